Context: an optimization exercise on an open-source flow, tuned for small area. The choices shown serve that exercise and are no tape-out recipe.
RTL that was checked went through simulation tests only; none was proved equivalent to the original.
The runs stand in the order in which they began. Some may have run side by side, so a run need not build on the results above it, and the first need not be the original design.
The series may have gaps, and a smaller design here may also do less where the tests do not look.
Only the layout flow was run in runs 1 and 2; the RTL was not checked for function there.

[flow/run.sh]
#!/bin/bash
# synth_recipe.tcl (not shown) runs the flow's synth.tcl, then flattens the netlist and writes it again
# the make line also repeats each setting of config.mk as NAME=value (left out here)
make -C /OpenROAD-flow-scripts/flow DESIGN_CONFIG=/design/flow/config.mk WORK_HOME=/design/flow/orfs CLKGATE_MAP_FILE= SYNTH_SCRIPT=/design/flow/synth_recipe.tcl finish
[flow/design.v]
`timescale 1ns/1ps
module env_step (
   input  logic        gate,
   input  logic [1:0]  st,
   input  logic [31:0] lv,
   output logic [1:0]  st_n,
   output logic [31:0] lv_n
);
   localparam logic [31:0] PEAK  = 32'h8888_0000;
   localparam logic [31:0] SUS   = 32'h0800_0000;
   localparam logic [31:0] ASTEP = 32'd2290615;
   localparam logic [31:0] DSTEP = 32'd3593995;
   localparam logic [31:0] RSTEP = 32'd5726536;
   logic [31:0] k, sum;
   logic hit;
   always_comb begin
      case (st)
         2'b01:   k = ASTEP;
         2'b11:   k = -DSTEP;
         default: k = -RSTEP;
      endcase
      sum = lv + k;
      case (st)
         2'b01:   hit = lv >= PEAK - ASTEP;
         2'b11:   hit = lv <= SUS + DSTEP;
         default: hit = lv <= RSTEP;
      endcase
      st_n = st;
      lv_n = lv;
      case (st)
         2'b00: begin
            lv_n = '0;
            if (gate) st_n = 2'b01;
         end
         2'b10: begin
            if (gate) st_n = 2'b01;
            else if (hit) begin
               st_n = 2'b00;
               lv_n = '0;
            end else lv_n = sum;
         end
         2'b01: begin
            if (!gate) st_n = 2'b10;
            else if (hit) begin
               st_n = 2'b11;
               lv_n = PEAK;
            end else lv_n = sum;
         end
         default: begin
            if (!gate) st_n = 2'b10;
            else if (hit) lv_n = SUS;
            else lv_n = sum;
         end
      endcase
   end
endmodule
module booth_enc (
   input  logic [12:0] p,
   input  logic        s,
   output logic [6:0]  one,
   output logic [6:0]  two,
   output logic [6:0]  neg
);
   logic [14:0] b;
   assign b = {1'b0, p, 1'b0};
   for (genvar k = 0; k < 7; k++) begin : g_d
      assign one[k] = b[2*k+1] ^ b[2*k];
      assign two[k] = (b[2*k+2] & ~b[2*k+1] & ~b[2*k]) | (~b[2*k+2] & b[2*k+1] & b[2*k]);
      assign neg[k] = b[2*k+2] ^ s;
   end
endmodule
module synth_top (
   input  logic        clk_100mhz,
   input  logic        sys_rst,
   input  logic [7:0]  keys,
   output logic        spk,
   output logic [15:0] audio_sample,
   output logic [7:0]  active_voices
);
   logic [7:0] gate;
   always_ff @(posedge clk_100mhz) begin
      if (sys_rst) gate <= '0;
      else         gate <= keys;
   end
   logic [7:0] act;
   logic [1:0]  st_n [8];
   logic [31:0] lv_n [8];
   logic [1:0]  st0;
   logic [31:0] lv0;
   logic [31:0] ph0;
   logic [12:0] p0;
   logic [15:0] e0;
   logic [6:0]  bo0, bt0, bn0;
   assign e0 = lv0[31:16];
   env_step u_env0 (.gate(gate[0]), .st(st0), .lv(lv0), .st_n(st_n[0]), .lv_n(lv_n[0]));
   always_ff @(posedge clk_100mhz) begin
      if (sys_rst) st0 <= 2'b00;
      else         st0 <= st_n[0];
      lv0 <= lv_n[0];
   end
   logic [32:0] phs0;
   assign phs0 = {1'b0, ph0} + 33'd11237;
   always_ff @(posedge clk_100mhz) begin
      if (!act[0]) begin
         ph0 <= '0;
         p0  <= '0;
      end else begin
         ph0 <= phs0[31:0];
         if (phs0[24] != ph0[24])
            p0 <= p0 + {{6{ph0[30]}}, ph0[30], ~ph0[29:24], 1'b1};
      end
   end
   booth_enc u_be0 (.p(p0), .s(ph0[31]), .one(bo0), .two(bt0), .neg(bn0));
   assign act[0] = st0 != 2'b00;
   logic [1:0]  st1;
   logic [31:0] lv1;
   logic [31:0] ph1;
   logic [12:0] p1;
   logic [15:0] e1;
   logic [6:0]  bo1, bt1, bn1;
   assign e1 = lv1[31:16];
   env_step u_env1 (.gate(gate[1]), .st(st1), .lv(lv1), .st_n(st_n[1]), .lv_n(lv_n[1]));
   always_ff @(posedge clk_100mhz) begin
      if (sys_rst) st1 <= 2'b00;
      else         st1 <= st_n[1];
      lv1 <= lv_n[1];
   end
   logic [32:0] phs1;
   assign phs1 = {1'b0, ph1} + 33'd12613;
   always_ff @(posedge clk_100mhz) begin
      if (!act[1]) begin
         ph1 <= '0;
         p1  <= '0;
      end else begin
         ph1 <= phs1[31:0];
         if (phs1[24] != ph1[24])
            p1 <= p1 + {{6{ph1[30]}}, ph1[30], ~ph1[29:24], 1'b1};
      end
   end
   booth_enc u_be1 (.p(p1), .s(ph1[31]), .one(bo1), .two(bt1), .neg(bn1));
   assign act[1] = st1 != 2'b00;
   logic [1:0]  st2;
   logic [31:0] lv2;
   logic [31:0] ph2;
   logic [12:0] p2;
   logic [15:0] e2;
   logic [6:0]  bo2, bt2, bn2;
   assign e2 = lv2[31:16];
   env_step u_env2 (.gate(gate[2]), .st(st2), .lv(lv2), .st_n(st_n[2]), .lv_n(lv_n[2]));
   always_ff @(posedge clk_100mhz) begin
      if (sys_rst) st2 <= 2'b00;
      else         st2 <= st_n[2];
      lv2 <= lv_n[2];
   end
   logic [32:0] phs2;
   assign phs2 = {1'b0, ph2} + 33'd14157;
   always_ff @(posedge clk_100mhz) begin
      if (!act[2]) begin
         ph2 <= '0;
         p2  <= '0;
      end else begin
         ph2 <= phs2[31:0];
         if (phs2[24] != ph2[24])
            p2 <= p2 + {{6{ph2[30]}}, ph2[30], ~ph2[29:24], 1'b1};
      end
   end
   booth_enc u_be2 (.p(p2), .s(ph2[31]), .one(bo2), .two(bt2), .neg(bn2));
   assign act[2] = st2 != 2'b00;
   logic [1:0]  st3;
   logic [31:0] lv3;
   logic [31:0] ph3;
   logic [12:0] p3;
   logic [15:0] e3;
   logic [6:0]  bo3, bt3, bn3;
   assign e3 = lv3[31:16];
   env_step u_env3 (.gate(gate[3]), .st(st3), .lv(lv3), .st_n(st_n[3]), .lv_n(lv_n[3]));
   always_ff @(posedge clk_100mhz) begin
      if (sys_rst) st3 <= 2'b00;
      else         st3 <= st_n[3];
      lv3 <= lv_n[3];
   end
   logic [32:0] phs3;
   assign phs3 = {1'b0, ph3} + 33'd14999;
   always_ff @(posedge clk_100mhz) begin
      if (!act[3]) begin
         ph3 <= '0;
         p3  <= '0;
      end else begin
         ph3 <= phs3[31:0];
         if (phs3[24] != ph3[24])
            p3 <= p3 + {{6{ph3[30]}}, ph3[30], ~ph3[29:24], 1'b1};
      end
   end
   booth_enc u_be3 (.p(p3), .s(ph3[31]), .one(bo3), .two(bt3), .neg(bn3));
   assign act[3] = st3 != 2'b00;
   logic [1:0]  st4;
   logic [31:0] lv4;
   logic [31:2] ph4;
   logic [12:0] p4;
   logic [15:0] e4;
   logic [6:0]  bo4, bt4, bn4;
   assign e4 = lv4[31:16];
   env_step u_env4 (.gate(gate[4]), .st(st4), .lv(lv4), .st_n(st_n[4]), .lv_n(lv_n[4]));
   always_ff @(posedge clk_100mhz) begin
      if (sys_rst) st4 <= 2'b00;
      else         st4 <= st_n[4];
      lv4 <= lv_n[4];
   end
   logic [32:2] phs4;
   assign phs4 = {1'b0, ph4} + 31'd4209;
   always_ff @(posedge clk_100mhz) begin
      if (!act[4]) begin
         ph4 <= '0;
         p4  <= '0;
      end else begin
         ph4 <= phs4[31:2];
         if (phs4[24] != ph4[24])
            p4 <= p4 + {{6{ph4[30]}}, ph4[30], ~ph4[29:24], 1'b1};
      end
   end
   booth_enc u_be4 (.p(p4), .s(ph4[31]), .one(bo4), .two(bt4), .neg(bn4));
   assign act[4] = st4 != 2'b00;
   logic [1:0]  st5;
   logic [31:0] lv5;
   logic [31:1] ph5;
   logic [12:0] p5;
   logic [15:0] e5;
   logic [6:0]  bo5, bt5, bn5;
   assign e5 = lv5[31:16];
   env_step u_env5 (.gate(gate[5]), .st(st5), .lv(lv5), .st_n(st_n[5]), .lv_n(lv_n[5]));
   always_ff @(posedge clk_100mhz) begin
      if (sys_rst) st5 <= 2'b00;
      else         st5 <= st_n[5];
      lv5 <= lv_n[5];
   end
   logic [32:1] phs5;
   assign phs5 = {1'b0, ph5} + 32'd9449;
   always_ff @(posedge clk_100mhz) begin
      if (!act[5]) begin
         ph5 <= '0;
         p5  <= '0;
      end else begin
         ph5 <= phs5[31:1];
         if (phs5[24] != ph5[24])
            p5 <= p5 + {{6{ph5[30]}}, ph5[30], ~ph5[29:24], 1'b1};
      end
   end
   booth_enc u_be5 (.p(p5), .s(ph5[31]), .one(bo5), .two(bt5), .neg(bn5));
   assign act[5] = st5 != 2'b00;
   logic [1:0]  st6;
   logic [31:0] lv6;
   logic [31:2] ph6;
   logic [12:0] p6;
   logic [15:0] e6;
   logic [6:0]  bo6, bt6, bn6;
   assign e6 = lv6[31:16];
   env_step u_env6 (.gate(gate[6]), .st(st6), .lv(lv6), .st_n(st_n[6]), .lv_n(lv_n[6]));
   always_ff @(posedge clk_100mhz) begin
      if (sys_rst) st6 <= 2'b00;
      else         st6 <= st_n[6];
      lv6 <= lv_n[6];
   end
   logic [32:2] phs6;
   assign phs6 = {1'b0, ph6} + 31'd5303;
   always_ff @(posedge clk_100mhz) begin
      if (!act[6]) begin
         ph6 <= '0;
         p6  <= '0;
      end else begin
         ph6 <= phs6[31:2];
         if (phs6[24] != ph6[24])
            p6 <= p6 + {{6{ph6[30]}}, ph6[30], ~ph6[29:24], 1'b1};
      end
   end
   booth_enc u_be6 (.p(p6), .s(ph6[31]), .one(bo6), .two(bt6), .neg(bn6));
   assign act[6] = st6 != 2'b00;
   logic [1:0]  st7;
   logic [31:0] lv7;
   logic [31:1] ph7;
   logic [12:0] p7;
   logic [15:0] e7;
   logic [6:0]  bo7, bt7, bn7;
   assign e7 = lv7[31:16];
   env_step u_env7 (.gate(gate[7]), .st(st7), .lv(lv7), .st_n(st_n[7]), .lv_n(lv_n[7]));
   always_ff @(posedge clk_100mhz) begin
      if (sys_rst) st7 <= 2'b00;
      else         st7 <= st_n[7];
      lv7 <= lv_n[7];
   end
   logic [32:1] phs7;
   assign phs7 = {1'b0, ph7} + 32'd11237;
   always_ff @(posedge clk_100mhz) begin
      if (!act[7]) begin
         ph7 <= '0;
         p7  <= '0;
      end else begin
         ph7 <= phs7[31:1];
         if (phs7[24] != ph7[24])
            p7 <= p7 + {{6{ph7[30]}}, ph7[30], ~ph7[29:24], 1'b1};
      end
   end
   booth_enc u_be7 (.p(p7), .s(ph7[31]), .one(bo7), .two(bt7), .neg(bn7));
   assign act[7] = st7 != 2'b00;
   assign active_voices = act;
   logic [17:0] ra_c, rb_c;
   logic t_0;
   logic t_1;
   logic t_2;
   logic t_3;
   logic t_4;
   logic t_5;
   logic t_6;
   logic t_7;
   logic t_8;
   logic t_9;
   logic t_10;
   logic t_11;
   logic t_12;
   logic t_13;
   logic t_14;
   logic t_15;
   logic t_16;
   logic t_17;
   logic t_18;
   logic t_19;
   logic t_20;
   logic t_21;
   logic t_22;
   logic t_23;
   logic t_24;
   logic t_25;
   logic t_26;
   logic t_27;
   logic t_28;
   logic t_29;
   logic t_30;
   logic t_31;
   logic t_32;
   logic t_33;
   logic t_34;
   logic t_35;
   logic t_36;
   logic t_37;
   logic t_38;
   logic t_39;
   logic t_40;
   logic t_41;
   logic t_42;
   logic t_43;
   logic t_44;
   logic t_45;
   logic t_46;
   logic t_47;
   logic t_48;
   logic t_49;
   logic t_50;
   logic t_51;
   logic t_52;
   logic t_53;
   logic t_54;
   logic t_55;
   logic t_56;
   logic t_57;
   logic t_58;
   logic t_59;
   logic t_60;
   logic t_61;
   logic t_62;
   logic t_63;
   logic t_64;
   logic t_65;
   logic t_66;
   logic t_67;
   logic t_68;
   logic t_69;
   logic t_70;
   logic t_71;
   logic t_72;
   logic t_73;
   logic t_74;
   logic t_75;
   logic t_76;
   logic t_77;
   logic t_78;
   logic t_79;
   logic t_80;
   logic t_81;
   logic t_82;
   logic t_83;
   logic t_84;
   logic t_85;
   logic t_86;
   logic t_87;
   logic t_88;
   logic t_89;
   logic t_90;
   logic t_91;
   logic t_92;
   logic t_93;
   logic t_94;
   logic t_95;
   logic t_96;
   logic t_97;
   logic t_98;
   logic t_99;
   logic t_100;
   logic t_101;
   logic t_102;
   logic t_103;
   logic t_104;
   logic t_105;
   logic t_106;
   logic t_107;
   logic t_108;
   logic t_109;
   logic t_110;
   logic t_111;
   logic t_112;
   logic t_113;
   logic t_114;
   logic t_115;
   logic t_116;
   logic t_117;
   logic t_118;
   logic t_119;
   logic t_120;
   logic t_121;
   logic t_122;
   logic t_123;
   logic t_124;
   logic t_125;
   logic t_126;
   logic t_127;
   logic t_128;
   logic t_129;
   logic t_130;
   logic t_131;
   logic t_132;
   logic t_133;
   logic t_134;
   logic t_135;
   logic t_136;
   logic t_137;
   logic t_138;
   logic t_139;
   logic t_140;
   logic t_141;
   logic t_142;
   logic t_143;
   logic t_144;
   logic t_145;
   logic t_146;
   logic t_147;
   logic t_148;
   logic t_149;
   logic t_150;
   logic t_151;
   logic t_152;
   logic t_153;
   logic t_154;
   logic t_155;
   logic t_156;
   logic t_157;
   logic t_158;
   logic t_159;
   logic t_160;
   logic t_161;
   logic t_162;
   logic t_163;
   logic t_164;
   logic t_165;
   logic t_166;
   logic t_167;
   logic t_168;
   logic t_169;
   logic t_170;
   logic t_171;
   logic t_172;
   logic t_173;
   logic t_174;
   logic t_175;
   logic t_176;
   logic t_177;
   logic t_178;
   logic t_179;
   logic t_180;
   logic t_181;
   logic t_182;
   logic t_183;
   logic t_184;
   logic t_185;
   logic t_186;
   logic t_187;
   logic t_188;
   logic t_189;
   logic t_190;
   logic t_191;
   logic t_192;
   logic t_193;
   logic t_194;
   logic t_195;
   logic t_196;
   logic t_197;
   logic t_198;
   logic t_199;
   logic t_200;
   logic t_201;
   logic t_202;
   logic t_203;
   logic t_204;
   logic t_205;
   logic t_206;
   logic t_207;
   logic t_208;
   logic t_209;
   logic t_210;
   logic t_211;
   logic t_212;
   logic t_213;
   logic t_214;
   logic t_215;
   logic t_216;
   logic t_217;
   logic t_218;
   logic t_219;
   logic t_220;
   logic t_221;
   logic t_222;
   logic t_223;
   logic t_224;
   logic t_225;
   logic t_226;
   logic t_227;
   logic t_228;
   logic t_229;
   logic t_230;
   logic t_231;
   logic t_232;
   logic t_233;
   logic t_234;
   logic t_235;
   logic t_236;
   logic t_237;
   logic t_238;
   logic t_239;
   logic t_240;
   logic t_241;
   logic t_242;
   logic t_243;
   logic t_244;
   logic t_245;
   logic t_246;
   logic t_247;
   logic t_248;
   logic t_249;
   logic t_250;
   logic t_251;
   logic t_252;
   logic t_253;
   logic t_254;
   logic t_255;
   logic t_256;
   logic t_257;
   logic t_258;
   logic t_259;
   logic t_260;
   logic t_261;
   logic t_262;
   logic t_263;
   logic t_264;
   logic t_265;
   logic t_266;
   logic t_267;
   logic t_268;
   logic t_269;
   logic t_270;
   logic t_271;
   logic t_272;
   logic t_273;
   logic t_274;
   logic t_275;
   logic t_276;
   logic t_277;
   logic t_278;
   logic t_279;
   logic t_280;
   logic t_281;
   logic t_282;
   logic t_283;
   logic t_284;
   logic t_285;
   logic t_286;
   logic t_287;
   logic t_288;
   logic t_289;
   logic t_290;
   logic t_291;
   logic t_292;
   logic t_293;
   logic t_294;
   logic t_295;
   logic t_296;
   logic t_297;
   logic t_298;
   logic t_299;
   logic t_300;
   logic t_301;
   logic t_302;
   logic t_303;
   logic t_304;
   logic t_305;
   logic t_306;
   logic t_307;
   logic t_308;
   logic t_309;
   logic t_310;
   logic t_311;
   logic t_312;
   logic t_313;
   logic t_314;
   logic t_315;
   logic t_316;
   logic t_317;
   logic t_318;
   logic t_319;
   logic t_320;
   logic t_321;
   logic t_322;
   logic t_323;
   logic t_324;
   logic t_325;
   logic t_326;
   logic t_327;
   logic t_328;
   logic t_329;
   logic t_330;
   logic t_331;
   logic t_332;
   logic t_333;
   logic t_334;
   logic t_335;
   logic t_336;
   logic t_337;
   logic t_338;
   logic t_339;
   logic t_340;
   logic t_341;
   logic t_342;
   logic t_343;
   logic t_344;
   logic t_345;
   logic t_346;
   logic t_347;
   logic t_348;
   logic t_349;
   logic t_350;
   logic t_351;
   logic t_352;
   logic t_353;
   logic t_354;
   logic t_355;
   logic t_356;
   logic t_357;
   logic t_358;
   logic t_359;
   logic t_360;
   logic t_361;
   logic t_362;
   logic t_363;
   logic t_364;
   logic t_365;
   logic t_366;
   logic t_367;
   logic t_368;
   logic t_369;
   logic t_370;
   logic t_371;
   logic t_372;
   logic t_373;
   logic t_374;
   logic t_375;
   logic t_376;
   logic t_377;
   logic t_378;
   logic t_379;
   logic t_380;
   logic t_381;
   logic t_382;
   logic t_383;
   logic t_384;
   logic t_385;
   logic t_386;
   logic t_387;
   logic t_388;
   logic t_389;
   logic t_390;
   logic t_391;
   logic t_392;
   logic t_393;
   logic t_394;
   logic t_395;
   logic t_396;
   logic t_397;
   logic t_398;
   logic t_399;
   logic t_400;
   logic t_401;
   logic t_402;
   logic t_403;
   logic t_404;
   logic t_405;
   logic t_406;
   logic t_407;
   logic t_408;
   logic t_409;
   logic t_410;
   logic t_411;
   logic t_412;
   logic t_413;
   logic t_414;
   logic t_415;
   logic t_416;
   logic t_417;
   logic t_418;
   logic t_419;
   logic t_420;
   logic t_421;
   logic t_422;
   logic t_423;
   logic t_424;
   logic t_425;
   logic t_426;
   logic t_427;
   logic t_428;
   logic t_429;
   logic t_430;
   logic t_431;
   logic t_432;
   logic t_433;
   logic t_434;
   logic t_435;
   logic t_436;
   logic t_437;
   logic t_438;
   logic t_439;
   logic t_440;
   logic t_441;
   logic t_442;
   logic t_443;
   logic t_444;
   logic t_445;
   logic t_446;
   logic t_447;
   logic t_448;
   logic t_449;
   logic t_450;
   logic t_451;
   logic t_452;
   logic t_453;
   logic t_454;
   logic t_455;
   logic t_456;
   logic t_457;
   logic t_458;
   logic t_459;
   logic t_460;
   logic t_461;
   logic t_462;
   logic t_463;
   logic t_464;
   logic t_465;
   logic t_466;
   logic t_467;
   logic t_468;
   logic t_469;
   logic t_470;
   logic t_471;
   logic t_472;
   logic t_473;
   logic t_474;
   logic t_475;
   logic t_476;
   logic t_477;
   logic t_478;
   logic t_479;
   logic t_480;
   logic t_481;
   logic t_482;
   logic t_483;
   logic t_484;
   logic t_485;
   logic t_486;
   logic t_487;
   logic t_488;
   logic t_489;
   logic t_490;
   logic t_491;
   logic t_492;
   logic t_493;
   logic t_494;
   logic t_495;
   logic t_496;
   logic t_497;
   logic t_498;
   logic t_499;
   logic t_500;
   logic t_501;
   logic t_502;
   logic t_503;
   logic t_504;
   logic t_505;
   logic t_506;
   logic t_507;
   logic t_508;
   logic t_509;
   logic t_510;
   logic t_511;
   logic t_512;
   logic t_513;
   logic t_514;
   logic t_515;
   logic t_516;
   logic t_517;
   logic t_518;
   logic t_519;
   logic t_520;
   logic t_521;
   logic t_522;
   logic t_523;
   logic t_524;
   logic t_525;
   logic t_526;
   logic t_527;
   logic t_528;
   logic t_529;
   logic t_530;
   logic t_531;
   logic t_532;
   logic t_533;
   logic t_534;
   logic t_535;
   logic t_536;
   logic t_537;
   logic t_538;
   logic t_539;
   logic t_540;
   logic t_541;
   logic t_542;
   logic t_543;
   logic t_544;
   logic t_545;
   logic t_546;
   logic t_547;
   logic t_548;
   logic t_549;
   logic t_550;
   logic t_551;
   logic t_552;
   logic t_553;
   logic t_554;
   logic t_555;
   logic t_556;
   logic t_557;
   logic t_558;
   logic t_559;
   logic t_560;
   logic t_561;
   logic t_562;
   logic t_563;
   logic t_564;
   logic t_565;
   logic t_566;
   logic t_567;
   logic t_568;
   logic t_569;
   logic t_570;
   logic t_571;
   logic t_572;
   logic t_573;
   logic t_574;
   logic t_575;
   logic t_576;
   logic t_577;
   logic t_578;
   logic t_579;
   logic t_580;
   logic t_581;
   logic t_582;
   logic t_583;
   logic t_584;
   logic t_585;
   logic t_586;
   logic t_587;
   logic t_588;
   logic t_589;
   logic t_590;
   logic t_591;
   logic t_592;
   logic t_593;
   logic t_594;
   logic t_595;
   logic t_596;
   logic t_597;
   logic t_598;
   logic t_599;
   logic t_600;
   logic t_601;
   logic t_602;
   logic t_603;
   logic t_604;
   logic t_605;
   logic t_606;
   logic t_607;
   logic t_608;
   logic t_609;
   logic t_610;
   logic t_611;
   logic t_612;
   logic t_613;
   logic t_614;
   logic t_615;
   logic t_616;
   logic t_617;
   logic t_618;
   logic t_619;
   logic t_620;
   logic t_621;
   logic t_622;
   logic t_623;
   logic t_624;
   logic t_625;
   logic t_626;
   logic t_627;
   logic t_628;
   logic t_629;
   logic t_630;
   logic t_631;
   logic t_632;
   logic t_633;
   logic t_634;
   logic t_635;
   logic t_636;
   logic t_637;
   logic t_638;
   logic t_639;
   logic t_640;
   logic t_641;
   logic t_642;
   logic t_643;
   logic t_644;
   logic t_645;
   logic t_646;
   logic t_647;
   logic t_648;
   logic t_649;
   logic t_650;
   logic t_651;
   logic t_652;
   logic t_653;
   logic t_654;
   logic t_655;
   logic t_656;
   logic t_657;
   logic t_658;
   logic t_659;
   logic t_660;
   logic t_661;
   logic t_662;
   logic t_663;
   logic t_664;
   logic t_665;
   logic t_666;
   logic t_667;
   logic t_668;
   logic t_669;
   logic t_670;
   logic t_671;
   logic t_672;
   logic t_673;
   logic t_674;
   logic t_675;
   logic t_676;
   logic t_677;
   logic t_678;
   logic t_679;
   logic t_680;
   logic t_681;
   logic t_682;
   logic t_683;
   logic t_684;
   logic t_685;
   logic t_686;
   logic t_687;
   logic t_688;
   logic t_689;
   logic t_690;
   logic t_691;
   logic t_692;
   logic t_693;
   logic t_694;
   logic t_695;
   logic t_696;
   logic t_697;
   logic t_698;
   logic t_699;
   logic t_700;
   logic t_701;
   logic t_702;
   logic t_703;
   logic t_704;
   logic t_705;
   logic t_706;
   logic t_707;
   logic t_708;
   logic t_709;
   logic t_710;
   logic t_711;
   logic t_712;
   logic t_713;
   logic t_714;
   logic t_715;
   logic t_716;
   logic t_717;
   logic t_718;
   logic t_719;
   logic t_720;
   logic t_721;
   logic t_722;
   logic t_723;
   logic t_724;
   logic t_725;
   logic t_726;
   logic t_727;
   logic t_728;
   logic t_729;
   logic t_730;
   logic t_731;
   logic t_732;
   logic t_733;
   logic t_734;
   logic t_735;
   logic t_736;
   logic t_737;
   logic t_738;
   logic t_739;
   logic t_740;
   logic t_741;
   logic t_742;
   logic t_743;
   logic t_744;
   logic t_745;
   logic t_746;
   logic t_747;
   logic t_748;
   logic t_749;
   logic t_750;
   logic t_751;
   logic t_752;
   logic t_753;
   logic t_754;
   logic t_755;
   logic t_756;
   logic t_757;
   logic t_758;
   logic t_759;
   logic t_760;
   logic t_761;
   logic t_762;
   logic t_763;
   logic t_764;
   logic t_765;
   logic t_766;
   logic t_767;
   logic t_768;
   logic t_769;
   logic t_770;
   logic t_771;
   logic t_772;
   logic t_773;
   logic t_774;
   logic t_775;
   logic t_776;
   logic t_777;
   logic t_778;
   logic t_779;
   logic t_780;
   logic t_781;
   logic t_782;
   logic t_783;
   logic t_784;
   logic t_785;
   logic t_786;
   logic t_787;
   logic t_788;
   logic t_789;
   logic t_790;
   logic t_791;
   logic t_792;
   logic t_793;
   logic t_794;
   logic t_795;
   logic t_796;
   logic t_797;
   logic t_798;
   logic t_799;
   logic t_800;
   logic t_801;
   logic t_802;
   logic t_803;
   logic t_804;
   logic t_805;
   logic t_806;
   logic t_807;
   logic t_808;
   logic t_809;
   logic t_810;
   logic t_811;
   logic t_812;
   logic t_813;
   logic t_814;
   logic t_815;
   logic t_816;
   logic t_817;
   logic t_818;
   logic t_819;
   logic t_820;
   logic t_821;
   logic t_822;
   logic t_823;
   logic t_824;
   logic t_825;
   logic t_826;
   logic t_827;
   logic t_828;
   logic t_829;
   logic t_830;
   logic t_831;
   logic t_832;
   logic t_833;
   logic t_834;
   logic t_835;
   logic t_836;
   logic t_837;
   logic t_838;
   logic t_839;
   logic t_840;
   logic t_841;
   logic t_842;
   logic t_843;
   logic t_844;
   logic t_845;
   logic t_846;
   logic t_847;
   logic t_848;
   logic t_849;
   logic t_850;
   logic t_851;
   logic t_852;
   logic t_853;
   logic t_854;
   logic t_855;
   logic t_856;
   logic t_857;
   logic t_858;
   logic t_859;
   logic t_860;
   logic t_861;
   logic t_862;
   logic t_863;
   logic t_864;
   logic t_865;
   logic t_866;
   logic t_867;
   logic t_868;
   logic t_869;
   logic t_870;
   logic t_871;
   logic t_872;
   logic t_873;
   logic t_874;
   logic t_875;
   logic t_876;
   logic t_877;
   logic t_878;
   logic t_879;
   logic t_880;
   logic t_881;
   logic t_882;
   logic t_883;
   logic t_884;
   logic t_885;
   logic t_886;
   logic t_887;
   logic t_888;
   logic t_889;
   logic t_890;
   logic t_891;
   logic t_892;
   logic t_893;
   logic t_894;
   logic t_895;
   logic t_896;
   logic t_897;
   logic t_898;
   logic t_899;
   logic t_900;
   logic t_901;
   logic t_902;
   logic t_903;
   logic t_904;
   logic t_905;
   logic t_906;
   logic t_907;
   logic t_908;
   logic t_909;
   logic t_910;
   logic t_911;
   logic t_912;
   logic t_913;
   logic t_914;
   logic t_915;
   logic t_916;
   logic t_917;
   logic t_918;
   logic t_919;
   logic t_920;
   logic t_921;
   logic t_922;
   logic t_923;
   logic t_924;
   logic t_925;
   logic t_926;
   logic t_927;
   logic t_928;
   logic t_929;
   logic t_930;
   logic t_931;
   logic t_932;
   logic t_933;
   logic t_934;
   logic t_935;
   logic t_936;
   logic t_937;
   logic t_938;
   logic t_939;
   logic t_940;
   logic t_941;
   logic t_942;
   logic t_943;
   logic t_944;
   logic t_945;
   logic t_946;
   logic t_947;
   logic t_948;
   logic t_949;
   logic t_950;
   logic t_951;
   logic t_952;
   logic t_953;
   logic t_954;
   logic t_955;
   logic t_956;
   logic t_957;
   logic t_958;
   logic t_959;
   logic t_960;
   logic t_961;
   logic t_962;
   logic t_963;
   logic t_964;
   logic t_965;
   logic t_966;
   logic t_967;
   logic t_968;
   logic t_969;
   logic t_970;
   logic t_971;
   logic t_972;
   logic t_973;
   logic t_974;
   logic t_975;
   logic t_976;
   logic t_977;
   logic t_978;
   logic t_979;
   logic t_980;
   logic t_981;
   logic t_982;
   logic t_983;
   logic t_984;
   logic t_985;
   logic t_986;
   logic t_987;
   logic t_988;
   logic t_989;
   logic t_990;
   logic t_991;
   logic t_992;
   logic t_993;
   logic t_994;
   logic t_995;
   logic t_996;
   logic t_997;
   logic t_998;
   logic t_999;
   logic t_1000;
   logic t_1001;
   logic t_1002;
   logic t_1003;
   logic t_1004;
   logic t_1005;
   logic t_1006;
   logic t_1007;
   logic t_1008;
   logic t_1009;
   logic t_1010;
   logic t_1011;
   logic t_1012;
   logic t_1013;
   logic t_1014;
   logic t_1015;
   logic t_1016;
   logic t_1017;
   logic t_1018;
   logic t_1019;
   logic t_1020;
   logic t_1021;
   logic t_1022;
   logic t_1023;
   logic t_1024;
   logic t_1025;
   logic t_1026;
   logic t_1027;
   logic t_1028;
   logic t_1029;
   logic t_1030;
   logic t_1031;
   logic t_1032;
   logic t_1033;
   logic t_1034;
   logic t_1035;
   logic t_1036;
   logic t_1037;
   logic t_1038;
   logic t_1039;
   logic t_1040;
   logic t_1041;
   logic t_1042;
   logic t_1043;
   logic t_1044;
   logic t_1045;
   logic t_1046;
   logic t_1047;
   logic t_1048;
   logic t_1049;
   logic t_1050;
   logic t_1051;
   logic t_1052;
   logic t_1053;
   logic t_1054;
   logic t_1055;
   logic t_1056;
   logic t_1057;
   logic t_1058;
   logic t_1059;
   logic t_1060;
   logic t_1061;
   logic t_1062;
   logic t_1063;
   logic t_1064;
   logic t_1065;
   logic t_1066;
   logic t_1067;
   logic t_1068;
   logic t_1069;
   logic t_1070;
   logic t_1071;
   logic t_1072;
   logic t_1073;
   logic t_1074;
   logic t_1075;
   logic t_1076;
   logic t_1077;
   logic t_1078;
   logic t_1079;
   logic t_1080;
   logic t_1081;
   logic t_1082;
   logic t_1083;
   logic t_1084;
   logic t_1085;
   logic t_1086;
   logic t_1087;
   logic t_1088;
   logic t_1089;
   logic t_1090;
   logic t_1091;
   logic t_1092;
   logic t_1093;
   logic t_1094;
   logic t_1095;
   logic t_1096;
   logic t_1097;
   logic t_1098;
   logic t_1099;
   logic t_1100;
   logic t_1101;
   logic t_1102;
   logic t_1103;
   logic t_1104;
   logic t_1105;
   logic t_1106;
   logic t_1107;
   logic t_1108;
   logic t_1109;
   logic t_1110;
   logic t_1111;
   logic t_1112;
   logic t_1113;
   logic t_1114;
   logic t_1115;
   logic t_1116;
   logic t_1117;
   logic t_1118;
   logic t_1119;
   logic t_1120;
   logic t_1121;
   logic t_1122;
   logic t_1123;
   logic t_1124;
   logic t_1125;
   logic t_1126;
   logic t_1127;
   logic t_1128;
   logic t_1129;
   logic t_1130;
   logic t_1131;
   logic t_1132;
   logic t_1133;
   logic t_1134;
   logic t_1135;
   logic t_1136;
   logic t_1137;
   logic t_1138;
   logic t_1139;
   logic t_1140;
   logic t_1141;
   logic t_1142;
   logic t_1143;
   logic t_1144;
   logic t_1145;
   logic t_1146;
   logic t_1147;
   logic t_1148;
   logic t_1149;
   logic t_1150;
   logic t_1151;
   logic t_1152;
   logic t_1153;
   logic t_1154;
   logic t_1155;
   logic t_1156;
   logic t_1157;
   logic t_1158;
   logic t_1159;
   logic t_1160;
   logic t_1161;
   logic t_1162;
   logic t_1163;
   logic t_1164;
   logic t_1165;
   logic t_1166;
   logic t_1167;
   logic t_1168;
   logic t_1169;
   logic t_1170;
   logic t_1171;
   logic t_1172;
   logic t_1173;
   logic t_1174;
   logic t_1175;
   logic t_1176;
   logic t_1177;
   logic t_1178;
   logic t_1179;
   logic t_1180;
   logic t_1181;
   logic t_1182;
   logic t_1183;
   logic t_1184;
   logic t_1185;
   logic t_1186;
   logic t_1187;
   logic t_1188;
   logic t_1189;
   logic t_1190;
   logic t_1191;
   logic t_1192;
   logic t_1193;
   logic t_1194;
   logic t_1195;
   logic t_1196;
   logic t_1197;
   logic t_1198;
   logic t_1199;
   logic t_1200;
   logic t_1201;
   logic t_1202;
   logic t_1203;
   logic t_1204;
   logic t_1205;
   logic t_1206;
   logic t_1207;
   logic t_1208;
   logic t_1209;
   logic t_1210;
   logic t_1211;
   logic t_1212;
   logic t_1213;
   logic t_1214;
   logic t_1215;
   logic t_1216;
   logic t_1217;
   logic t_1218;
   logic t_1219;
   logic t_1220;
   logic t_1221;
   logic t_1222;
   logic t_1223;
   logic t_1224;
   logic t_1225;
   logic t_1226;
   logic t_1227;
   logic t_1228;
   logic t_1229;
   logic t_1230;
   logic t_1231;
   logic t_1232;
   logic t_1233;
   logic t_1234;
   logic t_1235;
   logic t_1236;
   logic t_1237;
   logic t_1238;
   logic t_1239;
   logic t_1240;
   logic t_1241;
   logic t_1242;
   logic t_1243;
   logic t_1244;
   logic t_1245;
   logic t_1246;
   logic t_1247;
   logic t_1248;
   logic t_1249;
   logic t_1250;
   logic t_1251;
   logic t_1252;
   logic t_1253;
   logic t_1254;
   logic t_1255;
   logic t_1256;
   logic t_1257;
   logic t_1258;
   logic t_1259;
   logic t_1260;
   logic t_1261;
   logic t_1262;
   logic t_1263;
   logic t_1264;
   logic t_1265;
   logic t_1266;
   logic t_1267;
   logic t_1268;
   logic t_1269;
   logic t_1270;
   logic t_1271;
   logic t_1272;
   logic t_1273;
   logic t_1274;
   logic t_1275;
   logic t_1276;
   logic t_1277;
   logic t_1278;
   logic t_1279;
   logic t_1280;
   logic t_1281;
   logic t_1282;
   logic t_1283;
   logic t_1284;
   logic t_1285;
   logic t_1286;
   logic t_1287;
   logic t_1288;
   logic t_1289;
   logic t_1290;
   logic t_1291;
   logic t_1292;
   logic t_1293;
   logic t_1294;
   logic t_1295;
   logic t_1296;
   logic t_1297;
   logic t_1298;
   logic t_1299;
   logic t_1300;
   logic t_1301;
   logic t_1302;
   logic t_1303;
   logic t_1304;
   logic t_1305;
   logic t_1306;
   logic t_1307;
   logic t_1308;
   logic t_1309;
   logic t_1310;
   logic t_1311;
   logic t_1312;
   logic t_1313;
   logic t_1314;
   logic t_1315;
   logic t_1316;
   logic t_1317;
   logic t_1318;
   logic t_1319;
   logic t_1320;
   logic t_1321;
   logic t_1322;
   logic t_1323;
   logic t_1324;
   logic t_1325;
   logic t_1326;
   logic t_1327;
   logic t_1328;
   logic t_1329;
   logic t_1330;
   logic t_1331;
   logic t_1332;
   logic t_1333;
   logic t_1334;
   logic t_1335;
   logic t_1336;
   logic t_1337;
   logic t_1338;
   logic t_1339;
   logic t_1340;
   logic t_1341;
   logic t_1342;
   logic t_1343;
   logic t_1344;
   logic t_1345;
   logic t_1346;
   logic t_1347;
   logic t_1348;
   logic t_1349;
   logic t_1350;
   logic t_1351;
   logic t_1352;
   logic t_1353;
   logic t_1354;
   logic t_1355;
   logic t_1356;
   logic t_1357;
   logic t_1358;
   logic t_1359;
   logic t_1360;
   logic t_1361;
   logic t_1362;
   logic t_1363;
   logic t_1364;
   logic t_1365;
   logic t_1366;
   logic t_1367;
   logic t_1368;
   logic t_1369;
   logic t_1370;
   logic t_1371;
   logic t_1372;
   logic t_1373;
   logic t_1374;
   logic t_1375;
   logic t_1376;
   logic t_1377;
   logic t_1378;
   logic t_1379;
   logic t_1380;
   logic t_1381;
   logic t_1382;
   logic t_1383;
   logic t_1384;
   logic t_1385;
   logic t_1386;
   logic t_1387;
   logic t_1388;
   logic t_1389;
   logic t_1390;
   logic t_1391;
   logic t_1392;
   logic t_1393;
   logic t_1394;
   logic t_1395;
   logic t_1396;
   logic t_1397;
   logic t_1398;
   logic t_1399;
   logic t_1400;
   logic t_1401;
   logic t_1402;
   logic t_1403;
   logic t_1404;
   logic t_1405;
   logic t_1406;
   logic t_1407;
   logic t_1408;
   logic t_1409;
   logic t_1410;
   logic t_1411;
   logic t_1412;
   logic t_1413;
   logic t_1414;
   logic t_1415;
   logic t_1416;
   logic t_1417;
   logic t_1418;
   logic t_1419;
   logic t_1420;
   logic t_1421;
   logic t_1422;
   logic t_1423;
   logic t_1424;
   logic t_1425;
   logic t_1426;
   logic t_1427;
   logic t_1428;
   logic t_1429;
   logic t_1430;
   logic t_1431;
   logic t_1432;
   logic t_1433;
   logic t_1434;
   logic t_1435;
   logic t_1436;
   logic t_1437;
   logic t_1438;
   logic t_1439;
   logic t_1440;
   logic t_1441;
   logic t_1442;
   logic t_1443;
   logic t_1444;
   logic t_1445;
   logic t_1446;
   logic t_1447;
   logic t_1448;
   logic t_1449;
   logic t_1450;
   logic t_1451;
   logic t_1452;
   logic t_1453;
   logic t_1454;
   logic t_1455;
   logic t_1456;
   logic t_1457;
   logic t_1458;
   logic t_1459;
   logic t_1460;
   logic t_1461;
   logic t_1462;
   logic t_1463;
   logic t_1464;
   logic t_1465;
   logic t_1466;
   logic t_1467;
   logic t_1468;
   logic t_1469;
   logic t_1470;
   logic t_1471;
   logic t_1472;
   logic t_1473;
   logic t_1474;
   logic t_1475;
   logic t_1476;
   logic t_1477;
   logic t_1478;
   logic t_1479;
   logic t_1480;
   logic t_1481;
   logic t_1482;
   logic t_1483;
   logic t_1484;
   logic t_1485;
   logic t_1486;
   logic t_1487;
   logic t_1488;
   logic t_1489;
   logic t_1490;
   logic t_1491;
   logic t_1492;
   logic t_1493;
   logic t_1494;
   logic t_1495;
   logic t_1496;
   logic t_1497;
   logic t_1498;
   logic t_1499;
   logic t_1500;
   logic t_1501;
   logic t_1502;
   logic t_1503;
   logic t_1504;
   logic t_1505;
   logic t_1506;
   logic t_1507;
   logic t_1508;
   logic t_1509;
   logic t_1510;
   logic t_1511;
   logic t_1512;
   logic t_1513;
   logic t_1514;
   logic t_1515;
   logic t_1516;
   logic t_1517;
   logic t_1518;
   logic t_1519;
   logic t_1520;
   logic t_1521;
   logic t_1522;
   logic t_1523;
   logic t_1524;
   logic t_1525;
   logic t_1526;
   logic t_1527;
   logic t_1528;
   logic t_1529;
   logic t_1530;
   logic t_1531;
   logic t_1532;
   logic t_1533;
   logic t_1534;
   logic t_1535;
   logic t_1536;
   logic t_1537;
   logic t_1538;
   logic t_1539;
   logic t_1540;
   logic t_1541;
   logic t_1542;
   logic t_1543;
   logic t_1544;
   logic t_1545;
   logic t_1546;
   logic t_1547;
   logic t_1548;
   logic t_1549;
   logic t_1550;
   logic t_1551;
   logic t_1552;
   logic t_1553;
   logic t_1554;
   logic t_1555;
   logic t_1556;
   logic t_1557;
   logic t_1558;
   logic t_1559;
   logic t_1560;
   logic t_1561;
   logic t_1562;
   logic t_1563;
   logic t_1564;
   logic t_1565;
   logic t_1566;
   logic t_1567;
   logic t_1568;
   logic t_1569;
   logic t_1570;
   logic t_1571;
   logic t_1572;
   logic t_1573;
   logic t_1574;
   logic t_1575;
   logic t_1576;
   logic t_1577;
   logic t_1578;
   logic t_1579;
   logic t_1580;
   logic t_1581;
   logic t_1582;
   logic t_1583;
   logic t_1584;
   logic t_1585;
   logic t_1586;
   logic t_1587;
   logic t_1588;
   logic t_1589;
   logic t_1590;
   logic t_1591;
   logic t_1592;
   logic t_1593;
   logic t_1594;
   logic t_1595;
   logic t_1596;
   logic t_1597;
   logic t_1598;
   logic t_1599;
   logic t_1600;
   logic t_1601;
   logic t_1602;
   logic t_1603;
   logic t_1604;
   logic t_1605;
   logic t_1606;
   logic t_1607;
   logic t_1608;
   logic t_1609;
   logic t_1610;
   logic t_1611;
   logic t_1612;
   logic t_1613;
   logic t_1614;
   logic t_1615;
   logic t_1616;
   logic t_1617;
   logic t_1618;
   logic t_1619;
   logic t_1620;
   logic t_1621;
   logic t_1622;
   logic t_1623;
   logic t_1624;
   logic t_1625;
   logic t_1626;
   logic t_1627;
   logic t_1628;
   logic t_1629;
   logic t_1630;
   logic t_1631;
   logic t_1632;
   logic t_1633;
   logic t_1634;
   logic t_1635;
   logic t_1636;
   logic t_1637;
   logic t_1638;
   logic t_1639;
   logic t_1640;
   logic t_1641;
   logic t_1642;
   logic t_1643;
   logic t_1644;
   logic t_1645;
   logic t_1646;
   logic t_1647;
   logic t_1648;
   logic t_1649;
   logic t_1650;
   logic t_1651;
   logic t_1652;
   logic t_1653;
   logic t_1654;
   logic t_1655;
   logic t_1656;
   logic t_1657;
   logic t_1658;
   logic t_1659;
   logic t_1660;
   logic t_1661;
   logic t_1662;
   logic t_1663;
   logic t_1664;
   logic t_1665;
   logic t_1666;
   logic t_1667;
   logic t_1668;
   logic t_1669;
   logic t_1670;
   logic t_1671;
   logic t_1672;
   logic t_1673;
   logic t_1674;
   logic t_1675;
   logic t_1676;
   logic t_1677;
   logic t_1678;
   logic t_1679;
   logic t_1680;
   logic t_1681;
   logic t_1682;
   logic t_1683;
   logic t_1684;
   logic t_1685;
   logic t_1686;
   logic t_1687;
   logic t_1688;
   logic t_1689;
   logic t_1690;
   logic t_1691;
   logic t_1692;
   logic t_1693;
   logic t_1694;
   logic t_1695;
   logic t_1696;
   logic t_1697;
   logic t_1698;
   logic t_1699;
   logic t_1700;
   logic t_1701;
   logic t_1702;
   logic t_1703;
   logic t_1704;
   logic t_1705;
   logic t_1706;
   logic t_1707;
   logic t_1708;
   logic t_1709;
   logic t_1710;
   logic t_1711;
   logic t_1712;
   logic t_1713;
   logic t_1714;
   logic t_1715;
   logic t_1716;
   logic t_1717;
   logic t_1718;
   logic t_1719;
   logic t_1720;
   logic t_1721;
   logic t_1722;
   logic t_1723;
   logic t_1724;
   logic t_1725;
   logic t_1726;
   logic t_1727;
   logic t_1728;
   logic t_1729;
   logic t_1730;
   logic t_1731;
   logic t_1732;
   logic t_1733;
   logic t_1734;
   logic t_1735;
   logic t_1736;
   logic t_1737;
   logic t_1738;
   logic t_1739;
   logic t_1740;
   logic t_1741;
   logic t_1742;
   logic t_1743;
   logic t_1744;
   logic t_1745;
   logic t_1746;
   logic t_1747;
   logic t_1748;
   logic t_1749;
   logic t_1750;
   logic t_1751;
   logic t_1752;
   logic t_1753;
   logic t_1754;
   logic t_1755;
   logic t_1756;
   logic t_1757;
   logic t_1758;
   logic t_1759;
   logic t_1760;
   logic t_1761;
   logic t_1762;
   logic t_1763;
   logic t_1764;
   logic t_1765;
   logic t_1766;
   logic t_1767;
   logic t_1768;
   logic t_1769;
   logic t_1770;
   logic t_1771;
   logic t_1772;
   logic t_1773;
   logic t_1774;
   logic t_1775;
   logic t_1776;
   logic t_1777;
   logic t_1778;
   logic t_1779;
   logic t_1780;
   logic t_1781;
   logic t_1782;
   logic t_1783;
   logic t_1784;
   logic t_1785;
   logic t_1786;
   logic t_1787;
   logic t_1788;
   logic t_1789;
   logic t_1790;
   logic t_1791;
   logic t_1792;
   logic t_1793;
   logic t_1794;
   logic t_1795;
   logic t_1796;
   logic t_1797;
   logic t_1798;
   logic t_1799;
   logic t_1800;
   logic t_1801;
   logic t_1802;
   logic t_1803;
   logic t_1804;
   logic t_1805;
   logic t_1806;
   logic t_1807;
   logic t_1808;
   logic t_1809;
   logic t_1810;
   logic t_1811;
   logic t_1812;
   logic t_1813;
   logic t_1814;
   logic t_1815;
   logic t_1816;
   logic t_1817;
   logic t_1818;
   logic t_1819;
   logic t_1820;
   logic t_1821;
   logic t_1822;
   logic t_1823;
   logic t_1824;
   logic t_1825;
   logic t_1826;
   logic t_1827;
   logic t_1828;
   logic t_1829;
   logic t_1830;
   logic t_1831;
   logic t_1832;
   logic t_1833;
   logic t_1834;
   logic t_1835;
   logic t_1836;
   logic t_1837;
   logic t_1838;
   logic t_1839;
   logic t_1840;
   logic t_1841;
   logic t_1842;
   logic t_1843;
   logic t_1844;
   logic t_1845;
   logic t_1846;
   logic t_1847;
   logic t_1848;
   logic t_1849;
   logic t_1850;
   logic t_1851;
   logic t_1852;
   logic t_1853;
   logic t_1854;
   logic t_1855;
   logic t_1856;
   logic t_1857;
   logic t_1858;
   logic t_1859;
   logic t_1860;
   logic t_1861;
   logic t_1862;
   logic t_1863;
   logic t_1864;
   logic t_1865;
   logic t_1866;
   logic t_1867;
   logic t_1868;
   logic t_1869;
   logic t_1870;
   logic t_1871;
   logic t_1872;
   logic t_1873;
   logic t_1874;
   logic t_1875;
   logic t_1876;
   logic t_1877;
   logic t_1878;
   logic t_1879;
   logic t_1880;
   logic t_1881;
   logic t_1882;
   logic t_1883;
   logic t_1884;
   logic t_1885;
   logic t_1886;
   logic t_1887;
   logic t_1888;
   logic t_1889;
   logic t_1890;
   logic t_1891;
   logic t_1892;
   logic t_1893;
   logic t_1894;
   logic t_1895;
   logic t_1896;
   logic t_1897;
   logic t_1898;
   logic t_1899;
   logic t_1900;
   logic t_1901;
   logic t_1902;
   logic t_1903;
   logic t_1904;
   logic t_1905;
   logic t_1906;
   logic t_1907;
   logic t_1908;
   logic t_1909;
   logic t_1910;
   logic t_1911;
   logic t_1912;
   logic t_1913;
   logic t_1914;
   logic t_1915;
   logic t_1916;
   logic t_1917;
   logic t_1918;
   logic t_1919;
   logic t_1920;
   logic t_1921;
   logic t_1922;
   logic t_1923;
   logic t_1924;
   logic t_1925;
   logic t_1926;
   logic t_1927;
   logic t_1928;
   logic t_1929;
   logic t_1930;
   logic t_1931;
   logic t_1932;
   logic t_1933;
   logic t_1934;
   logic t_1935;
   logic t_1936;
   logic t_1937;
   logic t_1938;
   logic t_1939;
   logic t_1940;
   logic t_1941;
   logic t_1942;
   logic t_1943;
   logic t_1944;
   logic t_1945;
   logic t_1946;
   logic t_1947;
   logic t_1948;
   logic t_1949;
   logic t_1950;
   logic t_1951;
   logic t_1952;
   logic t_1953;
   logic t_1954;
   logic t_1955;
   logic t_1956;
   logic t_1957;
   logic t_1958;
   logic t_1959;
   logic t_1960;
   logic t_1961;
   logic t_1962;
   logic t_1963;
   logic t_1964;
   logic t_1965;
   logic t_1966;
   logic t_1967;
   logic t_1968;
   logic t_1969;
   logic t_1970;
   logic t_1971;
   logic t_1972;
   logic t_1973;
   logic t_1974;
   logic t_1975;
   logic t_1976;
   logic t_1977;
   logic t_1978;
   logic t_1979;
   logic t_1980;
   logic t_1981;
   logic t_1982;
   logic t_1983;
   logic t_1984;
   logic t_1985;
   logic t_1986;
   logic t_1987;
   logic t_1988;
   logic t_1989;
   logic t_1990;
   logic t_1991;
   logic t_1992;
   logic t_1993;
   logic t_1994;
   logic t_1995;
   logic t_1996;
   logic t_1997;
   logic t_1998;
   logic t_1999;
   logic t_2000;
   logic t_2001;
   logic t_2002;
   logic t_2003;
   logic t_2004;
   logic t_2005;
   logic t_2006;
   logic t_2007;
   logic t_2008;
   logic t_2009;
   logic t_2010;
   logic t_2011;
   logic t_2012;
   logic t_2013;
   logic t_2014;
   logic t_2015;
   logic t_2016;
   logic t_2017;
   logic t_2018;
   logic t_2019;
   logic t_2020;
   logic t_2021;
   logic t_2022;
   logic t_2023;
   logic t_2024;
   logic t_2025;
   logic t_2026;
   logic t_2027;
   logic t_2028;
   logic t_2029;
   logic t_2030;
   logic t_2031;
   logic t_2032;
   logic t_2033;
   logic t_2034;
   logic t_2035;
   logic t_2036;
   logic t_2037;
   logic t_2038;
   logic t_2039;
   logic t_2040;
   logic t_2041;
   logic t_2042;
   logic t_2043;
   logic t_2044;
   logic t_2045;
   logic t_2046;
   logic t_2047;
   logic t_2048;
   logic t_2049;
   logic t_2050;
   logic t_2051;
   logic t_2052;
   logic t_2053;
   logic t_2054;
   logic t_2055;
   logic t_2056;
   logic t_2057;
   logic t_2058;
   logic t_2059;
   logic t_2060;
   logic t_2061;
   logic t_2062;
   logic t_2063;
   logic t_2064;
   logic t_2065;
   logic t_2066;
   logic t_2067;
   logic t_2068;
   logic t_2069;
   logic t_2070;
   logic t_2071;
   logic t_2072;
   logic t_2073;
   logic t_2074;
   logic t_2075;
   logic t_2076;
   logic t_2077;
   logic t_2078;
   logic t_2079;
   logic t_2080;
   logic t_2081;
   logic t_2082;
   logic t_2083;
   logic t_2084;
   logic t_2085;
   logic t_2086;
   logic t_2087;
   logic t_2088;
   logic t_2089;
   logic t_2090;
   logic t_2091;
   logic t_2092;
   logic t_2093;
   logic t_2094;
   logic t_2095;
   logic t_2096;
   logic t_2097;
   logic t_2098;
   logic t_2099;
   logic t_2100;
   logic t_2101;
   logic t_2102;
   logic t_2103;
   logic t_2104;
   logic t_2105;
   logic t_2106;
   logic t_2107;
   logic t_2108;
   logic t_2109;
   logic t_2110;
   logic t_2111;
   logic t_2112;
   logic t_2113;
   logic t_2114;
   logic t_2115;
   logic t_2116;
   logic t_2117;
   logic t_2118;
   logic t_2119;
   logic t_2120;
   logic t_2121;
   logic t_2122;
   logic t_2123;
   logic t_2124;
   logic t_2125;
   logic t_2126;
   logic t_2127;
   logic t_2128;
   logic t_2129;
   logic t_2130;
   logic t_2131;
   logic t_2132;
   logic t_2133;
   logic t_2134;
   logic t_2135;
   logic t_2136;
   logic t_2137;
   logic t_2138;
   logic t_2139;
   logic t_2140;
   logic t_2141;
   logic t_2142;
   logic t_2143;
   logic t_2144;
   logic t_2145;
   logic t_2146;
   logic t_2147;
   logic t_2148;
   logic t_2149;
   logic t_2150;
   logic t_2151;
   logic t_2152;
   logic t_2153;
   logic t_2154;
   logic t_2155;
   logic t_2156;
   logic t_2157;
   logic t_2158;
   logic t_2159;
   logic t_2160;
   logic t_2161;
   logic t_2162;
   logic t_2163;
   logic t_2164;
   logic t_2165;
   logic t_2166;
   logic t_2167;
   logic t_2168;
   logic t_2169;
   logic t_2170;
   logic t_2171;
   logic t_2172;
   logic t_2173;
   logic t_2174;
   logic t_2175;
   logic t_2176;
   logic t_2177;
   logic t_2178;
   logic t_2179;
   logic t_2180;
   logic t_2181;
   logic t_2182;
   logic t_2183;
   logic t_2184;
   logic t_2185;
   logic t_2186;
   logic t_2187;
   logic t_2188;
   logic t_2189;
   logic t_2190;
   logic t_2191;
   logic t_2192;
   logic t_2193;
   logic t_2194;
   logic t_2195;
   logic t_2196;
   logic t_2197;
   logic t_2198;
   logic t_2199;
   logic t_2200;
   logic t_2201;
   logic t_2202;
   logic t_2203;
   logic t_2204;
   logic t_2205;
   logic t_2206;
   logic t_2207;
   logic t_2208;
   logic t_2209;
   logic t_2210;
   logic t_2211;
   logic t_2212;
   logic t_2213;
   logic t_2214;
   logic t_2215;
   logic t_2216;
   logic t_2217;
   logic t_2218;
   logic t_2219;
   logic t_2220;
   logic t_2221;
   logic t_2222;
   logic t_2223;
   logic t_2224;
   logic t_2225;
   logic t_2226;
   logic t_2227;
   logic t_2228;
   logic t_2229;
   logic t_2230;
   logic t_2231;
   logic t_2232;
   logic t_2233;
   logic t_2234;
   logic t_2235;
   logic t_2236;
   logic t_2237;
   logic t_2238;
   logic t_2239;
   logic t_2240;
   logic t_2241;
   logic t_2242;
   logic t_2243;
   logic t_2244;
   logic t_2245;
   logic t_2246;
   logic t_2247;
   logic t_2248;
   logic t_2249;
   logic t_2250;
   logic t_2251;
   logic t_2252;
   logic t_2253;
   logic t_2254;
   logic t_2255;
   logic t_2256;
   logic t_2257;
   logic t_2258;
   logic t_2259;
   logic t_2260;
   logic t_2261;
   logic t_2262;
   logic t_2263;
   logic t_2264;
   logic t_2265;
   logic t_2266;
   logic t_2267;
   logic t_2268;
   logic t_2269;
   logic t_2270;
   logic t_2271;
   logic t_2272;
   logic t_2273;
   logic t_2274;
   logic t_2275;
   logic t_2276;
   logic t_2277;
   logic t_2278;
   logic t_2279;
   logic t_2280;
   logic t_2281;
   logic t_2282;
   logic t_2283;
   logic t_2284;
   logic t_2285;
   logic t_2286;
   logic t_2287;
   logic t_2288;
   logic t_2289;
   logic t_2290;
   logic t_2291;
   logic t_2292;
   logic t_2293;
   logic t_2294;
   logic t_2295;
   logic t_2296;
   logic t_2297;
   logic t_2298;
   logic t_2299;
   logic t_2300;
   logic t_2301;
   logic t_2302;
   logic t_2303;
   logic t_2304;
   logic t_2305;
   logic t_2306;
   logic t_2307;
   logic t_2308;
   logic t_2309;
   logic t_2310;
   logic t_2311;
   logic t_2312;
   logic t_2313;
   logic t_2314;
   logic t_2315;
   logic t_2316;
   logic t_2317;
   logic t_2318;
   logic t_2319;
   logic t_2320;
   logic t_2321;
   logic t_2322;
   logic t_2323;
   logic t_2324;
   logic t_2325;
   logic t_2326;
   logic t_2327;
   logic t_2328;
   logic t_2329;
   logic t_2330;
   logic t_2331;
   logic t_2332;
   logic t_2333;
   logic t_2334;
   logic t_2335;
   logic t_2336;
   logic t_2337;
   logic t_2338;
   logic t_2339;
   logic t_2340;
   logic t_2341;
   logic t_2342;
   logic t_2343;
   logic t_2344;
   logic t_2345;
   logic t_2346;
   logic t_2347;
   logic t_2348;
   logic t_2349;
   logic t_2350;
   logic t_2351;
   logic t_2352;
   logic t_2353;
   logic t_2354;
   logic t_2355;
   logic t_2356;
   logic t_2357;
   logic t_2358;
   logic t_2359;
   logic t_2360;
   logic t_2361;
   logic t_2362;
   logic t_2363;
   logic t_2364;
   logic t_2365;
   logic t_2366;
   logic t_2367;
   logic t_2368;
   logic t_2369;
   logic t_2370;
   logic t_2371;
   logic t_2372;
   logic t_2373;
   logic t_2374;
   logic t_2375;
   logic t_2376;
   logic t_2377;
   logic t_2378;
   logic t_2379;
   logic t_2380;
   logic t_2381;
   logic t_2382;
   logic t_2383;
   logic t_2384;
   logic t_2385;
   logic t_2386;
   logic t_2387;
   logic t_2388;
   logic t_2389;
   logic t_2390;
   logic t_2391;
   logic t_2392;
   logic t_2393;
   logic t_2394;
   logic t_2395;
   logic t_2396;
   logic t_2397;
   logic t_2398;
   logic t_2399;
   logic t_2400;
   logic t_2401;
   logic t_2402;
   logic t_2403;
   logic t_2404;
   logic t_2405;
   logic t_2406;
   logic t_2407;
   logic t_2408;
   logic t_2409;
   logic t_2410;
   logic t_2411;
   logic t_2412;
   logic t_2413;
   logic t_2414;
   logic t_2415;
   logic t_2416;
   logic t_2417;
   logic t_2418;
   logic t_2419;
   logic t_2420;
   logic t_2421;
   logic t_2422;
   logic t_2423;
   logic t_2424;
   logic t_2425;
   logic t_2426;
   logic t_2427;
   logic t_2428;
   logic t_2429;
   logic t_2430;
   logic t_2431;
   logic t_2432;
   logic t_2433;
   logic t_2434;
   logic t_2435;
   logic t_2436;
   logic t_2437;
   logic t_2438;
   logic t_2439;
   logic t_2440;
   logic t_2441;
   logic t_2442;
   logic t_2443;
   logic t_2444;
   logic t_2445;
   logic t_2446;
   logic t_2447;
   logic t_2448;
   logic t_2449;
   logic t_2450;
   logic t_2451;
   logic t_2452;
   logic t_2453;
   logic t_2454;
   logic t_2455;
   logic t_2456;
   logic t_2457;
   logic t_2458;
   logic t_2459;
   logic t_2460;
   logic t_2461;
   logic t_2462;
   logic t_2463;
   logic t_2464;
   logic t_2465;
   logic t_2466;
   logic t_2467;
   logic t_2468;
   logic t_2469;
   logic t_2470;
   logic t_2471;
   logic t_2472;
   logic t_2473;
   logic t_2474;
   logic t_2475;
   logic t_2476;
   logic t_2477;
   logic t_2478;
   logic t_2479;
   logic t_2480;
   logic t_2481;
   logic t_2482;
   logic t_2483;
   logic t_2484;
   logic t_2485;
   logic t_2486;
   logic t_2487;
   logic t_2488;
   logic t_2489;
   logic t_2490;
   logic t_2491;
   logic t_2492;
   logic t_2493;
   logic t_2494;
   logic t_2495;
   logic t_2496;
   logic t_2497;
   logic t_2498;
   logic t_2499;
   logic t_2500;
   logic t_2501;
   logic t_2502;
   logic t_2503;
   logic t_2504;
   logic t_2505;
   logic t_2506;
   logic t_2507;
   logic t_2508;
   logic t_2509;
   logic t_2510;
   logic t_2511;
   logic t_2512;
   logic t_2513;
   logic t_2514;
   logic t_2515;
   logic t_2516;
   logic t_2517;
   logic t_2518;
   logic t_2519;
   logic t_2520;
   logic t_2521;
   logic t_2522;
   logic t_2523;
   logic t_2524;
   logic t_2525;
   logic t_2526;
   logic t_2527;
   logic t_2528;
   logic t_2529;
   logic t_2530;
   logic t_2531;
   logic t_2532;
   logic t_2533;
   logic t_2534;
   logic t_2535;
   logic t_2536;
   logic t_2537;
   logic t_2538;
   logic t_2539;
   logic t_2540;
   logic t_2541;
   logic t_2542;
   logic t_2543;
   logic t_2544;
   logic t_2545;
   logic t_2546;
   logic t_2547;
   logic t_2548;
   logic t_2549;
   logic t_2550;
   logic t_2551;
   logic t_2552;
   logic t_2553;
   logic t_2554;
   logic t_2555;
   logic t_2556;
   logic t_2557;
   logic t_2558;
   logic t_2559;
   logic t_2560;
   logic t_2561;
   logic t_2562;
   logic t_2563;
   logic t_2564;
   logic t_2565;
   logic t_2566;
   logic t_2567;
   logic t_2568;
   logic t_2569;
   logic t_2570;
   logic t_2571;
   logic t_2572;
   logic t_2573;
   logic t_2574;
   logic t_2575;
   logic t_2576;
   logic t_2577;
   logic t_2578;
   logic t_2579;
   logic t_2580;
   logic t_2581;
   logic t_2582;
   logic t_2583;
   logic t_2584;
   logic t_2585;
   logic t_2586;
   logic t_2587;
   logic t_2588;
   logic t_2589;
   logic t_2590;
   logic t_2591;
   logic t_2592;
   logic t_2593;
   logic t_2594;
   logic t_2595;
   logic t_2596;
   logic t_2597;
   logic t_2598;
   logic t_2599;
   logic t_2600;
   logic t_2601;
   logic t_2602;
   logic t_2603;
   logic t_2604;
   logic t_2605;
   logic t_2606;
   logic t_2607;
   logic t_2608;
   logic t_2609;
   logic t_2610;
   logic t_2611;
   logic t_2612;
   logic t_2613;
   logic t_2614;
   logic t_2615;
   logic t_2616;
   logic t_2617;
   logic t_2618;
   logic t_2619;
   logic t_2620;
   logic t_2621;
   logic t_2622;
   logic t_2623;
   logic t_2624;
   logic t_2625;
   logic t_2626;
   logic t_2627;
   logic t_2628;
   logic t_2629;
   logic t_2630;
   logic t_2631;
   logic t_2632;
   logic t_2633;
   logic t_2634;
   logic t_2635;
   logic t_2636;
   logic t_2637;
   logic t_2638;
   logic t_2639;
   logic t_2640;
   logic t_2641;
   logic t_2642;
   logic t_2643;
   logic t_2644;
   logic t_2645;
   logic t_2646;
   logic t_2647;
   logic t_2648;
   logic t_2649;
   logic t_2650;
   logic t_2651;
   logic t_2652;
   logic t_2653;
   logic t_2654;
   logic t_2655;
   logic t_2656;
   logic t_2657;
   logic t_2658;
   logic t_2659;
   logic t_2660;
   logic t_2661;
   logic t_2662;
   logic t_2663;
   logic t_2664;
   logic t_2665;
   logic t_2666;
   logic t_2667;
   logic t_2668;
   logic t_2669;
   logic t_2670;
   logic t_2671;
   logic t_2672;
   logic t_2673;
   logic t_2674;
   logic t_2675;
   logic t_2676;
   logic t_2677;
   logic t_2678;
   logic t_2679;
   logic t_2680;
   logic t_2681;
   logic t_2682;
   logic t_2683;
   logic t_2684;
   logic t_2685;
   logic t_2686;
   logic t_2687;
   logic t_2688;
   logic t_2689;
   logic t_2690;
   logic t_2691;
   logic t_2692;
   logic t_2693;
   logic t_2694;
   logic t_2695;
   logic t_2696;
   logic t_2697;
   logic t_2698;
   logic t_2699;
   logic t_2700;
   logic t_2701;
   logic t_2702;
   logic t_2703;
   logic t_2704;
   logic t_2705;
   logic t_2706;
   logic t_2707;
   logic t_2708;
   logic t_2709;
   logic t_2710;
   logic t_2711;
   logic t_2712;
   logic t_2713;
   logic t_2714;
   logic t_2715;
   logic t_2716;
   logic t_2717;
   logic t_2718;
   logic t_2719;
   logic t_2720;
   logic t_2721;
   logic t_2722;
   logic t_2723;
   logic t_2724;
   logic t_2725;
   logic t_2726;
   logic t_2727;
   logic t_2728;
   logic t_2729;
   logic t_2730;
   logic t_2731;
   logic t_2732;
   logic t_2733;
   logic t_2734;
   logic t_2735;
   logic t_2736;
   logic t_2737;
   logic t_2738;
   logic t_2739;
   logic t_2740;
   logic t_2741;
   logic t_2742;
   logic t_2743;
   logic t_2744;
   logic t_2745;
   logic t_2746;
   logic t_2747;
   logic t_2748;
   logic t_2749;
   logic t_2750;
   logic t_2751;
   logic t_2752;
   logic t_2753;
   logic t_2754;
   logic t_2755;
   logic t_2756;
   logic t_2757;
   logic t_2758;
   logic t_2759;
   logic t_2760;
   logic t_2761;
   logic t_2762;
   logic t_2763;
   logic t_2764;
   logic t_2765;
   logic t_2766;
   logic t_2767;
   logic t_2768;
   logic t_2769;
   logic t_2770;
   logic t_2771;
   logic t_2772;
   logic t_2773;
   logic t_2774;
   logic t_2775;
   logic t_2776;
   logic t_2777;
   logic t_2778;
   logic t_2779;
   logic t_2780;
   logic t_2781;
   logic t_2782;
   logic t_2783;
   logic t_2784;
   logic t_2785;
   logic t_2786;
   logic t_2787;
   logic t_2788;
   logic t_2789;
   logic t_2790;
   logic t_2791;
   logic t_2792;
   logic t_2793;
   logic t_2794;
   logic t_2795;
   logic t_2796;
   logic t_2797;
   logic t_2798;
   logic t_2799;
   logic t_2800;
   logic t_2801;
   logic t_2802;
   logic t_2803;
   logic t_2804;
   logic t_2805;
   logic t_2806;
   logic t_2807;
   logic t_2808;
   logic t_2809;
   logic t_2810;
   logic t_2811;
   logic t_2812;
   logic t_2813;
   logic t_2814;
   logic t_2815;
   logic t_2816;
   logic t_2817;
   logic t_2818;
   logic t_2819;
   logic t_2820;
   logic t_2821;
   logic t_2822;
   logic t_2823;
   logic t_2824;
   logic t_2825;
   logic t_2826;
   logic t_2827;
   logic t_2828;
   logic t_2829;
   logic t_2830;
   logic t_2831;
   logic t_2832;
   logic t_2833;
   logic t_2834;
   logic t_2835;
   logic t_2836;
   logic t_2837;
   logic t_2838;
   logic t_2839;
   logic t_2840;
   logic t_2841;
   logic t_2842;
   logic t_2843;
   logic t_2844;
   logic t_2845;
   logic t_2846;
   logic t_2847;
   logic t_2848;
   logic t_2849;
   logic t_2850;
   logic t_2851;
   logic t_2852;
   logic t_2853;
   logic t_2854;
   logic t_2855;
   logic t_2856;
   logic t_2857;
   logic t_2858;
   logic t_2859;
   logic t_2860;
   logic t_2861;
   logic t_2862;
   logic t_2863;
   logic t_2864;
   logic t_2865;
   logic t_2866;
   logic t_2867;
   logic t_2868;
   logic t_2869;
   logic t_2870;
   logic t_2871;
   logic t_2872;
   logic t_2873;
   logic t_2874;
   logic t_2875;
   logic t_2876;
   logic t_2877;
   logic t_2878;
   logic t_2879;
   logic t_2880;
   logic t_2881;
   logic t_2882;
   logic t_2883;
   logic t_2884;
   logic t_2885;
   logic t_2886;
   logic t_2887;
   logic t_2888;
   logic t_2889;
   logic t_2890;
   logic t_2891;
   logic t_2892;
   logic t_2893;
   logic t_2894;
   logic t_2895;
   logic t_2896;
   logic t_2897;
   logic t_2898;
   logic t_2899;
   logic t_2900;
   logic t_2901;
   logic t_2902;
   logic t_2903;
   logic t_2904;
   logic t_2905;
   logic t_2906;
   logic t_2907;
   logic t_2908;
   logic t_2909;
   logic t_2910;
   logic t_2911;
   logic t_2912;
   logic t_2913;
   logic t_2914;
   logic t_2915;
   logic t_2916;
   logic t_2917;
   logic t_2918;
   logic t_2919;
   logic t_2920;
   logic t_2921;
   logic t_2922;
   logic t_2923;
   logic t_2924;
   logic t_2925;
   logic t_2926;
   logic t_2927;
   logic t_2928;
   logic t_2929;
   logic t_2930;
   logic t_2931;
   logic t_2932;
   logic t_2933;
   logic t_2934;
   logic t_2935;
   logic t_2936;
   logic t_2937;
   logic t_2938;
   logic t_2939;
   logic t_2940;
   logic t_2941;
   logic t_2942;
   logic t_2943;
   logic t_2944;
   logic t_2945;
   logic t_2946;
   logic t_2947;
   logic t_2948;
   logic t_2949;
   logic t_2950;
   logic t_2951;
   logic t_2952;
   logic t_2953;
   logic t_2954;
   logic t_2955;
   logic t_2956;
   logic t_2957;
   logic t_2958;
   logic t_2959;
   logic t_2960;
   logic t_2961;
   logic t_2962;
   logic t_2963;
   logic t_2964;
   logic t_2965;
   logic t_2966;
   logic t_2967;
   logic t_2968;
   logic t_2969;
   logic t_2970;
   logic t_2971;
   logic t_2972;
   logic t_2973;
   logic t_2974;
   logic t_2975;
   logic t_2976;
   logic t_2977;
   logic t_2978;
   logic t_2979;
   logic t_2980;
   logic t_2981;
   logic t_2982;
   logic t_2983;
   logic t_2984;
   logic t_2985;
   logic t_2986;
   logic t_2987;
   logic t_2988;
   logic t_2989;
   logic t_2990;
   logic t_2991;
   logic t_2992;
   logic t_2993;
   logic t_2994;
   logic t_2995;
   logic t_2996;
   logic t_2997;
   logic t_2998;
   logic t_2999;
   logic t_3000;
   logic t_3001;
   logic t_3002;
   logic t_3003;
   logic t_3004;
   logic t_3005;
   logic t_3006;
   logic t_3007;
   logic t_3008;
   logic t_3009;
   logic t_3010;
   logic t_3011;
   logic t_3012;
   logic t_3013;
   logic t_3014;
   logic t_3015;
   logic t_3016;
   logic t_3017;
   logic t_3018;
   logic t_3019;
   logic t_3020;
   logic t_3021;
   logic t_3022;
   logic t_3023;
   logic t_3024;
   logic t_3025;
   logic t_3026;
   logic t_3027;
   logic t_3028;
   logic t_3029;
   logic t_3030;
   logic t_3031;
   logic t_3032;
   logic t_3033;
   logic t_3034;
   logic t_3035;
   logic t_3036;
   logic t_3037;
   logic t_3038;
   logic t_3039;
   logic t_3040;
   logic t_3041;
   logic t_3042;
   logic t_3043;
   logic t_3044;
   logic t_3045;
   logic t_3046;
   logic t_3047;
   logic t_3048;
   logic t_3049;
   logic t_3050;
   logic t_3051;
   logic t_3052;
   logic t_3053;
   logic t_3054;
   logic t_3055;
   logic t_3056;
   logic t_3057;
   logic t_3058;
   logic t_3059;
   logic t_3060;
   logic t_3061;
   logic t_3062;
   logic t_3063;
   logic t_3064;
   logic t_3065;
   logic t_3066;
   logic t_3067;
   logic t_3068;
   logic t_3069;
   logic t_3070;
   logic t_3071;
   logic t_3072;
   logic t_3073;
   logic t_3074;
   logic t_3075;
   logic t_3076;
   logic t_3077;
   logic t_3078;
   logic t_3079;
   logic t_3080;
   logic t_3081;
   logic t_3082;
   logic t_3083;
   logic t_3084;
   logic t_3085;
   logic t_3086;
   logic t_3087;
   logic t_3088;
   logic t_3089;
   logic t_3090;
   logic t_3091;
   logic t_3092;
   logic t_3093;
   logic t_3094;
   logic t_3095;
   logic t_3096;
   logic t_3097;
   logic t_3098;
   logic t_3099;
   logic t_3100;
   logic t_3101;
   logic t_3102;
   logic t_3103;
   logic t_3104;
   logic t_3105;
   logic t_3106;
   logic t_3107;
   logic t_3108;
   logic t_3109;
   logic t_3110;
   logic t_3111;
   logic t_3112;
   logic t_3113;
   logic t_3114;
   logic t_3115;
   logic t_3116;
   logic t_3117;
   logic t_3118;
   logic t_3119;
   logic t_3120;
   logic t_3121;
   logic t_3122;
   logic t_3123;
   logic t_3124;
   logic t_3125;
   logic t_3126;
   logic t_3127;
   logic t_3128;
   logic t_3129;
   logic t_3130;
   logic t_3131;
   logic t_3132;
   logic t_3133;
   logic t_3134;
   logic t_3135;
   logic t_3136;
   logic t_3137;
   logic t_3138;
   logic t_3139;
   logic t_3140;
   logic t_3141;
   logic t_3142;
   logic t_3143;
   logic t_3144;
   logic t_3145;
   logic t_3146;
   logic t_3147;
   logic t_3148;
   logic t_3149;
   logic t_3150;
   logic t_3151;
   logic t_3152;
   logic t_3153;
   logic t_3154;
   logic t_3155;
   logic t_3156;
   logic t_3157;
   logic t_3158;
   logic t_3159;
   logic t_3160;
   logic t_3161;
   logic t_3162;
   logic t_3163;
   logic t_3164;
   logic t_3165;
   logic t_3166;
   logic t_3167;
   logic t_3168;
   logic t_3169;
   logic t_3170;
   logic t_3171;
   logic t_3172;
   logic t_3173;
   logic t_3174;
   logic t_3175;
   logic t_3176;
   logic t_3177;
   logic t_3178;
   logic t_3179;
   logic t_3180;
   logic t_3181;
   logic t_3182;
   logic t_3183;
   logic t_3184;
   logic t_3185;
   logic t_3186;
   logic t_3187;
   logic t_3188;
   logic t_3189;
   logic t_3190;
   logic t_3191;
   logic t_3192;
   logic t_3193;
   logic t_3194;
   logic t_3195;
   logic t_3196;
   logic t_3197;
   logic t_3198;
   logic t_3199;
   logic t_3200;
   logic t_3201;
   logic t_3202;
   logic t_3203;
   logic t_3204;
   logic t_3205;
   logic t_3206;
   logic t_3207;
   logic t_3208;
   logic t_3209;
   logic t_3210;
   logic t_3211;
   logic t_3212;
   logic t_3213;
   logic t_3214;
   logic t_3215;
   logic t_3216;
   logic t_3217;
   logic t_3218;
   logic t_3219;
   logic t_3220;
   logic t_3221;
   logic t_3222;
   logic t_3223;
   logic t_3224;
   logic t_3225;
   logic t_3226;
   logic t_3227;
   logic t_3228;
   logic t_3229;
   logic t_3230;
   logic t_3231;
   logic t_3232;
   logic t_3233;
   logic t_3234;
   logic t_3235;
   logic t_3236;
   logic t_3237;
   logic t_3238;
   logic t_3239;
   logic t_3240;
   logic t_3241;
   logic t_3242;
   logic t_3243;
   logic t_3244;
   logic t_3245;
   logic t_3246;
   logic t_3247;
   logic t_3248;
   logic t_3249;
   logic t_3250;
   logic t_3251;
   logic t_3252;
   logic t_3253;
   logic t_3254;
   logic t_3255;
   logic t_3256;
   logic t_3257;
   logic t_3258;
   logic t_3259;
   logic t_3260;
   logic t_3261;
   logic t_3262;
   logic t_3263;
   logic t_3264;
   logic t_3265;
   logic t_3266;
   logic t_3267;
   logic t_3268;
   logic t_3269;
   logic t_3270;
   logic t_3271;
   logic t_3272;
   logic t_3273;
   logic t_3274;
   logic t_3275;
   logic t_3276;
   logic t_3277;
   logic t_3278;
   logic t_3279;
   logic t_3280;
   logic t_3281;
   logic t_3282;
   logic t_3283;
   logic t_3284;
   logic t_3285;
   logic t_3286;
   logic t_3287;
   logic t_3288;
   logic t_3289;
   logic t_3290;
   logic t_3291;
   logic t_3292;
   logic t_3293;
   logic t_3294;
   logic t_3295;
   logic t_3296;
   logic t_3297;
   logic t_3298;
   logic t_3299;
   logic t_3300;
   logic t_3301;
   logic t_3302;
   logic t_3303;
   logic t_3304;
   logic t_3305;
   logic t_3306;
   logic t_3307;
   logic t_3308;
   logic t_3309;
   logic t_3310;
   logic t_3311;
   logic t_3312;
   logic t_3313;
   logic t_3314;
   logic t_3315;
   logic t_3316;
   logic t_3317;
   logic t_3318;
   logic t_3319;
   logic t_3320;
   logic t_3321;
   logic t_3322;
   logic t_3323;
   logic t_3324;
   logic t_3325;
   logic t_3326;
   logic t_3327;
   logic t_3328;
   logic t_3329;
   logic t_3330;
   logic t_3331;
   logic t_3332;
   logic t_3333;
   logic t_3334;
   logic t_3335;
   logic t_3336;
   logic t_3337;
   logic t_3338;
   logic t_3339;
   logic t_3340;
   logic t_3341;
   logic t_3342;
   logic t_3343;
   logic t_3344;
   logic t_3345;
   logic t_3346;
   logic t_3347;
   logic t_3348;
   logic t_3349;
   logic t_3350;
   logic t_3351;
   logic t_3352;
   logic t_3353;
   logic t_3354;
   logic t_3355;
   logic t_3356;
   logic t_3357;
   logic t_3358;
   logic t_3359;
   logic t_3360;
   logic t_3361;
   logic t_3362;
   logic t_3363;
   logic t_3364;
   logic t_3365;
   logic t_3366;
   logic t_3367;
   logic t_3368;
   logic t_3369;
   logic t_3370;
   logic t_3371;
   logic t_3372;
   logic t_3373;
   logic t_3374;
   logic t_3375;
   logic t_3376;
   logic t_3377;
   logic t_3378;
   logic t_3379;
   logic t_3380;
   logic t_3381;
   logic t_3382;
   logic t_3383;
   logic t_3384;
   logic t_3385;
   logic t_3386;
   logic t_3387;
   logic t_3388;
   logic t_3389;
   logic t_3390;
   logic t_3391;
   logic t_3392;
   logic t_3393;
   logic t_3394;
   logic t_3395;
   logic t_3396;
   logic t_3397;
   logic t_3398;
   logic t_3399;
   logic t_3400;
   logic t_3401;
   logic t_3402;
   logic t_3403;
   logic t_3404;
   logic t_3405;
   logic t_3406;
   logic t_3407;
   logic t_3408;
   logic t_3409;
   logic t_3410;
   logic t_3411;
   logic t_3412;
   logic t_3413;
   logic t_3414;
   logic t_3415;
   logic t_3416;
   logic t_3417;
   logic t_3418;
   logic t_3419;
   logic t_3420;
   logic t_3421;
   logic t_3422;
   logic t_3423;
   logic t_3424;
   logic t_3425;
   logic t_3426;
   logic t_3427;
   logic t_3428;
   logic t_3429;
   logic t_3430;
   logic t_3431;
   logic t_3432;
   logic t_3433;
   logic t_3434;
   logic t_3435;
   logic t_3436;
   logic t_3437;
   logic t_3438;
   logic t_3439;
   logic t_3440;
   logic t_3441;
   logic t_3442;
   logic t_3443;
   logic t_3444;
   logic t_3445;
   logic t_3446;
   logic t_3447;
   logic t_3448;
   logic t_3449;
   logic t_3450;
   logic t_3451;
   logic t_3452;
   logic t_3453;
   logic t_3454;
   logic t_3455;
   logic t_3456;
   logic t_3457;
   logic t_3458;
   logic t_3459;
   logic t_3460;
   logic t_3461;
   logic t_3462;
   logic t_3463;
   logic t_3464;
   logic t_3465;
   logic t_3466;
   logic t_3467;
   logic t_3468;
   logic t_3469;
   logic t_3470;
   logic t_3471;
   logic t_3472;
   logic t_3473;
   logic t_3474;
   logic t_3475;
   logic t_3476;
   logic t_3477;
   logic t_3478;
   logic t_3479;
   logic t_3480;
   logic t_3481;
   logic t_3482;
   logic t_3483;
   logic t_3484;
   logic t_3485;
   logic t_3486;
   logic t_3487;
   logic t_3488;
   logic t_3489;
   logic t_3490;
   logic t_3491;
   logic t_3492;
   logic t_3493;
   logic t_3494;
   logic t_3495;
   logic t_3496;
   logic t_3497;
   logic t_3498;
   logic t_3499;
   logic t_3500;
   logic t_3501;
   logic t_3502;
   logic t_3503;
   logic t_3504;
   logic t_3505;
   logic t_3506;
   logic t_3507;
   logic t_3508;
   logic t_3509;
   logic t_3510;
   logic t_3511;
   logic t_3512;
   logic t_3513;
   logic t_3514;
   logic t_3515;
   logic t_3516;
   logic t_3517;
   logic t_3518;
   logic t_3519;
   logic t_3520;
   logic t_3521;
   logic t_3522;
   logic t_3523;
   logic t_3524;
   logic t_3525;
   logic t_3526;
   logic t_3527;
   logic t_3528;
   logic t_3529;
   logic t_3530;
   logic t_3531;
   logic t_3532;
   logic t_3533;
   logic t_3534;
   logic t_3535;
   logic t_3536;
   logic t_3537;
   logic t_3538;
   logic t_3539;
   logic t_3540;
   logic t_3541;
   logic t_3542;
   logic t_3543;
   logic t_3544;
   logic t_3545;
   logic t_3546;
   logic t_3547;
   logic t_3548;
   logic t_3549;
   logic t_3550;
   logic t_3551;
   logic t_3552;
   logic t_3553;
   logic t_3554;
   logic t_3555;
   logic t_3556;
   logic t_3557;
   logic t_3558;
   logic t_3559;
   logic t_3560;
   logic t_3561;
   logic t_3562;
   logic t_3563;
   logic t_3564;
   logic t_3565;
   logic t_3566;
   logic t_3567;
   logic t_3568;
   logic t_3569;
   logic t_3570;
   logic t_3571;
   logic t_3572;
   logic t_3573;
   logic t_3574;
   logic t_3575;
   logic t_3576;
   logic t_3577;
   logic t_3578;
   logic t_3579;
   logic t_3580;
   logic t_3581;
   logic t_3582;
   logic t_3583;
   logic t_3584;
   logic t_3585;
   logic t_3586;
   logic t_3587;
   logic t_3588;
   logic t_3589;
   logic t_3590;
   logic t_3591;
   logic t_3592;
   logic t_3593;
   logic t_3594;
   logic t_3595;
   logic t_3596;
   logic t_3597;
   logic t_3598;
   logic t_3599;
   logic t_3600;
   logic t_3601;
   logic t_3602;
   logic t_3603;
   logic t_3604;
   logic t_3605;
   logic t_3606;
   logic t_3607;
   logic t_3608;
   logic t_3609;
   logic t_3610;
   logic t_3611;
   logic t_3612;
   logic t_3613;
   logic t_3614;
   logic t_3615;
   logic t_3616;
   logic t_3617;
   logic t_3618;
   logic t_3619;
   logic t_3620;
   logic t_3621;
   logic t_3622;
   logic t_3623;
   logic t_3624;
   logic t_3625;
   logic t_3626;
   logic t_3627;
   logic t_3628;
   logic t_3629;
   logic t_3630;
   logic t_3631;
   logic t_3632;
   logic t_3633;
   logic t_3634;
   logic t_3635;
   logic t_3636;
   logic t_3637;
   logic t_3638;
   logic t_3639;
   logic t_3640;
   logic t_3641;
   logic t_3642;
   logic t_3643;
   logic t_3644;
   logic t_3645;
   logic t_3646;
   logic t_3647;
   logic t_3648;
   logic t_3649;
   logic t_3650;
   logic t_3651;
   logic t_3652;
   logic t_3653;
   logic t_3654;
   logic t_3655;
   logic t_3656;
   logic t_3657;
   logic t_3658;
   logic t_3659;
   logic t_3660;
   logic t_3661;
   logic t_3662;
   logic t_3663;
   logic t_3664;
   logic t_3665;
   logic t_3666;
   logic t_3667;
   logic t_3668;
   logic t_3669;
   logic t_3670;
   logic t_3671;
   logic t_3672;
   logic t_3673;
   logic t_3674;
   logic t_3675;
   logic t_3676;
   logic t_3677;
   logic t_3678;
   logic t_3679;
   logic t_3680;
   logic t_3681;
   logic t_3682;
   logic t_3683;
   logic t_3684;
   logic t_3685;
   logic t_3686;
   logic t_3687;
   logic t_3688;
   logic t_3689;
   logic t_3690;
   logic t_3691;
   logic t_3692;
   logic t_3693;
   logic t_3694;
   logic t_3695;
   logic t_3696;
   logic t_3697;
   logic t_3698;
   logic t_3699;
   logic t_3700;
   logic t_3701;
   logic t_3702;
   logic t_3703;
   logic t_3704;
   logic t_3705;
   logic t_3706;
   logic t_3707;
   logic t_3708;
   logic t_3709;
   logic t_3710;
   logic t_3711;
   logic t_3712;
   logic t_3713;
   logic t_3714;
   logic t_3715;
   logic t_3716;
   logic t_3717;
   logic t_3718;
   logic t_3719;
   logic t_3720;
   logic t_3721;
   logic t_3722;
   logic t_3723;
   logic t_3724;
   logic t_3725;
   logic t_3726;
   logic t_3727;
   logic t_3728;
   logic t_3729;
   logic t_3730;
   logic t_3731;
   logic t_3732;
   logic t_3733;
   logic t_3734;
   logic t_3735;
   logic t_3736;
   logic t_3737;
   logic t_3738;
   logic t_3739;
   logic t_3740;
   logic t_3741;
   logic t_3742;
   logic t_3743;
   logic t_3744;
   logic t_3745;
   logic t_3746;
   logic t_3747;
   logic t_3748;
   logic t_3749;
   logic t_3750;
   logic t_3751;
   logic t_3752;
   logic t_3753;
   logic t_3754;
   logic t_3755;
   logic t_3756;
   logic t_3757;
   logic t_3758;
   logic t_3759;
   logic t_3760;
   logic t_3761;
   logic t_3762;
   logic t_3763;
   logic t_3764;
   logic t_3765;
   logic t_3766;
   logic t_3767;
   logic t_3768;
   logic t_3769;
   logic t_3770;
   logic t_3771;
   logic t_3772;
   logic t_3773;
   logic t_3774;
   logic t_3775;
   logic t_3776;
   logic t_3777;
   logic t_3778;
   logic t_3779;
   logic t_3780;
   logic t_3781;
   logic t_3782;
   logic t_3783;
   logic t_3784;
   logic t_3785;
   logic t_3786;
   logic t_3787;
   logic t_3788;
   logic t_3789;
   logic t_3790;
   logic t_3791;
   logic t_3792;
   logic t_3793;
   logic t_3794;
   logic t_3795;
   logic t_3796;
   logic t_3797;
   logic t_3798;
   logic t_3799;
   logic t_3800;
   logic t_3801;
   logic t_3802;
   logic t_3803;
   logic t_3804;
   logic t_3805;
   logic t_3806;
   logic t_3807;
   logic t_3808;
   logic t_3809;
   logic t_3810;
   logic t_3811;
   logic t_3812;
   logic t_3813;
   logic t_3814;
   logic t_3815;
   logic t_3816;
   logic t_3817;
   logic t_3818;
   logic t_3819;
   logic t_3820;
   logic t_3821;
   logic t_3822;
   logic t_3823;
   logic t_3824;
   logic t_3825;
   logic t_3826;
   logic t_3827;
   logic t_3828;
   logic t_3829;
   logic t_3830;
   logic t_3831;
   logic t_3832;
   logic t_3833;
   logic t_3834;
   logic t_3835;
   logic t_3836;
   logic t_3837;
   logic t_3838;
   logic t_3839;
   logic t_3840;
   logic t_3841;
   logic t_3842;
   logic t_3843;
   logic t_3844;
   logic t_3845;
   logic t_3846;
   logic t_3847;
   logic t_3848;
   logic t_3849;
   logic t_3850;
   logic t_3851;
   logic t_3852;
   logic t_3853;
   logic t_3854;
   logic t_3855;
   logic t_3856;
   logic t_3857;
   logic t_3858;
   logic t_3859;
   logic t_3860;
   logic t_3861;
   logic t_3862;
   logic t_3863;
   logic t_3864;
   logic t_3865;
   logic t_3866;
   logic t_3867;
   logic t_3868;
   logic t_3869;
   logic t_3870;
   logic t_3871;
   logic t_3872;
   logic t_3873;
   logic t_3874;
   logic t_3875;
   logic t_3876;
   logic t_3877;
   logic t_3878;
   logic t_3879;
   logic t_3880;
   logic t_3881;
   logic t_3882;
   logic t_3883;
   logic t_3884;
   logic t_3885;
   logic t_3886;
   logic t_3887;
   logic t_3888;
   logic t_3889;
   logic t_3890;
   logic t_3891;
   logic t_3892;
   logic t_3893;
   logic t_3894;
   logic t_3895;
   logic t_3896;
   logic t_3897;
   logic t_3898;
   logic t_3899;
   logic t_3900;
   logic t_3901;
   logic t_3902;
   logic t_3903;
   logic t_3904;
   logic t_3905;
   logic t_3906;
   logic t_3907;
   logic t_3908;
   logic t_3909;
   logic t_3910;
   logic t_3911;
   logic t_3912;
   logic t_3913;
   logic t_3914;
   logic t_3915;
   logic t_3916;
   logic t_3917;
   logic t_3918;
   logic t_3919;
   logic t_3920;
   logic t_3921;
   logic t_3922;
   logic t_3923;
   logic t_3924;
   logic t_3925;
   logic t_3926;
   logic t_3927;
   logic t_3928;
   logic t_3929;
   logic t_3930;
   logic t_3931;
   logic t_3932;
   logic t_3933;
   logic t_3934;
   logic t_3935;
   logic t_3936;
   logic t_3937;
   logic t_3938;
   logic t_3939;
   logic t_3940;
   logic t_3941;
   logic t_3942;
   logic t_3943;
   logic t_3944;
   logic t_3945;
   logic t_3946;
   logic t_3947;
   logic t_3948;
   logic t_3949;
   logic t_3950;
   logic t_3951;
   logic t_3952;
   logic t_3953;
   logic t_3954;
   logic t_3955;
   logic t_3956;
   logic t_3957;
   logic t_3958;
   logic t_3959;
   logic t_3960;
   logic t_3961;
   logic t_3962;
   logic t_3963;
   logic t_3964;
   logic t_3965;
   logic t_3966;
   logic t_3967;
   logic t_3968;
   logic t_3969;
   logic t_3970;
   logic t_3971;
   logic t_3972;
   logic t_3973;
   logic t_3974;
   logic t_3975;
   logic t_3976;
   logic t_3977;
   logic t_3978;
   logic t_3979;
   logic t_3980;
   logic t_3981;
   logic t_3982;
   logic t_3983;
   logic t_3984;
   logic t_3985;
   logic t_3986;
   logic t_3987;
   logic t_3988;
   logic t_3989;
   logic t_3990;
   logic t_3991;
   logic t_3992;
   logic t_3993;
   logic t_3994;
   logic t_3995;
   logic t_3996;
   logic t_3997;
   logic t_3998;
   logic t_3999;
   logic t_4000;
   logic t_4001;
   logic t_4002;
   logic t_4003;
   logic t_4004;
   logic t_4005;
   logic t_4006;
   logic t_4007;
   logic t_4008;
   logic t_4009;
   logic t_4010;
   logic t_4011;
   logic t_4012;
   logic t_4013;
   logic t_4014;
   logic t_4015;
   logic t_4016;
   logic t_4017;
   logic t_4018;
   logic t_4019;
   logic t_4020;
   logic t_4021;
   logic t_4022;
   logic t_4023;
   logic t_4024;
   logic t_4025;
   logic t_4026;
   logic t_4027;
   logic t_4028;
   logic t_4029;
   logic t_4030;
   logic t_4031;
   logic t_4032;
   logic t_4033;
   logic t_4034;
   logic t_4035;
   logic t_4036;
   logic t_4037;
   logic t_4038;
   logic t_4039;
   logic t_4040;
   logic t_4041;
   logic t_4042;
   logic t_4043;
   logic t_4044;
   logic t_4045;
   logic t_4046;
   logic t_4047;
   logic t_4048;
   logic t_4049;
   logic t_4050;
   logic t_4051;
   logic t_4052;
   logic t_4053;
   logic t_4054;
   logic t_4055;
   logic t_4056;
   logic t_4057;
   logic t_4058;
   logic t_4059;
   logic t_4060;
   logic t_4061;
   logic t_4062;
   logic t_4063;
   logic t_4064;
   logic t_4065;
   logic t_4066;
   logic t_4067;
   logic t_4068;
   logic t_4069;
   logic t_4070;
   logic t_4071;
   logic t_4072;
   logic t_4073;
   logic t_4074;
   logic t_4075;
   logic t_4076;
   logic t_4077;
   logic t_4078;
   logic t_4079;
   logic t_4080;
   logic t_4081;
   logic t_4082;
   logic t_4083;
   logic t_4084;
   logic t_4085;
   logic t_4086;
   logic t_4087;
   logic t_4088;
   logic t_4089;
   logic t_4090;
   logic t_4091;
   logic t_4092;
   logic t_4093;
   logic t_4094;
   logic t_4095;
   logic t_4096;
   logic t_4097;
   logic t_4098;
   logic t_4099;
   logic t_4100;
   logic t_4101;
   logic t_4102;
   logic t_4103;
   logic t_4104;
   logic t_4105;
   logic t_4106;
   logic t_4107;
   logic t_4108;
   logic t_4109;
   logic t_4110;
   logic t_4111;
   logic t_4112;
   logic t_4113;
   assign t_0 = (bo0[0] & e0[0]);
   assign t_1 = t_0 ^ bn0[0];
   assign t_2 = (bo0[0] & e0[1]) | (bt0[0] & e0[0]);
   assign t_3 = t_2 ^ bn0[0];
   assign t_4 = (bo0[0] & e0[2]) | (bt0[0] & e0[1]);
   assign t_5 = t_4 ^ bn0[0];
   assign t_6 = (bo0[0] & e0[3]) | (bt0[0] & e0[2]);
   assign t_7 = t_6 ^ bn0[0];
   assign t_8 = (bo0[0] & e0[4]) | (bt0[0] & e0[3]);
   assign t_9 = t_8 ^ bn0[0];
   assign t_10 = (bo0[0] & e0[5]) | (bt0[0] & e0[4]);
   assign t_11 = t_10 ^ bn0[0];
   assign t_12 = (bo0[0] & e0[6]) | (bt0[0] & e0[5]);
   assign t_13 = t_12 ^ bn0[0];
   assign t_14 = (bo0[0] & e0[7]) | (bt0[0] & e0[6]);
   assign t_15 = t_14 ^ bn0[0];
   assign t_16 = (bo0[0] & e0[8]) | (bt0[0] & e0[7]);
   assign t_17 = t_16 ^ bn0[0];
   assign t_18 = (bo0[0] & e0[9]) | (bt0[0] & e0[8]);
   assign t_19 = t_18 ^ bn0[0];
   assign t_20 = (bo0[0] & e0[10]) | (bt0[0] & e0[9]);
   assign t_21 = t_20 ^ bn0[0];
   assign t_22 = (bo0[0] & e0[11]) | (bt0[0] & e0[10]);
   assign t_23 = t_22 ^ bn0[0];
   assign t_24 = (bo0[0] & e0[12]) | (bt0[0] & e0[11]);
   assign t_25 = t_24 ^ bn0[0];
   assign t_26 = (bo0[0] & e0[13]) | (bt0[0] & e0[12]);
   assign t_27 = t_26 ^ bn0[0];
   assign t_28 = (bo0[0] & e0[14]) | (bt0[0] & e0[13]);
   assign t_29 = t_28 ^ bn0[0];
   assign t_30 = (bo0[0] & e0[15]) | (bt0[0] & e0[14]);
   assign t_31 = t_30 ^ bn0[0];
   assign t_32 = (bt0[0] & e0[15]);
   assign t_33 = t_32 ^ bn0[0];
   assign t_34 = (bo0[1] & e0[0]);
   assign t_35 = t_34 ^ bn0[1];
   assign t_36 = (bo0[1] & e0[1]) | (bt0[1] & e0[0]);
   assign t_37 = t_36 ^ bn0[1];
   assign t_38 = (bo0[1] & e0[2]) | (bt0[1] & e0[1]);
   assign t_39 = t_38 ^ bn0[1];
   assign t_40 = (bo0[1] & e0[3]) | (bt0[1] & e0[2]);
   assign t_41 = t_40 ^ bn0[1];
   assign t_42 = (bo0[1] & e0[4]) | (bt0[1] & e0[3]);
   assign t_43 = t_42 ^ bn0[1];
   assign t_44 = (bo0[1] & e0[5]) | (bt0[1] & e0[4]);
   assign t_45 = t_44 ^ bn0[1];
   assign t_46 = (bo0[1] & e0[6]) | (bt0[1] & e0[5]);
   assign t_47 = t_46 ^ bn0[1];
   assign t_48 = (bo0[1] & e0[7]) | (bt0[1] & e0[6]);
   assign t_49 = t_48 ^ bn0[1];
   assign t_50 = (bo0[1] & e0[8]) | (bt0[1] & e0[7]);
   assign t_51 = t_50 ^ bn0[1];
   assign t_52 = (bo0[1] & e0[9]) | (bt0[1] & e0[8]);
   assign t_53 = t_52 ^ bn0[1];
   assign t_54 = (bo0[1] & e0[10]) | (bt0[1] & e0[9]);
   assign t_55 = t_54 ^ bn0[1];
   assign t_56 = (bo0[1] & e0[11]) | (bt0[1] & e0[10]);
   assign t_57 = t_56 ^ bn0[1];
   assign t_58 = (bo0[1] & e0[12]) | (bt0[1] & e0[11]);
   assign t_59 = t_58 ^ bn0[1];
   assign t_60 = (bo0[1] & e0[13]) | (bt0[1] & e0[12]);
   assign t_61 = t_60 ^ bn0[1];
   assign t_62 = (bo0[1] & e0[14]) | (bt0[1] & e0[13]);
   assign t_63 = t_62 ^ bn0[1];
   assign t_64 = (bo0[1] & e0[15]) | (bt0[1] & e0[14]);
   assign t_65 = t_64 ^ bn0[1];
   assign t_66 = (bt0[1] & e0[15]);
   assign t_67 = t_66 ^ bn0[1];
   assign t_68 = (bo0[2] & e0[0]);
   assign t_69 = t_68 ^ bn0[2];
   assign t_70 = (bo0[2] & e0[1]) | (bt0[2] & e0[0]);
   assign t_71 = t_70 ^ bn0[2];
   assign t_72 = (bo0[2] & e0[2]) | (bt0[2] & e0[1]);
   assign t_73 = t_72 ^ bn0[2];
   assign t_74 = (bo0[2] & e0[3]) | (bt0[2] & e0[2]);
   assign t_75 = t_74 ^ bn0[2];
   assign t_76 = (bo0[2] & e0[4]) | (bt0[2] & e0[3]);
   assign t_77 = t_76 ^ bn0[2];
   assign t_78 = (bo0[2] & e0[5]) | (bt0[2] & e0[4]);
   assign t_79 = t_78 ^ bn0[2];
   assign t_80 = (bo0[2] & e0[6]) | (bt0[2] & e0[5]);
   assign t_81 = t_80 ^ bn0[2];
   assign t_82 = (bo0[2] & e0[7]) | (bt0[2] & e0[6]);
   assign t_83 = t_82 ^ bn0[2];
   assign t_84 = (bo0[2] & e0[8]) | (bt0[2] & e0[7]);
   assign t_85 = t_84 ^ bn0[2];
   assign t_86 = (bo0[2] & e0[9]) | (bt0[2] & e0[8]);
   assign t_87 = t_86 ^ bn0[2];
   assign t_88 = (bo0[2] & e0[10]) | (bt0[2] & e0[9]);
   assign t_89 = t_88 ^ bn0[2];
   assign t_90 = (bo0[2] & e0[11]) | (bt0[2] & e0[10]);
   assign t_91 = t_90 ^ bn0[2];
   assign t_92 = (bo0[2] & e0[12]) | (bt0[2] & e0[11]);
   assign t_93 = t_92 ^ bn0[2];
   assign t_94 = (bo0[2] & e0[13]) | (bt0[2] & e0[12]);
   assign t_95 = t_94 ^ bn0[2];
   assign t_96 = (bo0[2] & e0[14]) | (bt0[2] & e0[13]);
   assign t_97 = t_96 ^ bn0[2];
   assign t_98 = (bo0[2] & e0[15]) | (bt0[2] & e0[14]);
   assign t_99 = t_98 ^ bn0[2];
   assign t_100 = (bt0[2] & e0[15]);
   assign t_101 = t_100 ^ bn0[2];
   assign t_102 = (bo0[3] & e0[0]);
   assign t_103 = t_102 ^ bn0[3];
   assign t_104 = (bo0[3] & e0[1]) | (bt0[3] & e0[0]);
   assign t_105 = t_104 ^ bn0[3];
   assign t_106 = (bo0[3] & e0[2]) | (bt0[3] & e0[1]);
   assign t_107 = t_106 ^ bn0[3];
   assign t_108 = (bo0[3] & e0[3]) | (bt0[3] & e0[2]);
   assign t_109 = t_108 ^ bn0[3];
   assign t_110 = (bo0[3] & e0[4]) | (bt0[3] & e0[3]);
   assign t_111 = t_110 ^ bn0[3];
   assign t_112 = (bo0[3] & e0[5]) | (bt0[3] & e0[4]);
   assign t_113 = t_112 ^ bn0[3];
   assign t_114 = (bo0[3] & e0[6]) | (bt0[3] & e0[5]);
   assign t_115 = t_114 ^ bn0[3];
   assign t_116 = (bo0[3] & e0[7]) | (bt0[3] & e0[6]);
   assign t_117 = t_116 ^ bn0[3];
   assign t_118 = (bo0[3] & e0[8]) | (bt0[3] & e0[7]);
   assign t_119 = t_118 ^ bn0[3];
   assign t_120 = (bo0[3] & e0[9]) | (bt0[3] & e0[8]);
   assign t_121 = t_120 ^ bn0[3];
   assign t_122 = (bo0[3] & e0[10]) | (bt0[3] & e0[9]);
   assign t_123 = t_122 ^ bn0[3];
   assign t_124 = (bo0[3] & e0[11]) | (bt0[3] & e0[10]);
   assign t_125 = t_124 ^ bn0[3];
   assign t_126 = (bo0[3] & e0[12]) | (bt0[3] & e0[11]);
   assign t_127 = t_126 ^ bn0[3];
   assign t_128 = (bo0[3] & e0[13]) | (bt0[3] & e0[12]);
   assign t_129 = t_128 ^ bn0[3];
   assign t_130 = (bo0[3] & e0[14]) | (bt0[3] & e0[13]);
   assign t_131 = t_130 ^ bn0[3];
   assign t_132 = (bo0[3] & e0[15]) | (bt0[3] & e0[14]);
   assign t_133 = t_132 ^ bn0[3];
   assign t_134 = (bt0[3] & e0[15]);
   assign t_135 = t_134 ^ bn0[3];
   assign t_136 = (bo0[4] & e0[0]);
   assign t_137 = t_136 ^ bn0[4];
   assign t_138 = (bo0[4] & e0[1]) | (bt0[4] & e0[0]);
   assign t_139 = t_138 ^ bn0[4];
   assign t_140 = (bo0[4] & e0[2]) | (bt0[4] & e0[1]);
   assign t_141 = t_140 ^ bn0[4];
   assign t_142 = (bo0[4] & e0[3]) | (bt0[4] & e0[2]);
   assign t_143 = t_142 ^ bn0[4];
   assign t_144 = (bo0[4] & e0[4]) | (bt0[4] & e0[3]);
   assign t_145 = t_144 ^ bn0[4];
   assign t_146 = (bo0[4] & e0[5]) | (bt0[4] & e0[4]);
   assign t_147 = t_146 ^ bn0[4];
   assign t_148 = (bo0[4] & e0[6]) | (bt0[4] & e0[5]);
   assign t_149 = t_148 ^ bn0[4];
   assign t_150 = (bo0[4] & e0[7]) | (bt0[4] & e0[6]);
   assign t_151 = t_150 ^ bn0[4];
   assign t_152 = (bo0[4] & e0[8]) | (bt0[4] & e0[7]);
   assign t_153 = t_152 ^ bn0[4];
   assign t_154 = (bo0[4] & e0[9]) | (bt0[4] & e0[8]);
   assign t_155 = t_154 ^ bn0[4];
   assign t_156 = (bo0[4] & e0[10]) | (bt0[4] & e0[9]);
   assign t_157 = t_156 ^ bn0[4];
   assign t_158 = (bo0[4] & e0[11]) | (bt0[4] & e0[10]);
   assign t_159 = t_158 ^ bn0[4];
   assign t_160 = (bo0[4] & e0[12]) | (bt0[4] & e0[11]);
   assign t_161 = t_160 ^ bn0[4];
   assign t_162 = (bo0[4] & e0[13]) | (bt0[4] & e0[12]);
   assign t_163 = t_162 ^ bn0[4];
   assign t_164 = (bo0[4] & e0[14]) | (bt0[4] & e0[13]);
   assign t_165 = t_164 ^ bn0[4];
   assign t_166 = (bo0[4] & e0[15]) | (bt0[4] & e0[14]);
   assign t_167 = t_166 ^ bn0[4];
   assign t_168 = (bt0[4] & e0[15]);
   assign t_169 = t_168 ^ bn0[4];
   assign t_170 = (bo0[5] & e0[0]);
   assign t_171 = t_170 ^ bn0[5];
   assign t_172 = (bo0[5] & e0[1]) | (bt0[5] & e0[0]);
   assign t_173 = t_172 ^ bn0[5];
   assign t_174 = (bo0[5] & e0[2]) | (bt0[5] & e0[1]);
   assign t_175 = t_174 ^ bn0[5];
   assign t_176 = (bo0[5] & e0[3]) | (bt0[5] & e0[2]);
   assign t_177 = t_176 ^ bn0[5];
   assign t_178 = (bo0[5] & e0[4]) | (bt0[5] & e0[3]);
   assign t_179 = t_178 ^ bn0[5];
   assign t_180 = (bo0[5] & e0[5]) | (bt0[5] & e0[4]);
   assign t_181 = t_180 ^ bn0[5];
   assign t_182 = (bo0[5] & e0[6]) | (bt0[5] & e0[5]);
   assign t_183 = t_182 ^ bn0[5];
   assign t_184 = (bo0[5] & e0[7]) | (bt0[5] & e0[6]);
   assign t_185 = t_184 ^ bn0[5];
   assign t_186 = (bo0[5] & e0[8]) | (bt0[5] & e0[7]);
   assign t_187 = t_186 ^ bn0[5];
   assign t_188 = (bo0[5] & e0[9]) | (bt0[5] & e0[8]);
   assign t_189 = t_188 ^ bn0[5];
   assign t_190 = (bo0[5] & e0[10]) | (bt0[5] & e0[9]);
   assign t_191 = t_190 ^ bn0[5];
   assign t_192 = (bo0[5] & e0[11]) | (bt0[5] & e0[10]);
   assign t_193 = t_192 ^ bn0[5];
   assign t_194 = (bo0[5] & e0[12]) | (bt0[5] & e0[11]);
   assign t_195 = t_194 ^ bn0[5];
   assign t_196 = (bo0[5] & e0[13]) | (bt0[5] & e0[12]);
   assign t_197 = t_196 ^ bn0[5];
   assign t_198 = (bo0[5] & e0[14]) | (bt0[5] & e0[13]);
   assign t_199 = t_198 ^ bn0[5];
   assign t_200 = (bo0[5] & e0[15]) | (bt0[5] & e0[14]);
   assign t_201 = t_200 ^ bn0[5];
   assign t_202 = (bt0[5] & e0[15]);
   assign t_203 = t_202 ^ bn0[5];
   assign t_204 = (bo0[6] & e0[0]);
   assign t_205 = t_204 ^ bn0[6];
   assign t_206 = (bo0[6] & e0[1]) | (bt0[6] & e0[0]);
   assign t_207 = t_206 ^ bn0[6];
   assign t_208 = (bo0[6] & e0[2]) | (bt0[6] & e0[1]);
   assign t_209 = t_208 ^ bn0[6];
   assign t_210 = (bo0[6] & e0[3]) | (bt0[6] & e0[2]);
   assign t_211 = t_210 ^ bn0[6];
   assign t_212 = (bo0[6] & e0[4]) | (bt0[6] & e0[3]);
   assign t_213 = t_212 ^ bn0[6];
   assign t_214 = (bo0[6] & e0[5]) | (bt0[6] & e0[4]);
   assign t_215 = t_214 ^ bn0[6];
   assign t_216 = (bo0[6] & e0[6]) | (bt0[6] & e0[5]);
   assign t_217 = t_216 ^ bn0[6];
   assign t_218 = (bo0[6] & e0[7]) | (bt0[6] & e0[6]);
   assign t_219 = t_218 ^ bn0[6];
   assign t_220 = (bo0[6] & e0[8]) | (bt0[6] & e0[7]);
   assign t_221 = t_220 ^ bn0[6];
   assign t_222 = (bo0[6] & e0[9]) | (bt0[6] & e0[8]);
   assign t_223 = t_222 ^ bn0[6];
   assign t_224 = (bo0[6] & e0[10]) | (bt0[6] & e0[9]);
   assign t_225 = t_224 ^ bn0[6];
   assign t_226 = (bo0[6] & e0[11]) | (bt0[6] & e0[10]);
   assign t_227 = t_226 ^ bn0[6];
   assign t_228 = (bo0[6] & e0[12]) | (bt0[6] & e0[11]);
   assign t_229 = t_228 ^ bn0[6];
   assign t_230 = (bo0[6] & e0[13]) | (bt0[6] & e0[12]);
   assign t_231 = t_230 ^ bn0[6];
   assign t_232 = (bo0[6] & e0[14]) | (bt0[6] & e0[13]);
   assign t_233 = t_232 ^ bn0[6];
   assign t_234 = (bo0[6] & e0[15]) | (bt0[6] & e0[14]);
   assign t_235 = t_234 ^ bn0[6];
   assign t_236 = (bt0[6] & e0[15]);
   assign t_237 = t_236 ^ bn0[6];
   assign t_238 = bn0[1] ^ t_35 ^ t_5;
   assign t_239 = (bn0[1] & t_35) | (bn0[1] & t_5) | (t_35 & t_5);
   assign t_240 = t_37 ^ t_7 ^ t_239;
   assign t_241 = (t_37 & t_7) | (t_37 & t_239) | (t_7 & t_239);
   assign t_242 = bn0[2] ^ t_39 ^ t_69;
   assign t_243 = (bn0[2] & t_39) | (bn0[2] & t_69) | (t_39 & t_69);
   assign t_244 = t_9 ^ t_242 ^ t_241;
   assign t_245 = (t_9 & t_242) | (t_9 & t_241) | (t_242 & t_241);
   assign t_246 = t_11 ^ t_41 ^ t_71;
   assign t_247 = (t_11 & t_41) | (t_11 & t_71) | (t_41 & t_71);
   assign t_248 = t_243 ^ t_246 ^ t_245;
   assign t_249 = (t_243 & t_246) | (t_243 & t_245) | (t_246 & t_245);
   assign t_250 = bn0[3] ^ t_103 ^ t_13;
   assign t_251 = (bn0[3] & t_103) | (bn0[3] & t_13) | (t_103 & t_13);
   assign t_252 = t_43 ^ t_73 ^ t_247;
   assign t_253 = (t_43 & t_73) | (t_43 & t_247) | (t_73 & t_247);
   assign t_254 = t_250 ^ t_252 ^ t_249;
   assign t_255 = (t_250 & t_252) | (t_250 & t_249) | (t_252 & t_249);
   assign t_256 = t_105 ^ t_15 ^ t_45;
   assign t_257 = (t_105 & t_15) | (t_105 & t_45) | (t_15 & t_45);
   assign t_258 = t_75 ^ t_251 ^ t_256;
   assign t_259 = (t_75 & t_251) | (t_75 & t_256) | (t_251 & t_256);
   assign t_260 = t_253 ^ t_258 ^ t_255;
   assign t_261 = (t_253 & t_258) | (t_253 & t_255) | (t_258 & t_255);
   assign t_262 = bn0[4] ^ t_107 ^ t_137;
   assign t_263 = (bn0[4] & t_107) | (bn0[4] & t_137) | (t_107 & t_137);
   assign t_264 = t_17 ^ t_47 ^ t_77;
   assign t_265 = (t_17 & t_47) | (t_17 & t_77) | (t_47 & t_77);
   assign t_266 = t_257 ^ t_262 ^ t_264;
   assign t_267 = (t_257 & t_262) | (t_257 & t_264) | (t_262 & t_264);
   assign t_268 = t_259 ^ t_266 ^ t_261;
   assign t_269 = (t_259 & t_266) | (t_259 & t_261) | (t_266 & t_261);
   assign t_270 = t_109 ^ t_139 ^ t_19;
   assign t_271 = (t_109 & t_139) | (t_109 & t_19) | (t_139 & t_19);
   assign t_272 = t_49 ^ t_79 ^ t_263;
   assign t_273 = (t_49 & t_79) | (t_49 & t_263) | (t_79 & t_263);
   assign t_274 = t_265 ^ t_270 ^ t_267;
   assign t_275 = (t_265 & t_270) | (t_265 & t_267) | (t_270 & t_267);
   assign t_276 = t_272 ^ t_274 ^ t_269;
   assign t_277 = (t_272 & t_274) | (t_272 & t_269) | (t_274 & t_269);
   assign t_278 = bn0[5] ^ t_111 ^ t_141;
   assign t_279 = (bn0[5] & t_111) | (bn0[5] & t_141) | (t_111 & t_141);
   assign t_280 = t_171 ^ t_21 ^ t_51;
   assign t_281 = (t_171 & t_21) | (t_171 & t_51) | (t_21 & t_51);
   assign t_282 = t_81 ^ t_271 ^ t_278;
   assign t_283 = (t_81 & t_271) | (t_81 & t_278) | (t_271 & t_278);
   assign t_284 = t_280 ^ t_273 ^ t_282;
   assign t_285 = (t_280 & t_273) | (t_280 & t_282) | (t_273 & t_282);
   assign t_286 = t_275 ^ t_284 ^ t_277;
   assign t_287 = (t_275 & t_284) | (t_275 & t_277) | (t_284 & t_277);
   assign t_288 = t_113 ^ t_143 ^ t_173;
   assign t_289 = (t_113 & t_143) | (t_113 & t_173) | (t_143 & t_173);
   assign t_290 = t_23 ^ t_53 ^ t_83;
   assign t_291 = (t_23 & t_53) | (t_23 & t_83) | (t_53 & t_83);
   assign t_292 = t_279 ^ t_281 ^ t_288;
   assign t_293 = (t_279 & t_281) | (t_279 & t_288) | (t_281 & t_288);
   assign t_294 = t_290 ^ t_283 ^ t_292;
   assign t_295 = (t_290 & t_283) | (t_290 & t_292) | (t_283 & t_292);
   assign t_296 = t_285 ^ t_294 ^ t_287;
   assign t_297 = (t_285 & t_294) | (t_285 & t_287) | (t_294 & t_287);
   assign t_298 = bn0[6] ^ t_115 ^ t_145;
   assign t_299 = (bn0[6] & t_115) | (bn0[6] & t_145) | (t_115 & t_145);
   assign t_300 = t_175 ^ t_205 ^ t_25;
   assign t_301 = (t_175 & t_205) | (t_175 & t_25) | (t_205 & t_25);
   assign t_302 = t_55 ^ t_85 ^ t_289;
   assign t_303 = (t_55 & t_85) | (t_55 & t_289) | (t_85 & t_289);
   assign t_304 = t_291 ^ t_298 ^ t_300;
   assign t_305 = (t_291 & t_298) | (t_291 & t_300) | (t_298 & t_300);
   assign t_306 = t_293 ^ t_302 ^ t_304;
   assign t_307 = (t_293 & t_302) | (t_293 & t_304) | (t_302 & t_304);
   assign t_308 = t_295 ^ t_306 ^ t_297;
   assign t_309 = (t_295 & t_306) | (t_295 & t_297) | (t_306 & t_297);
   assign t_310 = e0[0] ^ t_117 ^ t_147;
   assign t_311 = (e0[0] & t_117) | (e0[0] & t_147) | (t_117 & t_147);
   assign t_312 = t_177 ^ t_207 ^ t_27;
   assign t_313 = (t_177 & t_207) | (t_177 & t_27) | (t_207 & t_27);
   assign t_314 = t_57 ^ t_87 ^ t_299;
   assign t_315 = (t_57 & t_87) | (t_57 & t_299) | (t_87 & t_299);
   assign t_316 = t_301 ^ t_310 ^ t_312;
   assign t_317 = (t_301 & t_310) | (t_301 & t_312) | (t_310 & t_312);
   assign t_318 = t_303 ^ t_305 ^ t_314;
   assign t_319 = (t_303 & t_305) | (t_303 & t_314) | (t_305 & t_314);
   assign t_320 = t_316 ^ t_307 ^ t_318;
   assign t_321 = (t_316 & t_307) | (t_316 & t_318) | (t_307 & t_318);
   assign t_322 = bn0[0] & t_1;
   assign t_323 = t_3 & t_322;
   assign t_324 = t_238 & t_323;
   assign t_325 = t_240 & t_324;
   assign t_326 = t_244 & t_325;
   assign t_327 = t_248 & t_326;
   assign t_328 = t_254 & t_327;
   assign t_329 = t_260 & t_328;
   assign t_330 = t_268 & t_329;
   assign t_331 = t_276 & t_330;
   assign t_332 = t_286 & t_331;
   assign t_333 = t_296 & t_332;
   assign t_334 = t_308 & t_333;
   assign t_335 = (t_320 & t_309) | (t_320 & t_334) | (t_309 & t_334);
   assign t_336 = (bo1[0] & e1[0]);
   assign t_337 = t_336 ^ bn1[0];
   assign t_338 = (bo1[0] & e1[1]) | (bt1[0] & e1[0]);
   assign t_339 = t_338 ^ bn1[0];
   assign t_340 = (bo1[0] & e1[2]) | (bt1[0] & e1[1]);
   assign t_341 = t_340 ^ bn1[0];
   assign t_342 = (bo1[0] & e1[3]) | (bt1[0] & e1[2]);
   assign t_343 = t_342 ^ bn1[0];
   assign t_344 = (bo1[0] & e1[4]) | (bt1[0] & e1[3]);
   assign t_345 = t_344 ^ bn1[0];
   assign t_346 = (bo1[0] & e1[5]) | (bt1[0] & e1[4]);
   assign t_347 = t_346 ^ bn1[0];
   assign t_348 = (bo1[0] & e1[6]) | (bt1[0] & e1[5]);
   assign t_349 = t_348 ^ bn1[0];
   assign t_350 = (bo1[0] & e1[7]) | (bt1[0] & e1[6]);
   assign t_351 = t_350 ^ bn1[0];
   assign t_352 = (bo1[0] & e1[8]) | (bt1[0] & e1[7]);
   assign t_353 = t_352 ^ bn1[0];
   assign t_354 = (bo1[0] & e1[9]) | (bt1[0] & e1[8]);
   assign t_355 = t_354 ^ bn1[0];
   assign t_356 = (bo1[0] & e1[10]) | (bt1[0] & e1[9]);
   assign t_357 = t_356 ^ bn1[0];
   assign t_358 = (bo1[0] & e1[11]) | (bt1[0] & e1[10]);
   assign t_359 = t_358 ^ bn1[0];
   assign t_360 = (bo1[0] & e1[12]) | (bt1[0] & e1[11]);
   assign t_361 = t_360 ^ bn1[0];
   assign t_362 = (bo1[0] & e1[13]) | (bt1[0] & e1[12]);
   assign t_363 = t_362 ^ bn1[0];
   assign t_364 = (bo1[0] & e1[14]) | (bt1[0] & e1[13]);
   assign t_365 = t_364 ^ bn1[0];
   assign t_366 = (bo1[0] & e1[15]) | (bt1[0] & e1[14]);
   assign t_367 = t_366 ^ bn1[0];
   assign t_368 = (bt1[0] & e1[15]);
   assign t_369 = t_368 ^ bn1[0];
   assign t_370 = (bo1[1] & e1[0]);
   assign t_371 = t_370 ^ bn1[1];
   assign t_372 = (bo1[1] & e1[1]) | (bt1[1] & e1[0]);
   assign t_373 = t_372 ^ bn1[1];
   assign t_374 = (bo1[1] & e1[2]) | (bt1[1] & e1[1]);
   assign t_375 = t_374 ^ bn1[1];
   assign t_376 = (bo1[1] & e1[3]) | (bt1[1] & e1[2]);
   assign t_377 = t_376 ^ bn1[1];
   assign t_378 = (bo1[1] & e1[4]) | (bt1[1] & e1[3]);
   assign t_379 = t_378 ^ bn1[1];
   assign t_380 = (bo1[1] & e1[5]) | (bt1[1] & e1[4]);
   assign t_381 = t_380 ^ bn1[1];
   assign t_382 = (bo1[1] & e1[6]) | (bt1[1] & e1[5]);
   assign t_383 = t_382 ^ bn1[1];
   assign t_384 = (bo1[1] & e1[7]) | (bt1[1] & e1[6]);
   assign t_385 = t_384 ^ bn1[1];
   assign t_386 = (bo1[1] & e1[8]) | (bt1[1] & e1[7]);
   assign t_387 = t_386 ^ bn1[1];
   assign t_388 = (bo1[1] & e1[9]) | (bt1[1] & e1[8]);
   assign t_389 = t_388 ^ bn1[1];
   assign t_390 = (bo1[1] & e1[10]) | (bt1[1] & e1[9]);
   assign t_391 = t_390 ^ bn1[1];
   assign t_392 = (bo1[1] & e1[11]) | (bt1[1] & e1[10]);
   assign t_393 = t_392 ^ bn1[1];
   assign t_394 = (bo1[1] & e1[12]) | (bt1[1] & e1[11]);
   assign t_395 = t_394 ^ bn1[1];
   assign t_396 = (bo1[1] & e1[13]) | (bt1[1] & e1[12]);
   assign t_397 = t_396 ^ bn1[1];
   assign t_398 = (bo1[1] & e1[14]) | (bt1[1] & e1[13]);
   assign t_399 = t_398 ^ bn1[1];
   assign t_400 = (bo1[1] & e1[15]) | (bt1[1] & e1[14]);
   assign t_401 = t_400 ^ bn1[1];
   assign t_402 = (bt1[1] & e1[15]);
   assign t_403 = t_402 ^ bn1[1];
   assign t_404 = (bo1[2] & e1[0]);
   assign t_405 = t_404 ^ bn1[2];
   assign t_406 = (bo1[2] & e1[1]) | (bt1[2] & e1[0]);
   assign t_407 = t_406 ^ bn1[2];
   assign t_408 = (bo1[2] & e1[2]) | (bt1[2] & e1[1]);
   assign t_409 = t_408 ^ bn1[2];
   assign t_410 = (bo1[2] & e1[3]) | (bt1[2] & e1[2]);
   assign t_411 = t_410 ^ bn1[2];
   assign t_412 = (bo1[2] & e1[4]) | (bt1[2] & e1[3]);
   assign t_413 = t_412 ^ bn1[2];
   assign t_414 = (bo1[2] & e1[5]) | (bt1[2] & e1[4]);
   assign t_415 = t_414 ^ bn1[2];
   assign t_416 = (bo1[2] & e1[6]) | (bt1[2] & e1[5]);
   assign t_417 = t_416 ^ bn1[2];
   assign t_418 = (bo1[2] & e1[7]) | (bt1[2] & e1[6]);
   assign t_419 = t_418 ^ bn1[2];
   assign t_420 = (bo1[2] & e1[8]) | (bt1[2] & e1[7]);
   assign t_421 = t_420 ^ bn1[2];
   assign t_422 = (bo1[2] & e1[9]) | (bt1[2] & e1[8]);
   assign t_423 = t_422 ^ bn1[2];
   assign t_424 = (bo1[2] & e1[10]) | (bt1[2] & e1[9]);
   assign t_425 = t_424 ^ bn1[2];
   assign t_426 = (bo1[2] & e1[11]) | (bt1[2] & e1[10]);
   assign t_427 = t_426 ^ bn1[2];
   assign t_428 = (bo1[2] & e1[12]) | (bt1[2] & e1[11]);
   assign t_429 = t_428 ^ bn1[2];
   assign t_430 = (bo1[2] & e1[13]) | (bt1[2] & e1[12]);
   assign t_431 = t_430 ^ bn1[2];
   assign t_432 = (bo1[2] & e1[14]) | (bt1[2] & e1[13]);
   assign t_433 = t_432 ^ bn1[2];
   assign t_434 = (bo1[2] & e1[15]) | (bt1[2] & e1[14]);
   assign t_435 = t_434 ^ bn1[2];
   assign t_436 = (bt1[2] & e1[15]);
   assign t_437 = t_436 ^ bn1[2];
   assign t_438 = (bo1[3] & e1[0]);
   assign t_439 = t_438 ^ bn1[3];
   assign t_440 = (bo1[3] & e1[1]) | (bt1[3] & e1[0]);
   assign t_441 = t_440 ^ bn1[3];
   assign t_442 = (bo1[3] & e1[2]) | (bt1[3] & e1[1]);
   assign t_443 = t_442 ^ bn1[3];
   assign t_444 = (bo1[3] & e1[3]) | (bt1[3] & e1[2]);
   assign t_445 = t_444 ^ bn1[3];
   assign t_446 = (bo1[3] & e1[4]) | (bt1[3] & e1[3]);
   assign t_447 = t_446 ^ bn1[3];
   assign t_448 = (bo1[3] & e1[5]) | (bt1[3] & e1[4]);
   assign t_449 = t_448 ^ bn1[3];
   assign t_450 = (bo1[3] & e1[6]) | (bt1[3] & e1[5]);
   assign t_451 = t_450 ^ bn1[3];
   assign t_452 = (bo1[3] & e1[7]) | (bt1[3] & e1[6]);
   assign t_453 = t_452 ^ bn1[3];
   assign t_454 = (bo1[3] & e1[8]) | (bt1[3] & e1[7]);
   assign t_455 = t_454 ^ bn1[3];
   assign t_456 = (bo1[3] & e1[9]) | (bt1[3] & e1[8]);
   assign t_457 = t_456 ^ bn1[3];
   assign t_458 = (bo1[3] & e1[10]) | (bt1[3] & e1[9]);
   assign t_459 = t_458 ^ bn1[3];
   assign t_460 = (bo1[3] & e1[11]) | (bt1[3] & e1[10]);
   assign t_461 = t_460 ^ bn1[3];
   assign t_462 = (bo1[3] & e1[12]) | (bt1[3] & e1[11]);
   assign t_463 = t_462 ^ bn1[3];
   assign t_464 = (bo1[3] & e1[13]) | (bt1[3] & e1[12]);
   assign t_465 = t_464 ^ bn1[3];
   assign t_466 = (bo1[3] & e1[14]) | (bt1[3] & e1[13]);
   assign t_467 = t_466 ^ bn1[3];
   assign t_468 = (bo1[3] & e1[15]) | (bt1[3] & e1[14]);
   assign t_469 = t_468 ^ bn1[3];
   assign t_470 = (bt1[3] & e1[15]);
   assign t_471 = t_470 ^ bn1[3];
   assign t_472 = (bo1[4] & e1[0]);
   assign t_473 = t_472 ^ bn1[4];
   assign t_474 = (bo1[4] & e1[1]) | (bt1[4] & e1[0]);
   assign t_475 = t_474 ^ bn1[4];
   assign t_476 = (bo1[4] & e1[2]) | (bt1[4] & e1[1]);
   assign t_477 = t_476 ^ bn1[4];
   assign t_478 = (bo1[4] & e1[3]) | (bt1[4] & e1[2]);
   assign t_479 = t_478 ^ bn1[4];
   assign t_480 = (bo1[4] & e1[4]) | (bt1[4] & e1[3]);
   assign t_481 = t_480 ^ bn1[4];
   assign t_482 = (bo1[4] & e1[5]) | (bt1[4] & e1[4]);
   assign t_483 = t_482 ^ bn1[4];
   assign t_484 = (bo1[4] & e1[6]) | (bt1[4] & e1[5]);
   assign t_485 = t_484 ^ bn1[4];
   assign t_486 = (bo1[4] & e1[7]) | (bt1[4] & e1[6]);
   assign t_487 = t_486 ^ bn1[4];
   assign t_488 = (bo1[4] & e1[8]) | (bt1[4] & e1[7]);
   assign t_489 = t_488 ^ bn1[4];
   assign t_490 = (bo1[4] & e1[9]) | (bt1[4] & e1[8]);
   assign t_491 = t_490 ^ bn1[4];
   assign t_492 = (bo1[4] & e1[10]) | (bt1[4] & e1[9]);
   assign t_493 = t_492 ^ bn1[4];
   assign t_494 = (bo1[4] & e1[11]) | (bt1[4] & e1[10]);
   assign t_495 = t_494 ^ bn1[4];
   assign t_496 = (bo1[4] & e1[12]) | (bt1[4] & e1[11]);
   assign t_497 = t_496 ^ bn1[4];
   assign t_498 = (bo1[4] & e1[13]) | (bt1[4] & e1[12]);
   assign t_499 = t_498 ^ bn1[4];
   assign t_500 = (bo1[4] & e1[14]) | (bt1[4] & e1[13]);
   assign t_501 = t_500 ^ bn1[4];
   assign t_502 = (bo1[4] & e1[15]) | (bt1[4] & e1[14]);
   assign t_503 = t_502 ^ bn1[4];
   assign t_504 = (bt1[4] & e1[15]);
   assign t_505 = t_504 ^ bn1[4];
   assign t_506 = (bo1[5] & e1[0]);
   assign t_507 = t_506 ^ bn1[5];
   assign t_508 = (bo1[5] & e1[1]) | (bt1[5] & e1[0]);
   assign t_509 = t_508 ^ bn1[5];
   assign t_510 = (bo1[5] & e1[2]) | (bt1[5] & e1[1]);
   assign t_511 = t_510 ^ bn1[5];
   assign t_512 = (bo1[5] & e1[3]) | (bt1[5] & e1[2]);
   assign t_513 = t_512 ^ bn1[5];
   assign t_514 = (bo1[5] & e1[4]) | (bt1[5] & e1[3]);
   assign t_515 = t_514 ^ bn1[5];
   assign t_516 = (bo1[5] & e1[5]) | (bt1[5] & e1[4]);
   assign t_517 = t_516 ^ bn1[5];
   assign t_518 = (bo1[5] & e1[6]) | (bt1[5] & e1[5]);
   assign t_519 = t_518 ^ bn1[5];
   assign t_520 = (bo1[5] & e1[7]) | (bt1[5] & e1[6]);
   assign t_521 = t_520 ^ bn1[5];
   assign t_522 = (bo1[5] & e1[8]) | (bt1[5] & e1[7]);
   assign t_523 = t_522 ^ bn1[5];
   assign t_524 = (bo1[5] & e1[9]) | (bt1[5] & e1[8]);
   assign t_525 = t_524 ^ bn1[5];
   assign t_526 = (bo1[5] & e1[10]) | (bt1[5] & e1[9]);
   assign t_527 = t_526 ^ bn1[5];
   assign t_528 = (bo1[5] & e1[11]) | (bt1[5] & e1[10]);
   assign t_529 = t_528 ^ bn1[5];
   assign t_530 = (bo1[5] & e1[12]) | (bt1[5] & e1[11]);
   assign t_531 = t_530 ^ bn1[5];
   assign t_532 = (bo1[5] & e1[13]) | (bt1[5] & e1[12]);
   assign t_533 = t_532 ^ bn1[5];
   assign t_534 = (bo1[5] & e1[14]) | (bt1[5] & e1[13]);
   assign t_535 = t_534 ^ bn1[5];
   assign t_536 = (bo1[5] & e1[15]) | (bt1[5] & e1[14]);
   assign t_537 = t_536 ^ bn1[5];
   assign t_538 = (bt1[5] & e1[15]);
   assign t_539 = t_538 ^ bn1[5];
   assign t_540 = (bo1[6] & e1[0]);
   assign t_541 = t_540 ^ bn1[6];
   assign t_542 = (bo1[6] & e1[1]) | (bt1[6] & e1[0]);
   assign t_543 = t_542 ^ bn1[6];
   assign t_544 = (bo1[6] & e1[2]) | (bt1[6] & e1[1]);
   assign t_545 = t_544 ^ bn1[6];
   assign t_546 = (bo1[6] & e1[3]) | (bt1[6] & e1[2]);
   assign t_547 = t_546 ^ bn1[6];
   assign t_548 = (bo1[6] & e1[4]) | (bt1[6] & e1[3]);
   assign t_549 = t_548 ^ bn1[6];
   assign t_550 = (bo1[6] & e1[5]) | (bt1[6] & e1[4]);
   assign t_551 = t_550 ^ bn1[6];
   assign t_552 = (bo1[6] & e1[6]) | (bt1[6] & e1[5]);
   assign t_553 = t_552 ^ bn1[6];
   assign t_554 = (bo1[6] & e1[7]) | (bt1[6] & e1[6]);
   assign t_555 = t_554 ^ bn1[6];
   assign t_556 = (bo1[6] & e1[8]) | (bt1[6] & e1[7]);
   assign t_557 = t_556 ^ bn1[6];
   assign t_558 = (bo1[6] & e1[9]) | (bt1[6] & e1[8]);
   assign t_559 = t_558 ^ bn1[6];
   assign t_560 = (bo1[6] & e1[10]) | (bt1[6] & e1[9]);
   assign t_561 = t_560 ^ bn1[6];
   assign t_562 = (bo1[6] & e1[11]) | (bt1[6] & e1[10]);
   assign t_563 = t_562 ^ bn1[6];
   assign t_564 = (bo1[6] & e1[12]) | (bt1[6] & e1[11]);
   assign t_565 = t_564 ^ bn1[6];
   assign t_566 = (bo1[6] & e1[13]) | (bt1[6] & e1[12]);
   assign t_567 = t_566 ^ bn1[6];
   assign t_568 = (bo1[6] & e1[14]) | (bt1[6] & e1[13]);
   assign t_569 = t_568 ^ bn1[6];
   assign t_570 = (bo1[6] & e1[15]) | (bt1[6] & e1[14]);
   assign t_571 = t_570 ^ bn1[6];
   assign t_572 = (bt1[6] & e1[15]);
   assign t_573 = t_572 ^ bn1[6];
   assign t_574 = bn1[1] ^ t_341 ^ t_371;
   assign t_575 = (bn1[1] & t_341) | (bn1[1] & t_371) | (t_341 & t_371);
   assign t_576 = t_343 ^ t_373 ^ t_575;
   assign t_577 = (t_343 & t_373) | (t_343 & t_575) | (t_373 & t_575);
   assign t_578 = bn1[2] ^ t_345 ^ t_375;
   assign t_579 = (bn1[2] & t_345) | (bn1[2] & t_375) | (t_345 & t_375);
   assign t_580 = t_405 ^ t_578 ^ t_577;
   assign t_581 = (t_405 & t_578) | (t_405 & t_577) | (t_578 & t_577);
   assign t_582 = t_347 ^ t_377 ^ t_407;
   assign t_583 = (t_347 & t_377) | (t_347 & t_407) | (t_377 & t_407);
   assign t_584 = t_579 ^ t_582 ^ t_581;
   assign t_585 = (t_579 & t_582) | (t_579 & t_581) | (t_582 & t_581);
   assign t_586 = bn1[3] ^ t_349 ^ t_379;
   assign t_587 = (bn1[3] & t_349) | (bn1[3] & t_379) | (t_349 & t_379);
   assign t_588 = t_409 ^ t_439 ^ t_583;
   assign t_589 = (t_409 & t_439) | (t_409 & t_583) | (t_439 & t_583);
   assign t_590 = t_586 ^ t_588 ^ t_585;
   assign t_591 = (t_586 & t_588) | (t_586 & t_585) | (t_588 & t_585);
   assign t_592 = t_351 ^ t_381 ^ t_411;
   assign t_593 = (t_351 & t_381) | (t_351 & t_411) | (t_381 & t_411);
   assign t_594 = t_441 ^ t_587 ^ t_592;
   assign t_595 = (t_441 & t_587) | (t_441 & t_592) | (t_587 & t_592);
   assign t_596 = t_589 ^ t_594 ^ t_591;
   assign t_597 = (t_589 & t_594) | (t_589 & t_591) | (t_594 & t_591);
   assign t_598 = bn1[4] ^ t_353 ^ t_383;
   assign t_599 = (bn1[4] & t_353) | (bn1[4] & t_383) | (t_353 & t_383);
   assign t_600 = t_413 ^ t_443 ^ t_473;
   assign t_601 = (t_413 & t_443) | (t_413 & t_473) | (t_443 & t_473);
   assign t_602 = t_593 ^ t_598 ^ t_600;
   assign t_603 = (t_593 & t_598) | (t_593 & t_600) | (t_598 & t_600);
   assign t_604 = t_595 ^ t_602 ^ t_597;
   assign t_605 = (t_595 & t_602) | (t_595 & t_597) | (t_602 & t_597);
   assign t_606 = t_355 ^ t_385 ^ t_415;
   assign t_607 = (t_355 & t_385) | (t_355 & t_415) | (t_385 & t_415);
   assign t_608 = t_445 ^ t_475 ^ t_599;
   assign t_609 = (t_445 & t_475) | (t_445 & t_599) | (t_475 & t_599);
   assign t_610 = t_601 ^ t_606 ^ t_603;
   assign t_611 = (t_601 & t_606) | (t_601 & t_603) | (t_606 & t_603);
   assign t_612 = t_608 ^ t_610 ^ t_605;
   assign t_613 = (t_608 & t_610) | (t_608 & t_605) | (t_610 & t_605);
   assign t_614 = bn1[5] ^ t_357 ^ t_387;
   assign t_615 = (bn1[5] & t_357) | (bn1[5] & t_387) | (t_357 & t_387);
   assign t_616 = t_417 ^ t_447 ^ t_477;
   assign t_617 = (t_417 & t_447) | (t_417 & t_477) | (t_447 & t_477);
   assign t_618 = t_507 ^ t_607 ^ t_614;
   assign t_619 = (t_507 & t_607) | (t_507 & t_614) | (t_607 & t_614);
   assign t_620 = t_616 ^ t_609 ^ t_618;
   assign t_621 = (t_616 & t_609) | (t_616 & t_618) | (t_609 & t_618);
   assign t_622 = t_611 ^ t_620 ^ t_613;
   assign t_623 = (t_611 & t_620) | (t_611 & t_613) | (t_620 & t_613);
   assign t_624 = t_359 ^ t_389 ^ t_419;
   assign t_625 = (t_359 & t_389) | (t_359 & t_419) | (t_389 & t_419);
   assign t_626 = t_449 ^ t_479 ^ t_509;
   assign t_627 = (t_449 & t_479) | (t_449 & t_509) | (t_479 & t_509);
   assign t_628 = t_615 ^ t_617 ^ t_624;
   assign t_629 = (t_615 & t_617) | (t_615 & t_624) | (t_617 & t_624);
   assign t_630 = t_626 ^ t_619 ^ t_628;
   assign t_631 = (t_626 & t_619) | (t_626 & t_628) | (t_619 & t_628);
   assign t_632 = t_621 ^ t_630 ^ t_623;
   assign t_633 = (t_621 & t_630) | (t_621 & t_623) | (t_630 & t_623);
   assign t_634 = bn1[6] ^ t_361 ^ t_391;
   assign t_635 = (bn1[6] & t_361) | (bn1[6] & t_391) | (t_361 & t_391);
   assign t_636 = t_421 ^ t_451 ^ t_481;
   assign t_637 = (t_421 & t_451) | (t_421 & t_481) | (t_451 & t_481);
   assign t_638 = t_511 ^ t_541 ^ t_625;
   assign t_639 = (t_511 & t_541) | (t_511 & t_625) | (t_541 & t_625);
   assign t_640 = t_627 ^ t_634 ^ t_636;
   assign t_641 = (t_627 & t_634) | (t_627 & t_636) | (t_634 & t_636);
   assign t_642 = t_629 ^ t_638 ^ t_640;
   assign t_643 = (t_629 & t_638) | (t_629 & t_640) | (t_638 & t_640);
   assign t_644 = t_631 ^ t_642 ^ t_633;
   assign t_645 = (t_631 & t_642) | (t_631 & t_633) | (t_642 & t_633);
   assign t_646 = e1[0] ^ t_363 ^ t_393;
   assign t_647 = (e1[0] & t_363) | (e1[0] & t_393) | (t_363 & t_393);
   assign t_648 = t_423 ^ t_453 ^ t_483;
   assign t_649 = (t_423 & t_453) | (t_423 & t_483) | (t_453 & t_483);
   assign t_650 = t_513 ^ t_543 ^ t_635;
   assign t_651 = (t_513 & t_543) | (t_513 & t_635) | (t_543 & t_635);
   assign t_652 = t_637 ^ t_646 ^ t_648;
   assign t_653 = (t_637 & t_646) | (t_637 & t_648) | (t_646 & t_648);
   assign t_654 = t_639 ^ t_641 ^ t_650;
   assign t_655 = (t_639 & t_641) | (t_639 & t_650) | (t_641 & t_650);
   assign t_656 = t_652 ^ t_643 ^ t_654;
   assign t_657 = (t_652 & t_643) | (t_652 & t_654) | (t_643 & t_654);
   assign t_658 = bn1[0] & t_337;
   assign t_659 = t_339 & t_658;
   assign t_660 = t_574 & t_659;
   assign t_661 = t_576 & t_660;
   assign t_662 = t_580 & t_661;
   assign t_663 = t_584 & t_662;
   assign t_664 = t_590 & t_663;
   assign t_665 = t_596 & t_664;
   assign t_666 = t_604 & t_665;
   assign t_667 = t_612 & t_666;
   assign t_668 = t_622 & t_667;
   assign t_669 = t_632 & t_668;
   assign t_670 = t_644 & t_669;
   assign t_671 = (t_656 & t_645) | (t_656 & t_670) | (t_645 & t_670);
   assign t_672 = (bo2[0] & e2[0]);
   assign t_673 = t_672 ^ bn2[0];
   assign t_674 = (bo2[0] & e2[1]) | (bt2[0] & e2[0]);
   assign t_675 = t_674 ^ bn2[0];
   assign t_676 = (bo2[0] & e2[2]) | (bt2[0] & e2[1]);
   assign t_677 = t_676 ^ bn2[0];
   assign t_678 = (bo2[0] & e2[3]) | (bt2[0] & e2[2]);
   assign t_679 = t_678 ^ bn2[0];
   assign t_680 = (bo2[0] & e2[4]) | (bt2[0] & e2[3]);
   assign t_681 = t_680 ^ bn2[0];
   assign t_682 = (bo2[0] & e2[5]) | (bt2[0] & e2[4]);
   assign t_683 = t_682 ^ bn2[0];
   assign t_684 = (bo2[0] & e2[6]) | (bt2[0] & e2[5]);
   assign t_685 = t_684 ^ bn2[0];
   assign t_686 = (bo2[0] & e2[7]) | (bt2[0] & e2[6]);
   assign t_687 = t_686 ^ bn2[0];
   assign t_688 = (bo2[0] & e2[8]) | (bt2[0] & e2[7]);
   assign t_689 = t_688 ^ bn2[0];
   assign t_690 = (bo2[0] & e2[9]) | (bt2[0] & e2[8]);
   assign t_691 = t_690 ^ bn2[0];
   assign t_692 = (bo2[0] & e2[10]) | (bt2[0] & e2[9]);
   assign t_693 = t_692 ^ bn2[0];
   assign t_694 = (bo2[0] & e2[11]) | (bt2[0] & e2[10]);
   assign t_695 = t_694 ^ bn2[0];
   assign t_696 = (bo2[0] & e2[12]) | (bt2[0] & e2[11]);
   assign t_697 = t_696 ^ bn2[0];
   assign t_698 = (bo2[0] & e2[13]) | (bt2[0] & e2[12]);
   assign t_699 = t_698 ^ bn2[0];
   assign t_700 = (bo2[0] & e2[14]) | (bt2[0] & e2[13]);
   assign t_701 = t_700 ^ bn2[0];
   assign t_702 = (bo2[0] & e2[15]) | (bt2[0] & e2[14]);
   assign t_703 = t_702 ^ bn2[0];
   assign t_704 = (bt2[0] & e2[15]);
   assign t_705 = t_704 ^ bn2[0];
   assign t_706 = (bo2[1] & e2[0]);
   assign t_707 = t_706 ^ bn2[1];
   assign t_708 = (bo2[1] & e2[1]) | (bt2[1] & e2[0]);
   assign t_709 = t_708 ^ bn2[1];
   assign t_710 = (bo2[1] & e2[2]) | (bt2[1] & e2[1]);
   assign t_711 = t_710 ^ bn2[1];
   assign t_712 = (bo2[1] & e2[3]) | (bt2[1] & e2[2]);
   assign t_713 = t_712 ^ bn2[1];
   assign t_714 = (bo2[1] & e2[4]) | (bt2[1] & e2[3]);
   assign t_715 = t_714 ^ bn2[1];
   assign t_716 = (bo2[1] & e2[5]) | (bt2[1] & e2[4]);
   assign t_717 = t_716 ^ bn2[1];
   assign t_718 = (bo2[1] & e2[6]) | (bt2[1] & e2[5]);
   assign t_719 = t_718 ^ bn2[1];
   assign t_720 = (bo2[1] & e2[7]) | (bt2[1] & e2[6]);
   assign t_721 = t_720 ^ bn2[1];
   assign t_722 = (bo2[1] & e2[8]) | (bt2[1] & e2[7]);
   assign t_723 = t_722 ^ bn2[1];
   assign t_724 = (bo2[1] & e2[9]) | (bt2[1] & e2[8]);
   assign t_725 = t_724 ^ bn2[1];
   assign t_726 = (bo2[1] & e2[10]) | (bt2[1] & e2[9]);
   assign t_727 = t_726 ^ bn2[1];
   assign t_728 = (bo2[1] & e2[11]) | (bt2[1] & e2[10]);
   assign t_729 = t_728 ^ bn2[1];
   assign t_730 = (bo2[1] & e2[12]) | (bt2[1] & e2[11]);
   assign t_731 = t_730 ^ bn2[1];
   assign t_732 = (bo2[1] & e2[13]) | (bt2[1] & e2[12]);
   assign t_733 = t_732 ^ bn2[1];
   assign t_734 = (bo2[1] & e2[14]) | (bt2[1] & e2[13]);
   assign t_735 = t_734 ^ bn2[1];
   assign t_736 = (bo2[1] & e2[15]) | (bt2[1] & e2[14]);
   assign t_737 = t_736 ^ bn2[1];
   assign t_738 = (bt2[1] & e2[15]);
   assign t_739 = t_738 ^ bn2[1];
   assign t_740 = (bo2[2] & e2[0]);
   assign t_741 = t_740 ^ bn2[2];
   assign t_742 = (bo2[2] & e2[1]) | (bt2[2] & e2[0]);
   assign t_743 = t_742 ^ bn2[2];
   assign t_744 = (bo2[2] & e2[2]) | (bt2[2] & e2[1]);
   assign t_745 = t_744 ^ bn2[2];
   assign t_746 = (bo2[2] & e2[3]) | (bt2[2] & e2[2]);
   assign t_747 = t_746 ^ bn2[2];
   assign t_748 = (bo2[2] & e2[4]) | (bt2[2] & e2[3]);
   assign t_749 = t_748 ^ bn2[2];
   assign t_750 = (bo2[2] & e2[5]) | (bt2[2] & e2[4]);
   assign t_751 = t_750 ^ bn2[2];
   assign t_752 = (bo2[2] & e2[6]) | (bt2[2] & e2[5]);
   assign t_753 = t_752 ^ bn2[2];
   assign t_754 = (bo2[2] & e2[7]) | (bt2[2] & e2[6]);
   assign t_755 = t_754 ^ bn2[2];
   assign t_756 = (bo2[2] & e2[8]) | (bt2[2] & e2[7]);
   assign t_757 = t_756 ^ bn2[2];
   assign t_758 = (bo2[2] & e2[9]) | (bt2[2] & e2[8]);
   assign t_759 = t_758 ^ bn2[2];
   assign t_760 = (bo2[2] & e2[10]) | (bt2[2] & e2[9]);
   assign t_761 = t_760 ^ bn2[2];
   assign t_762 = (bo2[2] & e2[11]) | (bt2[2] & e2[10]);
   assign t_763 = t_762 ^ bn2[2];
   assign t_764 = (bo2[2] & e2[12]) | (bt2[2] & e2[11]);
   assign t_765 = t_764 ^ bn2[2];
   assign t_766 = (bo2[2] & e2[13]) | (bt2[2] & e2[12]);
   assign t_767 = t_766 ^ bn2[2];
   assign t_768 = (bo2[2] & e2[14]) | (bt2[2] & e2[13]);
   assign t_769 = t_768 ^ bn2[2];
   assign t_770 = (bo2[2] & e2[15]) | (bt2[2] & e2[14]);
   assign t_771 = t_770 ^ bn2[2];
   assign t_772 = (bt2[2] & e2[15]);
   assign t_773 = t_772 ^ bn2[2];
   assign t_774 = (bo2[3] & e2[0]);
   assign t_775 = t_774 ^ bn2[3];
   assign t_776 = (bo2[3] & e2[1]) | (bt2[3] & e2[0]);
   assign t_777 = t_776 ^ bn2[3];
   assign t_778 = (bo2[3] & e2[2]) | (bt2[3] & e2[1]);
   assign t_779 = t_778 ^ bn2[3];
   assign t_780 = (bo2[3] & e2[3]) | (bt2[3] & e2[2]);
   assign t_781 = t_780 ^ bn2[3];
   assign t_782 = (bo2[3] & e2[4]) | (bt2[3] & e2[3]);
   assign t_783 = t_782 ^ bn2[3];
   assign t_784 = (bo2[3] & e2[5]) | (bt2[3] & e2[4]);
   assign t_785 = t_784 ^ bn2[3];
   assign t_786 = (bo2[3] & e2[6]) | (bt2[3] & e2[5]);
   assign t_787 = t_786 ^ bn2[3];
   assign t_788 = (bo2[3] & e2[7]) | (bt2[3] & e2[6]);
   assign t_789 = t_788 ^ bn2[3];
   assign t_790 = (bo2[3] & e2[8]) | (bt2[3] & e2[7]);
   assign t_791 = t_790 ^ bn2[3];
   assign t_792 = (bo2[3] & e2[9]) | (bt2[3] & e2[8]);
   assign t_793 = t_792 ^ bn2[3];
   assign t_794 = (bo2[3] & e2[10]) | (bt2[3] & e2[9]);
   assign t_795 = t_794 ^ bn2[3];
   assign t_796 = (bo2[3] & e2[11]) | (bt2[3] & e2[10]);
   assign t_797 = t_796 ^ bn2[3];
   assign t_798 = (bo2[3] & e2[12]) | (bt2[3] & e2[11]);
   assign t_799 = t_798 ^ bn2[3];
   assign t_800 = (bo2[3] & e2[13]) | (bt2[3] & e2[12]);
   assign t_801 = t_800 ^ bn2[3];
   assign t_802 = (bo2[3] & e2[14]) | (bt2[3] & e2[13]);
   assign t_803 = t_802 ^ bn2[3];
   assign t_804 = (bo2[3] & e2[15]) | (bt2[3] & e2[14]);
   assign t_805 = t_804 ^ bn2[3];
   assign t_806 = (bt2[3] & e2[15]);
   assign t_807 = t_806 ^ bn2[3];
   assign t_808 = (bo2[4] & e2[0]);
   assign t_809 = t_808 ^ bn2[4];
   assign t_810 = (bo2[4] & e2[1]) | (bt2[4] & e2[0]);
   assign t_811 = t_810 ^ bn2[4];
   assign t_812 = (bo2[4] & e2[2]) | (bt2[4] & e2[1]);
   assign t_813 = t_812 ^ bn2[4];
   assign t_814 = (bo2[4] & e2[3]) | (bt2[4] & e2[2]);
   assign t_815 = t_814 ^ bn2[4];
   assign t_816 = (bo2[4] & e2[4]) | (bt2[4] & e2[3]);
   assign t_817 = t_816 ^ bn2[4];
   assign t_818 = (bo2[4] & e2[5]) | (bt2[4] & e2[4]);
   assign t_819 = t_818 ^ bn2[4];
   assign t_820 = (bo2[4] & e2[6]) | (bt2[4] & e2[5]);
   assign t_821 = t_820 ^ bn2[4];
   assign t_822 = (bo2[4] & e2[7]) | (bt2[4] & e2[6]);
   assign t_823 = t_822 ^ bn2[4];
   assign t_824 = (bo2[4] & e2[8]) | (bt2[4] & e2[7]);
   assign t_825 = t_824 ^ bn2[4];
   assign t_826 = (bo2[4] & e2[9]) | (bt2[4] & e2[8]);
   assign t_827 = t_826 ^ bn2[4];
   assign t_828 = (bo2[4] & e2[10]) | (bt2[4] & e2[9]);
   assign t_829 = t_828 ^ bn2[4];
   assign t_830 = (bo2[4] & e2[11]) | (bt2[4] & e2[10]);
   assign t_831 = t_830 ^ bn2[4];
   assign t_832 = (bo2[4] & e2[12]) | (bt2[4] & e2[11]);
   assign t_833 = t_832 ^ bn2[4];
   assign t_834 = (bo2[4] & e2[13]) | (bt2[4] & e2[12]);
   assign t_835 = t_834 ^ bn2[4];
   assign t_836 = (bo2[4] & e2[14]) | (bt2[4] & e2[13]);
   assign t_837 = t_836 ^ bn2[4];
   assign t_838 = (bo2[4] & e2[15]) | (bt2[4] & e2[14]);
   assign t_839 = t_838 ^ bn2[4];
   assign t_840 = (bt2[4] & e2[15]);
   assign t_841 = t_840 ^ bn2[4];
   assign t_842 = (bo2[5] & e2[0]);
   assign t_843 = t_842 ^ bn2[5];
   assign t_844 = (bo2[5] & e2[1]) | (bt2[5] & e2[0]);
   assign t_845 = t_844 ^ bn2[5];
   assign t_846 = (bo2[5] & e2[2]) | (bt2[5] & e2[1]);
   assign t_847 = t_846 ^ bn2[5];
   assign t_848 = (bo2[5] & e2[3]) | (bt2[5] & e2[2]);
   assign t_849 = t_848 ^ bn2[5];
   assign t_850 = (bo2[5] & e2[4]) | (bt2[5] & e2[3]);
   assign t_851 = t_850 ^ bn2[5];
   assign t_852 = (bo2[5] & e2[5]) | (bt2[5] & e2[4]);
   assign t_853 = t_852 ^ bn2[5];
   assign t_854 = (bo2[5] & e2[6]) | (bt2[5] & e2[5]);
   assign t_855 = t_854 ^ bn2[5];
   assign t_856 = (bo2[5] & e2[7]) | (bt2[5] & e2[6]);
   assign t_857 = t_856 ^ bn2[5];
   assign t_858 = (bo2[5] & e2[8]) | (bt2[5] & e2[7]);
   assign t_859 = t_858 ^ bn2[5];
   assign t_860 = (bo2[5] & e2[9]) | (bt2[5] & e2[8]);
   assign t_861 = t_860 ^ bn2[5];
   assign t_862 = (bo2[5] & e2[10]) | (bt2[5] & e2[9]);
   assign t_863 = t_862 ^ bn2[5];
   assign t_864 = (bo2[5] & e2[11]) | (bt2[5] & e2[10]);
   assign t_865 = t_864 ^ bn2[5];
   assign t_866 = (bo2[5] & e2[12]) | (bt2[5] & e2[11]);
   assign t_867 = t_866 ^ bn2[5];
   assign t_868 = (bo2[5] & e2[13]) | (bt2[5] & e2[12]);
   assign t_869 = t_868 ^ bn2[5];
   assign t_870 = (bo2[5] & e2[14]) | (bt2[5] & e2[13]);
   assign t_871 = t_870 ^ bn2[5];
   assign t_872 = (bo2[5] & e2[15]) | (bt2[5] & e2[14]);
   assign t_873 = t_872 ^ bn2[5];
   assign t_874 = (bt2[5] & e2[15]);
   assign t_875 = t_874 ^ bn2[5];
   assign t_876 = (bo2[6] & e2[0]);
   assign t_877 = t_876 ^ bn2[6];
   assign t_878 = (bo2[6] & e2[1]) | (bt2[6] & e2[0]);
   assign t_879 = t_878 ^ bn2[6];
   assign t_880 = (bo2[6] & e2[2]) | (bt2[6] & e2[1]);
   assign t_881 = t_880 ^ bn2[6];
   assign t_882 = (bo2[6] & e2[3]) | (bt2[6] & e2[2]);
   assign t_883 = t_882 ^ bn2[6];
   assign t_884 = (bo2[6] & e2[4]) | (bt2[6] & e2[3]);
   assign t_885 = t_884 ^ bn2[6];
   assign t_886 = (bo2[6] & e2[5]) | (bt2[6] & e2[4]);
   assign t_887 = t_886 ^ bn2[6];
   assign t_888 = (bo2[6] & e2[6]) | (bt2[6] & e2[5]);
   assign t_889 = t_888 ^ bn2[6];
   assign t_890 = (bo2[6] & e2[7]) | (bt2[6] & e2[6]);
   assign t_891 = t_890 ^ bn2[6];
   assign t_892 = (bo2[6] & e2[8]) | (bt2[6] & e2[7]);
   assign t_893 = t_892 ^ bn2[6];
   assign t_894 = (bo2[6] & e2[9]) | (bt2[6] & e2[8]);
   assign t_895 = t_894 ^ bn2[6];
   assign t_896 = (bo2[6] & e2[10]) | (bt2[6] & e2[9]);
   assign t_897 = t_896 ^ bn2[6];
   assign t_898 = (bo2[6] & e2[11]) | (bt2[6] & e2[10]);
   assign t_899 = t_898 ^ bn2[6];
   assign t_900 = (bo2[6] & e2[12]) | (bt2[6] & e2[11]);
   assign t_901 = t_900 ^ bn2[6];
   assign t_902 = (bo2[6] & e2[13]) | (bt2[6] & e2[12]);
   assign t_903 = t_902 ^ bn2[6];
   assign t_904 = (bo2[6] & e2[14]) | (bt2[6] & e2[13]);
   assign t_905 = t_904 ^ bn2[6];
   assign t_906 = (bo2[6] & e2[15]) | (bt2[6] & e2[14]);
   assign t_907 = t_906 ^ bn2[6];
   assign t_908 = (bt2[6] & e2[15]);
   assign t_909 = t_908 ^ bn2[6];
   assign t_910 = bn2[1] ^ t_677 ^ t_707;
   assign t_911 = (bn2[1] & t_677) | (bn2[1] & t_707) | (t_677 & t_707);
   assign t_912 = t_679 ^ t_709 ^ t_911;
   assign t_913 = (t_679 & t_709) | (t_679 & t_911) | (t_709 & t_911);
   assign t_914 = bn2[2] ^ t_681 ^ t_711;
   assign t_915 = (bn2[2] & t_681) | (bn2[2] & t_711) | (t_681 & t_711);
   assign t_916 = t_741 ^ t_914 ^ t_913;
   assign t_917 = (t_741 & t_914) | (t_741 & t_913) | (t_914 & t_913);
   assign t_918 = t_683 ^ t_713 ^ t_743;
   assign t_919 = (t_683 & t_713) | (t_683 & t_743) | (t_713 & t_743);
   assign t_920 = t_915 ^ t_918 ^ t_917;
   assign t_921 = (t_915 & t_918) | (t_915 & t_917) | (t_918 & t_917);
   assign t_922 = bn2[3] ^ t_685 ^ t_715;
   assign t_923 = (bn2[3] & t_685) | (bn2[3] & t_715) | (t_685 & t_715);
   assign t_924 = t_745 ^ t_775 ^ t_919;
   assign t_925 = (t_745 & t_775) | (t_745 & t_919) | (t_775 & t_919);
   assign t_926 = t_922 ^ t_924 ^ t_921;
   assign t_927 = (t_922 & t_924) | (t_922 & t_921) | (t_924 & t_921);
   assign t_928 = t_687 ^ t_717 ^ t_747;
   assign t_929 = (t_687 & t_717) | (t_687 & t_747) | (t_717 & t_747);
   assign t_930 = t_777 ^ t_923 ^ t_928;
   assign t_931 = (t_777 & t_923) | (t_777 & t_928) | (t_923 & t_928);
   assign t_932 = t_925 ^ t_930 ^ t_927;
   assign t_933 = (t_925 & t_930) | (t_925 & t_927) | (t_930 & t_927);
   assign t_934 = bn2[4] ^ t_689 ^ t_719;
   assign t_935 = (bn2[4] & t_689) | (bn2[4] & t_719) | (t_689 & t_719);
   assign t_936 = t_749 ^ t_779 ^ t_809;
   assign t_937 = (t_749 & t_779) | (t_749 & t_809) | (t_779 & t_809);
   assign t_938 = t_929 ^ t_934 ^ t_936;
   assign t_939 = (t_929 & t_934) | (t_929 & t_936) | (t_934 & t_936);
   assign t_940 = t_931 ^ t_938 ^ t_933;
   assign t_941 = (t_931 & t_938) | (t_931 & t_933) | (t_938 & t_933);
   assign t_942 = t_691 ^ t_721 ^ t_751;
   assign t_943 = (t_691 & t_721) | (t_691 & t_751) | (t_721 & t_751);
   assign t_944 = t_781 ^ t_811 ^ t_935;
   assign t_945 = (t_781 & t_811) | (t_781 & t_935) | (t_811 & t_935);
   assign t_946 = t_937 ^ t_942 ^ t_939;
   assign t_947 = (t_937 & t_942) | (t_937 & t_939) | (t_942 & t_939);
   assign t_948 = t_944 ^ t_946 ^ t_941;
   assign t_949 = (t_944 & t_946) | (t_944 & t_941) | (t_946 & t_941);
   assign t_950 = bn2[5] ^ t_693 ^ t_723;
   assign t_951 = (bn2[5] & t_693) | (bn2[5] & t_723) | (t_693 & t_723);
   assign t_952 = t_753 ^ t_783 ^ t_813;
   assign t_953 = (t_753 & t_783) | (t_753 & t_813) | (t_783 & t_813);
   assign t_954 = t_843 ^ t_943 ^ t_950;
   assign t_955 = (t_843 & t_943) | (t_843 & t_950) | (t_943 & t_950);
   assign t_956 = t_952 ^ t_945 ^ t_954;
   assign t_957 = (t_952 & t_945) | (t_952 & t_954) | (t_945 & t_954);
   assign t_958 = t_947 ^ t_956 ^ t_949;
   assign t_959 = (t_947 & t_956) | (t_947 & t_949) | (t_956 & t_949);
   assign t_960 = t_695 ^ t_725 ^ t_755;
   assign t_961 = (t_695 & t_725) | (t_695 & t_755) | (t_725 & t_755);
   assign t_962 = t_785 ^ t_815 ^ t_845;
   assign t_963 = (t_785 & t_815) | (t_785 & t_845) | (t_815 & t_845);
   assign t_964 = t_951 ^ t_953 ^ t_960;
   assign t_965 = (t_951 & t_953) | (t_951 & t_960) | (t_953 & t_960);
   assign t_966 = t_962 ^ t_955 ^ t_964;
   assign t_967 = (t_962 & t_955) | (t_962 & t_964) | (t_955 & t_964);
   assign t_968 = t_957 ^ t_966 ^ t_959;
   assign t_969 = (t_957 & t_966) | (t_957 & t_959) | (t_966 & t_959);
   assign t_970 = bn2[6] ^ t_697 ^ t_727;
   assign t_971 = (bn2[6] & t_697) | (bn2[6] & t_727) | (t_697 & t_727);
   assign t_972 = t_757 ^ t_787 ^ t_817;
   assign t_973 = (t_757 & t_787) | (t_757 & t_817) | (t_787 & t_817);
   assign t_974 = t_847 ^ t_877 ^ t_961;
   assign t_975 = (t_847 & t_877) | (t_847 & t_961) | (t_877 & t_961);
   assign t_976 = t_963 ^ t_970 ^ t_972;
   assign t_977 = (t_963 & t_970) | (t_963 & t_972) | (t_970 & t_972);
   assign t_978 = t_965 ^ t_974 ^ t_976;
   assign t_979 = (t_965 & t_974) | (t_965 & t_976) | (t_974 & t_976);
   assign t_980 = t_967 ^ t_978 ^ t_969;
   assign t_981 = (t_967 & t_978) | (t_967 & t_969) | (t_978 & t_969);
   assign t_982 = e2[0] ^ t_699 ^ t_729;
   assign t_983 = (e2[0] & t_699) | (e2[0] & t_729) | (t_699 & t_729);
   assign t_984 = t_759 ^ t_789 ^ t_819;
   assign t_985 = (t_759 & t_789) | (t_759 & t_819) | (t_789 & t_819);
   assign t_986 = t_849 ^ t_879 ^ t_971;
   assign t_987 = (t_849 & t_879) | (t_849 & t_971) | (t_879 & t_971);
   assign t_988 = t_973 ^ t_982 ^ t_984;
   assign t_989 = (t_973 & t_982) | (t_973 & t_984) | (t_982 & t_984);
   assign t_990 = t_975 ^ t_977 ^ t_986;
   assign t_991 = (t_975 & t_977) | (t_975 & t_986) | (t_977 & t_986);
   assign t_992 = t_988 ^ t_979 ^ t_990;
   assign t_993 = (t_988 & t_979) | (t_988 & t_990) | (t_979 & t_990);
   assign t_994 = bn2[0] & t_673;
   assign t_995 = t_675 & t_994;
   assign t_996 = t_910 & t_995;
   assign t_997 = t_912 & t_996;
   assign t_998 = t_916 & t_997;
   assign t_999 = t_920 & t_998;
   assign t_1000 = t_926 & t_999;
   assign t_1001 = t_932 & t_1000;
   assign t_1002 = t_940 & t_1001;
   assign t_1003 = t_948 & t_1002;
   assign t_1004 = t_958 & t_1003;
   assign t_1005 = t_968 & t_1004;
   assign t_1006 = t_980 & t_1005;
   assign t_1007 = (t_992 & t_981) | (t_992 & t_1006) | (t_981 & t_1006);
   assign t_1008 = (bo3[0] & e3[0]);
   assign t_1009 = t_1008 ^ bn3[0];
   assign t_1010 = (bo3[0] & e3[1]) | (bt3[0] & e3[0]);
   assign t_1011 = t_1010 ^ bn3[0];
   assign t_1012 = (bo3[0] & e3[2]) | (bt3[0] & e3[1]);
   assign t_1013 = t_1012 ^ bn3[0];
   assign t_1014 = (bo3[0] & e3[3]) | (bt3[0] & e3[2]);
   assign t_1015 = t_1014 ^ bn3[0];
   assign t_1016 = (bo3[0] & e3[4]) | (bt3[0] & e3[3]);
   assign t_1017 = t_1016 ^ bn3[0];
   assign t_1018 = (bo3[0] & e3[5]) | (bt3[0] & e3[4]);
   assign t_1019 = t_1018 ^ bn3[0];
   assign t_1020 = (bo3[0] & e3[6]) | (bt3[0] & e3[5]);
   assign t_1021 = t_1020 ^ bn3[0];
   assign t_1022 = (bo3[0] & e3[7]) | (bt3[0] & e3[6]);
   assign t_1023 = t_1022 ^ bn3[0];
   assign t_1024 = (bo3[0] & e3[8]) | (bt3[0] & e3[7]);
   assign t_1025 = t_1024 ^ bn3[0];
   assign t_1026 = (bo3[0] & e3[9]) | (bt3[0] & e3[8]);
   assign t_1027 = t_1026 ^ bn3[0];
   assign t_1028 = (bo3[0] & e3[10]) | (bt3[0] & e3[9]);
   assign t_1029 = t_1028 ^ bn3[0];
   assign t_1030 = (bo3[0] & e3[11]) | (bt3[0] & e3[10]);
   assign t_1031 = t_1030 ^ bn3[0];
   assign t_1032 = (bo3[0] & e3[12]) | (bt3[0] & e3[11]);
   assign t_1033 = t_1032 ^ bn3[0];
   assign t_1034 = (bo3[0] & e3[13]) | (bt3[0] & e3[12]);
   assign t_1035 = t_1034 ^ bn3[0];
   assign t_1036 = (bo3[0] & e3[14]) | (bt3[0] & e3[13]);
   assign t_1037 = t_1036 ^ bn3[0];
   assign t_1038 = (bo3[0] & e3[15]) | (bt3[0] & e3[14]);
   assign t_1039 = t_1038 ^ bn3[0];
   assign t_1040 = (bt3[0] & e3[15]);
   assign t_1041 = t_1040 ^ bn3[0];
   assign t_1042 = (bo3[1] & e3[0]);
   assign t_1043 = t_1042 ^ bn3[1];
   assign t_1044 = (bo3[1] & e3[1]) | (bt3[1] & e3[0]);
   assign t_1045 = t_1044 ^ bn3[1];
   assign t_1046 = (bo3[1] & e3[2]) | (bt3[1] & e3[1]);
   assign t_1047 = t_1046 ^ bn3[1];
   assign t_1048 = (bo3[1] & e3[3]) | (bt3[1] & e3[2]);
   assign t_1049 = t_1048 ^ bn3[1];
   assign t_1050 = (bo3[1] & e3[4]) | (bt3[1] & e3[3]);
   assign t_1051 = t_1050 ^ bn3[1];
   assign t_1052 = (bo3[1] & e3[5]) | (bt3[1] & e3[4]);
   assign t_1053 = t_1052 ^ bn3[1];
   assign t_1054 = (bo3[1] & e3[6]) | (bt3[1] & e3[5]);
   assign t_1055 = t_1054 ^ bn3[1];
   assign t_1056 = (bo3[1] & e3[7]) | (bt3[1] & e3[6]);
   assign t_1057 = t_1056 ^ bn3[1];
   assign t_1058 = (bo3[1] & e3[8]) | (bt3[1] & e3[7]);
   assign t_1059 = t_1058 ^ bn3[1];
   assign t_1060 = (bo3[1] & e3[9]) | (bt3[1] & e3[8]);
   assign t_1061 = t_1060 ^ bn3[1];
   assign t_1062 = (bo3[1] & e3[10]) | (bt3[1] & e3[9]);
   assign t_1063 = t_1062 ^ bn3[1];
   assign t_1064 = (bo3[1] & e3[11]) | (bt3[1] & e3[10]);
   assign t_1065 = t_1064 ^ bn3[1];
   assign t_1066 = (bo3[1] & e3[12]) | (bt3[1] & e3[11]);
   assign t_1067 = t_1066 ^ bn3[1];
   assign t_1068 = (bo3[1] & e3[13]) | (bt3[1] & e3[12]);
   assign t_1069 = t_1068 ^ bn3[1];
   assign t_1070 = (bo3[1] & e3[14]) | (bt3[1] & e3[13]);
   assign t_1071 = t_1070 ^ bn3[1];
   assign t_1072 = (bo3[1] & e3[15]) | (bt3[1] & e3[14]);
   assign t_1073 = t_1072 ^ bn3[1];
   assign t_1074 = (bt3[1] & e3[15]);
   assign t_1075 = t_1074 ^ bn3[1];
   assign t_1076 = (bo3[2] & e3[0]);
   assign t_1077 = t_1076 ^ bn3[2];
   assign t_1078 = (bo3[2] & e3[1]) | (bt3[2] & e3[0]);
   assign t_1079 = t_1078 ^ bn3[2];
   assign t_1080 = (bo3[2] & e3[2]) | (bt3[2] & e3[1]);
   assign t_1081 = t_1080 ^ bn3[2];
   assign t_1082 = (bo3[2] & e3[3]) | (bt3[2] & e3[2]);
   assign t_1083 = t_1082 ^ bn3[2];
   assign t_1084 = (bo3[2] & e3[4]) | (bt3[2] & e3[3]);
   assign t_1085 = t_1084 ^ bn3[2];
   assign t_1086 = (bo3[2] & e3[5]) | (bt3[2] & e3[4]);
   assign t_1087 = t_1086 ^ bn3[2];
   assign t_1088 = (bo3[2] & e3[6]) | (bt3[2] & e3[5]);
   assign t_1089 = t_1088 ^ bn3[2];
   assign t_1090 = (bo3[2] & e3[7]) | (bt3[2] & e3[6]);
   assign t_1091 = t_1090 ^ bn3[2];
   assign t_1092 = (bo3[2] & e3[8]) | (bt3[2] & e3[7]);
   assign t_1093 = t_1092 ^ bn3[2];
   assign t_1094 = (bo3[2] & e3[9]) | (bt3[2] & e3[8]);
   assign t_1095 = t_1094 ^ bn3[2];
   assign t_1096 = (bo3[2] & e3[10]) | (bt3[2] & e3[9]);
   assign t_1097 = t_1096 ^ bn3[2];
   assign t_1098 = (bo3[2] & e3[11]) | (bt3[2] & e3[10]);
   assign t_1099 = t_1098 ^ bn3[2];
   assign t_1100 = (bo3[2] & e3[12]) | (bt3[2] & e3[11]);
   assign t_1101 = t_1100 ^ bn3[2];
   assign t_1102 = (bo3[2] & e3[13]) | (bt3[2] & e3[12]);
   assign t_1103 = t_1102 ^ bn3[2];
   assign t_1104 = (bo3[2] & e3[14]) | (bt3[2] & e3[13]);
   assign t_1105 = t_1104 ^ bn3[2];
   assign t_1106 = (bo3[2] & e3[15]) | (bt3[2] & e3[14]);
   assign t_1107 = t_1106 ^ bn3[2];
   assign t_1108 = (bt3[2] & e3[15]);
   assign t_1109 = t_1108 ^ bn3[2];
   assign t_1110 = (bo3[3] & e3[0]);
   assign t_1111 = t_1110 ^ bn3[3];
   assign t_1112 = (bo3[3] & e3[1]) | (bt3[3] & e3[0]);
   assign t_1113 = t_1112 ^ bn3[3];
   assign t_1114 = (bo3[3] & e3[2]) | (bt3[3] & e3[1]);
   assign t_1115 = t_1114 ^ bn3[3];
   assign t_1116 = (bo3[3] & e3[3]) | (bt3[3] & e3[2]);
   assign t_1117 = t_1116 ^ bn3[3];
   assign t_1118 = (bo3[3] & e3[4]) | (bt3[3] & e3[3]);
   assign t_1119 = t_1118 ^ bn3[3];
   assign t_1120 = (bo3[3] & e3[5]) | (bt3[3] & e3[4]);
   assign t_1121 = t_1120 ^ bn3[3];
   assign t_1122 = (bo3[3] & e3[6]) | (bt3[3] & e3[5]);
   assign t_1123 = t_1122 ^ bn3[3];
   assign t_1124 = (bo3[3] & e3[7]) | (bt3[3] & e3[6]);
   assign t_1125 = t_1124 ^ bn3[3];
   assign t_1126 = (bo3[3] & e3[8]) | (bt3[3] & e3[7]);
   assign t_1127 = t_1126 ^ bn3[3];
   assign t_1128 = (bo3[3] & e3[9]) | (bt3[3] & e3[8]);
   assign t_1129 = t_1128 ^ bn3[3];
   assign t_1130 = (bo3[3] & e3[10]) | (bt3[3] & e3[9]);
   assign t_1131 = t_1130 ^ bn3[3];
   assign t_1132 = (bo3[3] & e3[11]) | (bt3[3] & e3[10]);
   assign t_1133 = t_1132 ^ bn3[3];
   assign t_1134 = (bo3[3] & e3[12]) | (bt3[3] & e3[11]);
   assign t_1135 = t_1134 ^ bn3[3];
   assign t_1136 = (bo3[3] & e3[13]) | (bt3[3] & e3[12]);
   assign t_1137 = t_1136 ^ bn3[3];
   assign t_1138 = (bo3[3] & e3[14]) | (bt3[3] & e3[13]);
   assign t_1139 = t_1138 ^ bn3[3];
   assign t_1140 = (bo3[3] & e3[15]) | (bt3[3] & e3[14]);
   assign t_1141 = t_1140 ^ bn3[3];
   assign t_1142 = (bt3[3] & e3[15]);
   assign t_1143 = t_1142 ^ bn3[3];
   assign t_1144 = (bo3[4] & e3[0]);
   assign t_1145 = t_1144 ^ bn3[4];
   assign t_1146 = (bo3[4] & e3[1]) | (bt3[4] & e3[0]);
   assign t_1147 = t_1146 ^ bn3[4];
   assign t_1148 = (bo3[4] & e3[2]) | (bt3[4] & e3[1]);
   assign t_1149 = t_1148 ^ bn3[4];
   assign t_1150 = (bo3[4] & e3[3]) | (bt3[4] & e3[2]);
   assign t_1151 = t_1150 ^ bn3[4];
   assign t_1152 = (bo3[4] & e3[4]) | (bt3[4] & e3[3]);
   assign t_1153 = t_1152 ^ bn3[4];
   assign t_1154 = (bo3[4] & e3[5]) | (bt3[4] & e3[4]);
   assign t_1155 = t_1154 ^ bn3[4];
   assign t_1156 = (bo3[4] & e3[6]) | (bt3[4] & e3[5]);
   assign t_1157 = t_1156 ^ bn3[4];
   assign t_1158 = (bo3[4] & e3[7]) | (bt3[4] & e3[6]);
   assign t_1159 = t_1158 ^ bn3[4];
   assign t_1160 = (bo3[4] & e3[8]) | (bt3[4] & e3[7]);
   assign t_1161 = t_1160 ^ bn3[4];
   assign t_1162 = (bo3[4] & e3[9]) | (bt3[4] & e3[8]);
   assign t_1163 = t_1162 ^ bn3[4];
   assign t_1164 = (bo3[4] & e3[10]) | (bt3[4] & e3[9]);
   assign t_1165 = t_1164 ^ bn3[4];
   assign t_1166 = (bo3[4] & e3[11]) | (bt3[4] & e3[10]);
   assign t_1167 = t_1166 ^ bn3[4];
   assign t_1168 = (bo3[4] & e3[12]) | (bt3[4] & e3[11]);
   assign t_1169 = t_1168 ^ bn3[4];
   assign t_1170 = (bo3[4] & e3[13]) | (bt3[4] & e3[12]);
   assign t_1171 = t_1170 ^ bn3[4];
   assign t_1172 = (bo3[4] & e3[14]) | (bt3[4] & e3[13]);
   assign t_1173 = t_1172 ^ bn3[4];
   assign t_1174 = (bo3[4] & e3[15]) | (bt3[4] & e3[14]);
   assign t_1175 = t_1174 ^ bn3[4];
   assign t_1176 = (bt3[4] & e3[15]);
   assign t_1177 = t_1176 ^ bn3[4];
   assign t_1178 = (bo3[5] & e3[0]);
   assign t_1179 = t_1178 ^ bn3[5];
   assign t_1180 = (bo3[5] & e3[1]) | (bt3[5] & e3[0]);
   assign t_1181 = t_1180 ^ bn3[5];
   assign t_1182 = (bo3[5] & e3[2]) | (bt3[5] & e3[1]);
   assign t_1183 = t_1182 ^ bn3[5];
   assign t_1184 = (bo3[5] & e3[3]) | (bt3[5] & e3[2]);
   assign t_1185 = t_1184 ^ bn3[5];
   assign t_1186 = (bo3[5] & e3[4]) | (bt3[5] & e3[3]);
   assign t_1187 = t_1186 ^ bn3[5];
   assign t_1188 = (bo3[5] & e3[5]) | (bt3[5] & e3[4]);
   assign t_1189 = t_1188 ^ bn3[5];
   assign t_1190 = (bo3[5] & e3[6]) | (bt3[5] & e3[5]);
   assign t_1191 = t_1190 ^ bn3[5];
   assign t_1192 = (bo3[5] & e3[7]) | (bt3[5] & e3[6]);
   assign t_1193 = t_1192 ^ bn3[5];
   assign t_1194 = (bo3[5] & e3[8]) | (bt3[5] & e3[7]);
   assign t_1195 = t_1194 ^ bn3[5];
   assign t_1196 = (bo3[5] & e3[9]) | (bt3[5] & e3[8]);
   assign t_1197 = t_1196 ^ bn3[5];
   assign t_1198 = (bo3[5] & e3[10]) | (bt3[5] & e3[9]);
   assign t_1199 = t_1198 ^ bn3[5];
   assign t_1200 = (bo3[5] & e3[11]) | (bt3[5] & e3[10]);
   assign t_1201 = t_1200 ^ bn3[5];
   assign t_1202 = (bo3[5] & e3[12]) | (bt3[5] & e3[11]);
   assign t_1203 = t_1202 ^ bn3[5];
   assign t_1204 = (bo3[5] & e3[13]) | (bt3[5] & e3[12]);
   assign t_1205 = t_1204 ^ bn3[5];
   assign t_1206 = (bo3[5] & e3[14]) | (bt3[5] & e3[13]);
   assign t_1207 = t_1206 ^ bn3[5];
   assign t_1208 = (bo3[5] & e3[15]) | (bt3[5] & e3[14]);
   assign t_1209 = t_1208 ^ bn3[5];
   assign t_1210 = (bt3[5] & e3[15]);
   assign t_1211 = t_1210 ^ bn3[5];
   assign t_1212 = (bo3[6] & e3[0]);
   assign t_1213 = t_1212 ^ bn3[6];
   assign t_1214 = (bo3[6] & e3[1]) | (bt3[6] & e3[0]);
   assign t_1215 = t_1214 ^ bn3[6];
   assign t_1216 = (bo3[6] & e3[2]) | (bt3[6] & e3[1]);
   assign t_1217 = t_1216 ^ bn3[6];
   assign t_1218 = (bo3[6] & e3[3]) | (bt3[6] & e3[2]);
   assign t_1219 = t_1218 ^ bn3[6];
   assign t_1220 = (bo3[6] & e3[4]) | (bt3[6] & e3[3]);
   assign t_1221 = t_1220 ^ bn3[6];
   assign t_1222 = (bo3[6] & e3[5]) | (bt3[6] & e3[4]);
   assign t_1223 = t_1222 ^ bn3[6];
   assign t_1224 = (bo3[6] & e3[6]) | (bt3[6] & e3[5]);
   assign t_1225 = t_1224 ^ bn3[6];
   assign t_1226 = (bo3[6] & e3[7]) | (bt3[6] & e3[6]);
   assign t_1227 = t_1226 ^ bn3[6];
   assign t_1228 = (bo3[6] & e3[8]) | (bt3[6] & e3[7]);
   assign t_1229 = t_1228 ^ bn3[6];
   assign t_1230 = (bo3[6] & e3[9]) | (bt3[6] & e3[8]);
   assign t_1231 = t_1230 ^ bn3[6];
   assign t_1232 = (bo3[6] & e3[10]) | (bt3[6] & e3[9]);
   assign t_1233 = t_1232 ^ bn3[6];
   assign t_1234 = (bo3[6] & e3[11]) | (bt3[6] & e3[10]);
   assign t_1235 = t_1234 ^ bn3[6];
   assign t_1236 = (bo3[6] & e3[12]) | (bt3[6] & e3[11]);
   assign t_1237 = t_1236 ^ bn3[6];
   assign t_1238 = (bo3[6] & e3[13]) | (bt3[6] & e3[12]);
   assign t_1239 = t_1238 ^ bn3[6];
   assign t_1240 = (bo3[6] & e3[14]) | (bt3[6] & e3[13]);
   assign t_1241 = t_1240 ^ bn3[6];
   assign t_1242 = (bo3[6] & e3[15]) | (bt3[6] & e3[14]);
   assign t_1243 = t_1242 ^ bn3[6];
   assign t_1244 = (bt3[6] & e3[15]);
   assign t_1245 = t_1244 ^ bn3[6];
   assign t_1246 = bn3[1] ^ t_1013 ^ t_1043;
   assign t_1247 = (bn3[1] & t_1013) | (bn3[1] & t_1043) | (t_1013 & t_1043);
   assign t_1248 = t_1015 ^ t_1045 ^ t_1247;
   assign t_1249 = (t_1015 & t_1045) | (t_1015 & t_1247) | (t_1045 & t_1247);
   assign t_1250 = bn3[2] ^ t_1017 ^ t_1047;
   assign t_1251 = (bn3[2] & t_1017) | (bn3[2] & t_1047) | (t_1017 & t_1047);
   assign t_1252 = t_1077 ^ t_1250 ^ t_1249;
   assign t_1253 = (t_1077 & t_1250) | (t_1077 & t_1249) | (t_1250 & t_1249);
   assign t_1254 = t_1019 ^ t_1049 ^ t_1079;
   assign t_1255 = (t_1019 & t_1049) | (t_1019 & t_1079) | (t_1049 & t_1079);
   assign t_1256 = t_1251 ^ t_1254 ^ t_1253;
   assign t_1257 = (t_1251 & t_1254) | (t_1251 & t_1253) | (t_1254 & t_1253);
   assign t_1258 = bn3[3] ^ t_1021 ^ t_1051;
   assign t_1259 = (bn3[3] & t_1021) | (bn3[3] & t_1051) | (t_1021 & t_1051);
   assign t_1260 = t_1081 ^ t_1111 ^ t_1255;
   assign t_1261 = (t_1081 & t_1111) | (t_1081 & t_1255) | (t_1111 & t_1255);
   assign t_1262 = t_1258 ^ t_1260 ^ t_1257;
   assign t_1263 = (t_1258 & t_1260) | (t_1258 & t_1257) | (t_1260 & t_1257);
   assign t_1264 = t_1023 ^ t_1053 ^ t_1083;
   assign t_1265 = (t_1023 & t_1053) | (t_1023 & t_1083) | (t_1053 & t_1083);
   assign t_1266 = t_1113 ^ t_1259 ^ t_1264;
   assign t_1267 = (t_1113 & t_1259) | (t_1113 & t_1264) | (t_1259 & t_1264);
   assign t_1268 = t_1261 ^ t_1266 ^ t_1263;
   assign t_1269 = (t_1261 & t_1266) | (t_1261 & t_1263) | (t_1266 & t_1263);
   assign t_1270 = bn3[4] ^ t_1025 ^ t_1055;
   assign t_1271 = (bn3[4] & t_1025) | (bn3[4] & t_1055) | (t_1025 & t_1055);
   assign t_1272 = t_1085 ^ t_1115 ^ t_1145;
   assign t_1273 = (t_1085 & t_1115) | (t_1085 & t_1145) | (t_1115 & t_1145);
   assign t_1274 = t_1265 ^ t_1270 ^ t_1272;
   assign t_1275 = (t_1265 & t_1270) | (t_1265 & t_1272) | (t_1270 & t_1272);
   assign t_1276 = t_1267 ^ t_1274 ^ t_1269;
   assign t_1277 = (t_1267 & t_1274) | (t_1267 & t_1269) | (t_1274 & t_1269);
   assign t_1278 = t_1027 ^ t_1057 ^ t_1087;
   assign t_1279 = (t_1027 & t_1057) | (t_1027 & t_1087) | (t_1057 & t_1087);
   assign t_1280 = t_1117 ^ t_1147 ^ t_1271;
   assign t_1281 = (t_1117 & t_1147) | (t_1117 & t_1271) | (t_1147 & t_1271);
   assign t_1282 = t_1273 ^ t_1278 ^ t_1275;
   assign t_1283 = (t_1273 & t_1278) | (t_1273 & t_1275) | (t_1278 & t_1275);
   assign t_1284 = t_1280 ^ t_1282 ^ t_1277;
   assign t_1285 = (t_1280 & t_1282) | (t_1280 & t_1277) | (t_1282 & t_1277);
   assign t_1286 = bn3[5] ^ t_1029 ^ t_1059;
   assign t_1287 = (bn3[5] & t_1029) | (bn3[5] & t_1059) | (t_1029 & t_1059);
   assign t_1288 = t_1089 ^ t_1119 ^ t_1149;
   assign t_1289 = (t_1089 & t_1119) | (t_1089 & t_1149) | (t_1119 & t_1149);
   assign t_1290 = t_1179 ^ t_1279 ^ t_1286;
   assign t_1291 = (t_1179 & t_1279) | (t_1179 & t_1286) | (t_1279 & t_1286);
   assign t_1292 = t_1288 ^ t_1281 ^ t_1290;
   assign t_1293 = (t_1288 & t_1281) | (t_1288 & t_1290) | (t_1281 & t_1290);
   assign t_1294 = t_1283 ^ t_1292 ^ t_1285;
   assign t_1295 = (t_1283 & t_1292) | (t_1283 & t_1285) | (t_1292 & t_1285);
   assign t_1296 = t_1031 ^ t_1061 ^ t_1091;
   assign t_1297 = (t_1031 & t_1061) | (t_1031 & t_1091) | (t_1061 & t_1091);
   assign t_1298 = t_1121 ^ t_1151 ^ t_1181;
   assign t_1299 = (t_1121 & t_1151) | (t_1121 & t_1181) | (t_1151 & t_1181);
   assign t_1300 = t_1287 ^ t_1289 ^ t_1296;
   assign t_1301 = (t_1287 & t_1289) | (t_1287 & t_1296) | (t_1289 & t_1296);
   assign t_1302 = t_1298 ^ t_1291 ^ t_1300;
   assign t_1303 = (t_1298 & t_1291) | (t_1298 & t_1300) | (t_1291 & t_1300);
   assign t_1304 = t_1293 ^ t_1302 ^ t_1295;
   assign t_1305 = (t_1293 & t_1302) | (t_1293 & t_1295) | (t_1302 & t_1295);
   assign t_1306 = bn3[6] ^ t_1033 ^ t_1063;
   assign t_1307 = (bn3[6] & t_1033) | (bn3[6] & t_1063) | (t_1033 & t_1063);
   assign t_1308 = t_1093 ^ t_1123 ^ t_1153;
   assign t_1309 = (t_1093 & t_1123) | (t_1093 & t_1153) | (t_1123 & t_1153);
   assign t_1310 = t_1183 ^ t_1213 ^ t_1297;
   assign t_1311 = (t_1183 & t_1213) | (t_1183 & t_1297) | (t_1213 & t_1297);
   assign t_1312 = t_1299 ^ t_1306 ^ t_1308;
   assign t_1313 = (t_1299 & t_1306) | (t_1299 & t_1308) | (t_1306 & t_1308);
   assign t_1314 = t_1301 ^ t_1310 ^ t_1312;
   assign t_1315 = (t_1301 & t_1310) | (t_1301 & t_1312) | (t_1310 & t_1312);
   assign t_1316 = t_1303 ^ t_1314 ^ t_1305;
   assign t_1317 = (t_1303 & t_1314) | (t_1303 & t_1305) | (t_1314 & t_1305);
   assign t_1318 = e3[0] ^ t_1035 ^ t_1065;
   assign t_1319 = (e3[0] & t_1035) | (e3[0] & t_1065) | (t_1035 & t_1065);
   assign t_1320 = t_1095 ^ t_1125 ^ t_1155;
   assign t_1321 = (t_1095 & t_1125) | (t_1095 & t_1155) | (t_1125 & t_1155);
   assign t_1322 = t_1185 ^ t_1215 ^ t_1307;
   assign t_1323 = (t_1185 & t_1215) | (t_1185 & t_1307) | (t_1215 & t_1307);
   assign t_1324 = t_1309 ^ t_1318 ^ t_1320;
   assign t_1325 = (t_1309 & t_1318) | (t_1309 & t_1320) | (t_1318 & t_1320);
   assign t_1326 = t_1311 ^ t_1313 ^ t_1322;
   assign t_1327 = (t_1311 & t_1313) | (t_1311 & t_1322) | (t_1313 & t_1322);
   assign t_1328 = t_1324 ^ t_1315 ^ t_1326;
   assign t_1329 = (t_1324 & t_1315) | (t_1324 & t_1326) | (t_1315 & t_1326);
   assign t_1330 = bn3[0] & t_1009;
   assign t_1331 = t_1011 & t_1330;
   assign t_1332 = t_1246 & t_1331;
   assign t_1333 = t_1248 & t_1332;
   assign t_1334 = t_1252 & t_1333;
   assign t_1335 = t_1256 & t_1334;
   assign t_1336 = t_1262 & t_1335;
   assign t_1337 = t_1268 & t_1336;
   assign t_1338 = t_1276 & t_1337;
   assign t_1339 = t_1284 & t_1338;
   assign t_1340 = t_1294 & t_1339;
   assign t_1341 = t_1304 & t_1340;
   assign t_1342 = t_1316 & t_1341;
   assign t_1343 = (t_1328 & t_1317) | (t_1328 & t_1342) | (t_1317 & t_1342);
   assign t_1344 = (bo4[0] & e4[0]);
   assign t_1345 = t_1344 ^ bn4[0];
   assign t_1346 = (bo4[0] & e4[1]) | (bt4[0] & e4[0]);
   assign t_1347 = t_1346 ^ bn4[0];
   assign t_1348 = (bo4[0] & e4[2]) | (bt4[0] & e4[1]);
   assign t_1349 = t_1348 ^ bn4[0];
   assign t_1350 = (bo4[0] & e4[3]) | (bt4[0] & e4[2]);
   assign t_1351 = t_1350 ^ bn4[0];
   assign t_1352 = (bo4[0] & e4[4]) | (bt4[0] & e4[3]);
   assign t_1353 = t_1352 ^ bn4[0];
   assign t_1354 = (bo4[0] & e4[5]) | (bt4[0] & e4[4]);
   assign t_1355 = t_1354 ^ bn4[0];
   assign t_1356 = (bo4[0] & e4[6]) | (bt4[0] & e4[5]);
   assign t_1357 = t_1356 ^ bn4[0];
   assign t_1358 = (bo4[0] & e4[7]) | (bt4[0] & e4[6]);
   assign t_1359 = t_1358 ^ bn4[0];
   assign t_1360 = (bo4[0] & e4[8]) | (bt4[0] & e4[7]);
   assign t_1361 = t_1360 ^ bn4[0];
   assign t_1362 = (bo4[0] & e4[9]) | (bt4[0] & e4[8]);
   assign t_1363 = t_1362 ^ bn4[0];
   assign t_1364 = (bo4[0] & e4[10]) | (bt4[0] & e4[9]);
   assign t_1365 = t_1364 ^ bn4[0];
   assign t_1366 = (bo4[0] & e4[11]) | (bt4[0] & e4[10]);
   assign t_1367 = t_1366 ^ bn4[0];
   assign t_1368 = (bo4[0] & e4[12]) | (bt4[0] & e4[11]);
   assign t_1369 = t_1368 ^ bn4[0];
   assign t_1370 = (bo4[0] & e4[13]) | (bt4[0] & e4[12]);
   assign t_1371 = t_1370 ^ bn4[0];
   assign t_1372 = (bo4[0] & e4[14]) | (bt4[0] & e4[13]);
   assign t_1373 = t_1372 ^ bn4[0];
   assign t_1374 = (bo4[0] & e4[15]) | (bt4[0] & e4[14]);
   assign t_1375 = t_1374 ^ bn4[0];
   assign t_1376 = (bt4[0] & e4[15]);
   assign t_1377 = t_1376 ^ bn4[0];
   assign t_1378 = (bo4[1] & e4[0]);
   assign t_1379 = t_1378 ^ bn4[1];
   assign t_1380 = (bo4[1] & e4[1]) | (bt4[1] & e4[0]);
   assign t_1381 = t_1380 ^ bn4[1];
   assign t_1382 = (bo4[1] & e4[2]) | (bt4[1] & e4[1]);
   assign t_1383 = t_1382 ^ bn4[1];
   assign t_1384 = (bo4[1] & e4[3]) | (bt4[1] & e4[2]);
   assign t_1385 = t_1384 ^ bn4[1];
   assign t_1386 = (bo4[1] & e4[4]) | (bt4[1] & e4[3]);
   assign t_1387 = t_1386 ^ bn4[1];
   assign t_1388 = (bo4[1] & e4[5]) | (bt4[1] & e4[4]);
   assign t_1389 = t_1388 ^ bn4[1];
   assign t_1390 = (bo4[1] & e4[6]) | (bt4[1] & e4[5]);
   assign t_1391 = t_1390 ^ bn4[1];
   assign t_1392 = (bo4[1] & e4[7]) | (bt4[1] & e4[6]);
   assign t_1393 = t_1392 ^ bn4[1];
   assign t_1394 = (bo4[1] & e4[8]) | (bt4[1] & e4[7]);
   assign t_1395 = t_1394 ^ bn4[1];
   assign t_1396 = (bo4[1] & e4[9]) | (bt4[1] & e4[8]);
   assign t_1397 = t_1396 ^ bn4[1];
   assign t_1398 = (bo4[1] & e4[10]) | (bt4[1] & e4[9]);
   assign t_1399 = t_1398 ^ bn4[1];
   assign t_1400 = (bo4[1] & e4[11]) | (bt4[1] & e4[10]);
   assign t_1401 = t_1400 ^ bn4[1];
   assign t_1402 = (bo4[1] & e4[12]) | (bt4[1] & e4[11]);
   assign t_1403 = t_1402 ^ bn4[1];
   assign t_1404 = (bo4[1] & e4[13]) | (bt4[1] & e4[12]);
   assign t_1405 = t_1404 ^ bn4[1];
   assign t_1406 = (bo4[1] & e4[14]) | (bt4[1] & e4[13]);
   assign t_1407 = t_1406 ^ bn4[1];
   assign t_1408 = (bo4[1] & e4[15]) | (bt4[1] & e4[14]);
   assign t_1409 = t_1408 ^ bn4[1];
   assign t_1410 = (bt4[1] & e4[15]);
   assign t_1411 = t_1410 ^ bn4[1];
   assign t_1412 = (bo4[2] & e4[0]);
   assign t_1413 = t_1412 ^ bn4[2];
   assign t_1414 = (bo4[2] & e4[1]) | (bt4[2] & e4[0]);
   assign t_1415 = t_1414 ^ bn4[2];
   assign t_1416 = (bo4[2] & e4[2]) | (bt4[2] & e4[1]);
   assign t_1417 = t_1416 ^ bn4[2];
   assign t_1418 = (bo4[2] & e4[3]) | (bt4[2] & e4[2]);
   assign t_1419 = t_1418 ^ bn4[2];
   assign t_1420 = (bo4[2] & e4[4]) | (bt4[2] & e4[3]);
   assign t_1421 = t_1420 ^ bn4[2];
   assign t_1422 = (bo4[2] & e4[5]) | (bt4[2] & e4[4]);
   assign t_1423 = t_1422 ^ bn4[2];
   assign t_1424 = (bo4[2] & e4[6]) | (bt4[2] & e4[5]);
   assign t_1425 = t_1424 ^ bn4[2];
   assign t_1426 = (bo4[2] & e4[7]) | (bt4[2] & e4[6]);
   assign t_1427 = t_1426 ^ bn4[2];
   assign t_1428 = (bo4[2] & e4[8]) | (bt4[2] & e4[7]);
   assign t_1429 = t_1428 ^ bn4[2];
   assign t_1430 = (bo4[2] & e4[9]) | (bt4[2] & e4[8]);
   assign t_1431 = t_1430 ^ bn4[2];
   assign t_1432 = (bo4[2] & e4[10]) | (bt4[2] & e4[9]);
   assign t_1433 = t_1432 ^ bn4[2];
   assign t_1434 = (bo4[2] & e4[11]) | (bt4[2] & e4[10]);
   assign t_1435 = t_1434 ^ bn4[2];
   assign t_1436 = (bo4[2] & e4[12]) | (bt4[2] & e4[11]);
   assign t_1437 = t_1436 ^ bn4[2];
   assign t_1438 = (bo4[2] & e4[13]) | (bt4[2] & e4[12]);
   assign t_1439 = t_1438 ^ bn4[2];
   assign t_1440 = (bo4[2] & e4[14]) | (bt4[2] & e4[13]);
   assign t_1441 = t_1440 ^ bn4[2];
   assign t_1442 = (bo4[2] & e4[15]) | (bt4[2] & e4[14]);
   assign t_1443 = t_1442 ^ bn4[2];
   assign t_1444 = (bt4[2] & e4[15]);
   assign t_1445 = t_1444 ^ bn4[2];
   assign t_1446 = (bo4[3] & e4[0]);
   assign t_1447 = t_1446 ^ bn4[3];
   assign t_1448 = (bo4[3] & e4[1]) | (bt4[3] & e4[0]);
   assign t_1449 = t_1448 ^ bn4[3];
   assign t_1450 = (bo4[3] & e4[2]) | (bt4[3] & e4[1]);
   assign t_1451 = t_1450 ^ bn4[3];
   assign t_1452 = (bo4[3] & e4[3]) | (bt4[3] & e4[2]);
   assign t_1453 = t_1452 ^ bn4[3];
   assign t_1454 = (bo4[3] & e4[4]) | (bt4[3] & e4[3]);
   assign t_1455 = t_1454 ^ bn4[3];
   assign t_1456 = (bo4[3] & e4[5]) | (bt4[3] & e4[4]);
   assign t_1457 = t_1456 ^ bn4[3];
   assign t_1458 = (bo4[3] & e4[6]) | (bt4[3] & e4[5]);
   assign t_1459 = t_1458 ^ bn4[3];
   assign t_1460 = (bo4[3] & e4[7]) | (bt4[3] & e4[6]);
   assign t_1461 = t_1460 ^ bn4[3];
   assign t_1462 = (bo4[3] & e4[8]) | (bt4[3] & e4[7]);
   assign t_1463 = t_1462 ^ bn4[3];
   assign t_1464 = (bo4[3] & e4[9]) | (bt4[3] & e4[8]);
   assign t_1465 = t_1464 ^ bn4[3];
   assign t_1466 = (bo4[3] & e4[10]) | (bt4[3] & e4[9]);
   assign t_1467 = t_1466 ^ bn4[3];
   assign t_1468 = (bo4[3] & e4[11]) | (bt4[3] & e4[10]);
   assign t_1469 = t_1468 ^ bn4[3];
   assign t_1470 = (bo4[3] & e4[12]) | (bt4[3] & e4[11]);
   assign t_1471 = t_1470 ^ bn4[3];
   assign t_1472 = (bo4[3] & e4[13]) | (bt4[3] & e4[12]);
   assign t_1473 = t_1472 ^ bn4[3];
   assign t_1474 = (bo4[3] & e4[14]) | (bt4[3] & e4[13]);
   assign t_1475 = t_1474 ^ bn4[3];
   assign t_1476 = (bo4[3] & e4[15]) | (bt4[3] & e4[14]);
   assign t_1477 = t_1476 ^ bn4[3];
   assign t_1478 = (bt4[3] & e4[15]);
   assign t_1479 = t_1478 ^ bn4[3];
   assign t_1480 = (bo4[4] & e4[0]);
   assign t_1481 = t_1480 ^ bn4[4];
   assign t_1482 = (bo4[4] & e4[1]) | (bt4[4] & e4[0]);
   assign t_1483 = t_1482 ^ bn4[4];
   assign t_1484 = (bo4[4] & e4[2]) | (bt4[4] & e4[1]);
   assign t_1485 = t_1484 ^ bn4[4];
   assign t_1486 = (bo4[4] & e4[3]) | (bt4[4] & e4[2]);
   assign t_1487 = t_1486 ^ bn4[4];
   assign t_1488 = (bo4[4] & e4[4]) | (bt4[4] & e4[3]);
   assign t_1489 = t_1488 ^ bn4[4];
   assign t_1490 = (bo4[4] & e4[5]) | (bt4[4] & e4[4]);
   assign t_1491 = t_1490 ^ bn4[4];
   assign t_1492 = (bo4[4] & e4[6]) | (bt4[4] & e4[5]);
   assign t_1493 = t_1492 ^ bn4[4];
   assign t_1494 = (bo4[4] & e4[7]) | (bt4[4] & e4[6]);
   assign t_1495 = t_1494 ^ bn4[4];
   assign t_1496 = (bo4[4] & e4[8]) | (bt4[4] & e4[7]);
   assign t_1497 = t_1496 ^ bn4[4];
   assign t_1498 = (bo4[4] & e4[9]) | (bt4[4] & e4[8]);
   assign t_1499 = t_1498 ^ bn4[4];
   assign t_1500 = (bo4[4] & e4[10]) | (bt4[4] & e4[9]);
   assign t_1501 = t_1500 ^ bn4[4];
   assign t_1502 = (bo4[4] & e4[11]) | (bt4[4] & e4[10]);
   assign t_1503 = t_1502 ^ bn4[4];
   assign t_1504 = (bo4[4] & e4[12]) | (bt4[4] & e4[11]);
   assign t_1505 = t_1504 ^ bn4[4];
   assign t_1506 = (bo4[4] & e4[13]) | (bt4[4] & e4[12]);
   assign t_1507 = t_1506 ^ bn4[4];
   assign t_1508 = (bo4[4] & e4[14]) | (bt4[4] & e4[13]);
   assign t_1509 = t_1508 ^ bn4[4];
   assign t_1510 = (bo4[4] & e4[15]) | (bt4[4] & e4[14]);
   assign t_1511 = t_1510 ^ bn4[4];
   assign t_1512 = (bt4[4] & e4[15]);
   assign t_1513 = t_1512 ^ bn4[4];
   assign t_1514 = (bo4[5] & e4[0]);
   assign t_1515 = t_1514 ^ bn4[5];
   assign t_1516 = (bo4[5] & e4[1]) | (bt4[5] & e4[0]);
   assign t_1517 = t_1516 ^ bn4[5];
   assign t_1518 = (bo4[5] & e4[2]) | (bt4[5] & e4[1]);
   assign t_1519 = t_1518 ^ bn4[5];
   assign t_1520 = (bo4[5] & e4[3]) | (bt4[5] & e4[2]);
   assign t_1521 = t_1520 ^ bn4[5];
   assign t_1522 = (bo4[5] & e4[4]) | (bt4[5] & e4[3]);
   assign t_1523 = t_1522 ^ bn4[5];
   assign t_1524 = (bo4[5] & e4[5]) | (bt4[5] & e4[4]);
   assign t_1525 = t_1524 ^ bn4[5];
   assign t_1526 = (bo4[5] & e4[6]) | (bt4[5] & e4[5]);
   assign t_1527 = t_1526 ^ bn4[5];
   assign t_1528 = (bo4[5] & e4[7]) | (bt4[5] & e4[6]);
   assign t_1529 = t_1528 ^ bn4[5];
   assign t_1530 = (bo4[5] & e4[8]) | (bt4[5] & e4[7]);
   assign t_1531 = t_1530 ^ bn4[5];
   assign t_1532 = (bo4[5] & e4[9]) | (bt4[5] & e4[8]);
   assign t_1533 = t_1532 ^ bn4[5];
   assign t_1534 = (bo4[5] & e4[10]) | (bt4[5] & e4[9]);
   assign t_1535 = t_1534 ^ bn4[5];
   assign t_1536 = (bo4[5] & e4[11]) | (bt4[5] & e4[10]);
   assign t_1537 = t_1536 ^ bn4[5];
   assign t_1538 = (bo4[5] & e4[12]) | (bt4[5] & e4[11]);
   assign t_1539 = t_1538 ^ bn4[5];
   assign t_1540 = (bo4[5] & e4[13]) | (bt4[5] & e4[12]);
   assign t_1541 = t_1540 ^ bn4[5];
   assign t_1542 = (bo4[5] & e4[14]) | (bt4[5] & e4[13]);
   assign t_1543 = t_1542 ^ bn4[5];
   assign t_1544 = (bo4[5] & e4[15]) | (bt4[5] & e4[14]);
   assign t_1545 = t_1544 ^ bn4[5];
   assign t_1546 = (bt4[5] & e4[15]);
   assign t_1547 = t_1546 ^ bn4[5];
   assign t_1548 = (bo4[6] & e4[0]);
   assign t_1549 = t_1548 ^ bn4[6];
   assign t_1550 = (bo4[6] & e4[1]) | (bt4[6] & e4[0]);
   assign t_1551 = t_1550 ^ bn4[6];
   assign t_1552 = (bo4[6] & e4[2]) | (bt4[6] & e4[1]);
   assign t_1553 = t_1552 ^ bn4[6];
   assign t_1554 = (bo4[6] & e4[3]) | (bt4[6] & e4[2]);
   assign t_1555 = t_1554 ^ bn4[6];
   assign t_1556 = (bo4[6] & e4[4]) | (bt4[6] & e4[3]);
   assign t_1557 = t_1556 ^ bn4[6];
   assign t_1558 = (bo4[6] & e4[5]) | (bt4[6] & e4[4]);
   assign t_1559 = t_1558 ^ bn4[6];
   assign t_1560 = (bo4[6] & e4[6]) | (bt4[6] & e4[5]);
   assign t_1561 = t_1560 ^ bn4[6];
   assign t_1562 = (bo4[6] & e4[7]) | (bt4[6] & e4[6]);
   assign t_1563 = t_1562 ^ bn4[6];
   assign t_1564 = (bo4[6] & e4[8]) | (bt4[6] & e4[7]);
   assign t_1565 = t_1564 ^ bn4[6];
   assign t_1566 = (bo4[6] & e4[9]) | (bt4[6] & e4[8]);
   assign t_1567 = t_1566 ^ bn4[6];
   assign t_1568 = (bo4[6] & e4[10]) | (bt4[6] & e4[9]);
   assign t_1569 = t_1568 ^ bn4[6];
   assign t_1570 = (bo4[6] & e4[11]) | (bt4[6] & e4[10]);
   assign t_1571 = t_1570 ^ bn4[6];
   assign t_1572 = (bo4[6] & e4[12]) | (bt4[6] & e4[11]);
   assign t_1573 = t_1572 ^ bn4[6];
   assign t_1574 = (bo4[6] & e4[13]) | (bt4[6] & e4[12]);
   assign t_1575 = t_1574 ^ bn4[6];
   assign t_1576 = (bo4[6] & e4[14]) | (bt4[6] & e4[13]);
   assign t_1577 = t_1576 ^ bn4[6];
   assign t_1578 = (bo4[6] & e4[15]) | (bt4[6] & e4[14]);
   assign t_1579 = t_1578 ^ bn4[6];
   assign t_1580 = (bt4[6] & e4[15]);
   assign t_1581 = t_1580 ^ bn4[6];
   assign t_1582 = bn4[1] ^ t_1349 ^ t_1379;
   assign t_1583 = (bn4[1] & t_1349) | (bn4[1] & t_1379) | (t_1349 & t_1379);
   assign t_1584 = t_1351 ^ t_1381 ^ t_1583;
   assign t_1585 = (t_1351 & t_1381) | (t_1351 & t_1583) | (t_1381 & t_1583);
   assign t_1586 = bn4[2] ^ t_1353 ^ t_1383;
   assign t_1587 = (bn4[2] & t_1353) | (bn4[2] & t_1383) | (t_1353 & t_1383);
   assign t_1588 = t_1413 ^ t_1586 ^ t_1585;
   assign t_1589 = (t_1413 & t_1586) | (t_1413 & t_1585) | (t_1586 & t_1585);
   assign t_1590 = t_1355 ^ t_1385 ^ t_1415;
   assign t_1591 = (t_1355 & t_1385) | (t_1355 & t_1415) | (t_1385 & t_1415);
   assign t_1592 = t_1587 ^ t_1590 ^ t_1589;
   assign t_1593 = (t_1587 & t_1590) | (t_1587 & t_1589) | (t_1590 & t_1589);
   assign t_1594 = bn4[3] ^ t_1357 ^ t_1387;
   assign t_1595 = (bn4[3] & t_1357) | (bn4[3] & t_1387) | (t_1357 & t_1387);
   assign t_1596 = t_1417 ^ t_1447 ^ t_1591;
   assign t_1597 = (t_1417 & t_1447) | (t_1417 & t_1591) | (t_1447 & t_1591);
   assign t_1598 = t_1594 ^ t_1596 ^ t_1593;
   assign t_1599 = (t_1594 & t_1596) | (t_1594 & t_1593) | (t_1596 & t_1593);
   assign t_1600 = t_1359 ^ t_1389 ^ t_1419;
   assign t_1601 = (t_1359 & t_1389) | (t_1359 & t_1419) | (t_1389 & t_1419);
   assign t_1602 = t_1449 ^ t_1595 ^ t_1600;
   assign t_1603 = (t_1449 & t_1595) | (t_1449 & t_1600) | (t_1595 & t_1600);
   assign t_1604 = t_1597 ^ t_1602 ^ t_1599;
   assign t_1605 = (t_1597 & t_1602) | (t_1597 & t_1599) | (t_1602 & t_1599);
   assign t_1606 = bn4[4] ^ t_1361 ^ t_1391;
   assign t_1607 = (bn4[4] & t_1361) | (bn4[4] & t_1391) | (t_1361 & t_1391);
   assign t_1608 = t_1421 ^ t_1451 ^ t_1481;
   assign t_1609 = (t_1421 & t_1451) | (t_1421 & t_1481) | (t_1451 & t_1481);
   assign t_1610 = t_1601 ^ t_1606 ^ t_1608;
   assign t_1611 = (t_1601 & t_1606) | (t_1601 & t_1608) | (t_1606 & t_1608);
   assign t_1612 = t_1603 ^ t_1610 ^ t_1605;
   assign t_1613 = (t_1603 & t_1610) | (t_1603 & t_1605) | (t_1610 & t_1605);
   assign t_1614 = t_1363 ^ t_1393 ^ t_1423;
   assign t_1615 = (t_1363 & t_1393) | (t_1363 & t_1423) | (t_1393 & t_1423);
   assign t_1616 = t_1453 ^ t_1483 ^ t_1607;
   assign t_1617 = (t_1453 & t_1483) | (t_1453 & t_1607) | (t_1483 & t_1607);
   assign t_1618 = t_1609 ^ t_1614 ^ t_1611;
   assign t_1619 = (t_1609 & t_1614) | (t_1609 & t_1611) | (t_1614 & t_1611);
   assign t_1620 = t_1616 ^ t_1618 ^ t_1613;
   assign t_1621 = (t_1616 & t_1618) | (t_1616 & t_1613) | (t_1618 & t_1613);
   assign t_1622 = bn4[5] ^ t_1365 ^ t_1395;
   assign t_1623 = (bn4[5] & t_1365) | (bn4[5] & t_1395) | (t_1365 & t_1395);
   assign t_1624 = t_1425 ^ t_1455 ^ t_1485;
   assign t_1625 = (t_1425 & t_1455) | (t_1425 & t_1485) | (t_1455 & t_1485);
   assign t_1626 = t_1515 ^ t_1615 ^ t_1622;
   assign t_1627 = (t_1515 & t_1615) | (t_1515 & t_1622) | (t_1615 & t_1622);
   assign t_1628 = t_1624 ^ t_1617 ^ t_1626;
   assign t_1629 = (t_1624 & t_1617) | (t_1624 & t_1626) | (t_1617 & t_1626);
   assign t_1630 = t_1619 ^ t_1628 ^ t_1621;
   assign t_1631 = (t_1619 & t_1628) | (t_1619 & t_1621) | (t_1628 & t_1621);
   assign t_1632 = t_1367 ^ t_1397 ^ t_1427;
   assign t_1633 = (t_1367 & t_1397) | (t_1367 & t_1427) | (t_1397 & t_1427);
   assign t_1634 = t_1457 ^ t_1487 ^ t_1517;
   assign t_1635 = (t_1457 & t_1487) | (t_1457 & t_1517) | (t_1487 & t_1517);
   assign t_1636 = t_1623 ^ t_1625 ^ t_1632;
   assign t_1637 = (t_1623 & t_1625) | (t_1623 & t_1632) | (t_1625 & t_1632);
   assign t_1638 = t_1634 ^ t_1627 ^ t_1636;
   assign t_1639 = (t_1634 & t_1627) | (t_1634 & t_1636) | (t_1627 & t_1636);
   assign t_1640 = t_1629 ^ t_1638 ^ t_1631;
   assign t_1641 = (t_1629 & t_1638) | (t_1629 & t_1631) | (t_1638 & t_1631);
   assign t_1642 = bn4[6] ^ t_1369 ^ t_1399;
   assign t_1643 = (bn4[6] & t_1369) | (bn4[6] & t_1399) | (t_1369 & t_1399);
   assign t_1644 = t_1429 ^ t_1459 ^ t_1489;
   assign t_1645 = (t_1429 & t_1459) | (t_1429 & t_1489) | (t_1459 & t_1489);
   assign t_1646 = t_1519 ^ t_1549 ^ t_1633;
   assign t_1647 = (t_1519 & t_1549) | (t_1519 & t_1633) | (t_1549 & t_1633);
   assign t_1648 = t_1635 ^ t_1642 ^ t_1644;
   assign t_1649 = (t_1635 & t_1642) | (t_1635 & t_1644) | (t_1642 & t_1644);
   assign t_1650 = t_1637 ^ t_1646 ^ t_1648;
   assign t_1651 = (t_1637 & t_1646) | (t_1637 & t_1648) | (t_1646 & t_1648);
   assign t_1652 = t_1639 ^ t_1650 ^ t_1641;
   assign t_1653 = (t_1639 & t_1650) | (t_1639 & t_1641) | (t_1650 & t_1641);
   assign t_1654 = e4[0] ^ t_1371 ^ t_1401;
   assign t_1655 = (e4[0] & t_1371) | (e4[0] & t_1401) | (t_1371 & t_1401);
   assign t_1656 = t_1431 ^ t_1461 ^ t_1491;
   assign t_1657 = (t_1431 & t_1461) | (t_1431 & t_1491) | (t_1461 & t_1491);
   assign t_1658 = t_1521 ^ t_1551 ^ t_1643;
   assign t_1659 = (t_1521 & t_1551) | (t_1521 & t_1643) | (t_1551 & t_1643);
   assign t_1660 = t_1645 ^ t_1654 ^ t_1656;
   assign t_1661 = (t_1645 & t_1654) | (t_1645 & t_1656) | (t_1654 & t_1656);
   assign t_1662 = t_1647 ^ t_1649 ^ t_1658;
   assign t_1663 = (t_1647 & t_1649) | (t_1647 & t_1658) | (t_1649 & t_1658);
   assign t_1664 = t_1660 ^ t_1651 ^ t_1662;
   assign t_1665 = (t_1660 & t_1651) | (t_1660 & t_1662) | (t_1651 & t_1662);
   assign t_1666 = bn4[0] & t_1345;
   assign t_1667 = t_1347 & t_1666;
   assign t_1668 = t_1582 & t_1667;
   assign t_1669 = t_1584 & t_1668;
   assign t_1670 = t_1588 & t_1669;
   assign t_1671 = t_1592 & t_1670;
   assign t_1672 = t_1598 & t_1671;
   assign t_1673 = t_1604 & t_1672;
   assign t_1674 = t_1612 & t_1673;
   assign t_1675 = t_1620 & t_1674;
   assign t_1676 = t_1630 & t_1675;
   assign t_1677 = t_1640 & t_1676;
   assign t_1678 = t_1652 & t_1677;
   assign t_1679 = (t_1664 & t_1653) | (t_1664 & t_1678) | (t_1653 & t_1678);
   assign t_1680 = (bo5[0] & e5[0]);
   assign t_1681 = t_1680 ^ bn5[0];
   assign t_1682 = (bo5[0] & e5[1]) | (bt5[0] & e5[0]);
   assign t_1683 = t_1682 ^ bn5[0];
   assign t_1684 = (bo5[0] & e5[2]) | (bt5[0] & e5[1]);
   assign t_1685 = t_1684 ^ bn5[0];
   assign t_1686 = (bo5[0] & e5[3]) | (bt5[0] & e5[2]);
   assign t_1687 = t_1686 ^ bn5[0];
   assign t_1688 = (bo5[0] & e5[4]) | (bt5[0] & e5[3]);
   assign t_1689 = t_1688 ^ bn5[0];
   assign t_1690 = (bo5[0] & e5[5]) | (bt5[0] & e5[4]);
   assign t_1691 = t_1690 ^ bn5[0];
   assign t_1692 = (bo5[0] & e5[6]) | (bt5[0] & e5[5]);
   assign t_1693 = t_1692 ^ bn5[0];
   assign t_1694 = (bo5[0] & e5[7]) | (bt5[0] & e5[6]);
   assign t_1695 = t_1694 ^ bn5[0];
   assign t_1696 = (bo5[0] & e5[8]) | (bt5[0] & e5[7]);
   assign t_1697 = t_1696 ^ bn5[0];
   assign t_1698 = (bo5[0] & e5[9]) | (bt5[0] & e5[8]);
   assign t_1699 = t_1698 ^ bn5[0];
   assign t_1700 = (bo5[0] & e5[10]) | (bt5[0] & e5[9]);
   assign t_1701 = t_1700 ^ bn5[0];
   assign t_1702 = (bo5[0] & e5[11]) | (bt5[0] & e5[10]);
   assign t_1703 = t_1702 ^ bn5[0];
   assign t_1704 = (bo5[0] & e5[12]) | (bt5[0] & e5[11]);
   assign t_1705 = t_1704 ^ bn5[0];
   assign t_1706 = (bo5[0] & e5[13]) | (bt5[0] & e5[12]);
   assign t_1707 = t_1706 ^ bn5[0];
   assign t_1708 = (bo5[0] & e5[14]) | (bt5[0] & e5[13]);
   assign t_1709 = t_1708 ^ bn5[0];
   assign t_1710 = (bo5[0] & e5[15]) | (bt5[0] & e5[14]);
   assign t_1711 = t_1710 ^ bn5[0];
   assign t_1712 = (bt5[0] & e5[15]);
   assign t_1713 = t_1712 ^ bn5[0];
   assign t_1714 = (bo5[1] & e5[0]);
   assign t_1715 = t_1714 ^ bn5[1];
   assign t_1716 = (bo5[1] & e5[1]) | (bt5[1] & e5[0]);
   assign t_1717 = t_1716 ^ bn5[1];
   assign t_1718 = (bo5[1] & e5[2]) | (bt5[1] & e5[1]);
   assign t_1719 = t_1718 ^ bn5[1];
   assign t_1720 = (bo5[1] & e5[3]) | (bt5[1] & e5[2]);
   assign t_1721 = t_1720 ^ bn5[1];
   assign t_1722 = (bo5[1] & e5[4]) | (bt5[1] & e5[3]);
   assign t_1723 = t_1722 ^ bn5[1];
   assign t_1724 = (bo5[1] & e5[5]) | (bt5[1] & e5[4]);
   assign t_1725 = t_1724 ^ bn5[1];
   assign t_1726 = (bo5[1] & e5[6]) | (bt5[1] & e5[5]);
   assign t_1727 = t_1726 ^ bn5[1];
   assign t_1728 = (bo5[1] & e5[7]) | (bt5[1] & e5[6]);
   assign t_1729 = t_1728 ^ bn5[1];
   assign t_1730 = (bo5[1] & e5[8]) | (bt5[1] & e5[7]);
   assign t_1731 = t_1730 ^ bn5[1];
   assign t_1732 = (bo5[1] & e5[9]) | (bt5[1] & e5[8]);
   assign t_1733 = t_1732 ^ bn5[1];
   assign t_1734 = (bo5[1] & e5[10]) | (bt5[1] & e5[9]);
   assign t_1735 = t_1734 ^ bn5[1];
   assign t_1736 = (bo5[1] & e5[11]) | (bt5[1] & e5[10]);
   assign t_1737 = t_1736 ^ bn5[1];
   assign t_1738 = (bo5[1] & e5[12]) | (bt5[1] & e5[11]);
   assign t_1739 = t_1738 ^ bn5[1];
   assign t_1740 = (bo5[1] & e5[13]) | (bt5[1] & e5[12]);
   assign t_1741 = t_1740 ^ bn5[1];
   assign t_1742 = (bo5[1] & e5[14]) | (bt5[1] & e5[13]);
   assign t_1743 = t_1742 ^ bn5[1];
   assign t_1744 = (bo5[1] & e5[15]) | (bt5[1] & e5[14]);
   assign t_1745 = t_1744 ^ bn5[1];
   assign t_1746 = (bt5[1] & e5[15]);
   assign t_1747 = t_1746 ^ bn5[1];
   assign t_1748 = (bo5[2] & e5[0]);
   assign t_1749 = t_1748 ^ bn5[2];
   assign t_1750 = (bo5[2] & e5[1]) | (bt5[2] & e5[0]);
   assign t_1751 = t_1750 ^ bn5[2];
   assign t_1752 = (bo5[2] & e5[2]) | (bt5[2] & e5[1]);
   assign t_1753 = t_1752 ^ bn5[2];
   assign t_1754 = (bo5[2] & e5[3]) | (bt5[2] & e5[2]);
   assign t_1755 = t_1754 ^ bn5[2];
   assign t_1756 = (bo5[2] & e5[4]) | (bt5[2] & e5[3]);
   assign t_1757 = t_1756 ^ bn5[2];
   assign t_1758 = (bo5[2] & e5[5]) | (bt5[2] & e5[4]);
   assign t_1759 = t_1758 ^ bn5[2];
   assign t_1760 = (bo5[2] & e5[6]) | (bt5[2] & e5[5]);
   assign t_1761 = t_1760 ^ bn5[2];
   assign t_1762 = (bo5[2] & e5[7]) | (bt5[2] & e5[6]);
   assign t_1763 = t_1762 ^ bn5[2];
   assign t_1764 = (bo5[2] & e5[8]) | (bt5[2] & e5[7]);
   assign t_1765 = t_1764 ^ bn5[2];
   assign t_1766 = (bo5[2] & e5[9]) | (bt5[2] & e5[8]);
   assign t_1767 = t_1766 ^ bn5[2];
   assign t_1768 = (bo5[2] & e5[10]) | (bt5[2] & e5[9]);
   assign t_1769 = t_1768 ^ bn5[2];
   assign t_1770 = (bo5[2] & e5[11]) | (bt5[2] & e5[10]);
   assign t_1771 = t_1770 ^ bn5[2];
   assign t_1772 = (bo5[2] & e5[12]) | (bt5[2] & e5[11]);
   assign t_1773 = t_1772 ^ bn5[2];
   assign t_1774 = (bo5[2] & e5[13]) | (bt5[2] & e5[12]);
   assign t_1775 = t_1774 ^ bn5[2];
   assign t_1776 = (bo5[2] & e5[14]) | (bt5[2] & e5[13]);
   assign t_1777 = t_1776 ^ bn5[2];
   assign t_1778 = (bo5[2] & e5[15]) | (bt5[2] & e5[14]);
   assign t_1779 = t_1778 ^ bn5[2];
   assign t_1780 = (bt5[2] & e5[15]);
   assign t_1781 = t_1780 ^ bn5[2];
   assign t_1782 = (bo5[3] & e5[0]);
   assign t_1783 = t_1782 ^ bn5[3];
   assign t_1784 = (bo5[3] & e5[1]) | (bt5[3] & e5[0]);
   assign t_1785 = t_1784 ^ bn5[3];
   assign t_1786 = (bo5[3] & e5[2]) | (bt5[3] & e5[1]);
   assign t_1787 = t_1786 ^ bn5[3];
   assign t_1788 = (bo5[3] & e5[3]) | (bt5[3] & e5[2]);
   assign t_1789 = t_1788 ^ bn5[3];
   assign t_1790 = (bo5[3] & e5[4]) | (bt5[3] & e5[3]);
   assign t_1791 = t_1790 ^ bn5[3];
   assign t_1792 = (bo5[3] & e5[5]) | (bt5[3] & e5[4]);
   assign t_1793 = t_1792 ^ bn5[3];
   assign t_1794 = (bo5[3] & e5[6]) | (bt5[3] & e5[5]);
   assign t_1795 = t_1794 ^ bn5[3];
   assign t_1796 = (bo5[3] & e5[7]) | (bt5[3] & e5[6]);
   assign t_1797 = t_1796 ^ bn5[3];
   assign t_1798 = (bo5[3] & e5[8]) | (bt5[3] & e5[7]);
   assign t_1799 = t_1798 ^ bn5[3];
   assign t_1800 = (bo5[3] & e5[9]) | (bt5[3] & e5[8]);
   assign t_1801 = t_1800 ^ bn5[3];
   assign t_1802 = (bo5[3] & e5[10]) | (bt5[3] & e5[9]);
   assign t_1803 = t_1802 ^ bn5[3];
   assign t_1804 = (bo5[3] & e5[11]) | (bt5[3] & e5[10]);
   assign t_1805 = t_1804 ^ bn5[3];
   assign t_1806 = (bo5[3] & e5[12]) | (bt5[3] & e5[11]);
   assign t_1807 = t_1806 ^ bn5[3];
   assign t_1808 = (bo5[3] & e5[13]) | (bt5[3] & e5[12]);
   assign t_1809 = t_1808 ^ bn5[3];
   assign t_1810 = (bo5[3] & e5[14]) | (bt5[3] & e5[13]);
   assign t_1811 = t_1810 ^ bn5[3];
   assign t_1812 = (bo5[3] & e5[15]) | (bt5[3] & e5[14]);
   assign t_1813 = t_1812 ^ bn5[3];
   assign t_1814 = (bt5[3] & e5[15]);
   assign t_1815 = t_1814 ^ bn5[3];
   assign t_1816 = (bo5[4] & e5[0]);
   assign t_1817 = t_1816 ^ bn5[4];
   assign t_1818 = (bo5[4] & e5[1]) | (bt5[4] & e5[0]);
   assign t_1819 = t_1818 ^ bn5[4];
   assign t_1820 = (bo5[4] & e5[2]) | (bt5[4] & e5[1]);
   assign t_1821 = t_1820 ^ bn5[4];
   assign t_1822 = (bo5[4] & e5[3]) | (bt5[4] & e5[2]);
   assign t_1823 = t_1822 ^ bn5[4];
   assign t_1824 = (bo5[4] & e5[4]) | (bt5[4] & e5[3]);
   assign t_1825 = t_1824 ^ bn5[4];
   assign t_1826 = (bo5[4] & e5[5]) | (bt5[4] & e5[4]);
   assign t_1827 = t_1826 ^ bn5[4];
   assign t_1828 = (bo5[4] & e5[6]) | (bt5[4] & e5[5]);
   assign t_1829 = t_1828 ^ bn5[4];
   assign t_1830 = (bo5[4] & e5[7]) | (bt5[4] & e5[6]);
   assign t_1831 = t_1830 ^ bn5[4];
   assign t_1832 = (bo5[4] & e5[8]) | (bt5[4] & e5[7]);
   assign t_1833 = t_1832 ^ bn5[4];
   assign t_1834 = (bo5[4] & e5[9]) | (bt5[4] & e5[8]);
   assign t_1835 = t_1834 ^ bn5[4];
   assign t_1836 = (bo5[4] & e5[10]) | (bt5[4] & e5[9]);
   assign t_1837 = t_1836 ^ bn5[4];
   assign t_1838 = (bo5[4] & e5[11]) | (bt5[4] & e5[10]);
   assign t_1839 = t_1838 ^ bn5[4];
   assign t_1840 = (bo5[4] & e5[12]) | (bt5[4] & e5[11]);
   assign t_1841 = t_1840 ^ bn5[4];
   assign t_1842 = (bo5[4] & e5[13]) | (bt5[4] & e5[12]);
   assign t_1843 = t_1842 ^ bn5[4];
   assign t_1844 = (bo5[4] & e5[14]) | (bt5[4] & e5[13]);
   assign t_1845 = t_1844 ^ bn5[4];
   assign t_1846 = (bo5[4] & e5[15]) | (bt5[4] & e5[14]);
   assign t_1847 = t_1846 ^ bn5[4];
   assign t_1848 = (bt5[4] & e5[15]);
   assign t_1849 = t_1848 ^ bn5[4];
   assign t_1850 = (bo5[5] & e5[0]);
   assign t_1851 = t_1850 ^ bn5[5];
   assign t_1852 = (bo5[5] & e5[1]) | (bt5[5] & e5[0]);
   assign t_1853 = t_1852 ^ bn5[5];
   assign t_1854 = (bo5[5] & e5[2]) | (bt5[5] & e5[1]);
   assign t_1855 = t_1854 ^ bn5[5];
   assign t_1856 = (bo5[5] & e5[3]) | (bt5[5] & e5[2]);
   assign t_1857 = t_1856 ^ bn5[5];
   assign t_1858 = (bo5[5] & e5[4]) | (bt5[5] & e5[3]);
   assign t_1859 = t_1858 ^ bn5[5];
   assign t_1860 = (bo5[5] & e5[5]) | (bt5[5] & e5[4]);
   assign t_1861 = t_1860 ^ bn5[5];
   assign t_1862 = (bo5[5] & e5[6]) | (bt5[5] & e5[5]);
   assign t_1863 = t_1862 ^ bn5[5];
   assign t_1864 = (bo5[5] & e5[7]) | (bt5[5] & e5[6]);
   assign t_1865 = t_1864 ^ bn5[5];
   assign t_1866 = (bo5[5] & e5[8]) | (bt5[5] & e5[7]);
   assign t_1867 = t_1866 ^ bn5[5];
   assign t_1868 = (bo5[5] & e5[9]) | (bt5[5] & e5[8]);
   assign t_1869 = t_1868 ^ bn5[5];
   assign t_1870 = (bo5[5] & e5[10]) | (bt5[5] & e5[9]);
   assign t_1871 = t_1870 ^ bn5[5];
   assign t_1872 = (bo5[5] & e5[11]) | (bt5[5] & e5[10]);
   assign t_1873 = t_1872 ^ bn5[5];
   assign t_1874 = (bo5[5] & e5[12]) | (bt5[5] & e5[11]);
   assign t_1875 = t_1874 ^ bn5[5];
   assign t_1876 = (bo5[5] & e5[13]) | (bt5[5] & e5[12]);
   assign t_1877 = t_1876 ^ bn5[5];
   assign t_1878 = (bo5[5] & e5[14]) | (bt5[5] & e5[13]);
   assign t_1879 = t_1878 ^ bn5[5];
   assign t_1880 = (bo5[5] & e5[15]) | (bt5[5] & e5[14]);
   assign t_1881 = t_1880 ^ bn5[5];
   assign t_1882 = (bt5[5] & e5[15]);
   assign t_1883 = t_1882 ^ bn5[5];
   assign t_1884 = (bo5[6] & e5[0]);
   assign t_1885 = t_1884 ^ bn5[6];
   assign t_1886 = (bo5[6] & e5[1]) | (bt5[6] & e5[0]);
   assign t_1887 = t_1886 ^ bn5[6];
   assign t_1888 = (bo5[6] & e5[2]) | (bt5[6] & e5[1]);
   assign t_1889 = t_1888 ^ bn5[6];
   assign t_1890 = (bo5[6] & e5[3]) | (bt5[6] & e5[2]);
   assign t_1891 = t_1890 ^ bn5[6];
   assign t_1892 = (bo5[6] & e5[4]) | (bt5[6] & e5[3]);
   assign t_1893 = t_1892 ^ bn5[6];
   assign t_1894 = (bo5[6] & e5[5]) | (bt5[6] & e5[4]);
   assign t_1895 = t_1894 ^ bn5[6];
   assign t_1896 = (bo5[6] & e5[6]) | (bt5[6] & e5[5]);
   assign t_1897 = t_1896 ^ bn5[6];
   assign t_1898 = (bo5[6] & e5[7]) | (bt5[6] & e5[6]);
   assign t_1899 = t_1898 ^ bn5[6];
   assign t_1900 = (bo5[6] & e5[8]) | (bt5[6] & e5[7]);
   assign t_1901 = t_1900 ^ bn5[6];
   assign t_1902 = (bo5[6] & e5[9]) | (bt5[6] & e5[8]);
   assign t_1903 = t_1902 ^ bn5[6];
   assign t_1904 = (bo5[6] & e5[10]) | (bt5[6] & e5[9]);
   assign t_1905 = t_1904 ^ bn5[6];
   assign t_1906 = (bo5[6] & e5[11]) | (bt5[6] & e5[10]);
   assign t_1907 = t_1906 ^ bn5[6];
   assign t_1908 = (bo5[6] & e5[12]) | (bt5[6] & e5[11]);
   assign t_1909 = t_1908 ^ bn5[6];
   assign t_1910 = (bo5[6] & e5[13]) | (bt5[6] & e5[12]);
   assign t_1911 = t_1910 ^ bn5[6];
   assign t_1912 = (bo5[6] & e5[14]) | (bt5[6] & e5[13]);
   assign t_1913 = t_1912 ^ bn5[6];
   assign t_1914 = (bo5[6] & e5[15]) | (bt5[6] & e5[14]);
   assign t_1915 = t_1914 ^ bn5[6];
   assign t_1916 = (bt5[6] & e5[15]);
   assign t_1917 = t_1916 ^ bn5[6];
   assign t_1918 = bn5[1] ^ t_1685 ^ t_1715;
   assign t_1919 = (bn5[1] & t_1685) | (bn5[1] & t_1715) | (t_1685 & t_1715);
   assign t_1920 = t_1687 ^ t_1717 ^ t_1919;
   assign t_1921 = (t_1687 & t_1717) | (t_1687 & t_1919) | (t_1717 & t_1919);
   assign t_1922 = bn5[2] ^ t_1689 ^ t_1719;
   assign t_1923 = (bn5[2] & t_1689) | (bn5[2] & t_1719) | (t_1689 & t_1719);
   assign t_1924 = t_1749 ^ t_1922 ^ t_1921;
   assign t_1925 = (t_1749 & t_1922) | (t_1749 & t_1921) | (t_1922 & t_1921);
   assign t_1926 = t_1691 ^ t_1721 ^ t_1751;
   assign t_1927 = (t_1691 & t_1721) | (t_1691 & t_1751) | (t_1721 & t_1751);
   assign t_1928 = t_1923 ^ t_1926 ^ t_1925;
   assign t_1929 = (t_1923 & t_1926) | (t_1923 & t_1925) | (t_1926 & t_1925);
   assign t_1930 = bn5[3] ^ t_1693 ^ t_1723;
   assign t_1931 = (bn5[3] & t_1693) | (bn5[3] & t_1723) | (t_1693 & t_1723);
   assign t_1932 = t_1753 ^ t_1783 ^ t_1927;
   assign t_1933 = (t_1753 & t_1783) | (t_1753 & t_1927) | (t_1783 & t_1927);
   assign t_1934 = t_1930 ^ t_1932 ^ t_1929;
   assign t_1935 = (t_1930 & t_1932) | (t_1930 & t_1929) | (t_1932 & t_1929);
   assign t_1936 = t_1695 ^ t_1725 ^ t_1755;
   assign t_1937 = (t_1695 & t_1725) | (t_1695 & t_1755) | (t_1725 & t_1755);
   assign t_1938 = t_1785 ^ t_1931 ^ t_1936;
   assign t_1939 = (t_1785 & t_1931) | (t_1785 & t_1936) | (t_1931 & t_1936);
   assign t_1940 = t_1933 ^ t_1938 ^ t_1935;
   assign t_1941 = (t_1933 & t_1938) | (t_1933 & t_1935) | (t_1938 & t_1935);
   assign t_1942 = bn5[4] ^ t_1697 ^ t_1727;
   assign t_1943 = (bn5[4] & t_1697) | (bn5[4] & t_1727) | (t_1697 & t_1727);
   assign t_1944 = t_1757 ^ t_1787 ^ t_1817;
   assign t_1945 = (t_1757 & t_1787) | (t_1757 & t_1817) | (t_1787 & t_1817);
   assign t_1946 = t_1937 ^ t_1942 ^ t_1944;
   assign t_1947 = (t_1937 & t_1942) | (t_1937 & t_1944) | (t_1942 & t_1944);
   assign t_1948 = t_1939 ^ t_1946 ^ t_1941;
   assign t_1949 = (t_1939 & t_1946) | (t_1939 & t_1941) | (t_1946 & t_1941);
   assign t_1950 = t_1699 ^ t_1729 ^ t_1759;
   assign t_1951 = (t_1699 & t_1729) | (t_1699 & t_1759) | (t_1729 & t_1759);
   assign t_1952 = t_1789 ^ t_1819 ^ t_1943;
   assign t_1953 = (t_1789 & t_1819) | (t_1789 & t_1943) | (t_1819 & t_1943);
   assign t_1954 = t_1945 ^ t_1950 ^ t_1947;
   assign t_1955 = (t_1945 & t_1950) | (t_1945 & t_1947) | (t_1950 & t_1947);
   assign t_1956 = t_1952 ^ t_1954 ^ t_1949;
   assign t_1957 = (t_1952 & t_1954) | (t_1952 & t_1949) | (t_1954 & t_1949);
   assign t_1958 = bn5[5] ^ t_1701 ^ t_1731;
   assign t_1959 = (bn5[5] & t_1701) | (bn5[5] & t_1731) | (t_1701 & t_1731);
   assign t_1960 = t_1761 ^ t_1791 ^ t_1821;
   assign t_1961 = (t_1761 & t_1791) | (t_1761 & t_1821) | (t_1791 & t_1821);
   assign t_1962 = t_1851 ^ t_1951 ^ t_1958;
   assign t_1963 = (t_1851 & t_1951) | (t_1851 & t_1958) | (t_1951 & t_1958);
   assign t_1964 = t_1960 ^ t_1953 ^ t_1962;
   assign t_1965 = (t_1960 & t_1953) | (t_1960 & t_1962) | (t_1953 & t_1962);
   assign t_1966 = t_1955 ^ t_1964 ^ t_1957;
   assign t_1967 = (t_1955 & t_1964) | (t_1955 & t_1957) | (t_1964 & t_1957);
   assign t_1968 = t_1703 ^ t_1733 ^ t_1763;
   assign t_1969 = (t_1703 & t_1733) | (t_1703 & t_1763) | (t_1733 & t_1763);
   assign t_1970 = t_1793 ^ t_1823 ^ t_1853;
   assign t_1971 = (t_1793 & t_1823) | (t_1793 & t_1853) | (t_1823 & t_1853);
   assign t_1972 = t_1959 ^ t_1961 ^ t_1968;
   assign t_1973 = (t_1959 & t_1961) | (t_1959 & t_1968) | (t_1961 & t_1968);
   assign t_1974 = t_1970 ^ t_1963 ^ t_1972;
   assign t_1975 = (t_1970 & t_1963) | (t_1970 & t_1972) | (t_1963 & t_1972);
   assign t_1976 = t_1965 ^ t_1974 ^ t_1967;
   assign t_1977 = (t_1965 & t_1974) | (t_1965 & t_1967) | (t_1974 & t_1967);
   assign t_1978 = bn5[6] ^ t_1705 ^ t_1735;
   assign t_1979 = (bn5[6] & t_1705) | (bn5[6] & t_1735) | (t_1705 & t_1735);
   assign t_1980 = t_1765 ^ t_1795 ^ t_1825;
   assign t_1981 = (t_1765 & t_1795) | (t_1765 & t_1825) | (t_1795 & t_1825);
   assign t_1982 = t_1855 ^ t_1885 ^ t_1969;
   assign t_1983 = (t_1855 & t_1885) | (t_1855 & t_1969) | (t_1885 & t_1969);
   assign t_1984 = t_1971 ^ t_1978 ^ t_1980;
   assign t_1985 = (t_1971 & t_1978) | (t_1971 & t_1980) | (t_1978 & t_1980);
   assign t_1986 = t_1973 ^ t_1982 ^ t_1984;
   assign t_1987 = (t_1973 & t_1982) | (t_1973 & t_1984) | (t_1982 & t_1984);
   assign t_1988 = t_1975 ^ t_1986 ^ t_1977;
   assign t_1989 = (t_1975 & t_1986) | (t_1975 & t_1977) | (t_1986 & t_1977);
   assign t_1990 = e5[0] ^ t_1707 ^ t_1737;
   assign t_1991 = (e5[0] & t_1707) | (e5[0] & t_1737) | (t_1707 & t_1737);
   assign t_1992 = t_1767 ^ t_1797 ^ t_1827;
   assign t_1993 = (t_1767 & t_1797) | (t_1767 & t_1827) | (t_1797 & t_1827);
   assign t_1994 = t_1857 ^ t_1887 ^ t_1979;
   assign t_1995 = (t_1857 & t_1887) | (t_1857 & t_1979) | (t_1887 & t_1979);
   assign t_1996 = t_1981 ^ t_1990 ^ t_1992;
   assign t_1997 = (t_1981 & t_1990) | (t_1981 & t_1992) | (t_1990 & t_1992);
   assign t_1998 = t_1983 ^ t_1985 ^ t_1994;
   assign t_1999 = (t_1983 & t_1985) | (t_1983 & t_1994) | (t_1985 & t_1994);
   assign t_2000 = t_1996 ^ t_1987 ^ t_1998;
   assign t_2001 = (t_1996 & t_1987) | (t_1996 & t_1998) | (t_1987 & t_1998);
   assign t_2002 = bn5[0] & t_1681;
   assign t_2003 = t_1683 & t_2002;
   assign t_2004 = t_1918 & t_2003;
   assign t_2005 = t_1920 & t_2004;
   assign t_2006 = t_1924 & t_2005;
   assign t_2007 = t_1928 & t_2006;
   assign t_2008 = t_1934 & t_2007;
   assign t_2009 = t_1940 & t_2008;
   assign t_2010 = t_1948 & t_2009;
   assign t_2011 = t_1956 & t_2010;
   assign t_2012 = t_1966 & t_2011;
   assign t_2013 = t_1976 & t_2012;
   assign t_2014 = t_1988 & t_2013;
   assign t_2015 = (t_2000 & t_1989) | (t_2000 & t_2014) | (t_1989 & t_2014);
   assign t_2016 = (bo6[0] & e6[0]);
   assign t_2017 = t_2016 ^ bn6[0];
   assign t_2018 = (bo6[0] & e6[1]) | (bt6[0] & e6[0]);
   assign t_2019 = t_2018 ^ bn6[0];
   assign t_2020 = (bo6[0] & e6[2]) | (bt6[0] & e6[1]);
   assign t_2021 = t_2020 ^ bn6[0];
   assign t_2022 = (bo6[0] & e6[3]) | (bt6[0] & e6[2]);
   assign t_2023 = t_2022 ^ bn6[0];
   assign t_2024 = (bo6[0] & e6[4]) | (bt6[0] & e6[3]);
   assign t_2025 = t_2024 ^ bn6[0];
   assign t_2026 = (bo6[0] & e6[5]) | (bt6[0] & e6[4]);
   assign t_2027 = t_2026 ^ bn6[0];
   assign t_2028 = (bo6[0] & e6[6]) | (bt6[0] & e6[5]);
   assign t_2029 = t_2028 ^ bn6[0];
   assign t_2030 = (bo6[0] & e6[7]) | (bt6[0] & e6[6]);
   assign t_2031 = t_2030 ^ bn6[0];
   assign t_2032 = (bo6[0] & e6[8]) | (bt6[0] & e6[7]);
   assign t_2033 = t_2032 ^ bn6[0];
   assign t_2034 = (bo6[0] & e6[9]) | (bt6[0] & e6[8]);
   assign t_2035 = t_2034 ^ bn6[0];
   assign t_2036 = (bo6[0] & e6[10]) | (bt6[0] & e6[9]);
   assign t_2037 = t_2036 ^ bn6[0];
   assign t_2038 = (bo6[0] & e6[11]) | (bt6[0] & e6[10]);
   assign t_2039 = t_2038 ^ bn6[0];
   assign t_2040 = (bo6[0] & e6[12]) | (bt6[0] & e6[11]);
   assign t_2041 = t_2040 ^ bn6[0];
   assign t_2042 = (bo6[0] & e6[13]) | (bt6[0] & e6[12]);
   assign t_2043 = t_2042 ^ bn6[0];
   assign t_2044 = (bo6[0] & e6[14]) | (bt6[0] & e6[13]);
   assign t_2045 = t_2044 ^ bn6[0];
   assign t_2046 = (bo6[0] & e6[15]) | (bt6[0] & e6[14]);
   assign t_2047 = t_2046 ^ bn6[0];
   assign t_2048 = (bt6[0] & e6[15]);
   assign t_2049 = t_2048 ^ bn6[0];
   assign t_2050 = (bo6[1] & e6[0]);
   assign t_2051 = t_2050 ^ bn6[1];
   assign t_2052 = (bo6[1] & e6[1]) | (bt6[1] & e6[0]);
   assign t_2053 = t_2052 ^ bn6[1];
   assign t_2054 = (bo6[1] & e6[2]) | (bt6[1] & e6[1]);
   assign t_2055 = t_2054 ^ bn6[1];
   assign t_2056 = (bo6[1] & e6[3]) | (bt6[1] & e6[2]);
   assign t_2057 = t_2056 ^ bn6[1];
   assign t_2058 = (bo6[1] & e6[4]) | (bt6[1] & e6[3]);
   assign t_2059 = t_2058 ^ bn6[1];
   assign t_2060 = (bo6[1] & e6[5]) | (bt6[1] & e6[4]);
   assign t_2061 = t_2060 ^ bn6[1];
   assign t_2062 = (bo6[1] & e6[6]) | (bt6[1] & e6[5]);
   assign t_2063 = t_2062 ^ bn6[1];
   assign t_2064 = (bo6[1] & e6[7]) | (bt6[1] & e6[6]);
   assign t_2065 = t_2064 ^ bn6[1];
   assign t_2066 = (bo6[1] & e6[8]) | (bt6[1] & e6[7]);
   assign t_2067 = t_2066 ^ bn6[1];
   assign t_2068 = (bo6[1] & e6[9]) | (bt6[1] & e6[8]);
   assign t_2069 = t_2068 ^ bn6[1];
   assign t_2070 = (bo6[1] & e6[10]) | (bt6[1] & e6[9]);
   assign t_2071 = t_2070 ^ bn6[1];
   assign t_2072 = (bo6[1] & e6[11]) | (bt6[1] & e6[10]);
   assign t_2073 = t_2072 ^ bn6[1];
   assign t_2074 = (bo6[1] & e6[12]) | (bt6[1] & e6[11]);
   assign t_2075 = t_2074 ^ bn6[1];
   assign t_2076 = (bo6[1] & e6[13]) | (bt6[1] & e6[12]);
   assign t_2077 = t_2076 ^ bn6[1];
   assign t_2078 = (bo6[1] & e6[14]) | (bt6[1] & e6[13]);
   assign t_2079 = t_2078 ^ bn6[1];
   assign t_2080 = (bo6[1] & e6[15]) | (bt6[1] & e6[14]);
   assign t_2081 = t_2080 ^ bn6[1];
   assign t_2082 = (bt6[1] & e6[15]);
   assign t_2083 = t_2082 ^ bn6[1];
   assign t_2084 = (bo6[2] & e6[0]);
   assign t_2085 = t_2084 ^ bn6[2];
   assign t_2086 = (bo6[2] & e6[1]) | (bt6[2] & e6[0]);
   assign t_2087 = t_2086 ^ bn6[2];
   assign t_2088 = (bo6[2] & e6[2]) | (bt6[2] & e6[1]);
   assign t_2089 = t_2088 ^ bn6[2];
   assign t_2090 = (bo6[2] & e6[3]) | (bt6[2] & e6[2]);
   assign t_2091 = t_2090 ^ bn6[2];
   assign t_2092 = (bo6[2] & e6[4]) | (bt6[2] & e6[3]);
   assign t_2093 = t_2092 ^ bn6[2];
   assign t_2094 = (bo6[2] & e6[5]) | (bt6[2] & e6[4]);
   assign t_2095 = t_2094 ^ bn6[2];
   assign t_2096 = (bo6[2] & e6[6]) | (bt6[2] & e6[5]);
   assign t_2097 = t_2096 ^ bn6[2];
   assign t_2098 = (bo6[2] & e6[7]) | (bt6[2] & e6[6]);
   assign t_2099 = t_2098 ^ bn6[2];
   assign t_2100 = (bo6[2] & e6[8]) | (bt6[2] & e6[7]);
   assign t_2101 = t_2100 ^ bn6[2];
   assign t_2102 = (bo6[2] & e6[9]) | (bt6[2] & e6[8]);
   assign t_2103 = t_2102 ^ bn6[2];
   assign t_2104 = (bo6[2] & e6[10]) | (bt6[2] & e6[9]);
   assign t_2105 = t_2104 ^ bn6[2];
   assign t_2106 = (bo6[2] & e6[11]) | (bt6[2] & e6[10]);
   assign t_2107 = t_2106 ^ bn6[2];
   assign t_2108 = (bo6[2] & e6[12]) | (bt6[2] & e6[11]);
   assign t_2109 = t_2108 ^ bn6[2];
   assign t_2110 = (bo6[2] & e6[13]) | (bt6[2] & e6[12]);
   assign t_2111 = t_2110 ^ bn6[2];
   assign t_2112 = (bo6[2] & e6[14]) | (bt6[2] & e6[13]);
   assign t_2113 = t_2112 ^ bn6[2];
   assign t_2114 = (bo6[2] & e6[15]) | (bt6[2] & e6[14]);
   assign t_2115 = t_2114 ^ bn6[2];
   assign t_2116 = (bt6[2] & e6[15]);
   assign t_2117 = t_2116 ^ bn6[2];
   assign t_2118 = (bo6[3] & e6[0]);
   assign t_2119 = t_2118 ^ bn6[3];
   assign t_2120 = (bo6[3] & e6[1]) | (bt6[3] & e6[0]);
   assign t_2121 = t_2120 ^ bn6[3];
   assign t_2122 = (bo6[3] & e6[2]) | (bt6[3] & e6[1]);
   assign t_2123 = t_2122 ^ bn6[3];
   assign t_2124 = (bo6[3] & e6[3]) | (bt6[3] & e6[2]);
   assign t_2125 = t_2124 ^ bn6[3];
   assign t_2126 = (bo6[3] & e6[4]) | (bt6[3] & e6[3]);
   assign t_2127 = t_2126 ^ bn6[3];
   assign t_2128 = (bo6[3] & e6[5]) | (bt6[3] & e6[4]);
   assign t_2129 = t_2128 ^ bn6[3];
   assign t_2130 = (bo6[3] & e6[6]) | (bt6[3] & e6[5]);
   assign t_2131 = t_2130 ^ bn6[3];
   assign t_2132 = (bo6[3] & e6[7]) | (bt6[3] & e6[6]);
   assign t_2133 = t_2132 ^ bn6[3];
   assign t_2134 = (bo6[3] & e6[8]) | (bt6[3] & e6[7]);
   assign t_2135 = t_2134 ^ bn6[3];
   assign t_2136 = (bo6[3] & e6[9]) | (bt6[3] & e6[8]);
   assign t_2137 = t_2136 ^ bn6[3];
   assign t_2138 = (bo6[3] & e6[10]) | (bt6[3] & e6[9]);
   assign t_2139 = t_2138 ^ bn6[3];
   assign t_2140 = (bo6[3] & e6[11]) | (bt6[3] & e6[10]);
   assign t_2141 = t_2140 ^ bn6[3];
   assign t_2142 = (bo6[3] & e6[12]) | (bt6[3] & e6[11]);
   assign t_2143 = t_2142 ^ bn6[3];
   assign t_2144 = (bo6[3] & e6[13]) | (bt6[3] & e6[12]);
   assign t_2145 = t_2144 ^ bn6[3];
   assign t_2146 = (bo6[3] & e6[14]) | (bt6[3] & e6[13]);
   assign t_2147 = t_2146 ^ bn6[3];
   assign t_2148 = (bo6[3] & e6[15]) | (bt6[3] & e6[14]);
   assign t_2149 = t_2148 ^ bn6[3];
   assign t_2150 = (bt6[3] & e6[15]);
   assign t_2151 = t_2150 ^ bn6[3];
   assign t_2152 = (bo6[4] & e6[0]);
   assign t_2153 = t_2152 ^ bn6[4];
   assign t_2154 = (bo6[4] & e6[1]) | (bt6[4] & e6[0]);
   assign t_2155 = t_2154 ^ bn6[4];
   assign t_2156 = (bo6[4] & e6[2]) | (bt6[4] & e6[1]);
   assign t_2157 = t_2156 ^ bn6[4];
   assign t_2158 = (bo6[4] & e6[3]) | (bt6[4] & e6[2]);
   assign t_2159 = t_2158 ^ bn6[4];
   assign t_2160 = (bo6[4] & e6[4]) | (bt6[4] & e6[3]);
   assign t_2161 = t_2160 ^ bn6[4];
   assign t_2162 = (bo6[4] & e6[5]) | (bt6[4] & e6[4]);
   assign t_2163 = t_2162 ^ bn6[4];
   assign t_2164 = (bo6[4] & e6[6]) | (bt6[4] & e6[5]);
   assign t_2165 = t_2164 ^ bn6[4];
   assign t_2166 = (bo6[4] & e6[7]) | (bt6[4] & e6[6]);
   assign t_2167 = t_2166 ^ bn6[4];
   assign t_2168 = (bo6[4] & e6[8]) | (bt6[4] & e6[7]);
   assign t_2169 = t_2168 ^ bn6[4];
   assign t_2170 = (bo6[4] & e6[9]) | (bt6[4] & e6[8]);
   assign t_2171 = t_2170 ^ bn6[4];
   assign t_2172 = (bo6[4] & e6[10]) | (bt6[4] & e6[9]);
   assign t_2173 = t_2172 ^ bn6[4];
   assign t_2174 = (bo6[4] & e6[11]) | (bt6[4] & e6[10]);
   assign t_2175 = t_2174 ^ bn6[4];
   assign t_2176 = (bo6[4] & e6[12]) | (bt6[4] & e6[11]);
   assign t_2177 = t_2176 ^ bn6[4];
   assign t_2178 = (bo6[4] & e6[13]) | (bt6[4] & e6[12]);
   assign t_2179 = t_2178 ^ bn6[4];
   assign t_2180 = (bo6[4] & e6[14]) | (bt6[4] & e6[13]);
   assign t_2181 = t_2180 ^ bn6[4];
   assign t_2182 = (bo6[4] & e6[15]) | (bt6[4] & e6[14]);
   assign t_2183 = t_2182 ^ bn6[4];
   assign t_2184 = (bt6[4] & e6[15]);
   assign t_2185 = t_2184 ^ bn6[4];
   assign t_2186 = (bo6[5] & e6[0]);
   assign t_2187 = t_2186 ^ bn6[5];
   assign t_2188 = (bo6[5] & e6[1]) | (bt6[5] & e6[0]);
   assign t_2189 = t_2188 ^ bn6[5];
   assign t_2190 = (bo6[5] & e6[2]) | (bt6[5] & e6[1]);
   assign t_2191 = t_2190 ^ bn6[5];
   assign t_2192 = (bo6[5] & e6[3]) | (bt6[5] & e6[2]);
   assign t_2193 = t_2192 ^ bn6[5];
   assign t_2194 = (bo6[5] & e6[4]) | (bt6[5] & e6[3]);
   assign t_2195 = t_2194 ^ bn6[5];
   assign t_2196 = (bo6[5] & e6[5]) | (bt6[5] & e6[4]);
   assign t_2197 = t_2196 ^ bn6[5];
   assign t_2198 = (bo6[5] & e6[6]) | (bt6[5] & e6[5]);
   assign t_2199 = t_2198 ^ bn6[5];
   assign t_2200 = (bo6[5] & e6[7]) | (bt6[5] & e6[6]);
   assign t_2201 = t_2200 ^ bn6[5];
   assign t_2202 = (bo6[5] & e6[8]) | (bt6[5] & e6[7]);
   assign t_2203 = t_2202 ^ bn6[5];
   assign t_2204 = (bo6[5] & e6[9]) | (bt6[5] & e6[8]);
   assign t_2205 = t_2204 ^ bn6[5];
   assign t_2206 = (bo6[5] & e6[10]) | (bt6[5] & e6[9]);
   assign t_2207 = t_2206 ^ bn6[5];
   assign t_2208 = (bo6[5] & e6[11]) | (bt6[5] & e6[10]);
   assign t_2209 = t_2208 ^ bn6[5];
   assign t_2210 = (bo6[5] & e6[12]) | (bt6[5] & e6[11]);
   assign t_2211 = t_2210 ^ bn6[5];
   assign t_2212 = (bo6[5] & e6[13]) | (bt6[5] & e6[12]);
   assign t_2213 = t_2212 ^ bn6[5];
   assign t_2214 = (bo6[5] & e6[14]) | (bt6[5] & e6[13]);
   assign t_2215 = t_2214 ^ bn6[5];
   assign t_2216 = (bo6[5] & e6[15]) | (bt6[5] & e6[14]);
   assign t_2217 = t_2216 ^ bn6[5];
   assign t_2218 = (bt6[5] & e6[15]);
   assign t_2219 = t_2218 ^ bn6[5];
   assign t_2220 = (bo6[6] & e6[0]);
   assign t_2221 = t_2220 ^ bn6[6];
   assign t_2222 = (bo6[6] & e6[1]) | (bt6[6] & e6[0]);
   assign t_2223 = t_2222 ^ bn6[6];
   assign t_2224 = (bo6[6] & e6[2]) | (bt6[6] & e6[1]);
   assign t_2225 = t_2224 ^ bn6[6];
   assign t_2226 = (bo6[6] & e6[3]) | (bt6[6] & e6[2]);
   assign t_2227 = t_2226 ^ bn6[6];
   assign t_2228 = (bo6[6] & e6[4]) | (bt6[6] & e6[3]);
   assign t_2229 = t_2228 ^ bn6[6];
   assign t_2230 = (bo6[6] & e6[5]) | (bt6[6] & e6[4]);
   assign t_2231 = t_2230 ^ bn6[6];
   assign t_2232 = (bo6[6] & e6[6]) | (bt6[6] & e6[5]);
   assign t_2233 = t_2232 ^ bn6[6];
   assign t_2234 = (bo6[6] & e6[7]) | (bt6[6] & e6[6]);
   assign t_2235 = t_2234 ^ bn6[6];
   assign t_2236 = (bo6[6] & e6[8]) | (bt6[6] & e6[7]);
   assign t_2237 = t_2236 ^ bn6[6];
   assign t_2238 = (bo6[6] & e6[9]) | (bt6[6] & e6[8]);
   assign t_2239 = t_2238 ^ bn6[6];
   assign t_2240 = (bo6[6] & e6[10]) | (bt6[6] & e6[9]);
   assign t_2241 = t_2240 ^ bn6[6];
   assign t_2242 = (bo6[6] & e6[11]) | (bt6[6] & e6[10]);
   assign t_2243 = t_2242 ^ bn6[6];
   assign t_2244 = (bo6[6] & e6[12]) | (bt6[6] & e6[11]);
   assign t_2245 = t_2244 ^ bn6[6];
   assign t_2246 = (bo6[6] & e6[13]) | (bt6[6] & e6[12]);
   assign t_2247 = t_2246 ^ bn6[6];
   assign t_2248 = (bo6[6] & e6[14]) | (bt6[6] & e6[13]);
   assign t_2249 = t_2248 ^ bn6[6];
   assign t_2250 = (bo6[6] & e6[15]) | (bt6[6] & e6[14]);
   assign t_2251 = t_2250 ^ bn6[6];
   assign t_2252 = (bt6[6] & e6[15]);
   assign t_2253 = t_2252 ^ bn6[6];
   assign t_2254 = bn6[1] ^ t_2021 ^ t_2051;
   assign t_2255 = (bn6[1] & t_2021) | (bn6[1] & t_2051) | (t_2021 & t_2051);
   assign t_2256 = t_2023 ^ t_2053 ^ t_2255;
   assign t_2257 = (t_2023 & t_2053) | (t_2023 & t_2255) | (t_2053 & t_2255);
   assign t_2258 = bn6[2] ^ t_2025 ^ t_2055;
   assign t_2259 = (bn6[2] & t_2025) | (bn6[2] & t_2055) | (t_2025 & t_2055);
   assign t_2260 = t_2085 ^ t_2258 ^ t_2257;
   assign t_2261 = (t_2085 & t_2258) | (t_2085 & t_2257) | (t_2258 & t_2257);
   assign t_2262 = t_2027 ^ t_2057 ^ t_2087;
   assign t_2263 = (t_2027 & t_2057) | (t_2027 & t_2087) | (t_2057 & t_2087);
   assign t_2264 = t_2259 ^ t_2262 ^ t_2261;
   assign t_2265 = (t_2259 & t_2262) | (t_2259 & t_2261) | (t_2262 & t_2261);
   assign t_2266 = bn6[3] ^ t_2029 ^ t_2059;
   assign t_2267 = (bn6[3] & t_2029) | (bn6[3] & t_2059) | (t_2029 & t_2059);
   assign t_2268 = t_2089 ^ t_2119 ^ t_2263;
   assign t_2269 = (t_2089 & t_2119) | (t_2089 & t_2263) | (t_2119 & t_2263);
   assign t_2270 = t_2266 ^ t_2268 ^ t_2265;
   assign t_2271 = (t_2266 & t_2268) | (t_2266 & t_2265) | (t_2268 & t_2265);
   assign t_2272 = t_2031 ^ t_2061 ^ t_2091;
   assign t_2273 = (t_2031 & t_2061) | (t_2031 & t_2091) | (t_2061 & t_2091);
   assign t_2274 = t_2121 ^ t_2267 ^ t_2272;
   assign t_2275 = (t_2121 & t_2267) | (t_2121 & t_2272) | (t_2267 & t_2272);
   assign t_2276 = t_2269 ^ t_2274 ^ t_2271;
   assign t_2277 = (t_2269 & t_2274) | (t_2269 & t_2271) | (t_2274 & t_2271);
   assign t_2278 = bn6[4] ^ t_2033 ^ t_2063;
   assign t_2279 = (bn6[4] & t_2033) | (bn6[4] & t_2063) | (t_2033 & t_2063);
   assign t_2280 = t_2093 ^ t_2123 ^ t_2153;
   assign t_2281 = (t_2093 & t_2123) | (t_2093 & t_2153) | (t_2123 & t_2153);
   assign t_2282 = t_2273 ^ t_2278 ^ t_2280;
   assign t_2283 = (t_2273 & t_2278) | (t_2273 & t_2280) | (t_2278 & t_2280);
   assign t_2284 = t_2275 ^ t_2282 ^ t_2277;
   assign t_2285 = (t_2275 & t_2282) | (t_2275 & t_2277) | (t_2282 & t_2277);
   assign t_2286 = t_2035 ^ t_2065 ^ t_2095;
   assign t_2287 = (t_2035 & t_2065) | (t_2035 & t_2095) | (t_2065 & t_2095);
   assign t_2288 = t_2125 ^ t_2155 ^ t_2279;
   assign t_2289 = (t_2125 & t_2155) | (t_2125 & t_2279) | (t_2155 & t_2279);
   assign t_2290 = t_2281 ^ t_2286 ^ t_2283;
   assign t_2291 = (t_2281 & t_2286) | (t_2281 & t_2283) | (t_2286 & t_2283);
   assign t_2292 = t_2288 ^ t_2290 ^ t_2285;
   assign t_2293 = (t_2288 & t_2290) | (t_2288 & t_2285) | (t_2290 & t_2285);
   assign t_2294 = bn6[5] ^ t_2037 ^ t_2067;
   assign t_2295 = (bn6[5] & t_2037) | (bn6[5] & t_2067) | (t_2037 & t_2067);
   assign t_2296 = t_2097 ^ t_2127 ^ t_2157;
   assign t_2297 = (t_2097 & t_2127) | (t_2097 & t_2157) | (t_2127 & t_2157);
   assign t_2298 = t_2187 ^ t_2287 ^ t_2294;
   assign t_2299 = (t_2187 & t_2287) | (t_2187 & t_2294) | (t_2287 & t_2294);
   assign t_2300 = t_2296 ^ t_2289 ^ t_2298;
   assign t_2301 = (t_2296 & t_2289) | (t_2296 & t_2298) | (t_2289 & t_2298);
   assign t_2302 = t_2291 ^ t_2300 ^ t_2293;
   assign t_2303 = (t_2291 & t_2300) | (t_2291 & t_2293) | (t_2300 & t_2293);
   assign t_2304 = t_2039 ^ t_2069 ^ t_2099;
   assign t_2305 = (t_2039 & t_2069) | (t_2039 & t_2099) | (t_2069 & t_2099);
   assign t_2306 = t_2129 ^ t_2159 ^ t_2189;
   assign t_2307 = (t_2129 & t_2159) | (t_2129 & t_2189) | (t_2159 & t_2189);
   assign t_2308 = t_2295 ^ t_2297 ^ t_2304;
   assign t_2309 = (t_2295 & t_2297) | (t_2295 & t_2304) | (t_2297 & t_2304);
   assign t_2310 = t_2306 ^ t_2299 ^ t_2308;
   assign t_2311 = (t_2306 & t_2299) | (t_2306 & t_2308) | (t_2299 & t_2308);
   assign t_2312 = t_2301 ^ t_2310 ^ t_2303;
   assign t_2313 = (t_2301 & t_2310) | (t_2301 & t_2303) | (t_2310 & t_2303);
   assign t_2314 = bn6[6] ^ t_2041 ^ t_2071;
   assign t_2315 = (bn6[6] & t_2041) | (bn6[6] & t_2071) | (t_2041 & t_2071);
   assign t_2316 = t_2101 ^ t_2131 ^ t_2161;
   assign t_2317 = (t_2101 & t_2131) | (t_2101 & t_2161) | (t_2131 & t_2161);
   assign t_2318 = t_2191 ^ t_2221 ^ t_2305;
   assign t_2319 = (t_2191 & t_2221) | (t_2191 & t_2305) | (t_2221 & t_2305);
   assign t_2320 = t_2307 ^ t_2314 ^ t_2316;
   assign t_2321 = (t_2307 & t_2314) | (t_2307 & t_2316) | (t_2314 & t_2316);
   assign t_2322 = t_2309 ^ t_2318 ^ t_2320;
   assign t_2323 = (t_2309 & t_2318) | (t_2309 & t_2320) | (t_2318 & t_2320);
   assign t_2324 = t_2311 ^ t_2322 ^ t_2313;
   assign t_2325 = (t_2311 & t_2322) | (t_2311 & t_2313) | (t_2322 & t_2313);
   assign t_2326 = e6[0] ^ t_2043 ^ t_2073;
   assign t_2327 = (e6[0] & t_2043) | (e6[0] & t_2073) | (t_2043 & t_2073);
   assign t_2328 = t_2103 ^ t_2133 ^ t_2163;
   assign t_2329 = (t_2103 & t_2133) | (t_2103 & t_2163) | (t_2133 & t_2163);
   assign t_2330 = t_2193 ^ t_2223 ^ t_2315;
   assign t_2331 = (t_2193 & t_2223) | (t_2193 & t_2315) | (t_2223 & t_2315);
   assign t_2332 = t_2317 ^ t_2326 ^ t_2328;
   assign t_2333 = (t_2317 & t_2326) | (t_2317 & t_2328) | (t_2326 & t_2328);
   assign t_2334 = t_2319 ^ t_2321 ^ t_2330;
   assign t_2335 = (t_2319 & t_2321) | (t_2319 & t_2330) | (t_2321 & t_2330);
   assign t_2336 = t_2332 ^ t_2323 ^ t_2334;
   assign t_2337 = (t_2332 & t_2323) | (t_2332 & t_2334) | (t_2323 & t_2334);
   assign t_2338 = bn6[0] & t_2017;
   assign t_2339 = t_2019 & t_2338;
   assign t_2340 = t_2254 & t_2339;
   assign t_2341 = t_2256 & t_2340;
   assign t_2342 = t_2260 & t_2341;
   assign t_2343 = t_2264 & t_2342;
   assign t_2344 = t_2270 & t_2343;
   assign t_2345 = t_2276 & t_2344;
   assign t_2346 = t_2284 & t_2345;
   assign t_2347 = t_2292 & t_2346;
   assign t_2348 = t_2302 & t_2347;
   assign t_2349 = t_2312 & t_2348;
   assign t_2350 = t_2324 & t_2349;
   assign t_2351 = (t_2336 & t_2325) | (t_2336 & t_2350) | (t_2325 & t_2350);
   assign t_2352 = (bo7[0] & e7[0]);
   assign t_2353 = t_2352 ^ bn7[0];
   assign t_2354 = (bo7[0] & e7[1]) | (bt7[0] & e7[0]);
   assign t_2355 = t_2354 ^ bn7[0];
   assign t_2356 = (bo7[0] & e7[2]) | (bt7[0] & e7[1]);
   assign t_2357 = t_2356 ^ bn7[0];
   assign t_2358 = (bo7[0] & e7[3]) | (bt7[0] & e7[2]);
   assign t_2359 = t_2358 ^ bn7[0];
   assign t_2360 = (bo7[0] & e7[4]) | (bt7[0] & e7[3]);
   assign t_2361 = t_2360 ^ bn7[0];
   assign t_2362 = (bo7[0] & e7[5]) | (bt7[0] & e7[4]);
   assign t_2363 = t_2362 ^ bn7[0];
   assign t_2364 = (bo7[0] & e7[6]) | (bt7[0] & e7[5]);
   assign t_2365 = t_2364 ^ bn7[0];
   assign t_2366 = (bo7[0] & e7[7]) | (bt7[0] & e7[6]);
   assign t_2367 = t_2366 ^ bn7[0];
   assign t_2368 = (bo7[0] & e7[8]) | (bt7[0] & e7[7]);
   assign t_2369 = t_2368 ^ bn7[0];
   assign t_2370 = (bo7[0] & e7[9]) | (bt7[0] & e7[8]);
   assign t_2371 = t_2370 ^ bn7[0];
   assign t_2372 = (bo7[0] & e7[10]) | (bt7[0] & e7[9]);
   assign t_2373 = t_2372 ^ bn7[0];
   assign t_2374 = (bo7[0] & e7[11]) | (bt7[0] & e7[10]);
   assign t_2375 = t_2374 ^ bn7[0];
   assign t_2376 = (bo7[0] & e7[12]) | (bt7[0] & e7[11]);
   assign t_2377 = t_2376 ^ bn7[0];
   assign t_2378 = (bo7[0] & e7[13]) | (bt7[0] & e7[12]);
   assign t_2379 = t_2378 ^ bn7[0];
   assign t_2380 = (bo7[0] & e7[14]) | (bt7[0] & e7[13]);
   assign t_2381 = t_2380 ^ bn7[0];
   assign t_2382 = (bo7[0] & e7[15]) | (bt7[0] & e7[14]);
   assign t_2383 = t_2382 ^ bn7[0];
   assign t_2384 = (bt7[0] & e7[15]);
   assign t_2385 = t_2384 ^ bn7[0];
   assign t_2386 = (bo7[1] & e7[0]);
   assign t_2387 = t_2386 ^ bn7[1];
   assign t_2388 = (bo7[1] & e7[1]) | (bt7[1] & e7[0]);
   assign t_2389 = t_2388 ^ bn7[1];
   assign t_2390 = (bo7[1] & e7[2]) | (bt7[1] & e7[1]);
   assign t_2391 = t_2390 ^ bn7[1];
   assign t_2392 = (bo7[1] & e7[3]) | (bt7[1] & e7[2]);
   assign t_2393 = t_2392 ^ bn7[1];
   assign t_2394 = (bo7[1] & e7[4]) | (bt7[1] & e7[3]);
   assign t_2395 = t_2394 ^ bn7[1];
   assign t_2396 = (bo7[1] & e7[5]) | (bt7[1] & e7[4]);
   assign t_2397 = t_2396 ^ bn7[1];
   assign t_2398 = (bo7[1] & e7[6]) | (bt7[1] & e7[5]);
   assign t_2399 = t_2398 ^ bn7[1];
   assign t_2400 = (bo7[1] & e7[7]) | (bt7[1] & e7[6]);
   assign t_2401 = t_2400 ^ bn7[1];
   assign t_2402 = (bo7[1] & e7[8]) | (bt7[1] & e7[7]);
   assign t_2403 = t_2402 ^ bn7[1];
   assign t_2404 = (bo7[1] & e7[9]) | (bt7[1] & e7[8]);
   assign t_2405 = t_2404 ^ bn7[1];
   assign t_2406 = (bo7[1] & e7[10]) | (bt7[1] & e7[9]);
   assign t_2407 = t_2406 ^ bn7[1];
   assign t_2408 = (bo7[1] & e7[11]) | (bt7[1] & e7[10]);
   assign t_2409 = t_2408 ^ bn7[1];
   assign t_2410 = (bo7[1] & e7[12]) | (bt7[1] & e7[11]);
   assign t_2411 = t_2410 ^ bn7[1];
   assign t_2412 = (bo7[1] & e7[13]) | (bt7[1] & e7[12]);
   assign t_2413 = t_2412 ^ bn7[1];
   assign t_2414 = (bo7[1] & e7[14]) | (bt7[1] & e7[13]);
   assign t_2415 = t_2414 ^ bn7[1];
   assign t_2416 = (bo7[1] & e7[15]) | (bt7[1] & e7[14]);
   assign t_2417 = t_2416 ^ bn7[1];
   assign t_2418 = (bt7[1] & e7[15]);
   assign t_2419 = t_2418 ^ bn7[1];
   assign t_2420 = (bo7[2] & e7[0]);
   assign t_2421 = t_2420 ^ bn7[2];
   assign t_2422 = (bo7[2] & e7[1]) | (bt7[2] & e7[0]);
   assign t_2423 = t_2422 ^ bn7[2];
   assign t_2424 = (bo7[2] & e7[2]) | (bt7[2] & e7[1]);
   assign t_2425 = t_2424 ^ bn7[2];
   assign t_2426 = (bo7[2] & e7[3]) | (bt7[2] & e7[2]);
   assign t_2427 = t_2426 ^ bn7[2];
   assign t_2428 = (bo7[2] & e7[4]) | (bt7[2] & e7[3]);
   assign t_2429 = t_2428 ^ bn7[2];
   assign t_2430 = (bo7[2] & e7[5]) | (bt7[2] & e7[4]);
   assign t_2431 = t_2430 ^ bn7[2];
   assign t_2432 = (bo7[2] & e7[6]) | (bt7[2] & e7[5]);
   assign t_2433 = t_2432 ^ bn7[2];
   assign t_2434 = (bo7[2] & e7[7]) | (bt7[2] & e7[6]);
   assign t_2435 = t_2434 ^ bn7[2];
   assign t_2436 = (bo7[2] & e7[8]) | (bt7[2] & e7[7]);
   assign t_2437 = t_2436 ^ bn7[2];
   assign t_2438 = (bo7[2] & e7[9]) | (bt7[2] & e7[8]);
   assign t_2439 = t_2438 ^ bn7[2];
   assign t_2440 = (bo7[2] & e7[10]) | (bt7[2] & e7[9]);
   assign t_2441 = t_2440 ^ bn7[2];
   assign t_2442 = (bo7[2] & e7[11]) | (bt7[2] & e7[10]);
   assign t_2443 = t_2442 ^ bn7[2];
   assign t_2444 = (bo7[2] & e7[12]) | (bt7[2] & e7[11]);
   assign t_2445 = t_2444 ^ bn7[2];
   assign t_2446 = (bo7[2] & e7[13]) | (bt7[2] & e7[12]);
   assign t_2447 = t_2446 ^ bn7[2];
   assign t_2448 = (bo7[2] & e7[14]) | (bt7[2] & e7[13]);
   assign t_2449 = t_2448 ^ bn7[2];
   assign t_2450 = (bo7[2] & e7[15]) | (bt7[2] & e7[14]);
   assign t_2451 = t_2450 ^ bn7[2];
   assign t_2452 = (bt7[2] & e7[15]);
   assign t_2453 = t_2452 ^ bn7[2];
   assign t_2454 = (bo7[3] & e7[0]);
   assign t_2455 = t_2454 ^ bn7[3];
   assign t_2456 = (bo7[3] & e7[1]) | (bt7[3] & e7[0]);
   assign t_2457 = t_2456 ^ bn7[3];
   assign t_2458 = (bo7[3] & e7[2]) | (bt7[3] & e7[1]);
   assign t_2459 = t_2458 ^ bn7[3];
   assign t_2460 = (bo7[3] & e7[3]) | (bt7[3] & e7[2]);
   assign t_2461 = t_2460 ^ bn7[3];
   assign t_2462 = (bo7[3] & e7[4]) | (bt7[3] & e7[3]);
   assign t_2463 = t_2462 ^ bn7[3];
   assign t_2464 = (bo7[3] & e7[5]) | (bt7[3] & e7[4]);
   assign t_2465 = t_2464 ^ bn7[3];
   assign t_2466 = (bo7[3] & e7[6]) | (bt7[3] & e7[5]);
   assign t_2467 = t_2466 ^ bn7[3];
   assign t_2468 = (bo7[3] & e7[7]) | (bt7[3] & e7[6]);
   assign t_2469 = t_2468 ^ bn7[3];
   assign t_2470 = (bo7[3] & e7[8]) | (bt7[3] & e7[7]);
   assign t_2471 = t_2470 ^ bn7[3];
   assign t_2472 = (bo7[3] & e7[9]) | (bt7[3] & e7[8]);
   assign t_2473 = t_2472 ^ bn7[3];
   assign t_2474 = (bo7[3] & e7[10]) | (bt7[3] & e7[9]);
   assign t_2475 = t_2474 ^ bn7[3];
   assign t_2476 = (bo7[3] & e7[11]) | (bt7[3] & e7[10]);
   assign t_2477 = t_2476 ^ bn7[3];
   assign t_2478 = (bo7[3] & e7[12]) | (bt7[3] & e7[11]);
   assign t_2479 = t_2478 ^ bn7[3];
   assign t_2480 = (bo7[3] & e7[13]) | (bt7[3] & e7[12]);
   assign t_2481 = t_2480 ^ bn7[3];
   assign t_2482 = (bo7[3] & e7[14]) | (bt7[3] & e7[13]);
   assign t_2483 = t_2482 ^ bn7[3];
   assign t_2484 = (bo7[3] & e7[15]) | (bt7[3] & e7[14]);
   assign t_2485 = t_2484 ^ bn7[3];
   assign t_2486 = (bt7[3] & e7[15]);
   assign t_2487 = t_2486 ^ bn7[3];
   assign t_2488 = (bo7[4] & e7[0]);
   assign t_2489 = t_2488 ^ bn7[4];
   assign t_2490 = (bo7[4] & e7[1]) | (bt7[4] & e7[0]);
   assign t_2491 = t_2490 ^ bn7[4];
   assign t_2492 = (bo7[4] & e7[2]) | (bt7[4] & e7[1]);
   assign t_2493 = t_2492 ^ bn7[4];
   assign t_2494 = (bo7[4] & e7[3]) | (bt7[4] & e7[2]);
   assign t_2495 = t_2494 ^ bn7[4];
   assign t_2496 = (bo7[4] & e7[4]) | (bt7[4] & e7[3]);
   assign t_2497 = t_2496 ^ bn7[4];
   assign t_2498 = (bo7[4] & e7[5]) | (bt7[4] & e7[4]);
   assign t_2499 = t_2498 ^ bn7[4];
   assign t_2500 = (bo7[4] & e7[6]) | (bt7[4] & e7[5]);
   assign t_2501 = t_2500 ^ bn7[4];
   assign t_2502 = (bo7[4] & e7[7]) | (bt7[4] & e7[6]);
   assign t_2503 = t_2502 ^ bn7[4];
   assign t_2504 = (bo7[4] & e7[8]) | (bt7[4] & e7[7]);
   assign t_2505 = t_2504 ^ bn7[4];
   assign t_2506 = (bo7[4] & e7[9]) | (bt7[4] & e7[8]);
   assign t_2507 = t_2506 ^ bn7[4];
   assign t_2508 = (bo7[4] & e7[10]) | (bt7[4] & e7[9]);
   assign t_2509 = t_2508 ^ bn7[4];
   assign t_2510 = (bo7[4] & e7[11]) | (bt7[4] & e7[10]);
   assign t_2511 = t_2510 ^ bn7[4];
   assign t_2512 = (bo7[4] & e7[12]) | (bt7[4] & e7[11]);
   assign t_2513 = t_2512 ^ bn7[4];
   assign t_2514 = (bo7[4] & e7[13]) | (bt7[4] & e7[12]);
   assign t_2515 = t_2514 ^ bn7[4];
   assign t_2516 = (bo7[4] & e7[14]) | (bt7[4] & e7[13]);
   assign t_2517 = t_2516 ^ bn7[4];
   assign t_2518 = (bo7[4] & e7[15]) | (bt7[4] & e7[14]);
   assign t_2519 = t_2518 ^ bn7[4];
   assign t_2520 = (bt7[4] & e7[15]);
   assign t_2521 = t_2520 ^ bn7[4];
   assign t_2522 = (bo7[5] & e7[0]);
   assign t_2523 = t_2522 ^ bn7[5];
   assign t_2524 = (bo7[5] & e7[1]) | (bt7[5] & e7[0]);
   assign t_2525 = t_2524 ^ bn7[5];
   assign t_2526 = (bo7[5] & e7[2]) | (bt7[5] & e7[1]);
   assign t_2527 = t_2526 ^ bn7[5];
   assign t_2528 = (bo7[5] & e7[3]) | (bt7[5] & e7[2]);
   assign t_2529 = t_2528 ^ bn7[5];
   assign t_2530 = (bo7[5] & e7[4]) | (bt7[5] & e7[3]);
   assign t_2531 = t_2530 ^ bn7[5];
   assign t_2532 = (bo7[5] & e7[5]) | (bt7[5] & e7[4]);
   assign t_2533 = t_2532 ^ bn7[5];
   assign t_2534 = (bo7[5] & e7[6]) | (bt7[5] & e7[5]);
   assign t_2535 = t_2534 ^ bn7[5];
   assign t_2536 = (bo7[5] & e7[7]) | (bt7[5] & e7[6]);
   assign t_2537 = t_2536 ^ bn7[5];
   assign t_2538 = (bo7[5] & e7[8]) | (bt7[5] & e7[7]);
   assign t_2539 = t_2538 ^ bn7[5];
   assign t_2540 = (bo7[5] & e7[9]) | (bt7[5] & e7[8]);
   assign t_2541 = t_2540 ^ bn7[5];
   assign t_2542 = (bo7[5] & e7[10]) | (bt7[5] & e7[9]);
   assign t_2543 = t_2542 ^ bn7[5];
   assign t_2544 = (bo7[5] & e7[11]) | (bt7[5] & e7[10]);
   assign t_2545 = t_2544 ^ bn7[5];
   assign t_2546 = (bo7[5] & e7[12]) | (bt7[5] & e7[11]);
   assign t_2547 = t_2546 ^ bn7[5];
   assign t_2548 = (bo7[5] & e7[13]) | (bt7[5] & e7[12]);
   assign t_2549 = t_2548 ^ bn7[5];
   assign t_2550 = (bo7[5] & e7[14]) | (bt7[5] & e7[13]);
   assign t_2551 = t_2550 ^ bn7[5];
   assign t_2552 = (bo7[5] & e7[15]) | (bt7[5] & e7[14]);
   assign t_2553 = t_2552 ^ bn7[5];
   assign t_2554 = (bt7[5] & e7[15]);
   assign t_2555 = t_2554 ^ bn7[5];
   assign t_2556 = (bo7[6] & e7[0]);
   assign t_2557 = t_2556 ^ bn7[6];
   assign t_2558 = (bo7[6] & e7[1]) | (bt7[6] & e7[0]);
   assign t_2559 = t_2558 ^ bn7[6];
   assign t_2560 = (bo7[6] & e7[2]) | (bt7[6] & e7[1]);
   assign t_2561 = t_2560 ^ bn7[6];
   assign t_2562 = (bo7[6] & e7[3]) | (bt7[6] & e7[2]);
   assign t_2563 = t_2562 ^ bn7[6];
   assign t_2564 = (bo7[6] & e7[4]) | (bt7[6] & e7[3]);
   assign t_2565 = t_2564 ^ bn7[6];
   assign t_2566 = (bo7[6] & e7[5]) | (bt7[6] & e7[4]);
   assign t_2567 = t_2566 ^ bn7[6];
   assign t_2568 = (bo7[6] & e7[6]) | (bt7[6] & e7[5]);
   assign t_2569 = t_2568 ^ bn7[6];
   assign t_2570 = (bo7[6] & e7[7]) | (bt7[6] & e7[6]);
   assign t_2571 = t_2570 ^ bn7[6];
   assign t_2572 = (bo7[6] & e7[8]) | (bt7[6] & e7[7]);
   assign t_2573 = t_2572 ^ bn7[6];
   assign t_2574 = (bo7[6] & e7[9]) | (bt7[6] & e7[8]);
   assign t_2575 = t_2574 ^ bn7[6];
   assign t_2576 = (bo7[6] & e7[10]) | (bt7[6] & e7[9]);
   assign t_2577 = t_2576 ^ bn7[6];
   assign t_2578 = (bo7[6] & e7[11]) | (bt7[6] & e7[10]);
   assign t_2579 = t_2578 ^ bn7[6];
   assign t_2580 = (bo7[6] & e7[12]) | (bt7[6] & e7[11]);
   assign t_2581 = t_2580 ^ bn7[6];
   assign t_2582 = (bo7[6] & e7[13]) | (bt7[6] & e7[12]);
   assign t_2583 = t_2582 ^ bn7[6];
   assign t_2584 = (bo7[6] & e7[14]) | (bt7[6] & e7[13]);
   assign t_2585 = t_2584 ^ bn7[6];
   assign t_2586 = (bo7[6] & e7[15]) | (bt7[6] & e7[14]);
   assign t_2587 = t_2586 ^ bn7[6];
   assign t_2588 = (bt7[6] & e7[15]);
   assign t_2589 = t_2588 ^ bn7[6];
   assign t_2590 = bn7[1] ^ t_2357 ^ t_2387;
   assign t_2591 = (bn7[1] & t_2357) | (bn7[1] & t_2387) | (t_2357 & t_2387);
   assign t_2592 = t_2359 ^ t_2389 ^ t_2591;
   assign t_2593 = (t_2359 & t_2389) | (t_2359 & t_2591) | (t_2389 & t_2591);
   assign t_2594 = bn7[2] ^ t_2361 ^ t_2391;
   assign t_2595 = (bn7[2] & t_2361) | (bn7[2] & t_2391) | (t_2361 & t_2391);
   assign t_2596 = t_2421 ^ t_2594 ^ t_2593;
   assign t_2597 = (t_2421 & t_2594) | (t_2421 & t_2593) | (t_2594 & t_2593);
   assign t_2598 = t_2363 ^ t_2393 ^ t_2423;
   assign t_2599 = (t_2363 & t_2393) | (t_2363 & t_2423) | (t_2393 & t_2423);
   assign t_2600 = t_2595 ^ t_2598 ^ t_2597;
   assign t_2601 = (t_2595 & t_2598) | (t_2595 & t_2597) | (t_2598 & t_2597);
   assign t_2602 = bn7[3] ^ t_2365 ^ t_2395;
   assign t_2603 = (bn7[3] & t_2365) | (bn7[3] & t_2395) | (t_2365 & t_2395);
   assign t_2604 = t_2425 ^ t_2455 ^ t_2599;
   assign t_2605 = (t_2425 & t_2455) | (t_2425 & t_2599) | (t_2455 & t_2599);
   assign t_2606 = t_2602 ^ t_2604 ^ t_2601;
   assign t_2607 = (t_2602 & t_2604) | (t_2602 & t_2601) | (t_2604 & t_2601);
   assign t_2608 = t_2367 ^ t_2397 ^ t_2427;
   assign t_2609 = (t_2367 & t_2397) | (t_2367 & t_2427) | (t_2397 & t_2427);
   assign t_2610 = t_2457 ^ t_2603 ^ t_2608;
   assign t_2611 = (t_2457 & t_2603) | (t_2457 & t_2608) | (t_2603 & t_2608);
   assign t_2612 = t_2605 ^ t_2610 ^ t_2607;
   assign t_2613 = (t_2605 & t_2610) | (t_2605 & t_2607) | (t_2610 & t_2607);
   assign t_2614 = bn7[4] ^ t_2369 ^ t_2399;
   assign t_2615 = (bn7[4] & t_2369) | (bn7[4] & t_2399) | (t_2369 & t_2399);
   assign t_2616 = t_2429 ^ t_2459 ^ t_2489;
   assign t_2617 = (t_2429 & t_2459) | (t_2429 & t_2489) | (t_2459 & t_2489);
   assign t_2618 = t_2609 ^ t_2614 ^ t_2616;
   assign t_2619 = (t_2609 & t_2614) | (t_2609 & t_2616) | (t_2614 & t_2616);
   assign t_2620 = t_2611 ^ t_2618 ^ t_2613;
   assign t_2621 = (t_2611 & t_2618) | (t_2611 & t_2613) | (t_2618 & t_2613);
   assign t_2622 = t_2371 ^ t_2401 ^ t_2431;
   assign t_2623 = (t_2371 & t_2401) | (t_2371 & t_2431) | (t_2401 & t_2431);
   assign t_2624 = t_2461 ^ t_2491 ^ t_2615;
   assign t_2625 = (t_2461 & t_2491) | (t_2461 & t_2615) | (t_2491 & t_2615);
   assign t_2626 = t_2617 ^ t_2622 ^ t_2619;
   assign t_2627 = (t_2617 & t_2622) | (t_2617 & t_2619) | (t_2622 & t_2619);
   assign t_2628 = t_2624 ^ t_2626 ^ t_2621;
   assign t_2629 = (t_2624 & t_2626) | (t_2624 & t_2621) | (t_2626 & t_2621);
   assign t_2630 = bn7[5] ^ t_2373 ^ t_2403;
   assign t_2631 = (bn7[5] & t_2373) | (bn7[5] & t_2403) | (t_2373 & t_2403);
   assign t_2632 = t_2433 ^ t_2463 ^ t_2493;
   assign t_2633 = (t_2433 & t_2463) | (t_2433 & t_2493) | (t_2463 & t_2493);
   assign t_2634 = t_2523 ^ t_2623 ^ t_2630;
   assign t_2635 = (t_2523 & t_2623) | (t_2523 & t_2630) | (t_2623 & t_2630);
   assign t_2636 = t_2632 ^ t_2625 ^ t_2634;
   assign t_2637 = (t_2632 & t_2625) | (t_2632 & t_2634) | (t_2625 & t_2634);
   assign t_2638 = t_2627 ^ t_2636 ^ t_2629;
   assign t_2639 = (t_2627 & t_2636) | (t_2627 & t_2629) | (t_2636 & t_2629);
   assign t_2640 = t_2375 ^ t_2405 ^ t_2435;
   assign t_2641 = (t_2375 & t_2405) | (t_2375 & t_2435) | (t_2405 & t_2435);
   assign t_2642 = t_2465 ^ t_2495 ^ t_2525;
   assign t_2643 = (t_2465 & t_2495) | (t_2465 & t_2525) | (t_2495 & t_2525);
   assign t_2644 = t_2631 ^ t_2633 ^ t_2640;
   assign t_2645 = (t_2631 & t_2633) | (t_2631 & t_2640) | (t_2633 & t_2640);
   assign t_2646 = t_2642 ^ t_2635 ^ t_2644;
   assign t_2647 = (t_2642 & t_2635) | (t_2642 & t_2644) | (t_2635 & t_2644);
   assign t_2648 = t_2637 ^ t_2646 ^ t_2639;
   assign t_2649 = (t_2637 & t_2646) | (t_2637 & t_2639) | (t_2646 & t_2639);
   assign t_2650 = bn7[6] ^ t_2377 ^ t_2407;
   assign t_2651 = (bn7[6] & t_2377) | (bn7[6] & t_2407) | (t_2377 & t_2407);
   assign t_2652 = t_2437 ^ t_2467 ^ t_2497;
   assign t_2653 = (t_2437 & t_2467) | (t_2437 & t_2497) | (t_2467 & t_2497);
   assign t_2654 = t_2527 ^ t_2557 ^ t_2641;
   assign t_2655 = (t_2527 & t_2557) | (t_2527 & t_2641) | (t_2557 & t_2641);
   assign t_2656 = t_2643 ^ t_2650 ^ t_2652;
   assign t_2657 = (t_2643 & t_2650) | (t_2643 & t_2652) | (t_2650 & t_2652);
   assign t_2658 = t_2645 ^ t_2654 ^ t_2656;
   assign t_2659 = (t_2645 & t_2654) | (t_2645 & t_2656) | (t_2654 & t_2656);
   assign t_2660 = t_2647 ^ t_2658 ^ t_2649;
   assign t_2661 = (t_2647 & t_2658) | (t_2647 & t_2649) | (t_2658 & t_2649);
   assign t_2662 = e7[0] ^ t_2379 ^ t_2409;
   assign t_2663 = (e7[0] & t_2379) | (e7[0] & t_2409) | (t_2379 & t_2409);
   assign t_2664 = t_2439 ^ t_2469 ^ t_2499;
   assign t_2665 = (t_2439 & t_2469) | (t_2439 & t_2499) | (t_2469 & t_2499);
   assign t_2666 = t_2529 ^ t_2559 ^ t_2651;
   assign t_2667 = (t_2529 & t_2559) | (t_2529 & t_2651) | (t_2559 & t_2651);
   assign t_2668 = t_2653 ^ t_2662 ^ t_2664;
   assign t_2669 = (t_2653 & t_2662) | (t_2653 & t_2664) | (t_2662 & t_2664);
   assign t_2670 = t_2655 ^ t_2657 ^ t_2666;
   assign t_2671 = (t_2655 & t_2657) | (t_2655 & t_2666) | (t_2657 & t_2666);
   assign t_2672 = t_2668 ^ t_2659 ^ t_2670;
   assign t_2673 = (t_2668 & t_2659) | (t_2668 & t_2670) | (t_2659 & t_2670);
   assign t_2674 = bn7[0] & t_2353;
   assign t_2675 = t_2355 & t_2674;
   assign t_2676 = t_2590 & t_2675;
   assign t_2677 = t_2592 & t_2676;
   assign t_2678 = t_2596 & t_2677;
   assign t_2679 = t_2600 & t_2678;
   assign t_2680 = t_2606 & t_2679;
   assign t_2681 = t_2612 & t_2680;
   assign t_2682 = t_2620 & t_2681;
   assign t_2683 = t_2628 & t_2682;
   assign t_2684 = t_2638 & t_2683;
   assign t_2685 = t_2648 & t_2684;
   assign t_2686 = t_2660 & t_2685;
   assign t_2687 = (t_2672 & t_2661) | (t_2672 & t_2686) | (t_2661 & t_2686);
   assign t_2688 = e0[1] ^ e1[1] ^ e2[1];
   assign t_2689 = (e0[1] & e1[1]) | (e0[1] & e2[1]) | (e1[1] & e2[1]);
   assign t_2690 = e3[1] ^ e4[1] ^ e5[1];
   assign t_2691 = (e3[1] & e4[1]) | (e3[1] & e5[1]) | (e4[1] & e5[1]);
   assign t_2692 = e6[1] ^ e7[1] ^ t_1037;
   assign t_2693 = (e6[1] & e7[1]) | (e6[1] & t_1037) | (e7[1] & t_1037);
   assign t_2694 = t_1067 ^ t_1097 ^ t_1127;
   assign t_2695 = (t_1067 & t_1097) | (t_1067 & t_1127) | (t_1097 & t_1127);
   assign t_2696 = t_1157 ^ t_1187 ^ t_119;
   assign t_2697 = (t_1157 & t_1187) | (t_1157 & t_119) | (t_1187 & t_119);
   assign t_2698 = t_1217 ^ t_1373 ^ t_1403;
   assign t_2699 = (t_1217 & t_1373) | (t_1217 & t_1403) | (t_1373 & t_1403);
   assign t_2700 = t_1433 ^ t_1463 ^ t_149;
   assign t_2701 = (t_1433 & t_1463) | (t_1433 & t_149) | (t_1463 & t_149);
   assign t_2702 = t_1493 ^ t_1523 ^ t_1553;
   assign t_2703 = (t_1493 & t_1523) | (t_1493 & t_1553) | (t_1523 & t_1553);
   assign t_2704 = t_1709 ^ t_1739 ^ t_1769;
   assign t_2705 = (t_1709 & t_1739) | (t_1709 & t_1769) | (t_1739 & t_1769);
   assign t_2706 = t_179 ^ t_1799 ^ t_1829;
   assign t_2707 = (t_179 & t_1799) | (t_179 & t_1829) | (t_1799 & t_1829);
   assign t_2708 = t_1859 ^ t_1889 ^ t_2045;
   assign t_2709 = (t_1859 & t_1889) | (t_1859 & t_2045) | (t_1889 & t_2045);
   assign t_2710 = t_2075 ^ t_209 ^ t_2105;
   assign t_2711 = (t_2075 & t_209) | (t_2075 & t_2105) | (t_209 & t_2105);
   assign t_2712 = t_2135 ^ t_2165 ^ t_2195;
   assign t_2713 = (t_2135 & t_2165) | (t_2135 & t_2195) | (t_2165 & t_2195);
   assign t_2714 = t_2225 ^ t_2381 ^ t_2411;
   assign t_2715 = (t_2225 & t_2381) | (t_2225 & t_2411) | (t_2381 & t_2411);
   assign t_2716 = t_2441 ^ t_2471 ^ t_2501;
   assign t_2717 = (t_2441 & t_2471) | (t_2441 & t_2501) | (t_2471 & t_2501);
   assign t_2718 = t_2531 ^ t_2561 ^ t_2688;
   assign t_2719 = (t_2531 & t_2561) | (t_2531 & t_2688) | (t_2561 & t_2688);
   assign t_2720 = t_2690 ^ t_29 ^ t_365;
   assign t_2721 = (t_2690 & t_29) | (t_2690 & t_365) | (t_29 & t_365);
   assign t_2722 = t_395 ^ t_425 ^ t_455;
   assign t_2723 = (t_395 & t_425) | (t_395 & t_455) | (t_425 & t_455);
   assign t_2724 = t_485 ^ t_515 ^ t_545;
   assign t_2725 = (t_485 & t_515) | (t_485 & t_545) | (t_515 & t_545);
   assign t_2726 = t_59 ^ t_701 ^ t_731;
   assign t_2727 = (t_59 & t_701) | (t_59 & t_731) | (t_701 & t_731);
   assign t_2728 = t_761 ^ t_791 ^ t_821;
   assign t_2729 = (t_761 & t_791) | (t_761 & t_821) | (t_791 & t_821);
   assign t_2730 = t_851 ^ t_881 ^ t_89;
   assign t_2731 = (t_851 & t_881) | (t_851 & t_89) | (t_881 & t_89);
   assign t_2732 = t_1319 ^ t_1321 ^ t_1655;
   assign t_2733 = (t_1319 & t_1321) | (t_1319 & t_1655) | (t_1321 & t_1655);
   assign t_2734 = t_1657 ^ t_1991 ^ t_1993;
   assign t_2735 = (t_1657 & t_1991) | (t_1657 & t_1993) | (t_1991 & t_1993);
   assign t_2736 = t_2327 ^ t_2329 ^ t_2663;
   assign t_2737 = (t_2327 & t_2329) | (t_2327 & t_2663) | (t_2329 & t_2663);
   assign t_2738 = t_2665 ^ t_2692 ^ t_2694;
   assign t_2739 = (t_2665 & t_2692) | (t_2665 & t_2694) | (t_2692 & t_2694);
   assign t_2740 = t_2696 ^ t_2698 ^ t_2700;
   assign t_2741 = (t_2696 & t_2698) | (t_2696 & t_2700) | (t_2698 & t_2700);
   assign t_2742 = t_2702 ^ t_2704 ^ t_2706;
   assign t_2743 = (t_2702 & t_2704) | (t_2702 & t_2706) | (t_2704 & t_2706);
   assign t_2744 = t_2708 ^ t_2710 ^ t_2712;
   assign t_2745 = (t_2708 & t_2710) | (t_2708 & t_2712) | (t_2710 & t_2712);
   assign t_2746 = t_2714 ^ t_2716 ^ t_2718;
   assign t_2747 = (t_2714 & t_2716) | (t_2714 & t_2718) | (t_2716 & t_2718);
   assign t_2748 = t_2720 ^ t_2722 ^ t_2724;
   assign t_2749 = (t_2720 & t_2722) | (t_2720 & t_2724) | (t_2722 & t_2724);
   assign t_2750 = t_2726 ^ t_2728 ^ t_2730;
   assign t_2751 = (t_2726 & t_2728) | (t_2726 & t_2730) | (t_2728 & t_2730);
   assign t_2752 = t_311 ^ t_313 ^ t_647;
   assign t_2753 = (t_311 & t_313) | (t_311 & t_647) | (t_313 & t_647);
   assign t_2754 = t_649 ^ t_983 ^ t_985;
   assign t_2755 = (t_649 & t_983) | (t_649 & t_985) | (t_983 & t_985);
   assign t_2756 = t_1323 ^ t_1325 ^ t_1659;
   assign t_2757 = (t_1323 & t_1325) | (t_1323 & t_1659) | (t_1325 & t_1659);
   assign t_2758 = t_1661 ^ t_1995 ^ t_1997;
   assign t_2759 = (t_1661 & t_1995) | (t_1661 & t_1997) | (t_1995 & t_1997);
   assign t_2760 = t_2331 ^ t_2333 ^ t_2667;
   assign t_2761 = (t_2331 & t_2333) | (t_2331 & t_2667) | (t_2333 & t_2667);
   assign t_2762 = t_2669 ^ t_2732 ^ t_2734;
   assign t_2763 = (t_2669 & t_2732) | (t_2669 & t_2734) | (t_2732 & t_2734);
   assign t_2764 = t_2736 ^ t_2738 ^ t_2740;
   assign t_2765 = (t_2736 & t_2738) | (t_2736 & t_2740) | (t_2738 & t_2740);
   assign t_2766 = t_2742 ^ t_2744 ^ t_2746;
   assign t_2767 = (t_2742 & t_2744) | (t_2742 & t_2746) | (t_2744 & t_2746);
   assign t_2768 = t_2748 ^ t_2750 ^ t_2752;
   assign t_2769 = (t_2748 & t_2750) | (t_2748 & t_2752) | (t_2750 & t_2752);
   assign t_2770 = t_2754 ^ t_315 ^ t_317;
   assign t_2771 = (t_2754 & t_315) | (t_2754 & t_317) | (t_315 & t_317);
   assign t_2772 = t_651 ^ t_653 ^ t_987;
   assign t_2773 = (t_651 & t_653) | (t_651 & t_987) | (t_653 & t_987);
   assign t_2774 = t_989 ^ t_1327 ^ t_1663;
   assign t_2775 = (t_989 & t_1327) | (t_989 & t_1663) | (t_1327 & t_1663);
   assign t_2776 = t_1999 ^ t_2335 ^ t_2671;
   assign t_2777 = (t_1999 & t_2335) | (t_1999 & t_2671) | (t_2335 & t_2671);
   assign t_2778 = t_2756 ^ t_2758 ^ t_2760;
   assign t_2779 = (t_2756 & t_2758) | (t_2756 & t_2760) | (t_2758 & t_2760);
   assign t_2780 = t_2762 ^ t_2764 ^ t_2766;
   assign t_2781 = (t_2762 & t_2764) | (t_2762 & t_2766) | (t_2764 & t_2766);
   assign t_2782 = t_2768 ^ t_2770 ^ t_2772;
   assign t_2783 = (t_2768 & t_2770) | (t_2768 & t_2772) | (t_2770 & t_2772);
   assign t_2784 = t_319 ^ t_655 ^ t_991;
   assign t_2785 = (t_319 & t_655) | (t_319 & t_991) | (t_655 & t_991);
   assign t_2786 = t_1329 ^ t_1665 ^ t_2001;
   assign t_2787 = (t_1329 & t_1665) | (t_1329 & t_2001) | (t_1665 & t_2001);
   assign t_2788 = t_2337 ^ t_2673 ^ t_2774;
   assign t_2789 = (t_2337 & t_2673) | (t_2337 & t_2774) | (t_2673 & t_2774);
   assign t_2790 = t_2776 ^ t_2778 ^ t_2780;
   assign t_2791 = (t_2776 & t_2778) | (t_2776 & t_2780) | (t_2778 & t_2780);
   assign t_2792 = t_2782 ^ t_2784 ^ t_321;
   assign t_2793 = (t_2782 & t_2784) | (t_2782 & t_321) | (t_2784 & t_321);
   assign t_2794 = t_657 ^ t_993 ^ t_2786;
   assign t_2795 = (t_657 & t_993) | (t_657 & t_2786) | (t_993 & t_2786);
   assign t_2796 = t_2788 ^ t_2790 ^ t_2792;
   assign t_2797 = (t_2788 & t_2790) | (t_2788 & t_2792) | (t_2790 & t_2792);
   assign t_2798 = t_2794 ^ t_2796 ^ t_1007;
   assign t_2799 = (t_2794 & t_2796) | (t_2794 & t_1007) | (t_2796 & t_1007);
   assign t_2800 = t_1343 ^ t_1679 ^ t_2015;
   assign t_2801 = (t_1343 & t_1679) | (t_1343 & t_2015) | (t_1679 & t_2015);
   assign t_2802 = t_2351 ^ t_2687 ^ t_335;
   assign t_2803 = (t_2351 & t_2687) | (t_2351 & t_335) | (t_2687 & t_335);
   assign t_2804 = t_671 ^ t_2798 ^ t_2800;
   assign t_2805 = (t_671 & t_2798) | (t_671 & t_2800) | (t_2798 & t_2800);
   assign t_2806 = e0[2] ^ e1[2] ^ e2[2];
   assign t_2807 = (e0[2] & e1[2]) | (e0[2] & e2[2]) | (e1[2] & e2[2]);
   assign t_2808 = e3[2] ^ e4[2] ^ e5[2];
   assign t_2809 = (e3[2] & e4[2]) | (e3[2] & e5[2]) | (e4[2] & e5[2]);
   assign t_2810 = e6[2] ^ e7[2] ^ t_1039;
   assign t_2811 = (e6[2] & e7[2]) | (e6[2] & t_1039) | (e7[2] & t_1039);
   assign t_2812 = t_1069 ^ t_1099 ^ t_1129;
   assign t_2813 = (t_1069 & t_1099) | (t_1069 & t_1129) | (t_1099 & t_1129);
   assign t_2814 = t_1159 ^ t_1189 ^ t_121;
   assign t_2815 = (t_1159 & t_1189) | (t_1159 & t_121) | (t_1189 & t_121);
   assign t_2816 = t_1219 ^ t_1375 ^ t_1405;
   assign t_2817 = (t_1219 & t_1375) | (t_1219 & t_1405) | (t_1375 & t_1405);
   assign t_2818 = t_1435 ^ t_1465 ^ t_1495;
   assign t_2819 = (t_1435 & t_1465) | (t_1435 & t_1495) | (t_1465 & t_1495);
   assign t_2820 = t_151 ^ t_1525 ^ t_1555;
   assign t_2821 = (t_151 & t_1525) | (t_151 & t_1555) | (t_1525 & t_1555);
   assign t_2822 = t_1711 ^ t_1741 ^ t_1771;
   assign t_2823 = (t_1711 & t_1741) | (t_1711 & t_1771) | (t_1741 & t_1771);
   assign t_2824 = t_1801 ^ t_181 ^ t_1831;
   assign t_2825 = (t_1801 & t_181) | (t_1801 & t_1831) | (t_181 & t_1831);
   assign t_2826 = t_1861 ^ t_1891 ^ t_2047;
   assign t_2827 = (t_1861 & t_1891) | (t_1861 & t_2047) | (t_1891 & t_2047);
   assign t_2828 = t_2077 ^ t_2107 ^ t_211;
   assign t_2829 = (t_2077 & t_2107) | (t_2077 & t_211) | (t_2107 & t_211);
   assign t_2830 = t_2137 ^ t_2167 ^ t_2197;
   assign t_2831 = (t_2137 & t_2167) | (t_2137 & t_2197) | (t_2167 & t_2197);
   assign t_2832 = t_2227 ^ t_2383 ^ t_2413;
   assign t_2833 = (t_2227 & t_2383) | (t_2227 & t_2413) | (t_2383 & t_2413);
   assign t_2834 = t_2443 ^ t_2473 ^ t_2503;
   assign t_2835 = (t_2443 & t_2473) | (t_2443 & t_2503) | (t_2473 & t_2503);
   assign t_2836 = t_2533 ^ t_2563 ^ t_2689;
   assign t_2837 = (t_2533 & t_2563) | (t_2533 & t_2689) | (t_2563 & t_2689);
   assign t_2838 = t_2691 ^ t_2806 ^ t_2808;
   assign t_2839 = (t_2691 & t_2806) | (t_2691 & t_2808) | (t_2806 & t_2808);
   assign t_2840 = t_31 ^ t_367 ^ t_397;
   assign t_2841 = (t_31 & t_367) | (t_31 & t_397) | (t_367 & t_397);
   assign t_2842 = t_427 ^ t_457 ^ t_487;
   assign t_2843 = (t_427 & t_457) | (t_427 & t_487) | (t_457 & t_487);
   assign t_2844 = t_517 ^ t_547 ^ t_61;
   assign t_2845 = (t_517 & t_547) | (t_517 & t_61) | (t_547 & t_61);
   assign t_2846 = t_703 ^ t_733 ^ t_763;
   assign t_2847 = (t_703 & t_733) | (t_703 & t_763) | (t_733 & t_763);
   assign t_2848 = t_793 ^ t_823 ^ t_853;
   assign t_2849 = (t_793 & t_823) | (t_793 & t_853) | (t_823 & t_853);
   assign t_2850 = t_883 ^ t_91 ^ t_2693;
   assign t_2851 = (t_883 & t_91) | (t_883 & t_2693) | (t_91 & t_2693);
   assign t_2852 = t_2695 ^ t_2697 ^ t_2699;
   assign t_2853 = (t_2695 & t_2697) | (t_2695 & t_2699) | (t_2697 & t_2699);
   assign t_2854 = t_2701 ^ t_2703 ^ t_2705;
   assign t_2855 = (t_2701 & t_2703) | (t_2701 & t_2705) | (t_2703 & t_2705);
   assign t_2856 = t_2707 ^ t_2709 ^ t_2711;
   assign t_2857 = (t_2707 & t_2709) | (t_2707 & t_2711) | (t_2709 & t_2711);
   assign t_2858 = t_2713 ^ t_2715 ^ t_2717;
   assign t_2859 = (t_2713 & t_2715) | (t_2713 & t_2717) | (t_2715 & t_2717);
   assign t_2860 = t_2719 ^ t_2721 ^ t_2723;
   assign t_2861 = (t_2719 & t_2721) | (t_2719 & t_2723) | (t_2721 & t_2723);
   assign t_2862 = t_2725 ^ t_2727 ^ t_2729;
   assign t_2863 = (t_2725 & t_2727) | (t_2725 & t_2729) | (t_2727 & t_2729);
   assign t_2864 = t_2731 ^ t_2810 ^ t_2812;
   assign t_2865 = (t_2731 & t_2810) | (t_2731 & t_2812) | (t_2810 & t_2812);
   assign t_2866 = t_2814 ^ t_2816 ^ t_2818;
   assign t_2867 = (t_2814 & t_2816) | (t_2814 & t_2818) | (t_2816 & t_2818);
   assign t_2868 = t_2820 ^ t_2822 ^ t_2824;
   assign t_2869 = (t_2820 & t_2822) | (t_2820 & t_2824) | (t_2822 & t_2824);
   assign t_2870 = t_2826 ^ t_2828 ^ t_2830;
   assign t_2871 = (t_2826 & t_2828) | (t_2826 & t_2830) | (t_2828 & t_2830);
   assign t_2872 = t_2832 ^ t_2834 ^ t_2836;
   assign t_2873 = (t_2832 & t_2834) | (t_2832 & t_2836) | (t_2834 & t_2836);
   assign t_2874 = t_2838 ^ t_2840 ^ t_2842;
   assign t_2875 = (t_2838 & t_2840) | (t_2838 & t_2842) | (t_2840 & t_2842);
   assign t_2876 = t_2844 ^ t_2846 ^ t_2848;
   assign t_2877 = (t_2844 & t_2846) | (t_2844 & t_2848) | (t_2846 & t_2848);
   assign t_2878 = t_2733 ^ t_2735 ^ t_2737;
   assign t_2879 = (t_2733 & t_2735) | (t_2733 & t_2737) | (t_2735 & t_2737);
   assign t_2880 = t_2739 ^ t_2741 ^ t_2743;
   assign t_2881 = (t_2739 & t_2741) | (t_2739 & t_2743) | (t_2741 & t_2743);
   assign t_2882 = t_2745 ^ t_2747 ^ t_2749;
   assign t_2883 = (t_2745 & t_2747) | (t_2745 & t_2749) | (t_2747 & t_2749);
   assign t_2884 = t_2751 ^ t_2753 ^ t_2755;
   assign t_2885 = (t_2751 & t_2753) | (t_2751 & t_2755) | (t_2753 & t_2755);
   assign t_2886 = t_2850 ^ t_2852 ^ t_2854;
   assign t_2887 = (t_2850 & t_2852) | (t_2850 & t_2854) | (t_2852 & t_2854);
   assign t_2888 = t_2856 ^ t_2858 ^ t_2860;
   assign t_2889 = (t_2856 & t_2858) | (t_2856 & t_2860) | (t_2858 & t_2860);
   assign t_2890 = t_2862 ^ t_2864 ^ t_2866;
   assign t_2891 = (t_2862 & t_2864) | (t_2862 & t_2866) | (t_2864 & t_2866);
   assign t_2892 = t_2868 ^ t_2870 ^ t_2872;
   assign t_2893 = (t_2868 & t_2870) | (t_2868 & t_2872) | (t_2870 & t_2872);
   assign t_2894 = t_2874 ^ t_2876 ^ t_2757;
   assign t_2895 = (t_2874 & t_2876) | (t_2874 & t_2757) | (t_2876 & t_2757);
   assign t_2896 = t_2759 ^ t_2761 ^ t_2763;
   assign t_2897 = (t_2759 & t_2761) | (t_2759 & t_2763) | (t_2761 & t_2763);
   assign t_2898 = t_2765 ^ t_2767 ^ t_2769;
   assign t_2899 = (t_2765 & t_2767) | (t_2765 & t_2769) | (t_2767 & t_2769);
   assign t_2900 = t_2771 ^ t_2773 ^ t_2878;
   assign t_2901 = (t_2771 & t_2773) | (t_2771 & t_2878) | (t_2773 & t_2878);
   assign t_2902 = t_2880 ^ t_2882 ^ t_2884;
   assign t_2903 = (t_2880 & t_2882) | (t_2880 & t_2884) | (t_2882 & t_2884);
   assign t_2904 = t_2886 ^ t_2888 ^ t_2890;
   assign t_2905 = (t_2886 & t_2888) | (t_2886 & t_2890) | (t_2888 & t_2890);
   assign t_2906 = t_2892 ^ t_2775 ^ t_2777;
   assign t_2907 = (t_2892 & t_2775) | (t_2892 & t_2777) | (t_2775 & t_2777);
   assign t_2908 = t_2779 ^ t_2781 ^ t_2783;
   assign t_2909 = (t_2779 & t_2781) | (t_2779 & t_2783) | (t_2781 & t_2783);
   assign t_2910 = t_2785 ^ t_2894 ^ t_2896;
   assign t_2911 = (t_2785 & t_2894) | (t_2785 & t_2896) | (t_2894 & t_2896);
   assign t_2912 = t_2898 ^ t_2900 ^ t_2902;
   assign t_2913 = (t_2898 & t_2900) | (t_2898 & t_2902) | (t_2900 & t_2902);
   assign t_2914 = t_2904 ^ t_2787 ^ t_2789;
   assign t_2915 = (t_2904 & t_2787) | (t_2904 & t_2789) | (t_2787 & t_2789);
   assign t_2916 = t_2791 ^ t_2793 ^ t_2906;
   assign t_2917 = (t_2791 & t_2793) | (t_2791 & t_2906) | (t_2793 & t_2906);
   assign t_2918 = t_2908 ^ t_2910 ^ t_2912;
   assign t_2919 = (t_2908 & t_2910) | (t_2908 & t_2912) | (t_2910 & t_2912);
   assign t_2920 = t_2795 ^ t_2797 ^ t_2914;
   assign t_2921 = (t_2795 & t_2797) | (t_2795 & t_2914) | (t_2797 & t_2914);
   assign t_2922 = t_2916 ^ t_2918 ^ t_2920;
   assign t_2923 = (t_2916 & t_2918) | (t_2916 & t_2920) | (t_2918 & t_2920);
   assign t_2924 = t_2922 ^ t_2799 ^ t_2801;
   assign t_2925 = (t_2922 & t_2799) | (t_2922 & t_2801) | (t_2799 & t_2801);
   assign t_2926 = t_2803 ^ t_2805 ^ t_2924;
   assign t_2927 = (t_2803 & t_2805) | (t_2803 & t_2924) | (t_2805 & t_2924);
   assign t_2928 = e0[3] ^ e1[3] ^ e2[3];
   assign t_2929 = (e0[3] & e1[3]) | (e0[3] & e2[3]) | (e1[3] & e2[3]);
   assign t_2930 = e3[3] ^ e4[3] ^ e5[3];
   assign t_2931 = (e3[3] & e4[3]) | (e3[3] & e5[3]) | (e4[3] & e5[3]);
   assign t_2932 = e6[3] ^ e7[3] ^ t_1041;
   assign t_2933 = (e6[3] & e7[3]) | (e6[3] & t_1041) | (e7[3] & t_1041);
   assign t_2934 = t_1071 ^ t_1101 ^ t_1131;
   assign t_2935 = (t_1071 & t_1101) | (t_1071 & t_1131) | (t_1101 & t_1131);
   assign t_2936 = t_1161 ^ t_1191 ^ t_1221;
   assign t_2937 = (t_1161 & t_1191) | (t_1161 & t_1221) | (t_1191 & t_1221);
   assign t_2938 = t_123 ^ t_1377 ^ t_1407;
   assign t_2939 = (t_123 & t_1377) | (t_123 & t_1407) | (t_1377 & t_1407);
   assign t_2940 = t_1437 ^ t_1467 ^ t_1497;
   assign t_2941 = (t_1437 & t_1467) | (t_1437 & t_1497) | (t_1467 & t_1497);
   assign t_2942 = t_1527 ^ t_153 ^ t_1557;
   assign t_2943 = (t_1527 & t_153) | (t_1527 & t_1557) | (t_153 & t_1557);
   assign t_2944 = t_1713 ^ t_1743 ^ t_1773;
   assign t_2945 = (t_1713 & t_1743) | (t_1713 & t_1773) | (t_1743 & t_1773);
   assign t_2946 = t_1803 ^ t_183 ^ t_1833;
   assign t_2947 = (t_1803 & t_183) | (t_1803 & t_1833) | (t_183 & t_1833);
   assign t_2948 = t_1863 ^ t_1893 ^ t_2049;
   assign t_2949 = (t_1863 & t_1893) | (t_1863 & t_2049) | (t_1893 & t_2049);
   assign t_2950 = t_2079 ^ t_2109 ^ t_213;
   assign t_2951 = (t_2079 & t_2109) | (t_2079 & t_213) | (t_2109 & t_213);
   assign t_2952 = t_2139 ^ t_2169 ^ t_2199;
   assign t_2953 = (t_2139 & t_2169) | (t_2139 & t_2199) | (t_2169 & t_2199);
   assign t_2954 = t_2229 ^ t_2385 ^ t_2415;
   assign t_2955 = (t_2229 & t_2385) | (t_2229 & t_2415) | (t_2385 & t_2415);
   assign t_2956 = t_2445 ^ t_2475 ^ t_2505;
   assign t_2957 = (t_2445 & t_2475) | (t_2445 & t_2505) | (t_2475 & t_2505);
   assign t_2958 = t_2535 ^ t_2565 ^ t_2807;
   assign t_2959 = (t_2535 & t_2565) | (t_2535 & t_2807) | (t_2565 & t_2807);
   assign t_2960 = t_2809 ^ t_2928 ^ t_2930;
   assign t_2961 = (t_2809 & t_2928) | (t_2809 & t_2930) | (t_2928 & t_2930);
   assign t_2962 = t_33 ^ t_369 ^ t_399;
   assign t_2963 = (t_33 & t_369) | (t_33 & t_399) | (t_369 & t_399);
   assign t_2964 = t_429 ^ t_459 ^ t_489;
   assign t_2965 = (t_429 & t_459) | (t_429 & t_489) | (t_459 & t_489);
   assign t_2966 = t_519 ^ t_549 ^ t_63;
   assign t_2967 = (t_519 & t_549) | (t_519 & t_63) | (t_549 & t_63);
   assign t_2968 = t_705 ^ t_735 ^ t_765;
   assign t_2969 = (t_705 & t_735) | (t_705 & t_765) | (t_735 & t_765);
   assign t_2970 = t_795 ^ t_825 ^ t_855;
   assign t_2971 = (t_795 & t_825) | (t_795 & t_855) | (t_825 & t_855);
   assign t_2972 = t_885 ^ t_93 ^ t_2811;
   assign t_2973 = (t_885 & t_93) | (t_885 & t_2811) | (t_93 & t_2811);
   assign t_2974 = t_2813 ^ t_2815 ^ t_2817;
   assign t_2975 = (t_2813 & t_2815) | (t_2813 & t_2817) | (t_2815 & t_2817);
   assign t_2976 = t_2819 ^ t_2821 ^ t_2823;
   assign t_2977 = (t_2819 & t_2821) | (t_2819 & t_2823) | (t_2821 & t_2823);
   assign t_2978 = t_2825 ^ t_2827 ^ t_2829;
   assign t_2979 = (t_2825 & t_2827) | (t_2825 & t_2829) | (t_2827 & t_2829);
   assign t_2980 = t_2831 ^ t_2833 ^ t_2835;
   assign t_2981 = (t_2831 & t_2833) | (t_2831 & t_2835) | (t_2833 & t_2835);
   assign t_2982 = t_2837 ^ t_2839 ^ t_2841;
   assign t_2983 = (t_2837 & t_2839) | (t_2837 & t_2841) | (t_2839 & t_2841);
   assign t_2984 = t_2843 ^ t_2845 ^ t_2847;
   assign t_2985 = (t_2843 & t_2845) | (t_2843 & t_2847) | (t_2845 & t_2847);
   assign t_2986 = t_2849 ^ t_2932 ^ t_2934;
   assign t_2987 = (t_2849 & t_2932) | (t_2849 & t_2934) | (t_2932 & t_2934);
   assign t_2988 = t_2936 ^ t_2938 ^ t_2940;
   assign t_2989 = (t_2936 & t_2938) | (t_2936 & t_2940) | (t_2938 & t_2940);
   assign t_2990 = t_2942 ^ t_2944 ^ t_2946;
   assign t_2991 = (t_2942 & t_2944) | (t_2942 & t_2946) | (t_2944 & t_2946);
   assign t_2992 = t_2948 ^ t_2950 ^ t_2952;
   assign t_2993 = (t_2948 & t_2950) | (t_2948 & t_2952) | (t_2950 & t_2952);
   assign t_2994 = t_2954 ^ t_2956 ^ t_2958;
   assign t_2995 = (t_2954 & t_2956) | (t_2954 & t_2958) | (t_2956 & t_2958);
   assign t_2996 = t_2960 ^ t_2962 ^ t_2964;
   assign t_2997 = (t_2960 & t_2962) | (t_2960 & t_2964) | (t_2962 & t_2964);
   assign t_2998 = t_2966 ^ t_2968 ^ t_2970;
   assign t_2999 = (t_2966 & t_2968) | (t_2966 & t_2970) | (t_2968 & t_2970);
   assign t_3000 = t_2851 ^ t_2853 ^ t_2855;
   assign t_3001 = (t_2851 & t_2853) | (t_2851 & t_2855) | (t_2853 & t_2855);
   assign t_3002 = t_2857 ^ t_2859 ^ t_2861;
   assign t_3003 = (t_2857 & t_2859) | (t_2857 & t_2861) | (t_2859 & t_2861);
   assign t_3004 = t_2863 ^ t_2865 ^ t_2867;
   assign t_3005 = (t_2863 & t_2865) | (t_2863 & t_2867) | (t_2865 & t_2867);
   assign t_3006 = t_2869 ^ t_2871 ^ t_2873;
   assign t_3007 = (t_2869 & t_2871) | (t_2869 & t_2873) | (t_2871 & t_2873);
   assign t_3008 = t_2875 ^ t_2877 ^ t_2972;
   assign t_3009 = (t_2875 & t_2877) | (t_2875 & t_2972) | (t_2877 & t_2972);
   assign t_3010 = t_2974 ^ t_2976 ^ t_2978;
   assign t_3011 = (t_2974 & t_2976) | (t_2974 & t_2978) | (t_2976 & t_2978);
   assign t_3012 = t_2980 ^ t_2982 ^ t_2984;
   assign t_3013 = (t_2980 & t_2982) | (t_2980 & t_2984) | (t_2982 & t_2984);
   assign t_3014 = t_2986 ^ t_2988 ^ t_2990;
   assign t_3015 = (t_2986 & t_2988) | (t_2986 & t_2990) | (t_2988 & t_2990);
   assign t_3016 = t_2992 ^ t_2994 ^ t_2996;
   assign t_3017 = (t_2992 & t_2994) | (t_2992 & t_2996) | (t_2994 & t_2996);
   assign t_3018 = t_2998 ^ t_2879 ^ t_2881;
   assign t_3019 = (t_2998 & t_2879) | (t_2998 & t_2881) | (t_2879 & t_2881);
   assign t_3020 = t_2883 ^ t_2885 ^ t_2887;
   assign t_3021 = (t_2883 & t_2885) | (t_2883 & t_2887) | (t_2885 & t_2887);
   assign t_3022 = t_2889 ^ t_2891 ^ t_2893;
   assign t_3023 = (t_2889 & t_2891) | (t_2889 & t_2893) | (t_2891 & t_2893);
   assign t_3024 = t_3000 ^ t_3002 ^ t_3004;
   assign t_3025 = (t_3000 & t_3002) | (t_3000 & t_3004) | (t_3002 & t_3004);
   assign t_3026 = t_3006 ^ t_3008 ^ t_3010;
   assign t_3027 = (t_3006 & t_3008) | (t_3006 & t_3010) | (t_3008 & t_3010);
   assign t_3028 = t_3012 ^ t_3014 ^ t_3016;
   assign t_3029 = (t_3012 & t_3014) | (t_3012 & t_3016) | (t_3014 & t_3016);
   assign t_3030 = t_2895 ^ t_2897 ^ t_2899;
   assign t_3031 = (t_2895 & t_2897) | (t_2895 & t_2899) | (t_2897 & t_2899);
   assign t_3032 = t_2901 ^ t_2903 ^ t_2905;
   assign t_3033 = (t_2901 & t_2903) | (t_2901 & t_2905) | (t_2903 & t_2905);
   assign t_3034 = t_3018 ^ t_3020 ^ t_3022;
   assign t_3035 = (t_3018 & t_3020) | (t_3018 & t_3022) | (t_3020 & t_3022);
   assign t_3036 = t_3024 ^ t_3026 ^ t_3028;
   assign t_3037 = (t_3024 & t_3026) | (t_3024 & t_3028) | (t_3026 & t_3028);
   assign t_3038 = t_2907 ^ t_2909 ^ t_2911;
   assign t_3039 = (t_2907 & t_2909) | (t_2907 & t_2911) | (t_2909 & t_2911);
   assign t_3040 = t_2913 ^ t_3030 ^ t_3032;
   assign t_3041 = (t_2913 & t_3030) | (t_2913 & t_3032) | (t_3030 & t_3032);
   assign t_3042 = t_3034 ^ t_3036 ^ t_2915;
   assign t_3043 = (t_3034 & t_3036) | (t_3034 & t_2915) | (t_3036 & t_2915);
   assign t_3044 = t_2917 ^ t_2919 ^ t_3038;
   assign t_3045 = (t_2917 & t_2919) | (t_2917 & t_3038) | (t_2919 & t_3038);
   assign t_3046 = t_3040 ^ t_2921 ^ t_3042;
   assign t_3047 = (t_3040 & t_2921) | (t_3040 & t_3042) | (t_2921 & t_3042);
   assign t_3048 = t_3044 ^ t_2923 ^ t_3046;
   assign t_3049 = (t_3044 & t_2923) | (t_3044 & t_3046) | (t_2923 & t_3046);
   assign t_3050 = t_3048 ^ t_2925 ^ t_2927;
   assign t_3051 = (t_3048 & t_2925) | (t_3048 & t_2927) | (t_2925 & t_2927);
   assign t_3052 = e0[4] ^ e1[4] ^ e2[4];
   assign t_3053 = (e0[4] & e1[4]) | (e0[4] & e2[4]) | (e1[4] & e2[4]);
   assign t_3054 = e3[4] ^ e4[4] ^ e5[4];
   assign t_3055 = (e3[4] & e4[4]) | (e3[4] & e5[4]) | (e4[4] & e5[4]);
   assign t_3056 = e6[4] ^ e7[4] ^ ~bn0[0];
   assign t_3057 = (e6[4] & e7[4]) | (e6[4] & ~bn0[0]) | (e7[4] & ~bn0[0]);
   assign t_3058 = ~bn1[0] ^ ~bn2[0] ^ ~bn3[0];
   assign t_3059 = (~bn1[0] & ~bn2[0]) | (~bn1[0] & ~bn3[0]) | (~bn2[0] & ~bn3[0]);
   assign t_3060 = ~bn4[0] ^ ~bn5[0] ^ ~bn6[0];
   assign t_3061 = (~bn4[0] & ~bn5[0]) | (~bn4[0] & ~bn6[0]) | (~bn5[0] & ~bn6[0]);
   assign t_3062 = ~bn7[0] ^ t_1073 ^ t_1103;
   assign t_3063 = (~bn7[0] & t_1073) | (~bn7[0] & t_1103) | (t_1073 & t_1103);
   assign t_3064 = t_1133 ^ t_1163 ^ t_1193;
   assign t_3065 = (t_1133 & t_1163) | (t_1133 & t_1193) | (t_1163 & t_1193);
   assign t_3066 = t_1223 ^ t_125 ^ t_1409;
   assign t_3067 = (t_1223 & t_125) | (t_1223 & t_1409) | (t_125 & t_1409);
   assign t_3068 = t_1439 ^ t_1469 ^ t_1499;
   assign t_3069 = (t_1439 & t_1469) | (t_1439 & t_1499) | (t_1469 & t_1499);
   assign t_3070 = t_1529 ^ t_155 ^ t_1559;
   assign t_3071 = (t_1529 & t_155) | (t_1529 & t_1559) | (t_155 & t_1559);
   assign t_3072 = t_1745 ^ t_1775 ^ t_1805;
   assign t_3073 = (t_1745 & t_1775) | (t_1745 & t_1805) | (t_1775 & t_1805);
   assign t_3074 = t_1835 ^ t_185 ^ t_1865;
   assign t_3075 = (t_1835 & t_185) | (t_1835 & t_1865) | (t_185 & t_1865);
   assign t_3076 = t_1895 ^ t_2081 ^ t_2111;
   assign t_3077 = (t_1895 & t_2081) | (t_1895 & t_2111) | (t_2081 & t_2111);
   assign t_3078 = t_2141 ^ t_215 ^ t_2171;
   assign t_3079 = (t_2141 & t_215) | (t_2141 & t_2171) | (t_215 & t_2171);
   assign t_3080 = t_2201 ^ t_2231 ^ t_2417;
   assign t_3081 = (t_2201 & t_2231) | (t_2201 & t_2417) | (t_2231 & t_2417);
   assign t_3082 = t_2447 ^ t_2477 ^ t_2507;
   assign t_3083 = (t_2447 & t_2477) | (t_2447 & t_2507) | (t_2477 & t_2507);
   assign t_3084 = t_2537 ^ t_2567 ^ t_2929;
   assign t_3085 = (t_2537 & t_2567) | (t_2537 & t_2929) | (t_2567 & t_2929);
   assign t_3086 = t_2931 ^ t_3052 ^ t_3054;
   assign t_3087 = (t_2931 & t_3052) | (t_2931 & t_3054) | (t_3052 & t_3054);
   assign t_3088 = t_3056 ^ t_3058 ^ t_3060;
   assign t_3089 = (t_3056 & t_3058) | (t_3056 & t_3060) | (t_3058 & t_3060);
   assign t_3090 = t_401 ^ t_431 ^ t_461;
   assign t_3091 = (t_401 & t_431) | (t_401 & t_461) | (t_431 & t_461);
   assign t_3092 = t_491 ^ t_521 ^ t_551;
   assign t_3093 = (t_491 & t_521) | (t_491 & t_551) | (t_521 & t_551);
   assign t_3094 = t_65 ^ t_737 ^ t_767;
   assign t_3095 = (t_65 & t_737) | (t_65 & t_767) | (t_737 & t_767);
   assign t_3096 = t_797 ^ t_827 ^ t_857;
   assign t_3097 = (t_797 & t_827) | (t_797 & t_857) | (t_827 & t_857);
   assign t_3098 = t_887 ^ t_95 ^ t_2933;
   assign t_3099 = (t_887 & t_95) | (t_887 & t_2933) | (t_95 & t_2933);
   assign t_3100 = t_2935 ^ t_2937 ^ t_2939;
   assign t_3101 = (t_2935 & t_2937) | (t_2935 & t_2939) | (t_2937 & t_2939);
   assign t_3102 = t_2941 ^ t_2943 ^ t_2945;
   assign t_3103 = (t_2941 & t_2943) | (t_2941 & t_2945) | (t_2943 & t_2945);
   assign t_3104 = t_2947 ^ t_2949 ^ t_2951;
   assign t_3105 = (t_2947 & t_2949) | (t_2947 & t_2951) | (t_2949 & t_2951);
   assign t_3106 = t_2953 ^ t_2955 ^ t_2957;
   assign t_3107 = (t_2953 & t_2955) | (t_2953 & t_2957) | (t_2955 & t_2957);
   assign t_3108 = t_2959 ^ t_2961 ^ t_2963;
   assign t_3109 = (t_2959 & t_2961) | (t_2959 & t_2963) | (t_2961 & t_2963);
   assign t_3110 = t_2965 ^ t_2967 ^ t_2969;
   assign t_3111 = (t_2965 & t_2967) | (t_2965 & t_2969) | (t_2967 & t_2969);
   assign t_3112 = t_2971 ^ t_3062 ^ t_3064;
   assign t_3113 = (t_2971 & t_3062) | (t_2971 & t_3064) | (t_3062 & t_3064);
   assign t_3114 = t_3066 ^ t_3068 ^ t_3070;
   assign t_3115 = (t_3066 & t_3068) | (t_3066 & t_3070) | (t_3068 & t_3070);
   assign t_3116 = t_3072 ^ t_3074 ^ t_3076;
   assign t_3117 = (t_3072 & t_3074) | (t_3072 & t_3076) | (t_3074 & t_3076);
   assign t_3118 = t_3078 ^ t_3080 ^ t_3082;
   assign t_3119 = (t_3078 & t_3080) | (t_3078 & t_3082) | (t_3080 & t_3082);
   assign t_3120 = t_3084 ^ t_3086 ^ t_3088;
   assign t_3121 = (t_3084 & t_3086) | (t_3084 & t_3088) | (t_3086 & t_3088);
   assign t_3122 = t_3090 ^ t_3092 ^ t_3094;
   assign t_3123 = (t_3090 & t_3092) | (t_3090 & t_3094) | (t_3092 & t_3094);
   assign t_3124 = t_3096 ^ t_2973 ^ t_2975;
   assign t_3125 = (t_3096 & t_2973) | (t_3096 & t_2975) | (t_2973 & t_2975);
   assign t_3126 = t_2977 ^ t_2979 ^ t_2981;
   assign t_3127 = (t_2977 & t_2979) | (t_2977 & t_2981) | (t_2979 & t_2981);
   assign t_3128 = t_2983 ^ t_2985 ^ t_2987;
   assign t_3129 = (t_2983 & t_2985) | (t_2983 & t_2987) | (t_2985 & t_2987);
   assign t_3130 = t_2989 ^ t_2991 ^ t_2993;
   assign t_3131 = (t_2989 & t_2991) | (t_2989 & t_2993) | (t_2991 & t_2993);
   assign t_3132 = t_2995 ^ t_2997 ^ t_2999;
   assign t_3133 = (t_2995 & t_2997) | (t_2995 & t_2999) | (t_2997 & t_2999);
   assign t_3134 = t_3098 ^ t_3100 ^ t_3102;
   assign t_3135 = (t_3098 & t_3100) | (t_3098 & t_3102) | (t_3100 & t_3102);
   assign t_3136 = t_3104 ^ t_3106 ^ t_3108;
   assign t_3137 = (t_3104 & t_3106) | (t_3104 & t_3108) | (t_3106 & t_3108);
   assign t_3138 = t_3110 ^ t_3112 ^ t_3114;
   assign t_3139 = (t_3110 & t_3112) | (t_3110 & t_3114) | (t_3112 & t_3114);
   assign t_3140 = t_3116 ^ t_3118 ^ t_3120;
   assign t_3141 = (t_3116 & t_3118) | (t_3116 & t_3120) | (t_3118 & t_3120);
   assign t_3142 = t_3122 ^ t_3001 ^ t_3003;
   assign t_3143 = (t_3122 & t_3001) | (t_3122 & t_3003) | (t_3001 & t_3003);
   assign t_3144 = t_3005 ^ t_3007 ^ t_3009;
   assign t_3145 = (t_3005 & t_3007) | (t_3005 & t_3009) | (t_3007 & t_3009);
   assign t_3146 = t_3011 ^ t_3013 ^ t_3015;
   assign t_3147 = (t_3011 & t_3013) | (t_3011 & t_3015) | (t_3013 & t_3015);
   assign t_3148 = t_3017 ^ t_3124 ^ t_3126;
   assign t_3149 = (t_3017 & t_3124) | (t_3017 & t_3126) | (t_3124 & t_3126);
   assign t_3150 = t_3128 ^ t_3130 ^ t_3132;
   assign t_3151 = (t_3128 & t_3130) | (t_3128 & t_3132) | (t_3130 & t_3132);
   assign t_3152 = t_3134 ^ t_3136 ^ t_3138;
   assign t_3153 = (t_3134 & t_3136) | (t_3134 & t_3138) | (t_3136 & t_3138);
   assign t_3154 = t_3140 ^ t_3019 ^ t_3021;
   assign t_3155 = (t_3140 & t_3019) | (t_3140 & t_3021) | (t_3019 & t_3021);
   assign t_3156 = t_3023 ^ t_3025 ^ t_3027;
   assign t_3157 = (t_3023 & t_3025) | (t_3023 & t_3027) | (t_3025 & t_3027);
   assign t_3158 = t_3029 ^ t_3142 ^ t_3144;
   assign t_3159 = (t_3029 & t_3142) | (t_3029 & t_3144) | (t_3142 & t_3144);
   assign t_3160 = t_3146 ^ t_3148 ^ t_3150;
   assign t_3161 = (t_3146 & t_3148) | (t_3146 & t_3150) | (t_3148 & t_3150);
   assign t_3162 = t_3152 ^ t_3031 ^ t_3033;
   assign t_3163 = (t_3152 & t_3031) | (t_3152 & t_3033) | (t_3031 & t_3033);
   assign t_3164 = t_3035 ^ t_3037 ^ t_3154;
   assign t_3165 = (t_3035 & t_3037) | (t_3035 & t_3154) | (t_3037 & t_3154);
   assign t_3166 = t_3156 ^ t_3158 ^ t_3160;
   assign t_3167 = (t_3156 & t_3158) | (t_3156 & t_3160) | (t_3158 & t_3160);
   assign t_3168 = t_3039 ^ t_3041 ^ t_3162;
   assign t_3169 = (t_3039 & t_3041) | (t_3039 & t_3162) | (t_3041 & t_3162);
   assign t_3170 = t_3164 ^ t_3166 ^ t_3043;
   assign t_3171 = (t_3164 & t_3166) | (t_3164 & t_3043) | (t_3166 & t_3043);
   assign t_3172 = t_3045 ^ t_3168 ^ t_3047;
   assign t_3173 = (t_3045 & t_3168) | (t_3045 & t_3047) | (t_3168 & t_3047);
   assign t_3174 = t_3170 ^ t_3049 ^ t_3172;
   assign t_3175 = (t_3170 & t_3049) | (t_3170 & t_3172) | (t_3049 & t_3172);
   assign t_3176 = e0[5] ^ e1[5] ^ e2[5];
   assign t_3177 = (e0[5] & e1[5]) | (e0[5] & e2[5]) | (e1[5] & e2[5]);
   assign t_3178 = e3[5] ^ e4[5] ^ e5[5];
   assign t_3179 = (e3[5] & e4[5]) | (e3[5] & e5[5]) | (e4[5] & e5[5]);
   assign t_3180 = e6[5] ^ e7[5] ^ t_1075;
   assign t_3181 = (e6[5] & e7[5]) | (e6[5] & t_1075) | (e7[5] & t_1075);
   assign t_3182 = t_1105 ^ t_1135 ^ t_1165;
   assign t_3183 = (t_1105 & t_1135) | (t_1105 & t_1165) | (t_1135 & t_1165);
   assign t_3184 = t_1195 ^ t_1225 ^ t_127;
   assign t_3185 = (t_1195 & t_1225) | (t_1195 & t_127) | (t_1225 & t_127);
   assign t_3186 = t_1411 ^ t_1441 ^ t_1471;
   assign t_3187 = (t_1411 & t_1441) | (t_1411 & t_1471) | (t_1441 & t_1471);
   assign t_3188 = t_1501 ^ t_1531 ^ t_1561;
   assign t_3189 = (t_1501 & t_1531) | (t_1501 & t_1561) | (t_1531 & t_1561);
   assign t_3190 = t_157 ^ t_1747 ^ t_1777;
   assign t_3191 = (t_157 & t_1747) | (t_157 & t_1777) | (t_1747 & t_1777);
   assign t_3192 = t_1807 ^ t_1837 ^ t_1867;
   assign t_3193 = (t_1807 & t_1837) | (t_1807 & t_1867) | (t_1837 & t_1867);
   assign t_3194 = t_187 ^ t_1897 ^ t_2083;
   assign t_3195 = (t_187 & t_1897) | (t_187 & t_2083) | (t_1897 & t_2083);
   assign t_3196 = t_2113 ^ t_2143 ^ t_217;
   assign t_3197 = (t_2113 & t_2143) | (t_2113 & t_217) | (t_2143 & t_217);
   assign t_3198 = t_2173 ^ t_2203 ^ t_2233;
   assign t_3199 = (t_2173 & t_2203) | (t_2173 & t_2233) | (t_2203 & t_2233);
   assign t_3200 = t_2419 ^ t_2449 ^ t_2479;
   assign t_3201 = (t_2419 & t_2449) | (t_2419 & t_2479) | (t_2449 & t_2479);
   assign t_3202 = t_2509 ^ t_2539 ^ t_2569;
   assign t_3203 = (t_2509 & t_2539) | (t_2509 & t_2569) | (t_2539 & t_2569);
   assign t_3204 = t_3053 ^ t_3055 ^ t_3057;
   assign t_3205 = (t_3053 & t_3055) | (t_3053 & t_3057) | (t_3055 & t_3057);
   assign t_3206 = t_3059 ^ t_3061 ^ t_3176;
   assign t_3207 = (t_3059 & t_3061) | (t_3059 & t_3176) | (t_3061 & t_3176);
   assign t_3208 = t_3178 ^ t_403 ^ t_433;
   assign t_3209 = (t_3178 & t_403) | (t_3178 & t_433) | (t_403 & t_433);
   assign t_3210 = t_463 ^ t_493 ^ t_523;
   assign t_3211 = (t_463 & t_493) | (t_463 & t_523) | (t_493 & t_523);
   assign t_3212 = t_553 ^ t_67 ^ t_739;
   assign t_3213 = (t_553 & t_67) | (t_553 & t_739) | (t_67 & t_739);
   assign t_3214 = t_769 ^ t_799 ^ t_829;
   assign t_3215 = (t_769 & t_799) | (t_769 & t_829) | (t_799 & t_829);
   assign t_3216 = t_859 ^ t_889 ^ t_97;
   assign t_3217 = (t_859 & t_889) | (t_859 & t_97) | (t_889 & t_97);
   assign t_3218 = t_3063 ^ t_3065 ^ t_3067;
   assign t_3219 = (t_3063 & t_3065) | (t_3063 & t_3067) | (t_3065 & t_3067);
   assign t_3220 = t_3069 ^ t_3071 ^ t_3073;
   assign t_3221 = (t_3069 & t_3071) | (t_3069 & t_3073) | (t_3071 & t_3073);
   assign t_3222 = t_3075 ^ t_3077 ^ t_3079;
   assign t_3223 = (t_3075 & t_3077) | (t_3075 & t_3079) | (t_3077 & t_3079);
   assign t_3224 = t_3081 ^ t_3083 ^ t_3085;
   assign t_3225 = (t_3081 & t_3083) | (t_3081 & t_3085) | (t_3083 & t_3085);
   assign t_3226 = t_3087 ^ t_3089 ^ t_3091;
   assign t_3227 = (t_3087 & t_3089) | (t_3087 & t_3091) | (t_3089 & t_3091);
   assign t_3228 = t_3093 ^ t_3095 ^ t_3097;
   assign t_3229 = (t_3093 & t_3095) | (t_3093 & t_3097) | (t_3095 & t_3097);
   assign t_3230 = t_3180 ^ t_3182 ^ t_3184;
   assign t_3231 = (t_3180 & t_3182) | (t_3180 & t_3184) | (t_3182 & t_3184);
   assign t_3232 = t_3186 ^ t_3188 ^ t_3190;
   assign t_3233 = (t_3186 & t_3188) | (t_3186 & t_3190) | (t_3188 & t_3190);
   assign t_3234 = t_3192 ^ t_3194 ^ t_3196;
   assign t_3235 = (t_3192 & t_3194) | (t_3192 & t_3196) | (t_3194 & t_3196);
   assign t_3236 = t_3198 ^ t_3200 ^ t_3202;
   assign t_3237 = (t_3198 & t_3200) | (t_3198 & t_3202) | (t_3200 & t_3202);
   assign t_3238 = t_3204 ^ t_3206 ^ t_3208;
   assign t_3239 = (t_3204 & t_3206) | (t_3204 & t_3208) | (t_3206 & t_3208);
   assign t_3240 = t_3210 ^ t_3212 ^ t_3214;
   assign t_3241 = (t_3210 & t_3212) | (t_3210 & t_3214) | (t_3212 & t_3214);
   assign t_3242 = t_3216 ^ t_3099 ^ t_3101;
   assign t_3243 = (t_3216 & t_3099) | (t_3216 & t_3101) | (t_3099 & t_3101);
   assign t_3244 = t_3103 ^ t_3105 ^ t_3107;
   assign t_3245 = (t_3103 & t_3105) | (t_3103 & t_3107) | (t_3105 & t_3107);
   assign t_3246 = t_3109 ^ t_3111 ^ t_3113;
   assign t_3247 = (t_3109 & t_3111) | (t_3109 & t_3113) | (t_3111 & t_3113);
   assign t_3248 = t_3115 ^ t_3117 ^ t_3119;
   assign t_3249 = (t_3115 & t_3117) | (t_3115 & t_3119) | (t_3117 & t_3119);
   assign t_3250 = t_3121 ^ t_3123 ^ t_3218;
   assign t_3251 = (t_3121 & t_3123) | (t_3121 & t_3218) | (t_3123 & t_3218);
   assign t_3252 = t_3220 ^ t_3222 ^ t_3224;
   assign t_3253 = (t_3220 & t_3222) | (t_3220 & t_3224) | (t_3222 & t_3224);
   assign t_3254 = t_3226 ^ t_3228 ^ t_3230;
   assign t_3255 = (t_3226 & t_3228) | (t_3226 & t_3230) | (t_3228 & t_3230);
   assign t_3256 = t_3232 ^ t_3234 ^ t_3236;
   assign t_3257 = (t_3232 & t_3234) | (t_3232 & t_3236) | (t_3234 & t_3236);
   assign t_3258 = t_3238 ^ t_3240 ^ t_3125;
   assign t_3259 = (t_3238 & t_3240) | (t_3238 & t_3125) | (t_3240 & t_3125);
   assign t_3260 = t_3127 ^ t_3129 ^ t_3131;
   assign t_3261 = (t_3127 & t_3129) | (t_3127 & t_3131) | (t_3129 & t_3131);
   assign t_3262 = t_3133 ^ t_3135 ^ t_3137;
   assign t_3263 = (t_3133 & t_3135) | (t_3133 & t_3137) | (t_3135 & t_3137);
   assign t_3264 = t_3139 ^ t_3141 ^ t_3242;
   assign t_3265 = (t_3139 & t_3141) | (t_3139 & t_3242) | (t_3141 & t_3242);
   assign t_3266 = t_3244 ^ t_3246 ^ t_3248;
   assign t_3267 = (t_3244 & t_3246) | (t_3244 & t_3248) | (t_3246 & t_3248);
   assign t_3268 = t_3250 ^ t_3252 ^ t_3254;
   assign t_3269 = (t_3250 & t_3252) | (t_3250 & t_3254) | (t_3252 & t_3254);
   assign t_3270 = t_3256 ^ t_3143 ^ t_3145;
   assign t_3271 = (t_3256 & t_3143) | (t_3256 & t_3145) | (t_3143 & t_3145);
   assign t_3272 = t_3147 ^ t_3149 ^ t_3151;
   assign t_3273 = (t_3147 & t_3149) | (t_3147 & t_3151) | (t_3149 & t_3151);
   assign t_3274 = t_3153 ^ t_3258 ^ t_3260;
   assign t_3275 = (t_3153 & t_3258) | (t_3153 & t_3260) | (t_3258 & t_3260);
   assign t_3276 = t_3262 ^ t_3264 ^ t_3266;
   assign t_3277 = (t_3262 & t_3264) | (t_3262 & t_3266) | (t_3264 & t_3266);
   assign t_3278 = t_3268 ^ t_3155 ^ t_3157;
   assign t_3279 = (t_3268 & t_3155) | (t_3268 & t_3157) | (t_3155 & t_3157);
   assign t_3280 = t_3159 ^ t_3161 ^ t_3270;
   assign t_3281 = (t_3159 & t_3161) | (t_3159 & t_3270) | (t_3161 & t_3270);
   assign t_3282 = t_3272 ^ t_3274 ^ t_3276;
   assign t_3283 = (t_3272 & t_3274) | (t_3272 & t_3276) | (t_3274 & t_3276);
   assign t_3284 = t_3163 ^ t_3165 ^ t_3167;
   assign t_3285 = (t_3163 & t_3165) | (t_3163 & t_3167) | (t_3165 & t_3167);
   assign t_3286 = t_3278 ^ t_3280 ^ t_3282;
   assign t_3287 = (t_3278 & t_3280) | (t_3278 & t_3282) | (t_3280 & t_3282);
   assign t_3288 = t_3169 ^ t_3284 ^ t_3286;
   assign t_3289 = (t_3169 & t_3284) | (t_3169 & t_3286) | (t_3284 & t_3286);
   assign t_3290 = t_3171 ^ t_3288 ^ t_3173;
   assign t_3291 = (t_3171 & t_3288) | (t_3171 & t_3173) | (t_3288 & t_3173);
   assign t_3292 = e0[6] ^ e1[6] ^ e2[6];
   assign t_3293 = (e0[6] & e1[6]) | (e0[6] & e2[6]) | (e1[6] & e2[6]);
   assign t_3294 = e3[6] ^ e4[6] ^ e5[6];
   assign t_3295 = (e3[6] & e4[6]) | (e3[6] & e5[6]) | (e4[6] & e5[6]);
   assign t_3296 = e6[6] ^ e7[6] ^ ~bn0[1];
   assign t_3297 = (e6[6] & e7[6]) | (e6[6] & ~bn0[1]) | (e7[6] & ~bn0[1]);
   assign t_3298 = ~bn1[1] ^ ~bn2[1] ^ ~bn3[1];
   assign t_3299 = (~bn1[1] & ~bn2[1]) | (~bn1[1] & ~bn3[1]) | (~bn2[1] & ~bn3[1]);
   assign t_3300 = ~bn4[1] ^ ~bn5[1] ^ ~bn6[1];
   assign t_3301 = (~bn4[1] & ~bn5[1]) | (~bn4[1] & ~bn6[1]) | (~bn5[1] & ~bn6[1]);
   assign t_3302 = ~bn7[1] ^ t_1107 ^ t_1137;
   assign t_3303 = (~bn7[1] & t_1107) | (~bn7[1] & t_1137) | (t_1107 & t_1137);
   assign t_3304 = t_1167 ^ t_1197 ^ t_1227;
   assign t_3305 = (t_1167 & t_1197) | (t_1167 & t_1227) | (t_1197 & t_1227);
   assign t_3306 = t_129 ^ t_1443 ^ t_1473;
   assign t_3307 = (t_129 & t_1443) | (t_129 & t_1473) | (t_1443 & t_1473);
   assign t_3308 = t_1503 ^ t_1533 ^ t_1563;
   assign t_3309 = (t_1503 & t_1533) | (t_1503 & t_1563) | (t_1533 & t_1563);
   assign t_3310 = t_159 ^ t_1779 ^ t_1809;
   assign t_3311 = (t_159 & t_1779) | (t_159 & t_1809) | (t_1779 & t_1809);
   assign t_3312 = t_1839 ^ t_1869 ^ t_189;
   assign t_3313 = (t_1839 & t_1869) | (t_1839 & t_189) | (t_1869 & t_189);
   assign t_3314 = t_1899 ^ t_2115 ^ t_2145;
   assign t_3315 = (t_1899 & t_2115) | (t_1899 & t_2145) | (t_2115 & t_2145);
   assign t_3316 = t_2175 ^ t_219 ^ t_2205;
   assign t_3317 = (t_2175 & t_219) | (t_2175 & t_2205) | (t_219 & t_2205);
   assign t_3318 = t_2235 ^ t_2451 ^ t_2481;
   assign t_3319 = (t_2235 & t_2451) | (t_2235 & t_2481) | (t_2451 & t_2481);
   assign t_3320 = t_2511 ^ t_2541 ^ t_2571;
   assign t_3321 = (t_2511 & t_2541) | (t_2511 & t_2571) | (t_2541 & t_2571);
   assign t_3322 = t_3177 ^ t_3179 ^ t_3292;
   assign t_3323 = (t_3177 & t_3179) | (t_3177 & t_3292) | (t_3179 & t_3292);
   assign t_3324 = t_3294 ^ t_3296 ^ t_3298;
   assign t_3325 = (t_3294 & t_3296) | (t_3294 & t_3298) | (t_3296 & t_3298);
   assign t_3326 = t_3300 ^ t_435 ^ t_465;
   assign t_3327 = (t_3300 & t_435) | (t_3300 & t_465) | (t_435 & t_465);
   assign t_3328 = t_495 ^ t_525 ^ t_555;
   assign t_3329 = (t_495 & t_525) | (t_495 & t_555) | (t_525 & t_555);
   assign t_3330 = t_771 ^ t_801 ^ t_831;
   assign t_3331 = (t_771 & t_801) | (t_771 & t_831) | (t_801 & t_831);
   assign t_3332 = t_861 ^ t_891 ^ t_99;
   assign t_3333 = (t_861 & t_891) | (t_861 & t_99) | (t_891 & t_99);
   assign t_3334 = t_3181 ^ t_3183 ^ t_3185;
   assign t_3335 = (t_3181 & t_3183) | (t_3181 & t_3185) | (t_3183 & t_3185);
   assign t_3336 = t_3187 ^ t_3189 ^ t_3191;
   assign t_3337 = (t_3187 & t_3189) | (t_3187 & t_3191) | (t_3189 & t_3191);
   assign t_3338 = t_3193 ^ t_3195 ^ t_3197;
   assign t_3339 = (t_3193 & t_3195) | (t_3193 & t_3197) | (t_3195 & t_3197);
   assign t_3340 = t_3199 ^ t_3201 ^ t_3203;
   assign t_3341 = (t_3199 & t_3201) | (t_3199 & t_3203) | (t_3201 & t_3203);
   assign t_3342 = t_3205 ^ t_3207 ^ t_3209;
   assign t_3343 = (t_3205 & t_3207) | (t_3205 & t_3209) | (t_3207 & t_3209);
   assign t_3344 = t_3211 ^ t_3213 ^ t_3215;
   assign t_3345 = (t_3211 & t_3213) | (t_3211 & t_3215) | (t_3213 & t_3215);
   assign t_3346 = t_3217 ^ t_3302 ^ t_3304;
   assign t_3347 = (t_3217 & t_3302) | (t_3217 & t_3304) | (t_3302 & t_3304);
   assign t_3348 = t_3306 ^ t_3308 ^ t_3310;
   assign t_3349 = (t_3306 & t_3308) | (t_3306 & t_3310) | (t_3308 & t_3310);
   assign t_3350 = t_3312 ^ t_3314 ^ t_3316;
   assign t_3351 = (t_3312 & t_3314) | (t_3312 & t_3316) | (t_3314 & t_3316);
   assign t_3352 = t_3318 ^ t_3320 ^ t_3322;
   assign t_3353 = (t_3318 & t_3320) | (t_3318 & t_3322) | (t_3320 & t_3322);
   assign t_3354 = t_3324 ^ t_3326 ^ t_3328;
   assign t_3355 = (t_3324 & t_3326) | (t_3324 & t_3328) | (t_3326 & t_3328);
   assign t_3356 = t_3330 ^ t_3332 ^ t_3219;
   assign t_3357 = (t_3330 & t_3332) | (t_3330 & t_3219) | (t_3332 & t_3219);
   assign t_3358 = t_3221 ^ t_3223 ^ t_3225;
   assign t_3359 = (t_3221 & t_3223) | (t_3221 & t_3225) | (t_3223 & t_3225);
   assign t_3360 = t_3227 ^ t_3229 ^ t_3231;
   assign t_3361 = (t_3227 & t_3229) | (t_3227 & t_3231) | (t_3229 & t_3231);
   assign t_3362 = t_3233 ^ t_3235 ^ t_3237;
   assign t_3363 = (t_3233 & t_3235) | (t_3233 & t_3237) | (t_3235 & t_3237);
   assign t_3364 = t_3239 ^ t_3241 ^ t_3334;
   assign t_3365 = (t_3239 & t_3241) | (t_3239 & t_3334) | (t_3241 & t_3334);
   assign t_3366 = t_3336 ^ t_3338 ^ t_3340;
   assign t_3367 = (t_3336 & t_3338) | (t_3336 & t_3340) | (t_3338 & t_3340);
   assign t_3368 = t_3342 ^ t_3344 ^ t_3346;
   assign t_3369 = (t_3342 & t_3344) | (t_3342 & t_3346) | (t_3344 & t_3346);
   assign t_3370 = t_3348 ^ t_3350 ^ t_3352;
   assign t_3371 = (t_3348 & t_3350) | (t_3348 & t_3352) | (t_3350 & t_3352);
   assign t_3372 = t_3354 ^ t_3243 ^ t_3245;
   assign t_3373 = (t_3354 & t_3243) | (t_3354 & t_3245) | (t_3243 & t_3245);
   assign t_3374 = t_3247 ^ t_3249 ^ t_3251;
   assign t_3375 = (t_3247 & t_3249) | (t_3247 & t_3251) | (t_3249 & t_3251);
   assign t_3376 = t_3253 ^ t_3255 ^ t_3257;
   assign t_3377 = (t_3253 & t_3255) | (t_3253 & t_3257) | (t_3255 & t_3257);
   assign t_3378 = t_3356 ^ t_3358 ^ t_3360;
   assign t_3379 = (t_3356 & t_3358) | (t_3356 & t_3360) | (t_3358 & t_3360);
   assign t_3380 = t_3362 ^ t_3364 ^ t_3366;
   assign t_3381 = (t_3362 & t_3364) | (t_3362 & t_3366) | (t_3364 & t_3366);
   assign t_3382 = t_3368 ^ t_3370 ^ t_3259;
   assign t_3383 = (t_3368 & t_3370) | (t_3368 & t_3259) | (t_3370 & t_3259);
   assign t_3384 = t_3261 ^ t_3263 ^ t_3265;
   assign t_3385 = (t_3261 & t_3263) | (t_3261 & t_3265) | (t_3263 & t_3265);
   assign t_3386 = t_3267 ^ t_3269 ^ t_3372;
   assign t_3387 = (t_3267 & t_3269) | (t_3267 & t_3372) | (t_3269 & t_3372);
   assign t_3388 = t_3374 ^ t_3376 ^ t_3378;
   assign t_3389 = (t_3374 & t_3376) | (t_3374 & t_3378) | (t_3376 & t_3378);
   assign t_3390 = t_3380 ^ t_3271 ^ t_3273;
   assign t_3391 = (t_3380 & t_3271) | (t_3380 & t_3273) | (t_3271 & t_3273);
   assign t_3392 = t_3275 ^ t_3277 ^ t_3382;
   assign t_3393 = (t_3275 & t_3277) | (t_3275 & t_3382) | (t_3277 & t_3382);
   assign t_3394 = t_3384 ^ t_3386 ^ t_3388;
   assign t_3395 = (t_3384 & t_3386) | (t_3384 & t_3388) | (t_3386 & t_3388);
   assign t_3396 = t_3279 ^ t_3281 ^ t_3283;
   assign t_3397 = (t_3279 & t_3281) | (t_3279 & t_3283) | (t_3281 & t_3283);
   assign t_3398 = t_3390 ^ t_3392 ^ t_3394;
   assign t_3399 = (t_3390 & t_3392) | (t_3390 & t_3394) | (t_3392 & t_3394);
   assign t_3400 = t_3285 ^ t_3287 ^ t_3396;
   assign t_3401 = (t_3285 & t_3287) | (t_3285 & t_3396) | (t_3287 & t_3396);
   assign t_3402 = t_3398 ^ t_3289 ^ t_3400;
   assign t_3403 = (t_3398 & t_3289) | (t_3398 & t_3400) | (t_3289 & t_3400);
   assign t_3404 = 1'b1 ^ e0[7] ^ e1[7];
   assign t_3405 = (1'b1 & e0[7]) | (1'b1 & e1[7]) | (e0[7] & e1[7]);
   assign t_3406 = e2[7] ^ e3[7] ^ e4[7];
   assign t_3407 = (e2[7] & e3[7]) | (e2[7] & e4[7]) | (e3[7] & e4[7]);
   assign t_3408 = e5[7] ^ e6[7] ^ e7[7];
   assign t_3409 = (e5[7] & e6[7]) | (e5[7] & e7[7]) | (e6[7] & e7[7]);
   assign t_3410 = t_101 ^ t_1109 ^ t_1139;
   assign t_3411 = (t_101 & t_1109) | (t_101 & t_1139) | (t_1109 & t_1139);
   assign t_3412 = t_1169 ^ t_1199 ^ t_1229;
   assign t_3413 = (t_1169 & t_1199) | (t_1169 & t_1229) | (t_1199 & t_1229);
   assign t_3414 = t_131 ^ t_1445 ^ t_1475;
   assign t_3415 = (t_131 & t_1445) | (t_131 & t_1475) | (t_1445 & t_1475);
   assign t_3416 = t_1505 ^ t_1535 ^ t_1565;
   assign t_3417 = (t_1505 & t_1535) | (t_1505 & t_1565) | (t_1535 & t_1565);
   assign t_3418 = t_161 ^ t_1781 ^ t_1811;
   assign t_3419 = (t_161 & t_1781) | (t_161 & t_1811) | (t_1781 & t_1811);
   assign t_3420 = t_1841 ^ t_1871 ^ t_1901;
   assign t_3421 = (t_1841 & t_1871) | (t_1841 & t_1901) | (t_1871 & t_1901);
   assign t_3422 = t_191 ^ t_2117 ^ t_2147;
   assign t_3423 = (t_191 & t_2117) | (t_191 & t_2147) | (t_2117 & t_2147);
   assign t_3424 = t_2177 ^ t_2207 ^ t_221;
   assign t_3425 = (t_2177 & t_2207) | (t_2177 & t_221) | (t_2207 & t_221);
   assign t_3426 = t_2237 ^ t_2453 ^ t_2483;
   assign t_3427 = (t_2237 & t_2453) | (t_2237 & t_2483) | (t_2453 & t_2483);
   assign t_3428 = t_2513 ^ t_2543 ^ t_2573;
   assign t_3429 = (t_2513 & t_2543) | (t_2513 & t_2573) | (t_2543 & t_2573);
   assign t_3430 = t_3293 ^ t_3295 ^ t_3297;
   assign t_3431 = (t_3293 & t_3295) | (t_3293 & t_3297) | (t_3295 & t_3297);
   assign t_3432 = t_3299 ^ t_3301 ^ t_3404;
   assign t_3433 = (t_3299 & t_3301) | (t_3299 & t_3404) | (t_3301 & t_3404);
   assign t_3434 = t_3406 ^ t_3408 ^ t_437;
   assign t_3435 = (t_3406 & t_3408) | (t_3406 & t_437) | (t_3408 & t_437);
   assign t_3436 = t_467 ^ t_497 ^ t_527;
   assign t_3437 = (t_467 & t_497) | (t_467 & t_527) | (t_497 & t_527);
   assign t_3438 = t_557 ^ t_773 ^ t_803;
   assign t_3439 = (t_557 & t_773) | (t_557 & t_803) | (t_773 & t_803);
   assign t_3440 = t_833 ^ t_863 ^ t_893;
   assign t_3441 = (t_833 & t_863) | (t_833 & t_893) | (t_863 & t_893);
   assign t_3442 = t_3303 ^ t_3305 ^ t_3307;
   assign t_3443 = (t_3303 & t_3305) | (t_3303 & t_3307) | (t_3305 & t_3307);
   assign t_3444 = t_3309 ^ t_3311 ^ t_3313;
   assign t_3445 = (t_3309 & t_3311) | (t_3309 & t_3313) | (t_3311 & t_3313);
   assign t_3446 = t_3315 ^ t_3317 ^ t_3319;
   assign t_3447 = (t_3315 & t_3317) | (t_3315 & t_3319) | (t_3317 & t_3319);
   assign t_3448 = t_3321 ^ t_3323 ^ t_3325;
   assign t_3449 = (t_3321 & t_3323) | (t_3321 & t_3325) | (t_3323 & t_3325);
   assign t_3450 = t_3327 ^ t_3329 ^ t_3331;
   assign t_3451 = (t_3327 & t_3329) | (t_3327 & t_3331) | (t_3329 & t_3331);
   assign t_3452 = t_3333 ^ t_3410 ^ t_3412;
   assign t_3453 = (t_3333 & t_3410) | (t_3333 & t_3412) | (t_3410 & t_3412);
   assign t_3454 = t_3414 ^ t_3416 ^ t_3418;
   assign t_3455 = (t_3414 & t_3416) | (t_3414 & t_3418) | (t_3416 & t_3418);
   assign t_3456 = t_3420 ^ t_3422 ^ t_3424;
   assign t_3457 = (t_3420 & t_3422) | (t_3420 & t_3424) | (t_3422 & t_3424);
   assign t_3458 = t_3426 ^ t_3428 ^ t_3430;
   assign t_3459 = (t_3426 & t_3428) | (t_3426 & t_3430) | (t_3428 & t_3430);
   assign t_3460 = t_3432 ^ t_3434 ^ t_3436;
   assign t_3461 = (t_3432 & t_3434) | (t_3432 & t_3436) | (t_3434 & t_3436);
   assign t_3462 = t_3438 ^ t_3440 ^ t_3335;
   assign t_3463 = (t_3438 & t_3440) | (t_3438 & t_3335) | (t_3440 & t_3335);
   assign t_3464 = t_3337 ^ t_3339 ^ t_3341;
   assign t_3465 = (t_3337 & t_3339) | (t_3337 & t_3341) | (t_3339 & t_3341);
   assign t_3466 = t_3343 ^ t_3345 ^ t_3347;
   assign t_3467 = (t_3343 & t_3345) | (t_3343 & t_3347) | (t_3345 & t_3347);
   assign t_3468 = t_3349 ^ t_3351 ^ t_3353;
   assign t_3469 = (t_3349 & t_3351) | (t_3349 & t_3353) | (t_3351 & t_3353);
   assign t_3470 = t_3355 ^ t_3442 ^ t_3444;
   assign t_3471 = (t_3355 & t_3442) | (t_3355 & t_3444) | (t_3442 & t_3444);
   assign t_3472 = t_3446 ^ t_3448 ^ t_3450;
   assign t_3473 = (t_3446 & t_3448) | (t_3446 & t_3450) | (t_3448 & t_3450);
   assign t_3474 = t_3452 ^ t_3454 ^ t_3456;
   assign t_3475 = (t_3452 & t_3454) | (t_3452 & t_3456) | (t_3454 & t_3456);
   assign t_3476 = t_3458 ^ t_3460 ^ t_3357;
   assign t_3477 = (t_3458 & t_3460) | (t_3458 & t_3357) | (t_3460 & t_3357);
   assign t_3478 = t_3359 ^ t_3361 ^ t_3363;
   assign t_3479 = (t_3359 & t_3361) | (t_3359 & t_3363) | (t_3361 & t_3363);
   assign t_3480 = t_3365 ^ t_3367 ^ t_3369;
   assign t_3481 = (t_3365 & t_3367) | (t_3365 & t_3369) | (t_3367 & t_3369);
   assign t_3482 = t_3371 ^ t_3462 ^ t_3464;
   assign t_3483 = (t_3371 & t_3462) | (t_3371 & t_3464) | (t_3462 & t_3464);
   assign t_3484 = t_3466 ^ t_3468 ^ t_3470;
   assign t_3485 = (t_3466 & t_3468) | (t_3466 & t_3470) | (t_3468 & t_3470);
   assign t_3486 = t_3472 ^ t_3474 ^ t_3373;
   assign t_3487 = (t_3472 & t_3474) | (t_3472 & t_3373) | (t_3474 & t_3373);
   assign t_3488 = t_3375 ^ t_3377 ^ t_3379;
   assign t_3489 = (t_3375 & t_3377) | (t_3375 & t_3379) | (t_3377 & t_3379);
   assign t_3490 = t_3381 ^ t_3476 ^ t_3478;
   assign t_3491 = (t_3381 & t_3476) | (t_3381 & t_3478) | (t_3476 & t_3478);
   assign t_3492 = t_3480 ^ t_3482 ^ t_3484;
   assign t_3493 = (t_3480 & t_3482) | (t_3480 & t_3484) | (t_3482 & t_3484);
   assign t_3494 = t_3383 ^ t_3385 ^ t_3387;
   assign t_3495 = (t_3383 & t_3385) | (t_3383 & t_3387) | (t_3385 & t_3387);
   assign t_3496 = t_3389 ^ t_3486 ^ t_3488;
   assign t_3497 = (t_3389 & t_3486) | (t_3389 & t_3488) | (t_3486 & t_3488);
   assign t_3498 = t_3490 ^ t_3492 ^ t_3391;
   assign t_3499 = (t_3490 & t_3492) | (t_3490 & t_3391) | (t_3492 & t_3391);
   assign t_3500 = t_3393 ^ t_3395 ^ t_3494;
   assign t_3501 = (t_3393 & t_3395) | (t_3393 & t_3494) | (t_3395 & t_3494);
   assign t_3502 = t_3496 ^ t_3397 ^ t_3399;
   assign t_3503 = (t_3496 & t_3397) | (t_3496 & t_3399) | (t_3397 & t_3399);
   assign t_3504 = t_3498 ^ t_3500 ^ t_3401;
   assign t_3505 = (t_3498 & t_3500) | (t_3498 & t_3401) | (t_3500 & t_3401);
   assign t_3506 = t_3502 ^ t_3403 ^ t_3504;
   assign t_3507 = (t_3502 & t_3403) | (t_3502 & t_3504) | (t_3403 & t_3504);
   assign t_3508 = 1'b1 ^ e0[8] ^ e1[8];
   assign t_3509 = (1'b1 & e0[8]) | (1'b1 & e1[8]) | (e0[8] & e1[8]);
   assign t_3510 = e2[8] ^ e3[8] ^ e4[8];
   assign t_3511 = (e2[8] & e3[8]) | (e2[8] & e4[8]) | (e3[8] & e4[8]);
   assign t_3512 = e5[8] ^ e6[8] ^ e7[8];
   assign t_3513 = (e5[8] & e6[8]) | (e5[8] & e7[8]) | (e6[8] & e7[8]);
   assign t_3514 = ~bn0[2] ^ ~bn1[2] ^ ~bn2[2];
   assign t_3515 = (~bn0[2] & ~bn1[2]) | (~bn0[2] & ~bn2[2]) | (~bn1[2] & ~bn2[2]);
   assign t_3516 = ~bn3[2] ^ ~bn4[2] ^ ~bn5[2];
   assign t_3517 = (~bn3[2] & ~bn4[2]) | (~bn3[2] & ~bn5[2]) | (~bn4[2] & ~bn5[2]);
   assign t_3518 = ~bn6[2] ^ ~bn7[2] ^ t_1141;
   assign t_3519 = (~bn6[2] & ~bn7[2]) | (~bn6[2] & t_1141) | (~bn7[2] & t_1141);
   assign t_3520 = t_1171 ^ t_1201 ^ t_1231;
   assign t_3521 = (t_1171 & t_1201) | (t_1171 & t_1231) | (t_1201 & t_1231);
   assign t_3522 = t_133 ^ t_1477 ^ t_1507;
   assign t_3523 = (t_133 & t_1477) | (t_133 & t_1507) | (t_1477 & t_1507);
   assign t_3524 = t_1537 ^ t_1567 ^ t_163;
   assign t_3525 = (t_1537 & t_1567) | (t_1537 & t_163) | (t_1567 & t_163);
   assign t_3526 = t_1813 ^ t_1843 ^ t_1873;
   assign t_3527 = (t_1813 & t_1843) | (t_1813 & t_1873) | (t_1843 & t_1873);
   assign t_3528 = t_1903 ^ t_193 ^ t_2149;
   assign t_3529 = (t_1903 & t_193) | (t_1903 & t_2149) | (t_193 & t_2149);
   assign t_3530 = t_2179 ^ t_2209 ^ t_223;
   assign t_3531 = (t_2179 & t_2209) | (t_2179 & t_223) | (t_2209 & t_223);
   assign t_3532 = t_2239 ^ t_2485 ^ t_2515;
   assign t_3533 = (t_2239 & t_2485) | (t_2239 & t_2515) | (t_2485 & t_2515);
   assign t_3534 = t_2545 ^ t_2575 ^ t_3405;
   assign t_3535 = (t_2545 & t_2575) | (t_2545 & t_3405) | (t_2575 & t_3405);
   assign t_3536 = t_3407 ^ t_3409 ^ t_3508;
   assign t_3537 = (t_3407 & t_3409) | (t_3407 & t_3508) | (t_3409 & t_3508);
   assign t_3538 = t_3510 ^ t_3512 ^ t_3514;
   assign t_3539 = (t_3510 & t_3512) | (t_3510 & t_3514) | (t_3512 & t_3514);
   assign t_3540 = t_3516 ^ t_469 ^ t_499;
   assign t_3541 = (t_3516 & t_469) | (t_3516 & t_499) | (t_469 & t_499);
   assign t_3542 = t_529 ^ t_559 ^ t_805;
   assign t_3543 = (t_529 & t_559) | (t_529 & t_805) | (t_559 & t_805);
   assign t_3544 = t_835 ^ t_865 ^ t_895;
   assign t_3545 = (t_835 & t_865) | (t_835 & t_895) | (t_865 & t_895);
   assign t_3546 = t_3411 ^ t_3413 ^ t_3415;
   assign t_3547 = (t_3411 & t_3413) | (t_3411 & t_3415) | (t_3413 & t_3415);
   assign t_3548 = t_3417 ^ t_3419 ^ t_3421;
   assign t_3549 = (t_3417 & t_3419) | (t_3417 & t_3421) | (t_3419 & t_3421);
   assign t_3550 = t_3423 ^ t_3425 ^ t_3427;
   assign t_3551 = (t_3423 & t_3425) | (t_3423 & t_3427) | (t_3425 & t_3427);
   assign t_3552 = t_3429 ^ t_3431 ^ t_3433;
   assign t_3553 = (t_3429 & t_3431) | (t_3429 & t_3433) | (t_3431 & t_3433);
   assign t_3554 = t_3435 ^ t_3437 ^ t_3439;
   assign t_3555 = (t_3435 & t_3437) | (t_3435 & t_3439) | (t_3437 & t_3439);
   assign t_3556 = t_3441 ^ t_3518 ^ t_3520;
   assign t_3557 = (t_3441 & t_3518) | (t_3441 & t_3520) | (t_3518 & t_3520);
   assign t_3558 = t_3522 ^ t_3524 ^ t_3526;
   assign t_3559 = (t_3522 & t_3524) | (t_3522 & t_3526) | (t_3524 & t_3526);
   assign t_3560 = t_3528 ^ t_3530 ^ t_3532;
   assign t_3561 = (t_3528 & t_3530) | (t_3528 & t_3532) | (t_3530 & t_3532);
   assign t_3562 = t_3534 ^ t_3536 ^ t_3538;
   assign t_3563 = (t_3534 & t_3536) | (t_3534 & t_3538) | (t_3536 & t_3538);
   assign t_3564 = t_3540 ^ t_3542 ^ t_3544;
   assign t_3565 = (t_3540 & t_3542) | (t_3540 & t_3544) | (t_3542 & t_3544);
   assign t_3566 = t_3443 ^ t_3445 ^ t_3447;
   assign t_3567 = (t_3443 & t_3445) | (t_3443 & t_3447) | (t_3445 & t_3447);
   assign t_3568 = t_3449 ^ t_3451 ^ t_3453;
   assign t_3569 = (t_3449 & t_3451) | (t_3449 & t_3453) | (t_3451 & t_3453);
   assign t_3570 = t_3455 ^ t_3457 ^ t_3459;
   assign t_3571 = (t_3455 & t_3457) | (t_3455 & t_3459) | (t_3457 & t_3459);
   assign t_3572 = t_3461 ^ t_3546 ^ t_3548;
   assign t_3573 = (t_3461 & t_3546) | (t_3461 & t_3548) | (t_3546 & t_3548);
   assign t_3574 = t_3550 ^ t_3552 ^ t_3554;
   assign t_3575 = (t_3550 & t_3552) | (t_3550 & t_3554) | (t_3552 & t_3554);
   assign t_3576 = t_3556 ^ t_3558 ^ t_3560;
   assign t_3577 = (t_3556 & t_3558) | (t_3556 & t_3560) | (t_3558 & t_3560);
   assign t_3578 = t_3562 ^ t_3564 ^ t_3463;
   assign t_3579 = (t_3562 & t_3564) | (t_3562 & t_3463) | (t_3564 & t_3463);
   assign t_3580 = t_3465 ^ t_3467 ^ t_3469;
   assign t_3581 = (t_3465 & t_3467) | (t_3465 & t_3469) | (t_3467 & t_3469);
   assign t_3582 = t_3471 ^ t_3473 ^ t_3475;
   assign t_3583 = (t_3471 & t_3473) | (t_3471 & t_3475) | (t_3473 & t_3475);
   assign t_3584 = t_3566 ^ t_3568 ^ t_3570;
   assign t_3585 = (t_3566 & t_3568) | (t_3566 & t_3570) | (t_3568 & t_3570);
   assign t_3586 = t_3572 ^ t_3574 ^ t_3576;
   assign t_3587 = (t_3572 & t_3574) | (t_3572 & t_3576) | (t_3574 & t_3576);
   assign t_3588 = t_3477 ^ t_3479 ^ t_3481;
   assign t_3589 = (t_3477 & t_3479) | (t_3477 & t_3481) | (t_3479 & t_3481);
   assign t_3590 = t_3483 ^ t_3485 ^ t_3578;
   assign t_3591 = (t_3483 & t_3485) | (t_3483 & t_3578) | (t_3485 & t_3578);
   assign t_3592 = t_3580 ^ t_3582 ^ t_3584;
   assign t_3593 = (t_3580 & t_3582) | (t_3580 & t_3584) | (t_3582 & t_3584);
   assign t_3594 = t_3586 ^ t_3487 ^ t_3489;
   assign t_3595 = (t_3586 & t_3487) | (t_3586 & t_3489) | (t_3487 & t_3489);
   assign t_3596 = t_3491 ^ t_3493 ^ t_3588;
   assign t_3597 = (t_3491 & t_3493) | (t_3491 & t_3588) | (t_3493 & t_3588);
   assign t_3598 = t_3590 ^ t_3592 ^ t_3495;
   assign t_3599 = (t_3590 & t_3592) | (t_3590 & t_3495) | (t_3592 & t_3495);
   assign t_3600 = t_3497 ^ t_3594 ^ t_3596;
   assign t_3601 = (t_3497 & t_3594) | (t_3497 & t_3596) | (t_3594 & t_3596);
   assign t_3602 = t_3499 ^ t_3501 ^ t_3598;
   assign t_3603 = (t_3499 & t_3501) | (t_3499 & t_3598) | (t_3501 & t_3598);
   assign t_3604 = t_3600 ^ t_3503 ^ t_3602;
   assign t_3605 = (t_3600 & t_3503) | (t_3600 & t_3602) | (t_3503 & t_3602);
   assign t_3606 = t_3505 ^ t_3604 ^ t_3507;
   assign t_3607 = (t_3505 & t_3604) | (t_3505 & t_3507) | (t_3604 & t_3507);
   assign t_3608 = e0[9] ^ e1[9] ^ e2[9];
   assign t_3609 = (e0[9] & e1[9]) | (e0[9] & e2[9]) | (e1[9] & e2[9]);
   assign t_3610 = e3[9] ^ e4[9] ^ e5[9];
   assign t_3611 = (e3[9] & e4[9]) | (e3[9] & e5[9]) | (e4[9] & e5[9]);
   assign t_3612 = e6[9] ^ e7[9] ^ t_1143;
   assign t_3613 = (e6[9] & e7[9]) | (e6[9] & t_1143) | (e7[9] & t_1143);
   assign t_3614 = t_1173 ^ t_1203 ^ t_1233;
   assign t_3615 = (t_1173 & t_1203) | (t_1173 & t_1233) | (t_1203 & t_1233);
   assign t_3616 = t_135 ^ t_1479 ^ t_1509;
   assign t_3617 = (t_135 & t_1479) | (t_135 & t_1509) | (t_1479 & t_1509);
   assign t_3618 = t_1539 ^ t_1569 ^ t_165;
   assign t_3619 = (t_1539 & t_1569) | (t_1539 & t_165) | (t_1569 & t_165);
   assign t_3620 = t_1815 ^ t_1845 ^ t_1875;
   assign t_3621 = (t_1815 & t_1845) | (t_1815 & t_1875) | (t_1845 & t_1875);
   assign t_3622 = t_1905 ^ t_195 ^ t_2151;
   assign t_3623 = (t_1905 & t_195) | (t_1905 & t_2151) | (t_195 & t_2151);
   assign t_3624 = t_2181 ^ t_2211 ^ t_2241;
   assign t_3625 = (t_2181 & t_2211) | (t_2181 & t_2241) | (t_2211 & t_2241);
   assign t_3626 = t_225 ^ t_2487 ^ t_2517;
   assign t_3627 = (t_225 & t_2487) | (t_225 & t_2517) | (t_2487 & t_2517);
   assign t_3628 = t_2547 ^ t_2577 ^ t_3509;
   assign t_3629 = (t_2547 & t_2577) | (t_2547 & t_3509) | (t_2577 & t_3509);
   assign t_3630 = t_3511 ^ t_3513 ^ t_3515;
   assign t_3631 = (t_3511 & t_3513) | (t_3511 & t_3515) | (t_3513 & t_3515);
   assign t_3632 = t_3517 ^ t_3608 ^ t_3610;
   assign t_3633 = (t_3517 & t_3608) | (t_3517 & t_3610) | (t_3608 & t_3610);
   assign t_3634 = t_471 ^ t_501 ^ t_531;
   assign t_3635 = (t_471 & t_501) | (t_471 & t_531) | (t_501 & t_531);
   assign t_3636 = t_561 ^ t_807 ^ t_837;
   assign t_3637 = (t_561 & t_807) | (t_561 & t_837) | (t_807 & t_837);
   assign t_3638 = t_867 ^ t_897 ^ t_3519;
   assign t_3639 = (t_867 & t_897) | (t_867 & t_3519) | (t_897 & t_3519);
   assign t_3640 = t_3521 ^ t_3523 ^ t_3525;
   assign t_3641 = (t_3521 & t_3523) | (t_3521 & t_3525) | (t_3523 & t_3525);
   assign t_3642 = t_3527 ^ t_3529 ^ t_3531;
   assign t_3643 = (t_3527 & t_3529) | (t_3527 & t_3531) | (t_3529 & t_3531);
   assign t_3644 = t_3533 ^ t_3535 ^ t_3537;
   assign t_3645 = (t_3533 & t_3535) | (t_3533 & t_3537) | (t_3535 & t_3537);
   assign t_3646 = t_3539 ^ t_3541 ^ t_3543;
   assign t_3647 = (t_3539 & t_3541) | (t_3539 & t_3543) | (t_3541 & t_3543);
   assign t_3648 = t_3545 ^ t_3612 ^ t_3614;
   assign t_3649 = (t_3545 & t_3612) | (t_3545 & t_3614) | (t_3612 & t_3614);
   assign t_3650 = t_3616 ^ t_3618 ^ t_3620;
   assign t_3651 = (t_3616 & t_3618) | (t_3616 & t_3620) | (t_3618 & t_3620);
   assign t_3652 = t_3622 ^ t_3624 ^ t_3626;
   assign t_3653 = (t_3622 & t_3624) | (t_3622 & t_3626) | (t_3624 & t_3626);
   assign t_3654 = t_3628 ^ t_3630 ^ t_3632;
   assign t_3655 = (t_3628 & t_3630) | (t_3628 & t_3632) | (t_3630 & t_3632);
   assign t_3656 = t_3634 ^ t_3636 ^ t_3547;
   assign t_3657 = (t_3634 & t_3636) | (t_3634 & t_3547) | (t_3636 & t_3547);
   assign t_3658 = t_3549 ^ t_3551 ^ t_3553;
   assign t_3659 = (t_3549 & t_3551) | (t_3549 & t_3553) | (t_3551 & t_3553);
   assign t_3660 = t_3555 ^ t_3557 ^ t_3559;
   assign t_3661 = (t_3555 & t_3557) | (t_3555 & t_3559) | (t_3557 & t_3559);
   assign t_3662 = t_3561 ^ t_3563 ^ t_3565;
   assign t_3663 = (t_3561 & t_3563) | (t_3561 & t_3565) | (t_3563 & t_3565);
   assign t_3664 = t_3638 ^ t_3640 ^ t_3642;
   assign t_3665 = (t_3638 & t_3640) | (t_3638 & t_3642) | (t_3640 & t_3642);
   assign t_3666 = t_3644 ^ t_3646 ^ t_3648;
   assign t_3667 = (t_3644 & t_3646) | (t_3644 & t_3648) | (t_3646 & t_3648);
   assign t_3668 = t_3650 ^ t_3652 ^ t_3654;
   assign t_3669 = (t_3650 & t_3652) | (t_3650 & t_3654) | (t_3652 & t_3654);
   assign t_3670 = t_3567 ^ t_3569 ^ t_3571;
   assign t_3671 = (t_3567 & t_3569) | (t_3567 & t_3571) | (t_3569 & t_3571);
   assign t_3672 = t_3573 ^ t_3575 ^ t_3577;
   assign t_3673 = (t_3573 & t_3575) | (t_3573 & t_3577) | (t_3575 & t_3577);
   assign t_3674 = t_3656 ^ t_3658 ^ t_3660;
   assign t_3675 = (t_3656 & t_3658) | (t_3656 & t_3660) | (t_3658 & t_3660);
   assign t_3676 = t_3662 ^ t_3664 ^ t_3666;
   assign t_3677 = (t_3662 & t_3664) | (t_3662 & t_3666) | (t_3664 & t_3666);
   assign t_3678 = t_3668 ^ t_3579 ^ t_3581;
   assign t_3679 = (t_3668 & t_3579) | (t_3668 & t_3581) | (t_3579 & t_3581);
   assign t_3680 = t_3583 ^ t_3585 ^ t_3587;
   assign t_3681 = (t_3583 & t_3585) | (t_3583 & t_3587) | (t_3585 & t_3587);
   assign t_3682 = t_3670 ^ t_3672 ^ t_3674;
   assign t_3683 = (t_3670 & t_3672) | (t_3670 & t_3674) | (t_3672 & t_3674);
   assign t_3684 = t_3676 ^ t_3589 ^ t_3591;
   assign t_3685 = (t_3676 & t_3589) | (t_3676 & t_3591) | (t_3589 & t_3591);
   assign t_3686 = t_3593 ^ t_3678 ^ t_3680;
   assign t_3687 = (t_3593 & t_3678) | (t_3593 & t_3680) | (t_3678 & t_3680);
   assign t_3688 = t_3682 ^ t_3595 ^ t_3597;
   assign t_3689 = (t_3682 & t_3595) | (t_3682 & t_3597) | (t_3595 & t_3597);
   assign t_3690 = t_3684 ^ t_3686 ^ t_3599;
   assign t_3691 = (t_3684 & t_3686) | (t_3684 & t_3599) | (t_3686 & t_3599);
   assign t_3692 = t_3601 ^ t_3688 ^ t_3603;
   assign t_3693 = (t_3601 & t_3688) | (t_3601 & t_3603) | (t_3688 & t_3603);
   assign t_3694 = t_3690 ^ t_3605 ^ t_3692;
   assign t_3695 = (t_3690 & t_3605) | (t_3690 & t_3692) | (t_3605 & t_3692);
   assign t_3696 = 1'b1 ^ e0[10] ^ e1[10];
   assign t_3697 = (1'b1 & e0[10]) | (1'b1 & e1[10]) | (e0[10] & e1[10]);
   assign t_3698 = e2[10] ^ e3[10] ^ e4[10];
   assign t_3699 = (e2[10] & e3[10]) | (e2[10] & e4[10]) | (e3[10] & e4[10]);
   assign t_3700 = e5[10] ^ e6[10] ^ e7[10];
   assign t_3701 = (e5[10] & e6[10]) | (e5[10] & e7[10]) | (e6[10] & e7[10]);
   assign t_3702 = ~bn0[3] ^ ~bn1[3] ^ ~bn2[3];
   assign t_3703 = (~bn0[3] & ~bn1[3]) | (~bn0[3] & ~bn2[3]) | (~bn1[3] & ~bn2[3]);
   assign t_3704 = ~bn3[3] ^ ~bn4[3] ^ ~bn5[3];
   assign t_3705 = (~bn3[3] & ~bn4[3]) | (~bn3[3] & ~bn5[3]) | (~bn4[3] & ~bn5[3]);
   assign t_3706 = ~bn6[3] ^ ~bn7[3] ^ t_1175;
   assign t_3707 = (~bn6[3] & ~bn7[3]) | (~bn6[3] & t_1175) | (~bn7[3] & t_1175);
   assign t_3708 = t_1205 ^ t_1235 ^ t_1511;
   assign t_3709 = (t_1205 & t_1235) | (t_1205 & t_1511) | (t_1235 & t_1511);
   assign t_3710 = t_1541 ^ t_1571 ^ t_167;
   assign t_3711 = (t_1541 & t_1571) | (t_1541 & t_167) | (t_1571 & t_167);
   assign t_3712 = t_1847 ^ t_1877 ^ t_1907;
   assign t_3713 = (t_1847 & t_1877) | (t_1847 & t_1907) | (t_1877 & t_1907);
   assign t_3714 = t_197 ^ t_2183 ^ t_2213;
   assign t_3715 = (t_197 & t_2183) | (t_197 & t_2213) | (t_2183 & t_2213);
   assign t_3716 = t_2243 ^ t_227 ^ t_2519;
   assign t_3717 = (t_2243 & t_227) | (t_2243 & t_2519) | (t_227 & t_2519);
   assign t_3718 = t_2549 ^ t_2579 ^ t_3609;
   assign t_3719 = (t_2549 & t_2579) | (t_2549 & t_3609) | (t_2579 & t_3609);
   assign t_3720 = t_3611 ^ t_3696 ^ t_3698;
   assign t_3721 = (t_3611 & t_3696) | (t_3611 & t_3698) | (t_3696 & t_3698);
   assign t_3722 = t_3700 ^ t_3702 ^ t_3704;
   assign t_3723 = (t_3700 & t_3702) | (t_3700 & t_3704) | (t_3702 & t_3704);
   assign t_3724 = t_503 ^ t_533 ^ t_563;
   assign t_3725 = (t_503 & t_533) | (t_503 & t_563) | (t_533 & t_563);
   assign t_3726 = t_839 ^ t_869 ^ t_899;
   assign t_3727 = (t_839 & t_869) | (t_839 & t_899) | (t_869 & t_899);
   assign t_3728 = t_3613 ^ t_3615 ^ t_3617;
   assign t_3729 = (t_3613 & t_3615) | (t_3613 & t_3617) | (t_3615 & t_3617);
   assign t_3730 = t_3619 ^ t_3621 ^ t_3623;
   assign t_3731 = (t_3619 & t_3621) | (t_3619 & t_3623) | (t_3621 & t_3623);
   assign t_3732 = t_3625 ^ t_3627 ^ t_3629;
   assign t_3733 = (t_3625 & t_3627) | (t_3625 & t_3629) | (t_3627 & t_3629);
   assign t_3734 = t_3631 ^ t_3633 ^ t_3635;
   assign t_3735 = (t_3631 & t_3633) | (t_3631 & t_3635) | (t_3633 & t_3635);
   assign t_3736 = t_3637 ^ t_3706 ^ t_3708;
   assign t_3737 = (t_3637 & t_3706) | (t_3637 & t_3708) | (t_3706 & t_3708);
   assign t_3738 = t_3710 ^ t_3712 ^ t_3714;
   assign t_3739 = (t_3710 & t_3712) | (t_3710 & t_3714) | (t_3712 & t_3714);
   assign t_3740 = t_3716 ^ t_3718 ^ t_3720;
   assign t_3741 = (t_3716 & t_3718) | (t_3716 & t_3720) | (t_3718 & t_3720);
   assign t_3742 = t_3722 ^ t_3724 ^ t_3726;
   assign t_3743 = (t_3722 & t_3724) | (t_3722 & t_3726) | (t_3724 & t_3726);
   assign t_3744 = t_3639 ^ t_3641 ^ t_3643;
   assign t_3745 = (t_3639 & t_3641) | (t_3639 & t_3643) | (t_3641 & t_3643);
   assign t_3746 = t_3645 ^ t_3647 ^ t_3649;
   assign t_3747 = (t_3645 & t_3647) | (t_3645 & t_3649) | (t_3647 & t_3649);
   assign t_3748 = t_3651 ^ t_3653 ^ t_3655;
   assign t_3749 = (t_3651 & t_3653) | (t_3651 & t_3655) | (t_3653 & t_3655);
   assign t_3750 = t_3728 ^ t_3730 ^ t_3732;
   assign t_3751 = (t_3728 & t_3730) | (t_3728 & t_3732) | (t_3730 & t_3732);
   assign t_3752 = t_3734 ^ t_3736 ^ t_3738;
   assign t_3753 = (t_3734 & t_3736) | (t_3734 & t_3738) | (t_3736 & t_3738);
   assign t_3754 = t_3740 ^ t_3742 ^ t_3657;
   assign t_3755 = (t_3740 & t_3742) | (t_3740 & t_3657) | (t_3742 & t_3657);
   assign t_3756 = t_3659 ^ t_3661 ^ t_3663;
   assign t_3757 = (t_3659 & t_3661) | (t_3659 & t_3663) | (t_3661 & t_3663);
   assign t_3758 = t_3665 ^ t_3667 ^ t_3669;
   assign t_3759 = (t_3665 & t_3667) | (t_3665 & t_3669) | (t_3667 & t_3669);
   assign t_3760 = t_3744 ^ t_3746 ^ t_3748;
   assign t_3761 = (t_3744 & t_3746) | (t_3744 & t_3748) | (t_3746 & t_3748);
   assign t_3762 = t_3750 ^ t_3752 ^ t_3671;
   assign t_3763 = (t_3750 & t_3752) | (t_3750 & t_3671) | (t_3752 & t_3671);
   assign t_3764 = t_3673 ^ t_3675 ^ t_3677;
   assign t_3765 = (t_3673 & t_3675) | (t_3673 & t_3677) | (t_3675 & t_3677);
   assign t_3766 = t_3754 ^ t_3756 ^ t_3758;
   assign t_3767 = (t_3754 & t_3756) | (t_3754 & t_3758) | (t_3756 & t_3758);
   assign t_3768 = t_3760 ^ t_3679 ^ t_3681;
   assign t_3769 = (t_3760 & t_3679) | (t_3760 & t_3681) | (t_3679 & t_3681);
   assign t_3770 = t_3683 ^ t_3762 ^ t_3764;
   assign t_3771 = (t_3683 & t_3762) | (t_3683 & t_3764) | (t_3762 & t_3764);
   assign t_3772 = t_3766 ^ t_3685 ^ t_3687;
   assign t_3773 = (t_3766 & t_3685) | (t_3766 & t_3687) | (t_3685 & t_3687);
   assign t_3774 = t_3768 ^ t_3770 ^ t_3689;
   assign t_3775 = (t_3768 & t_3770) | (t_3768 & t_3689) | (t_3770 & t_3689);
   assign t_3776 = t_3772 ^ t_3691 ^ t_3774;
   assign t_3777 = (t_3772 & t_3691) | (t_3772 & t_3774) | (t_3691 & t_3774);
   assign t_3778 = t_3693 ^ t_3776 ^ t_3695;
   assign t_3779 = (t_3693 & t_3776) | (t_3693 & t_3695) | (t_3776 & t_3695);
   assign t_3780 = e0[11] ^ e1[11] ^ e2[11];
   assign t_3781 = (e0[11] & e1[11]) | (e0[11] & e2[11]) | (e1[11] & e2[11]);
   assign t_3782 = e3[11] ^ e4[11] ^ e5[11];
   assign t_3783 = (e3[11] & e4[11]) | (e3[11] & e5[11]) | (e4[11] & e5[11]);
   assign t_3784 = e6[11] ^ e7[11] ^ t_1177;
   assign t_3785 = (e6[11] & e7[11]) | (e6[11] & t_1177) | (e7[11] & t_1177);
   assign t_3786 = t_1207 ^ t_1237 ^ t_1513;
   assign t_3787 = (t_1207 & t_1237) | (t_1207 & t_1513) | (t_1237 & t_1513);
   assign t_3788 = t_1543 ^ t_1573 ^ t_169;
   assign t_3789 = (t_1543 & t_1573) | (t_1543 & t_169) | (t_1573 & t_169);
   assign t_3790 = t_1849 ^ t_1879 ^ t_1909;
   assign t_3791 = (t_1849 & t_1879) | (t_1849 & t_1909) | (t_1879 & t_1909);
   assign t_3792 = t_199 ^ t_2185 ^ t_2215;
   assign t_3793 = (t_199 & t_2185) | (t_199 & t_2215) | (t_2185 & t_2215);
   assign t_3794 = t_2245 ^ t_229 ^ t_2521;
   assign t_3795 = (t_2245 & t_229) | (t_2245 & t_2521) | (t_229 & t_2521);
   assign t_3796 = t_2551 ^ t_2581 ^ t_3697;
   assign t_3797 = (t_2551 & t_2581) | (t_2551 & t_3697) | (t_2581 & t_3697);
   assign t_3798 = t_3699 ^ t_3701 ^ t_3703;
   assign t_3799 = (t_3699 & t_3701) | (t_3699 & t_3703) | (t_3701 & t_3703);
   assign t_3800 = t_3705 ^ t_3780 ^ t_3782;
   assign t_3801 = (t_3705 & t_3780) | (t_3705 & t_3782) | (t_3780 & t_3782);
   assign t_3802 = t_505 ^ t_535 ^ t_565;
   assign t_3803 = (t_505 & t_535) | (t_505 & t_565) | (t_535 & t_565);
   assign t_3804 = t_841 ^ t_871 ^ t_901;
   assign t_3805 = (t_841 & t_871) | (t_841 & t_901) | (t_871 & t_901);
   assign t_3806 = t_3707 ^ t_3709 ^ t_3711;
   assign t_3807 = (t_3707 & t_3709) | (t_3707 & t_3711) | (t_3709 & t_3711);
   assign t_3808 = t_3713 ^ t_3715 ^ t_3717;
   assign t_3809 = (t_3713 & t_3715) | (t_3713 & t_3717) | (t_3715 & t_3717);
   assign t_3810 = t_3719 ^ t_3721 ^ t_3723;
   assign t_3811 = (t_3719 & t_3721) | (t_3719 & t_3723) | (t_3721 & t_3723);
   assign t_3812 = t_3725 ^ t_3727 ^ t_3784;
   assign t_3813 = (t_3725 & t_3727) | (t_3725 & t_3784) | (t_3727 & t_3784);
   assign t_3814 = t_3786 ^ t_3788 ^ t_3790;
   assign t_3815 = (t_3786 & t_3788) | (t_3786 & t_3790) | (t_3788 & t_3790);
   assign t_3816 = t_3792 ^ t_3794 ^ t_3796;
   assign t_3817 = (t_3792 & t_3794) | (t_3792 & t_3796) | (t_3794 & t_3796);
   assign t_3818 = t_3798 ^ t_3800 ^ t_3802;
   assign t_3819 = (t_3798 & t_3800) | (t_3798 & t_3802) | (t_3800 & t_3802);
   assign t_3820 = t_3804 ^ t_3729 ^ t_3731;
   assign t_3821 = (t_3804 & t_3729) | (t_3804 & t_3731) | (t_3729 & t_3731);
   assign t_3822 = t_3733 ^ t_3735 ^ t_3737;
   assign t_3823 = (t_3733 & t_3735) | (t_3733 & t_3737) | (t_3735 & t_3737);
   assign t_3824 = t_3739 ^ t_3741 ^ t_3743;
   assign t_3825 = (t_3739 & t_3741) | (t_3739 & t_3743) | (t_3741 & t_3743);
   assign t_3826 = t_3806 ^ t_3808 ^ t_3810;
   assign t_3827 = (t_3806 & t_3808) | (t_3806 & t_3810) | (t_3808 & t_3810);
   assign t_3828 = t_3812 ^ t_3814 ^ t_3816;
   assign t_3829 = (t_3812 & t_3814) | (t_3812 & t_3816) | (t_3814 & t_3816);
   assign t_3830 = t_3818 ^ t_3745 ^ t_3747;
   assign t_3831 = (t_3818 & t_3745) | (t_3818 & t_3747) | (t_3745 & t_3747);
   assign t_3832 = t_3749 ^ t_3751 ^ t_3753;
   assign t_3833 = (t_3749 & t_3751) | (t_3749 & t_3753) | (t_3751 & t_3753);
   assign t_3834 = t_3820 ^ t_3822 ^ t_3824;
   assign t_3835 = (t_3820 & t_3822) | (t_3820 & t_3824) | (t_3822 & t_3824);
   assign t_3836 = t_3826 ^ t_3828 ^ t_3755;
   assign t_3837 = (t_3826 & t_3828) | (t_3826 & t_3755) | (t_3828 & t_3755);
   assign t_3838 = t_3757 ^ t_3759 ^ t_3761;
   assign t_3839 = (t_3757 & t_3759) | (t_3757 & t_3761) | (t_3759 & t_3761);
   assign t_3840 = t_3830 ^ t_3832 ^ t_3834;
   assign t_3841 = (t_3830 & t_3832) | (t_3830 & t_3834) | (t_3832 & t_3834);
   assign t_3842 = t_3763 ^ t_3765 ^ t_3767;
   assign t_3843 = (t_3763 & t_3765) | (t_3763 & t_3767) | (t_3765 & t_3767);
   assign t_3844 = t_3836 ^ t_3838 ^ t_3840;
   assign t_3845 = (t_3836 & t_3838) | (t_3836 & t_3840) | (t_3838 & t_3840);
   assign t_3846 = t_3769 ^ t_3771 ^ t_3842;
   assign t_3847 = (t_3769 & t_3771) | (t_3769 & t_3842) | (t_3771 & t_3842);
   assign t_3848 = t_3844 ^ t_3773 ^ t_3846;
   assign t_3849 = (t_3844 & t_3773) | (t_3844 & t_3846) | (t_3773 & t_3846);
   assign t_3850 = t_3775 ^ t_3848 ^ t_3777;
   assign t_3851 = (t_3775 & t_3848) | (t_3775 & t_3777) | (t_3848 & t_3777);
   assign t_3852 = 1'b1 ^ e0[12] ^ e1[12];
   assign t_3853 = (1'b1 & e0[12]) | (1'b1 & e1[12]) | (e0[12] & e1[12]);
   assign t_3854 = e2[12] ^ e3[12] ^ e4[12];
   assign t_3855 = (e2[12] & e3[12]) | (e2[12] & e4[12]) | (e3[12] & e4[12]);
   assign t_3856 = e5[12] ^ e6[12] ^ e7[12];
   assign t_3857 = (e5[12] & e6[12]) | (e5[12] & e7[12]) | (e6[12] & e7[12]);
   assign t_3858 = ~bn0[4] ^ ~bn1[4] ^ ~bn2[4];
   assign t_3859 = (~bn0[4] & ~bn1[4]) | (~bn0[4] & ~bn2[4]) | (~bn1[4] & ~bn2[4]);
   assign t_3860 = ~bn3[4] ^ ~bn4[4] ^ ~bn5[4];
   assign t_3861 = (~bn3[4] & ~bn4[4]) | (~bn3[4] & ~bn5[4]) | (~bn4[4] & ~bn5[4]);
   assign t_3862 = ~bn6[4] ^ ~bn7[4] ^ t_1209;
   assign t_3863 = (~bn6[4] & ~bn7[4]) | (~bn6[4] & t_1209) | (~bn7[4] & t_1209);
   assign t_3864 = t_1239 ^ t_1545 ^ t_1575;
   assign t_3865 = (t_1239 & t_1545) | (t_1239 & t_1575) | (t_1545 & t_1575);
   assign t_3866 = t_1881 ^ t_1911 ^ t_201;
   assign t_3867 = (t_1881 & t_1911) | (t_1881 & t_201) | (t_1911 & t_201);
   assign t_3868 = t_2217 ^ t_2247 ^ t_231;
   assign t_3869 = (t_2217 & t_2247) | (t_2217 & t_231) | (t_2247 & t_231);
   assign t_3870 = t_2553 ^ t_2583 ^ t_3781;
   assign t_3871 = (t_2553 & t_2583) | (t_2553 & t_3781) | (t_2583 & t_3781);
   assign t_3872 = t_3783 ^ t_3852 ^ t_3854;
   assign t_3873 = (t_3783 & t_3852) | (t_3783 & t_3854) | (t_3852 & t_3854);
   assign t_3874 = t_3856 ^ t_3858 ^ t_3860;
   assign t_3875 = (t_3856 & t_3858) | (t_3856 & t_3860) | (t_3858 & t_3860);
   assign t_3876 = t_537 ^ t_567 ^ t_873;
   assign t_3877 = (t_537 & t_567) | (t_537 & t_873) | (t_567 & t_873);
   assign t_3878 = t_903 ^ t_3785 ^ t_3787;
   assign t_3879 = (t_903 & t_3785) | (t_903 & t_3787) | (t_3785 & t_3787);
   assign t_3880 = t_3789 ^ t_3791 ^ t_3793;
   assign t_3881 = (t_3789 & t_3791) | (t_3789 & t_3793) | (t_3791 & t_3793);
   assign t_3882 = t_3795 ^ t_3797 ^ t_3799;
   assign t_3883 = (t_3795 & t_3797) | (t_3795 & t_3799) | (t_3797 & t_3799);
   assign t_3884 = t_3801 ^ t_3803 ^ t_3805;
   assign t_3885 = (t_3801 & t_3803) | (t_3801 & t_3805) | (t_3803 & t_3805);
   assign t_3886 = t_3862 ^ t_3864 ^ t_3866;
   assign t_3887 = (t_3862 & t_3864) | (t_3862 & t_3866) | (t_3864 & t_3866);
   assign t_3888 = t_3868 ^ t_3870 ^ t_3872;
   assign t_3889 = (t_3868 & t_3870) | (t_3868 & t_3872) | (t_3870 & t_3872);
   assign t_3890 = t_3874 ^ t_3876 ^ t_3807;
   assign t_3891 = (t_3874 & t_3876) | (t_3874 & t_3807) | (t_3876 & t_3807);
   assign t_3892 = t_3809 ^ t_3811 ^ t_3813;
   assign t_3893 = (t_3809 & t_3811) | (t_3809 & t_3813) | (t_3811 & t_3813);
   assign t_3894 = t_3815 ^ t_3817 ^ t_3819;
   assign t_3895 = (t_3815 & t_3817) | (t_3815 & t_3819) | (t_3817 & t_3819);
   assign t_3896 = t_3878 ^ t_3880 ^ t_3882;
   assign t_3897 = (t_3878 & t_3880) | (t_3878 & t_3882) | (t_3880 & t_3882);
   assign t_3898 = t_3884 ^ t_3886 ^ t_3888;
   assign t_3899 = (t_3884 & t_3886) | (t_3884 & t_3888) | (t_3886 & t_3888);
   assign t_3900 = t_3821 ^ t_3823 ^ t_3825;
   assign t_3901 = (t_3821 & t_3823) | (t_3821 & t_3825) | (t_3823 & t_3825);
   assign t_3902 = t_3827 ^ t_3829 ^ t_3890;
   assign t_3903 = (t_3827 & t_3829) | (t_3827 & t_3890) | (t_3829 & t_3890);
   assign t_3904 = t_3892 ^ t_3894 ^ t_3896;
   assign t_3905 = (t_3892 & t_3894) | (t_3892 & t_3896) | (t_3894 & t_3896);
   assign t_3906 = t_3898 ^ t_3831 ^ t_3833;
   assign t_3907 = (t_3898 & t_3831) | (t_3898 & t_3833) | (t_3831 & t_3833);
   assign t_3908 = t_3835 ^ t_3900 ^ t_3902;
   assign t_3909 = (t_3835 & t_3900) | (t_3835 & t_3902) | (t_3900 & t_3902);
   assign t_3910 = t_3904 ^ t_3837 ^ t_3839;
   assign t_3911 = (t_3904 & t_3837) | (t_3904 & t_3839) | (t_3837 & t_3839);
   assign t_3912 = t_3841 ^ t_3906 ^ t_3908;
   assign t_3913 = (t_3841 & t_3906) | (t_3841 & t_3908) | (t_3906 & t_3908);
   assign t_3914 = t_3843 ^ t_3845 ^ t_3910;
   assign t_3915 = (t_3843 & t_3845) | (t_3843 & t_3910) | (t_3845 & t_3910);
   assign t_3916 = t_3912 ^ t_3847 ^ t_3914;
   assign t_3917 = (t_3912 & t_3847) | (t_3912 & t_3914) | (t_3847 & t_3914);
   assign t_3918 = t_3849 ^ t_3916 ^ t_3851;
   assign t_3919 = (t_3849 & t_3916) | (t_3849 & t_3851) | (t_3916 & t_3851);
   assign t_3920 = e0[13] ^ e1[13] ^ e2[13];
   assign t_3921 = (e0[13] & e1[13]) | (e0[13] & e2[13]) | (e1[13] & e2[13]);
   assign t_3922 = e3[13] ^ e4[13] ^ e5[13];
   assign t_3923 = (e3[13] & e4[13]) | (e3[13] & e5[13]) | (e4[13] & e5[13]);
   assign t_3924 = e6[13] ^ e7[13] ^ t_1211;
   assign t_3925 = (e6[13] & e7[13]) | (e6[13] & t_1211) | (e7[13] & t_1211);
   assign t_3926 = t_1241 ^ t_1547 ^ t_1577;
   assign t_3927 = (t_1241 & t_1547) | (t_1241 & t_1577) | (t_1547 & t_1577);
   assign t_3928 = t_1883 ^ t_1913 ^ t_203;
   assign t_3929 = (t_1883 & t_1913) | (t_1883 & t_203) | (t_1913 & t_203);
   assign t_3930 = t_2219 ^ t_2249 ^ t_233;
   assign t_3931 = (t_2219 & t_2249) | (t_2219 & t_233) | (t_2249 & t_233);
   assign t_3932 = t_2555 ^ t_2585 ^ t_3853;
   assign t_3933 = (t_2555 & t_2585) | (t_2555 & t_3853) | (t_2585 & t_3853);
   assign t_3934 = t_3855 ^ t_3857 ^ t_3859;
   assign t_3935 = (t_3855 & t_3857) | (t_3855 & t_3859) | (t_3857 & t_3859);
   assign t_3936 = t_3861 ^ t_3920 ^ t_3922;
   assign t_3937 = (t_3861 & t_3920) | (t_3861 & t_3922) | (t_3920 & t_3922);
   assign t_3938 = t_539 ^ t_569 ^ t_875;
   assign t_3939 = (t_539 & t_569) | (t_539 & t_875) | (t_569 & t_875);
   assign t_3940 = t_905 ^ t_3863 ^ t_3865;
   assign t_3941 = (t_905 & t_3863) | (t_905 & t_3865) | (t_3863 & t_3865);
   assign t_3942 = t_3867 ^ t_3869 ^ t_3871;
   assign t_3943 = (t_3867 & t_3869) | (t_3867 & t_3871) | (t_3869 & t_3871);
   assign t_3944 = t_3873 ^ t_3875 ^ t_3877;
   assign t_3945 = (t_3873 & t_3875) | (t_3873 & t_3877) | (t_3875 & t_3877);
   assign t_3946 = t_3924 ^ t_3926 ^ t_3928;
   assign t_3947 = (t_3924 & t_3926) | (t_3924 & t_3928) | (t_3926 & t_3928);
   assign t_3948 = t_3930 ^ t_3932 ^ t_3934;
   assign t_3949 = (t_3930 & t_3932) | (t_3930 & t_3934) | (t_3932 & t_3934);
   assign t_3950 = t_3936 ^ t_3938 ^ t_3879;
   assign t_3951 = (t_3936 & t_3938) | (t_3936 & t_3879) | (t_3938 & t_3879);
   assign t_3952 = t_3881 ^ t_3883 ^ t_3885;
   assign t_3953 = (t_3881 & t_3883) | (t_3881 & t_3885) | (t_3883 & t_3885);
   assign t_3954 = t_3887 ^ t_3889 ^ t_3940;
   assign t_3955 = (t_3887 & t_3889) | (t_3887 & t_3940) | (t_3889 & t_3940);
   assign t_3956 = t_3942 ^ t_3944 ^ t_3946;
   assign t_3957 = (t_3942 & t_3944) | (t_3942 & t_3946) | (t_3944 & t_3946);
   assign t_3958 = t_3948 ^ t_3891 ^ t_3893;
   assign t_3959 = (t_3948 & t_3891) | (t_3948 & t_3893) | (t_3891 & t_3893);
   assign t_3960 = t_3895 ^ t_3897 ^ t_3899;
   assign t_3961 = (t_3895 & t_3897) | (t_3895 & t_3899) | (t_3897 & t_3899);
   assign t_3962 = t_3950 ^ t_3952 ^ t_3954;
   assign t_3963 = (t_3950 & t_3952) | (t_3950 & t_3954) | (t_3952 & t_3954);
   assign t_3964 = t_3956 ^ t_3901 ^ t_3903;
   assign t_3965 = (t_3956 & t_3901) | (t_3956 & t_3903) | (t_3901 & t_3903);
   assign t_3966 = t_3905 ^ t_3958 ^ t_3960;
   assign t_3967 = (t_3905 & t_3958) | (t_3905 & t_3960) | (t_3958 & t_3960);
   assign t_3968 = t_3962 ^ t_3907 ^ t_3909;
   assign t_3969 = (t_3962 & t_3907) | (t_3962 & t_3909) | (t_3907 & t_3909);
   assign t_3970 = t_3964 ^ t_3966 ^ t_3911;
   assign t_3971 = (t_3964 & t_3966) | (t_3964 & t_3911) | (t_3966 & t_3911);
   assign t_3972 = t_3913 ^ t_3968 ^ t_3915;
   assign t_3973 = (t_3913 & t_3968) | (t_3913 & t_3915) | (t_3968 & t_3915);
   assign t_3974 = t_3970 ^ t_3917 ^ t_3972;
   assign t_3975 = (t_3970 & t_3917) | (t_3970 & t_3972) | (t_3917 & t_3972);
   assign t_3976 = 1'b1 ^ e0[14] ^ e1[14];
   assign t_3977 = (1'b1 & e0[14]) | (1'b1 & e1[14]) | (e0[14] & e1[14]);
   assign t_3978 = e2[14] ^ e3[14] ^ e4[14];
   assign t_3979 = (e2[14] & e3[14]) | (e2[14] & e4[14]) | (e3[14] & e4[14]);
   assign t_3980 = e5[14] ^ e6[14] ^ e7[14];
   assign t_3981 = (e5[14] & e6[14]) | (e5[14] & e7[14]) | (e6[14] & e7[14]);
   assign t_3982 = ~bn0[5] ^ ~bn1[5] ^ ~bn2[5];
   assign t_3983 = (~bn0[5] & ~bn1[5]) | (~bn0[5] & ~bn2[5]) | (~bn1[5] & ~bn2[5]);
   assign t_3984 = ~bn3[5] ^ ~bn4[5] ^ ~bn5[5];
   assign t_3985 = (~bn3[5] & ~bn4[5]) | (~bn3[5] & ~bn5[5]) | (~bn4[5] & ~bn5[5]);
   assign t_3986 = ~bn6[5] ^ ~bn7[5] ^ t_1243;
   assign t_3987 = (~bn6[5] & ~bn7[5]) | (~bn6[5] & t_1243) | (~bn7[5] & t_1243);
   assign t_3988 = t_1579 ^ t_1915 ^ t_2251;
   assign t_3989 = (t_1579 & t_1915) | (t_1579 & t_2251) | (t_1915 & t_2251);
   assign t_3990 = t_235 ^ t_2587 ^ t_3921;
   assign t_3991 = (t_235 & t_2587) | (t_235 & t_3921) | (t_2587 & t_3921);
   assign t_3992 = t_3923 ^ t_3976 ^ t_3978;
   assign t_3993 = (t_3923 & t_3976) | (t_3923 & t_3978) | (t_3976 & t_3978);
   assign t_3994 = t_3980 ^ t_3982 ^ t_3984;
   assign t_3995 = (t_3980 & t_3982) | (t_3980 & t_3984) | (t_3982 & t_3984);
   assign t_3996 = t_571 ^ t_907 ^ t_3925;
   assign t_3997 = (t_571 & t_907) | (t_571 & t_3925) | (t_907 & t_3925);
   assign t_3998 = t_3927 ^ t_3929 ^ t_3931;
   assign t_3999 = (t_3927 & t_3929) | (t_3927 & t_3931) | (t_3929 & t_3931);
   assign t_4000 = t_3933 ^ t_3935 ^ t_3937;
   assign t_4001 = (t_3933 & t_3935) | (t_3933 & t_3937) | (t_3935 & t_3937);
   assign t_4002 = t_3939 ^ t_3986 ^ t_3988;
   assign t_4003 = (t_3939 & t_3986) | (t_3939 & t_3988) | (t_3986 & t_3988);
   assign t_4004 = t_3990 ^ t_3992 ^ t_3994;
   assign t_4005 = (t_3990 & t_3992) | (t_3990 & t_3994) | (t_3992 & t_3994);
   assign t_4006 = t_3941 ^ t_3943 ^ t_3945;
   assign t_4007 = (t_3941 & t_3943) | (t_3941 & t_3945) | (t_3943 & t_3945);
   assign t_4008 = t_3947 ^ t_3949 ^ t_3996;
   assign t_4009 = (t_3947 & t_3949) | (t_3947 & t_3996) | (t_3949 & t_3996);
   assign t_4010 = t_3998 ^ t_4000 ^ t_4002;
   assign t_4011 = (t_3998 & t_4000) | (t_3998 & t_4002) | (t_4000 & t_4002);
   assign t_4012 = t_4004 ^ t_3951 ^ t_3953;
   assign t_4013 = (t_4004 & t_3951) | (t_4004 & t_3953) | (t_3951 & t_3953);
   assign t_4014 = t_3955 ^ t_3957 ^ t_4006;
   assign t_4015 = (t_3955 & t_3957) | (t_3955 & t_4006) | (t_3957 & t_4006);
   assign t_4016 = t_4008 ^ t_4010 ^ t_3959;
   assign t_4017 = (t_4008 & t_4010) | (t_4008 & t_3959) | (t_4010 & t_3959);
   assign t_4018 = t_3961 ^ t_3963 ^ t_4012;
   assign t_4019 = (t_3961 & t_3963) | (t_3961 & t_4012) | (t_3963 & t_4012);
   assign t_4020 = t_4014 ^ t_3965 ^ t_3967;
   assign t_4021 = (t_4014 & t_3965) | (t_4014 & t_3967) | (t_3965 & t_3967);
   assign t_4022 = t_4016 ^ t_4018 ^ t_3969;
   assign t_4023 = (t_4016 & t_4018) | (t_4016 & t_3969) | (t_4018 & t_3969);
   assign t_4024 = t_4020 ^ t_3971 ^ t_4022;
   assign t_4025 = (t_4020 & t_3971) | (t_4020 & t_4022) | (t_3971 & t_4022);
   assign t_4026 = t_3973 ^ t_4024 ^ t_3975;
   assign t_4027 = (t_3973 & t_4024) | (t_3973 & t_3975) | (t_4024 & t_3975);
   assign t_4028 = e0[15] ^ e1[15] ^ e2[15];
   assign t_4029 = (e0[15] & e1[15]) | (e0[15] & e2[15]) | (e1[15] & e2[15]);
   assign t_4030 = e3[15] ^ e4[15] ^ e5[15];
   assign t_4031 = (e3[15] & e4[15]) | (e3[15] & e5[15]) | (e4[15] & e5[15]);
   assign t_4032 = e6[15] ^ e7[15] ^ t_1245;
   assign t_4033 = (e6[15] & e7[15]) | (e6[15] & t_1245) | (e7[15] & t_1245);
   assign t_4034 = t_1581 ^ t_1917 ^ t_2253;
   assign t_4035 = (t_1581 & t_1917) | (t_1581 & t_2253) | (t_1917 & t_2253);
   assign t_4036 = t_237 ^ t_2589 ^ t_3977;
   assign t_4037 = (t_237 & t_2589) | (t_237 & t_3977) | (t_2589 & t_3977);
   assign t_4038 = t_3979 ^ t_3981 ^ t_3983;
   assign t_4039 = (t_3979 & t_3981) | (t_3979 & t_3983) | (t_3981 & t_3983);
   assign t_4040 = t_3985 ^ t_4028 ^ t_4030;
   assign t_4041 = (t_3985 & t_4028) | (t_3985 & t_4030) | (t_4028 & t_4030);
   assign t_4042 = t_573 ^ t_909 ^ t_3987;
   assign t_4043 = (t_573 & t_909) | (t_573 & t_3987) | (t_909 & t_3987);
   assign t_4044 = t_3989 ^ t_3991 ^ t_3993;
   assign t_4045 = (t_3989 & t_3991) | (t_3989 & t_3993) | (t_3991 & t_3993);
   assign t_4046 = t_3995 ^ t_4032 ^ t_4034;
   assign t_4047 = (t_3995 & t_4032) | (t_3995 & t_4034) | (t_4032 & t_4034);
   assign t_4048 = t_4036 ^ t_4038 ^ t_4040;
   assign t_4049 = (t_4036 & t_4038) | (t_4036 & t_4040) | (t_4038 & t_4040);
   assign t_4050 = t_3997 ^ t_3999 ^ t_4001;
   assign t_4051 = (t_3997 & t_3999) | (t_3997 & t_4001) | (t_3999 & t_4001);
   assign t_4052 = t_4003 ^ t_4005 ^ t_4042;
   assign t_4053 = (t_4003 & t_4005) | (t_4003 & t_4042) | (t_4005 & t_4042);
   assign t_4054 = t_4044 ^ t_4046 ^ t_4048;
   assign t_4055 = (t_4044 & t_4046) | (t_4044 & t_4048) | (t_4046 & t_4048);
   assign t_4056 = t_4007 ^ t_4009 ^ t_4011;
   assign t_4057 = (t_4007 & t_4009) | (t_4007 & t_4011) | (t_4009 & t_4011);
   assign t_4058 = t_4050 ^ t_4052 ^ t_4054;
   assign t_4059 = (t_4050 & t_4052) | (t_4050 & t_4054) | (t_4052 & t_4054);
   assign t_4060 = t_4013 ^ t_4015 ^ t_4056;
   assign t_4061 = (t_4013 & t_4015) | (t_4013 & t_4056) | (t_4015 & t_4056);
   assign t_4062 = t_4058 ^ t_4017 ^ t_4019;
   assign t_4063 = (t_4058 & t_4017) | (t_4058 & t_4019) | (t_4017 & t_4019);
   assign t_4064 = t_4060 ^ t_4021 ^ t_4062;
   assign t_4065 = (t_4060 & t_4021) | (t_4060 & t_4062) | (t_4021 & t_4062);
   assign t_4066 = t_4023 ^ t_4064 ^ t_4025;
   assign t_4067 = (t_4023 & t_4064) | (t_4023 & t_4025) | (t_4064 & t_4025);
   assign t_4068 = 1'b1 ^ ~bn0[6] ^ ~bn1[6];
   assign t_4069 = (1'b1 & ~bn0[6]) | (1'b1 & ~bn1[6]) | (~bn0[6] & ~bn1[6]);
   assign t_4070 = ~bn2[6] ^ ~bn3[6] ^ ~bn4[6];
   assign t_4071 = (~bn2[6] & ~bn3[6]) | (~bn2[6] & ~bn4[6]) | (~bn3[6] & ~bn4[6]);
   assign t_4072 = ~bn5[6] ^ ~bn6[6] ^ ~bn7[6];
   assign t_4073 = (~bn5[6] & ~bn6[6]) | (~bn5[6] & ~bn7[6]) | (~bn6[6] & ~bn7[6]);
   assign t_4074 = t_4029 ^ t_4031 ^ t_4068;
   assign t_4075 = (t_4029 & t_4031) | (t_4029 & t_4068) | (t_4031 & t_4068);
   assign t_4076 = t_4070 ^ t_4072 ^ t_4033;
   assign t_4077 = (t_4070 & t_4072) | (t_4070 & t_4033) | (t_4072 & t_4033);
   assign t_4078 = t_4035 ^ t_4037 ^ t_4039;
   assign t_4079 = (t_4035 & t_4037) | (t_4035 & t_4039) | (t_4037 & t_4039);
   assign t_4080 = t_4041 ^ t_4074 ^ t_4043;
   assign t_4081 = (t_4041 & t_4074) | (t_4041 & t_4043) | (t_4074 & t_4043);
   assign t_4082 = t_4045 ^ t_4047 ^ t_4049;
   assign t_4083 = (t_4045 & t_4047) | (t_4045 & t_4049) | (t_4047 & t_4049);
   assign t_4084 = t_4076 ^ t_4078 ^ t_4051;
   assign t_4085 = (t_4076 & t_4078) | (t_4076 & t_4051) | (t_4078 & t_4051);
   assign t_4086 = t_4053 ^ t_4055 ^ t_4080;
   assign t_4087 = (t_4053 & t_4055) | (t_4053 & t_4080) | (t_4055 & t_4080);
   assign t_4088 = t_4082 ^ t_4057 ^ t_4059;
   assign t_4089 = (t_4082 & t_4057) | (t_4082 & t_4059) | (t_4057 & t_4059);
   assign t_4090 = t_4084 ^ t_4086 ^ t_4061;
   assign t_4091 = (t_4084 & t_4086) | (t_4084 & t_4061) | (t_4086 & t_4061);
   assign t_4092 = t_4088 ^ t_4063 ^ t_4090;
   assign t_4093 = (t_4088 & t_4063) | (t_4088 & t_4090) | (t_4063 & t_4090);
   assign t_4094 = t_4065 ^ t_4092 ^ t_4067;
   assign t_4095 = (t_4065 & t_4092) | (t_4065 & t_4067) | (t_4092 & t_4067);
   assign t_4096 = t_4069 ^ t_4071 ^ t_4073;
   assign t_4097 = (t_4069 & t_4071) | (t_4069 & t_4073) | (t_4071 & t_4073);
   assign t_4098 = t_4075 ^ t_4096 ^ t_4077;
   assign t_4099 = (t_4075 & t_4096) | (t_4075 & t_4077) | (t_4096 & t_4077);
   assign t_4100 = t_4079 ^ t_4081 ^ t_4083;
   assign t_4101 = (t_4079 & t_4081) | (t_4079 & t_4083) | (t_4081 & t_4083);
   assign t_4102 = t_4098 ^ t_4085 ^ t_4087;
   assign t_4103 = (t_4098 & t_4085) | (t_4098 & t_4087) | (t_4085 & t_4087);
   assign t_4104 = t_4100 ^ t_4089 ^ t_4102;
   assign t_4105 = (t_4100 & t_4089) | (t_4100 & t_4102) | (t_4089 & t_4102);
   assign t_4106 = t_4091 ^ t_4104 ^ t_4093;
   assign t_4107 = (t_4091 & t_4104) | (t_4091 & t_4093) | (t_4104 & t_4093);
   assign t_4108 = 1'b1 ^ t_4097 ^ t_4099;
   assign t_4109 = (1'b1 & t_4097) | (1'b1 & t_4099) | (t_4097 & t_4099);
   assign t_4110 = t_4101 ^ t_4108 ^ t_4103;
   assign t_4111 = (t_4101 & t_4108) | (t_4101 & t_4103) | (t_4108 & t_4103);
   assign t_4112 = t_4105 ^ t_4110 ^ t_4107;
   assign t_4113 = (t_4105 & t_4110) | (t_4105 & t_4107) | (t_4110 & t_4107);
   assign ra_c = {t_4112, t_4106, t_4094, t_4066, t_4026, t_3974, t_3918, t_3850, t_3778, t_3694, t_3606, t_3506, t_3402, t_3175, t_3174, t_3050, t_2926, t_2802};
   assign rb_c = {1'b0, t_4095, 1'b0, t_4027, 1'b0, t_3919, 1'b0, t_3779, 1'b0, t_3607, 1'b0, 1'b0, t_3291, t_3290, t_3051, 1'b0, 1'b0, t_2804};
   logic [17:0] ra_q, rb_q;
   logic [3:0]  cnt_q;
   always_ff @(posedge clk_100mhz) begin
      ra_q  <= ra_c;
      rb_q  <= rb_c;
      cnt_q <= 4'($countones(act));
   end
   function automatic logic [7:0] mix_recip(input logic [3:0] n);
      case (n)
         4'd1:    mix_recip = 8'd255;
         4'd2:    mix_recip = 8'd128;
         4'd3:    mix_recip = 8'd85;
         4'd4:    mix_recip = 8'd64;
         4'd5:    mix_recip = 8'd51;
         4'd6:    mix_recip = 8'd42;
         4'd7:    mix_recip = 8'd36;
         4'd8:    mix_recip = 8'd32;
         default: mix_recip = 8'd0;
      endcase
   endfunction
   logic [17:0] total;
   logic [25:0] norm;
   assign total = ra_q + rb_q;
   assign norm  = total * mix_recip(cnt_q);
   logic [15:0] d2, d3, d4;
   logic [2:0]  rc;
   always_ff @(posedge clk_100mhz) begin
      d2 <= norm[23:8];
      d3 <= d2;
      d4 <= d3;
      if (sys_rst) begin
         rc           <= 3'd4;
         audio_sample <= '0;
      end else begin
         rc           <= (rc != 3'd0) ? rc - 3'd1 : 3'd0;
         audio_sample <= (rc != 3'd0) ? 16'd0 : d4;
      end
   end
   logic [15:0] acc;
   logic [16:0] acc_sum;
   assign acc_sum = {1'b0, acc} + {1'b0, audio_sample};
   always_ff @(posedge clk_100mhz) begin
      if (sys_rst) begin
         acc <= '0;
         spk <= 1'b0;
      end else begin
         acc <= acc_sum[15:0];
         spk <= acc_sum[16];
      end
   end
endmodule
[flow/constraint.sdc]
create_clock -name core_clock -period 10.0 [get_ports {clk_100mhz}]
set_input_delay 2.0000 -clock core_clock [delete_from_list [all_inputs] [get_ports {clk_100mhz}]]
set_output_delay 2.0000 -clock core_clock [all_outputs]
set_load 0.01 [all_outputs]
[flow/config.mk]
export PLATFORM = sky130hd
export DESIGN_NAME = synth_top
export DESIGN_NICKNAME = synth_top
export VERILOG_FILES = /design/flow/design.v
export SDC_FILE = /design/flow/constraint.sdc
export NUM_CORES = 4
export LEC_CHECK = 0
export CAP_MARGIN = 20
export CORE_MARGIN = 2
export CORE_UTILIZATION = 40
export SLEW_MARGIN = 20
==> qor.yml, run 1 <==
logic_synthesis:
  synth_cell_types: 103
  ys_seq_elements: 752
  synth_edf_count: 256
  synth-async-reset-ratio_pct: 0
  syn_nets: 16200
  ys_warn_count: 4
  synth_mux_area_share_pct: 2.35
  synth.avg_cell_area_sq_um: 8.07
  synth_top_cells_by_area: "fa_1, dfxtp_1, xnor2_1"
  netlist_area_sq_mm: 0.118
  netlist_instances: 14600
  ys_seq_area_share_pct: 14.9
  yosys_most_used_dff: "dfxtp_1"
  synth-compound-area-share_pct: 20.0
  synth_top_cells_by_count: "inv_1, a21oi_1, o22ai_1"
  synth_top_area_share_pct: 19.4
  synth_area_leader_cell: "fa_1"
  synth_comb_area_leader: "adder cells"
  synth-adder-area-share_pct: 29.0
  synth.most_common_cell: "inv_1"
  synthSimpleGateAreaFrac_pct: 12.8
  synth-xor-area-share_pct: 12.2
clocking:
  h-tree-depth: 3
  clockBufferDepth: 4
  cts_made_buffers: 102
  cts.clk_slew.worst_paths_ps: 60
  worstSkewPairLatency_ps: 880
  cts.sinks: 752
  cts_resized: 0
  cts-root-buf: "clkbuf_16"
  post-cts-setup-buffers: 0
  cts_hold_buffers: 0
  cts_tree: "built"
global_route:
  grt_pass1_wl_microns: 580000
  grt_usage_pct: 24.7
  grt_overflow: 0
  grt_antenna_before_repair: 12
  grt_max_degree: 93
  grt_pass1_vias: 92700
worst_setup_path:
  crit_type: "reg -> reg"
  cp-end-kind: "flip-flop"
  cp.arrival_ps: 9370
  path_common_cell: "fa_1"
  crit_path_start_kind: "flip-flop"
  critPathTopFamily: "adder cells"
  crit_fanout: 24
  worstPathRequired_ps: 10760
  cp_num_buf_inv: 6
  critical-path-max-stage-delay_ps: 960
  crit_path_top_delay_cell: "edfxtp_1"
placement:
  dp_cells: 17500
  io_buffers: 34
  dpl.hpwl_microns: 282000
  place_area_sq_mm: 0.121
  place_congestion: 1.10
sta:
  fmax_ghz: 0.116
  tns_ps: 0
  post-route-period-util_pct: 86.2
  fin_crit_ps: 8620
  hold_viol_final: 0
  rsz0062_at_grt: "false"
  slew_headroom_pct: 17.0
  finalSetupViolCount: 0
  drv_slew: 0
  worst_pin_slew_ps: 1240
  finClkSkew_ps: 95.9
floorplan:
  core_sq_mm: 0.294
  rows: 199
  die_y_microns: 547
  ios: 35
  die_area_sq_mm: 0.299
  die_w_microns: 547
  start_util_pct: 40.2
cells_and_area:
  finalNetCount: 15300
  area_growth_pct: 5.26
  utilization_pct: 42.3
  final_area_sq_mm: 0.124
  drive_gt1_share_pct: 6.30
  finalNonFillerCells: 17700
route:
  via_per_inst: 5.73
  wl_microns: 380000
  drtIter0Drc: 10700
  vias: 101000
  drcViolationCount: 0
  ant_nets: 0
  drtPass1Iterations: 6
  routedWlPerCell_microns: 21.5
outcome:
  status: "timing/DRC/antenna clean"
run:
  cap_violations: 0
min_path:
  hold_class: "reg -> reg"
-- layout by cell type (no fill, tap or decap), types with 24 or more instances in the layout --
cell	n
or3_1	71
o22ai_1	1202
o21a_1	41
buf_4	297
nor3_1	210
edfxtp_1	256
dfxtp_1	405
a31oi_1	426
maj3_1	600
o21bai_1	63
mux2_2	220
fa_1	1144
a22oi_1	127
dfxtp_2	74
a21o_1	128
ha_1	416
xor2_1	682
xnor2_1	959
nand4b_1	26
and2_1	88
o211ai_1	26
and3_1	41
inv_1	1328
a21oi_1	1263
nand2b_1	51
nand2_1	1160
nand4_1	69
nor4_1	58
nor2_1	725
o31a_1	24
nor2b_1	442
a211oi_1	60
clkbuf_16	111
nand3_1	142
clkdlybuf4s50_1	33
o21ai_0	282
o31ai_1	28
-- cells by family after synthesis --
group           count (synthesis)
compound gates               3888
simple gates                 3201
buf+inv                      2715
fa+ha+maj                    2166
xor+xnor                     1643
flops                         752
mux                           250
-- per-stage QoR --
step / hold slack (ps) / setup WS, ps
after floorplan: 310 / 2420
after global placement: 310 / 1400
after detailed placement: 312 / 1390
after CTS: 323 / 1430
after global routing: 330 / 933
final: 320 / 1380
-- final timing paths --
kind	startpoint	end	slack (ps)	cells past startpoint
setup / recovery	lv4[19]	ra_q[2]	1380	26
hold / removal	d3[0]	d4[0]	320	0
setup reg to reg	lv4[19]	ra_q[2]	1380	26
hold reg to reg	d3[0]	d4[0]	320	0
-- per-layer routing --
layer / track usage, % / part of all wire [%] / up-vias / wire (microns)
met1: 33.9 / 43 / 48800 / 163000
li1: - / - / 48300 / -
met3: 4.86 / 8.6 / 700 / 32800
met4: 11.9 / 5.8 / 8 / 21900
met2: 36.9 / 43 / 3590 / 162000
met5: 0 / 0.011 / - / 43
-- cell type report --
cell class | count | area, sq um
inverter | 1345 | 5050
sequential | 752 | 17800
clock inverter | 33 | 388
multi-input combinational | 11100 | 90300
clock buffer | 151 | 3130
timing repair buffer | 334 | 2640
fill | 29300 | 169000
tap | 3919 | 4900
antenna | 2 | 5.00
Power of run 1 is not shown: the default activity estimate is doubtful for this run.
## Run 2: large edit since run 1, in outline
flow/design.v: 8586 -> 7657 lines; modules unchanged: 0
  voice: new, 114 lines, not shown
  synth_top: edited, 8515 -> 7542 lines, shown in part
  removed: env_step, booth_enc
==> module synth_top as of run 2, first 46 of 7542 lines <==
module synth_top (
   input  logic        clk_100mhz,
   input  logic        sys_rst,
   input  logic [7:0]  keys,
   output logic        spk,
   output logic [15:0] audio_sample,
   output logic [7:0]  active_voices
);
   logic [7:0] gate;
   always_ff @(posedge clk_100mhz) begin
      if (sys_rst) gate <= '0;
      else         gate <= keys;
   end
   logic [7:0] act;
   logic [15:0] e0;
   logic [6:0]  bo0, bt0, bn0;
   voice #(.TW(11237), .TZ(0)) u_v0 (
      .clk_100mhz (clk_100mhz), .sys_rst (sys_rst), .gate (gate[0]),
      .act (act[0]), .e (e0), .one (bo0), .two (bt0), .neg (bn0));
   logic [15:0] e1;
   logic [6:0]  bo1, bt1, bn1;
   voice #(.TW(12613), .TZ(0)) u_v1 (
      .clk_100mhz (clk_100mhz), .sys_rst (sys_rst), .gate (gate[1]),
      .act (act[1]), .e (e1), .one (bo1), .two (bt1), .neg (bn1));
   logic [15:0] e2;
   logic [6:0]  bo2, bt2, bn2;
   voice #(.TW(14157), .TZ(0)) u_v2 (
      .clk_100mhz (clk_100mhz), .sys_rst (sys_rst), .gate (gate[2]),
      .act (act[2]), .e (e2), .one (bo2), .two (bt2), .neg (bn2));
   logic [15:0] e3;
   logic [6:0]  bo3, bt3, bn3;
   voice #(.TW(14999), .TZ(0)) u_v3 (
      .clk_100mhz (clk_100mhz), .sys_rst (sys_rst), .gate (gate[3]),
      .act (act[3]), .e (e3), .one (bo3), .two (bt3), .neg (bn3));
   logic [15:0] e4;
   logic [6:0]  bo4, bt4, bn4;
   voice #(.TW(16836), .TZ(2)) u_v4 (
      .clk_100mhz (clk_100mhz), .sys_rst (sys_rst), .gate (gate[4]),
      .act (act[4]), .e (e4), .one (bo4), .two (bt4), .neg (bn4));
   logic [15:0] e5;
   logic [6:0]  bo5, bt5, bn5;
   voice #(.TW(18898), .TZ(1)) u_v5 (
      .clk_100mhz (clk_100mhz), .sys_rst (sys_rst), .gate (gate[5]),
      .act (act[5]), .e (e5), .one (bo5), .two (bt5), .neg (bn5));
   logic [15:0] e6;
   logic [6:0]  bo6, bt6, bn6;
--- a/flow/config.mk
+++ b/flow/config.mk
@@ -9,3 +9,4 @@
 export CORE_MARGIN = 2
 export CORE_UTILIZATION = 40
 export SLEW_MARGIN = 20
+export SYNTH_HIERARCHICAL = 1
==> run 2 against run 1 <==
  * Critical path type unchanged
  * Clock skew shrank 42 ps
  * Die area shrank 30%
  * Maximum frequency shrank 8.0%
  * Critical endpoint is now u_v5.lv[31]
  * Still clean
  * Critical path depth grew 19
  * Setup slack lost 750 ps
  * Register-to-register slack lost 750 ps
==> qor.yml, run 2 <==
floorplan:
  ios: 35  # unchanged
  rows: 166  # -17%
  die_w_microns: 456  # -17%
  start_util_pct: 40.1  # -0.051 points
  core_sq_mm: 0.204  # -31%
  die_y_microns: 456  # -17%
  die_area_sq_mm: 0.208  # -30%
clocking:
  cts_tree: "built"
  cts_made_buffers: 92  # -9.8%
  cts.sinks: 755  # +0.40%
  cts-root-buf: "clkbuf_16"
  cts_hold_buffers: 0  # unchanged
  h-tree-depth: 3  # unchanged
  clockBufferDepth: 3  # -1
  post-cts-setup-buffers: 0  # unchanged
  worstSkewPairLatency_ps: 780  # -100 ps
  cts.clk_slew.worst_paths_ps: 60  # about the same
cells_and_area:
  final_common_cell: "fa_1"
  area_growth_pct: 6.83
  utilization_pct: 42.9  # +0.57 points
  final_cell_mix: "fa_1, xnor2_1, inv_1"
  fill_cells: 19600  # -33%
  finalNetCount: 9511  # -38%
  drive_gt1_share_pct: 8.07  # +1.8 points
worst_setup_path:
  crit_path_top_delay_cell: "or4b_2"
  reg2reg_slack_ps: 640  # -750 ps
  crit_path_start_kind: "flip-flop"
  crit_fanout: 7  # -71%
  crit_type: "reg -> reg"
  worstPathRequired_ps: 10710  # -50 ps
  cp.arrival_ps: 10070  # +700 ps
  critical-path-max-stage-delay_ps: 690  # -270 ps
  cp-end-kind: "flip-flop"
  path_common_cell: "fa_1"
  critPathTopFamily: "adder cells"
  cp_num_buf_inv: 14  # +8
sta:
  tns_ps: 0  # unchanged
  finClkSkew_ps: 53.8  # -42.1 ps
  worst_pin_slew_ps: 1190  # -42.6 ps
  fmax_ghz: 0.107  # -8.0%
  hold_viol_final: 0  # unchanged
  rsz0062_at_grt: "false"
  post-route-period-util_pct: 93.6  # +7.5 points
  slew_headroom_pct: 20.3  # +3.3 points
  fin_crit_ps: 9360  # +748 ps
  drv_slew: 0  # unchanged
  finalSetupViolCount: 0  # unchanged
global_route:
  grt_usage_pct: 25.4  # +0.71 points
  grt_antenna_before_repair: 5  # -7
  grt_pass1_vias: 61900  # -33%
  grt_pass1_wl_microns: 400000  # -31%
  grt_overflow: 0  # unchanged
  grt_max_degree: 49  # -47%
logic_synthesis:
  syn_nets: 9852  # -39%
  netlist_instances: 8178  # -44%
  ys_warn_count: 15  # +11
  synth.avg_cell_area_sq_um: 10.0  # +24%
  netlist_area_sq_mm: 0.0819  # -31%
route:
  vias: 60200  # -41%
  drtPass1Iterations: 9  # +3
  routedWlPerCell_microns: 25.0  # +16%
  drtIter0Drc: 6114  # -43%
  wl_microns: 265000  # -30%
  drcViolationCount: 0  # unchanged
  ant_nets: 0  # unchanged
  via_per_inst: 5.67  # -1.0%
outcome:
  status: "timing/DRC/antenna clean"
placement:
  place_congestion: 1.05  # -4.6%
  io_buffers: 34  # unchanged
  dpl.hpwl_microns: 204000  # -28%
min_path:
  hold_class: "reg -> reg"
run:
  cap_violations: 0  # unchanged
==> run 2: worst reg2reg max path, delay by kind of cell (launching register included) <==
family / cells / cell delay [ps]
AOI/OAI and AO/OA: 2 / 310
adders and majority gates: 23 / 6210
and+or+nand+nor: 5 / 1310
xor gates and xnor gates: 1 / 150
buffers and inverters: 14 / 950
DFF: 1 / 350
==> run 2: final timing paths <==
path,start,end,cells past startpoint
min,d3[1],d4[1],0
max reg2reg,gate[5],u_v5.lv[31],45
min reg2reg,d3[1],d4[1],0
max,gate[5],u_v5.lv[31],45
==> run 2: what timing repair did <==
item | CTS | global route
gates resized for setup | 0 | 14
setup endpoints to repair | 0 | 5
endpoints found under the hold margin | 0 | 0
==> run 2: metrics by stage <==
stage | hold slack (ps) | std cells | setup slack, ps | cell area, sq um
after detailed placement | 312 | 10400 | 374 | 84200
after floorplan | 310 | 8178 | 964 | 81900
final | 326 | 10600 | 636 | 87500
after CTS | 325 | 10600 | 360 | 87400
after global placement | 312 | 10400 | 412 | 84100
after global routing | 330 | 10600 | 24.7 | 87400
==> run 2: area by class of cell <==
| type | instances | area, sq um | area share [%] |
|---|---|---|---|
| well taps | 2688 | 3360 | 3.85 |
| diodes | 3 | 7.51 | 0.00858 |
| multi-input cells | 5801 | 60100 | 68.8 |
| inverters | 897 | 3370 | 3.85 |
| clock inverters | 37 | 556 | 0.635 |
| flip-flops and latches | 755 | 15100 | 17.3 |
| repair buffers | 290 | 2260 | 2.59 |
| clock buffers | 130 | 2640 | 3.01 |
==> run 2: metal layers <==
| metal | share of wire [%] | GRT usage (%) |
|---|---|---|
| met2 | 45 | 39.4 |
| met4 | 5.3 | 11.6 |
| met3 | 10 | 7.18 |
| met1 | 40 | 32.7 |
| met5 | 0.016 | 0 |
Power of run 2 is not shown: the default activity estimate is doubtful for this run.
==> run 3: changes to the inputs <==
--- a/flow/design.v
+++ b/flow/design.v
@@ -84,7 +84,7 @@
    logic        pinc;
    logic [12:0] p, pn, d;
    logic [13:0] cp;
-   assign pinc  = ph[23:TZ] >= 24'((32'h1000000 - TW) >> TZ);
+   assign pinc  = c[24];
    assign d     = {{6{ph[30]}}, ph[30], ~ph[29:24], 1'b1};
    assign cp[0] = 1'b0;
    for (genvar i = 0; i < 13; i++) begin : g_p
@@ -113,62 +113,13 @@
       end
    end
 endmodule
-module synth_top (
-   input  logic        clk_100mhz,
-   input  logic        sys_rst,
-   input  logic [7:0]  keys,
-   output logic        spk,
-   output logic [15:0] audio_sample,
-   output logic [7:0]  active_voices
+module mixtree (
+   input  logic [15:0] e0, e1, e2, e3, e4, e5, e6, e7,
+   input  logic [6:0]  bo0, bo1, bo2, bo3, bo4, bo5, bo6, bo7,
+   input  logic [6:0]  bt0, bt1, bt2, bt3, bt4, bt5, bt6, bt7,
+   input  logic [6:0]  bn0, bn1, bn2, bn3, bn4, bn5, bn6, bn7,
+   output logic [17:0] ra_c, rb_c
 );
-   logic [7:0] gate;
-   always_ff @(posedge clk_100mhz) begin
-      if (sys_rst) gate <= '0;
-      else         gate <= keys;
-   end
-   logic [7:0] act;
-   logic [15:0] e0;
-   logic [6:0]  bo0, bt0, bn0;
-   voice #(.TW(11237), .TZ(0)) u_v0 (
-      .clk_100mhz (clk_100mhz), .sys_rst (sys_rst), .gate (gate[0]),
-      .act (act[0]), .e (e0), .one (bo0), .two (bt0), .neg (bn0));
-   logic [15:0] e1;
-   logic [6:0]  bo1, bt1, bn1;
-   voice #(.TW(12613), .TZ(0)) u_v1 (
-      .clk_100mhz (clk_100mhz), .sys_rst (sys_rst), .gate (gate[1]),
-      .act (act[1]), .e (e1), .one (bo1), .two (bt1), .neg (bn1));
-   logic [15:0] e2;
-   logic [6:0]  bo2, bt2, bn2;
-   voice #(.TW(14157), .TZ(0)) u_v2 (
-      .clk_100mhz (clk_100mhz), .sys_rst (sys_rst), .gate (gate[2]),
-      .act (act[2]), .e (e2), .one (bo2), .two (bt2), .neg (bn2));
-   logic [15:0] e3;
-   logic [6:0]  bo3, bt3, bn3;
-   voice #(.TW(14999), .TZ(0)) u_v3 (
-      .clk_100mhz (clk_100mhz), .sys_rst (sys_rst), .gate (gate[3]),
-      .act (act[3]), .e (e3), .one (bo3), .two (bt3), .neg (bn3));
-   logic [15:0] e4;
-   logic [6:0]  bo4, bt4, bn4;
-   voice #(.TW(16836), .TZ(2)) u_v4 (
-      .clk_100mhz (clk_100mhz), .sys_rst (sys_rst), .gate (gate[4]),
-      .act (act[4]), .e (e4), .one (bo4), .two (bt4), .neg (bn4));
-   logic [15:0] e5;
-   logic [6:0]  bo5, bt5, bn5;
-   voice #(.TW(18898), .TZ(1)) u_v5 (
-      .clk_100mhz (clk_100mhz), .sys_rst (sys_rst), .gate (gate[5]),
-      .act (act[5]), .e (e5), .one (bo5), .two (bt5), .neg (bn5));
-   logic [15:0] e6;
-   logic [6:0]  bo6, bt6, bn6;
-   voice #(.TW(21212), .TZ(2)) u_v6 (
-      .clk_100mhz (clk_100mhz), .sys_rst (sys_rst), .gate (gate[6]),
-      .act (act[6]), .e (e6), .one (bo6), .two (bt6), .neg (bn6));
-   logic [15:0] e7;
-   logic [6:0]  bo7, bt7, bn7;
-   voice #(.TW(22474), .TZ(1)) u_v7 (
-      .clk_100mhz (clk_100mhz), .sys_rst (sys_rst), .gate (gate[7]),
-      .act (act[7]), .e (e7), .one (bo7), .two (bt7), .neg (bn7));
-   assign active_voices = act;
-   logic [17:0] ra_c, rb_c;
    logic t_0;
    logic t_1;
    logic t_2;
@@ -7318,6 +7269,69 @@
    assign {t_4097, t_4096} = {1'b0, t_4094} + {1'b0, t_4089} + {1'b0, t_4091};
    assign ra_c = {t_4096, t_4090, t_4078, t_4050, t_4010, t_3958, t_3902, t_3834, t_3762, t_3678, t_3590, t_3490, t_3386, t_3159, t_3158, t_3034, t_2910, t_2786};
    assign rb_c = {1'b0, t_4079, 1'b0, t_4011, 1'b0, t_3903, 1'b0, t_3763, 1'b0, t_3591, 1'b0, 1'b0, t_3275, t_3274, t_3035, 1'b0, 1'b0, t_2788};
+endmodule
+module synth_top (
+   input  logic        clk_100mhz,
+   input  logic        sys_rst,
+   input  logic [7:0]  keys,
+   output logic        spk,
+   output logic [15:0] audio_sample,
+   output logic [7:0]  active_voices
+);
+   logic [7:0] gate;
+   always_ff @(posedge clk_100mhz) begin
+      if (sys_rst) gate <= '0;
+      else         gate <= keys;
+   end
+   logic [7:0] act;
+   logic [15:0] e0;
+   logic [6:0]  bo0, bt0, bn0;
+   voice #(.TW(11237), .TZ(0)) u_v0 (
+      .clk_100mhz (clk_100mhz), .sys_rst (sys_rst), .gate (gate[0]),
+      .act (act[0]), .e (e0), .one (bo0), .two (bt0), .neg (bn0));
+   logic [15:0] e1;
+   logic [6:0]  bo1, bt1, bn1;
+   voice #(.TW(12613), .TZ(0)) u_v1 (
+      .clk_100mhz (clk_100mhz), .sys_rst (sys_rst), .gate (gate[1]),
+      .act (act[1]), .e (e1), .one (bo1), .two (bt1), .neg (bn1));
+   logic [15:0] e2;
+   logic [6:0]  bo2, bt2, bn2;
+   voice #(.TW(14157), .TZ(0)) u_v2 (
+      .clk_100mhz (clk_100mhz), .sys_rst (sys_rst), .gate (gate[2]),
+      .act (act[2]), .e (e2), .one (bo2), .two (bt2), .neg (bn2));
+   logic [15:0] e3;
+   logic [6:0]  bo3, bt3, bn3;
+   voice #(.TW(14999), .TZ(0)) u_v3 (
+      .clk_100mhz (clk_100mhz), .sys_rst (sys_rst), .gate (gate[3]),
+      .act (act[3]), .e (e3), .one (bo3), .two (bt3), .neg (bn3));
+   logic [15:0] e4;
+   logic [6:0]  bo4, bt4, bn4;
+   voice #(.TW(16836), .TZ(2)) u_v4 (
+      .clk_100mhz (clk_100mhz), .sys_rst (sys_rst), .gate (gate[4]),
+      .act (act[4]), .e (e4), .one (bo4), .two (bt4), .neg (bn4));
+   logic [15:0] e5;
+   logic [6:0]  bo5, bt5, bn5;
+   voice #(.TW(18898), .TZ(1)) u_v5 (
+      .clk_100mhz (clk_100mhz), .sys_rst (sys_rst), .gate (gate[5]),
+      .act (act[5]), .e (e5), .one (bo5), .two (bt5), .neg (bn5));
+   logic [15:0] e6;
+   logic [6:0]  bo6, bt6, bn6;
+   voice #(.TW(21212), .TZ(2)) u_v6 (
+      .clk_100mhz (clk_100mhz), .sys_rst (sys_rst), .gate (gate[6]),
+      .act (act[6]), .e (e6), .one (bo6), .two (bt6), .neg (bn6));
+   logic [15:0] e7;
+   logic [6:0]  bo7, bt7, bn7;
+   voice #(.TW(22474), .TZ(1)) u_v7 (
+      .clk_100mhz (clk_100mhz), .sys_rst (sys_rst), .gate (gate[7]),
+      .act (act[7]), .e (e7), .one (bo7), .two (bt7), .neg (bn7));
+   assign active_voices = act;
+   logic [17:0] ra_c, rb_c;
+   mixtree u_tree (
+      .e0(e0), .e1(e1), .e2(e2), .e3(e3), .e4(e4), .e5(e5), .e6(e6), .e7(e7),
+      .bo0(bo0), .bo1(bo1), .bo2(bo2), .bo3(bo3), .bo4(bo4), .bo5(bo5), .bo6(bo6), .bo7(bo7),
+      .bt0(bt0), .bt1(bt1), .bt2(bt2), .bt3(bt3), .bt4(bt4), .bt5(bt5), .bt6(bt6), .bt7(bt7),
+      .bn0(bn0), .bn1(bn1), .bn2(bn2), .bn3(bn3), .bn4(bn4), .bn5(bn5), .bn6(bn6), .bn7(bn7),
+      .ra_c(ra_c), .rb_c(rb_c));
    logic [17:0] ra_q, rb_q;
    logic [3:0]  cnt_q, cnt_q2;
    always_ff @(posedge clk_100mhz) begin
==> flow/flow/run.sh (new file) <==
#!/bin/bash
# Layout flow: the standard flow, except that synthesis maps the
# logic with an area-oriented ABC script (flow/abc_area2.script) instead
# of the speed script. The registers must come out exactly as the
# standard synthesis makes them; if they do not, the standard synthesis
# is used instead. Every tool's output goes to a log file in this folder.
set -uo pipefail
HERE=$PWD
R=$HERE/orfs/results/$FLOW_PLATFORM/synth_top/base

bash standard.sh synth > std_synth.log 2>&1 || { echo "standard synthesis failed"; exit 1; }
cp "$R/1_2_yosys.v" "$HERE/ref_1_2_yosys.v"

# 2. the same synthesis with the area ABC script
sed "s|log_cmd abc {\*}\$abc_args|log_cmd abc {*}[lreplace \$abc_args 1 1 $HERE/flow/abc_area2.script]|" \
   "$FLOW_HOME/scripts/synth.tcl" > "$HERE/area_synth_core.tcl"
if ! grep -q "abc_area2.script" "$HERE/area_synth_core.tcl"; then
   echo "could not patch synth.tcl; keeping the standard synthesis" > area_synth.log
else
   sed "s|source \$::env(SCRIPTS_DIR)/synth.tcl|source $HERE/area_synth_core.tcl|" \
      "$HERE/synth_recipe.tcl" > "$HERE/area_synth.tcl"
   mkdir -p "$HERE/std_results"
   cp -p "$R"/1_* "$HERE/std_results/"
   rm -f "$R/1_2_yosys.v" "$R/1_2_yosys.sdc" "$R/1_synth.odb" "$R/1_synth.sdc"
   if bash standard.sh SYNTH_SCRIPT="$HERE/area_synth.tcl" synth > area_synth.log 2>&1 \
      && python3 "$HERE/flow/same_regs.py" "$HERE/ref_1_2_yosys.v" "$R/1_2_yosys.v" > same_regs.log 2>&1; then
      echo "using the area synthesis" >> area_synth.log
   else
      echo "registers differ or synthesis failed; restoring the standard synthesis" >> area_synth.log
      rm -f "$R"/1_*
      cp -p "$HERE/std_results/"1_* "$R/"
   fi
fi

# 3. the rest of the standard flow
bash standard.sh finish > std_finish.log 2>&1 || { echo "layout failed"; exit 1; }
==> flow/flow/abc_area2.script (new file) <==
&get -n
&st
&dch
&nf -R 1000
&st
&syn2
&dch
&nf -R 1000
&put
topo
stime -c
==> flow/flow/same_regs.py (new file) <==
# exit 0 if two gate-level netlists hold the same registers: same
# instance names, each of the same cell type
import re, sys

def regs(path):
    text = open(path).read()
    out = {}
    for cell, name in re.findall(r'^\s*(sky130_fd_sc_hd__\w*df\w*)\s+(\S+)\s*\(', text, re.M):
        out[name] = cell
    return out

a, b = regs(sys.argv[1]), regs(sys.argv[2])
print(len(a), "registers in the reference,", len(b), "in the area synthesis")
if a != b:
    for k in sorted(set(a) | set(b)):
        if a.get(k) != b.get(k):
            print("differs:", k, a.get(k), b.get(k))
    sys.exit(1)
print("same registers")
==> flow/standard.sh (new file) <==
#!/bin/bash
# synth_recipe.tcl (not shown) runs the flow's synth.tcl, then flattens the netlist and writes it again
# the make line also repeats each setting of config.mk as NAME=value (left out here)
make -C /OpenROAD-flow-scripts/flow DESIGN_CONFIG=/design/flow/config.mk WORK_HOME=/design/flow/orfs CLKGATE_MAP_FILE= SYNTH_SCRIPT=/design/flow/synth_recipe.tcl "${@:-finish}"
--- a/flow/config.mk
+++ b/flow/config.mk
@@ -7,6 +7,8 @@
 export LEC_CHECK = 0
 export CAP_MARGIN = 20
 export CORE_MARGIN = 2
-export CORE_UTILIZATION = 40
+export CORE_UTILIZATION = 55
+export CTS_BUF_LIST = sky130_fd_sc_hd__clkbuf_16
+export CTS_CLUSTER_DIAMETER = 100
+export CTS_CLUSTER_SIZE = 20
 export SLEW_MARGIN = 20
-export SYNTH_HIERARCHICAL = 1
removed: flow/run.sh
==> run 3 against run 2 <==
  * Still clean on timing, DRC and antenna
  * Core utilization is 17 points higher
  * Non-clock buffer count is 7 higher
  * Final cell count shrank 13%
  * Sequential cell count is the same
  * Sequential share of layout area rose by 1.3 points
  * Register-to-register slack got worse by 90 ps
  * Clock skew shrank 26 ps
  * Global-route usage is 9.2 points higher
  * Clock-buffer cell count is 82 lower
  * Wire length fell by 11%
  * Critical path type unchanged
==> qor.yml, run 3 <==
global_route:
  grt_overflow: 0  # unchanged
  grt_usage_pct: 34.5  # +9.2 points
  grt_antenna_before_repair: 4  # -1
  grt_max_degree: 28  # -43%
  grt_pass1_wl_microns: 364000  # -9.1%
  grt_pass1_vias: 57300  # -7.5%
floorplan:
  die_w_microns: 373  # -18%
  rows: 135  # -19%
  die_y_microns: 373  # -18%
  core_sq_mm: 0.135  # -34%
  die_area_sq_mm: 0.139  # -33%
  start_util_pct: 55.4  # +15 points
  ios: 35  # unchanged
min_path:
  holdPathStages: 0  # unchanged
  hold_class: "reg -> reg"
clocking:
  clockBufferDepth: 3  # unchanged
  cts-root-buf: "clkbuf_16"
  cts_hold_buffers: 0  # unchanged
  h-tree-depth: 2  # -1
  cts_resized: 0  # unchanged
  cts_made_buffers: 48  # -48%
  worstSkewPairLatency_ps: 680  # -100 ps
  post-cts-setup-buffers: 0  # unchanged
  cts.clk_slew.worst_paths_ps: 80  # +20 ps
  cts.sinks: 755  # unchanged
  cts_tree: "built"
sta:
  hold_viol_final: 0  # unchanged
  worst_slack_ps: 544  # -91.7 ps
  finalSetupViolCount: 0  # unchanged
  worst_pin_slew_ps: 1250  # +58.8 ps
  post-route-period-util_pct: 94.6  # +0.92 points
  tns_ps: 0  # unchanged
  fin_crit_ps: 9460  # +91.7 ps
  fmax_ghz: 0.106  # -0.97%
  worst_hold_slack_ps: 330  # +4.79 ps
  rsz0062_at_grt: "false"
  drv_slew: 0  # unchanged
  finClkSkew_ps: 28.0  # -25.9 ps
  slew_headroom_pct: 16.4  # -3.9 points
placement:
  io_buffers: 34  # unchanged
  place_congestion: 1.11  # +5.1%
  dp_slack_ps: 485  # +111 ps
  dpl.hpwl_microns: 184000  # -9.9%
logic_synthesis:
  synth_edf_count: 0
  netlist_instances: 7063  # -14%
  synth_top_area_share_pct: 35.8
  synth.avg_cell_area_sq_um: 10.6  # +6.0%
  synth.most_common_cell: "fa_1"
  netlist_area_sq_mm: 0.0750  # -8.4%
  synth_area_leader_cell: "fa_1"
  ys_warn_count: 9  # -6
  ys_seq_area_share_pct: 20.2
  synth-async-reset-ratio_pct: 0
  yosys_most_used_dff: "dfxtp_1"
  synth_top_cells_by_area: "fa_1, dfxtp_1, xnor2_1"
  synth_top_cells_by_count: "fa_1, xnor2_1, dfxtp_1"
  synth_cell_types: 61
  ys_seq_elements: 755
  syn_nets: 8734  # -11%
cells_and_area:
  drive_gt1_share_pct: 5.53  # -2.5 points
  utilization_pct: 60.1  # +17 points
  area_growth_pct: 8.51
  final_common_cell: "fa_1"
  finalNetCount: 9072  # -4.6%
  final_cell_mix: "fa_1, xnor2_1, dfxtp_1"
  fill_cells: 11700  # -40%
outcome:
  status: "timing/DRC/antenna clean"
route:
  via_per_inst: 6.05  # +6.7%
  drcViolationCount: 0  # unchanged
  drtPass1Iterations: 8  # -1
  routedWlPerCell_microns: 25.7  # +3.0%
  drtIter0Drc: 5348  # -13%
  wl_microns: 236000  # -11%
  ant_nets: 0  # unchanged
  vias: 55700  # -7.5%
worst_setup_path:
  cp-end-kind: "flip-flop"
  crit_fanout: 16  # +9
  reg2reg_depth: 27  # -40%
  crit_type: "reg -> reg"
  cp.arrival_ps: 10080  # about the same
  worstPathRequired_ps: 10630  # -80 ps
  crit_path_start_kind: "flip-flop"
run:
  cap_violations: 0  # unchanged
[run 3: metal layers]
metal / track usage [%] / up-vias / share of wire [%]
li1: - / 24200 / -
met1: 46.5 / 28000 / 39
met2: 53.0 / 2817 / 45
met3: 8.18 / 575 / 10
met4: 15.9 / 2 / 5.5
met5: 0 / - / 0.0055
[run 3: cell families after synthesis]
family | share of synthesized area (%)
fa+ha+maj | 41.1
simple gates | 10.1
compound gates | 11.0
xor+xnor | 12.9
flops | 20.2
buf+inv | 3.69
mux | 0.980
[run 3: stage by stage]
stage	instances	area [sq um]
finish	9198	81400
global route	9197	81300
CTS	9196	81300
detailed placement	9131	79900
global placement	9131	79900
floorplan	7063	75000
[run 3: cell type report]
cell class,instances,area (sq um),area share (%)
Antenna cell,1,2.50,0.00308
Tap cell,1781,2230,2.74
Sequential cell,755,15100,18.6
Multi-Input combinational cell,5579,57600,70.8
Inverter,720,2700,3.32
Timing Repair Buffer,297,2310,2.84
Clock buffer,48,1200,1.48
Clock inverter,17,206,0.254
[run 3: worst paths after layout]
check | from | endpoint | slack [ps]
worst max-delay path | u_v4.p[1] | ra_q[2] | 540
worst min-delay path | d3[8] | d4[8] | 330
worst max register to register | u_v4.p[1] | ra_q[2] | 540
worst min register to register | d3[8] | d4[8] | 330
[run 3: critical path, stage by stage, from the launching register on]
cell and delay [ps]:
dfxtp_1 520, ha_1 210, buf_4 220, a22oi_1 110, xnor2_1 170, mux2_1 320, fa_1 460, fa_1 460
fa_1 480, fa_1 440, fa_1 460, fa_1 460, fa_1 430, fa_1 460, fa_1 460, fa_1 470
nor4_1 230, nand4_1 140, a2111oi_0 360, o21ai_0 150, o21a_1 170, fa_1 500, clkinv_1 290, fa_1 530
fa_1 370, clkinv_1 70, fa_1 410, clkinv_1 60
Power of run 3 is not shown: the default activity estimate is doubtful for this run.
==> run 4: changes to the inputs <==
--- a/flow/config.mk
+++ b/flow/config.mk
@@ -8,7 +8,7 @@
 export CAP_MARGIN = 20
 export CORE_MARGIN = 2
 export CORE_UTILIZATION = 55
-export CTS_BUF_LIST = sky130_fd_sc_hd__clkbuf_16
-export CTS_CLUSTER_DIAMETER = 100
-export CTS_CLUSTER_SIZE = 20
+export CTS_BUF_LIST = sky130_fd_sc_hd__clkbuf_8
+export CTS_CLUSTER_DIAMETER = 50
+export CTS_CLUSTER_SIZE = 10
 export SLEW_MARGIN = 20
==> run 4 against run 3 <==
  * Still clean on timing, DRC and antenna
  * Clock-buffer cell count grew 69
  * Register-to-register slack better by 60 ps
  * First-iteration DRC count up 1.1%
  * Wire length is 0.49% higher
  * Setup slack gained 60 ps
  * Sequential share of layout area fell by 0.17 points
  * Sequential cell count stayed put
  * Final cell count increased by 1.1%
  * Synthesized area unchanged
  * Non-clock buffer count decreased by 1
  * Via count increased by 0.68%
  * Critical path type unchanged
==> qor.yml, run 4 <==
min_path:
  min_to: "d4[13]"
  hold_path_startpoint: "d3[13]"
  holdPathStages: 0  # unchanged
  hold_class: "reg -> reg"
logic_synthesis:
  ys_warn_count: 9  # unchanged
  synth-async-reset-ratio_pct: 0  # unchanged
  synth.avg_cell_area_sq_um: 10.6  # unchanged
  ys_seq_area_share_pct: 20.2  # unchanged
  yosys_most_used_dff: "dfxtp_1"
  synth_cell_types: 61  # unchanged
  netlist_instances: 7063  # unchanged
  synth_area_leader_cell: "fa_1"
  synth_top_area_share_pct: 35.8  # unchanged
  synth_top_cells_by_count: "fa_1, xnor2_1, dfxtp_1"
  synth_edf_count: 0  # unchanged
  synth.most_common_cell: "fa_1"
  netlist_area_sq_mm: 0.0750  # unchanged
  synth_top_cells_by_area: "fa_1, dfxtp_1, xnor2_1"
  syn_nets: 8734  # unchanged
  ys_seq_elements: 755  # unchanged
global_route:
  grt_usage_pct: 34.7  # +0.20 points
  grt_antenna_before_repair: 5  # +1
  grt_pass1_vias: 57700  # +0.75%
  grt_max_degree: 28  # unchanged
  grt_overflow: 0  # unchanged
  grt_pass1_wl_microns: 365000  # +0.35%
cells_and_area:
  area_growth_pct: 9.52
  finalNonFillerCells: 9302  # +1.1%
  final_cell_mix: "fa_1, xnor2_1, dfxtp_1"
  fill_cells: 11600  # -0.37%
  drive_gt1_share_pct: 6.76  # +1.2 points
  finalNetCount: 9126  # +0.60%
  final_common_cell: "fa_1"
sta:
  rsz0062_at_grt: "false"
  worst_hold_slack_ps: 322  # -7.98 ps
  fmax_ghz: 0.106  # +0.64%
  hold_viol_final: 0  # unchanged
  finClkSkew_ps: 70.5  # +42.6 ps
  post-route-period-util_pct: 94.0  # -0.60 points
  drv_slew: 0  # unchanged
  finalSetupViolCount: 0  # unchanged
  tns_ps: 0  # unchanged
  slew_headroom_pct: 16.1  # -0.34 points
  worst_pin_slew_ps: 1260  # +5.07 ps
  fin_crit_ps: 9400  # -60.1 ps
clocking:
  worstSkewPairLatency_ps: 860  # +180 ps
  cts_tree: "built"
  cts-root-buf: "clkbuf_8"
  h-tree-depth: 3  # +1
  cts.clk_slew.worst_paths_ps: 70  # about the same
  cts_made_buffers: 103  # +110%
  cts.sinks: 755  # unchanged
  cts_hold_buffers: 0  # unchanged
  clockBufferDepth: 3  # unchanged
floorplan:
  rows: 135  # unchanged
  core_sq_mm: 0.135  # unchanged
  start_util_pct: 55.4  # unchanged
  die_area_sq_mm: 0.139  # unchanged
  ios: 35  # unchanged
  die_y_microns: 373  # unchanged
  die_w_microns: 373  # unchanged
placement:
  dp_cells: 9131  # unchanged
  io_buffers: 34  # unchanged
  place_congestion: 1.11  # unchanged
  dpl.hpwl_microns: 184000  # unchanged
route:
  drtIter0Drc: 5408  # +1.1%
  via_per_inst: 6.03  # -0.44%
  ant_nets: 0  # unchanged
  drtPass1Iterations: 8  # unchanged
  drcViolationCount: 0  # unchanged
  routedWlPerCell_microns: 25.5  # -0.63%
  wl_microns: 238000  # +0.49%
  vias: 56100  # +0.68%
run:
  cap_violations: 0  # unchanged
worst_setup_path:
  reg2reg_from: "u_v4.p[1]"
  cp.arrival_ps: 10210  # +130 ps
  r2r-end: "ra_q[2]"
  crit_type: "reg -> reg"
  worstPathRequired_ps: 10810  # +180 ps
  crit_fanout: 16  # unchanged
  path_common_cell: "fa_1"
  crit_path_start_kind: "flip-flop"
  reg2reg_depth: 27  # unchanged
  critPathTopFamily: "adder cells"
  critical-path-max-stage-delay_ps: 520  # about the same
  crit_path_top_delay_cell: "dfxtp_1"
  cp-end-kind: "flip-flop"
  cp_num_buf_inv: 4  # unchanged
  reg2reg_slack_ps: 600  # +60 ps
outcome:
  status: "timing/DRC/antenna clean"
## run 4: cell counts after synthesis
Identical to the previous run, type by type.
## run 4: routing by layer
layer | global-route usage (%) | vias up | wire length (microns)
li1 | - | 24400 | -
met1 | 46.5 | 28200 | 93900
met2 | 52.8 | 2869 | 105000
met3 | 9.01 | 594 | 25100
met4 | 16.6 | 4 | 13300
met5 | 0 | - | 23
## run 4: cell type report
| cell class | count | area, sq um | area share (%) |
|---|---|---|---|
| clock buffers | 117 | 1610 | 1.96 |
| diodes | 6 | 15.0 | 0.0183 |
| repair buffers | 296 | 2300 | 2.81 |
| flip-flops and latches | 755 | 15100 | 18.4 |
| well taps | 1781 | 2230 | 2.71 |
| clock inverters | 48 | 541 | 0.658 |
| inverters | 720 | 2700 | 3.29 |
| multi-input cells | 5579 | 57600 | 70.1 |
## run 4: worst reg2reg max path: cells and delay by family (launching register included)
kind,cells,cell delay [ps]
adder cells (fa/ha/maj),15,6610
AO/OA/AOI/OAI,4,770
buffers and inverters,4,630
flip-flops,1,520
AND/OR/NAND/NOR,2,350
multiplexers,1,320
XOR/XNOR,1,170
## run 4: timing repair
| item | CTS | global route |
|---|---|---|
| gates resized for setup | 0 | 12 |
| endpoints found under the setup margin | 0 | 5 |
| setup buffers | 0 | 0 |
## run 4: cell families after synthesis
kind of cell | count (synthesis) | synth area share, %
adders and majority gates | 1661 | 41.1
xor gates and xnor gates | 1105 | 12.9
buffers and inverters | 729 | 3.69
and+or+nand+nor | 1573 | 10.1
muxes | 72 | 0.980
AOI/OAI and AO/OA | 1168 | 11.0
DFF | 755 | 20.2
## run 4: worst max path at each step
stage / from / end / slack (ps) / cells after the start
4_1_cts: gate[5] / u_v5.lv[31] / 400 / 48
3_3_place_gp: u_v7.st[0] / u_v7.lv[31] / 640 / 48
2_1_floorplan: u_v3.ph[31] / ra_q[2] / 370 / 25
6_report: u_v4.p[1] / ra_q[2] / 600 / 27
3_5_place_dp: gate[5] / u_v5.lv[31] / 480 / 48
5_1_grt: gate[2] / u_v2.lv[31] / 20 / 46
## run 4: metrics by stage
stage | instance area (sq um) | setup slack [ps] | utilization [%]
5_1_grt | 82100 | 15.8 | 60.7
4_1_cts | 82000 | 401 | 60.6
2_1_floorplan | 75000 | 374 | -
6_report | 82100 | 604 | 60.7
3_5_place_dp | 79900 | 485 | 59.0
3_3_place_gp | 79900 | 643 | 59.0
Power of run 4 is not shown: the default activity estimate is doubtful for this run.
==> run 5: changes to the inputs <==
--- a/flow/flow/run.sh
+++ b/flow/flow/run.sh
@@ -32,5 +32,20 @@
    fi
 fi
 
-# 3. the rest of the standard flow
+if [ "$(md5sum < "$R/1_2_yosys.v" | cut -c1-32)" = "$(cat flow/pol_in.md5)" ]; then
+   if python3 flow/polarity.py "$R/1_2_yosys.v" "$HERE/pol_1_2_yosys.v" > polarity.log 2>&1 \
+      && [ "$(md5sum < "$HERE/pol_1_2_yosys.v" | cut -c1-32)" = "$(cat flow/pol_out.md5)" ] \
+      && python3 "$HERE/flow/same_regs.py" "$HERE/ref_1_2_yosys.v" "$HERE/pol_1_2_yosys.v" >> polarity.log 2>&1; then
+      cp "$HERE/pol_1_2_yosys.v" "$R/1_2_yosys.v"
+      rm -f "$R/1_synth.odb" "$R/1_synth.sdc"
+      bash standard.sh synth > pol_synth.log 2>&1 || { echo "synth_odb failed"; exit 1; }
+      echo "using the polarity netlist" >> polarity.log
+   else
+      echo "polarity result not the checked one; netlist left as it was" >> polarity.log
+   fi
+else
+   echo "netlist is not the one polarity.py was checked on; left as it was" > polarity.log
+fi
+
+# 4. the rest of the standard flow
 bash standard.sh finish > std_finish.log 2>&1 || { echo "layout failed"; exit 1; }
==> flow/flow/pol_in.md5 (new file) <==
03c85ff49832415a993dece588a2138d
==> flow/flow/pol_out.md5 (new file) <==
01297a2877b97ef253e8a5980e7ca9fb
==> flow/flow/polarity.py (new file) <==
# Remove inverters around full adders. A full adder is self-dual: with
# all three inputs inverted it gives both outputs inverted. Each full
# adder may therefore work on inverted values; this picks, adder by
# adder, the choice that needs the fewest inverters, then rewrites the
# netlist. Inverters feeding xor2/xnor2 inputs are absorbed by swapping
# the gate between xor2 and xnor2. Registers and all other cells are
# left as they are.
import re, sys, collections

src, dst = sys.argv[1], sys.argv[2]
text = open(src).read()

mod_m = re.search(r'^module\s+(\S+)\s*\((.*?)\);', text, re.M | re.S)
inst_re = re.compile(r'^(\s*)(sky130_fd_sc_hd__\w+)\s+(\\\S+\s|\S+)\s*\((.*?)\);\n', re.M | re.S)
pin_re = re.compile(r'\.(\w+)\(\s*(\\\S+\s|[^()\s]+)\s*\)')

insts = []
for m in inst_re.finditer(text):
    pins = [(p, n.strip()) for p, n in pin_re.findall(m.group(4))]
    insts.append({'span': m.span(), 'cell': m.group(2), 'name': m.group(3).strip(), 'pins': pins})

OUTS = {'Y', 'X', 'Q', 'SUM', 'COUT', 'HI', 'LO', 'Q_N'}
def is_inv(c): return re.match(r'sky130_fd_sc_hd__(clk)?inv_\d+$', c) is not None
def is_fa(c): return re.match(r'sky130_fd_sc_hd__fa_\d+$', c) is not None
def is_x2(c): return re.match(r'sky130_fd_sc_hd__x(n)?or2_\d+$', c) is not None

driver = {}
for i, d in enumerate(insts):
    for p, n in d['pins']:
        if p in OUTS:
            driver[n] = (i, p)

# base net and polarity of every net through inverter chains
def base(n):
    pol = 0
    while n in driver and is_inv(insts[driver[n][0]]['cell']):
        i = driver[n][0]
        n = dict(insts[i]['pins'])['A']
        pol ^= 1
    return n, pol

body_wo_insts = inst_re.sub('', text)
other_uses = collections.Counter()
tok_re = re.compile(r'\\\S+\s|[A-Za-z_][\w$]*(?:\[\d+\])?')
for st in re.findall(r'^\s*assign\s+(.*?);', body_wo_insts, re.M | re.S):
    for tok in tok_re.findall(st + ' '):
        other_uses[tok.strip()] += 1
ports = set()
for st in re.findall(r'^\s*(?:input|output)\s+(.*?);', body_wo_insts, re.M | re.S):
    rng = re.match(r'\[(\d+):(\d+)\]\s*(.*)', st.strip())
    if rng:
        hi, lo, nm = int(rng.group(1)), int(rng.group(2)), rng.group(3).strip()
        for k in range(min(hi, lo), max(hi, lo) + 1):
            ports.add(f"{nm}[{k}]")
        ports.add(nm)
    else:
        ports.add(st.strip())
for p_ in ports:
    other_uses[p_] += 1

sinks = collections.defaultdict(list)   # base net -> list of (inst, pin, pol, kind)
for i, d in enumerate(insts):
    c = d['cell']
    if is_inv(c):
        continue
    for p, n in d['pins']:
        if p in OUTS:
            continue
        b, pol = base(n)
        kind = 'fa' if is_fa(c) else ('x2' if is_x2(c) else 'fixed')
        sinks[b].append((i, p, pol, kind))
# inverter outputs used outside cells: keep as fixed sinks of their base
inv_out_nets = {n for i, d in enumerate(insts) if is_inv(d['cell']) for p, n in d['pins'] if p in OUTS}
for n in inv_out_nets:
    if other_uses[n] > 0:
        b, pol = base(n)
        sinks[b].append((None, n, pol, 'fixed'))
for n in list(driver):
    if other_uses[n] > 0 and n not in inv_out_nets:
        sinks[n].append((None, n, 0, 'fixed'))

fa_ids = [i for i, d in enumerate(insts) if is_fa(d['cell'])]
pi = {i: 0 for i in fa_ids}
fa_out = {i: [n for p, n in insts[i]['pins'] if p in ('SUM', 'COUT')] for i in fa_ids}
fa_in = {i: [base(n)[0] for p, n in insts[i]['pins'] if p in ('A', 'B', 'CIN')] for i in fa_ids}
# an adder whose output drives something other than cells is not flipped
frozen = {i for i in fa_ids if any(other_uses[n] > 0 for n in fa_out[i])}

def src_pol(b):
    if b in driver:
        i = driver[b][0]
        if i in pi:
            return pi[i]
    return 0

def net_needs_inv(b):
    sp = src_pol(b)
    for (i, p, pol, kind) in sinks.get(b, []):
        if kind == 'x2':
            continue
        want = pol ^ (pi[i] if kind == 'fa' else 0)
        if want != sp:
            return 1
    return 0

def local_cost(i):
    nets = set(fa_out[i]) | set(fa_in[i])
    return sum(net_needs_inv(b) for b in nets)

before = sum(net_needs_inv(b) for b in sinks)
for it in range(20):
    changed = 0
    for i in fa_ids:
        if i in frozen:
            continue
        c0 = local_cost(i)
        pi[i] ^= 1
        c1 = local_cost(i)
        if c1 < c0:
            changed += 1
        else:
            pi[i] ^= 1
    if not changed:
        break
import random
random.seed(1)
cur = sum(net_needs_inv(b) for b in sinks)
best = cur; best_pi = dict(pi)
T = 1.0
free = [i for i in fa_ids if i not in frozen]
for step in range(200000):
    i = random.choice(free)
    c0 = local_cost(i)
    pi[i] ^= 1
    c1 = local_cost(i)
    d = c1 - c0
    if d <= 0 or random.random() < pow(2.718, -d / T):
        cur += d
        if cur < best:
            best = cur; best_pi = dict(pi)
    else:
        pi[i] ^= 1
    T = max(0.05, 1.0 - step / 150000)
pi.update(best_pi)
after = sum(net_needs_inv(b) for b in sinks)
n_inv = sum(1 for d in insts if is_inv(d['cell']))
print(f"inverters: {n_inv} in the netlist; needed before {before}, after {after}; flipped {sum(pi.values())} adders", file=sys.stderr)

# rewrite
newnet = {}
new_insts = []
def inv_of(b):
    if b not in newnet:
        k = len(newnet)
        newnet[b] = f"polinv_n{k}"
        new_insts.append(f"  sky130_fd_sc_hd__inv_1 polinv_{k} (\n    .A({b if not b.startswith(chr(92)) else b + ' '}),\n    .Y(polinv_n{k})\n  );\n")
    return newnet[b]

def fmt(n):
    return n + ' ' if n.startswith('\\') else n

conn = {}       # (inst, pin) -> net
celltype = {}
for b, lst in sinks.items():
    sp = src_pol(b)
    for (i, p, pol, kind) in lst:
        if i is None:
            continue
        if kind == 'x2':
            # connect to the base net; the xor/xnor parity absorbs it
            conn[(i, p)] = b
            if pol ^ sp:
                celltype[i] = celltype.get(i, 0) ^ 1
        else:
            want = pol ^ (pi[i] if kind == 'fa' else 0)
            conn[(i, p)] = b if want == sp else inv_of(b)
# nets used outside cells that came from inverters: keep a driver for them
keep_inv_nets = {}
for b, lst in sinks.items():
    sp = src_pol(b)
    for (i, n, pol, kind) in lst:
        if i is None:
            if n in inv_out_nets or pol != sp:
                keep_inv_nets[n] = (b, pol ^ sp)

out = []
pos = 0
for i, d in enumerate(insts):
    s, e = d['span']
    out.append(text[pos:s])
    pos = e
    c = d['cell']
    if is_inv(c):
        continue
    if i in celltype and celltype[i]:
        c = c.replace('xnor2', 'TMPX').replace('xor2', 'xnor2').replace('TMPX', 'xor2')
    pins = []
    swapped = i in celltype and celltype[i]
    for p, n in d['pins']:
        if (i, p) in conn:
            n = conn[(i, p)]
        if swapped and p in ('X', 'Y'):
            p = 'Y' if 'xnor2' in c else 'X'
        pins.append(f"    .{p}({fmt(n)})")
    out.append(f"  {c} {fmt(d['name'])} (\n" + ",\n".join(pins) + "\n  );\n")
out.append(text[pos:])
res = "".join(out)
# drivers for nets used outside cells
extra = []
for k, (n, (b, inv)) in enumerate(sorted(keep_inv_nets.items())):
    if n == b and not inv:
        continue
    if inv:
        extra.append(f"  sky130_fd_sc_hd__inv_1 polkeep_{k} (\n    .A({fmt(b)}),\n    .Y({fmt(n)})\n  );\n")
    else:
        extra.append(f"  sky130_fd_sc_hd__buf_1 polkeep_{k} (\n    .A({fmt(b)}),\n    .X({fmt(n)})\n  );\n")
decl = "".join(f"  wire polinv_n{k};\n" for k in range(len(newnet)))
i_end = res.rindex('endmodule')
res = res[:i_end] + "".join(new_insts) + "".join(extra) + res[i_end:]
# declarations after the port list
m = re.search(r'^module\s+\S+\s*\(.*?\);\n', res, re.M | re.S)
res = res[:m.end()] + decl + res[m.end():]
open(dst, 'w').write(res)
print(f"wrote {dst}: {len(newnet)} inverters, {len(extra)} kept drivers", file=sys.stderr)
--- a/flow/config.mk
+++ b/flow/config.mk
@@ -8,7 +8,7 @@
 export CAP_MARGIN = 20
 export CORE_MARGIN = 2
 export CORE_UTILIZATION = 55
-export CTS_BUF_LIST = sky130_fd_sc_hd__clkbuf_8
-export CTS_CLUSTER_DIAMETER = 50
-export CTS_CLUSTER_SIZE = 10
+export CTS_BUF_LIST = sky130_fd_sc_hd__clkbuf_16
+export CTS_CLUSTER_DIAMETER = 100
+export CTS_CLUSTER_SIZE = 20
 export SLEW_MARGIN = 20
==> run 5 against run 4 <==
  * Clock skew fell by 27 ps
  * Die area down 0.69%
  * Final cell count decreased by 1.9%
  * Maximum frequency down 4.1%
  * Sequential cell count stayed put
  * Critical path depth rose by 9
  * Setup slack worse by 400 ps
  * Critical path type unchanged
==> qor.yml, run 5 <==
sta:
  worst_pin_slew_ps: 1220  # -40.2 ps
  rsz0062_at_grt: "true"
  fmax_ghz: 0.102  # -4.1%
  drv_slew: 0  # unchanged
  worst_slack_ps: 204  # -400 ps
  finalSetupViolCount: 0  # unchanged
  slew_headroom_pct: 18.7  # +2.6 points
  hold_viol_final: 0  # unchanged
  post-route-period-util_pct: 98.0  # +4.0 points
  fin_crit_ps: 9800  # +400 ps
  finClkSkew_ps: 43.5  # -27.0 ps
placement:
  place_congestion: 1.09  # -1.2%
  dpl.hpwl_microns: 183000  # -0.54%
  dp_slack_ps: -407  # -892 ps
  io_buffers: 34  # unchanged
  dp_cells: 9053  # -0.85%
route:
  drtIter0Drc: 5040  # -6.8%
  wl_microns: 234000  # -1.5%
  via_per_inst: 6.06  # +0.50%
  drcViolationCount: 0  # unchanged
  ant_nets: 0  # unchanged
  routedWlPerCell_microns: 25.7  # +0.44%
  drtPass1Iterations: 6  # -2
  vias: 55200  # -1.4%
clocking:
  cts_made_buffers: 48  # -53%
  cts.clk_slew.worst_paths_ps: 80  # about the same
  cts_tree: "built"
  worstSkewPairLatency_ps: 690  # -170 ps
  cts-root-buf: "clkbuf_16"
  cts.sinks: 755  # unchanged
  h-tree-depth: 2  # -1
  clockBufferDepth: 3  # unchanged
cells_and_area:
  final_common_cell: "fa_1"
  seq_area_sq_mm: 0.0151  # about the same
  final_cell_mix: "fa_1, xnor2_1, dfxtp_1"
  multi_input_area_sq_mm: 0.0580  # +0.72%
  finalNetCount: 9012  # -1.2%
  finalNonFillerCells: 9122  # -1.9%
  drive_gt1_share_pct: 8.51  # +1.8 points
  area_growth_pct: 9.93
  fill_cells: 11300  # -2.5%
worst_setup_path:
  crit_type: "reg -> reg"
  cp.arrival_ps: 10390  # +180 ps
  crit_path_top_delay_cell: "fa_2"
  worstPathRequired_ps: 10600  # -210 ps
  cp-end-kind: "flip-flop"
  critical-path-max-stage-delay_ps: 410  # -110 ps
  reg2reg_from: "gate[5]"
  reg2reg_depth: 36  # +33%
  crit_fanout: 2  # -14
  path_common_cell: "fa_2"
  crit_path_start_kind: "flip-flop"
  r2r-end: "u_v5.lv[31]"
  reg2reg_slack_ps: 200  # -400 ps
floorplan:
  ios: 35  # unchanged
  rows: 134  # -0.74%
  die_area_sq_mm: 0.138  # -0.69%
  start_util_pct: 55.6  # +0.16 points
  die_w_microns: 372  # -0.35%
  core_sq_mm: 0.134  # -0.99%
  die_y_microns: 372  # -0.35%
min_path:
  hold_class: "reg -> reg"
  holdPathStages: 0  # unchanged
  min_to: "d4[5]"
  hold_path_startpoint: "d3[5]"
global_route:
  grt_max_degree: 31  # +11%
  grt_antenna_before_repair: 3  # -2
  grt_pass1_vias: 56800  # -1.5%
  grt_pass1_wl_microns: 358000  # -1.8%
  grt_usage_pct: 34.6  # -0.12 points
  grt_overflow: 0  # unchanged
logic_synthesis:
  netlist_area_sq_mm: 0.0744  # -0.70%
  synth.avg_cell_area_sq_um: 10.8  # +1.3%
  syn_nets: 8595  # -1.6%
  ys_warn_count: 9  # unchanged
  netlist_instances: 6924  # -2.0%
outcome:
  status: "timing/DRC/antenna clean"
run:
  cap_violations: 0  # unchanged
==> run 5: worst max path at each step <==
stage                       start          end  slack, ps  cells past startpoint
final                     gate[5]  u_v5.lv[31]        200                     36
after global routing      gate[5]  u_v5.lv[31]        -60                     36
after CTS                 gate[6]  u_v6.lv[31]         20                     33
after detailed placement  gate[5]  u_v5.lv[31]       -410                     36
after global placement    gate[5]  u_v5.lv[31]       -290                     36
after floorplan           gate[7]  u_v7.lv[31]        -20                     36
==> run 5: what timing repair did <==
action,CTS,global route
setup endpoints to repair,31,40
hold buffers,0,0
gates resized for setup,46,94
pin swaps,5,26
setup buffers,0,5
==> run 5: cell type report <==
type | count | area share [%]
repair buffers | 376 | 3.56
well taps | 1768 | 2.70
multi-input cells | 5579 | 70.9
flip-flops and latches | 755 | 18.5
diodes | 1 | 0.00306
clock buffers | 48 | 1.47
clock inverters | 14 | 0.254
inverters | 581 | 2.66
==> run 5: per-stage QoR <==
step                instance area, sq um  hold slack, ps  util (%)  setup TNS [ps]
CTS                                81500             331      60.8               0
floorplan                          74500             310         -           -18.6
detailed placement                 80000             312      59.7           -4580
finish                             81800             330      61.1               0
global route                       81800             339      61.1           -75.0
global placement                   80000             310      59.7           -1700
==> run 5: metal layers <==
metal	GRT usage (%)	share of wire, %	vias to the layer above
met2	52.6	44	2597
li1	-	-	24100
met4	18.3	6.3	4
met5	0	0.012	-
met1	46.1	40	28000
met3	8.10	9.6	616
==> run 5: critical path: cells and delay by family (launching register included) <==
kind	cells	cell delay, ps
DFF	1	330
and+or+nand+nor	8	890
AOI/OAI and AO/OA	3	340
adders and majority gates	24	8120
buffers and inverters	1	50
Power of run 5 is not shown: the default activity estimate is doubtful for this run.
==> run 6: changes to the inputs <==
--- a/flow/config.mk
+++ b/flow/config.mk
@@ -7,8 +7,9 @@
 export LEC_CHECK = 0
 export CAP_MARGIN = 20
 export CORE_MARGIN = 2
-export CORE_UTILIZATION = 55
+export CORE_UTILIZATION = 65
 export CTS_BUF_LIST = sky130_fd_sc_hd__clkbuf_16
 export CTS_CLUSTER_DIAMETER = 100
 export CTS_CLUSTER_SIZE = 20
+export GPL_TIMING_DRIVEN = 0
 export SLEW_MARGIN = 20
==> run 6 against run 5 <==
  * Die area shrank 15%
  * Wire length decreased by 2.7%
  * Hold slack worse by 0.85 ps
  * Clock-buffer cell count fell by 3
  * Critical endpoint is now u_v7.lv[31]
  * Sequential share of layout area is 0.11 points higher
==> qor.yml, run 6 <==
clocking:
  cts.sinks: 755  # unchanged
  cts.clk_slew.worst_paths_ps: 90  # about the same
  h-tree-depth: 2  # unchanged
  cts-root-buf: "clkbuf_16"
  cts_hold_buffers: 0  # unchanged
  cts_made_buffers: 45  # -6.3%
  worstSkewPairLatency_ps: 670  # -20 ps
  cts_tree: "built"
  clockBufferDepth: 3  # unchanged
route:
  ant_nets: 0  # unchanged
  drtPass1Iterations: 7  # +1
  route.met3.wl_microns: 26500  # +18%
  drtIter0Drc: 6357  # +26%
  wl_met1_microns: 85100  # -9.1%
  highest_layer: "met5"
  drcViolationCount: 0  # unchanged
  routedWlPerCell_microns: 26.1  # +1.9%
  routed-wl-met2_microns: 102000  # -1.1%
  wl_microns: 228000  # -2.7%
  vias: 56000  # +1.4%
  via_per_inst: 6.43  # +6.1%
logic_synthesis:
  ys_warn_count: 9  # unchanged
  netlist_instances: 6924  # unchanged
  synth.avg_cell_area_sq_um: 10.8  # unchanged
  syn_nets: 8595  # unchanged
  netlist_area_sq_mm: 0.0744  # unchanged
worst_setup_path:
  cp.arrival_ps: 10410  # +20 ps
  crit_path_top_delay_cell: "or3b_4"
  cp-end-kind: "flip-flop"
  worstPathRequired_ps: 10560  # -40 ps
  r2r-end: "u_v7.lv[31]"
  reg2reg_depth: 36  # unchanged
  crit_type: "reg -> reg"
  reg2reg_slack_ps: 150  # -60 ps
  path_common_cell: "fa_2"
  cp_num_buf_inv: 2  # +1
  critPathTopFamily: "adder cells"
  critical-path-max-stage-delay_ps: 390  # -20 ps
  reg2reg_from: "gate[7]"
  crit_path_start_kind: "flip-flop"
  crit_fanout: 3  # +1
floorplan:
  die_y_microns: 342  # -7.9%
  core_sq_mm: 0.114  # -15%
  start_util_pct: 65.3  # +9.7 points
  die_w_microns: 342  # -7.9%
  rows: 124  # -7.5%
  ios: 35  # unchanged
  die_area_sq_mm: 0.117  # -15%
sta:
  fin_crit_ps: 9850  # +56.0 ps
  worst_hold_slack_ps: 329  # -0.854 ps
  worst_pin_slew_ps: 1350  # +133 ps
  hold_viol_final: 0  # unchanged
  rsz0062_at_grt: "true"
  finClkSkew_ps: 22.0  # -21.5 ps
  slew_headroom_pct: 9.80  # -8.9 points
  fmax_ghz: 0.102  # -0.57%
  post-route-period-util_pct: 98.5  # +0.56 points
  finalSetupViolCount: 0  # unchanged
  drv_slew: 0  # unchanged
cells_and_area:
  fill_cells: 8266  # -27%
  finalNetCount: 8862  # -1.7%
  area_growth_pct: 9.70
  drive_gt1_share_pct: 8.72  # +0.21 points
  final_common_cell: "fa_1"
  final_area_sq_mm: 0.0817  # -0.21%
  utilization_pct: 71.6  # +11 points
  final_cell_mix: "fa_1, xnor2_1, a22oi_1"
global_route:
  grt_max_degree: 30  # -3.2%
  grt_pass1_vias: 57700  # +1.5%
  grt_pass1_wl_microns: 349000  # -2.5%
  grt_overflow: 0  # unchanged
  grt_antenna_before_repair: 6  # +3
  grt_usage_pct: 39.5  # +4.9 points
placement:
  io_buffers: 34  # unchanged
  place_congestion: 1.08  # -1.0%
  dpl.hpwl_microns: 179000  # -2.2%
  place_area_sq_mm: 0.0795  # -0.63%
min_path:
  hold_path_startpoint: "d3[4]"
  hold_class: "reg -> reg"
  holdPathStages: 0  # unchanged
  min_to: "d4[4]"
run:
  cap_violations: 0  # unchanged
outcome:
  status: "timing/DRC/antenna clean"
## run 6: timing repair
| item | in CTS | in global routing |
|---|---|---|
| setup buffers | 8 | 17 |
| resized for setup | 118 | 115 |
| cloned | 1 | 1 |
| pin swaps | 9 | 30 |
| endpoints found under the setup margin | 52 | 36 |
## run 6: metrics by stage
| step | worst slack (ps) | setup TNS [ps] | std cells |
|---|---|---|---|
| after floorplan | -18.6 | -18.6 | 6924 |
| after global placement | -2110 | -27140 | 8470 |
| after detailed placement | -1280 | -16890 | 8629 |
| after CTS | 2.00 | 0 | 8694 |
| after global routing | -105 | -232 | 8712 |
| final | 148 | 0 | 8713 |
## run 6: area by class of cell
type                       instances  area [sq um]  share of cell area (%)
tap                             1512          1890                    2.32
inverter                         581          2190                    2.68
timing repair inverter             2          10.0                  0.0123
clock inverter                    11           154                   0.188
timing repair buffer             218          2500                    3.07
clock buffer                      45          1130                    1.38
buffer                             9          63.8                  0.0781
antenna                            1          2.50                 0.00306
multi-input combinational       5579         58500                    71.7
sequential                       755         15200                    18.6
## run 6: worst max-delay path by stage
stage	start	to	slack (ps)	cells past startpoint
after floorplan	gate[7]	u_v7.lv[31]	-20	36
after detailed placement	u_v7.st[0]	u_v7.lv[31]	-1280	34
after CTS	u_v4.p[0]	ra_q[2]	2	25
after global routing	gate[5]	u_v5.lv[31]	-110	36
after global placement	u_v3.ph[31]	ra_q[2]	-2110	23
final	gate[7]	u_v7.lv[31]	150	36
## run 6: routing by layer
metal / up-vias / GRT usage [%]
met3: 805 / 10.5
li1: 23800 / -
met1: 28100 / 52.1
met2: 3343 / 60.9
met4: 8 / 19.0
met5: - / 0
Power of run 6 is not shown: the default activity estimate is doubtful for this run.
==> run 7: changes to the inputs <==
--- a/flow/flow/run.sh
+++ b/flow/flow/run.sh
@@ -32,20 +32,5 @@
    fi
 fi
 
-if [ "$(md5sum < "$R/1_2_yosys.v" | cut -c1-32)" = "$(cat flow/pol_in.md5)" ]; then
-   if python3 flow/polarity.py "$R/1_2_yosys.v" "$HERE/pol_1_2_yosys.v" > polarity.log 2>&1 \
-      && [ "$(md5sum < "$HERE/pol_1_2_yosys.v" | cut -c1-32)" = "$(cat flow/pol_out.md5)" ] \
-      && python3 "$HERE/flow/same_regs.py" "$HERE/ref_1_2_yosys.v" "$HERE/pol_1_2_yosys.v" >> polarity.log 2>&1; then
-      cp "$HERE/pol_1_2_yosys.v" "$R/1_2_yosys.v"
-      rm -f "$R/1_synth.odb" "$R/1_synth.sdc"
-      bash standard.sh synth > pol_synth.log 2>&1 || { echo "synth_odb failed"; exit 1; }
-      echo "using the polarity netlist" >> polarity.log
-   else
-      echo "polarity result not the checked one; netlist left as it was" >> polarity.log
-   fi
-else
-   echo "netlist is not the one polarity.py was checked on; left as it was" > polarity.log
-fi
-
-# 4. the rest of the standard flow
+# 3. the rest of the standard flow
 bash standard.sh finish > std_finish.log 2>&1 || { echo "layout failed"; exit 1; }
==> flow/config.mk (replaced) <==
export PLATFORM = sky130hd
export DESIGN_NAME = synth_top
export DESIGN_NICKNAME = synth_top
export VERILOG_FILES = /design/flow/design.v
export SDC_FILE = /design/flow/constraint.sdc
export NUM_CORES = 4
export LEC_CHECK = 0
export CAP_MARGIN = 10
export CORE_MARGIN = 2
export CORE_UTILIZATION = 55
export CTS_BUF_LIST = sky130_fd_sc_hd__clkbuf_16
export CTS_CLUSTER_DIAMETER = 100
export CTS_CLUSTER_SIZE = 20
export SLEW_MARGIN = 10
removed: flow/flow/pol_in.md5
removed: flow/flow/pol_out.md5
removed: flow/flow/polarity.py
==> run 7 against run 6 <==
  * Synthesized cell count increased by 2.0%
  * Clock-buffer cell count increased by 3
  * Non-clock buffer count increased by 69
  * Clock skew increased by 4.8 ps
  * Die area increased by 19%
  * Global-route usage decreased by 5.0 points
  * First-iteration DRC count decreased by 18%
  * Critical path depth decreased by 9
  * Critical endpoint is now ra_q[2]
==> qor.yml, run 7 <==
logic_synthesis:
  netlist_area_sq_mm: 0.0750  # +0.70%
  synth.most_common_cell: "fa_1"
  ys_seq_area_share_pct: 20.2
  synth_top_area_share_pct: 35.8
  synth-async-reset-ratio_pct: 0
  ys_warn_count: 9  # unchanged
  netlist_instances: 7063  # +2.0%
  synth_cell_types: 61
  yosys_most_used_dff: "dfxtp_1"
  synth_edf_count: 0
  synth_area_leader_cell: "fa_1"
  synth.avg_cell_area_sq_um: 10.6  # -1.3%
  synth_top_cells_by_count: "fa_1, xnor2_1, dfxtp_1"
  ys_seq_elements: 755
  synth_top_cells_by_area: "fa_1, dfxtp_1, xnor2_1"
  syn_nets: 8734  # +1.6%
sta:
  hold_viol_final: 0  # unchanged
  slew_headroom_pct: 10.1  # +0.27 points
  rsz0062_at_grt: "false"
  post-route-period-util_pct: 94.3  # -4.2 points
  worst_hold_slack_ps: 330  # +0.993 ps
  fmax_ghz: 0.106  # +4.4%
  finClkSkew_ps: 26.7  # +4.76 ps
  finalSetupViolCount: 0  # unchanged
  tns_ps: 0  # unchanged
  drv_slew: 0  # unchanged
  fin_crit_ps: 9430  # -419 ps
  worst_pin_slew_ps: 1350  # -4.11 ps
global_route:
  grt_antenna_before_repair: 4  # -2
  grt_usage_pct: 34.5  # -5.0 points
  grt_pass1_vias: 57300  # -0.70%
  grt_overflow: 0  # unchanged
  grt_max_degree: 28  # -6.7%
  grt_pass1_wl_microns: 364000  # +4.1%
clocking:
  cts.clk_slew.worst_paths_ps: 80  # about the same
  cts.sinks: 755  # unchanged
  worstSkewPairLatency_ps: 680  # about the same
  cts_tree: "built"
  post-cts-setup-buffers: 0  # -8
  h-tree-depth: 2  # unchanged
  cts_made_buffers: 48  # +6.7%
  clockBufferDepth: 3  # unchanged
  cts_hold_buffers: 0  # unchanged
  cts_resized: 0  # -100%
  cts-root-buf: "clkbuf_16"
route:
  drtIter0Drc: 5225  # -18%
  wl_microns: 237000  # +4.0%
  drcViolationCount: 0  # unchanged
  routedWlPerCell_microns: 25.8  # -1.5%
  drtPass1Iterations: 6  # -1
  vias: 55700  # -0.61%
  ant_nets: 0  # unchanged
  via_per_inst: 6.05  # -5.9%
placement:
  dp_cells: 9131  # +5.8%
  place_congestion: 1.11  # +2.3%
  dpl.hpwl_microns: 184000  # +2.8%
  io_buffers: 34  # unchanged
  place_area_sq_mm: 0.0799  # +0.54%
cells_and_area:
  final_area_sq_mm: 0.0813  # -0.41%
  final_cell_mix: "fa_1, xnor2_1, dfxtp_1"
  seq_area_sq_mm: 0.0151  # -0.48%
  area_growth_pct: 8.49
  finalNetCount: 9071  # +2.4%
  drive_gt1_share_pct: 5.45  # -3.3 points
  finalNonFillerCells: 9198  # +5.6%
  final_common_cell: "fa_1"
  multi_input_area_sq_mm: 0.0576  # -1.7%
  fill_cells: 11700  # +41%
worst_setup_path:
  critPathLaunch: "u_v4.p[1]"
  reg2reg_from: "u_v4.p[1]"
  cp-end-kind: "flip-flop"
  crit_type: "reg -> reg"
  reg2reg_depth: 27  # -25%
  reg2reg_slack_ps: 570  # +420 ps
  cp.arrival_ps: 10060  # -350 ps
  worstPathRequired_ps: 10630  # +70 ps
  r2r-end: "ra_q[2]"
  crit_path_start_kind: "flip-flop"
  crit_fanout: 16  # +13
  endpoint: "ra_q[2]"
floorplan:
  die_y_microns: 373  # +9.0%
  core_sq_mm: 0.135  # +19%
  rows: 135  # +8.9%
  ios: 35  # unchanged
  start_util_pct: 55.4  # -9.9 points
  die_area_sq_mm: 0.139  # +19%
  die_w_microns: 373  # +9.0%
outcome:
  status: "timing/DRC/antenna clean"
run:
  cap_violations: 0  # unchanged
min_path:
  hold_class: "reg -> reg"
==> run 7: cell types whose count changed in the layout (fill, tap and decap cells not counted), sizes merged <==
cell and change:
clkinv +720, inv -574, xnor2 +111, xor2 -111, buf +69, clkbuf +3, clkinvlp -3, diode +1
==> run 7: logic make-up after synthesis <==
logic type | after synthesis | share of synthesized area [%]
adder cells (fa/ha/maj) | 1661 | 41.1
multiplexers | 72 | 0.980
XOR/XNOR | 1105 | 12.9
buffers and inverters | 729 | 3.69
AO/OA/AOI/OAI | 1168 | 11.0
AND/OR/NAND/NOR | 1573 | 10.1
flip-flops | 755 | 20.2
==> run 7: stage by stage <==
| step | setup WS (ps) | util, % |
|---|---|---|
| 5_1_grt | 8.78 | 60.1 |
| 4_1_cts | 446 | 60.1 |
| 3_5_place_dp | 485 | 59.0 |
| 3_3_place_gp | 643 | 59.0 |
| 2_1_floorplan | 374 | - |
| 6_report | 567 | 60.1 |
==> run 7: final cells by class <==
| type | count | area share, % |
|---|---|---|
| clock inverters | 17 | 0.254 |
| diodes | 2 | 0.00615 |
| clock buffers | 48 | 1.48 |
| repair buffers | 296 | 2.83 |
| well taps | 1781 | 2.74 |
| multi-input cells | 5579 | 70.8 |
| inverters | 720 | 3.32 |
| flip-flops and latches | 755 | 18.6 |
==> run 7: worst min-delay path by stage <==
stage | end | from | slack, ps | depth (start not counted)
6_report | d4[8] | d3[8] | 330 | 0
5_1_grt | d4[3] | d3[3] | 340 | 0
4_1_cts | d4[10] | d3[10] | 330 | 0
3_5_place_dp | d4[13] | d3[13] | 310 | 0
3_3_place_gp | d4[1] | d3[1] | 310 | 0
2_1_floorplan | cnt_q2[0] | cnt_q[0] | 310 | 0
==> run 7: metal layers <==
layer  share of wire, %  up-vias  track usage [%]
met3                 10      559             8.18
li1                   -    24200                -
met5             0.0055        -                0
met4                5.4        2             15.9
met1                 40    28100             46.5
met2                 45     2786             53.0
==> run 7: critical path, cell delays in order (launching register included) <==
cell	delay, ps
dfxtp_1	520
ha_1	210
buf_4	220
a22oi_1	110
xnor2_1	170
mux2_1	320
fa_1	460
fa_1	460
fa_1	480
fa_1	440
fa_1	460
fa_1	460
fa_1	430
fa_1	460
fa_1	460
fa_1	470
nor4_1	220
nand4_1	140
a2111oi_0	360
o21ai_0	140
o21a_1	170
fa_1	500
clkinv_1	290
fa_1	530
fa_1	370
clkinv_1	70
fa_1	410
clkinv_1	60
Power of run 7 is not shown: the default activity estimate is doubtful for this run.
==> run 8: changes to the inputs <==
--- a/flow/config.mk
+++ b/flow/config.mk
@@ -5,10 +5,10 @@
 export SDC_FILE = /design/flow/constraint.sdc
 export NUM_CORES = 4
 export LEC_CHECK = 0
-export CAP_MARGIN = 10
+export CAP_MARGIN = 0
 export CORE_MARGIN = 2
 export CORE_UTILIZATION = 55
 export CTS_BUF_LIST = sky130_fd_sc_hd__clkbuf_16
 export CTS_CLUSTER_DIAMETER = 100
 export CTS_CLUSTER_SIZE = 20
-export SLEW_MARGIN = 10
+export SLEW_MARGIN = 0
==> run 8 against run 7 <==
  * Wire length did not move
  * Clock-buffer cell count is the same
  * Non-clock buffer count unchanged
  * Sequential share of layout area unchanged
  * Cell area unchanged
  * Via count unchanged
  * Register-to-register slack about the same
  * Maximum frequency stayed put
  * Sequential cell count did not move
  * Critical path type unchanged
  * Critical endpoint unchanged
  * Highest routed layer unchanged
==> qor.yml, run 8 <==
cells_and_area:
  seq_area_sq_mm: 0.0151  # unchanged
  final_cell_mix: "fa_1, xnor2_1, dfxtp_1"
  area_growth_pct: 8.49  # unchanged
  final_common_cell: "fa_1"
  multi_input_area_sq_mm: 0.0576  # unchanged
  drive_gt1_share_pct: 5.45  # unchanged
  finalNetCount: 9071  # unchanged
  fill_cells: 11700  # unchanged
route:
  wl_microns: 237000  # unchanged
  via_per_inst: 6.05  # unchanged
  routedWlPerCell_microns: 25.8  # unchanged
  drcViolationCount: 0  # unchanged
  drtPass1Iterations: 6  # unchanged
  ant_nets: 0  # unchanged
  vias: 55700  # unchanged
  drtIter0Drc: 5225  # unchanged
logic_synthesis:
  synth_top_cells_by_area: "fa_1, dfxtp_1, xnor2_1"
  synth-async-reset-ratio_pct: 0  # unchanged
  ys_seq_elements: 755  # unchanged
  synth-compound-area-share_pct: 11.0  # unchanged
  yosys_most_used_dff: "dfxtp_1"
  synth_edf_count: 0  # unchanged
  synth_top_area_share_pct: 35.8  # unchanged
  syn_nets: 8734  # unchanged
  synth-adder-area-share_pct: 41.1  # unchanged
  synth-xor-area-share_pct: 12.9  # unchanged
  synth_comb_area_leader: "adder cells"
  synth.most_common_cell: "fa_1"
  synth_area_leader_cell: "fa_1"
  synth_mux_area_share_pct: 0.980  # unchanged
  ys_warn_count: 9  # unchanged
  synthSimpleGateAreaFrac_pct: 10.1  # unchanged
  netlist_instances: 7063  # unchanged
  synth.avg_cell_area_sq_um: 10.6  # unchanged
  synth_top_cells_by_count: "fa_1, xnor2_1, dfxtp_1"
  ys_seq_area_share_pct: 20.2  # unchanged
  synth_cell_types: 61  # unchanged
  netlist_area_sq_mm: 0.0750  # unchanged
sta:
  worst_pin_slew_ps: 1350  # unchanged
  hold_viol_final: 0  # unchanged
  fmax_ghz: 0.106  # unchanged
  finalSetupViolCount: 0  # unchanged
  fin_crit_ps: 9430  # unchanged
  rsz0062_at_grt: "false"
  finClkSkew_ps: 26.7  # unchanged
  worst_hold_slack_ps: 330  # unchanged
  slew_headroom_pct: 10.1  # unchanged
  post-route-period-util_pct: 94.3  # unchanged
  drv_slew: 0  # unchanged
  tns_ps: 0  # unchanged
clocking:
  cts-root-buf: "clkbuf_16"
  cts_tree: "built"
  clockBufferDepth: 3  # unchanged
  worstSkewPairLatency_ps: 680  # about the same
  cts.clk_slew.worst_paths_ps: 80  # about the same
  cts.sinks: 755  # unchanged
  cts_made_buffers: 48  # unchanged
  h-tree-depth: 2  # unchanged
floorplan:
  core_sq_mm: 0.135  # unchanged
  die_y_microns: 373  # unchanged
  start_util_pct: 55.4  # unchanged
  ios: 35  # unchanged
  die_w_microns: 373  # unchanged
  rows: 135  # unchanged
  die_area_sq_mm: 0.139  # unchanged
worst_setup_path:
  worstPathRequired_ps: 10630  # about the same
  crit_path_top_delay_cell: "fa_1"
  crit_type: "reg -> reg"
  critical-path-max-stage-delay_ps: 530  # about the same
  cp_num_buf_inv: 4  # unchanged
  critPathTopFamily: "adder cells"
  cp-end-kind: "flip-flop"
  path_common_cell: "fa_1"
  crit_fanout: 16  # unchanged
  crit_path_start_kind: "flip-flop"
  cp.arrival_ps: 10060  # about the same
placement:
  dpl.hpwl_microns: 184000  # unchanged
  io_buffers: 34  # unchanged
  place_congestion: 1.11  # unchanged
min_path:
  hold_class: "reg -> reg"
outcome:
  status: "timing/DRC/antenna clean"
global_route:
  grt_overflow: 0  # unchanged
  grt_antenna_before_repair: 4  # unchanged
  grt_max_degree: 28  # unchanged
  grt_usage_pct: 34.5  # unchanged
  grt_pass1_wl_microns: 364000  # unchanged
  grt_pass1_vias: 57300  # unchanged
run:
  cap_violations: 0  # unchanged
## run 8: final timing paths
| check | slack [ps] | to | cells after the start | start |
|---|---|---|---|---|
| max | 570 | ra_q[2] | 27 | u_v4.p[1] |
| min | 330 | d4[8] | 0 | d3[8] |
| max reg2reg | 570 | ra_q[2] | 27 | u_v4.p[1] |
| min reg2reg | 330 | d4[8] | 0 | d3[8] |
## run 8: cell families (layout without fill, tap and decap cells)
kind of cell             count (synthesis)  after routing
adder cells (fa/ha/maj)               1661           1661
AND/OR/NAND/NOR                       1573           1573
AO/OA/AOI/OAI                         1168           1168
XOR/XNOR                              1105           1105
flip-flops                             755            755
buffers and inverters                  729           1081
multiplexers                            72             72
other                                    0              2
## run 8: repair_timing
item | in CTS | in global routing
setup buffers | 0 | 0
resized for setup | 0 | 9
endpoints found under the setup margin | 0 | 4
hold buffers | 0 | 0
## run 8: per-stage QoR
stage | worst slack, ps | instance area, sq um | utilization, % | cells
global placement | 643 | 79900 | 59.0 | 9131
global route | 8.78 | 81300 | 60.1 | 9196
CTS | 446 | 81300 | 60.1 | 9196
detailed placement | 485 | 79900 | 59.0 | 9131
finish | 567 | 81300 | 60.1 | 9198
floorplan | 374 | 75000 | - | 7063
## run 8: per-layer routing
| metal | track usage, % | vias up | part of all wire, % | routed length [microns] |
|---|---|---|---|---|
| li1 | - | 24200 | - | - |
| met1 | 46.5 | 28100 | 40 | 93700 |
| met2 | 53.0 | 2786 | 45 | 106000 |
| met3 | 8.18 | 559 | 10 | 24500 |
| met4 | 15.9 | 2 | 5.4 | 12800 |
| met5 | 0 | - | 0.0055 | 13 |
## run 8: area by class of cell
class                           count  area share (%)
Multi-Input combinational cell   5579            70.8
Sequential cell                   755            18.6
Inverter                          720            3.32
Timing Repair Buffer              296            2.83
Tap cell                         1781            2.74
Clock buffer                       48            1.48
Clock inverter                     17           0.254
Antenna cell                        2         0.00615
## run 8: worst reg2reg max path, delay by kind of cell, from the launching register on
| kind | cells | cell delay, ps |
|---|---|---|
| AO/OA/AOI/OAI | 4 | 780 |
| XOR/XNOR | 1 | 170 |
| multiplexers | 1 | 320 |
| flip-flops | 1 | 520 |
| AND/OR/NAND/NOR | 2 | 360 |
| buffers and inverters | 4 | 640 |
| adder cells (fa/ha/maj) | 15 | 6610 |
Power of run 8 is not shown: the default activity estimate is doubtful for this run.
==> run 9: changes to the inputs <==
--- a/flow/config.mk
+++ b/flow/config.mk
@@ -5,10 +5,11 @@
 export SDC_FILE = /design/flow/constraint.sdc
 export NUM_CORES = 4
 export LEC_CHECK = 0
-export CAP_MARGIN = 0
+export CAP_MARGIN = 20
 export CORE_MARGIN = 2
 export CORE_UTILIZATION = 55
 export CTS_BUF_LIST = sky130_fd_sc_hd__clkbuf_16
 export CTS_CLUSTER_DIAMETER = 100
 export CTS_CLUSTER_SIZE = 20
-export SLEW_MARGIN = 0
+export PLACE_DENSITY = 0.8
+export SLEW_MARGIN = 20
==> run 9 against run 8 <==
  * Synthesized cell count did not move
  * Sequential share of layout area about the same
  * Setup slack worse by 130 ps
  * Clock skew up 3.4 ps
  * Synthesized area is the same
  * Clock-buffer cell count up 2
  * Maximum frequency shrank 1.4%
  * First-iteration DRC count increased by 21%
  * Hold slack got worse by 6.6 ps
  * Global-route usage rose by 0.094 points
  * Final cell count is essentially flat
  * Largest cell class unchanged
==> qor.yml, run 9 <==
sta:
  worst_pin_slew_ps: 1230  # -120 ps
  hold_viol_final: 0  # unchanged
  fmax_ghz: 0.105  # -1.4%
  slew_headroom_pct: 18.1  # +8.0 points
  drv_slew: 0  # unchanged
  fin_crit_ps: 9570  # +133 ps
  finalSetupViolCount: 0  # unchanged
  finClkSkew_ps: 30.2  # +3.43 ps
  post-route-period-util_pct: 95.7  # +1.3 points
worst_setup_path:
  path_common_cell: "fa_1"
  cp.arrival_ps: 10160  # +100 ps
  worstPathRequired_ps: 10590  # -40 ps
  crit_type: "reg -> reg"
  crit_fanout: 7  # -9
  crit_path_top_delay_cell: "fa_1"
  critical-path-max-stage-delay_ps: 420  # -110 ps
  crit_path_start_kind: "flip-flop"
  cp-end-kind: "flip-flop"
logic_synthesis:
  synth_edf_count: 0  # unchanged
  syn_nets: 8734  # unchanged
  synth.most_common_cell: "fa_1"
  synthSimpleGateAreaFrac_pct: 10.1  # unchanged
  synth.avg_cell_area_sq_um: 10.6  # unchanged
  synth_mux_area_share_pct: 0.980  # unchanged
  netlist_area_sq_mm: 0.0750  # unchanged
  ys_warn_count: 9  # unchanged
  ys_seq_area_share_pct: 20.2  # unchanged
  synth-compound-area-share_pct: 11.0  # unchanged
  synth_top_cells_by_area: "fa_1, dfxtp_1, xnor2_1"
  synth_comb_area_leader: "adder cells"
  yosys_most_used_dff: "dfxtp_1"
  synth_top_area_share_pct: 35.8  # unchanged
  synth_area_leader_cell: "fa_1"
  netlist_instances: 7063  # unchanged
  synth_top_cells_by_count: "fa_1, xnor2_1, dfxtp_1"
  synth_cell_types: 61  # unchanged
  ys_seq_elements: 755  # unchanged
  synth-async-reset-ratio_pct: 0  # unchanged
  synth-adder-area-share_pct: 41.1  # unchanged
  synth-xor-area-share_pct: 12.9  # unchanged
cells_and_area:
  final_cell_mix: "fa_1, xnor2_1, dfxtp_1"
  utilization_pct: 60.1  # about the same
  drive_gt1_share_pct: 5.55  # +0.098 points
  area_growth_pct: 8.52  # about the same
  finalNetCount: 9068  # -0.033%
  final_common_cell: "fa_1"
  finalNonFillerCells: 9195  # -0.033%
floorplan:
  die_y_microns: 373  # unchanged
  rows: 135  # unchanged
  die_w_microns: 373  # unchanged
  die_area_sq_mm: 0.139  # unchanged
  core_sq_mm: 0.135  # unchanged
  start_util_pct: 55.4  # unchanged
  ios: 35  # unchanged
route:
  ant_nets: 0  # unchanged
  via_per_inst: 6.20  # +2.5%
  wl_microns: 239000  # +0.87%
  drtIter0Drc: 6319  # +21%
  drtPass1Iterations: 7  # +1
  drcViolationCount: 0  # unchanged
  routedWlPerCell_microns: 26.0  # +0.90%
  vias: 57000  # +2.5%
clocking:
  cts_made_buffers: 48  # unchanged
  cts.sinks: 755  # unchanged
  clockBufferDepth: 3  # unchanged
  cts_tree: "built"
  cts.clk_slew.worst_paths_ps: 90  # about the same
  h-tree-depth: 2  # unchanged
  cts-root-buf: "clkbuf_16"
  post-cts-setup-buffers: 0  # unchanged
  worstSkewPairLatency_ps: 670  # about the same
global_route:
  grt_pass1_wl_microns: 365000  # +0.36%
  grt_usage_pct: 34.6  # +0.094 points
  grt_pass1_vias: 59100  # +3.3%
  grt_max_degree: 46  # +64%
  grt_antenna_before_repair: 2  # -2
  grt_overflow: 0  # unchanged
min_path:
  hold_class: "reg -> reg"
placement:
  dp_cells: 9124  # -0.077%
  dpl.hpwl_microns: 185000  # +1.0%
  place_congestion: 1.11  # +0.45%
  io_buffers: 34  # unchanged
outcome:
  status: "timing/DRC/antenna clean"
run:
  cap_violations: 0  # unchanged
run 9: cell counts after synthesis:
No cell type changed its count.
run 9: critical path: cells and delay by family (launching register included):
kind                       cells  cell delay, ps
adders and majority gates     24            6900
DFF                            1             380
xor gates and xnor gates       1             150
and+or+nand+nor                7            1000
AOI/OAI and AO/OA              2             260
buffers and inverters         11             790
run 9: path summary, 6_finish.rpt:
check	depth (start not counted)	endpoint	startpoint	slack, ps
setup / recovery	45	u_v0.lv[31]	gate[0]	430
hold / removal	0	d4[0]	d3[0]	320
setup reg to reg	45	u_v0.lv[31]	gate[0]	430
hold reg to reg	0	d4[0]	d3[0]	320
run 9: kinds of logic (layout without fill, tap and decap cells):
group / Yosys count / count (layout)
fa+ha+maj: 1661 / 1661
simple gates: 1573 / 1573
mux: 72 / 72
buf+inv: 729 / 1076
compound gates: 1168 / 1168
flops: 755 / 755
xor+xnor: 1105 / 1105
other cells: 0 / 4
run 9: area by class of cell:
type	count	area, sq um
Multi-Input combinational cell	5579	57600
Fill cell	11100	53900
Sequential cell	755	15100
Inverter	720	2700
Timing Repair Buffer	293	2290
Tap cell	1781	2230
Clock buffer	50	1250
Clock inverter	13	144
Antenna cell	4	10.0
run 9: per-layer routing:
| layer | vias to the layer above | routed length (microns) | track usage [%] |
|---|---|---|---|
| li1 | 24200 | - | - |
| met1 | 28600 | 88900 | 44.3 |
| met2 | 3351 | 105000 | 52.9 |
| met3 | 839 | 26500 | 8.71 |
| met4 | 4 | 18200 | 21.5 |
| met5 | - | 29 | 0 |
run 9: through the flow:
step	hold WS, ps	setup slack, ps	area (sq um)	setup TNS, ps
2_1_floorplan	310	374	75000	0
3_3_place_gp	310	619	79800	0
3_5_place_dp	312	424	79900	0
4_1_cts	328	386	81300	0
5_1_grt	335	-17.1	81400	-18.5
6_report	324	434	81400	0
run 9: what timing repair did:
| action | 4_1_cts | 5_1_grt |
|---|---|---|
| endpoints found under the hold margin | 0 | 0 |
| endpoints found under the setup margin | 0 | 6 |
| gates resized for setup | 0 | 13 |
| hold buffers | 0 | 0 |
Power of run 9 is not shown: the default activity estimate is doubtful for this run.
==> run 10: changes to the inputs <==
--- a/flow/config.mk
+++ b/flow/config.mk
@@ -10,6 +10,6 @@
 export CORE_UTILIZATION = 55
 export CTS_BUF_LIST = sky130_fd_sc_hd__clkbuf_16
 export CTS_CLUSTER_DIAMETER = 100
-export CTS_CLUSTER_SIZE = 20
+export CTS_CLUSTER_SIZE = 28
 export PLACE_DENSITY = 0.8
 export SLEW_MARGIN = 20
==> run 10 against run 9 <==
  * Still clean
  * First-iteration DRC count fell by 0.44%
  * Via count fell by 0.20%
  * Clock skew rose by 13 ps
==> qor.yml, run 10 <==
cells_and_area:
  finalNetCount: 9060  # -0.088%
  fill_cells: 11100  # +0.081%
  area_growth_pct: 8.49  # about the same
  final_area_sq_mm: 0.0813  # about the same
  drive_gt1_share_pct: 5.53  # -0.013 points
  final_cell_mix: "fa_1, xnor2_1, dfxtp_1"
  final_common_cell: "fa_1"
logic_synthesis:
  synth_top_cells_by_area: "fa_1, dfxtp_1, xnor2_1"
  ys_warn_count: 9  # unchanged
  syn_nets: 8734  # unchanged
  synth-async-reset-ratio_pct: 0  # unchanged
  synth_top_cells_by_count: "fa_1, xnor2_1, dfxtp_1"
  synth.most_common_cell: "fa_1"
  netlist_instances: 7063  # unchanged
  netlist_area_sq_mm: 0.0750  # unchanged
  ys_seq_area_share_pct: 20.2  # unchanged
  synth_area_leader_cell: "fa_1"
  synth.avg_cell_area_sq_um: 10.6  # unchanged
  ys_seq_elements: 755  # unchanged
  synth_cell_types: 61  # unchanged
  synth_top_area_share_pct: 35.8  # unchanged
  yosys_most_used_dff: "dfxtp_1"
  synth_edf_count: 0  # unchanged
placement:
  dp_slack_ps: 424  # unchanged
  place_area_sq_mm: 0.0799  # unchanged
  place_congestion: 1.11  # unchanged
  dpl.hpwl_microns: 185000  # unchanged
  io_buffers: 34  # unchanged
sta:
  slew_headroom_pct: 14.5  # -3.5 points
  worst_hold_slack_ps: 330  # +6.12 ps
  drv_slew: 0  # unchanged
  fmax_ghz: 0.104  # about the same
  post-route-period-util_pct: 95.7  # about the same
  worst_pin_slew_ps: 1270  # +45.7 ps
  finClkSkew_ps: 42.9  # +12.7 ps
  finalSetupViolCount: 0  # unchanged
  fin_crit_ps: 9570  # +4.54 ps
  hold_viol_final: 0  # unchanged
  worst_slack_ps: 429  # -4.54 ps
clocking:
  h-tree-depth: 2  # unchanged
  cts.clk_slew.worst_paths_ps: 100  # about the same
  cts.sinks: 755  # unchanged
  cts_made_buffers: 40  # -17%
  clockBufferDepth: 3  # unchanged
  cts_tree: "built"
  cts-root-buf: "clkbuf_16"
  cts_hold_buffers: 0  # unchanged
  worstSkewPairLatency_ps: 690  # +20 ps
global_route:
  grt_usage_pct: 34.7  # +0.12 points
  grt.busiest_layer: "met2"
  grtUsageMet2_pct: 53.0  # +0.16 points
  grt_overflow: 0  # unchanged
  grtUsageMet1_pct: 44.4  # +0.11 points
  grt_pass1_vias: 59200  # +0.083%
  grt_antenna_before_repair: 3  # +1
  grt_max_degree: 46  # unchanged
  gr-usage-met3_pct: 8.74  # +0.028 points
  grt_pass1_wl_microns: 366000  # +0.22%
floorplan:
  die_w_microns: 373  # unchanged
  core_sq_mm: 0.135  # unchanged
  ios: 35  # unchanged
  rows: 135  # unchanged
  die_y_microns: 373  # unchanged
  die_area_sq_mm: 0.139  # unchanged
  start_util_pct: 55.4  # unchanged
min_path:
  hold_class: "reg -> reg"
worst_setup_path:
  r2r-end: "ra_q[2]"
  critPathLaunch: "u_v3.p[1]"
  reg2reg_from: "u_v3.p[1]"
  crit_path_start_kind: "flip-flop"
  cp.arrival_ps: 10210  # +50 ps
  reg2reg_slack_ps: 430  # about the same
  crit_type: "reg -> reg"
  worstPathRequired_ps: 10630  # +40 ps
  cp-end-kind: "flip-flop"
  endpoint: "ra_q[2]"
  crit_fanout: 16  # +9
  reg2reg_depth: 27  # -40%
outcome:
  status: "timing/DRC/antenna clean"
route:
  wl_microns: 239000  # about the same
  drtPass1Iterations: 7  # unchanged
  routedWlPerCell_microns: 26.0  # about the same
  via_per_inst: 6.19  # -0.17%
  ant_nets: 0  # unchanged
  drtIter0Drc: 6291  # -0.44%
  vias: 56900  # -0.20%
  drcViolationCount: 0  # unchanged
run:
  cap_violations: 0  # unchanged
run 10: cell count changes in the layout (fill, tap and decap cells not counted), moves of 3 or more:
| cell | before | now |
|---|---|---|
| clkinv_16 | 0 | 3 |
| clkbuf_16 | 50 | 42 |
| inv_6 | 4 | 0 |
| inv_16 | 0 | 3 |
run 10: logic make-up (layout without fill, tap and decap cells):
kind of cell | Yosys count | count (layout) | synth area share, %
DFF | 755 | 755 | 20.2
buffers and inverters | 729 | 1075 | 3.69
other | 0 | 2 | 0
adders and majority gates | 1661 | 1661 | 41.1
muxes | 72 | 72 | 0.980
and+or+nand+nor | 1573 | 1573 | 10.1
AOI/OAI and AO/OA | 1168 | 1168 | 11.0
xor gates and xnor gates | 1105 | 1105 | 12.9
run 10: timing repair:
action                                  CTS  global route
hold endpoints to repair                  0             0
endpoints found under the setup margin    0             6
setup buffers                             0             2
resized for setup                         0            14
run 10: per-stage QoR:
stage                     utilization (%)  cells  setup TNS [ps]
after detailed placement             59.0   9124               0
after floorplan                         -   7063               0
after global placement               59.0   9124               0
final                                60.1   9192               0
after global routing                 60.1   9190           -1.85
after CTS                            60.1   9186               0
run 10: how the worst min path moves through the flow:
stage	cells past startpoint	slack [ps]	to	startpoint
finish	0	330	d4[6]	d3[6]
detailed placement	0	310	d4[2]	d3[2]
floorplan	0	310	cnt_q2[0]	cnt_q[0]
global placement	0	310	d4[12]	d3[12]
CTS	0	330	d4[6]	d3[6]
global route	0	340	d4[6]	d3[6]
run 10: layout make-up:
cell class / count / area, sq um / area share, %
Multi-Input combinational cell: 5579 / 57600 / 70.8
Antenna cell: 2 / 5.00 / 0.00615
Sequential cell: 755 / 15100 / 18.6
Timing Repair Buffer: 293 / 2280 / 2.80
Tap cell: 1781 / 2230 / 2.74
Clock inverter: 20 / 344 / 0.423
Clock buffer: 42 / 1050 / 1.29
Inverter: 720 / 2700 / 3.32
run 10: layer usage:
metal	wire, microns	vias up	part of all wire [%]
met4	18300	6	7.6
met2	105000	3322	44
met1	88900	28500	37
met3	26500	856	11
li1	-	24200	-
met5	41	-	0.017
run 10: critical path, stage by stage, from the launching register on:
cell,delay (ps)
dfxtp_1,480
ha_1,200
buf_4,200
a22oi_1,100
xnor2_1,170
mux2_1,330
fa_1,470
fa_1,470
fa_1,460
fa_1,450
fa_1,470
fa_1,460
fa_1,440
fa_1,470
fa_1,480
fa_1,470
a211oi_1,230
nand4_1,110
a2111oi_0,310
o21ai_0,150
o21a_1,240
fa_1,830
clkinv_1,180
fa_1,450
fa_1,380
clkinv_1,70
fa_1,410
clkinv_1,60
Power of run 10 is not shown: the default activity estimate is doubtful for this run.
==> run 11: changes to the inputs <==
--- a/flow/flow/run.sh
+++ b/flow/flow/run.sh
@@ -32,5 +32,19 @@
    fi
 fi
 
-# 3. the rest of the standard flow
+# 3. drivers of nets with 12 or more loads get the next drive strength
+# of the same cell (registers keep their cell type, only stronger), so
+# that placement needs fewer buffers on those nets
+if python3 flow/upsize.py "$R/1_2_yosys.v" "$HERE/ups_1_2_yosys.v" \
+      "$FLOW_HOME/platforms/$FLOW_PLATFORM/lib/sky130_fd_sc_hd__tt_025C_1v80.lib" 12 > upsize.log 2>&1 \
+   && python3 flow/same_regs.py --any-drive "$HERE/ref_1_2_yosys.v" "$HERE/ups_1_2_yosys.v" >> upsize.log 2>&1; then
+   cp "$HERE/ups_1_2_yosys.v" "$R/1_2_yosys.v"
+   rm -f "$R/1_synth.odb" "$R/1_synth.sdc"
+   bash standard.sh synth > ups_synth.log 2>&1 || { echo "synth_odb failed"; exit 1; }
+   echo "using the upsized netlist" >> upsize.log
+else
+   echo "upsizing skipped" >> upsize.log
+fi
+
+# 4. the rest of the standard flow
 bash standard.sh finish > std_finish.log 2>&1 || { echo "layout failed"; exit 1; }
--- a/flow/flow/same_regs.py
+++ b/flow/flow/same_regs.py
@@ -9,7 +9,12 @@
         out[name] = cell
     return out
 
-a, b = regs(sys.argv[1]), regs(sys.argv[2])
+any_drive = '--any-drive' in sys.argv
+args = [x for x in sys.argv[1:] if x != '--any-drive']
+a, b = regs(args[0]), regs(args[1])
+if any_drive:
+    a = {k: re.sub(r'_\d+$', '', v) for k, v in a.items()}
+    b = {k: re.sub(r'_\d+$', '', v) for k, v in b.items()}
 print(len(a), "registers in the reference,", len(b), "in the area synthesis")
 if a != b:
     for k in sorted(set(a) | set(b)):
==> flow/flow/upsize.py (new file) <==
# Give the drivers of high-fanout nets a stronger cell of the same
# function (same cell family, drive strength _1 -> _2), so that the
# placer does not have to buffer those nets. Nothing else changes.
import re, sys, collections

src, dst, lib = sys.argv[1], sys.argv[2], sys.argv[3]
MIN_FANOUT = int(sys.argv[4]) if len(sys.argv) > 4 else 12
cells = set(re.findall(r'cell\s*\(\s*"?(sky130_fd_sc_hd__\w+)"?\s*\)', open(lib).read()))
text = open(src).read()
inst_re = re.compile(r'^(\s*)(sky130_fd_sc_hd__\w+)(\s+)(\\\S+\s|\S+)(\s*\()(.*?)\);', re.M | re.S)
pin_re = re.compile(r'\.(\w+)\(\s*(\\\S+\s|[^()\s]+)\s*\)')
OUTS = {'Y', 'X', 'Q', 'SUM', 'COUT', 'HI', 'LO', 'Q_N'}
fanout = collections.Counter()
drv = {}
for m in inst_re.finditer(text):
    for p, n in pin_re.findall(m.group(6)):
        n = n.strip()
        if p in OUTS:
            drv.setdefault(m.group(4).strip(), []).append(n)
        else:
            fanout[n] += 1
swaps = collections.Counter()
def repl(m):
    cell, name = m.group(2), m.group(4).strip()
    fo = max([fanout[n] for n in drv.get(name, [])] + [0])
    if fo >= MIN_FANOUT and cell.endswith('_1'):
        new = cell[:-2] + '_2'
        if new in cells:
            swaps[cell + '->' + new] += 1
            return m.group(1) + new + m.group(3) + m.group(4) + m.group(5) + m.group(6) + ');'
    return m.group(0)
out = inst_re.sub(repl, text)
open(dst, 'w').write(out)
print(sum(swaps.values()), 'cells upsized:', dict(swaps))
==> flow/config.mk (replaced) <==
export PLATFORM = sky130hd
export DESIGN_NAME = synth_top
export DESIGN_NICKNAME = synth_top
export VERILOG_FILES = /design/flow/design.v
export SDC_FILE = /design/flow/constraint.sdc
export NUM_CORES = 4
export LEC_CHECK = 0
export CAP_MARGIN = 10
export CORE_MARGIN = 2
export CORE_UTILIZATION = 55
export CTS_BUF_LIST = sky130_fd_sc_hd__clkbuf_16
export CTS_CLUSTER_DIAMETER = 100
export CTS_CLUSTER_SIZE = 20
export SLEW_MARGIN = 10
==> run 11 against run 10 <==
  * Still clean
  * Sequential cell count did not move
  * Setup slack worse by 8.5 ps
  * Wire length fell by 2.3%
  * First-iteration DRC count shrank 12%
  * Synthesized cell count did not move
  * Clock-buffer cell count is 6 higher
  * Clock skew decreased by 11 ps
  * Critical path depth fell by 1
  * Non-clock buffer count shrank 111
  * Critical path type unchanged
  * Largest cell class unchanged
==> qor.yml, run 11 <==
outcome:
  status: "timing/DRC/antenna clean"
clocking:
  h-tree-depth: 2  # unchanged
  cts_hold_buffers: 0  # unchanged
  cts.sinks: 755  # unchanged
  clockBufferDepth: 3  # unchanged
  cts_made_buffers: 48  # +20%
  cts.clk_slew.worst_paths_ps: 90  # about the same
  cts-root-buf: "clkbuf_16"
  worstSkewPairLatency_ps: 680  # about the same
  cts_tree: "built"
placement:
  dp_slack_ps: 325  # -99.4 ps
  io_buffers: 34  # unchanged
  dpl.hpwl_microns: 182000  # -1.6%
  place_congestion: 1.07  # -3.7%
min_path:
  hold_class: "reg -> reg"
  holdPathStages: 0  # unchanged
  hold_path_startpoint: "d3[5]"
  min_to: "d4[5]"
route:
  drtIter0Drc: 5539  # -12%
  drtPass1Iterations: 7  # unchanged
  wl_microns: 234000  # -2.3%
  drcViolationCount: 0  # unchanged
  routedWlPerCell_microns: 25.7  # -1.3%
  vias: 55200  # -3.0%
  ant_nets: 0  # unchanged
  via_per_inst: 6.07  # -1.9%
worst_setup_path:
  crit_fanout: 16  # unchanged
  reg2reg_from: "u_v3.p[1]"
  reg2reg_slack_ps: 420  # about the same
  cp.arrival_ps: 10210  # about the same
  crit_path_top_delay_cell: "fa_1"
  worstPathRequired_ps: 10630  # about the same
  cp-end-kind: "flip-flop"
  crit_path_start_kind: "flip-flop"
  r2r-end: "ra_q[2]"
  crit_type: "reg -> reg"
  path_common_cell: "fa_1"
  critical-path-max-stage-delay_ps: 550  # -280 ps
  reg2reg_depth: 26  # -3.7%
floorplan:
  rows: 136  # +0.74%
  start_util_pct: 55.3  # -0.079 points
  die_w_microns: 375  # +0.60%
  die_y_microns: 375  # +0.60%
  die_area_sq_mm: 0.141  # +1.2%
  ios: 35  # unchanged
  core_sq_mm: 0.137  # +1.4%
cells_and_area:
  final_common_cell: "fa_1"
  drive_gt1_share_pct: 7.18  # +1.6 points
  utilization_pct: 59.1  # -1.1 points
  seq_area_sq_mm: 0.0153  # +1.1%
  fill_cells: 11800  # +6.7%
  finalNetCount: 8957  # -1.1%
  final_cell_mix: "fa_1, xnor2_1, a22oi_1"
  multi_input_area_sq_mm: 0.0579  # +0.50%
  area_growth_pct: 6.74
logic_synthesis:
  ys_warn_count: 9  # unchanged
  synth.avg_cell_area_sq_um: 10.7  # +1.2%
  netlist_instances: 7063  # unchanged
  netlist_area_sq_mm: 0.0759  # +1.2%
  syn_nets: 8734  # unchanged
sta:
  worst_slack_ps: 421  # -8.53 ps
  fin_crit_ps: 9580  # +8.53 ps
  drv_slew: 0  # unchanged
  tns_ps: 0  # unchanged
  finalSetupViolCount: 0  # unchanged
  fmax_ghz: 0.104  # about the same
  finClkSkew_ps: 31.6  # -11.3 ps
  rsz0062_at_grt: "false"
  slew_headroom_pct: 10.5  # -4.1 points
  post-route-period-util_pct: 95.8  # about the same
  hold_viol_final: 0  # unchanged
  worst_pin_slew_ps: 1340  # +69.4 ps
run:
  cap_violations: 0  # unchanged
global_route:
  grt_pass1_vias: 56900  # -3.8%
  grt_pass1_wl_microns: 360000  # -1.5%
  grt_usage_pct: 33.8  # -0.98 points
  grt_overflow: 0  # unchanged
  grt_max_degree: 29  # -37%
  grt_antenna_before_repair: 4  # +1
[run 11: cell count changes in the layout (fill, tap and decap cells not counted), moves of 6 or more]
cell / before / now
ha_1: 321 / 305
buf_4: 259 / 149
xor2_2: 4 / 19
nor2_2: 7 / 29
nor2_1: 463 / 441
dfxtp_2: 8 / 140
clkinv_1: 721 / 709
nor2b_1: 57 / 37
clkinv_2: 1 / 16
xor2_1: 117 / 102
dfxtp_1: 747 / 615
ha_2: 0 / 15
nor2b_2: 4 / 23
clkbuf_16: 42 / 48
[run 11: final cells by class]
| type | instances | share of cell area [%] |
|---|---|---|
| Clock buffer | 48 | 1.48 |
| Sequential cell | 755 | 18.9 |
| Multi-Input combinational cell | 5579 | 71.5 |
| Tap cell | 1794 | 2.77 |
| Clock inverter | 16 | 0.244 |
| Antenna cell | 2 | 0.00618 |
| Inverter | 720 | 3.36 |
| Timing Repair Buffer | 182 | 1.79 |
[run 11: worst max-delay path: cells and delay by family (launching register included)]
family          cells  cell delay (ps)
compound gates      5             1090
buf+inv             3              420
xor+xnor            1              190
mux                 1              330
fa+ha+maj          15             6890
flops               1              490
simple gates        1              110
[run 11: worst max-delay path by stage]
stage | from | end | slack (ps) | depth (start not counted)
global route | gate[0] | u_v0.lv[31] | 4 | 45
finish | u_v3.p[1] | ra_q[2] | 420 | 26
CTS | u_v3.p[1] | ra_q[2] | 300 | 26
detailed placement | u_v3.p[1] | ra_q[2] | 320 | 26
global placement | u_v3.p[1] | ra_q[2] | 550 | 26
floorplan | u_v3.ph[31] | ra_q[2] | 830 | 25
[run 11: routing by layer]
layer	up-vias	global-route usage (%)	part of all wire [%]
met5	-	0.0686	0.012
met4	4	16.1	5.8
met3	581	6.82	9.5
met2	2672	51.6	44
met1	28000	46.2	41
li1	24000	-	-
[run 11: repair_timing]
action                     in CTS  in global routing
setup endpoints to repair       0                  5
resized for setup               0                 11
setup buffers                   0                  2
[run 11: per-stage QoR]
stage	cells	instance area [sq um]	hold WS (ps)
finish	9096	81000	330
global route	9094	81000	335
CTS	9092	80900	331
detailed placement	9028	79500	312
global placement	9028	79500	310
floorplan	7063	75900	310
Power of run 11 is not shown: the default activity estimate is doubtful for this run.
==> run 12: changes to the inputs <==
--- a/flow/flow/run.sh
+++ b/flow/flow/run.sh
@@ -32,11 +32,11 @@
    fi
 fi
 
-# 3. drivers of nets with 12 or more loads get the next drive strength
+# 3. drivers of nets with 8 or more loads get the next drive strength
 # of the same cell (registers keep their cell type, only stronger), so
 # that placement needs fewer buffers on those nets
 if python3 flow/upsize.py "$R/1_2_yosys.v" "$HERE/ups_1_2_yosys.v" \
-      "$FLOW_HOME/platforms/$FLOW_PLATFORM/lib/sky130_fd_sc_hd__tt_025C_1v80.lib" 12 > upsize.log 2>&1 \
+      "$FLOW_HOME/platforms/$FLOW_PLATFORM/lib/sky130_fd_sc_hd__tt_025C_1v80.lib" 8 > upsize.log 2>&1 \
    && python3 flow/same_regs.py --any-drive "$HERE/ref_1_2_yosys.v" "$HERE/ups_1_2_yosys.v" >> upsize.log 2>&1; then
    cp "$HERE/ups_1_2_yosys.v" "$R/1_2_yosys.v"
    rm -f "$R/1_synth.odb" "$R/1_synth.sdc"
==> run 12 against run 11 <==
  * First-iteration DRC count down 5.2%
  * Maximum frequency up 0.89%
  * Synthesized cell count unchanged
  * Register-to-register slack better by 80 ps
  * Cell area up 0.12%
  * Sequential cell count unchanged
  * Clock-buffer cell count unchanged
  * Wire length up 1.6%
  * Core utilization about the same
  * Setup slack better by 85 ps
  * Clock skew down 5.6 ps
  * Final cell count about the same
==> qor.yml, run 12 <==
clocking:
  cts.clk_slew.worst_paths_ps: 90  # about the same
  worstSkewPairLatency_ps: 700  # +20 ps
  clockBufferDepth: 3  # unchanged
  cts-root-buf: "clkbuf_16"
  cts.sinks: 755  # unchanged
  cts_made_buffers: 48  # unchanged
  h-tree-depth: 2  # unchanged
  cts_tree: "built"
  cts_hold_buffers: 0  # unchanged
worst_setup_path:
  crit_type: "reg -> reg"
  worstPathRequired_ps: 10640  # about the same
  path_common_cell: "fa_1"
  crit_path_top_delay_cell: "fa_1"
  reg2reg_from: "u_v3.p[1]"
  crit_path_start_kind: "flip-flop"
  reg2reg_depth: 26  # unchanged
  crit_fanout: 16  # unchanged
  critPathTopFamily: "adder cells"
  reg2reg_slack_ps: 510  # +80 ps
  cp_num_buf_inv: 3  # unchanged
  critical-path-max-stage-delay_ps: 540  # about the same
  cp.arrival_ps: 10130  # -80 ps
  r2r-end: "ra_q[2]"
  cp-end-kind: "flip-flop"
sta:
  slew_headroom_pct: 10.7  # +0.21 points
  rsz0062_at_grt: "false"
  hold_viol_final: 0  # unchanged
  tns_ps: 0  # unchanged
  drv_slew: 0  # unchanged
  post-route-period-util_pct: 94.9  # -0.85 points
  worst_pin_slew_ps: 1330  # -11.6 ps
  finClkSkew_ps: 25.9  # -5.63 ps
  finalSetupViolCount: 0  # unchanged
  fin_crit_ps: 9490  # -84.9 ps
  fmax_ghz: 0.105  # +0.89%
placement:
  place_congestion: 1.10  # +2.8%
  dpl.hpwl_microns: 184000  # +1.1%
  io_buffers: 34  # unchanged
  place_area_sq_mm: 0.0796  # +0.14%
  dp_cells: 9034  # +0.066%
floorplan:
  start_util_pct: 55.3  # about the same
  core_sq_mm: 0.137  # +0.12%
  die_area_sq_mm: 0.141  # about the same
  ios: 35  # unchanged
  rows: 136  # unchanged
  die_w_microns: 376  # about the same
  die_y_microns: 376  # about the same
cells_and_area:
  finalNonFillerCells: 9097  # +0.011%
  fill_cells: 12000  # +1.0%
  finalNetCount: 8962  # +0.056%
  n_antenna_cell: 0  # -2
  final_cell_mix: "fa_1, xnor2_1, a22oi_1"
  drive_gt1_share_pct: 7.87  # +0.70 points
  seq_area_sq_mm: 0.0153  # +0.35%
  final_common_cell: "fa_1"
  utilization_pct: 59.1  # about the same
  area_growth_pct: 6.78  # about the same
  multi_input_area_sq_mm: 0.0579  # about the same
  final_area_sq_mm: 0.0811  # +0.12%
logic_synthesis:
  netlist_area_sq_mm: 0.0759  # about the same
  netlist_instances: 7063  # unchanged
  ys_warn_count: 9  # unchanged
  syn_nets: 8734  # unchanged
  synth.avg_cell_area_sq_um: 10.8  # about the same
min_path:
  holdPathStages: 0  # unchanged
  hold_path_startpoint: "cnt_q[3]"
  min_to: "cnt_q2[3]"
  hold_class: "reg -> reg"
route:
  via_per_inst: 6.06  # -0.22%
  vias: 55100  # -0.21%
  drtPass1Iterations: 8  # +1
  routedWlPerCell_microns: 26.1  # +1.6%
  drcViolationCount: 0  # unchanged
  ant_nets: 0  # unchanged
  wl_microns: 237000  # +1.6%
  drtIter0Drc: 5252  # -5.2%
global_route:
  grt_max_degree: 29  # unchanged
  grt_usage_pct: 34.3  # +0.58 points
  grt_overflow: 0  # unchanged
  grt_pass1_wl_microns: 364000  # +1.1%
  grt_pass1_vias: 56900  # -0.0018%
  grt_antenna_before_repair: 7  # +3
outcome:
  status: "timing/DRC/antenna clean"
run:
  cap_violations: 0  # unchanged
## run 12: metrics by stage
stage / setup WS, ps / hold slack (ps)
CTS: 286 / 331
global route: 1.17 / 339
finish: 506 / 328
global placement: 508 / 310
detailed placement: 391 / 312
floorplan: 863 / 310
## run 12: worst max path at each step
stage                  endpoint  cells after the start  slack (ps)      start
finish                  ra_q[2]                     26         510  u_v3.p[1]
global route        u_v5.lv[31]                     48           1    gate[5]
CTS                 u_v7.lv[31]                     48         290    gate[7]
detailed placement  u_v7.lv[31]                     48         390    gate[7]
global placement    u_v7.lv[31]                     48         510    gate[7]
floorplan               ra_q[2]                     26         860  u_v3.p[1]
## run 12: worst register-to-register path, stage by stage (launching register included)
cell and delay (ps):
dfxtp_1 500, ha_2 440, a22oi_1 130, xnor2_1 190, mux2_1 330, fa_1 450
fa_1 470, fa_1 450, fa_1 430, fa_1 460, fa_1 450, fa_1 430
fa_1 480, fa_1 460, fa_1 460, a211oi_1 230, nand4_1 110, a2111oi_0 310
o21ai_0 150, o21a_1 210, fa_1 540, clkinv_1 290, fa_1 530, fa_1 370
clkinv_1 70, fa_1 420, clkinv_1 70
## run 12: cell type report
class / instances / area share [%]
multi-input cells: 5579 / 71.4
repair buffers: 187 / 1.83
clock inverters: 14 / 0.241
flip-flops and latches: 755 / 18.9
clock buffers: 48 / 1.48
well taps: 1794 / 2.77
inverters: 720 / 3.36
## run 12: metal layers
layer	wire length (microns)	global-route usage (%)
met5	64	0
met4	14700	17.8
met2	104000	52.1
met3	22600	7.42
met1	95600	46.4
## run 12: what timing repair did
| item | in CTS | in global routing |
|---|---|---|
| endpoints found under the setup margin | 0 | 6 |
| resized for setup | 0 | 14 |
| setup buffers | 0 | 1 |
Power of run 12 is not shown: the default activity estimate is doubtful for this run.

[re-timing with driven ports]
The flow's constraints put no driver on any port. The routed layouts listed below were extracted and timed again, unchanged, in two steps.
Step 1: set_driving_cell puts a clkbuf_16 on clk_100mhz and a buf_2 on each other input, an assumption about the parent block.
Step 2 moves the port delays by t, midway between the first and last clock arrival at a register: inputs arrive t later, outputs are due t later. That takes back most of the time a late clock gives input paths.
Slacks: no drivers / after step 1 / after step 2; pairs: no drivers / after step 1.
| run | t, ns | setup WS [ns] | hold WS [ns] | worst setup path after step 2 | worst slew at a driven data input, ns |
|---|---|---|---|---|---|
| run 1 | 0.933 | 1.384 / 1.384 / 1.384 | 0.320 / 0.320 / 0.320 | register to register | 0.04 |
| run 2 | 0.845 | 0.636 / 0.636 / 0.636 | 0.326 / 0.326 / 0.326 | register to register | 0.11 |
| run 3 | 0.749 | 0.544 / 0.544 / 0.544 | 0.330 / 0.330 / 0.330 | register to register | 0.04 |
| run 4 | 0.895 | 0.604 / 0.604 / 0.604 | 0.322 / 0.322 / 0.322 | register to register | 0.04 |
| run 5 | 0.742 | 0.204 / 0.204 / 0.204 | 0.330 / 0.330 / 0.330 | register to register | 0.06 |
| run 6 | 0.744 | 0.148 / 0.148 / 0.148 | 0.329 / 0.329 / 0.329 | register to register | 0.04 |
| run 7 | 0.750 | 0.567 / 0.567 / 0.567 | 0.330 / 0.330 / 0.330 | register to register | 0.04 |
| run 8 | 0.750 | 0.567 / 0.567 / 0.567 | 0.330 / 0.330 / 0.330 | register to register | 0.04 |
| run 9 | 0.732 | 0.434 / 0.434 / 0.434 | 0.324 / 0.324 / 0.324 | register to register | 0.05 |
| run 10 | 0.746 | 0.429 / 0.429 / 0.429 | 0.330 / 0.330 / 0.330 | register to register | 0.05 |
| run 11 | 0.750 | 0.421 / 0.421 / 0.421 | 0.330 / 0.330 / 0.330 | register to register | 0.06 |
| run 12 | 0.771 | 0.506 / 0.506 / 0.506 | 0.328 / 0.328 / 0.328 | register to register | 0.07 |
After both steps every run listed still meets setup and hold.
